Source: an optimization exercise on an open RTL-to-GDS flow (aim: small area, a short achievable clock period and few clock cycles). Production flows keep margins and buffers that such runs may drop. Where RTL was checked, it was by simulation tests only, not by an equivalence proof against the original. The runs stand in the order in which they began. Some may have run side by side, so a run need not build on the results above it, and the first need not be the original design. The series may have gaps, and a smaller design here may also do less where the tests do not look. For runs 8 to 10 and 17, only the layout was checked, not whether the RTL still works. Power and IR drop assume default switching activity.

===== flow/config.mk =====
export PLATFORM = sky130hd
export DESIGN_NAME = cd_stat_accum
export DESIGN_NICKNAME = cd_stat_accum
export VERILOG_FILES = /design/flow/design.v
export SDC_FILE = /design/flow/constraint.sdc
export NUM_CORES = 4
export LEC_CHECK = 0
export CAP_MARGIN = 20
export CORE_MARGIN = 2
export CORE_UTILIZATION = 40
export SLEW_MARGIN = 20

===== flow/constraint.sdc =====
create_clock -name core_clock -period 10.0 [get_ports {clk}]
set_input_delay 2.0000 -clock core_clock [delete_from_list [all_inputs] [get_ports {clk}]]
set_output_delay 2.0000 -clock core_clock [all_outputs]
set_load 0.01 [all_outputs]

===== flow/design.v =====
package rbm_pkg;
   localparam int ACC_W      = 32;
   localparam int ACC_FRAC   = 23;
   localparam int PROD_SHIFT = 7;
   typedef logic signed [15:0]      q1_15_t;
   typedef logic signed [ACC_W-1:0] q7_23_t;
   typedef logic signed [31:0]      q2_30_t;
   localparam q7_23_t SAT_MAX = 32'sh7FFF_FFFF;
   localparam q7_23_t SAT_MIN = 32'sh8000_0000;
   typedef logic [2:0] state_t;
   localparam state_t S_IDLE   = 3'd0;
   localparam state_t S_CLEAR  = 3'd1;
   localparam state_t S_LOAD_V = 3'd2;
   localparam state_t S_SWEEP  = 3'd3;
   localparam state_t S_DRAIN  = 3'd4;
   localparam state_t S_DONE   = 3'd5;
   typedef struct packed {
      q7_23_t sum;
      logic   sat;
   } sat_res_t;
   function automatic sat_res_t sat_add(input q7_23_t a, input q7_23_t b);
      logic signed [ACC_W:0] s;
      logic                  ov;
      s     = {a[ACC_W-1], a} + {b[ACC_W-1], b};
      ov    = (s[ACC_W] != s[ACC_W-1]);
      if (!ov) sat_add = {s[ACC_W-1:0], 1'b0};
      else     sat_add = {(s[ACC_W] ? SAT_MIN : SAT_MAX), 1'b1};
   endfunction
endpackage
module acc_mac_pipe
#(
   parameter int AW = 12
) (
   input  logic          clk,
   input  logic          rst,
   input  logic          in_valid,
   input  rbm_pkg::q1_15_t v,
   input  rbm_pkg::q1_15_t h,
   input  logic [AW-1:0] addr,
   input  logic          phase,
   input  rbm_pkg::q7_23_t rd_data,
   output logic          pending,
   output logic [AW-1:0] wr_addr,
   output rbm_pkg::q7_23_t wr_data,
   output logic [1:0]    wr_we,
   output logic          sat
);
   rbm_pkg::q2_30_t        prod_q;
   logic [AW-1:0] addr1_q;
   logic          phase1_q;
   logic          valid1_q;
   rbm_pkg::q7_23_t        inc;
   rbm_pkg::sat_res_t      res;
   assign inc     = prod_q >>> rbm_pkg::PROD_SHIFT;
   assign res     = rbm_pkg::sat_add(rd_data, inc);
   assign pending = valid1_q;
   always_ff @(posedge clk) begin
      if (rst) begin
         prod_q   <= '0;
         addr1_q  <= '0;
         phase1_q <= 1'b0;
         valid1_q <= 1'b0;
         wr_addr  <= '0;
         wr_data  <= '0;
         wr_we    <= 2'b00;
         sat      <= 1'b0;
      end else begin
         prod_q   <= rbm_pkg::q2_30_t'(v) * rbm_pkg::q2_30_t'(h);
         addr1_q  <= addr;
         phase1_q <= phase;
         valid1_q <= in_valid;
         wr_addr  <= addr1_q;
         wr_data  <= res.sum;
         wr_we    <= valid1_q ? (phase1_q ? 2'b10 : 2'b01) : 2'b00;
         sat      <= valid1_q & res.sat;
      end
   end
endmodule
module cd_stat_accum
#(
   parameter int I_TILE = 64,
   parameter int H_TILE = 64,
   parameter int AW     = $clog2(I_TILE * H_TILE)
) (
   input  logic          clk,
   input  logic          rst,
   input  logic          clear,
   input  logic          v_valid,
   output logic          v_ready,
   input  logic [15:0]   v_data,
   input  logic          v_phase,
   input  logic          h_valid,
   output logic          h_ready,
   input  logic [15:0]   h_data,
   input  logic          h_last,
   output logic [AW-1:0] acc_rd_addr,
   output logic          acc_rd_bank,
   input  logic [31:0]   acc_rd_data,
   output logic [AW-1:0] acc_wr_addr,
   output logic [31:0]   acc_wr_data,
   output logic [1:0]    acc_wr_we,
   output logic          busy,
   output logic          done,
   output logic          sat_flag
);
   localparam int IW = $clog2(I_TILE);
   localparam int HW = (H_TILE > 1) ? $clog2(H_TILE) : 1;
   rbm_pkg::state_t        state_q;
   logic [AW-1:0] k_q;
   logic [IW-1:0] vi_q;
   logic [IW-1:0] ri_q;
   logic [HW-1:0] hi_q;
   logic          row_active_q;
   rbm_pkg::q1_15_t        h_q;
   logic          hlast_q;
   logic          phase_q;
   logic          sat_flag_q;
   rbm_pkg::q1_15_t        v_rf [I_TILE];
   logic          mac_pending;
   logic [AW-1:0] mac_wr_addr;
   rbm_pkg::q7_23_t        mac_wr_data;
   logic [1:0]    mac_wr_we;
   logic          mac_sat;
   logic          clearing;
   assign acc_rd_addr = AW'(hi_q) * AW'(I_TILE) + AW'(ri_q);
   assign acc_rd_bank = phase_q;
   assign v_ready     = (state_q == rbm_pkg::S_LOAD_V);
   assign h_ready     = (state_q == rbm_pkg::S_SWEEP) && !row_active_q;
   assign busy        = (state_q != rbm_pkg::S_IDLE);
   assign done        = (state_q == rbm_pkg::S_DONE);
   assign sat_flag    = sat_flag_q;
   assign clearing    = (state_q == rbm_pkg::S_CLEAR);
   assign acc_wr_addr = clearing ? k_q : mac_wr_addr;
   assign acc_wr_data = clearing ? 32'h0 : mac_wr_data;
   assign acc_wr_we   = clearing ? 2'b11 : mac_wr_we;
   always_ff @(posedge clk) begin
      if (rst) begin
         state_q      <= rbm_pkg::S_IDLE;
         k_q          <= '0;
         vi_q         <= '0;
         ri_q         <= '0;
         hi_q         <= '0;
         row_active_q <= 1'b0;
         h_q          <= '0;
         hlast_q      <= 1'b0;
         phase_q      <= 1'b0;
         sat_flag_q   <= 1'b0;
      end else begin
         case (state_q)
            rbm_pkg::S_IDLE: begin
               if (clear) begin
                  state_q    <= rbm_pkg::S_CLEAR;
                  k_q        <= '0;
                  sat_flag_q <= 1'b0;
               end else if (v_valid) begin
                  state_q <= rbm_pkg::S_LOAD_V;
               end
            end
            rbm_pkg::S_CLEAR: begin
               k_q <= k_q + 1'b1;
               if (k_q == AW'(I_TILE * H_TILE - 1)) state_q <= rbm_pkg::S_DONE;
            end
            rbm_pkg::S_LOAD_V: begin
               if (v_valid) begin
                  if (vi_q == '0) phase_q <= v_phase;
                  if (vi_q == IW'(I_TILE - 1)) begin
                     vi_q    <= '0;
                     hi_q    <= '0;
                     state_q <= rbm_pkg::S_SWEEP;
                  end else begin
                     vi_q <= vi_q + 1'b1;
                  end
               end
            end
            rbm_pkg::S_SWEEP: begin
               if (!row_active_q) begin
                  if (h_valid) begin
                     h_q          <= h_data;
                     hlast_q      <= h_last;
                     row_active_q <= 1'b1;
                     ri_q         <= '0;
                  end
               end else if (ri_q == IW'(I_TILE - 1)) begin
                  row_active_q <= 1'b0;
                  ri_q         <= '0;
                  if (hi_q == HW'(H_TILE - 1)) begin
                     hi_q    <= '0;
                     state_q <= hlast_q ? rbm_pkg::S_DRAIN : rbm_pkg::S_LOAD_V;
                  end else begin
                     hi_q <= hi_q + 1'b1;
                  end
               end else begin
                  ri_q <= ri_q + 1'b1;
               end
            end
            rbm_pkg::S_DRAIN: if (!mac_pending) state_q <= rbm_pkg::S_DONE;
            rbm_pkg::S_DONE:  state_q <= rbm_pkg::S_IDLE;
            default: state_q <= rbm_pkg::S_IDLE;
         endcase
         if (mac_sat) sat_flag_q <= 1'b1;
      end
   end
   always_ff @(posedge clk) begin
      if (state_q == rbm_pkg::S_LOAD_V && v_valid) v_rf[vi_q] <= v_data;
   end
   acc_mac_pipe #(
      .AW(AW)
   ) u_mac (
      .clk     (clk),
      .rst     (rst),
      .in_valid((state_q == rbm_pkg::S_SWEEP) && row_active_q),
      .v       (v_rf[ri_q]),
      .h       (h_q),
      .addr    (acc_rd_addr),
      .phase   (phase_q),
      .rd_data (acc_rd_data),
      .pending (mac_pending),
      .wr_addr (mac_wr_addr),
      .wr_data (mac_wr_data),
      .wr_we   (mac_wr_we),
      .sat     (mac_sat)
   );
endmodule

===== flow/run.sh =====
#!/bin/bash
# synth_recipe.tcl (not shown) runs the flow's synth.tcl, then flattens the netlist and writes it again
# the make line also repeats each setting of config.mk as NAME=value (left out here)
make -C /OpenROAD-flow-scripts/flow DESIGN_CONFIG=/design/flow/config.mk WORK_HOME=/design/flow/orfs CLKGATE_MAP_FILE= SYNTH_SCRIPT=/design/flow/synth_recipe.tcl finish

==> results of run 1 <==
-- registers in the layout (all words and copies together), names as in the netlist, 2 cells and up, named ones only --
name	count
u_mac.prod_q	25
k_q	12
hi_q	6
h_q	16
u_mac.wr_data	32
v_rf	1024
vi_q	6
state_q	3
u_mac.wr_addr	12
ri_q	6
u_mac.addr1_q	12
u_mac.wr_we	2
-- metal layers --
| layer | global-route usage | wire length, microns | part of all wire | up-vias |
|---|---|---|---|---|
| met5 | 0 | 42 | 0.00030 | - |
| met4 | 0.0483 | 3230 | 0.023 | 6 |
| met3 | 0.0336 | 8790 | 0.062 | 185 |
| met2 | 0.326 | 68400 | 0.49 | 978 |
| met1 | 0.273 | 60400 | 0.43 | 15910 |
| li1 | - | - | - | 13336 |
-- power by group --
group          leakage [nW]  internal (mW)  switching [mW]
Clock                  1.79           2.36            1.90
Sequential             10.4           5.43          0.0788
Combinational          9.94          0.686           0.989
Total                  22.1           8.48            2.96
-- cell usage in the layout, fill, tap and decap left out, types with 6 or more instances in the layout --
cell / Yosys / layout
o21ai_0: 23 / 23
nand2_1: 214 / 214
nand2b_1: 26 / 26
mux4_2: 294 / 294
nand4_1: 11 / 11
inv_1: 311 / 311
clkinvlp_4: 0 / 10
clkbuf_1: 88 / 17
nor2b_1: 56 / 56
clkdlybuf4s50_1: 0 / 117
clkinv_1: 0 / 30
buf_4: 15 / 110
buf_2: 37 / 11
edfxtp_1: 1024 / 1024
o21a_1: 12 / 12
or2_2: 6 / 6
a22oi_1: 31 / 31
clkinv_2: 0 / 23
buf_12: 0 / 12
xnor2_1: 41 / 41
bufinv_16: 0 / 9
o21ai_1: 6 / 6
o21bai_1: 17 / 17
o31ai_1: 27 / 27
and2_1: 158 / 158
a21o_1: 39 / 39
mux2i_1: 68 / 68
fa_1: 262 / 262
xor2_1: 26 / 26
inv_2: 10 / 10
a21oi_1: 92 / 92
and3_1: 13 / 13
nand3_1: 37 / 37
ha_1: 116 / 116
nand3b_1: 8 / 8
clkbuf_16: 0 / 116
nor2_1: 164 / 162
a31oi_1: 10 / 10
dfxtp_1: 145 / 141
nor3_1: 21 / 21
-- area by class of cell --
type,count,area (sq um),share of cell area
sequential,1169,33700,0.529
multi-input combinational,1859,20400,0.321
clock buffer,133,2970,0.0466
tap,1876,2350,0.0369
timing repair buffer,250,2290,0.0360
inverter,321,1200,0.0189
clock inverter,82,739,0.0116
antenna,3,7.51,0.000118
-- worst register-to-register path, cell delays in order (launching register included) --
cell and delay (ps):
dfxtp_4 560, buf_12 280, buf_12 280, mux4_2 550, mux4_2 510, mux4_2 690, and2_1 290, fa_1 530
inv_1 60, fa_1 560, fa_1 450, fa_1 540, inv_1 50, fa_1 470, inv_1 50, fa_1 470
inv_1 40, ha_1 330, inv_1 100, o22ai_1 90, o21ai_1 120, nand2b_1 90, a221o_1 380, and2_1 190
a211oi_4 500, o21ai_4 170, or4b_1 520, nand3_1 90
-- worst paths after layout --
check | start | to | slack, ps | cells after the start
worst max-delay path | flop | u_mac.prod_q[27] | 930 | 27
worst min register to register | u_mac.phase1_q | u_mac.wr_we[0] | 410 | 1
worst max register to register | flop | u_mac.prod_q[27] | 930 | 27
worst min-delay path | u_mac.phase1_q | u_mac.wr_we[0] | 410 | 1
-- metrics by stage --
stage | power [mW] | area (sq um)
after floorplan | 6.66 | 56100
after global placement | 7.27 | 59900
after detailed placement | 7.29 | 59900
after CTS | 11.5 | 63600
after global routing | 11.9 | 63700
final | 11.4 | 63700
-- logic make-up (layout without fill, tap and decap cells) --
kind of cell	after synthesis	count (layout)	synth area share
DFF	1169	1169	0.600
adders and majority gates	378	378	0.119
other	0	3	0
buffers and inverters	485	786	0.0354
xor gates and xnor gates	67	67	0.0105
and+or+nand+nor	742	742	0.0663
AOI/OAI and AO/OA	308	308	0.0373
muxes	364	364	0.131
==> out/results.ini, run 1 <==
[status]
status=finished clean

[floorplan]
die_w_microns=378
die-height_microns=378
core_sq_um=139000
pin_count=135
num_rows=137
start_util=0.402
die-area_sq_um=143000

[synthesis]
synth_ff_type=edfxtp_1
syn_area_per_cell_sq_um=16.0
synth.top_cell.area_share=0.548
synth_seq_area_share=0.600
syn_nets=3962
synth_area_leader_cell=edfxtp_1
async_flop_share=0
synth_common_cells=1024 x edfxtp_1, 311 x inv_1, 294 x mux4_2
yosysMostFrequentCell=edfxtp_1
ys_warn_count=2
ys_seq_elements=1169
postSynthCellCount=3513
syn_area_sq_um=56100
synth_edf_count=1024
synth_cell_types=75
synth_area_leaders=edfxtp_1 55%, mux4_2 12%, fa_1 9.4%

[critical_path]
cp_top_family=adder cells
cp_max_fo=23
cp-end-kind=flop
worstSetupPathType=flop to flop
startpoint_type=flop
arrival_ps=9680
cpPeakStageDelay_ps=690
slowest_stage=mux4_2
required_ps=10620
cp_num_buf_inv=7
cpMostUsedCell=fa_1

[global_route]
grt_first_pass_wirelength_mm=207
overflow=0
antenna_found_initial=8
grt_pass1_vias=30530
track_usage=0.198
grt_max_degree=65

[placement]
gp_congestion=0.837
dp_slack_ps=945
dp_hpwl_mm=90.8
io_buffers=134
place_inst=5475

[power]
p_leak_nw=22.1
max-vdd-ir-drop_mv=0.158
power.density_nw_per_um2=180

[finish]
layout.cells.non_filler=5693
nets=4166
layout-drive-gt1-share=0.168
area_delta_synth_final_pct=13.5
fillCellCount=12098
finish.utilization=0.457

[detailed_routing]
wirelength_mm=141
first_iter_violations=2833
wire_per_inst_microns=24.8
via_per_inst=5.34
drtAntennaViolNets=0
vias=30415
drtPass1Iterations=5
drc=0

[clock_tree]
cts_setup_buffers=0
cts_buffers=116
cts_tree=built
hold_buffers=0
cts-root-buf=clkbuf_16
clk_latency_ps=750
htree_num_levels=3
cts_resized=0
clk_pin_slew_worst_paths_ps=60
clockBufferDepth=3
clock-sinks=1169

[timing]
setup_ws_ps=934
relSlewSlack=0.298
grt_setup_unrepaired=false
fin_tns_setup_ps=0
period_share=0.907
fmax_ghz=0.110
slew_violations=0
holdWs_ps=413
setup_viol=0
worst_pin_slew_ps=1050
clock_skew_ps=81.1
period_minus_slack_ps=9070
finalHoldViolations=0

[run]
maxCapViolCount=0

[worst_hold_path]
min_path_type=flop to flop

Testbench counts, summed over its fixed seeds: cycles 304,176.
==> inputs of run 2 (changes only) <==
==> flow/design.v (replaced) <==
package rbm_pkg;
   localparam int ACC_W      = 32;
   localparam int ACC_FRAC   = 23;
   localparam int PROD_SHIFT = 7;
   typedef logic signed [15:0]      q1_15_t;
   typedef logic signed [ACC_W-1:0] q7_23_t;
   typedef logic signed [31:0]      q2_30_t;
   localparam q7_23_t SAT_MAX = 32'sh7FFF_FFFF;
   localparam q7_23_t SAT_MIN = 32'sh8000_0000;
   typedef logic [2:0] state_t;
   localparam state_t S_IDLE   = 3'd0;
   localparam state_t S_CLEAR  = 3'd1;
   localparam state_t S_LOAD_V = 3'd2;
   localparam state_t S_SWEEP  = 3'd3;
   localparam state_t S_DRAIN  = 3'd4;
   localparam state_t S_DONE   = 3'd5;
   typedef struct packed {
      q7_23_t sum;
      logic   sat;
   } sat_res_t;
   function automatic sat_res_t sat_add(input q7_23_t a, input q7_23_t b);
      logic signed [ACC_W:0] s;
      logic                  ov;
      s     = {a[ACC_W-1], a} + {b[ACC_W-1], b};
      ov    = (s[ACC_W] != s[ACC_W-1]);
      if (!ov) sat_add = {s[ACC_W-1:0], 1'b0};
      else     sat_add = {(s[ACC_W] ? SAT_MIN : SAT_MAX), 1'b1};
   endfunction
endpackage
module acc_mac_pipe (
   input  logic [15:0] v,
   input  logic [15:0] h,
   output logic [24:0] s_hi,
   output logic [24:0] c_hi,
   output logic        cin
);
   logic [31:0] row [0:7];
   logic [31:0] nk;
   logic [16:0] hx;
   assign hx = {h, 1'b0};
   always_comb begin
      nk = 32'hAAAB_0000;
      for (int k = 0; k < 8; k++) begin
         logic b2, b1, b0, one, two;
         logic [16:0] sel, r;
         b2  = hx[2*k+2];
         b1  = hx[2*k+1];
         b0  = hx[2*k];
         one = b1 ^ b0;
         two = (b2 & ~b1 & ~b0) | (~b2 & b1 & b0);
         sel = ({17{one}} & {v[15], v}) | ({17{two}} & {v, 1'b0});
         r   = sel ^ {17{b2}};
         row[k] = {15'b0, ~r[16], r[15:0]} << (2 * k);
         nk[2*k] = b2;
      end
   end
   function automatic logic [63:0] csa(input logic [31:0] a, input logic [31:0] b,
                                       input logic [31:0] c);
      logic [31:0] s, cy;
      s  = a ^ b ^ c;
      cy = ((a & b) | (a & c) | (b & c)) << 1;
      csa = {s, cy};
   endfunction
   logic [63:0] l0, l1, l2, l3, l4, l5, l6, l7;
   logic [31:0] s_all, c_all;
   logic [7:0]  low;
   assign l0 = csa(row[0], row[1], row[2]);
   assign l1 = csa(row[3], row[4], row[5]);
   assign l2 = csa(row[6], row[7], nk);
   assign l3 = csa(l0[63:32], l0[31:0], l1[63:32]);
   assign l4 = csa(l1[31:0], l2[63:32], l2[31:0]);
   assign l5 = csa(l3[63:32], l3[31:0], l4[63:32]);
   assign l6 = csa(l5[63:32], l5[31:0], l4[31:0]);
   assign s_all = l6[63:32];
   assign c_all = l6[31:0];
   assign low   = {1'b0, s_all[6:0]} + {1'b0, c_all[6:0]};
   assign s_hi = s_all[31:7];
   assign c_hi = c_all[31:7];
   assign cin  = low[7];
endmodule
module cd_stat_accum
#(
   parameter int I_TILE = 64,
   parameter int H_TILE = 64,
   parameter int AW     = $clog2(I_TILE * H_TILE)
) (
   input  logic          clk,
   input  logic          rst,
   input  logic          clear,
   input  logic          v_valid,
   output logic          v_ready,
   input  logic [15:0]   v_data,
   input  logic          v_phase,
   input  logic          h_valid,
   output logic          h_ready,
   input  logic [15:0]   h_data,
   input  logic          h_last,
   output logic [AW-1:0] acc_rd_addr,
   output logic          acc_rd_bank,
   input  logic [31:0]   acc_rd_data,
   output logic [AW-1:0] acc_wr_addr,
   output logic [31:0]   acc_wr_data,
   output logic [1:0]    acc_wr_we,
   output logic          busy,
   output logic          done,
   output logic          sat_flag
);
   localparam logic [1:0] C_IDLE  = 2'd0;
   localparam logic [1:0] C_BATCH = 2'd1;
   localparam logic [1:0] C_CLEAR = 2'd2;
   logic [1:0]    cmd_q;
   logic [5:0]    c_q;         
   logic [5:0]    j_q;         
   logic [5:0]    vi_q;        
   logic          load_q;      
   logic          fused_q;     
   logic          row_q;       
   logic          ld_q;        
   logic          drain_q;     
   logic [15:0]   hq;
   logic          hq_v, hq_last;
   logic          phase_q;
   logic [1023:0] ring;
   logic          vrdy_q, hrdy_q, busy_q, done_q, sat_q;
   logic          v1, v2, ph1, ph2, l1, l2, l3;
   logic [24:0]   s1, c1;
   logic          cin1;
   logic [24:0]   inc_q;
   logic [31:0]   rd_q;
   logic [31:0]   wd_q;
   logic [1:0]    we_q;
   logic [AW-1:0] wa_q;
   assign v_ready     = vrdy_q;
   assign h_ready     = hrdy_q;
   assign busy        = busy_q;
   assign done        = done_q;
   assign sat_flag    = sat_q;
   assign acc_rd_addr = {j_q, c_q};
   assign acc_rd_bank = phase_q;
   assign acc_wr_addr = wa_q;
   assign acc_wr_data = wd_q;
   assign acc_wr_we   = we_q;
   logic       v_acc, h_acc;
   logic       idle, batch, clr;
   logic       fuse_now, op0, rowdone, last_op, cons;
   logic [1:0] cmd_d;
   logic [5:0] c_d, j_d, vi_d;
   logic       load_d, fused_d, row_d, drain_d, hq_v_d, hq_last_d;
   logic       cons_d, canload_d;
   assign v_acc = v_valid & vrdy_q;
   assign h_acc = h_valid & hrdy_q;
   assign idle  = (cmd_q == C_IDLE);
   assign batch = (cmd_q == C_BATCH);
   assign clr   = (cmd_q == C_CLEAR);
   assign fuse_now = (vi_q == 6'd1) ? hq_v : fused_q;
   assign op0      = batch & (row_q | (ld_q & fuse_now));
   assign rowdone  = batch & (c_q == 6'd63) &
                     (row_q | (ld_q & fused_q & ~load_q & (vi_q == 6'd0)));
   assign cons     = rowdone;
   assign last_op  = batch & row_q & (c_q == 6'd63) & hq_last;
   always_comb begin
      cmd_d     = cmd_q;
      c_d       = c_q + 6'd1;
      j_d       = j_q;
      vi_d      = vi_q;
      load_d    = load_q;
      fused_d   = fused_q;
      row_d     = row_q;
      drain_d   = drain_q;
      hq_v_d    = hq_v & ~cons;
      hq_last_d = hq_last;
      if (h_acc) begin
         hq_v_d    = 1'b1;
         hq_last_d = h_last;
      end
      if (idle) begin
         c_d = 6'd63;
         if (clear) begin
            cmd_d = C_CLEAR;
         end else if (v_acc) begin
            cmd_d  = C_BATCH;
            c_d    = 6'd0;
            vi_d   = 6'd1;
            load_d = 1'b1;
         end
      end else if (batch) begin
         if (ld_q & (vi_q == 6'd1)) fused_d = hq_v;
         if (rowdone) begin
            j_d = j_q + 6'd1;
            if (row_q & (j_q == 6'd63)) begin
               if (hq_last) drain_d = 1'b1;
               else         load_d  = 1'b1;
            end
         end
         if (v_acc) begin
            vi_d   = vi_q + 6'd1;
            load_d = (vi_q != 6'd63);
         end
         if (c_q == 6'd63) row_d = ~load_d & hq_v_d & ~drain_d;
         if (done_q) begin
            cmd_d   = C_IDLE;
            c_d     = 6'd63;
            drain_d = 1'b0;
            row_d   = 1'b0;
            j_d     = 6'd0;
            vi_d    = 6'd0;
            load_d  = 1'b1;
         end
      end else begin
         if (done_q) begin
            cmd_d = C_IDLE;
            c_d   = 6'd63;
         end
      end
   end
   assign cons_d    = batch & (c_d == 6'd63) &
                      (row_d | (v_acc & (vi_q == 6'd63) & fused_d));
   assign canload_d = load_d | (row_d & (j_d == 6'd63) & ~hq_last_d);
   always_ff @(posedge clk) begin
      if (rst) begin
         cmd_q   <= C_IDLE;
         c_q     <= 6'd63;
         j_q     <= '0;
         vi_q    <= '0;
         load_q  <= 1'b1;
         fused_q <= 1'b0;
         row_q   <= 1'b0;
         ld_q    <= 1'b0;
         drain_q <= 1'b0;
         hq_v    <= 1'b0;
         hq_last <= 1'b0;
         phase_q <= 1'b0;
         vrdy_q  <= 1'b0;
         hrdy_q  <= 1'b0;
         busy_q  <= 1'b0;
         done_q  <= 1'b0;
         sat_q   <= 1'b0;
      end else begin
         cmd_q   <= cmd_d;
         c_q     <= c_d;
         j_q     <= j_d;
         vi_q    <= vi_d;
         load_q  <= load_d;
         fused_q <= fused_d;
         row_q   <= row_d;
         ld_q    <= v_acc;
         drain_q <= drain_d;
         hq_v    <= hq_v_d;
         hq_last <= hq_last_d;
         if (v_acc & (vi_q == 6'd0)) phase_q <= v_phase;
         vrdy_q  <= (cmd_d == C_IDLE) |
                    ((cmd_d == C_BATCH) & ~drain_d & canload_d & ((c_d + 6'd1) == vi_d));
         hrdy_q  <= (cmd_d != C_CLEAR) & ~drain_d & (~hq_v_d | cons_d);
         busy_q  <= (cmd_d != C_IDLE);
         done_q  <= l3 | (clr & we_q[0] & (wa_q == {AW{1'b1}}));
         if (idle & clear)      sat_q <= 1'b0;
         else if (v2 & ovf)     sat_q <= 1'b1;
      end
   end
   always_ff @(posedge clk) begin
      if (h_acc) hq <= h_data;
      ring <= {ring[1007:0], v_acc ? v_data : ring[1023:1008]};
   end
   logic [24:0] s0, c0;
   logic        cin0;
   acc_mac_pipe u_mul (
      .v    (ring[15:0]),
      .h    (hq),
      .s_hi (s0),
      .c_hi (c0),
      .cin  (cin0)
   );
   logic [31:0] inc;
   logic [32:0] sum;
   logic        ovf;
   logic [31:0] res;
   assign inc = {{7{inc_q[24]}}, inc_q};
   assign sum = {rd_q[31], rd_q} + {inc[31], inc};
   assign ovf = (sum[32] != sum[31]);
   assign res = ovf ? (sum[32] ? 32'h8000_0000 : 32'h7FFF_FFFF) : sum[31:0];
   always_ff @(posedge clk) begin
      s1    <= s0;
      c1    <= c0;
      cin1  <= cin0;
      inc_q <= s1 + c1 + {24'b0, cin1};
      rd_q  <= acc_rd_data;
      wd_q  <= clr ? 32'h0 : res;
   end
   always_ff @(posedge clk) begin
      if (rst) begin
         v1   <= 1'b0;
         v2   <= 1'b0;
         ph1  <= 1'b0;
         ph2  <= 1'b0;
         l1   <= 1'b0;
         l2   <= 1'b0;
         l3   <= 1'b0;
         we_q <= 2'b00;
         wa_q <= '0;
      end else begin
         v1   <= op0;
         ph1  <= phase_q;
         l1   <= last_op;
         v2   <= v1;
         ph2  <= ph1;
         l2   <= l1;
         l3   <= l2;
         if (clr & ~done_q) we_q <= (we_q[0] & (wa_q == {AW{1'b1}})) ? 2'b00 : 2'b11;
         else                we_q <= v2 ? (ph2 ? 2'b10 : 2'b01) : 2'b00;
         wa_q <= wa_q + {{(AW-1){1'b0}}, |we_q};
      end
   end
endmodule
==> run 2 against run 1 <==
Routed wire length is 52% lower; highest routed layer is now met4; power up 0.50%; critical path type is now input port to flop; first-iteration DRC count is 44% lower.
==> out/results.ini, run 2 <==
[status]
status=finished clean

[critical_path]
worstSetupPathType=input port to flop
crit_chain=clkdlybuf4s50_1, and2_1, buf_4, inv_1, nor4_4, a21oi_2, ha_1, xnor2_1, xnor2_1, a2111oi_0, nand3_1, o32ai_1
cp-end-kind=flop
slowest_stage=nor4_4
startpoint=v_valid
crit_end=vrdy_q
worstReg2RegEnd=s1[9]
required_ps=10590
cp_max_fo=23
cpMostUsedCell=xnor2_1
r2r_setup_slack_ps=5690
reg2reg_from=hq[5]
reg2reg_depth=11
startpoint_type=input port
cpPeakStageDelay_ps=520
arrival_ps=5340

[timing]
fin_tns_setup_ps=0
grt_setup_unrepaired=false
holdWs_ps=307
period_share=0.475
worst_pin_slew_ps=1080
clock_skew_ps=34.5
setup_ws_ps=5250
slew_violations=0
period_minus_slack_ps=4750
finalHoldViolations=0
fmax_ghz=0.210
relSlewSlack=0.277
setup_viol=0

[floorplan]
num_rows=112
die-height_microns=310
start_util=0.403
die_w_microns=310
core_sq_um=93200
pin_count=135
die-area_sq_um=96300

[finish]
largest_reg_flops=1024
final_common_cell=dfxtp_1
regMostFlops=ring
final_cell_mix=1217 x dfxtp_1, 201 x nand2_1, 196 x a21oi_1, 187 x nor2_1, 151 x o21ai_0
reg_top3=ring: 1024 flops, rd_q: 32 flops, wd_q: 32 flops
layout-drive-gt1-share=0.0721
postLayoutCellArea_sq_um=43700
nets=3525
antenna_cells=0
fillCellCount=8377
area_delta_synth_final_pct=16.3

[synthesis]
synth_edf_count=16
synth_area_leader_cell=dfxtp_1
syn_area_sq_um=37500
synth_seq_area_share=0.662
synth_cell_types=83
ys_seq_elements=1234
syn_area_per_cell_sq_um=11.9
ys_warn_count=3
synth_common_cells=1218 x dfxtp_1, 201 x nand2_1, 196 x a21oi_1
yosysMostFrequentCell=dfxtp_1
postSynthCellCount=3147
syn_nets=3425
async_flop_share=0
synth_area_leaders=dfxtp_1 65%, fa_1 4.6%, ha_1 4.0%
synth.top_cell.area_share=0.649
synth_ff_type=dfxtp_1

[detailed_routing]
drc=0
vias=21617
drtPass1Iterations=6
routed-wl-met3_mm=3.75
dr_wl_met2_mm=30.1
first_iter_violations=1594
wire_per_inst_microns=14.8
drtAntennaViolNets=0
top_layer=met4
via_per_inst=4.72
wirelength_mm=68.0
wl_met1_mm=31.9

[placement]
dp_hpwl_mm=43.9
placed_area_sq_um=40000
dp_slack_ps=4550
gp_congestion=0.853
io_buffers=134

[clock_tree]
clock-sinks=1234
clockBufferDepth=3
cts_setup_buffers=0
cts-root-buf=clkbuf_16
cts_tree=built
clk_pin_slew_worst_paths_ps=70
hold_buffers=0
clk_latency_ps=680
cts_resized=0
htree_num_levels=3
cts_buffers=108

[power]
max-vdd-ir-drop_mv=0.172
finalPower_mw=11.5
p_leak_nw=17.5
power.density_nw_per_um2=263

[global_route]
overflow=0
grt_first_pass_wirelength_mm=109
grt_max_degree=115
track_usage=0.142
antenna_found_initial=1
grt_pass1_vias=20694

[worst_hold_path]
min_path_type=flop to flop

[run]
maxCapViolCount=0

==> run 2: changes by cell type after synthesis, moves of 56 or more <==
cell	previous run	this run
mux2i_1	68	12
a21oi_1	92	196
mux4_2	294	0
edfxtp_1	1024	16
fa_1	262	87
inv_1	311	130
and2_1	158	19
dfxtp_1	145	1218
o21ai_0	23	151
==> run 2: worst min-delay path by stage <==
stage / from / endpoint / depth (start not counted)
after detailed placement: ring[199] / ring[215] / 0
after global routing: ring[224] / ring[240] / 0
after CTS: ring[224] / ring[240] / 0
after global placement: ring[564] / ring[580] / 0
final: ring[76] / ring[92] / 0
after floorplan: ring[984] / ring[1000] / 0
==> run 2: worst max-delay path, delay by kind of cell <==
family	cells	cell delay, ps
AO/OA/AOI/OAI	3	780
XOR/XNOR	2	290
adder cells (fa/ha/maj)	1	260
buffers and inverters	3	1230
AND/OR/NAND/NOR	3	780
==> run 2: cell families after synthesis <==
kind of cell	after synthesis	share of synthesized area
XOR/XNOR	100	0.0235
AND/OR/NAND/NOR	593	0.0729
adder cells (fa/ha/maj)	245	0.0965
buffers and inverters	313	0.0326
multiplexers	13	0.00350
flip-flops	1234	0.662
AO/OA/AOI/OAI	649	0.109
==> run 2: cell type report <==
cell class | instances | area (sq um) | share of cell area
multi-input combinational | 1600 | 11500 | 0.262
timing repair buffer | 168 | 1610 | 0.0368
sequential | 1234 | 24900 | 0.569
tap | 1254 | 1570 | 0.0359
inverter | 135 | 507 | 0.0116
clock buffer | 156 | 3170 | 0.0725
clock inverter | 37 | 509 | 0.0117
==> run 2: stage by stage <==
step / util / std cells
after detailed placement: 0.429 / 4389
after CTS: 0.468 / 4582
after global placement: 0.429 / 4389
final: 0.469 / 4584
after floorplan: - / 3147
after global routing: 0.469 / 4584
==> run 2: power breakdown <==
group	leakage, nW	switching, mW	internal (mW)	total (mW)
logic	5.66	1.11	0.895	2.00
clock network	1.81	1.75	2.40	4.15
registers	10.1	0.0981	5.25	5.35
total	17.5	2.95	8.54	11.5
==> run 2: per-layer routing <==
| layer | global-route usage | vias up |
|---|---|---|
| met5 | 0 | - |
| met4 | 0.0543 | 0 |
| met3 | 0.0302 | 136 |
| met2 | 0.221 | 492 |
| met1 | 0.194 | 10199 |
| li1 | - | 10790 |
Testbench counts for the RTL of run 2, summed over its fixed seeds: cycles 294,972.
==> inputs of run 3 (changes only) <==
==> flow/design.v (replaced) <==
package rbm_pkg;
   localparam int ACC_W      = 32;
   localparam int ACC_FRAC   = 23;
   localparam int PROD_SHIFT = 7;
   typedef logic signed [15:0]      q1_15_t;
   typedef logic signed [ACC_W-1:0] q7_23_t;
   typedef logic signed [31:0]      q2_30_t;
   localparam q7_23_t SAT_MAX = 32'sh7FFF_FFFF;
   localparam q7_23_t SAT_MIN = 32'sh8000_0000;
   typedef logic [2:0] state_t;
   localparam state_t S_IDLE   = 3'd0;
   localparam state_t S_CLEAR  = 3'd1;
   localparam state_t S_LOAD_V = 3'd2;
   localparam state_t S_SWEEP  = 3'd3;
   localparam state_t S_DRAIN  = 3'd4;
   localparam state_t S_DONE   = 3'd5;
   typedef struct packed {
      q7_23_t sum;
      logic   sat;
   } sat_res_t;
   function automatic sat_res_t sat_add(input q7_23_t a, input q7_23_t b);
      logic signed [ACC_W:0] s;
      logic                  ov;
      s     = {a[ACC_W-1], a} + {b[ACC_W-1], b};
      ov    = (s[ACC_W] != s[ACC_W-1]);
      if (!ov) sat_add = {s[ACC_W-1:0], 1'b0};
      else     sat_add = {(s[ACC_W] ? SAT_MIN : SAT_MAX), 1'b1};
   endfunction
endpackage
module acc_mac_pipe (
   input  logic [15:0] v,
   input  logic [7:0]  one,
   input  logic [7:0]  two,
   input  logic [7:0]  neg,
   output logic [24:0] s_hi,
   output logic [24:0] c_hi,
   output logic        cin
);
   wire pp0_0 = ((one[0] & v[0]) | (two[0] & 1'b0)) ^ neg[0];
   wire pp0_1 = ((one[0] & v[1]) | (two[0] & v[0])) ^ neg[0];
   wire pp0_2 = ((one[0] & v[2]) | (two[0] & v[1])) ^ neg[0];
   wire pp0_3 = ((one[0] & v[3]) | (two[0] & v[2])) ^ neg[0];
   wire pp0_4 = ((one[0] & v[4]) | (two[0] & v[3])) ^ neg[0];
   wire pp0_5 = ((one[0] & v[5]) | (two[0] & v[4])) ^ neg[0];
   wire pp0_6 = ((one[0] & v[6]) | (two[0] & v[5])) ^ neg[0];
   wire pp0_7 = ((one[0] & v[7]) | (two[0] & v[6])) ^ neg[0];
   wire pp0_8 = ((one[0] & v[8]) | (two[0] & v[7])) ^ neg[0];
   wire pp0_9 = ((one[0] & v[9]) | (two[0] & v[8])) ^ neg[0];
   wire pp0_10 = ((one[0] & v[10]) | (two[0] & v[9])) ^ neg[0];
   wire pp0_11 = ((one[0] & v[11]) | (two[0] & v[10])) ^ neg[0];
   wire pp0_12 = ((one[0] & v[12]) | (two[0] & v[11])) ^ neg[0];
   wire pp0_13 = ((one[0] & v[13]) | (two[0] & v[12])) ^ neg[0];
   wire pp0_14 = ((one[0] & v[14]) | (two[0] & v[13])) ^ neg[0];
   wire pp0_15 = ((one[0] & v[15]) | (two[0] & v[14])) ^ neg[0];
   wire pp0_16 = ((one[0] & v[15]) | (two[0] & v[15])) ^ neg[0];
   wire nsg0 = ~pp0_16;
   wire pp1_0 = ((one[1] & v[0]) | (two[1] & 1'b0)) ^ neg[1];
   wire pp1_1 = ((one[1] & v[1]) | (two[1] & v[0])) ^ neg[1];
   wire pp1_2 = ((one[1] & v[2]) | (two[1] & v[1])) ^ neg[1];
   wire pp1_3 = ((one[1] & v[3]) | (two[1] & v[2])) ^ neg[1];
   wire pp1_4 = ((one[1] & v[4]) | (two[1] & v[3])) ^ neg[1];
   wire pp1_5 = ((one[1] & v[5]) | (two[1] & v[4])) ^ neg[1];
   wire pp1_6 = ((one[1] & v[6]) | (two[1] & v[5])) ^ neg[1];
   wire pp1_7 = ((one[1] & v[7]) | (two[1] & v[6])) ^ neg[1];
   wire pp1_8 = ((one[1] & v[8]) | (two[1] & v[7])) ^ neg[1];
   wire pp1_9 = ((one[1] & v[9]) | (two[1] & v[8])) ^ neg[1];
   wire pp1_10 = ((one[1] & v[10]) | (two[1] & v[9])) ^ neg[1];
   wire pp1_11 = ((one[1] & v[11]) | (two[1] & v[10])) ^ neg[1];
   wire pp1_12 = ((one[1] & v[12]) | (two[1] & v[11])) ^ neg[1];
   wire pp1_13 = ((one[1] & v[13]) | (two[1] & v[12])) ^ neg[1];
   wire pp1_14 = ((one[1] & v[14]) | (two[1] & v[13])) ^ neg[1];
   wire pp1_15 = ((one[1] & v[15]) | (two[1] & v[14])) ^ neg[1];
   wire pp1_16 = ((one[1] & v[15]) | (two[1] & v[15])) ^ neg[1];
   wire nsg1 = ~pp1_16;
   wire pp2_0 = ((one[2] & v[0]) | (two[2] & 1'b0)) ^ neg[2];
   wire pp2_1 = ((one[2] & v[1]) | (two[2] & v[0])) ^ neg[2];
   wire pp2_2 = ((one[2] & v[2]) | (two[2] & v[1])) ^ neg[2];
   wire pp2_3 = ((one[2] & v[3]) | (two[2] & v[2])) ^ neg[2];
   wire pp2_4 = ((one[2] & v[4]) | (two[2] & v[3])) ^ neg[2];
   wire pp2_5 = ((one[2] & v[5]) | (two[2] & v[4])) ^ neg[2];
   wire pp2_6 = ((one[2] & v[6]) | (two[2] & v[5])) ^ neg[2];
   wire pp2_7 = ((one[2] & v[7]) | (two[2] & v[6])) ^ neg[2];
   wire pp2_8 = ((one[2] & v[8]) | (two[2] & v[7])) ^ neg[2];
   wire pp2_9 = ((one[2] & v[9]) | (two[2] & v[8])) ^ neg[2];
   wire pp2_10 = ((one[2] & v[10]) | (two[2] & v[9])) ^ neg[2];
   wire pp2_11 = ((one[2] & v[11]) | (two[2] & v[10])) ^ neg[2];
   wire pp2_12 = ((one[2] & v[12]) | (two[2] & v[11])) ^ neg[2];
   wire pp2_13 = ((one[2] & v[13]) | (two[2] & v[12])) ^ neg[2];
   wire pp2_14 = ((one[2] & v[14]) | (two[2] & v[13])) ^ neg[2];
   wire pp2_15 = ((one[2] & v[15]) | (two[2] & v[14])) ^ neg[2];
   wire pp2_16 = ((one[2] & v[15]) | (two[2] & v[15])) ^ neg[2];
   wire nsg2 = ~pp2_16;
   wire pp3_0 = ((one[3] & v[0]) | (two[3] & 1'b0)) ^ neg[3];
   wire pp3_1 = ((one[3] & v[1]) | (two[3] & v[0])) ^ neg[3];
   wire pp3_2 = ((one[3] & v[2]) | (two[3] & v[1])) ^ neg[3];
   wire pp3_3 = ((one[3] & v[3]) | (two[3] & v[2])) ^ neg[3];
   wire pp3_4 = ((one[3] & v[4]) | (two[3] & v[3])) ^ neg[3];
   wire pp3_5 = ((one[3] & v[5]) | (two[3] & v[4])) ^ neg[3];
   wire pp3_6 = ((one[3] & v[6]) | (two[3] & v[5])) ^ neg[3];
   wire pp3_7 = ((one[3] & v[7]) | (two[3] & v[6])) ^ neg[3];
   wire pp3_8 = ((one[3] & v[8]) | (two[3] & v[7])) ^ neg[3];
   wire pp3_9 = ((one[3] & v[9]) | (two[3] & v[8])) ^ neg[3];
   wire pp3_10 = ((one[3] & v[10]) | (two[3] & v[9])) ^ neg[3];
   wire pp3_11 = ((one[3] & v[11]) | (two[3] & v[10])) ^ neg[3];
   wire pp3_12 = ((one[3] & v[12]) | (two[3] & v[11])) ^ neg[3];
   wire pp3_13 = ((one[3] & v[13]) | (two[3] & v[12])) ^ neg[3];
   wire pp3_14 = ((one[3] & v[14]) | (two[3] & v[13])) ^ neg[3];
   wire pp3_15 = ((one[3] & v[15]) | (two[3] & v[14])) ^ neg[3];
   wire pp3_16 = ((one[3] & v[15]) | (two[3] & v[15])) ^ neg[3];
   wire nsg3 = ~pp3_16;
   wire pp4_0 = ((one[4] & v[0]) | (two[4] & 1'b0)) ^ neg[4];
   wire pp4_1 = ((one[4] & v[1]) | (two[4] & v[0])) ^ neg[4];
   wire pp4_2 = ((one[4] & v[2]) | (two[4] & v[1])) ^ neg[4];
   wire pp4_3 = ((one[4] & v[3]) | (two[4] & v[2])) ^ neg[4];
   wire pp4_4 = ((one[4] & v[4]) | (two[4] & v[3])) ^ neg[4];
   wire pp4_5 = ((one[4] & v[5]) | (two[4] & v[4])) ^ neg[4];
   wire pp4_6 = ((one[4] & v[6]) | (two[4] & v[5])) ^ neg[4];
   wire pp4_7 = ((one[4] & v[7]) | (two[4] & v[6])) ^ neg[4];
   wire pp4_8 = ((one[4] & v[8]) | (two[4] & v[7])) ^ neg[4];
   wire pp4_9 = ((one[4] & v[9]) | (two[4] & v[8])) ^ neg[4];
   wire pp4_10 = ((one[4] & v[10]) | (two[4] & v[9])) ^ neg[4];
   wire pp4_11 = ((one[4] & v[11]) | (two[4] & v[10])) ^ neg[4];
   wire pp4_12 = ((one[4] & v[12]) | (two[4] & v[11])) ^ neg[4];
   wire pp4_13 = ((one[4] & v[13]) | (two[4] & v[12])) ^ neg[4];
   wire pp4_14 = ((one[4] & v[14]) | (two[4] & v[13])) ^ neg[4];
   wire pp4_15 = ((one[4] & v[15]) | (two[4] & v[14])) ^ neg[4];
   wire pp4_16 = ((one[4] & v[15]) | (two[4] & v[15])) ^ neg[4];
   wire nsg4 = ~pp4_16;
   wire pp5_0 = ((one[5] & v[0]) | (two[5] & 1'b0)) ^ neg[5];
   wire pp5_1 = ((one[5] & v[1]) | (two[5] & v[0])) ^ neg[5];
   wire pp5_2 = ((one[5] & v[2]) | (two[5] & v[1])) ^ neg[5];
   wire pp5_3 = ((one[5] & v[3]) | (two[5] & v[2])) ^ neg[5];
   wire pp5_4 = ((one[5] & v[4]) | (two[5] & v[3])) ^ neg[5];
   wire pp5_5 = ((one[5] & v[5]) | (two[5] & v[4])) ^ neg[5];
   wire pp5_6 = ((one[5] & v[6]) | (two[5] & v[5])) ^ neg[5];
   wire pp5_7 = ((one[5] & v[7]) | (two[5] & v[6])) ^ neg[5];
   wire pp5_8 = ((one[5] & v[8]) | (two[5] & v[7])) ^ neg[5];
   wire pp5_9 = ((one[5] & v[9]) | (two[5] & v[8])) ^ neg[5];
   wire pp5_10 = ((one[5] & v[10]) | (two[5] & v[9])) ^ neg[5];
   wire pp5_11 = ((one[5] & v[11]) | (two[5] & v[10])) ^ neg[5];
   wire pp5_12 = ((one[5] & v[12]) | (two[5] & v[11])) ^ neg[5];
   wire pp5_13 = ((one[5] & v[13]) | (two[5] & v[12])) ^ neg[5];
   wire pp5_14 = ((one[5] & v[14]) | (two[5] & v[13])) ^ neg[5];
   wire pp5_15 = ((one[5] & v[15]) | (two[5] & v[14])) ^ neg[5];
   wire pp5_16 = ((one[5] & v[15]) | (two[5] & v[15])) ^ neg[5];
   wire nsg5 = ~pp5_16;
   wire pp6_0 = ((one[6] & v[0]) | (two[6] & 1'b0)) ^ neg[6];
   wire pp6_1 = ((one[6] & v[1]) | (two[6] & v[0])) ^ neg[6];
   wire pp6_2 = ((one[6] & v[2]) | (two[6] & v[1])) ^ neg[6];
   wire pp6_3 = ((one[6] & v[3]) | (two[6] & v[2])) ^ neg[6];
   wire pp6_4 = ((one[6] & v[4]) | (two[6] & v[3])) ^ neg[6];
   wire pp6_5 = ((one[6] & v[5]) | (two[6] & v[4])) ^ neg[6];
   wire pp6_6 = ((one[6] & v[6]) | (two[6] & v[5])) ^ neg[6];
   wire pp6_7 = ((one[6] & v[7]) | (two[6] & v[6])) ^ neg[6];
   wire pp6_8 = ((one[6] & v[8]) | (two[6] & v[7])) ^ neg[6];
   wire pp6_9 = ((one[6] & v[9]) | (two[6] & v[8])) ^ neg[6];
   wire pp6_10 = ((one[6] & v[10]) | (two[6] & v[9])) ^ neg[6];
   wire pp6_11 = ((one[6] & v[11]) | (two[6] & v[10])) ^ neg[6];
   wire pp6_12 = ((one[6] & v[12]) | (two[6] & v[11])) ^ neg[6];
   wire pp6_13 = ((one[6] & v[13]) | (two[6] & v[12])) ^ neg[6];
   wire pp6_14 = ((one[6] & v[14]) | (two[6] & v[13])) ^ neg[6];
   wire pp6_15 = ((one[6] & v[15]) | (two[6] & v[14])) ^ neg[6];
   wire pp6_16 = ((one[6] & v[15]) | (two[6] & v[15])) ^ neg[6];
   wire nsg6 = ~pp6_16;
   wire pp7_0 = ((one[7] & v[0]) | (two[7] & 1'b0)) ^ neg[7];
   wire pp7_1 = ((one[7] & v[1]) | (two[7] & v[0])) ^ neg[7];
   wire pp7_2 = ((one[7] & v[2]) | (two[7] & v[1])) ^ neg[7];
   wire pp7_3 = ((one[7] & v[3]) | (two[7] & v[2])) ^ neg[7];
   wire pp7_4 = ((one[7] & v[4]) | (two[7] & v[3])) ^ neg[7];
   wire pp7_5 = ((one[7] & v[5]) | (two[7] & v[4])) ^ neg[7];
   wire pp7_6 = ((one[7] & v[6]) | (two[7] & v[5])) ^ neg[7];
   wire pp7_7 = ((one[7] & v[7]) | (two[7] & v[6])) ^ neg[7];
   wire pp7_8 = ((one[7] & v[8]) | (two[7] & v[7])) ^ neg[7];
   wire pp7_9 = ((one[7] & v[9]) | (two[7] & v[8])) ^ neg[7];
   wire pp7_10 = ((one[7] & v[10]) | (two[7] & v[9])) ^ neg[7];
   wire pp7_11 = ((one[7] & v[11]) | (two[7] & v[10])) ^ neg[7];
   wire pp7_12 = ((one[7] & v[12]) | (two[7] & v[11])) ^ neg[7];
   wire pp7_13 = ((one[7] & v[13]) | (two[7] & v[12])) ^ neg[7];
   wire pp7_14 = ((one[7] & v[14]) | (two[7] & v[13])) ^ neg[7];
   wire pp7_15 = ((one[7] & v[15]) | (two[7] & v[14])) ^ neg[7];
   wire pp7_16 = ((one[7] & v[15]) | (two[7] & v[15])) ^ neg[7];
   wire nsg7 = ~pp7_16;
   wire hs1 = pp0_10 ^ pp1_8;
   wire hc1 = pp0_10 & pp1_8;
   wire hs2 = pp0_11 ^ pp1_9;
   wire hc2 = pp0_11 & pp1_9;
   wire fs3 = pp0_12 ^ pp1_10 ^ pp2_8;
   wire fc3 = (pp0_12 & pp1_10) | (pp0_12 & pp2_8) | (pp1_10 & pp2_8);
   wire hs4 = pp3_6 ^ pp4_4;
   wire hc4 = pp3_6 & pp4_4;
   wire fs5 = pp0_13 ^ pp1_11 ^ pp2_9;
   wire fc5 = (pp0_13 & pp1_11) | (pp0_13 & pp2_9) | (pp1_11 & pp2_9);
   wire hs6 = pp3_7 ^ pp4_5;
   wire hc6 = pp3_7 & pp4_5;
   wire fs7 = pp0_14 ^ pp1_12 ^ pp2_10;
   wire fc7 = (pp0_14 & pp1_12) | (pp0_14 & pp2_10) | (pp1_12 & pp2_10);
   wire fs8 = pp3_8 ^ pp4_6 ^ pp5_4;
   wire fc8 = (pp3_8 & pp4_6) | (pp3_8 & pp5_4) | (pp4_6 & pp5_4);
   wire hs9 = pp6_2 ^ pp7_0;
   wire hc9 = pp6_2 & pp7_0;
   wire fs10 = pp0_15 ^ pp1_13 ^ pp2_11;
   wire fc10 = (pp0_15 & pp1_13) | (pp0_15 & pp2_11) | (pp1_13 & pp2_11);
   wire fs11 = pp3_9 ^ pp4_7 ^ pp5_5;
   wire fc11 = (pp3_9 & pp4_7) | (pp3_9 & pp5_5) | (pp4_7 & pp5_5);
   wire hs12 = pp6_3 ^ pp7_1;
   wire hc12 = pp6_3 & pp7_1;
   wire fs13 = pp0_16 ^ pp1_14 ^ pp2_12;
   wire fc13 = (pp0_16 & pp1_14) | (pp0_16 & pp2_12) | (pp1_14 & pp2_12);
   wire fs14 = pp3_10 ^ pp4_8 ^ pp5_6;
   wire fc14 = (pp3_10 & pp4_8) | (pp3_10 & pp5_6) | (pp4_8 & pp5_6);
   wire hs15 = pp6_4 ^ pp7_2;
   wire hc15 = pp6_4 & pp7_2;
   wire fs16 = pp0_16 ^ pp1_15 ^ pp2_13;
   wire fc16 = (pp0_16 & pp1_15) | (pp0_16 & pp2_13) | (pp1_15 & pp2_13);
   wire fs17 = pp3_11 ^ pp4_9 ^ pp5_7;
   wire fc17 = (pp3_11 & pp4_9) | (pp3_11 & pp5_7) | (pp4_9 & pp5_7);
   wire hs18 = pp6_5 ^ pp7_3;
   wire hc18 = pp6_5 & pp7_3;
   wire fs19 = nsg0 ^ nsg1 ^ pp2_14;
   wire fc19 = (nsg0 & nsg1) | (nsg0 & pp2_14) | (nsg1 & pp2_14);
   wire fs20 = pp3_12 ^ pp4_10 ^ pp5_8;
   wire fc20 = (pp3_12 & pp4_10) | (pp3_12 & pp5_8) | (pp4_10 & pp5_8);
   wire hs21 = pp6_6 ^ pp7_4;
   wire hc21 = pp6_6 & pp7_4;
   wire fs22 = 1'b1 ^ pp2_15 ^ pp3_13;
   wire fc22 = (1'b1 & pp2_15) | (1'b1 & pp3_13) | (pp2_15 & pp3_13);
   wire fs23 = pp4_11 ^ pp5_9 ^ pp6_7;
   wire fc23 = (pp4_11 & pp5_9) | (pp4_11 & pp6_7) | (pp5_9 & pp6_7);
   wire fs24 = nsg2 ^ pp3_14 ^ pp4_12;
   wire fc24 = (nsg2 & pp3_14) | (nsg2 & pp4_12) | (pp3_14 & pp4_12);
   wire hs25 = 1'b1 ^ pp3_15;
   wire hc25 = 1'b1 & pp3_15;
   wire hs26 = pp0_6 ^ pp1_4;
   wire hc26 = pp0_6 & pp1_4;
   wire hs27 = pp0_7 ^ pp1_5;
   wire hc27 = pp0_7 & pp1_5;
   wire fs28 = pp0_8 ^ pp1_6 ^ pp2_4;
   wire fc28 = (pp0_8 & pp1_6) | (pp0_8 & pp2_4) | (pp1_6 & pp2_4);
   wire hs29 = pp3_2 ^ pp4_0;
   wire hc29 = pp3_2 & pp4_0;
   wire fs30 = pp0_9 ^ pp1_7 ^ pp2_5;
   wire fc30 = (pp0_9 & pp1_7) | (pp0_9 & pp2_5) | (pp1_7 & pp2_5);
   wire hs31 = pp3_3 ^ pp4_1;
   wire hc31 = pp3_3 & pp4_1;
   wire fs32 = hs1 ^ pp2_6 ^ pp3_4;
   wire fc32 = (hs1 & pp2_6) | (hs1 & pp3_4) | (pp2_6 & pp3_4);
   wire fs33 = pp4_2 ^ pp5_0 ^ neg[5];
   wire fc33 = (pp4_2 & pp5_0) | (pp4_2 & neg[5]) | (pp5_0 & neg[5]);
   wire fs34 = hc1 ^ hs2 ^ pp2_7;
   wire fc34 = (hc1 & hs2) | (hc1 & pp2_7) | (hs2 & pp2_7);
   wire fs35 = pp3_5 ^ pp4_3 ^ pp5_1;
   wire fc35 = (pp3_5 & pp4_3) | (pp3_5 & pp5_1) | (pp4_3 & pp5_1);
   wire fs36 = hc2 ^ fs3 ^ hs4;
   wire fc36 = (hc2 & fs3) | (hc2 & hs4) | (fs3 & hs4);
   wire fs37 = pp5_2 ^ pp6_0 ^ neg[6];
   wire fc37 = (pp5_2 & pp6_0) | (pp5_2 & neg[6]) | (pp6_0 & neg[6]);
   wire fs38 = fc3 ^ hc4 ^ fs5;
   wire fc38 = (fc3 & hc4) | (fc3 & fs5) | (hc4 & fs5);
   wire fs39 = hs6 ^ pp5_3 ^ pp6_1;
   wire fc39 = (hs6 & pp5_3) | (hs6 & pp6_1) | (pp5_3 & pp6_1);
   wire fs40 = fc5 ^ hc6 ^ fs7;
   wire fc40 = (fc5 & hc6) | (fc5 & fs7) | (hc6 & fs7);
   wire fs41 = fs8 ^ hs9 ^ neg[7];
   wire fc41 = (fs8 & hs9) | (fs8 & neg[7]) | (hs9 & neg[7]);
   wire fs42 = fc7 ^ fc8 ^ hc9;
   wire fc42 = (fc7 & fc8) | (fc7 & hc9) | (fc8 & hc9);
   wire fs43 = fs10 ^ fs11 ^ hs12;
   wire fc43 = (fs10 & fs11) | (fs10 & hs12) | (fs11 & hs12);
   wire fs44 = fc10 ^ fc11 ^ hc12;
   wire fc44 = (fc10 & fc11) | (fc10 & hc12) | (fc11 & hc12);
   wire fs45 = fs13 ^ fs14 ^ hs15;
   wire fc45 = (fs13 & fs14) | (fs13 & hs15) | (fs14 & hs15);
   wire fs46 = fc13 ^ fc14 ^ hc15;
   wire fc46 = (fc13 & fc14) | (fc13 & hc15) | (fc14 & hc15);
   wire fs47 = fs16 ^ fs17 ^ hs18;
   wire fc47 = (fs16 & fs17) | (fs16 & hs18) | (fs17 & hs18);
   wire fs48 = fc16 ^ fc17 ^ hc18;
   wire fc48 = (fc16 & fc17) | (fc16 & hc18) | (fc17 & hc18);
   wire fs49 = fs19 ^ fs20 ^ hs21;
   wire fc49 = (fs19 & fs20) | (fs19 & hs21) | (fs20 & hs21);
   wire fs50 = fc19 ^ fc20 ^ hc21;
   wire fc50 = (fc19 & fc20) | (fc19 & hc21) | (fc20 & hc21);
   wire fs51 = fs22 ^ fs23 ^ pp7_5;
   wire fc51 = (fs22 & fs23) | (fs22 & pp7_5) | (fs23 & pp7_5);
   wire fs52 = fc22 ^ fc23 ^ fs24;
   wire fc52 = (fc22 & fc23) | (fc22 & fs24) | (fc23 & fs24);
   wire fs53 = pp5_10 ^ pp6_8 ^ pp7_6;
   wire fc53 = (pp5_10 & pp6_8) | (pp5_10 & pp7_6) | (pp6_8 & pp7_6);
   wire fs54 = fc24 ^ hs25 ^ pp4_13;
   wire fc54 = (fc24 & hs25) | (fc24 & pp4_13) | (hs25 & pp4_13);
   wire fs55 = pp5_11 ^ pp6_9 ^ pp7_7;
   wire fc55 = (pp5_11 & pp6_9) | (pp5_11 & pp7_7) | (pp6_9 & pp7_7);
   wire fs56 = hc25 ^ nsg3 ^ pp4_14;
   wire fc56 = (hc25 & nsg3) | (hc25 & pp4_14) | (nsg3 & pp4_14);
   wire fs57 = pp5_12 ^ pp6_10 ^ pp7_8;
   wire fc57 = (pp5_12 & pp6_10) | (pp5_12 & pp7_8) | (pp6_10 & pp7_8);
   wire fs58 = 1'b1 ^ pp4_15 ^ pp5_13;
   wire fc58 = (1'b1 & pp4_15) | (1'b1 & pp5_13) | (pp4_15 & pp5_13);
   wire hs59 = pp6_11 ^ pp7_9;
   wire hc59 = pp6_11 & pp7_9;
   wire fs60 = nsg4 ^ pp5_14 ^ pp6_12;
   wire fc60 = (nsg4 & pp5_14) | (nsg4 & pp6_12) | (pp5_14 & pp6_12);
   wire hs61 = 1'b1 ^ pp5_15;
   wire hc61 = 1'b1 & pp5_15;
   wire hs62 = pp0_4 ^ pp1_2;
   wire hc62 = pp0_4 & pp1_2;
   wire hs63 = pp0_5 ^ pp1_3;
   wire hc63 = pp0_5 & pp1_3;
   wire fs64 = hs26 ^ pp2_2 ^ pp3_0;
   wire fc64 = (hs26 & pp2_2) | (hs26 & pp3_0) | (pp2_2 & pp3_0);
   wire fs65 = hc26 ^ hs27 ^ pp2_3;
   wire fc65 = (hc26 & hs27) | (hc26 & pp2_3) | (hs27 & pp2_3);
   wire fs66 = hc27 ^ fs28 ^ hs29;
   wire fc66 = (hc27 & fs28) | (hc27 & hs29) | (fs28 & hs29);
   wire fs67 = fc28 ^ hc29 ^ fs30;
   wire fc67 = (fc28 & hc29) | (fc28 & fs30) | (hc29 & fs30);
   wire fs68 = fc30 ^ hc31 ^ fs32;
   wire fc68 = (fc30 & hc31) | (fc30 & fs32) | (hc31 & fs32);
   wire fs69 = fc32 ^ fc33 ^ fs34;
   wire fc69 = (fc32 & fc33) | (fc32 & fs34) | (fc33 & fs34);
   wire fs70 = fc34 ^ fc35 ^ fs36;
   wire fc70 = (fc34 & fc35) | (fc34 & fs36) | (fc35 & fs36);
   wire fs71 = fc36 ^ fc37 ^ fs38;
   wire fc71 = (fc36 & fc37) | (fc36 & fs38) | (fc37 & fs38);
   wire fs72 = fc38 ^ fc39 ^ fs40;
   wire fc72 = (fc38 & fc39) | (fc38 & fs40) | (fc39 & fs40);
   wire fs73 = fc40 ^ fc41 ^ fs42;
   wire fc73 = (fc40 & fc41) | (fc40 & fs42) | (fc41 & fs42);
   wire fs74 = fc42 ^ fc43 ^ fs44;
   wire fc74 = (fc42 & fc43) | (fc42 & fs44) | (fc43 & fs44);
   wire fs75 = fc44 ^ fc45 ^ fs46;
   wire fc75 = (fc44 & fc45) | (fc44 & fs46) | (fc45 & fs46);
   wire fs76 = fc46 ^ fc47 ^ fs48;
   wire fc76 = (fc46 & fc47) | (fc46 & fs48) | (fc47 & fs48);
   wire fs77 = fc48 ^ fc49 ^ fs50;
   wire fc77 = (fc48 & fc49) | (fc48 & fs50) | (fc49 & fs50);
   wire fs78 = fc50 ^ fc51 ^ fs52;
   wire fc78 = (fc50 & fc51) | (fc50 & fs52) | (fc51 & fs52);
   wire fs79 = fc52 ^ fc53 ^ fs54;
   wire fc79 = (fc52 & fc53) | (fc52 & fs54) | (fc53 & fs54);
   wire fs80 = fc54 ^ fc55 ^ fs56;
   wire fc80 = (fc54 & fc55) | (fc54 & fs56) | (fc55 & fs56);
   wire fs81 = fc56 ^ fc57 ^ fs58;
   wire fc81 = (fc56 & fc57) | (fc56 & fs58) | (fc57 & fs58);
   wire fs82 = fc58 ^ hc59 ^ fs60;
   wire fc82 = (fc58 & hc59) | (fc58 & fs60) | (hc59 & fs60);
   wire fs83 = fc60 ^ hs61 ^ pp6_13;
   wire fc83 = (fc60 & hs61) | (fc60 & pp6_13) | (hs61 & pp6_13);
   wire fs84 = hc61 ^ nsg5 ^ pp6_14;
   wire fc84 = (hc61 & nsg5) | (hc61 & pp6_14) | (nsg5 & pp6_14);
   wire hs85 = 1'b1 ^ pp6_15;
   wire hc85 = 1'b1 & pp6_15;
   wire hs86 = pp0_2 ^ pp1_0;
   wire hc86 = pp0_2 & pp1_0;
   wire hs87 = pp0_3 ^ pp1_1;
   wire hc87 = pp0_3 & pp1_1;
   wire fs88 = hs62 ^ pp2_0 ^ neg[2];
   wire fc88 = (hs62 & pp2_0) | (hs62 & neg[2]) | (pp2_0 & neg[2]);
   wire fs89 = hc62 ^ hs63 ^ pp2_1;
   wire fc89 = (hc62 & hs63) | (hc62 & pp2_1) | (hs63 & pp2_1);
   wire fs90 = hc63 ^ fs64 ^ neg[3];
   wire fc90 = (hc63 & fs64) | (hc63 & neg[3]) | (fs64 & neg[3]);
   wire fs91 = fc64 ^ fs65 ^ pp3_1;
   wire fc91 = (fc64 & fs65) | (fc64 & pp3_1) | (fs65 & pp3_1);
   wire fs92 = fc65 ^ fs66 ^ neg[4];
   wire fc92 = (fc65 & fs66) | (fc65 & neg[4]) | (fs66 & neg[4]);
   wire fs93 = fc66 ^ fs67 ^ hs31;
   wire fc93 = (fc66 & fs67) | (fc66 & hs31) | (fs67 & hs31);
   wire fs94 = fc67 ^ fs68 ^ fs33;
   wire fc94 = (fc67 & fs68) | (fc67 & fs33) | (fs68 & fs33);
   wire fs95 = fc68 ^ fs69 ^ fs35;
   wire fc95 = (fc68 & fs69) | (fc68 & fs35) | (fs69 & fs35);
   wire fs96 = fc69 ^ fs70 ^ fs37;
   wire fc96 = (fc69 & fs70) | (fc69 & fs37) | (fs70 & fs37);
   wire fs97 = fc70 ^ fs71 ^ fs39;
   wire fc97 = (fc70 & fs71) | (fc70 & fs39) | (fs71 & fs39);
   wire fs98 = fc71 ^ fs72 ^ fs41;
   wire fc98 = (fc71 & fs72) | (fc71 & fs41) | (fs72 & fs41);
   wire fs99 = fc72 ^ fs73 ^ fs43;
   wire fc99 = (fc72 & fs73) | (fc72 & fs43) | (fs73 & fs43);
   wire fs100 = fc73 ^ fs74 ^ fs45;
   wire fc100 = (fc73 & fs74) | (fc73 & fs45) | (fs74 & fs45);
   wire fs101 = fc74 ^ fs75 ^ fs47;
   wire fc101 = (fc74 & fs75) | (fc74 & fs47) | (fs75 & fs47);
   wire fs102 = fc75 ^ fs76 ^ fs49;
   wire fc102 = (fc75 & fs76) | (fc75 & fs49) | (fs76 & fs49);
   wire fs103 = fc76 ^ fs77 ^ fs51;
   wire fc103 = (fc76 & fs77) | (fc76 & fs51) | (fs77 & fs51);
   wire fs104 = fc77 ^ fs78 ^ fs53;
   wire fc104 = (fc77 & fs78) | (fc77 & fs53) | (fs78 & fs53);
   wire fs105 = fc78 ^ fs79 ^ fs55;
   wire fc105 = (fc78 & fs79) | (fc78 & fs55) | (fs79 & fs55);
   wire fs106 = fc79 ^ fs80 ^ fs57;
   wire fc106 = (fc79 & fs80) | (fc79 & fs57) | (fs80 & fs57);
   wire fs107 = fc80 ^ fs81 ^ hs59;
   wire fc107 = (fc80 & fs81) | (fc80 & hs59) | (fs81 & hs59);
   wire fs108 = fc81 ^ fs82 ^ pp7_10;
   wire fc108 = (fc81 & fs82) | (fc81 & pp7_10) | (fs82 & pp7_10);
   wire fs109 = fc82 ^ fs83 ^ pp7_11;
   wire fc109 = (fc82 & fs83) | (fc82 & pp7_11) | (fs83 & pp7_11);
   wire fs110 = fc83 ^ fs84 ^ pp7_12;
   wire fc110 = (fc83 & fs84) | (fc83 & pp7_12) | (fs84 & pp7_12);
   wire fs111 = fc84 ^ hs85 ^ pp7_13;
   wire fc111 = (fc84 & hs85) | (fc84 & pp7_13) | (hs85 & pp7_13);
   wire fs112 = hc85 ^ nsg6 ^ pp7_14;
   wire fc112 = (hc85 & nsg6) | (hc85 & pp7_14) | (nsg6 & pp7_14);
   wire hs113 = 1'b1 ^ pp7_15;
   wire hc113 = 1'b1 & pp7_15;
   wire [31:0] rs = {1'b1, hc113, fc112, fc111, fc110, fc109, fc108, fc107, fc106, fc105, fc104, fc103, fc102, fc101, fc100, fc99, fc98, fc97, fc96, fc95, fc94, fc93, fc92, fc91, fc90, fc89, fc88, hc87, hc86, hs86, pp0_1, pp0_0};
   wire [31:0] rc = {1'b0, nsg7, hs113, fs112, fs111, fs110, fs109, fs108, fs107, fs106, fs105, fs104, fs103, fs102, fs101, fs100, fs99, fs98, fs97, fs96, fs95, fs94, fs93, fs92, fs91, fs90, fs89, fs88, hs87, neg[1], 1'b0, neg[0]};
   wire [7:0]  low = {1'b0, rs[6:0]} + {1'b0, rc[6:0]};
   assign s_hi = rs[31:7];
   assign c_hi = rc[31:7];
   assign cin  = low[7];
endmodule
module cd_stat_accum
#(
   parameter int I_TILE = 64,
   parameter int H_TILE = 64,
   parameter int AW     = $clog2(I_TILE * H_TILE)
) (
   input  logic          clk,
   input  logic          rst,
   input  logic          clear,
   input  logic          v_valid,
   output logic          v_ready,
   input  logic [15:0]   v_data,
   input  logic          v_phase,
   input  logic          h_valid,
   output logic          h_ready,
   input  logic [15:0]   h_data,
   input  logic          h_last,
   output logic [AW-1:0] acc_rd_addr,
   output logic          acc_rd_bank,
   input  logic [31:0]   acc_rd_data,
   output logic [AW-1:0] acc_wr_addr,
   output logic [31:0]   acc_wr_data,
   output logic [1:0]    acc_wr_we,
   output logic          busy,
   output logic          done,
   output logic          sat_flag
);
   localparam logic [1:0] C_IDLE  = 2'd0;
   localparam logic [1:0] C_BATCH = 2'd1;
   localparam logic [1:0] C_CLEAR = 2'd2;
   logic [1:0]    cmd_q;
   logic [5:0]    c_q;         
   logic [5:0]    j_q;         
   logic [5:0]    vi_q;        
   logic          load_q;      
   logic          fused_q;     
   logic          row_q;       
   logic          ld_q;        
   logic          drain_q;     
   logic [7:0]    one_q, two_q, neg_q;    
   logic          hq_v, hq_last;
   logic          phase_q;
   logic [1023:0] ring;
   logic          vrdy_q, hrdy_q, busy_q, done_q, sat_q;
   logic          v1, v2, ph1, ph2, l1, l2, l3;
   logic [24:0]   s1, c1;
   logic          cin1;
   logic [24:0]   inc_q;
   logic [31:0]   rd_q;
   logic [31:0]   wd_q;
   logic [1:0]    we_q;
   logic [AW-1:0] wa_q;
   assign v_ready     = vrdy_q;
   assign h_ready     = hrdy_q;
   assign busy        = busy_q;
   assign done        = done_q;
   assign sat_flag    = sat_q;
   assign acc_rd_addr = {j_q, c_q};
   assign acc_rd_bank = phase_q;
   assign acc_wr_addr = wa_q;
   assign acc_wr_data = wd_q;
   assign acc_wr_we   = we_q;
   logic       v_acc, h_acc;
   logic       idle, batch, clr;
   logic       fuse_now, op0, rowdone, last_op, ends_load;
   logic [5:0] c_inc, j_inc, vi_inc;
   assign v_acc = v_valid & vrdy_q;
   assign h_acc = h_valid & hrdy_q;
   assign idle  = (cmd_q == C_IDLE);
   assign batch = (cmd_q == C_BATCH);
   assign clr   = (cmd_q == C_CLEAR);
   assign c_inc  = c_q + 6'd1;
   assign j_inc  = j_q + 6'd1;
   assign vi_inc = vi_q + 6'd1;
   assign fuse_now = (vi_q == 6'd1) ? hq_v : fused_q;
   assign op0      = batch & (row_q | (ld_q & fuse_now));
   assign ends_load = ld_q & fused_q & ~load_q & (vi_q == 6'd0);
   assign rowdone  = batch & (c_q == 6'd63) & (row_q | ends_load);
   assign last_op  = batch & row_q & (c_q == 6'd63) & hq_last;
   logic       load_n, drain_n, fused_n, hq_v_n, row_n, rdy_n, cons_n, cons_nv;
   logic [5:0] j_n;
   always_comb begin
      j_n     = j_q;
      load_n  = load_q;
      drain_n = drain_q;
      fused_n = fused_q;
      if (batch) begin
         if (ld_q & (vi_q == 6'd1)) fused_n = hq_v;
         if (rowdone) begin
            j_n = j_inc;
            if (row_q & (j_q == 6'd63)) begin
               if (hq_last) drain_n = 1'b1;
               else         load_n  = 1'b1;
            end
         end
         if (done_q) begin
            drain_n = 1'b0;
            j_n     = 6'd0;
            load_n  = 1'b1;
         end
      end
   end
   assign hq_v_n = hq_v & ~rowdone;
   assign row_n  = batch & ~done_q & ~load_n & ~drain_n;
   assign rdy_n  = idle ? ~clear :
                   clr  ? done_q :
                   (done_q | (~drain_q & ((c_q + 6'd2) == vi_q) &
                              (load_q | (row_q & (j_q == 6'd63) & ~hq_last & (c_q == 6'd62)))));
   assign cons_n  = batch & (c_q == 6'd62) & row_q;
   assign cons_nv = batch & (c_q == 6'd62) & (vi_q == 6'd63) & fused_q;
   always_ff @(posedge clk) begin
      if (rst) begin
         cmd_q   <= C_IDLE;
         c_q     <= 6'd63;
         j_q     <= '0;
         vi_q    <= '0;
         load_q  <= 1'b1;
         fused_q <= 1'b0;
         row_q   <= 1'b0;
         ld_q    <= 1'b0;
         drain_q <= 1'b0;
         hq_v    <= 1'b0;
         hq_last <= 1'b0;
         phase_q <= 1'b0;
         vrdy_q  <= 1'b0;
         hrdy_q  <= 1'b0;
         busy_q  <= 1'b0;
         done_q  <= 1'b0;
         sat_q   <= 1'b0;
      end else begin
         if (idle) begin
            if (clear)      cmd_q <= C_CLEAR;
            else if (v_acc) cmd_q <= C_BATCH;
         end else if (done_q) begin
            cmd_q <= C_IDLE;
         end
         busy_q <= idle ? (clear | v_acc) : ~done_q;
         if (idle | done_q) c_q <= v_acc ? 6'd0 : 6'd63;
         else               c_q <= c_inc;
         j_q     <= j_n;
         drain_q <= drain_n;
         fused_q <= fused_n;
         ld_q    <= v_acc;
         if (v_acc) begin
            vi_q   <= vi_inc;
            load_q <= (vi_q != 6'd63);
         end else begin
            vi_q   <= (batch & done_q) ? 6'd0 : vi_q;
            load_q <= load_n;
         end
         if (v_acc & (vi_q == 6'd0)) phase_q <= v_phase;
         if (h_acc) begin
            hq_v    <= 1'b1;
            hq_last <= h_last;
         end else begin
            hq_v    <= hq_v_n;
         end
         if (c_q == 6'd63) row_q <= row_n & (h_acc | hq_v_n);
         else if (batch & done_q) row_q <= 1'b0;
         vrdy_q <= v_acc ? (vi_q != 6'd63) : rdy_n;
         if (idle)
            hrdy_q <= ~clear & ~h_acc & ~hq_v;
         else if (batch & ~done_q & ~drain_n)
            hrdy_q <= h_acc ? (cons_n | (v_acc & cons_nv))
                            : (~hq_v_n | cons_n | (v_acc & cons_nv));
         else
            hrdy_q <= done_q & ~hq_v;
         done_q <= l3 | (clr & we_q[0] & (wa_q == {AW{1'b1}}));
         if (idle & clear)  sat_q <= 1'b0;
         else if (v2 & ovf) sat_q <= 1'b1;
      end
   end
   logic [16:0] hx;
   logic [7:0]  one_d, two_d, neg_d;
   assign hx = {h_data, 1'b0};
   always_comb begin
      for (int k = 0; k < 8; k++) begin
         neg_d[k] = hx[2*k+2];
         one_d[k] = hx[2*k+1] ^ hx[2*k];
         two_d[k] = (hx[2*k+2] & ~hx[2*k+1] & ~hx[2*k]) | (~hx[2*k+2] & hx[2*k+1] & hx[2*k]);
      end
   end
   always_ff @(posedge clk) begin
      if (h_acc) begin
         one_q <= one_d;
         two_q <= two_d;
         neg_q <= neg_d;
      end
      ring <= {ring[1007:0], v_acc ? v_data : ring[1023:1008]};
   end
   logic [24:0] s0, c0;
   logic        cin0;
   acc_mac_pipe u_mul (
      .v    (ring[15:0]),
      .one  (one_q),
      .two  (two_q),
      .neg  (neg_q),
      .s_hi (s0),
      .c_hi (c0),
      .cin  (cin0)
   );
   logic [31:0] inc;
   logic [32:0] sum;
   logic        ovf;
   logic [31:0] res;
   assign inc = {{7{inc_q[24]}}, inc_q};
   assign sum = {rd_q[31], rd_q} + {inc[31], inc};
   assign ovf = (sum[32] != sum[31]);
   assign res = ovf ? (sum[32] ? 32'h8000_0000 : 32'h7FFF_FFFF) : sum[31:0];
   always_ff @(posedge clk) begin
      s1    <= s0;
      c1    <= c0;
      cin1  <= cin0;
      inc_q <= s1 + c1 + {24'b0, cin1};
      rd_q  <= acc_rd_data;
      wd_q  <= clr ? 32'h0 : res;
   end
   always_ff @(posedge clk) begin
      if (rst) begin
         v1   <= 1'b0;
         v2   <= 1'b0;
         ph1  <= 1'b0;
         ph2  <= 1'b0;
         l1   <= 1'b0;
         l2   <= 1'b0;
         l3   <= 1'b0;
         we_q <= 2'b00;
         wa_q <= '0;
      end else begin
         v1   <= op0;
         ph1  <= phase_q;
         l1   <= last_op;
         v2   <= v1;
         ph2  <= ph1;
         l2   <= l1;
         l3   <= l2;
         if (clr & ~done_q) we_q <= (we_q[0] & (wa_q == {AW{1'b1}})) ? 2'b00 : 2'b11;
         else                we_q <= v2 ? (ph2 ? 2'b10 : 2'b01) : 2'b00;
         wa_q <= wa_q + {{(AW-1){1'b0}}, |we_q};
      end
   end
endmodule
--- a/flow/config.mk
+++ b/flow/config.mk
@@ -5,7 +5,9 @@
 export SDC_FILE = /design/flow/constraint.sdc
 export NUM_CORES = 4
 export LEC_CHECK = 0
+export ABC_CLOCK_PERIOD_IN_PS = 3000
 export CAP_MARGIN = 20
 export CORE_MARGIN = 2
 export CORE_UTILIZATION = 40
+export SETUP_SLACK_MARGIN = 5
 export SLEW_MARGIN = 20
==> run 3 against run 2 <==
Still clean on timing, DRC and antenna; clock-buffer cell count unchanged; design area shrank 5.7%; synthesized cell count shrank 20%; utilization grew 1.3 points; final cell count down 14%; hold slack got worse by 22 ps; maximum frequency up 23%; clock power is 8.0% higher; sequential share of layout area is 3.9 points higher; die area is 7.6% lower; first-iteration DRC count is 45% lower; largest power group unchanged; highest routed layer is now met5.
==> out/results.ini, run 3 <==
[status]
status=finished clean

[clock_tree]
cts_tree=built
clk_latency_ps=680
htree_num_levels=3
cts_buffers=113
clk_pin_slew_worst_paths_ps=60
cts_resized=0
clock-sinks=1240
clockBufferDepth=3
hold_buffers=0
cts-root-buf=clkbuf_16
cts_setup_buffers=0

[detailed_routing]
first_iter_violations=882
wire_per_inst_microns=15.3
drtAntennaViolNets=0
wirelength_mm=60.1
via_per_inst=4.52
drc=0
drtPass1Iterations=5
vias=17745

[synthesis]
synth_ff_type=dfxtp_1
async_flop_share=0
synth.top_cell.area_share=0.702
postSynthCellCount=2521
synth_edf_count=24
yosysMostFrequentCell=dfxtp_1
syn_area_per_cell_sq_um=13.7
syn_area_sq_um=34700
synth_area_leader_cell=dfxtp_1
syn_nets=2767
synth_cell_types=68
ys_warn_count=1
synth_seq_area_share=0.723
synth_common_cells=1216 x dfxtp_1, 131 x xnor2_1, 123 x a22oi_1
ys_seq_elements=1240
synth_area_leaders=dfxtp_1 70%, fa_1 5.0%, xnor2_1 3.3%

[timing]
setup_ws_ps=6130
setup_viol=0
fmax_ghz=0.259
grt_setup_unrepaired=false
period_minus_slack_ps=3870
holdWs_ps=285
finalHoldViolations=0
clock_skew_ps=46.8
relSlewSlack=0.232
period_share=0.387
worst_pin_slew_ps=1150
fin_tns_setup_ps=0
slew_violations=0

[finish]
final_common_cell=dfxtp_1
layout-drive-gt1-share=0.0849
reg_top3=ring: 1024 flops, rd_q: 32 flops, wd_q: 32 flops
layout.cells.non_filler=3926
regMostFlops=ring
area_delta_synth_final_pct=18.8
fillCellCount=7340
final_cell_mix=1215 x dfxtp_1, 134 x clkdlybuf4s50_1, 131 x xnor2_1, 123 x a22oi_1, 115 x clkbuf_16
nets=2930
postLayoutCellArea_sq_um=41200
largest_reg_flops=1024
finish.utilization=0.481

[floorplan]
num_rows=107
start_util=0.405
die-area_sq_um=89000
core_sq_um=85500
die_w_microns=298
pin_count=135
die-height_microns=298

[global_route]
use_met1=0.179
grt_pass1_vias=18546
grt_first_pass_wirelength_mm=98.2
track_usage=0.136
grt_max_degree=51
use_met2=0.219
grt_use_met3=0.0322
antenna_found_initial=8
busiest_layer=met2
overflow=0

[critical_path]
cp_top_family=buffers and inverters
startpoint_type=flop
required_ps=8000
slowest_stage=clkdlybuf4s50_1
arrival_ps=1870
r2r_setup_slack_ps=6300
cp_max_fo=10
worstSetupPathType=flop to primary output
cpPeakStageDelay_ps=630
cp_num_buf_inv=1
cp-end-kind=primary output
crit_chain=clkdlybuf4s50_1

[placement]
dp_slack_ps=5880
dp_hpwl_mm=38.3
placed_area_sq_um=37100
gp_congestion=0.801
place_inst=3713
io_buffers=134

[worst_hold_path]
min_path_type=flop to flop

[power]
finalPower_mw=11.8
p_leak_nw=16.5
power.density_nw_per_um2=288
max-vdd-ir-drop_mv=0.211

[run]
maxCapViolCount=0

==> run 3: cell types whose count changed in the layout (fill, tap and decap cells not counted), sizes merged, moves of 40 or more <==
cell / change
a21oi: -133
nor2: -117
nand2: -91
a22oi: +86
o21ai: -83
xnor2: +77
o22ai: -43
xor2: +40
==> run 3: worst paths after layout <==
kind | from | to | cells past startpoint
max | c_q[3] | acc_rd_addr[3] | 1
min reg2reg | ring[854] | ring[870] | 0
max reg2reg | ring[10] | c1[5] | 9
min | ring[854] | ring[870] | 0
==> run 3: where the power goes <==
| part | internal, mW | leakage (nW) | switching (mW) | total, mW |
|---|---|---|---|---|
| Combinational | 0.862 | 4.36 | 0.996 | 1.86 |
| Sequential | 5.34 | 10.1 | 0.169 | 5.51 |
| Clock | 2.66 | 1.96 | 1.82 | 4.48 |
==> run 3: routing by layer <==
metal  up-vias  share of wire
met4         4          0.029
li1       8643              -
met5         -        0.00045
met2       422           0.45
met1      8522           0.46
met3       154          0.054
==> run 3: cell families after synthesis <==
group | count (synthesis) | synth area share
buffers and inverters | 204 | 0.0230
DFF | 1240 | 0.723
AOI/OAI and AO/OA | 368 | 0.0724
and+or+nand+nor | 307 | 0.0418
muxes | 7 | 0.00213
xor gates and xnor gates | 217 | 0.0548
adders and majority gates | 178 | 0.0827
==> run 3: layout make-up <==
type	count	area, sq um	area share
Sequential cell	1240	25100	0.609
Clock buffer	156	3240	0.0787
Antenna cell	1	2.50	0.0000608
Tap cell	1144	1430	0.0348
Timing Repair Buffer	144	1440	0.0349
Inverter	108	405	0.00984
Clock inverter	56	802	0.0195
Multi-Input combinational cell	1077	8800	0.214
Testbench counts for the RTL of run 3, summed over its fixed seeds: cycles 294,972.
==> inputs of run 4 (changes only) <==
--- a/flow/config.mk
+++ b/flow/config.mk
@@ -5,9 +5,7 @@
 export SDC_FILE = /design/flow/constraint.sdc
 export NUM_CORES = 4
 export LEC_CHECK = 0
-export ABC_CLOCK_PERIOD_IN_PS = 3000
 export CAP_MARGIN = 20
 export CORE_MARGIN = 2
 export CORE_UTILIZATION = 40
-export SETUP_SLACK_MARGIN = 5
 export SLEW_MARGIN = 20
==> run 4 against run 3 <==
Power did not move; clock power barely moved; largest power group unchanged; hold slack stayed put; non-clock buffer count did not move; utilization unchanged; die area did not move; area after synthesis did not move; still clean on timing, DRC and antenna; highest routed layer unchanged; first-iteration DRC count unchanged; critical path depth is the same; worst setup slack unchanged; largest cell class unchanged; clock-buffer cell count unchanged; routed wire length unchanged.
==> out/results.ini, run 4 <==
[synthesis]
synth_seq_area_share=0.723
syn_nets=2767
postSynthCellCount=2521
synth_ff_type=dfxtp_1
yosysMostFrequentCell=dfxtp_1
synth_cell_types=68
synth_edf_count=24
synth_area_leaders=dfxtp_1 70%, fa_1 5.0%, xnor2_1 3.3%
syn_area_per_cell_sq_um=13.7
synth.top_cell.area_share=0.702
ys_seq_elements=1240
syn_area_sq_um=34700
async_flop_share=0
synth_area_leader_cell=dfxtp_1
synth_common_cells=1216 x dfxtp_1, 131 x xnor2_1, 123 x a22oi_1
ys_warn_count=1

[clock_tree]
cts_setup_buffers=0
clock-sinks=1240
clk_latency_ps=680
cts_tree=built
clockBufferDepth=3
cts_buffers=113
cts_resized=0
hold_buffers=0
htree_num_levels=3
clk_pin_slew_worst_paths_ps=60
cts-root-buf=clkbuf_16

[critical_path]
cp.depth=1
r2r_setup_slack_ps=6300
reg2reg_from=ring[10]
cp_num_buf_inv=1
worstSetupPathType=flop to primary output
reg2reg_depth=9
crit_chain=clkdlybuf4s50_1
cp_top_family=buffers and inverters
crit_end=acc_rd_addr[3]
startpoint=c_q[3]
startpoint_type=flop
required_ps=8000
arrival_ps=1870
cp-end-kind=primary output
cpPeakStageDelay_ps=630
cp_max_fo=10
worstReg2RegEnd=c1[5]
slowest_stage=clkdlybuf4s50_1

[finish]
final_common_cell=dfxtp_1
reg_top3=ring: 1024 flops, rd_q: 32 flops, wd_q: 32 flops
regMostFlops=ring
nets=2930
layout.cells.non_filler=3926
fillCellCount=7340
largest_reg_flops=1024
multi_input_area_sq_um=8800
final_cell_mix=1215 x dfxtp_1, 134 x clkdlybuf4s50_1, 131 x xnor2_1, 123 x a22oi_1, 115 x clkbuf_16
area_delta_synth_final_pct=18.8
layout-drive-gt1-share=0.0849
seq_area_sq_um=25100

[detailed_routing]
via_per_inst=4.52
first_iter_violations=882
drtAntennaViolNets=0
wire_per_inst_microns=15.3
vias=17745
wirelength_mm=60.1
drc=0
drtPass1Iterations=5

[global_route]
track_usage=0.136
grt_pass1_vias=18546
overflow=0
grt_max_degree=51
antenna_found_initial=8
grt_first_pass_wirelength_mm=98.2

[floorplan]
die_w_microns=298
pin_count=135
die-area_sq_um=89000
core_sq_um=85500
start_util=0.405
die-height_microns=298
num_rows=107

[timing]
period_share=0.387
slew_violations=0
finalHoldViolations=0
period_minus_slack_ps=3870
relSlewSlack=0.232
fin_tns_setup_ps=0
worst_pin_slew_ps=1150
grt_setup_unrepaired=false
fmax_ghz=0.259
clock_skew_ps=46.8
setup_viol=0

[power]
power.density_nw_per_um2=288
max-vdd-ir-drop_mv=0.211
p_leak_nw=16.5

[placement]
dp_hpwl_mm=38.3
io_buffers=134
gp_congestion=0.801
place_inst=3713

[run]
maxCapViolCount=0

[status]
status=finished clean

[worst_hold_path]
min_path_type=flop to flop

run 4: cell counts after synthesis:
No cell type changed its count.
run 4: worst min path at each step:
stage	startpoint	slack, ps	cells after the start	to
6_report	ring[854]	280	0	ring[870]
4_1_cts	ring[672]	280	0	ring[688]
3_5_place_dp	ring[659]	310	0	ring[675]
3_3_place_gp	ring[902]	310	0	ring[918]
5_1_grt	ring[909]	290	0	ring[925]
2_1_floorplan	ring[984]	310	0	ring[1000]
run 4: logic make-up after synthesis:
| kind of cell | count (synthesis) | share of synthesized area |
|---|---|---|
| multiplexers | 7 | 0.00213 |
| AO/OA/AOI/OAI | 368 | 0.0724 |
| adder cells (fa/ha/maj) | 178 | 0.0827 |
| AND/OR/NAND/NOR | 307 | 0.0418 |
| buffers and inverters | 204 | 0.0230 |
| flip-flops | 1240 | 0.723 |
| XOR/XNOR | 217 | 0.0548 |
run 4: final cells by class:
class / instances / area share
Timing Repair Buffer: 144 / 0.0349
Clock inverter: 56 / 0.0195
Multi-Input combinational cell: 1077 / 0.214
Sequential cell: 1240 / 0.609
Antenna cell: 1 / 0.0000608
Inverter: 108 / 0.00984
Clock buffer: 156 / 0.0787
Tap cell: 1144 / 0.0348
run 4: power by group:
part	switching, mW	internal, mW
clock	1.82	2.66
combinational	0.996	0.862
sequential	0.169	5.34
total	2.98	8.86
run 4: per-stage QoR:
step | setup WS, ps | hold slack (ps) | area (sq um) | util | total power, mW
finish | 6130 | 285 | 41200 | 0.481 | 11.8
global route | 6040 | 287 | 41200 | 0.481 | 12.5
CTS | 6070 | 281 | 41200 | 0.481 | 12.0
detailed placement | 5880 | 312 | 37100 | 0.434 | 7.49
global placement | 5840 | 310 | 37100 | 0.434 | 7.46
floorplan | 6570 | 310 | 34700 | - | 6.90
run 4: metal layers:
metal / wire length (microns) / GRT usage
met5: 27 / 0
met4: 1740 / 0.0494
met3: 3250 / 0.0322
met2: 27200 / 0.219
met1: 27900 / 0.179
==> inputs of run 5 (changes only) <==
--- a/flow/config.mk
+++ b/flow/config.mk
@@ -5,6 +5,7 @@
 export SDC_FILE = /design/flow/constraint.sdc
 export NUM_CORES = 4
 export LEC_CHECK = 0
+export ABC_AREA = 1
 export CAP_MARGIN = 20
 export CORE_MARGIN = 2
 export CORE_UTILIZATION = 40
==> run 5 against run 4 <==
Still clean; global-route usage increased by 0.52 points; final cell count up 10%; via count increased by 6.2%; largest power group unchanged.
==> out/results.ini, run 5 <==
[status]
status=finished clean

[clock_tree]
cts_resized=0
htree_num_levels=3
cts-root-buf=clkbuf_16
cts_tree=built
clock-sinks=1240
cts_setup_buffers=0
cts_buffers=112
clk_pin_slew_worst_paths_ps=60
hold_buffers=0
clockBufferDepth=3
clk_latency_ps=690

[detailed_routing]
drc=0
drtAntennaViolNets=0
drtPass1Iterations=5
via_per_inst=4.36
first_iter_violations=980
wirelength_mm=63.3
wire_per_inst_microns=14.6
vias=18837

[timing]
slew_violations=0
period_share=0.383
finalHoldViolations=0
grt_setup_unrepaired=false
fmax_ghz=0.261
setup_ws_ps=6170
setup_viol=0
holdWs_ps=289
relSlewSlack=0.406
period_minus_slack_ps=3830
worst_pin_slew_ps=890
fin_tns_setup_ps=0
clock_skew_ps=47.9

[critical_path]
arrival_ps=1830
required_ps=8000
reg2reg_depth=9
cp_top_family=buffers and inverters
r2r_setup_slack_ps=6310
slowest_stage=clkdlybuf4s50_1
worstReg2RegEnd=c1[5]
cp_max_fo=6
startpoint_type=flop
worstSetupPathType=flop to primary output
reg2reg_from=neg_q[2]
cpPeakStageDelay_ps=640
cp-end-kind=primary output
cp_num_buf_inv=1
crit_chain=clkdlybuf4s50_1

[synthesis]
synth_ff_type=dfxtp_1
syn_nets=3108
syn_area_per_cell_sq_um=12.3
ys_seq_elements=1240
synth.top_cell.area_share=0.689
synth_area_leaders=dfxtp_1 69%, fa_1 4.9%, xor2_1 4.1%
synth_edf_count=24
synth_seq_area_share=0.709
synth_common_cells=1216 x dfxtp_1, 340 x nand2_1, 265 x inv_1
syn_area_sq_um=35300
postSynthCellCount=2862
synth_cell_types=45
ys_warn_count=1
yosysMostFrequentCell=dfxtp_1
synth_area_leader_cell=dfxtp_1
async_flop_share=0

[placement]
placed_area_sq_um=37900
gp_congestion=0.873
dp_slack_ps=6120
dp_hpwl_mm=43.0
io_buffers=134

[floorplan]
die_w_microns=301
pin_count=135
core_sq_um=88000
die-area_sq_um=90700
start_util=0.402
die-height_microns=301
num_rows=109

[worst_hold_path]
min_to=ring[953]
holdPathStages=0
min-delay-start=ring[937]
min_path_type=flop to flop

[global_route]
grt_pass1_vias=18785
track_usage=0.141
use_met1=0.196
busiest_layer=met2
grt_first_pass_wirelength_mm=101
antenna_found_initial=13
grt_use_met3=0.0396
use_met2=0.211
overflow=0
grt_max_degree=34

[finish]
nets=3303
fillCellCount=7890
postLayoutCellArea_sq_um=41900
final_cell_mix=1216 x dfxtp_1, 340 x nand2_1, 265 x inv_1, 164 x xor2_1, 134 x clkdlybuf4s50_1
regMostFlops=ring
layout-drive-gt1-share=0.0827
final_common_cell=dfxtp_1
largest_reg_flops=1024
reg_top3=ring: 1024 flops, rd_q: 32 flops, wd_q: 32 flops
area_delta_synth_final_pct=18.6

[power]
p_leak_nw=17.9
power.density_nw_per_um2=285
max-vdd-ir-drop_mv=0.177

[run]
maxCapViolCount=0

==> run 5: changes by cell type after synthesis, sizes merged, moves of 19 or more <==
cell	change
o21ai	-26
nor2	+55
xor2	+78
o22ai	+119
a21oi	+61
clkbuf	-55
xnor2	-107
nand2	+244
nand2b	-21
a22oi	-123
a21o	-19
inv	+163
nand3	+33
==> run 5: layer usage <==
metal | wire length, microns | part of all wire | up-vias
met5 | 87 | 0.0014 | -
met4 | 1500 | 0.024 | 16
met3 | 3900 | 0.062 | 121
met2 | 26800 | 0.42 | 404
met1 | 31000 | 0.49 | 8773
li1 | - | - | 9523
==> run 5: worst max path at each step <==
stage	end	start	cells after the start	slack, ps
6_report	acc_rd_addr[1]	c_q[1]	1	6170
5_1_grt	acc_rd_addr[1]	c_q[1]	1	6090
4_1_cts	acc_rd_addr[1]	c_q[1]	1	6100
3_5_place_dp	hrdy_q	h_valid	6	6120
3_3_place_gp	hrdy_q	h_valid	6	6060
2_1_floorplan	c1[5]	neg_q[0]	10	6590
==> run 5: logic make-up (layout without fill, tap and decap cells) <==
kind of cell	Yosys count	after routing	share of synthesized area
other	0	4	0
and+or+nand+nor	581	581	0.0675
muxes	7	7	0.00223
AOI/OAI and AO/OA	337	337	0.0575
DFF	1240	1240	0.709
adders and majority gates	175	175	0.0802
xor gates and xnor gates	188	188	0.0466
buffers and inverters	334	627	0.0365
==> run 5: per-stage QoR <==
stage          instances  utilization  power (mW)
2_1_floorplan       2862            -        7.06
3_3_place_gp        4107        0.431        7.69
3_5_place_dp        4107        0.431        7.70
4_1_cts             4319        0.476        12.1
5_1_grt             4323        0.476        12.6
6_report            4324        0.476        11.9
==> run 5: power breakdown <==
part | switching, mW | internal (mW)
Clock | 1.83 | 2.53
Sequential | 0.118 | 5.33
Combinational | 1.26 | 0.872
==> run 5: area by class of cell <==
type,count,area [sq um],area share
sequential,1240,25100,0.598
multi-input combinational,1288,8980,0.214
clock buffer,155,3240,0.0774
tap,1165,1460,0.0348
timing repair buffer,140,1410,0.0336
inverter,275,1030,0.0246
clock inverter,57,696,0.0166
antenna,4,10.0,0.000239
==> inputs of run 6 (changes only) <==
==> flow/flow/run.sh (new file) <==
#!/bin/bash
# Standard layout, with the timing repair steps asked for extra setup slack.
set -e
cp standard.sh standard_sh.txt
cp config.mk config_orig.mk
echo "export SETUP_SLACK_MARGIN = 7" >> config.mk
bash standard.sh > standard.log 2>&1
==> flow/standard.sh (new file) <==
#!/bin/bash
# synth_recipe.tcl (not shown) runs the flow's synth.tcl, then flattens the netlist and writes it again
# the make line also repeats each setting of config.mk as NAME=value (left out here)
make -C /OpenROAD-flow-scripts/flow DESIGN_CONFIG=/design/flow/config.mk WORK_HOME=/design/flow/orfs CLKGATE_MAP_FILE= SYNTH_SCRIPT=/design/flow/synth_recipe.tcl "${@:-finish}"
--- a/flow/config.mk
+++ b/flow/config.mk
@@ -5,8 +5,8 @@
 export SDC_FILE = /design/flow/constraint.sdc
 export NUM_CORES = 4
 export LEC_CHECK = 0
-export ABC_AREA = 1
 export CAP_MARGIN = 20
 export CORE_MARGIN = 2
 export CORE_UTILIZATION = 40
 export SLEW_MARGIN = 20
+export SETUP_SLACK_MARGIN = 7
removed: flow/run.sh
==> run 6 against run 5 <==
Still clean; hold slack better by 7.3 ps; sequential share of layout area is 1.7 points lower; area after synthesis is 1.9% lower; synthesized cell count is 12% lower; non-clock buffer count is 154 higher; worst setup slack better by 690 ps; flip-flop and latch count stayed put; routed wire length is 2.7% higher; design area is 3.5% higher; critical path type unchanged.
==> out/results.ini, run 6 <==
[critical_path]
slowest_stage=dfxtp_4
cpPeakStageDelay_ps=350
crit_chain=buf_6
r2r_setup_slack_ps=6860
required_ps=8000
arrival_ps=1150
cp_top_family=flip-flops
startpoint_type=flop
worstSetupPathType=flop to primary output
reg2reg_depth=12
cp_num_buf_inv=1
cp_max_fo=2
worstReg2RegEnd=wd_q[18]
cp-end-kind=primary output
reg2reg_from=inc_q[5]

[global_route]
overflow=0
grt_first_pass_wirelength_mm=103
antenna_found_initial=6
grt_max_degree=51
grt_pass1_vias=19149
track_usage=0.145

[floorplan]
num_rows=107
die-height_microns=298
die_w_microns=298
pin_count=135
start_util=0.405
die-area_sq_um=89000
core_sq_um=85500

[detailed_routing]
drtPass1Iterations=5
wirelength_mm=65.0
first_iter_violations=955
drtAntennaViolNets=0
drc=0
vias=18541
via_per_inst=4.55
wire_per_inst_microns=15.9

[worst_hold_path]
holdPathStages=0
min_path_type=flop to flop
min-delay-start=ring[942]
min_to=ring[958]

[synthesis]
synth_edf_count=24
syn_area_per_cell_sq_um=13.7
async_flop_share=0
synth.top_cell.area_share=0.702
ys_warn_count=1
synth_ff_type=dfxtp_1
synth_common_cells=1216 x dfxtp_1, 131 x xnor2_1, 123 x a22oi_1
synth_cell_types=68
syn_area_sq_um=34700
syn_nets=2767
synth_area_leader_cell=dfxtp_1
synth_area_leaders=dfxtp_1 70%, fa_1 5.0%, xnor2_1 3.3%
postSynthCellCount=2521
ys_seq_elements=1240
synth_seq_area_share=0.723
yosysMostFrequentCell=dfxtp_1

[clock_tree]
clockBufferDepth=3
cts_buffers=112
htree_num_levels=3
hold_buffers=0
cts_tree=built
clk_latency_ps=700
clk_pin_slew_worst_paths_ps=60
clock-sinks=1240
cts-root-buf=clkbuf_16

[finish]
final_cell_mix=1145 x dfxtp_1, 123 x xnor2_1, 120 x buf_4, 114 x clkbuf_16, 109 x nand2_1
regMostFlops=ring
largest_reg_flops=1024
seq_area_sq_um=25200
reg_top3=ring: 1024 flops, rd_q: 32 flops, wd_q: 32 flops
area_delta_synth_final_pct=25.1
multi_input_area_sq_um=9460
layout-drive-gt1-share=0.224
fillCellCount=7148
final_common_cell=dfxtp_1
nets=3083

[timing]
relSlewSlack=0.480
clock_skew_ps=35.3
fmax_ghz=0.318
setup_viol=0
slew_violations=0
period_minus_slack_ps=3150
worst_pin_slew_ps=778
grt_setup_unrepaired=true
setup_ws_ps=6850
fin_tns_setup_ps=0
finalHoldViolations=0
period_share=0.315

[power]
max-vdd-ir-drop_mv=0.190
p_leak_nw=17.5
power.density_nw_per_um2=278

[placement]
gp_congestion=0.785
dp_hpwl_mm=38.6
io_buffers=134
dp_slack_ps=6010

[run]
maxCapViolCount=0

[status]
status=finished clean

[run 6: cell count changes after synthesis, sizes merged, moves of 21 or more]
cell	delta
nand3	-33
xor2	-78
nor2	-55
inv	-163
o21ai	+26
o22ai	-119
nand2b	+21
a21oi	-61
nand2	-244
clkbuf	+55
xnor2	+107
a22oi	+123
[run 6: per-stage QoR]
step / instances / power [mW] / hold WS, ps / cell area (sq um) / utilization
3_3_place_gp: 3710 / 7.47 / 310 / 37200 / 0.435
5_1_grt: 4073 / 12.7 / 307 / 43300 / 0.507
6_report: 4076 / 12.0 / 296 / 43300 / 0.507
3_5_place_dp: 3710 / 7.51 / 312 / 37200 / 0.435
2_1_floorplan: 2521 / 6.91 / 310 / 35000 / -
4_1_cts: 4057 / 12.0 / 294 / 42800 / 0.500
[run 6: layout make-up]
| cell class | instances | area share |
|---|---|---|
| diodes | 3 | 0.000173 |
| clock buffers | 151 | 0.0745 |
| clock inverters | 55 | 0.0154 |
| inverters | 108 | 0.00944 |
| multi-input cells | 1080 | 0.218 |
| flip-flops and latches | 1240 | 0.582 |
| well taps | 1144 | 0.0330 |
| repair buffers | 294 | 0.0675 |
| repair inverters | 1 | 0.000173 |
[run 6: kinds of logic after synthesis]
kind of cell             Yosys count  synth area share
AND/OR/NAND/NOR                  307            0.0418
XOR/XNOR                         217            0.0548
flip-flops                      1240             0.723
adder cells (fa/ha/maj)          178            0.0827
multiplexers                       7           0.00213
AO/OA/AOI/OAI                    368            0.0724
buffers and inverters            204            0.0230
[run 6: per-layer routing]
metal  routed length [microns]  GRT usage  vias to the layer above
met5                        26          0                        -
met4                      2000     0.0575                        4
met3                      3640     0.0307                      159
met2                     29500      0.232                      440
met1                     29800      0.192                     8987
li1                          -          -                     8951
[run 6: power by group]
part	internal, mW	switching, mW	leakage, nW	total, mW
sequential	5.35	0.152	10.2	5.50
clock	2.50	1.82	1.91	4.31
combinational	1.03	1.19	5.47	2.22
[run 6: timing repair]
action,in CTS,in global routing
gates resized for setup,463,113
endpoints found under the setup margin,137,143
gates cloned,4,2
setup buffers,137,14
pin swaps,57,84
[run 6: worst max-delay path by stage]
stage,depth (start not counted),endpoint,start,slack (ps)
floorplan,11,c1[5],one_q[2],6960
global placement,7,hrdy_q,v_valid,5950
detailed placement,7,hrdy_q,v_valid,6010
CTS,1,acc_rd_addr[3],c_q[3],6800
global route,1,v_ready,vrdy_q,6790
finish,1,acc_rd_addr[3],c_q[3],6850
==> inputs of run 7 (changes only) <==
--- a/flow/config.mk
+++ b/flow/config.mk
@@ -8,5 +8,8 @@
 export CAP_MARGIN = 20
 export CORE_MARGIN = 2
 export CORE_UTILIZATION = 40
+export CTS_BUF_LIST = sky130_fd_sc_hd__clkbuf_8 sky130_fd_sc_hd__clkbuf_16
+export CTS_CLUSTER_DIAMETER = 100
+export CTS_CLUSTER_SIZE = 30
 export SLEW_MARGIN = 20
 export SETUP_SLACK_MARGIN = 7
==> run 7 against run 6 <==
Largest power group unchanged; design area shrank 5.8%; final cell count is 3.6% lower; via count is 3.6% lower; die area did not move; register-to-register slack got worse by 60 ps; sequential share of layout area up 3.6 points; synthesized cell count unchanged; clock skew fell by 14 ps; flip-flop and latch count is the same; clock-buffer cell count decreased by 100; critical path type is now flop to flop; combinational power shrank 4%.
==> out/results.ini, run 7 <==
[finish]
area_delta_synth_final_pct=17.7
nets=3013
largest_reg_flops=1024
layout.cells.non_filler=3930
final_cell_mix=1147 x dfxtp_1, 123 x xnor2_1, 121 x buf_4, 109 x nand2_1, 96 x inv_1
final_common_cell=dfxtp_1
layout-drive-gt1-share=0.182
regMostFlops=ring
reg_top3=ring: 1024 flops, rd_q: 32 flops, wd_q: 32 flops

[synthesis]
synth_area_leader_cell=dfxtp_1
synth_seq_area_share=0.723
synth_edf_count=24
synth_area_leaders=dfxtp_1 70%, fa_1 5.0%, xnor2_1 3.3%
async_flop_share=0
synth.top_cell.area_share=0.702
syn_nets=2767
yosysMostFrequentCell=dfxtp_1
syn_area_sq_um=34700
postSynthCellCount=2521
syn_area_per_cell_sq_um=13.7
synth_common_cells=1216 x dfxtp_1, 131 x xnor2_1, 123 x a22oi_1
ys_seq_elements=1240
synth_ff_type=dfxtp_1
ys_warn_count=1
synth_cell_types=68

[global_route]
antenna_found_initial=5
track_usage=0.137
grt_pass1_vias=18260
overflow=0
grt_first_pass_wirelength_mm=98.9
grt_max_degree=51

[timing]
relSlewSlack=0.465
slew_violations=0
period_minus_slack_ps=3200
worst_pin_slew_ps=800
fmax_ghz=0.313
setup_ws_ps=6800
finalHoldViolations=0
clock_skew_ps=21.2
grt_setup_unrepaired=true
setup_viol=0
fin_tns_setup_ps=0
period_share=0.320

[worst_hold_path]
min_path_type=flop to flop

[critical_path]
startpoint_type=flop
arrival_ps=3710
worstSetupPathType=flop to flop
required_ps=10510
cp-end-kind=flop
cp_max_fo=2

[placement]
dp_hpwl_mm=38.6
gp_congestion=0.785
dp_slack_ps=6010
io_buffers=134
place_inst=3710

[detailed_routing]
wire_per_inst_microns=15.7
vias=17873
wirelength_mm=61.8
drtAntennaViolNets=0
drtPass1Iterations=5
first_iter_violations=944
via_per_inst=4.55
drc=0

[floorplan]
core_sq_um=85500
pin_count=135
die-area_sq_um=89000
die-height_microns=298
start_util=0.405
num_rows=107
die_w_microns=298

[clock_tree]
hold_buffers=0
clk_latency_ps=630
cts_tree=built
cts-root-buf=clkbuf_16
htree_num_levels=2
clk_pin_slew_worst_paths_ps=100
cts_buffers=51
clockBufferDepth=3
clock-sinks=1240

[power]
p_leak_nw=16.3
max-vdd-ir-drop_mv=0.146
power.density_nw_per_um2=246

[run]
maxCapViolCount=0

[status]
status=finished clean

[run 7: cell counts after synthesis]
No cell type changed its count.
[run 7: through the flow]
| stage | total power, mW | hold slack, ps | utilization | instance area (sq um) |
|---|---|---|---|---|
| 5_1_grt | 10.6 | 327 | 0.477 | 40800 |
| 3_3_place_gp | 7.47 | 310 | 0.435 | 37200 |
| 2_1_floorplan | 6.91 | 310 | - | 35000 |
| 3_5_place_dp | 7.51 | 312 | 0.435 | 37200 |
| 6_report | 10.1 | 324 | 0.477 | 40800 |
| 4_1_cts | 10.1 | 323 | 0.471 | 40300 |
[run 7: final timing paths]
kind | cells past startpoint | slack [ps] | from | end
setup / recovery | 10 | 6800 | one_q[2] | c1[13]
hold / removal | 0 | 320 | ring[274] | ring[290]
setup reg to reg | 10 | 6800 | one_q[2] | c1[13]
hold reg to reg | 0 | 320 | ring[274] | ring[290]
[run 7: layout make-up]
cell class	instances	area, sq um
clock inverter	18	249
inverter	108	409
clock buffer	51	1280
multi-input combinational	1079	9400
timing repair inverter	1	7.51
fill	7388	44700
sequential	1240	25200
timing repair buffer	286	2820
antenna	3	7.51
tap	1144	1430
[run 7: report_power, final]
group | leakage (nW) | switching, mW | total (mW) | internal, mW
sequential | 10.2 | 0.151 | 5.50 | 5.34
clock | 0.753 | 1.45 | 2.42 | 0.972
combinational | 5.39 | 1.14 | 2.13 | 0.992
[run 7: timing repair]
| action | 4_1_cts | 5_1_grt |
|---|---|---|
| endpoints found under the hold margin | 0 | 0 |
| resized for setup | 459 | 82 |
| setup endpoints to repair | 139 | 145 |
| setup buffers | 123 | 21 |
| pin swaps | 51 | 62 |
| gates cloned | 4 | 0 |
[run 7: critical path: stages, from the launching register on]
cell and delay [ps]:
edfxtp_1 460, buf_4 170, buf_4 130, o21ai_2 140, xor2_1 180, fa_1 470
inv_2 80, fa_2 440, fa_2 540, inv_2 40, fa_1 440
[run 7: cell families (layout without fill, tap and decap cells)]
| logic type | after synthesis | count (layout) | synth area share |
|---|---|---|---|
| AO/OA/AOI/OAI | 368 | 370 | 0.0724 |
| XOR/XNOR | 217 | 217 | 0.0548 |
| adder cells (fa/ha/maj) | 178 | 178 | 0.0827 |
| buffers and inverters | 204 | 464 | 0.0230 |
| flip-flops | 1240 | 1240 | 0.723 |
| multiplexers | 7 | 7 | 0.00213 |
| other | 0 | 3 | 0 |
| AND/OR/NAND/NOR | 307 | 307 | 0.0418 |
[run 7: metal layers]
metal,track usage,vias up,part of all wire
li1,-,8717,-
met1,0.190,8720,0.48
met2,0.223,326,0.46
met3,0.0226,106,0.042
met4,0.0401,4,0.022
met5,0,-,0.00049
==> inputs of run 8 (changes only) <==
--- a/flow/design.v
+++ b/flow/design.v
@@ -413,6 +413,474 @@
    assign c_hi = rc[31:7];
    assign cin  = low[7];
 endmodule
+module add25 (
+   input  logic [24:0] a,
+   input  logic [24:0] b,
+   input  logic        ci,
+   output logic [24:0] s,
+   output logic        co
+);
+   wire p0_0 = a[0] ^ b[0];
+   wire g0_0 = a[0] & b[0];
+   wire p1_1 = a[1] ^ b[1];
+   wire g1_1 = a[1] & b[1];
+   wire p2_2 = a[2] ^ b[2];
+   wire g2_2 = a[2] & b[2];
+   wire p3_3 = a[3] ^ b[3];
+   wire g3_3 = a[3] & b[3];
+   wire p4_4 = a[4] ^ b[4];
+   wire g4_4 = a[4] & b[4];
+   wire p5_5 = a[5] ^ b[5];
+   wire g5_5 = a[5] & b[5];
+   wire p6_6 = a[6] ^ b[6];
+   wire g6_6 = a[6] & b[6];
+   wire p7_7 = a[7] ^ b[7];
+   wire g7_7 = a[7] & b[7];
+   wire p8_8 = a[8] ^ b[8];
+   wire g8_8 = a[8] & b[8];
+   wire p9_9 = a[9] ^ b[9];
+   wire g9_9 = a[9] & b[9];
+   wire p10_10 = a[10] ^ b[10];
+   wire g10_10 = a[10] & b[10];
+   wire p11_11 = a[11] ^ b[11];
+   wire g11_11 = a[11] & b[11];
+   wire p12_12 = a[12] ^ b[12];
+   wire g12_12 = a[12] & b[12];
+   wire p13_13 = a[13] ^ b[13];
+   wire g13_13 = a[13] & b[13];
+   wire p14_14 = a[14] ^ b[14];
+   wire g14_14 = a[14] & b[14];
+   wire p15_15 = a[15] ^ b[15];
+   wire g15_15 = a[15] & b[15];
+   wire p16_16 = a[16] ^ b[16];
+   wire g16_16 = a[16] & b[16];
+   wire p17_17 = a[17] ^ b[17];
+   wire g17_17 = a[17] & b[17];
+   wire p18_18 = a[18] ^ b[18];
+   wire g18_18 = a[18] & b[18];
+   wire p19_19 = a[19] ^ b[19];
+   wire g19_19 = a[19] & b[19];
+   wire p20_20 = a[20] ^ b[20];
+   wire g20_20 = a[20] & b[20];
+   wire p21_21 = a[21] ^ b[21];
+   wire g21_21 = a[21] & b[21];
+   wire p22_22 = a[22] ^ b[22];
+   wire g22_22 = a[22] & b[22];
+   wire p23_23 = a[23] ^ b[23];
+   wire g23_23 = a[23] & b[23];
+   wire p24_24 = a[24] ^ b[24];
+   wire g24_24 = a[24] & b[24];
+   wire g1_0 = g1_1 | (p1_1 & g0_0);
+   wire p1_0 = p1_1 & p0_0;
+   wire g3_2 = g3_3 | (p3_3 & g2_2);
+   wire p3_2 = p3_3 & p2_2;
+   wire g5_4 = g5_5 | (p5_5 & g4_4);
+   wire p5_4 = p5_5 & p4_4;
+   wire g7_6 = g7_7 | (p7_7 & g6_6);
+   wire p7_6 = p7_7 & p6_6;
+   wire g9_8 = g9_9 | (p9_9 & g8_8);
+   wire p9_8 = p9_9 & p8_8;
+   wire g11_10 = g11_11 | (p11_11 & g10_10);
+   wire p11_10 = p11_11 & p10_10;
+   wire g13_12 = g13_13 | (p13_13 & g12_12);
+   wire p13_12 = p13_13 & p12_12;
+   wire g15_14 = g15_15 | (p15_15 & g14_14);
+   wire p15_14 = p15_15 & p14_14;
+   wire g17_16 = g17_17 | (p17_17 & g16_16);
+   wire p17_16 = p17_17 & p16_16;
+   wire g19_18 = g19_19 | (p19_19 & g18_18);
+   wire p19_18 = p19_19 & p18_18;
+   wire g21_20 = g21_21 | (p21_21 & g20_20);
+   wire p21_20 = p21_21 & p20_20;
+   wire g23_22 = g23_23 | (p23_23 & g22_22);
+   wire p23_22 = p23_23 & p22_22;
+   wire g2_0 = g2_2 | (p2_2 & g1_0);
+   wire p2_0 = p2_2 & p1_0;
+   wire g3_0 = g3_2 | (p3_2 & g1_0);
+   wire p3_0 = p3_2 & p1_0;
+   wire g6_4 = g6_6 | (p6_6 & g5_4);
+   wire p6_4 = p6_6 & p5_4;
+   wire g7_4 = g7_6 | (p7_6 & g5_4);
+   wire p7_4 = p7_6 & p5_4;
+   wire g10_8 = g10_10 | (p10_10 & g9_8);
+   wire p10_8 = p10_10 & p9_8;
+   wire g11_8 = g11_10 | (p11_10 & g9_8);
+   wire p11_8 = p11_10 & p9_8;
+   wire g14_12 = g14_14 | (p14_14 & g13_12);
+   wire p14_12 = p14_14 & p13_12;
+   wire g15_12 = g15_14 | (p15_14 & g13_12);
+   wire p15_12 = p15_14 & p13_12;
+   wire g18_16 = g18_18 | (p18_18 & g17_16);
+   wire p18_16 = p18_18 & p17_16;
+   wire g19_16 = g19_18 | (p19_18 & g17_16);
+   wire p19_16 = p19_18 & p17_16;
+   wire g22_20 = g22_22 | (p22_22 & g21_20);
+   wire p22_20 = p22_22 & p21_20;
+   wire g23_20 = g23_22 | (p23_22 & g21_20);
+   wire p23_20 = p23_22 & p21_20;
+   wire g4_0 = g4_4 | (p4_4 & g3_0);
+   wire p4_0 = p4_4 & p3_0;
+   wire g5_0 = g5_4 | (p5_4 & g3_0);
+   wire p5_0 = p5_4 & p3_0;
+   wire g6_0 = g6_4 | (p6_4 & g3_0);
+   wire p6_0 = p6_4 & p3_0;
+   wire g7_0 = g7_4 | (p7_4 & g3_0);
+   wire p7_0 = p7_4 & p3_0;
+   wire g12_8 = g12_12 | (p12_12 & g11_8);
+   wire p12_8 = p12_12 & p11_8;
+   wire g13_8 = g13_12 | (p13_12 & g11_8);
+   wire p13_8 = p13_12 & p11_8;
+   wire g14_8 = g14_12 | (p14_12 & g11_8);
+   wire p14_8 = p14_12 & p11_8;
+   wire g15_8 = g15_12 | (p15_12 & g11_8);
+   wire p15_8 = p15_12 & p11_8;
+   wire g20_16 = g20_20 | (p20_20 & g19_16);
+   wire p20_16 = p20_20 & p19_16;
+   wire g21_16 = g21_20 | (p21_20 & g19_16);
+   wire p21_16 = p21_20 & p19_16;
+   wire g22_16 = g22_20 | (p22_20 & g19_16);
+   wire p22_16 = p22_20 & p19_16;
+   wire g23_16 = g23_20 | (p23_20 & g19_16);
+   wire p23_16 = p23_20 & p19_16;
+   wire g8_0 = g8_8 | (p8_8 & g7_0);
+   wire p8_0 = p8_8 & p7_0;
+   wire g9_0 = g9_8 | (p9_8 & g7_0);
+   wire p9_0 = p9_8 & p7_0;
+   wire g10_0 = g10_8 | (p10_8 & g7_0);
+   wire p10_0 = p10_8 & p7_0;
+   wire g11_0 = g11_8 | (p11_8 & g7_0);
+   wire p11_0 = p11_8 & p7_0;
+   wire g12_0 = g12_8 | (p12_8 & g7_0);
+   wire p12_0 = p12_8 & p7_0;
+   wire g13_0 = g13_8 | (p13_8 & g7_0);
+   wire p13_0 = p13_8 & p7_0;
+   wire g14_0 = g14_8 | (p14_8 & g7_0);
+   wire p14_0 = p14_8 & p7_0;
+   wire g15_0 = g15_8 | (p15_8 & g7_0);
+   wire p15_0 = p15_8 & p7_0;
+   wire g24_16 = g24_24 | (p24_24 & g23_16);
+   wire p24_16 = p24_24 & p23_16;
+   wire g16_0 = g16_16 | (p16_16 & g15_0);
+   wire p16_0 = p16_16 & p15_0;
+   wire g17_0 = g17_16 | (p17_16 & g15_0);
+   wire p17_0 = p17_16 & p15_0;
+   wire g18_0 = g18_16 | (p18_16 & g15_0);
+   wire p18_0 = p18_16 & p15_0;
+   wire g19_0 = g19_16 | (p19_16 & g15_0);
+   wire p19_0 = p19_16 & p15_0;
+   wire g20_0 = g20_16 | (p20_16 & g15_0);
+   wire p20_0 = p20_16 & p15_0;
+   wire g21_0 = g21_16 | (p21_16 & g15_0);
+   wire p21_0 = p21_16 & p15_0;
+   wire g22_0 = g22_16 | (p22_16 & g15_0);
+   wire p22_0 = p22_16 & p15_0;
+   wire g23_0 = g23_16 | (p23_16 & g15_0);
+   wire p23_0 = p23_16 & p15_0;
+   wire g24_0 = g24_16 | (p24_16 & g15_0);
+   wire p24_0 = p24_16 & p15_0;
+   wire [25:0] c;
+   assign c[0] = ci;
+   assign c[1] = g0_0 | (p0_0 & ci);
+   assign c[2] = g1_0 | (p1_0 & ci);
+   assign c[3] = g2_0 | (p2_0 & ci);
+   assign c[4] = g3_0 | (p3_0 & ci);
+   assign c[5] = g4_0 | (p4_0 & ci);
+   assign c[6] = g5_0 | (p5_0 & ci);
+   assign c[7] = g6_0 | (p6_0 & ci);
+   assign c[8] = g7_0 | (p7_0 & ci);
+   assign c[9] = g8_0 | (p8_0 & ci);
+   assign c[10] = g9_0 | (p9_0 & ci);
+   assign c[11] = g10_0 | (p10_0 & ci);
+   assign c[12] = g11_0 | (p11_0 & ci);
+   assign c[13] = g12_0 | (p12_0 & ci);
+   assign c[14] = g13_0 | (p13_0 & ci);
+   assign c[15] = g14_0 | (p14_0 & ci);
+   assign c[16] = g15_0 | (p15_0 & ci);
+   assign c[17] = g16_0 | (p16_0 & ci);
+   assign c[18] = g17_0 | (p17_0 & ci);
+   assign c[19] = g18_0 | (p18_0 & ci);
+   assign c[20] = g19_0 | (p19_0 & ci);
+   assign c[21] = g20_0 | (p20_0 & ci);
+   assign c[22] = g21_0 | (p21_0 & ci);
+   assign c[23] = g22_0 | (p22_0 & ci);
+   assign c[24] = g23_0 | (p23_0 & ci);
+   assign c[25] = g24_0 | (p24_0 & ci);
+   assign s = {p24_24 ^ c[24], p23_23 ^ c[23], p22_22 ^ c[22], p21_21 ^ c[21], p20_20 ^ c[20], p19_19 ^ c[19], p18_18 ^ c[18], p17_17 ^ c[17], p16_16 ^ c[16], p15_15 ^ c[15], p14_14 ^ c[14], p13_13 ^ c[13], p12_12 ^ c[12], p11_11 ^ c[11], p10_10 ^ c[10], p9_9 ^ c[9], p8_8 ^ c[8], p7_7 ^ c[7], p6_6 ^ c[6], p5_5 ^ c[5], p4_4 ^ c[4], p3_3 ^ c[3], p2_2 ^ c[2], p1_1 ^ c[1], p0_0 ^ c[0]};
+   assign co = c[25];
+endmodule
+module add33 (
+   input  logic [32:0] a,
+   input  logic [32:0] b,
+   input  logic        ci,
+   output logic [32:0] s,
+   output logic        co
+);
+   wire p0_0 = a[0] ^ b[0];
+   wire g0_0 = a[0] & b[0];
+   wire p1_1 = a[1] ^ b[1];
+   wire g1_1 = a[1] & b[1];
+   wire p2_2 = a[2] ^ b[2];
+   wire g2_2 = a[2] & b[2];
+   wire p3_3 = a[3] ^ b[3];
+   wire g3_3 = a[3] & b[3];
+   wire p4_4 = a[4] ^ b[4];
+   wire g4_4 = a[4] & b[4];
+   wire p5_5 = a[5] ^ b[5];
+   wire g5_5 = a[5] & b[5];
+   wire p6_6 = a[6] ^ b[6];
+   wire g6_6 = a[6] & b[6];
+   wire p7_7 = a[7] ^ b[7];
+   wire g7_7 = a[7] & b[7];
+   wire p8_8 = a[8] ^ b[8];
+   wire g8_8 = a[8] & b[8];
+   wire p9_9 = a[9] ^ b[9];
+   wire g9_9 = a[9] & b[9];
+   wire p10_10 = a[10] ^ b[10];
+   wire g10_10 = a[10] & b[10];
+   wire p11_11 = a[11] ^ b[11];
+   wire g11_11 = a[11] & b[11];
+   wire p12_12 = a[12] ^ b[12];
+   wire g12_12 = a[12] & b[12];
+   wire p13_13 = a[13] ^ b[13];
+   wire g13_13 = a[13] & b[13];
+   wire p14_14 = a[14] ^ b[14];
+   wire g14_14 = a[14] & b[14];
+   wire p15_15 = a[15] ^ b[15];
+   wire g15_15 = a[15] & b[15];
+   wire p16_16 = a[16] ^ b[16];
+   wire g16_16 = a[16] & b[16];
+   wire p17_17 = a[17] ^ b[17];
+   wire g17_17 = a[17] & b[17];
+   wire p18_18 = a[18] ^ b[18];
+   wire g18_18 = a[18] & b[18];
+   wire p19_19 = a[19] ^ b[19];
+   wire g19_19 = a[19] & b[19];
+   wire p20_20 = a[20] ^ b[20];
+   wire g20_20 = a[20] & b[20];
+   wire p21_21 = a[21] ^ b[21];
+   wire g21_21 = a[21] & b[21];
+   wire p22_22 = a[22] ^ b[22];
+   wire g22_22 = a[22] & b[22];
+   wire p23_23 = a[23] ^ b[23];
+   wire g23_23 = a[23] & b[23];
+   wire p24_24 = a[24] ^ b[24];
+   wire g24_24 = a[24] & b[24];
+   wire p25_25 = a[25] ^ b[25];
+   wire g25_25 = a[25] & b[25];
+   wire p26_26 = a[26] ^ b[26];
+   wire g26_26 = a[26] & b[26];
+   wire p27_27 = a[27] ^ b[27];
+   wire g27_27 = a[27] & b[27];
+   wire p28_28 = a[28] ^ b[28];
+   wire g28_28 = a[28] & b[28];
+   wire p29_29 = a[29] ^ b[29];
+   wire g29_29 = a[29] & b[29];
+   wire p30_30 = a[30] ^ b[30];
+   wire g30_30 = a[30] & b[30];
+   wire p31_31 = a[31] ^ b[31];
+   wire g31_31 = a[31] & b[31];
+   wire p32_32 = a[32] ^ b[32];
+   wire g32_32 = a[32] & b[32];
+   wire g1_0 = g1_1 | (p1_1 & g0_0);
+   wire p1_0 = p1_1 & p0_0;
+   wire g3_2 = g3_3 | (p3_3 & g2_2);
+   wire p3_2 = p3_3 & p2_2;
+   wire g5_4 = g5_5 | (p5_5 & g4_4);
+   wire p5_4 = p5_5 & p4_4;
+   wire g7_6 = g7_7 | (p7_7 & g6_6);
+   wire p7_6 = p7_7 & p6_6;
+   wire g9_8 = g9_9 | (p9_9 & g8_8);
+   wire p9_8 = p9_9 & p8_8;
+   wire g11_10 = g11_11 | (p11_11 & g10_10);
+   wire p11_10 = p11_11 & p10_10;
+   wire g13_12 = g13_13 | (p13_13 & g12_12);
+   wire p13_12 = p13_13 & p12_12;
+   wire g15_14 = g15_15 | (p15_15 & g14_14);
+   wire p15_14 = p15_15 & p14_14;
+   wire g17_16 = g17_17 | (p17_17 & g16_16);
+   wire p17_16 = p17_17 & p16_16;
+   wire g19_18 = g19_19 | (p19_19 & g18_18);
+   wire p19_18 = p19_19 & p18_18;
+   wire g21_20 = g21_21 | (p21_21 & g20_20);
+   wire p21_20 = p21_21 & p20_20;
+   wire g23_22 = g23_23 | (p23_23 & g22_22);
+   wire p23_22 = p23_23 & p22_22;
+   wire g25_24 = g25_25 | (p25_25 & g24_24);
+   wire p25_24 = p25_25 & p24_24;
+   wire g27_26 = g27_27 | (p27_27 & g26_26);
+   wire p27_26 = p27_27 & p26_26;
+   wire g29_28 = g29_29 | (p29_29 & g28_28);
+   wire p29_28 = p29_29 & p28_28;
+   wire g31_30 = g31_31 | (p31_31 & g30_30);
+   wire p31_30 = p31_31 & p30_30;
+   wire g2_0 = g2_2 | (p2_2 & g1_0);
+   wire p2_0 = p2_2 & p1_0;
+   wire g3_0 = g3_2 | (p3_2 & g1_0);
+   wire p3_0 = p3_2 & p1_0;
+   wire g6_4 = g6_6 | (p6_6 & g5_4);
+   wire p6_4 = p6_6 & p5_4;
+   wire g7_4 = g7_6 | (p7_6 & g5_4);
+   wire p7_4 = p7_6 & p5_4;
+   wire g10_8 = g10_10 | (p10_10 & g9_8);
+   wire p10_8 = p10_10 & p9_8;
+   wire g11_8 = g11_10 | (p11_10 & g9_8);
+   wire p11_8 = p11_10 & p9_8;
+   wire g14_12 = g14_14 | (p14_14 & g13_12);
+   wire p14_12 = p14_14 & p13_12;
+   wire g15_12 = g15_14 | (p15_14 & g13_12);
+   wire p15_12 = p15_14 & p13_12;
+   wire g18_16 = g18_18 | (p18_18 & g17_16);
+   wire p18_16 = p18_18 & p17_16;
+   wire g19_16 = g19_18 | (p19_18 & g17_16);
+   wire p19_16 = p19_18 & p17_16;
+   wire g22_20 = g22_22 | (p22_22 & g21_20);
+   wire p22_20 = p22_22 & p21_20;
+   wire g23_20 = g23_22 | (p23_22 & g21_20);
+   wire p23_20 = p23_22 & p21_20;
+   wire g26_24 = g26_26 | (p26_26 & g25_24);
+   wire p26_24 = p26_26 & p25_24;
+   wire g27_24 = g27_26 | (p27_26 & g25_24);
+   wire p27_24 = p27_26 & p25_24;
+   wire g30_28 = g30_30 | (p30_30 & g29_28);
+   wire p30_28 = p30_30 & p29_28;
+   wire g31_28 = g31_30 | (p31_30 & g29_28);
+   wire p31_28 = p31_30 & p29_28;
+   wire g4_0 = g4_4 | (p4_4 & g3_0);
+   wire p4_0 = p4_4 & p3_0;
+   wire g5_0 = g5_4 | (p5_4 & g3_0);
+   wire p5_0 = p5_4 & p3_0;
+   wire g6_0 = g6_4 | (p6_4 & g3_0);
+   wire p6_0 = p6_4 & p3_0;
+   wire g7_0 = g7_4 | (p7_4 & g3_0);
+   wire p7_0 = p7_4 & p3_0;
+   wire g12_8 = g12_12 | (p12_12 & g11_8);
+   wire p12_8 = p12_12 & p11_8;
+   wire g13_8 = g13_12 | (p13_12 & g11_8);
+   wire p13_8 = p13_12 & p11_8;
+   wire g14_8 = g14_12 | (p14_12 & g11_8);
+   wire p14_8 = p14_12 & p11_8;
+   wire g15_8 = g15_12 | (p15_12 & g11_8);
+   wire p15_8 = p15_12 & p11_8;
+   wire g20_16 = g20_20 | (p20_20 & g19_16);
+   wire p20_16 = p20_20 & p19_16;
+   wire g21_16 = g21_20 | (p21_20 & g19_16);
+   wire p21_16 = p21_20 & p19_16;
+   wire g22_16 = g22_20 | (p22_20 & g19_16);
+   wire p22_16 = p22_20 & p19_16;
+   wire g23_16 = g23_20 | (p23_20 & g19_16);
+   wire p23_16 = p23_20 & p19_16;
+   wire g28_24 = g28_28 | (p28_28 & g27_24);
+   wire p28_24 = p28_28 & p27_24;
+   wire g29_24 = g29_28 | (p29_28 & g27_24);
+   wire p29_24 = p29_28 & p27_24;
+   wire g30_24 = g30_28 | (p30_28 & g27_24);
+   wire p30_24 = p30_28 & p27_24;
+   wire g31_24 = g31_28 | (p31_28 & g27_24);
+   wire p31_24 = p31_28 & p27_24;
+   wire g8_0 = g8_8 | (p8_8 & g7_0);
+   wire p8_0 = p8_8 & p7_0;
+   wire g9_0 = g9_8 | (p9_8 & g7_0);
+   wire p9_0 = p9_8 & p7_0;
+   wire g10_0 = g10_8 | (p10_8 & g7_0);
+   wire p10_0 = p10_8 & p7_0;
+   wire g11_0 = g11_8 | (p11_8 & g7_0);
+   wire p11_0 = p11_8 & p7_0;
+   wire g12_0 = g12_8 | (p12_8 & g7_0);
+   wire p12_0 = p12_8 & p7_0;
+   wire g13_0 = g13_8 | (p13_8 & g7_0);
+   wire p13_0 = p13_8 & p7_0;
+   wire g14_0 = g14_8 | (p14_8 & g7_0);
+   wire p14_0 = p14_8 & p7_0;
+   wire g15_0 = g15_8 | (p15_8 & g7_0);
+   wire p15_0 = p15_8 & p7_0;
+   wire g24_16 = g24_24 | (p24_24 & g23_16);
+   wire p24_16 = p24_24 & p23_16;
+   wire g25_16 = g25_24 | (p25_24 & g23_16);
+   wire p25_16 = p25_24 & p23_16;
+   wire g26_16 = g26_24 | (p26_24 & g23_16);
+   wire p26_16 = p26_24 & p23_16;
+   wire g27_16 = g27_24 | (p27_24 & g23_16);
+   wire p27_16 = p27_24 & p23_16;
+   wire g28_16 = g28_24 | (p28_24 & g23_16);
+   wire p28_16 = p28_24 & p23_16;
+   wire g29_16 = g29_24 | (p29_24 & g23_16);
+   wire p29_16 = p29_24 & p23_16;
+   wire g30_16 = g30_24 | (p30_24 & g23_16);
+   wire p30_16 = p30_24 & p23_16;
+   wire g31_16 = g31_24 | (p31_24 & g23_16);
+   wire p31_16 = p31_24 & p23_16;
+   wire g16_0 = g16_16 | (p16_16 & g15_0);
+   wire p16_0 = p16_16 & p15_0;
+   wire g17_0 = g17_16 | (p17_16 & g15_0);
+   wire p17_0 = p17_16 & p15_0;
+   wire g18_0 = g18_16 | (p18_16 & g15_0);
+   wire p18_0 = p18_16 & p15_0;
+   wire g19_0 = g19_16 | (p19_16 & g15_0);
+   wire p19_0 = p19_16 & p15_0;
+   wire g20_0 = g20_16 | (p20_16 & g15_0);
+   wire p20_0 = p20_16 & p15_0;
+   wire g21_0 = g21_16 | (p21_16 & g15_0);
+   wire p21_0 = p21_16 & p15_0;
+   wire g22_0 = g22_16 | (p22_16 & g15_0);
+   wire p22_0 = p22_16 & p15_0;
+   wire g23_0 = g23_16 | (p23_16 & g15_0);
+   wire p23_0 = p23_16 & p15_0;
+   wire g24_0 = g24_16 | (p24_16 & g15_0);
+   wire p24_0 = p24_16 & p15_0;
+   wire g25_0 = g25_16 | (p25_16 & g15_0);
+   wire p25_0 = p25_16 & p15_0;
+   wire g26_0 = g26_16 | (p26_16 & g15_0);
+   wire p26_0 = p26_16 & p15_0;
+   wire g27_0 = g27_16 | (p27_16 & g15_0);
+   wire p27_0 = p27_16 & p15_0;
+   wire g28_0 = g28_16 | (p28_16 & g15_0);
+   wire p28_0 = p28_16 & p15_0;
+   wire g29_0 = g29_16 | (p29_16 & g15_0);
+   wire p29_0 = p29_16 & p15_0;
+   wire g30_0 = g30_16 | (p30_16 & g15_0);
+   wire p30_0 = p30_16 & p15_0;
+   wire g31_0 = g31_16 | (p31_16 & g15_0);
+   wire p31_0 = p31_16 & p15_0;
+   wire g32_0 = g32_32 | (p32_32 & g31_0);
+   wire p32_0 = p32_32 & p31_0;
+   wire [33:0] c;
+   assign c[0] = ci;
+   assign c[1] = g0_0 | (p0_0 & ci);
+   assign c[2] = g1_0 | (p1_0 & ci);
+   assign c[3] = g2_0 | (p2_0 & ci);
+   assign c[4] = g3_0 | (p3_0 & ci);
+   assign c[5] = g4_0 | (p4_0 & ci);
+   assign c[6] = g5_0 | (p5_0 & ci);
+   assign c[7] = g6_0 | (p6_0 & ci);
+   assign c[8] = g7_0 | (p7_0 & ci);
+   assign c[9] = g8_0 | (p8_0 & ci);
+   assign c[10] = g9_0 | (p9_0 & ci);
+   assign c[11] = g10_0 | (p10_0 & ci);
+   assign c[12] = g11_0 | (p11_0 & ci);
+   assign c[13] = g12_0 | (p12_0 & ci);
+   assign c[14] = g13_0 | (p13_0 & ci);
+   assign c[15] = g14_0 | (p14_0 & ci);
+   assign c[16] = g15_0 | (p15_0 & ci);
+   assign c[17] = g16_0 | (p16_0 & ci);
+   assign c[18] = g17_0 | (p17_0 & ci);
+   assign c[19] = g18_0 | (p18_0 & ci);
+   assign c[20] = g19_0 | (p19_0 & ci);
+   assign c[21] = g20_0 | (p20_0 & ci);
+   assign c[22] = g21_0 | (p21_0 & ci);
+   assign c[23] = g22_0 | (p22_0 & ci);
+   assign c[24] = g23_0 | (p23_0 & ci);
+   assign c[25] = g24_0 | (p24_0 & ci);
+   assign c[26] = g25_0 | (p25_0 & ci);
+   assign c[27] = g26_0 | (p26_0 & ci);
+   assign c[28] = g27_0 | (p27_0 & ci);
+   assign c[29] = g28_0 | (p28_0 & ci);
+   assign c[30] = g29_0 | (p29_0 & ci);
+   assign c[31] = g30_0 | (p30_0 & ci);
+   assign c[32] = g31_0 | (p31_0 & ci);
+   assign c[33] = g32_0 | (p32_0 & ci);
+   assign s = {p32_32 ^ c[32], p31_31 ^ c[31], p30_30 ^ c[30], p29_29 ^ c[29], p28_28 ^ c[28], p27_27 ^ c[27], p26_26 ^ c[26], p25_25 ^ c[25], p24_24 ^ c[24], p23_23 ^ c[23], p22_22 ^ c[22], p21_21 ^ c[21], p20_20 ^ c[20], p19_19 ^ c[19], p18_18 ^ c[18], p17_17 ^ c[17], p16_16 ^ c[16], p15_15 ^ c[15], p14_14 ^ c[14], p13_13 ^ c[13], p12_12 ^ c[12], p11_11 ^ c[11], p10_10 ^ c[10], p9_9 ^ c[9], p8_8 ^ c[8], p7_7 ^ c[7], p6_6 ^ c[6], p5_5 ^ c[5], p4_4 ^ c[4], p3_3 ^ c[3], p2_2 ^ c[2], p1_1 ^ c[1], p0_0 ^ c[0]};
+   assign co = c[33];
+endmodule
 module cd_stat_accum
 #(
    parameter int I_TILE = 64,
@@ -619,14 +1087,17 @@
    logic        ovf;
    logic [31:0] res;
    assign inc = {{7{inc_q[24]}}, inc_q};
-   assign sum = {rd_q[31], rd_q} + {inc[31], inc};
+   logic [24:0] inc_d;
+   logic        co25, co33;
+   add33 u_add (.a({rd_q[31], rd_q}), .b({inc[31], inc}), .ci(1'b0), .s(sum), .co(co33));
+   add25 u_inc (.a(s1), .b(c1), .ci(cin1), .s(inc_d), .co(co25));
    assign ovf = (sum[32] != sum[31]);
    assign res = ovf ? (sum[32] ? 32'h8000_0000 : 32'h7FFF_FFFF) : sum[31:0];
    always_ff @(posedge clk) begin
       s1    <= s0;
       c1    <= c0;
       cin1  <= cin0;
-      inc_q <= s1 + c1 + {24'b0, cin1};
+      inc_q <= inc_d;
       rd_q  <= acc_rd_data;
       wd_q  <= clr ? 32'h0 : res;
    end
==> run 8 against run 7 <==
Combinational power fell by 8%; sequential power barely moved; still clean; via count fell by 2.5%; register-to-register slack barely moved; clock power fell by 3%; synthesized cell count fell by 1.9%; worst setup slack got worse by 0.67 ps.
==> out/results.ini, run 8 <==
[status]
status=finished clean

[global_route]
track_usage=0.134
grt_max_degree=51
overflow=0
grt_pass1_vias=18070
grt_first_pass_wirelength_mm=96.4
antenna_found_initial=9

[floorplan]
core_sq_um=85100
die_w_microns=297
pin_count=135
die-height_microns=297
start_util=0.403
die-area_sq_um=88200
num_rows=107

[timing]
period_share=0.320
clock_skew_ps=24.5
finalHoldViolations=0
slew_violations=0
setup_ws_ps=6800
relSlewSlack=0.347
fmax_ghz=0.313
fin_tns_setup_ps=0
worst_pin_slew_ps=978
grt_setup_unrepaired=true
setup_viol=0
period_minus_slack_ps=3200

[synthesis]
postSynthCellCount=2472
synth_ff_type=dfxtp_1
syn_nets=2721
syn_area_sq_um=34300
synth.top_cell.area_share=0.709
async_flop_share=0
synth_common_cells=1216 x dfxtp_1, 125 x xnor2_1, 120 x a22oi_1
syn_area_per_cell_sq_um=13.9
ys_seq_elements=1240
ys_warn_count=1
yosysMostFrequentCell=dfxtp_1
synth_area_leaders=dfxtp_1 71%, fa_1 5.2%, ha_1 3.2%
synth_edf_count=24
synth_area_leader_cell=dfxtp_1
synth_cell_types=63
synth_seq_area_share=0.730

[finish]
final_common_cell=dfxtp_1
nets=2965
seq_area_sq_um=25200
final_cell_mix=1145 x dfxtp_1, 113 x buf_4, 108 x xnor2_1, 106 x nand2_1, 90 x inv_1
postLayoutCellArea_sq_um=40400
fillCellCount=7451
regMostFlops=ring
layout-drive-gt1-share=0.184
area_delta_synth_final_pct=17.7
layout.cells.non_filler=3871
largest_reg_flops=1024
multi_input_area_sq_um=9210
reg_top3=ring: 1024 flops, rd_q: 32 flops, wd_q: 32 flops

[detailed_routing]
vias=17431
wirelength_mm=59.4
drtPass1Iterations=5
drc=0
via_per_inst=4.50
wire_per_inst_microns=15.4
drtAntennaViolNets=0
first_iter_violations=933

[power]
max-vdd-ir-drop_mv=0.174
p_leak_nw=16.1
finalPower_mw=9.81
power.density_nw_per_um2=243

[critical_path]
worstReg2RegEnd=wd_q[26]
cp-end-kind=flop
startpoint=inc_q[0]
cpPeakStageDelay_ps=360
cpMostUsedCell=o211ai_1
worstSetupPathType=flop to flop
reg2reg_from=inc_q[0]
arrival_ps=3710
r2r_setup_slack_ps=6800
reg2reg_depth=13
crit_chain=ha_4, fa_2, a211oi_2, o211ai_1, a41oi_2, o22ai_4, o211a_4, a2111oi_4, buf_4, buf_6, nor2_4, o211ai_1, a21oi_2
required_ps=10510
startpoint_type=flop
slowest_stage=fa_2
cp_max_fo=8

[worst_hold_path]
min-delay-start=ring[211]
holdPathStages=0
min_path_type=flop to flop
min_to=ring[227]

[placement]
dp_slack_ps=5790
dp_hpwl_mm=37.6
gp_congestion=0.799
io_buffers=134
placed_area_sq_um=36800
place_inst=3661

[clock_tree]
clock-sinks=1240
cts_tree=built
clk_latency_ps=640
cts_buffers=49
cts-root-buf=clkbuf_16
hold_buffers=0
clockBufferDepth=3
htree_num_levels=2
clk_pin_slew_worst_paths_ps=120

[run]
maxCapViolCount=0

## run 8: cell types whose count changed after synthesis, moves of 6 or more
| cell | change |
|---|---|
| nand2b_1 | -6 |
| nor3_1 | +8 |
| nand4_1 | -7 |
| inv_1 | -7 |
| o21ai_2 | -11 |
| a21oi_2 | +9 |
| a21oi_1 | -6 |
| xnor2_1 | -6 |
## run 8: worst max-delay path by stage
stage	end
after floorplan	c1[9]
after global placement	vi_q[5]
after detailed placement	vi_q[5]
after CTS	acc_rd_addr[3]
after global routing	wd_q[26]
final	wd_q[26]
## run 8: critical path, delay by kind of cell, from the launching register on
| kind | cells | cell delay [ps] |
|---|---|---|
| AOI/OAI and AO/OA | 8 | 1840 |
| adders and majority gates | 2 | 510 |
| buffers and inverters | 2 | 330 |
| and+or+nand+nor | 1 | 70 |
| DFF | 1 | 340 |
## run 8: cell families (layout without fill, tap and decap cells)
logic type	Yosys count	in the layout	share of synthesized area
and+or+nand+nor	304	306	0.0413
muxes	6	6	0.00182
adders and majority gates	180	180	0.0849
buffers and inverters	194	443	0.0215
DFF	1240	1240	0.730
AOI/OAI and AO/OA	337	340	0.0668
other	0	1	0
xor gates and xnor gates	211	211	0.0538
## run 8: final cells by class
cell class / instances / share of cell area
sequential: 1240 / 0.624
antenna: 1 / 0.0000619
tap: 1144 / 0.0354
timing repair inverter: 1 / 0.000186
inverter: 101 / 0.00948
clock inverter: 11 / 0.00424
timing repair buffer: 280 / 0.0678
clock buffer: 50 / 0.0310
multi-input combinational: 1043 / 0.228
## run 8: per-layer routing
metal / GRT usage / up-vias / wire, microns
met1: 0.182 / 8447 / 27800
met4: 0.0380 / 4 / 1430
li1: - / 8524 / -
met5: 0 / - / 25
met3: 0.0251 / 107 / 3080
met2: 0.218 / 349 / 27000
## run 8: per-stage QoR
| stage | utilization | hold WS (ps) |
|---|---|---|
| 3_5_place_dp | 0.433 | 312 |
| 2_1_floorplan | - | 310 |
| 5_1_grt | 0.475 | 299 |
| 3_3_place_gp | 0.433 | 310 |
| 4_1_cts | 0.467 | 300 |
| 6_report | 0.475 | 313 |
## run 8: report_power, final
group	switching (mW)	total (mW)	internal [mW]
Clock	1.41	2.35	0.933
Combinational	1.04	1.97	0.929
Sequential	0.151	5.49	5.34
## run 8: repair_timing
| item | in CTS | in global routing |
|---|---|---|
| setup buffers | 117 | 23 |
| resized for setup | 479 | 105 |
| endpoints found under the setup margin | 176 | 152 |
| pin swaps | 69 | 92 |
| gates cloned | 6 | 2 |
==> inputs of run 9 (changes only) <==
--- a/flow/design.v
+++ b/flow/design.v
@@ -494,90 +494,66 @@
    wire p21_20 = p21_21 & p20_20;
    wire g23_22 = g23_23 | (p23_23 & g22_22);
    wire p23_22 = p23_23 & p22_22;
-   wire g2_0 = g2_2 | (p2_2 & g1_0);
-   wire p2_0 = p2_2 & p1_0;
    wire g3_0 = g3_2 | (p3_2 & g1_0);
    wire p3_0 = p3_2 & p1_0;
-   wire g6_4 = g6_6 | (p6_6 & g5_4);
-   wire p6_4 = p6_6 & p5_4;
    wire g7_4 = g7_6 | (p7_6 & g5_4);
    wire p7_4 = p7_6 & p5_4;
-   wire g10_8 = g10_10 | (p10_10 & g9_8);
-   wire p10_8 = p10_10 & p9_8;
    wire g11_8 = g11_10 | (p11_10 & g9_8);
    wire p11_8 = p11_10 & p9_8;
-   wire g14_12 = g14_14 | (p14_14 & g13_12);
-   wire p14_12 = p14_14 & p13_12;
    wire g15_12 = g15_14 | (p15_14 & g13_12);
    wire p15_12 = p15_14 & p13_12;
-   wire g18_16 = g18_18 | (p18_18 & g17_16);
-   wire p18_16 = p18_18 & p17_16;
    wire g19_16 = g19_18 | (p19_18 & g17_16);
    wire p19_16 = p19_18 & p17_16;
-   wire g22_20 = g22_22 | (p22_22 & g21_20);
-   wire p22_20 = p22_22 & p21_20;
    wire g23_20 = g23_22 | (p23_22 & g21_20);
    wire p23_20 = p23_22 & p21_20;
-   wire g4_0 = g4_4 | (p4_4 & g3_0);
-   wire p4_0 = p4_4 & p3_0;
-   wire g5_0 = g5_4 | (p5_4 & g3_0);
-   wire p5_0 = p5_4 & p3_0;
-   wire g6_0 = g6_4 | (p6_4 & g3_0);
-   wire p6_0 = p6_4 & p3_0;
    wire g7_0 = g7_4 | (p7_4 & g3_0);
    wire p7_0 = p7_4 & p3_0;
-   wire g12_8 = g12_12 | (p12_12 & g11_8);
-   wire p12_8 = p12_12 & p11_8;
-   wire g13_8 = g13_12 | (p13_12 & g11_8);
-   wire p13_8 = p13_12 & p11_8;
-   wire g14_8 = g14_12 | (p14_12 & g11_8);
-   wire p14_8 = p14_12 & p11_8;
    wire g15_8 = g15_12 | (p15_12 & g11_8);
    wire p15_8 = p15_12 & p11_8;
-   wire g20_16 = g20_20 | (p20_20 & g19_16);
-   wire p20_16 = p20_20 & p19_16;
-   wire g21_16 = g21_20 | (p21_20 & g19_16);
-   wire p21_16 = p21_20 & p19_16;
-   wire g22_16 = g22_20 | (p22_20 & g19_16);
-   wire p22_16 = p22_20 & p19_16;
    wire g23_16 = g23_20 | (p23_20 & g19_16);
    wire p23_16 = p23_20 & p19_16;
-   wire g8_0 = g8_8 | (p8_8 & g7_0);
-   wire p8_0 = p8_8 & p7_0;
-   wire g9_0 = g9_8 | (p9_8 & g7_0);
-   wire p9_0 = p9_8 & p7_0;
-   wire g10_0 = g10_8 | (p10_8 & g7_0);
-   wire p10_0 = p10_8 & p7_0;
-   wire g11_0 = g11_8 | (p11_8 & g7_0);
-   wire p11_0 = p11_8 & p7_0;
-   wire g12_0 = g12_8 | (p12_8 & g7_0);
-   wire p12_0 = p12_8 & p7_0;
-   wire g13_0 = g13_8 | (p13_8 & g7_0);
-   wire p13_0 = p13_8 & p7_0;
-   wire g14_0 = g14_8 | (p14_8 & g7_0);
-   wire p14_0 = p14_8 & p7_0;
    wire g15_0 = g15_8 | (p15_8 & g7_0);
    wire p15_0 = p15_8 & p7_0;
-   wire g24_16 = g24_24 | (p24_24 & g23_16);
-   wire p24_16 = p24_24 & p23_16;
-   wire g16_0 = g16_16 | (p16_16 & g15_0);
-   wire p16_0 = p16_16 & p15_0;
-   wire g17_0 = g17_16 | (p17_16 & g15_0);
-   wire p17_0 = p17_16 & p15_0;
-   wire g18_0 = g18_16 | (p18_16 & g15_0);
-   wire p18_0 = p18_16 & p15_0;
-   wire g19_0 = g19_16 | (p19_16 & g15_0);
-   wire p19_0 = p19_16 & p15_0;
-   wire g20_0 = g20_16 | (p20_16 & g15_0);
-   wire p20_0 = p20_16 & p15_0;
-   wire g21_0 = g21_16 | (p21_16 & g15_0);
-   wire p21_0 = p21_16 & p15_0;
-   wire g22_0 = g22_16 | (p22_16 & g15_0);
-   wire p22_0 = p22_16 & p15_0;
    wire g23_0 = g23_16 | (p23_16 & g15_0);
    wire p23_0 = p23_16 & p15_0;
-   wire g24_0 = g24_16 | (p24_16 & g15_0);
-   wire p24_0 = p24_16 & p15_0;
+   wire g11_0 = g11_8 | (p11_8 & g7_0);
+   wire p11_0 = p11_8 & p7_0;
+   wire g19_0 = g19_16 | (p19_16 & g15_0);
+   wire p19_0 = p19_16 & p15_0;
+   wire g5_0 = g5_4 | (p5_4 & g3_0);
+   wire p5_0 = p5_4 & p3_0;
+   wire g9_0 = g9_8 | (p9_8 & g7_0);
+   wire p9_0 = p9_8 & p7_0;
+   wire g13_0 = g13_12 | (p13_12 & g11_0);
+   wire p13_0 = p13_12 & p11_0;
+   wire g17_0 = g17_16 | (p17_16 & g15_0);
+   wire p17_0 = p17_16 & p15_0;
+   wire g21_0 = g21_20 | (p21_20 & g19_0);
+   wire p21_0 = p21_20 & p19_0;
+   wire g2_0 = g2_2 | (p2_2 & g1_0);
+   wire p2_0 = p2_2 & p1_0;
+   wire g4_0 = g4_4 | (p4_4 & g3_0);
+   wire p4_0 = p4_4 & p3_0;
+   wire g6_0 = g6_6 | (p6_6 & g5_0);
+   wire p6_0 = p6_6 & p5_0;
+   wire g8_0 = g8_8 | (p8_8 & g7_0);
+   wire p8_0 = p8_8 & p7_0;
+   wire g10_0 = g10_10 | (p10_10 & g9_0);
+   wire p10_0 = p10_10 & p9_0;
+   wire g12_0 = g12_12 | (p12_12 & g11_0);
+   wire p12_0 = p12_12 & p11_0;
+   wire g14_0 = g14_14 | (p14_14 & g13_0);
+   wire p14_0 = p14_14 & p13_0;
+   wire g16_0 = g16_16 | (p16_16 & g15_0);
+   wire p16_0 = p16_16 & p15_0;
+   wire g18_0 = g18_18 | (p18_18 & g17_0);
+   wire p18_0 = p18_18 & p17_0;
+   wire g20_0 = g20_20 | (p20_20 & g19_0);
+   wire p20_0 = p20_20 & p19_0;
+   wire g22_0 = g22_22 | (p22_22 & g21_0);
+   wire p22_0 = p22_22 & p21_0;
+   wire g24_0 = g24_24 | (p24_24 & g23_0);
+   wire p24_0 = p24_24 & p23_0;
    wire [25:0] c;
    assign c[0] = ci;
    assign c[1] = g0_0 | (p0_0 & ci);
@@ -713,134 +689,88 @@
    wire p29_28 = p29_29 & p28_28;
    wire g31_30 = g31_31 | (p31_31 & g30_30);
    wire p31_30 = p31_31 & p30_30;
-   wire g2_0 = g2_2 | (p2_2 & g1_0);
-   wire p2_0 = p2_2 & p1_0;
    wire g3_0 = g3_2 | (p3_2 & g1_0);
    wire p3_0 = p3_2 & p1_0;
-   wire g6_4 = g6_6 | (p6_6 & g5_4);
-   wire p6_4 = p6_6 & p5_4;
    wire g7_4 = g7_6 | (p7_6 & g5_4);
    wire p7_4 = p7_6 & p5_4;
-   wire g10_8 = g10_10 | (p10_10 & g9_8);
-   wire p10_8 = p10_10 & p9_8;
    wire g11_8 = g11_10 | (p11_10 & g9_8);
    wire p11_8 = p11_10 & p9_8;
-   wire g14_12 = g14_14 | (p14_14 & g13_12);
-   wire p14_12 = p14_14 & p13_12;
    wire g15_12 = g15_14 | (p15_14 & g13_12);
    wire p15_12 = p15_14 & p13_12;
-   wire g18_16 = g18_18 | (p18_18 & g17_16);
-   wire p18_16 = p18_18 & p17_16;
    wire g19_16 = g19_18 | (p19_18 & g17_16);
    wire p19_16 = p19_18 & p17_16;
-   wire g22_20 = g22_22 | (p22_22 & g21_20);
-   wire p22_20 = p22_22 & p21_20;
    wire g23_20 = g23_22 | (p23_22 & g21_20);
    wire p23_20 = p23_22 & p21_20;
-   wire g26_24 = g26_26 | (p26_26 & g25_24);
-   wire p26_24 = p26_26 & p25_24;
    wire g27_24 = g27_26 | (p27_26 & g25_24);
    wire p27_24 = p27_26 & p25_24;
-   wire g30_28 = g30_30 | (p30_30 & g29_28);
-   wire p30_28 = p30_30 & p29_28;
    wire g31_28 = g31_30 | (p31_30 & g29_28);
    wire p31_28 = p31_30 & p29_28;
-   wire g4_0 = g4_4 | (p4_4 & g3_0);
-   wire p4_0 = p4_4 & p3_0;
-   wire g5_0 = g5_4 | (p5_4 & g3_0);
-   wire p5_0 = p5_4 & p3_0;
-   wire g6_0 = g6_4 | (p6_4 & g3_0);
-   wire p6_0 = p6_4 & p3_0;
    wire g7_0 = g7_4 | (p7_4 & g3_0);
    wire p7_0 = p7_4 & p3_0;
-   wire g12_8 = g12_12 | (p12_12 & g11_8);
-   wire p12_8 = p12_12 & p11_8;
-   wire g13_8 = g13_12 | (p13_12 & g11_8);
-   wire p13_8 = p13_12 & p11_8;
-   wire g14_8 = g14_12 | (p14_12 & g11_8);
-   wire p14_8 = p14_12 & p11_8;
    wire g15_8 = g15_12 | (p15_12 & g11_8);
    wire p15_8 = p15_12 & p11_8;
-   wire g20_16 = g20_20 | (p20_20 & g19_16);
-   wire p20_16 = p20_20 & p19_16;
-   wire g21_16 = g21_20 | (p21_20 & g19_16);
-   wire p21_16 = p21_20 & p19_16;
-   wire g22_16 = g22_20 | (p22_20 & g19_16);
-   wire p22_16 = p22_20 & p19_16;
    wire g23_16 = g23_20 | (p23_20 & g19_16);
    wire p23_16 = p23_20 & p19_16;
-   wire g28_24 = g28_28 | (p28_28 & g27_24);
-   wire p28_24 = p28_28 & p27_24;
-   wire g29_24 = g29_28 | (p29_28 & g27_24);
-   wire p29_24 = p29_28 & p27_24;
-   wire g30_24 = g30_28 | (p30_28 & g27_24);
-   wire p30_24 = p30_28 & p27_24;
    wire g31_24 = g31_28 | (p31_28 & g27_24);
    wire p31_24 = p31_28 & p27_24;
-   wire g8_0 = g8_8 | (p8_8 & g7_0);
-   wire p8_0 = p8_8 & p7_0;
-   wire g9_0 = g9_8 | (p9_8 & g7_0);
-   wire p9_0 = p9_8 & p7_0;
-   wire g10_0 = g10_8 | (p10_8 & g7_0);
-   wire p10_0 = p10_8 & p7_0;
-   wire g11_0 = g11_8 | (p11_8 & g7_0);
-   wire p11_0 = p11_8 & p7_0;
-   wire g12_0 = g12_8 | (p12_8 & g7_0);
-   wire p12_0 = p12_8 & p7_0;
-   wire g13_0 = g13_8 | (p13_8 & g7_0);
-   wire p13_0 = p13_8 & p7_0;
-   wire g14_0 = g14_8 | (p14_8 & g7_0);
-   wire p14_0 = p14_8 & p7_0;
    wire g15_0 = g15_8 | (p15_8 & g7_0);
    wire p15_0 = p15_8 & p7_0;
-   wire g24_16 = g24_24 | (p24_24 & g23_16);
-   wire p24_16 = p24_24 & p23_16;
-   wire g25_16 = g25_24 | (p25_24 & g23_16);
-   wire p25_16 = p25_24 & p23_16;
-   wire g26_16 = g26_24 | (p26_24 & g23_16);
-   wire p26_16 = p26_24 & p23_16;
-   wire g27_16 = g27_24 | (p27_24 & g23_16);
-   wire p27_16 = p27_24 & p23_16;
-   wire g28_16 = g28_24 | (p28_24 & g23_16);
-   wire p28_16 = p28_24 & p23_16;
-   wire g29_16 = g29_24 | (p29_24 & g23_16);
-   wire p29_16 = p29_24 & p23_16;
-   wire g30_16 = g30_24 | (p30_24 & g23_16);
-   wire p30_16 = p30_24 & p23_16;
    wire g31_16 = g31_24 | (p31_24 & g23_16);
    wire p31_16 = p31_24 & p23_16;
-   wire g16_0 = g16_16 | (p16_16 & g15_0);
-   wire p16_0 = p16_16 & p15_0;
-   wire g17_0 = g17_16 | (p17_16 & g15_0);
-   wire p17_0 = p17_16 & p15_0;
-   wire g18_0 = g18_16 | (p18_16 & g15_0);
-   wire p18_0 = p18_16 & p15_0;
-   wire g19_0 = g19_16 | (p19_16 & g15_0);
-   wire p19_0 = p19_16 & p15_0;
-   wire g20_0 = g20_16 | (p20_16 & g15_0);
-   wire p20_0 = p20_16 & p15_0;
-   wire g21_0 = g21_16 | (p21_16 & g15_0);
-   wire p21_0 = p21_16 & p15_0;
-   wire g22_0 = g22_16 | (p22_16 & g15_0);
-   wire p22_0 = p22_16 & p15_0;
-   wire g23_0 = g23_16 | (p23_16 & g15_0);
-   wire p23_0 = p23_16 & p15_0;
-   wire g24_0 = g24_16 | (p24_16 & g15_0);
-   wire p24_0 = p24_16 & p15_0;
-   wire g25_0 = g25_16 | (p25_16 & g15_0);
-   wire p25_0 = p25_16 & p15_0;
-   wire g26_0 = g26_16 | (p26_16 & g15_0);
-   wire p26_0 = p26_16 & p15_0;
-   wire g27_0 = g27_16 | (p27_16 & g15_0);
-   wire p27_0 = p27_16 & p15_0;
-   wire g28_0 = g28_16 | (p28_16 & g15_0);
-   wire p28_0 = p28_16 & p15_0;
-   wire g29_0 = g29_16 | (p29_16 & g15_0);
-   wire p29_0 = p29_16 & p15_0;
-   wire g30_0 = g30_16 | (p30_16 & g15_0);
-   wire p30_0 = p30_16 & p15_0;
    wire g31_0 = g31_16 | (p31_16 & g15_0);
    wire p31_0 = p31_16 & p15_0;
+   wire g23_0 = g23_16 | (p23_16 & g15_0);
+   wire p23_0 = p23_16 & p15_0;
+   wire g11_0 = g11_8 | (p11_8 & g7_0);
+   wire p11_0 = p11_8 & p7_0;
+   wire g19_0 = g19_16 | (p19_16 & g15_0);
+   wire p19_0 = p19_16 & p15_0;
+   wire g27_0 = g27_24 | (p27_24 & g23_0);
+   wire p27_0 = p27_24 & p23_0;
+   wire g5_0 = g5_4 | (p5_4 & g3_0);
+   wire p5_0 = p5_4 & p3_0;
+   wire g9_0 = g9_8 | (p9_8 & g7_0);
+   wire p9_0 = p9_8 & p7_0;
+   wire g13_0 = g13_12 | (p13_12 & g11_0);
+   wire p13_0 = p13_12 & p11_0;
+   wire g17_0 = g17_16 | (p17_16 & g15_0);
+   wire p17_0 = p17_16 & p15_0;
+   wire g21_0 = g21_20 | (p21_20 & g19_0);
+   wire p21_0 = p21_20 & p19_0;
+   wire g25_0 = g25_24 | (p25_24 & g23_0);
+   wire p25_0 = p25_24 & p23_0;
+   wire g29_0 = g29_28 | (p29_28 & g27_0);
+   wire p29_0 = p29_28 & p27_0;
+   wire g2_0 = g2_2 | (p2_2 & g1_0);
+   wire p2_0 = p2_2 & p1_0;
+   wire g4_0 = g4_4 | (p4_4 & g3_0);
+   wire p4_0 = p4_4 & p3_0;
+   wire g6_0 = g6_6 | (p6_6 & g5_0);
+   wire p6_0 = p6_6 & p5_0;
+   wire g8_0 = g8_8 | (p8_8 & g7_0);
+   wire p8_0 = p8_8 & p7_0;
+   wire g10_0 = g10_10 | (p10_10 & g9_0);
+   wire p10_0 = p10_10 & p9_0;
+   wire g12_0 = g12_12 | (p12_12 & g11_0);
+   wire p12_0 = p12_12 & p11_0;
+   wire g14_0 = g14_14 | (p14_14 & g13_0);
+   wire p14_0 = p14_14 & p13_0;
+   wire g16_0 = g16_16 | (p16_16 & g15_0);
+   wire p16_0 = p16_16 & p15_0;
+   wire g18_0 = g18_18 | (p18_18 & g17_0);
+   wire p18_0 = p18_18 & p17_0;
+   wire g20_0 = g20_20 | (p20_20 & g19_0);
+   wire p20_0 = p20_20 & p19_0;
+   wire g22_0 = g22_22 | (p22_22 & g21_0);
+   wire p22_0 = p22_22 & p21_0;
+   wire g24_0 = g24_24 | (p24_24 & g23_0);
+   wire p24_0 = p24_24 & p23_0;
+   wire g26_0 = g26_26 | (p26_26 & g25_0);
+   wire p26_0 = p26_26 & p25_0;
+   wire g28_0 = g28_28 | (p28_28 & g27_0);
+   wire p28_0 = p28_28 & p27_0;
+   wire g30_0 = g30_30 | (p30_30 & g29_0);
+   wire p30_0 = p30_30 & p29_0;
    wire g32_0 = g32_32 | (p32_32 & g31_0);
    wire p32_0 = p32_32 & p31_0;
    wire [33:0] c;
==> run 9 against run 8 <==
Still clean; hold slack improved by 12 ps; combinational power decreased by 8%; synthesized cell count is 1.5% lower; routed wire length down 1.3%; via count is 1.4% lower; clock power is essentially flat; power fell by 1.4%; utilization barely moved; first-iteration DRC count decreased by 18%; critical path type unchanged.
==> out/results.ini, run 9 <==
[status]
status=finished clean

[finish]
area_delta_synth_final_pct=17.9
nets=2954
postLayoutCellArea_sq_um=40300
reg_top3=ring: 1024 flops, rd_q: 32 flops, wd_q: 32 flops
layout-drive-gt1-share=0.186
final_common_cell=dfxtp_1
regMostFlops=ring
final_cell_mix=1141 x dfxtp_1, 126 x buf_4, 113 x inv_1, 96 x xnor2_1, 91 x nand2_1
fillCellCount=7319
largest_reg_flops=1024
finish.utilization=0.474

[power]
power.density_nw_per_um2=240
p_leak_nw=16.3
finalPower_mw=9.67
max-vdd-ir-drop_mv=0.174

[global_route]
overflow=0
grt_first_pass_wirelength_mm=92.9
antenna_found_initial=5
grt_pass1_vias=17787
track_usage=0.132
grt_max_degree=50

[critical_path]
cpPeakStageDelay_ps=380
cp_top_family=compound AO/OA/AOI/OAI gates
worstSetupPathType=flop to flop
startpoint_type=flop
cp_num_buf_inv=3
arrival_ps=4220
crit_chain=ha_4, fa_2, a211oi_4, o211ai_1, a221oi_2, buf_4, o31ai_4, a211o_1, a21o_1, a21o_1, fa_2, inv_2, buf_4, o31ai_4, o21ai_2, o21ai_1
cp_max_fo=5
cp-end-kind=flop
slowest_stage=fa_2
required_ps=10510

[synthesis]
synth_edf_count=24
synthXorXnorAreaFrac=0.0499
ys_warn_count=1
synth_seq_area_share=0.733
ys_seq_elements=1240
synth_area_leaders=dfxtp_1 71%, fa_1 6.0%, ha_1 3.3%
synth_comb_area_leader=adder cells
synth_ff_type=dfxtp_1
syn_area_sq_um=34200
synth_area_leader_cell=dfxtp_1
syn_area_per_cell_sq_um=14.0
syn_nets=2699
synthAdderAreaFrac=0.0929
yosysMostFrequentCell=dfxtp_1
synth_compound_area_frac=0.0606
synth_common_cells=1216 x dfxtp_1, 136 x inv_1, 120 x a22oi_1
synth_cell_types=56
muxShareOfSynthArea=0.00150
synth.top_cell.area_share=0.712
synthSimpleGateAreaFrac=0.0371
postSynthCellCount=2436
async_flop_share=0

[clock_tree]
htree_num_levels=2
clockBufferDepth=3
hold_buffers=0
clk_pin_slew_worst_paths_ps=110
cts_tree=built
cts-root-buf=clkbuf_16
cts_buffers=49
clk_latency_ps=630
clock-sinks=1240

[detailed_routing]
first_iter_violations=769
drc=0
via_per_inst=4.47
wire_per_inst_microns=15.2
drtAntennaViolNets=0
wirelength_mm=58.6
vias=17194
drtPass1Iterations=5

[placement]
dp_hpwl_mm=36.9
placed_area_sq_um=36700
gp_congestion=0.829
io_buffers=134

[timing]
worst_pin_slew_ps=882
fin_tns_setup_ps=0
period_minus_slack_ps=3710
relSlewSlack=0.412
finalHoldViolations=0
slew_violations=0
clock_skew_ps=18.4
fmax_ghz=0.269
grt_setup_unrepaired=true
period_share=0.371
setup_viol=0

[worst_hold_path]
min_path_type=flop to flop

[floorplan]
start_util=0.402
core_sq_um=85000
die_w_microns=296
pin_count=135
die-area_sq_um=87900
die-height_microns=296
num_rows=107

[run]
maxCapViolCount=0

-- run 9: cell types whose count changed after synthesis, sizes merged, moves of 6 or more --
cell	change
xnor2	-14
nand2	-16
a31oi	-12
fa	+14
nand3	-6
nor2	-14
inv	+36
nor3	-8
nand4	+6
o21a	-8
clkbuf	-9
-- run 9: routing by layer --
layer  global-route usage  vias up  wire, microns
met3               0.0245       96           2710
met2                0.219      335          27300
li1                     -     8343              -
met1                0.177     8416          27300
met5                    0        -             30
met4               0.0405        4           1310
-- run 9: worst reg2reg max path: stages, from the launching register on --
cell and delay (ps):
dfxtp_2 350, ha_4 150, fa_2 370, a211oi_4 240, o211ai_1 170, a221oi_2 270
buf_4 160, o31ai_4 70, a211o_1 330, a21o_1 170, a21o_1 200, fa_2 380
inv_2 70, buf_4 110, o31ai_4 100, o21ai_2 340, o21ai_1 110
-- run 9: layout make-up --
class / count / area (sq um) / area share
clock buffer: 51 / 1260 / 0.0314
inverter: 137 / 518 / 0.0128
multi-input combinational: 974 / 8940 / 0.222
timing repair inverter: 1 / 7.51 / 0.000186
tap: 1144 / 1430 / 0.0355
antenna: 1 / 2.50 / 0.0000620
timing repair buffer: 288 / 2790 / 0.0692
clock inverter: 11 / 158 / 0.00391
sequential: 1240 / 25200 / 0.625
-- run 9: where the power goes --
group	internal, mW	switching, mW	leakage, nW
logic	0.859	0.950	5.41
registers	5.34	0.162	10.2
clock network	0.943	1.41	0.701
total	7.14	2.53	16.3
-- run 9: stage by stage --
stage          std cells  hold WS, ps  setup slack [ps]
5_1_grt             3846          320              6120
2_1_floorplan       2436          310              6480
4_1_cts             3818          326              6250
3_3_place_gp        3626          310              5470
6_report            3847          325              6290
3_5_place_dp        3626          312              5660
-- run 9: logic make-up (layout without fill, tap and decap cells) --
| logic type | Yosys count | after routing |
|---|---|---|
| buf+inv | 226 | 488 |
| fa+ha+maj | 192 | 192 |
| other cells | 0 | 1 |
| compound gates | 313 | 316 |
| mux | 5 | 5 |
| simple gates | 265 | 266 |
| flops | 1240 | 1240 |
| xor+xnor | 195 | 195 |
-- run 9: final timing paths --
path | depth (start not counted) | startpoint | to | slack [ps]
setup / recovery | 16 | inc_q[0] | wd_q[9] | 6290
hold / removal | 0 | ring[237] | ring[253] | 320
setup reg to reg | 16 | inc_q[0] | wd_q[9] | 6290
hold reg to reg | 0 | ring[237] | ring[253] | 320
-- run 9: what timing repair did --
action,in CTS,in global routing
setup endpoints to repair,176,125
cloned,3,3
pin swaps,60,78
gates resized for setup,470,93
setup buffers,127,25
==> inputs of run 10 (changes only) <==
--- a/flow/design.v
+++ b/flow/design.v
@@ -34,7 +34,9 @@
    input  logic [7:0]  neg,
    output logic [24:0] s_hi,
    output logic [24:0] c_hi,
-   output logic        cin
+   output logic [24:0] t_hi,
+   output logic        cin_a,
+   output logic        cin_b
 );
    wire pp0_0 = ((one[0] & v[0]) | (two[0] & 1'b0)) ^ neg[0];
    wire pp0_1 = ((one[0] & v[1]) | (two[0] & v[0])) ^ neg[0];
@@ -350,466 +352,15 @@
    wire fc84 = (hc61 & nsg5) | (hc61 & pp6_14) | (nsg5 & pp6_14);
    wire hs85 = 1'b1 ^ pp6_15;
    wire hc85 = 1'b1 & pp6_15;
-   wire hs86 = pp0_2 ^ pp1_0;
-   wire hc86 = pp0_2 & pp1_0;
-   wire hs87 = pp0_3 ^ pp1_1;
-   wire hc87 = pp0_3 & pp1_1;
-   wire fs88 = hs62 ^ pp2_0 ^ neg[2];
-   wire fc88 = (hs62 & pp2_0) | (hs62 & neg[2]) | (pp2_0 & neg[2]);
-   wire fs89 = hc62 ^ hs63 ^ pp2_1;
-   wire fc89 = (hc62 & hs63) | (hc62 & pp2_1) | (hs63 & pp2_1);
-   wire fs90 = hc63 ^ fs64 ^ neg[3];
-   wire fc90 = (hc63 & fs64) | (hc63 & neg[3]) | (fs64 & neg[3]);
-   wire fs91 = fc64 ^ fs65 ^ pp3_1;
-   wire fc91 = (fc64 & fs65) | (fc64 & pp3_1) | (fs65 & pp3_1);
-   wire fs92 = fc65 ^ fs66 ^ neg[4];
-   wire fc92 = (fc65 & fs66) | (fc65 & neg[4]) | (fs66 & neg[4]);
-   wire fs93 = fc66 ^ fs67 ^ hs31;
-   wire fc93 = (fc66 & fs67) | (fc66 & hs31) | (fs67 & hs31);
-   wire fs94 = fc67 ^ fs68 ^ fs33;
-   wire fc94 = (fc67 & fs68) | (fc67 & fs33) | (fs68 & fs33);
-   wire fs95 = fc68 ^ fs69 ^ fs35;
-   wire fc95 = (fc68 & fs69) | (fc68 & fs35) | (fs69 & fs35);
-   wire fs96 = fc69 ^ fs70 ^ fs37;
-   wire fc96 = (fc69 & fs70) | (fc69 & fs37) | (fs70 & fs37);
-   wire fs97 = fc70 ^ fs71 ^ fs39;
-   wire fc97 = (fc70 & fs71) | (fc70 & fs39) | (fs71 & fs39);
-   wire fs98 = fc71 ^ fs72 ^ fs41;
-   wire fc98 = (fc71 & fs72) | (fc71 & fs41) | (fs72 & fs41);
-   wire fs99 = fc72 ^ fs73 ^ fs43;
-   wire fc99 = (fc72 & fs73) | (fc72 & fs43) | (fs73 & fs43);
-   wire fs100 = fc73 ^ fs74 ^ fs45;
-   wire fc100 = (fc73 & fs74) | (fc73 & fs45) | (fs74 & fs45);
-   wire fs101 = fc74 ^ fs75 ^ fs47;
-   wire fc101 = (fc74 & fs75) | (fc74 & fs47) | (fs75 & fs47);
-   wire fs102 = fc75 ^ fs76 ^ fs49;
-   wire fc102 = (fc75 & fs76) | (fc75 & fs49) | (fs76 & fs49);
-   wire fs103 = fc76 ^ fs77 ^ fs51;
-   wire fc103 = (fc76 & fs77) | (fc76 & fs51) | (fs77 & fs51);
-   wire fs104 = fc77 ^ fs78 ^ fs53;
-   wire fc104 = (fc77 & fs78) | (fc77 & fs53) | (fs78 & fs53);
-   wire fs105 = fc78 ^ fs79 ^ fs55;
-   wire fc105 = (fc78 & fs79) | (fc78 & fs55) | (fs79 & fs55);
-   wire fs106 = fc79 ^ fs80 ^ fs57;
-   wire fc106 = (fc79 & fs80) | (fc79 & fs57) | (fs80 & fs57);
-   wire fs107 = fc80 ^ fs81 ^ hs59;
-   wire fc107 = (fc80 & fs81) | (fc80 & hs59) | (fs81 & hs59);
-   wire fs108 = fc81 ^ fs82 ^ pp7_10;
-   wire fc108 = (fc81 & fs82) | (fc81 & pp7_10) | (fs82 & pp7_10);
-   wire fs109 = fc82 ^ fs83 ^ pp7_11;
-   wire fc109 = (fc82 & fs83) | (fc82 & pp7_11) | (fs83 & pp7_11);
-   wire fs110 = fc83 ^ fs84 ^ pp7_12;
-   wire fc110 = (fc83 & fs84) | (fc83 & pp7_12) | (fs84 & pp7_12);
-   wire fs111 = fc84 ^ hs85 ^ pp7_13;
-   wire fc111 = (fc84 & hs85) | (fc84 & pp7_13) | (hs85 & pp7_13);
-   wire fs112 = hc85 ^ nsg6 ^ pp7_14;
-   wire fc112 = (hc85 & nsg6) | (hc85 & pp7_14) | (nsg6 & pp7_14);
-   wire hs113 = 1'b1 ^ pp7_15;
-   wire hc113 = 1'b1 & pp7_15;
-   wire [31:0] rs = {1'b1, hc113, fc112, fc111, fc110, fc109, fc108, fc107, fc106, fc105, fc104, fc103, fc102, fc101, fc100, fc99, fc98, fc97, fc96, fc95, fc94, fc93, fc92, fc91, fc90, fc89, fc88, hc87, hc86, hs86, pp0_1, pp0_0};
-   wire [31:0] rc = {1'b0, nsg7, hs113, fs112, fs111, fs110, fs109, fs108, fs107, fs106, fs105, fs104, fs103, fs102, fs101, fs100, fs99, fs98, fs97, fs96, fs95, fs94, fs93, fs92, fs91, fs90, fs89, fs88, hs87, neg[1], 1'b0, neg[0]};
-   wire [7:0]  low = {1'b0, rs[6:0]} + {1'b0, rc[6:0]};
-   assign s_hi = rs[31:7];
-   assign c_hi = rc[31:7];
-   assign cin  = low[7];
-endmodule
-module add25 (
-   input  logic [24:0] a,
-   input  logic [24:0] b,
-   input  logic        ci,
-   output logic [24:0] s,
-   output logic        co
-);
-   wire p0_0 = a[0] ^ b[0];
-   wire g0_0 = a[0] & b[0];
-   wire p1_1 = a[1] ^ b[1];
-   wire g1_1 = a[1] & b[1];
-   wire p2_2 = a[2] ^ b[2];
-   wire g2_2 = a[2] & b[2];
-   wire p3_3 = a[3] ^ b[3];
-   wire g3_3 = a[3] & b[3];
-   wire p4_4 = a[4] ^ b[4];
-   wire g4_4 = a[4] & b[4];
-   wire p5_5 = a[5] ^ b[5];
-   wire g5_5 = a[5] & b[5];
-   wire p6_6 = a[6] ^ b[6];
-   wire g6_6 = a[6] & b[6];
-   wire p7_7 = a[7] ^ b[7];
-   wire g7_7 = a[7] & b[7];
-   wire p8_8 = a[8] ^ b[8];
-   wire g8_8 = a[8] & b[8];
-   wire p9_9 = a[9] ^ b[9];
-   wire g9_9 = a[9] & b[9];
-   wire p10_10 = a[10] ^ b[10];
-   wire g10_10 = a[10] & b[10];
-   wire p11_11 = a[11] ^ b[11];
-   wire g11_11 = a[11] & b[11];
-   wire p12_12 = a[12] ^ b[12];
-   wire g12_12 = a[12] & b[12];
-   wire p13_13 = a[13] ^ b[13];
-   wire g13_13 = a[13] & b[13];
-   wire p14_14 = a[14] ^ b[14];
-   wire g14_14 = a[14] & b[14];
-   wire p15_15 = a[15] ^ b[15];
-   wire g15_15 = a[15] & b[15];
-   wire p16_16 = a[16] ^ b[16];
-   wire g16_16 = a[16] & b[16];
-   wire p17_17 = a[17] ^ b[17];
-   wire g17_17 = a[17] & b[17];
-   wire p18_18 = a[18] ^ b[18];
-   wire g18_18 = a[18] & b[18];
-   wire p19_19 = a[19] ^ b[19];
-   wire g19_19 = a[19] & b[19];
-   wire p20_20 = a[20] ^ b[20];
-   wire g20_20 = a[20] & b[20];
-   wire p21_21 = a[21] ^ b[21];
-   wire g21_21 = a[21] & b[21];
-   wire p22_22 = a[22] ^ b[22];
-   wire g22_22 = a[22] & b[22];
-   wire p23_23 = a[23] ^ b[23];
-   wire g23_23 = a[23] & b[23];
-   wire p24_24 = a[24] ^ b[24];
-   wire g24_24 = a[24] & b[24];
-   wire g1_0 = g1_1 | (p1_1 & g0_0);
-   wire p1_0 = p1_1 & p0_0;
-   wire g3_2 = g3_3 | (p3_3 & g2_2);
-   wire p3_2 = p3_3 & p2_2;
-   wire g5_4 = g5_5 | (p5_5 & g4_4);
-   wire p5_4 = p5_5 & p4_4;
-   wire g7_6 = g7_7 | (p7_7 & g6_6);
-   wire p7_6 = p7_7 & p6_6;
-   wire g9_8 = g9_9 | (p9_9 & g8_8);
-   wire p9_8 = p9_9 & p8_8;
-   wire g11_10 = g11_11 | (p11_11 & g10_10);
-   wire p11_10 = p11_11 & p10_10;
-   wire g13_12 = g13_13 | (p13_13 & g12_12);
-   wire p13_12 = p13_13 & p12_12;
-   wire g15_14 = g15_15 | (p15_15 & g14_14);
-   wire p15_14 = p15_15 & p14_14;
-   wire g17_16 = g17_17 | (p17_17 & g16_16);
-   wire p17_16 = p17_17 & p16_16;
-   wire g19_18 = g19_19 | (p19_19 & g18_18);
-   wire p19_18 = p19_19 & p18_18;
-   wire g21_20 = g21_21 | (p21_21 & g20_20);
-   wire p21_20 = p21_21 & p20_20;
-   wire g23_22 = g23_23 | (p23_23 & g22_22);
-   wire p23_22 = p23_23 & p22_22;
-   wire g3_0 = g3_2 | (p3_2 & g1_0);
-   wire p3_0 = p3_2 & p1_0;
-   wire g7_4 = g7_6 | (p7_6 & g5_4);
-   wire p7_4 = p7_6 & p5_4;
-   wire g11_8 = g11_10 | (p11_10 & g9_8);
-   wire p11_8 = p11_10 & p9_8;
-   wire g15_12 = g15_14 | (p15_14 & g13_12);
-   wire p15_12 = p15_14 & p13_12;
-   wire g19_16 = g19_18 | (p19_18 & g17_16);
-   wire p19_16 = p19_18 & p17_16;
-   wire g23_20 = g23_22 | (p23_22 & g21_20);
-   wire p23_20 = p23_22 & p21_20;
-   wire g7_0 = g7_4 | (p7_4 & g3_0);
-   wire p7_0 = p7_4 & p3_0;
-   wire g15_8 = g15_12 | (p15_12 & g11_8);
-   wire p15_8 = p15_12 & p11_8;
-   wire g23_16 = g23_20 | (p23_20 & g19_16);
-   wire p23_16 = p23_20 & p19_16;
-   wire g15_0 = g15_8 | (p15_8 & g7_0);
-   wire p15_0 = p15_8 & p7_0;
-   wire g23_0 = g23_16 | (p23_16 & g15_0);
-   wire p23_0 = p23_16 & p15_0;
-   wire g11_0 = g11_8 | (p11_8 & g7_0);
-   wire p11_0 = p11_8 & p7_0;
-   wire g19_0 = g19_16 | (p19_16 & g15_0);
-   wire p19_0 = p19_16 & p15_0;
-   wire g5_0 = g5_4 | (p5_4 & g3_0);
-   wire p5_0 = p5_4 & p3_0;
-   wire g9_0 = g9_8 | (p9_8 & g7_0);
-   wire p9_0 = p9_8 & p7_0;
-   wire g13_0 = g13_12 | (p13_12 & g11_0);
-   wire p13_0 = p13_12 & p11_0;
-   wire g17_0 = g17_16 | (p17_16 & g15_0);
-   wire p17_0 = p17_16 & p15_0;
-   wire g21_0 = g21_20 | (p21_20 & g19_0);
-   wire p21_0 = p21_20 & p19_0;
-   wire g2_0 = g2_2 | (p2_2 & g1_0);
-   wire p2_0 = p2_2 & p1_0;
-   wire g4_0 = g4_4 | (p4_4 & g3_0);
-   wire p4_0 = p4_4 & p3_0;
-   wire g6_0 = g6_6 | (p6_6 & g5_0);
-   wire p6_0 = p6_6 & p5_0;
-   wire g8_0 = g8_8 | (p8_8 & g7_0);
-   wire p8_0 = p8_8 & p7_0;
-   wire g10_0 = g10_10 | (p10_10 & g9_0);
-   wire p10_0 = p10_10 & p9_0;
-   wire g12_0 = g12_12 | (p12_12 & g11_0);
-   wire p12_0 = p12_12 & p11_0;
-   wire g14_0 = g14_14 | (p14_14 & g13_0);
-   wire p14_0 = p14_14 & p13_0;
-   wire g16_0 = g16_16 | (p16_16 & g15_0);
-   wire p16_0 = p16_16 & p15_0;
-   wire g18_0 = g18_18 | (p18_18 & g17_0);
-   wire p18_0 = p18_18 & p17_0;
-   wire g20_0 = g20_20 | (p20_20 & g19_0);
-   wire p20_0 = p20_20 & p19_0;
-   wire g22_0 = g22_22 | (p22_22 & g21_0);
-   wire p22_0 = p22_22 & p21_0;
-   wire g24_0 = g24_24 | (p24_24 & g23_0);
-   wire p24_0 = p24_24 & p23_0;
-   wire [25:0] c;
-   assign c[0] = ci;
-   assign c[1] = g0_0 | (p0_0 & ci);
-   assign c[2] = g1_0 | (p1_0 & ci);
-   assign c[3] = g2_0 | (p2_0 & ci);
-   assign c[4] = g3_0 | (p3_0 & ci);
-   assign c[5] = g4_0 | (p4_0 & ci);
-   assign c[6] = g5_0 | (p5_0 & ci);
-   assign c[7] = g6_0 | (p6_0 & ci);
-   assign c[8] = g7_0 | (p7_0 & ci);
-   assign c[9] = g8_0 | (p8_0 & ci);
-   assign c[10] = g9_0 | (p9_0 & ci);
-   assign c[11] = g10_0 | (p10_0 & ci);
-   assign c[12] = g11_0 | (p11_0 & ci);
-   assign c[13] = g12_0 | (p12_0 & ci);
-   assign c[14] = g13_0 | (p13_0 & ci);
-   assign c[15] = g14_0 | (p14_0 & ci);
-   assign c[16] = g15_0 | (p15_0 & ci);
-   assign c[17] = g16_0 | (p16_0 & ci);
-   assign c[18] = g17_0 | (p17_0 & ci);
-   assign c[19] = g18_0 | (p18_0 & ci);
-   assign c[20] = g19_0 | (p19_0 & ci);
-   assign c[21] = g20_0 | (p20_0 & ci);
-   assign c[22] = g21_0 | (p21_0 & ci);
-   assign c[23] = g22_0 | (p22_0 & ci);
-   assign c[24] = g23_0 | (p23_0 & ci);
-   assign c[25] = g24_0 | (p24_0 & ci);
-   assign s = {p24_24 ^ c[24], p23_23 ^ c[23], p22_22 ^ c[22], p21_21 ^ c[21], p20_20 ^ c[20], p19_19 ^ c[19], p18_18 ^ c[18], p17_17 ^ c[17], p16_16 ^ c[16], p15_15 ^ c[15], p14_14 ^ c[14], p13_13 ^ c[13], p12_12 ^ c[12], p11_11 ^ c[11], p10_10 ^ c[10], p9_9 ^ c[9], p8_8 ^ c[8], p7_7 ^ c[7], p6_6 ^ c[6], p5_5 ^ c[5], p4_4 ^ c[4], p3_3 ^ c[3], p2_2 ^ c[2], p1_1 ^ c[1], p0_0 ^ c[0]};
-   assign co = c[25];
-endmodule
-module add33 (
-   input  logic [32:0] a,
-   input  logic [32:0] b,
-   input  logic        ci,
-   output logic [32:0] s,
-   output logic        co
-);
-   wire p0_0 = a[0] ^ b[0];
-   wire g0_0 = a[0] & b[0];
-   wire p1_1 = a[1] ^ b[1];
-   wire g1_1 = a[1] & b[1];
-   wire p2_2 = a[2] ^ b[2];
-   wire g2_2 = a[2] & b[2];
-   wire p3_3 = a[3] ^ b[3];
-   wire g3_3 = a[3] & b[3];
-   wire p4_4 = a[4] ^ b[4];
-   wire g4_4 = a[4] & b[4];
-   wire p5_5 = a[5] ^ b[5];
-   wire g5_5 = a[5] & b[5];
-   wire p6_6 = a[6] ^ b[6];
-   wire g6_6 = a[6] & b[6];
-   wire p7_7 = a[7] ^ b[7];
-   wire g7_7 = a[7] & b[7];
-   wire p8_8 = a[8] ^ b[8];
-   wire g8_8 = a[8] & b[8];
-   wire p9_9 = a[9] ^ b[9];
-   wire g9_9 = a[9] & b[9];
-   wire p10_10 = a[10] ^ b[10];
-   wire g10_10 = a[10] & b[10];
-   wire p11_11 = a[11] ^ b[11];
-   wire g11_11 = a[11] & b[11];
-   wire p12_12 = a[12] ^ b[12];
-   wire g12_12 = a[12] & b[12];
-   wire p13_13 = a[13] ^ b[13];
-   wire g13_13 = a[13] & b[13];
-   wire p14_14 = a[14] ^ b[14];
-   wire g14_14 = a[14] & b[14];
-   wire p15_15 = a[15] ^ b[15];
-   wire g15_15 = a[15] & b[15];
-   wire p16_16 = a[16] ^ b[16];
-   wire g16_16 = a[16] & b[16];
-   wire p17_17 = a[17] ^ b[17];
-   wire g17_17 = a[17] & b[17];
-   wire p18_18 = a[18] ^ b[18];
-   wire g18_18 = a[18] & b[18];
-   wire p19_19 = a[19] ^ b[19];
-   wire g19_19 = a[19] & b[19];
-   wire p20_20 = a[20] ^ b[20];
-   wire g20_20 = a[20] & b[20];
-   wire p21_21 = a[21] ^ b[21];
-   wire g21_21 = a[21] & b[21];
-   wire p22_22 = a[22] ^ b[22];
-   wire g22_22 = a[22] & b[22];
-   wire p23_23 = a[23] ^ b[23];
-   wire g23_23 = a[23] & b[23];
-   wire p24_24 = a[24] ^ b[24];
-   wire g24_24 = a[24] & b[24];
-   wire p25_25 = a[25] ^ b[25];
-   wire g25_25 = a[25] & b[25];
-   wire p26_26 = a[26] ^ b[26];
-   wire g26_26 = a[26] & b[26];
-   wire p27_27 = a[27] ^ b[27];
-   wire g27_27 = a[27] & b[27];
-   wire p28_28 = a[28] ^ b[28];
-   wire g28_28 = a[28] & b[28];
-   wire p29_29 = a[29] ^ b[29];
-   wire g29_29 = a[29] & b[29];
-   wire p30_30 = a[30] ^ b[30];
-   wire g30_30 = a[30] & b[30];
-   wire p31_31 = a[31] ^ b[31];
-   wire g31_31 = a[31] & b[31];
-   wire p32_32 = a[32] ^ b[32];
-   wire g32_32 = a[32] & b[32];
-   wire g1_0 = g1_1 | (p1_1 & g0_0);
-   wire p1_0 = p1_1 & p0_0;
-   wire g3_2 = g3_3 | (p3_3 & g2_2);
-   wire p3_2 = p3_3 & p2_2;
-   wire g5_4 = g5_5 | (p5_5 & g4_4);
-   wire p5_4 = p5_5 & p4_4;
-   wire g7_6 = g7_7 | (p7_7 & g6_6);
-   wire p7_6 = p7_7 & p6_6;
-   wire g9_8 = g9_9 | (p9_9 & g8_8);
-   wire p9_8 = p9_9 & p8_8;
-   wire g11_10 = g11_11 | (p11_11 & g10_10);
-   wire p11_10 = p11_11 & p10_10;
-   wire g13_12 = g13_13 | (p13_13 & g12_12);
-   wire p13_12 = p13_13 & p12_12;
-   wire g15_14 = g15_15 | (p15_15 & g14_14);
-   wire p15_14 = p15_15 & p14_14;
-   wire g17_16 = g17_17 | (p17_17 & g16_16);
-   wire p17_16 = p17_17 & p16_16;
-   wire g19_18 = g19_19 | (p19_19 & g18_18);
-   wire p19_18 = p19_19 & p18_18;
-   wire g21_20 = g21_21 | (p21_21 & g20_20);
-   wire p21_20 = p21_21 & p20_20;
-   wire g23_22 = g23_23 | (p23_23 & g22_22);
-   wire p23_22 = p23_23 & p22_22;
-   wire g25_24 = g25_25 | (p25_25 & g24_24);
-   wire p25_24 = p25_25 & p24_24;
-   wire g27_26 = g27_27 | (p27_27 & g26_26);
-   wire p27_26 = p27_27 & p26_26;
-   wire g29_28 = g29_29 | (p29_29 & g28_28);
-   wire p29_28 = p29_29 & p28_28;
-   wire g31_30 = g31_31 | (p31_31 & g30_30);
-   wire p31_30 = p31_31 & p30_30;
-   wire g3_0 = g3_2 | (p3_2 & g1_0);
-   wire p3_0 = p3_2 & p1_0;
-   wire g7_4 = g7_6 | (p7_6 & g5_4);
-   wire p7_4 = p7_6 & p5_4;
-   wire g11_8 = g11_10 | (p11_10 & g9_8);
-   wire p11_8 = p11_10 & p9_8;
-   wire g15_12 = g15_14 | (p15_14 & g13_12);
-   wire p15_12 = p15_14 & p13_12;
-   wire g19_16 = g19_18 | (p19_18 & g17_16);
-   wire p19_16 = p19_18 & p17_16;
-   wire g23_20 = g23_22 | (p23_22 & g21_20);
-   wire p23_20 = p23_22 & p21_20;
-   wire g27_24 = g27_26 | (p27_26 & g25_24);
-   wire p27_24 = p27_26 & p25_24;
-   wire g31_28 = g31_30 | (p31_30 & g29_28);
-   wire p31_28 = p31_30 & p29_28;
-   wire g7_0 = g7_4 | (p7_4 & g3_0);
-   wire p7_0 = p7_4 & p3_0;
-   wire g15_8 = g15_12 | (p15_12 & g11_8);
-   wire p15_8 = p15_12 & p11_8;
-   wire g23_16 = g23_20 | (p23_20 & g19_16);
-   wire p23_16 = p23_20 & p19_16;
-   wire g31_24 = g31_28 | (p31_28 & g27_24);
-   wire p31_24 = p31_28 & p27_24;
-   wire g15_0 = g15_8 | (p15_8 & g7_0);
-   wire p15_0 = p15_8 & p7_0;
-   wire g31_16 = g31_24 | (p31_24 & g23_16);
-   wire p31_16 = p31_24 & p23_16;
-   wire g31_0 = g31_16 | (p31_16 & g15_0);
-   wire p31_0 = p31_16 & p15_0;
-   wire g23_0 = g23_16 | (p23_16 & g15_0);
-   wire p23_0 = p23_16 & p15_0;
-   wire g11_0 = g11_8 | (p11_8 & g7_0);
-   wire p11_0 = p11_8 & p7_0;
-   wire g19_0 = g19_16 | (p19_16 & g15_0);
-   wire p19_0 = p19_16 & p15_0;
-   wire g27_0 = g27_24 | (p27_24 & g23_0);
-   wire p27_0 = p27_24 & p23_0;
-   wire g5_0 = g5_4 | (p5_4 & g3_0);
-   wire p5_0 = p5_4 & p3_0;
-   wire g9_0 = g9_8 | (p9_8 & g7_0);
-   wire p9_0 = p9_8 & p7_0;
-   wire g13_0 = g13_12 | (p13_12 & g11_0);
-   wire p13_0 = p13_12 & p11_0;
-   wire g17_0 = g17_16 | (p17_16 & g15_0);
-   wire p17_0 = p17_16 & p15_0;
-   wire g21_0 = g21_20 | (p21_20 & g19_0);
-   wire p21_0 = p21_20 & p19_0;
-   wire g25_0 = g25_24 | (p25_24 & g23_0);
-   wire p25_0 = p25_24 & p23_0;
-   wire g29_0 = g29_28 | (p29_28 & g27_0);
-   wire p29_0 = p29_28 & p27_0;
-   wire g2_0 = g2_2 | (p2_2 & g1_0);
-   wire p2_0 = p2_2 & p1_0;
-   wire g4_0 = g4_4 | (p4_4 & g3_0);
-   wire p4_0 = p4_4 & p3_0;
-   wire g6_0 = g6_6 | (p6_6 & g5_0);
-   wire p6_0 = p6_6 & p5_0;
-   wire g8_0 = g8_8 | (p8_8 & g7_0);
-   wire p8_0 = p8_8 & p7_0;
-   wire g10_0 = g10_10 | (p10_10 & g9_0);
-   wire p10_0 = p10_10 & p9_0;
-   wire g12_0 = g12_12 | (p12_12 & g11_0);
-   wire p12_0 = p12_12 & p11_0;
-   wire g14_0 = g14_14 | (p14_14 & g13_0);
-   wire p14_0 = p14_14 & p13_0;
-   wire g16_0 = g16_16 | (p16_16 & g15_0);
-   wire p16_0 = p16_16 & p15_0;
-   wire g18_0 = g18_18 | (p18_18 & g17_0);
-   wire p18_0 = p18_18 & p17_0;
-   wire g20_0 = g20_20 | (p20_20 & g19_0);
-   wire p20_0 = p20_20 & p19_0;
-   wire g22_0 = g22_22 | (p22_22 & g21_0);
-   wire p22_0 = p22_22 & p21_0;
-   wire g24_0 = g24_24 | (p24_24 & g23_0);
-   wire p24_0 = p24_24 & p23_0;
-   wire g26_0 = g26_26 | (p26_26 & g25_0);
-   wire p26_0 = p26_26 & p25_0;
-   wire g28_0 = g28_28 | (p28_28 & g27_0);
-   wire p28_0 = p28_28 & p27_0;
-   wire g30_0 = g30_30 | (p30_30 & g29_0);
-   wire p30_0 = p30_30 & p29_0;
-   wire g32_0 = g32_32 | (p32_32 & g31_0);
-   wire p32_0 = p32_32 & p31_0;
-   wire [33:0] c;
-   assign c[0] = ci;
-   assign c[1] = g0_0 | (p0_0 & ci);
-   assign c[2] = g1_0 | (p1_0 & ci);
-   assign c[3] = g2_0 | (p2_0 & ci);
-   assign c[4] = g3_0 | (p3_0 & ci);
-   assign c[5] = g4_0 | (p4_0 & ci);
-   assign c[6] = g5_0 | (p5_0 & ci);
-   assign c[7] = g6_0 | (p6_0 & ci);
-   assign c[8] = g7_0 | (p7_0 & ci);
-   assign c[9] = g8_0 | (p8_0 & ci);
-   assign c[10] = g9_0 | (p9_0 & ci);
-   assign c[11] = g10_0 | (p10_0 & ci);
-   assign c[12] = g11_0 | (p11_0 & ci);
-   assign c[13] = g12_0 | (p12_0 & ci);
-   assign c[14] = g13_0 | (p13_0 & ci);
-   assign c[15] = g14_0 | (p14_0 & ci);
-   assign c[16] = g15_0 | (p15_0 & ci);
-   assign c[17] = g16_0 | (p16_0 & ci);
-   assign c[18] = g17_0 | (p17_0 & ci);
-   assign c[19] = g18_0 | (p18_0 & ci);
-   assign c[20] = g19_0 | (p19_0 & ci);
-   assign c[21] = g20_0 | (p20_0 & ci);
-   assign c[22] = g21_0 | (p21_0 & ci);
-   assign c[23] = g22_0 | (p22_0 & ci);
-   assign c[24] = g23_0 | (p23_0 & ci);
-   assign c[25] = g24_0 | (p24_0 & ci);
-   assign c[26] = g25_0 | (p25_0 & ci);
-   assign c[27] = g26_0 | (p26_0 & ci);
-   assign c[28] = g27_0 | (p27_0 & ci);
-   assign c[29] = g28_0 | (p28_0 & ci);
-   assign c[30] = g29_0 | (p29_0 & ci);
-   assign c[31] = g30_0 | (p30_0 & ci);
-   assign c[32] = g31_0 | (p31_0 & ci);
-   assign c[33] = g32_0 | (p32_0 & ci);
-   assign s = {p32_32 ^ c[32], p31_31 ^ c[31], p30_30 ^ c[30], p29_29 ^ c[29], p28_28 ^ c[28], p27_27 ^ c[27], p26_26 ^ c[26], p25_25 ^ c[25], p24_24 ^ c[24], p23_23 ^ c[23], p22_22 ^ c[22], p21_21 ^ c[21], p20_20 ^ c[20], p19_19 ^ c[19], p18_18 ^ c[18], p17_17 ^ c[17], p16_16 ^ c[16], p15_15 ^ c[15], p14_14 ^ c[14], p13_13 ^ c[13], p12_12 ^ c[12], p11_11 ^ c[11], p10_10 ^ c[10], p9_9 ^ c[9], p8_8 ^ c[8], p7_7 ^ c[7], p6_6 ^ c[6], p5_5 ^ c[5], p4_4 ^ c[4], p3_3 ^ c[3], p2_2 ^ c[2], p1_1 ^ c[1], p0_0 ^ c[0]};
-   assign co = c[33];
+   wire [31:0] rs = {1'b1, nsg7, 1'b1, hc85, fc84, fc83, fc82, fc81, fc80, fc79, fc78, fc77, fc76, fc75, fc74, fc73, fc72, fc71, fc70, fc69, fc68, fc67, fc66, fc65, fc64, hc63, hc62, hs62, pp0_3, pp0_2, pp0_1, pp0_0};
+   wire [31:0] rc = {1'b0, 1'b0, pp7_15, nsg6, hs85, fs84, fs83, fs82, fs81, fs80, fs79, fs78, fs77, fs76, fs75, fs74, fs73, fs72, fs71, fs70, fs69, fs68, fs67, fs66, fs65, fs64, hs63, pp2_0, pp1_1, pp1_0, 1'b0, neg[0]};
+   wire [31:0] rt = {1'b0, 1'b0, 1'b0, pp7_14, pp7_13, pp7_12, pp7_11, pp7_10, hs59, fs57, fs55, fs53, fs51, fs49, fs47, fs45, fs43, fs41, fs39, fs37, fs35, fs33, hs31, neg[4], pp3_1, neg[3], pp2_1, neg[2], 1'b0, neg[1], 1'b0, 1'b0};
+   wire [8:0]  low = {2'b0, rs[6:0]} + {2'b0, rc[6:0]} + {2'b0, rt[6:0]};
+   assign s_hi  = rs[31:7];
+   assign c_hi  = rc[31:7];
+   assign t_hi  = rt[31:7];
+   assign cin_a = low[8] | low[7];
+   assign cin_b = low[8];
 endmodule
 module cd_stat_accum
 #(
@@ -855,9 +406,9 @@
    logic          phase_q;
    logic [1023:0] ring;
    logic          vrdy_q, hrdy_q, busy_q, done_q, sat_q;
-   logic          v1, v2, ph1, ph2, l1, l2, l3;
-   logic [24:0]   s1, c1;
-   logic          cin1;
+   logic          v1, v2, ph1, ph2, l1, l2, l3, clr2;
+   logic [24:0]   s1, c1, t1;
+   logic          cina1, cinb1;
    logic [24:0]   inc_q;
    logic [31:0]   rd_q;
    logic [31:0]   wd_q;
@@ -1001,8 +552,8 @@
       end
       ring <= {ring[1007:0], v_acc ? v_data : ring[1023:1008]};
    end
-   logic [24:0] s0, c0;
-   logic        cin0;
+   logic [24:0] s0, c0, t0;
+   logic        cina0, cinb0;
    acc_mac_pipe u_mul (
       .v    (ring[15:0]),
       .one  (one_q),
@@ -1010,26 +561,36 @@
       .neg  (neg_q),
       .s_hi (s0),
       .c_hi (c0),
-      .cin  (cin0)
+      .t_hi (t0),
+      .cin_a(cina0),
+      .cin_b(cinb0)
    );
-   logic [31:0] inc;
-   logic [32:0] sum;
-   logic        ovf;
+   logic [24:0] x3, y3, inc_d;
+   assign x3    = s1 ^ c1 ^ t1;
+   assign y3    = (s1 & c1) | (s1 & t1) | (c1 & t1);
+   assign inc_d = x3 + {y3[23:0], cina1} + {24'b0, cinb1};
+   logic [24:0] lo;
+   logic [7:0]  m_hi, hi_p, hi_m, r_hi;
+   logic        up, dn, ovf;
    logic [31:0] res;
-   assign inc = {{7{inc_q[24]}}, inc_q};
-   logic [24:0] inc_d;
-   logic        co25, co33;
-   add33 u_add (.a({rd_q[31], rd_q}), .b({inc[31], inc}), .ci(1'b0), .s(sum), .co(co33));
-   add25 u_inc (.a(s1), .b(c1), .ci(cin1), .s(inc_d), .co(co25));
-   assign ovf = (sum[32] != sum[31]);
-   assign res = ovf ? (sum[32] ? 32'h8000_0000 : 32'h7FFF_FFFF) : sum[31:0];
+   assign lo   = {1'b0, rd_q[23:0]} + {1'b0, inc_q[23:0]};
+   assign m_hi = rd_q[31:24];
+   assign hi_p = m_hi + 8'd1;
+   assign hi_m = m_hi - 8'd1;
+   assign up   = lo[24] & ~inc_q[24];
+   assign dn   = ~lo[24] & inc_q[24];
+   assign r_hi = up ? hi_p : (dn ? hi_m : m_hi);
+   assign ovf  = (up & (m_hi == 8'h7F)) | (dn & (m_hi == 8'h80));
+   assign res  = ovf ? {m_hi[7], {31{~m_hi[7]}}} : {r_hi, lo[23:0]};
    always_ff @(posedge clk) begin
       s1    <= s0;
       c1    <= c0;
-      cin1  <= cin0;
-      inc_q <= inc_d;
-      rd_q  <= acc_rd_data;
-      wd_q  <= clr ? 32'h0 : res;
+      t1    <= t0;
+      cina1 <= cina0;
+      cinb1 <= cinb0;
+      inc_q <= clr ? 25'd0 : inc_d;
+      rd_q  <= clr ? 32'd0 : acc_rd_data;
+      wd_q  <= res;
    end
    always_ff @(posedge clk) begin
       if (rst) begin
@@ -1042,6 +603,7 @@
          l3   <= 1'b0;
          we_q <= 2'b00;
          wa_q <= '0;
+         clr2 <= 1'b0;
       end else begin
          v1   <= op0;
          ph1  <= phase_q;
@@ -1050,7 +612,8 @@
          ph2  <= ph1;
          l2   <= l1;
          l3   <= l2;
-         if (clr & ~done_q) we_q <= (we_q[0] & (wa_q == {AW{1'b1}})) ? 2'b00 : 2'b11;
+         clr2 <= clr & ~done_q;
+         if (clr & ~done_q) we_q <= (we_q[0] & (wa_q == {AW{1'b1}})) ? 2'b00 : {2{clr2}};
          else                we_q <= v2 ? (ph2 ? 2'b10 : 2'b01) : 2'b00;
          wa_q <= wa_q + {{(AW-1){1'b0}}, |we_q};
       end
==> run 10 against run 9 <==
Register-to-register slack improved by 390 ps; critical path type unchanged; clock power increased by 4%; worst setup slack improved by 390 ps; maximum frequency increased by 12%; via count increased by 4.0%.
==> out/results.ini, run 10 <==
[status]
status=finished clean

[timing]
fin_tns_setup_ps=0
slew_violations=0
worst_pin_slew_ps=1050
period_minus_slack_ps=3320
period_share=0.332
fmax_ghz=0.301
holdWs_ps=302
clock_skew_ps=54.2
setup_ws_ps=6680
grt_setup_unrepaired=true
relSlewSlack=0.299
setup_viol=0
finalHoldViolations=0

[synthesis]
synth.top_cell.area_share=0.705
syn_area_sq_um=35100
ys_seq_elements=1262
synth_common_cells=1238 x dfxtp_1, 127 x xnor2_1, 121 x a22oi_1
synth_ff_type=dfxtp_1
synth_seq_area_share=0.726
async_flop_share=0
synth_edf_count=24
yosysMostFrequentCell=dfxtp_1
syn_area_per_cell_sq_um=13.7
postSynthCellCount=2567
synth_area_leaders=dfxtp_1 71%, fa_1 5.1%, xnor2_1 3.2%
syn_nets=2808
synth_area_leader_cell=dfxtp_1
synth_cell_types=64
ys_warn_count=1

[clock_tree]
htree_num_levels=2
clk_latency_ps=660
cts_tree=built
hold_buffers=0
clockBufferDepth=3
clk_pin_slew_worst_paths_ps=120
cts-root-buf=clkbuf_16
cts_buffers=50
clock-sinks=1262

[finish]
final_cell_mix=1166 x dfxtp_1, 125 x xnor2_1, 118 x a22oi_1, 118 x nand2_1, 86 x fa_1
layout.cells.non_filler=3909
reg_top3=ring: 1024 flops, rd_q: 32 flops, wd_q: 32 flops
regMostFlops=ring
area_delta_synth_final_pct=14.2
nets=2981
fillCellCount=7658
antenna_cells=0
layout-drive-gt1-share=0.128
finish.utilization=0.462
largest_reg_flops=1024
postLayoutCellArea_sq_um=40100
final_common_cell=dfxtp_1

[floorplan]
start_util=0.404
die-area_sq_um=90200
die_w_microns=300
core_sq_um=86900
num_rows=108
pin_count=135
die-height_microns=300

[run]
maxCapViolCount=0

[detailed_routing]
via_per_inst=4.57
drtPass1Iterations=5
wire_per_inst_microns=15.6
drtAntennaViolNets=0
drc=0
vias=17876
first_iter_violations=1090
wirelength_mm=60.9

[placement]
placed_area_sq_um=37600
place_inst=3763
dp_hpwl_mm=39.0
dp_slack_ps=5730
io_buffers=134
gp_congestion=0.806

[power]
power.density_nw_per_um2=260
max-vdd-ir-drop_mv=0.145
finalPower_mw=10.4
p_leak_nw=15.9

[global_route]
grt_pass1_vias=18286
grt_first_pass_wirelength_mm=98.5
track_usage=0.135
grt_max_degree=59
antenna_found_initial=6
overflow=0

[worst_hold_path]
min-delay-start=ring[962]
holdPathStages=0
min_path_type=flop to flop
min_to=ring[978]

[critical_path]
reg2reg_depth=11
r2r_setup_slack_ps=6680
worstSetupPathType=flop to flop
arrival_ps=3830
cp-end-kind=flop
cp_max_fo=2
worstReg2RegEnd=inc_q[20]
reg2reg_from=t1[0]
startpoint_type=flop
required_ps=10510

==> run 10: worst max-delay path by stage <==
| stage | endpoint | slack, ps | startpoint |
|---|---|---|---|
| floorplan | inc_q[20] | 6830 | t1[0] |
| global placement | hrdy_q | 5760 | v_valid |
| detailed placement | hrdy_q | 5730 | v_valid |
| CTS | inc_q[20] | 6560 | t1[0] |
| global route | inc_q[20] | 6470 | t1[0] |
| finish | inc_q[20] | 6680 | t1[0] |
==> run 10: kinds of logic after synthesis <==
kind of cell / count (synthesis) / share of synthesized area
flops: 1262 / 0.726
buf+inv: 181 / 0.0196
simple gates: 390 / 0.0550
mux: 8 / 0.00246
compound gates: 346 / 0.0653
xor+xnor: 210 / 0.0523
fa+ha+maj: 170 / 0.0795
==> run 10: critical path: stages (launching register included) <==
cell and delay [ps]:
dfxtp_2 330, fa_1 480, fa_2 380, fa_2 350, a21o_1 220, a311oi_2 280
o211a_1 270, a2111oi_4 100, or3_4 400, o221ai_4 170, xor2_1 170, nor2_1 50
==> run 10: report_power, final <==
group	switching, mW	internal [mW]	total, mW
clock	1.46	0.996	2.45
combinational	1.31	1.09	2.39
sequential	0.178	5.42	5.60
total	2.94	7.51	10.4
==> run 10: cell type report <==
type                       instances  area [sq um]  area share
inverter                          80           304     0.00758
multi-input combinational       1126          9200       0.229
timing repair buffer             219          2060      0.0513
timing repair inverter             1          7.51    0.000187
tap                             1155          1450      0.0360
sequential                      1262         25600       0.639
clock buffer                      53          1300      0.0325
clock inverter                    13           184     0.00458
==> run 10: what timing repair did <==
action	CTS	global route
cloned	4	0
setup endpoints to repair	167	158
resized for setup	410	44
endpoints found under the hold margin	0	0
pin swaps	12	19
setup buffers	53	23
==> run 10: layer usage <==
layer  global-route usage  wire length, microns  vias to the layer above  share of wire
met2                0.211                 27100                      362           0.45
met5                    0                    46                        -        0.00076
met1                0.192                 29200                     8686           0.48
met3               0.0261                  3180                       94          0.052
met4               0.0357                  1360                        8          0.022
li1                     -                     -                     8726              -
==> inputs of run 11 (changes only) <==
--- a/flow/design.v
+++ b/flow/design.v
@@ -34,9 +34,7 @@
    input  logic [7:0]  neg,
    output logic [24:0] s_hi,
    output logic [24:0] c_hi,
-   output logic [24:0] t_hi,
-   output logic        cin_a,
-   output logic        cin_b
+   output logic        cin
 );
    wire pp0_0 = ((one[0] & v[0]) | (two[0] & 1'b0)) ^ neg[0];
    wire pp0_1 = ((one[0] & v[1]) | (two[0] & v[0])) ^ neg[0];
@@ -352,15 +350,68 @@
    wire fc84 = (hc61 & nsg5) | (hc61 & pp6_14) | (nsg5 & pp6_14);
    wire hs85 = 1'b1 ^ pp6_15;
    wire hc85 = 1'b1 & pp6_15;
-   wire [31:0] rs = {1'b1, nsg7, 1'b1, hc85, fc84, fc83, fc82, fc81, fc80, fc79, fc78, fc77, fc76, fc75, fc74, fc73, fc72, fc71, fc70, fc69, fc68, fc67, fc66, fc65, fc64, hc63, hc62, hs62, pp0_3, pp0_2, pp0_1, pp0_0};
-   wire [31:0] rc = {1'b0, 1'b0, pp7_15, nsg6, hs85, fs84, fs83, fs82, fs81, fs80, fs79, fs78, fs77, fs76, fs75, fs74, fs73, fs72, fs71, fs70, fs69, fs68, fs67, fs66, fs65, fs64, hs63, pp2_0, pp1_1, pp1_0, 1'b0, neg[0]};
-   wire [31:0] rt = {1'b0, 1'b0, 1'b0, pp7_14, pp7_13, pp7_12, pp7_11, pp7_10, hs59, fs57, fs55, fs53, fs51, fs49, fs47, fs45, fs43, fs41, fs39, fs37, fs35, fs33, hs31, neg[4], pp3_1, neg[3], pp2_1, neg[2], 1'b0, neg[1], 1'b0, 1'b0};
-   wire [8:0]  low = {2'b0, rs[6:0]} + {2'b0, rc[6:0]} + {2'b0, rt[6:0]};
-   assign s_hi  = rs[31:7];
-   assign c_hi  = rc[31:7];
-   assign t_hi  = rt[31:7];
-   assign cin_a = low[8] | low[7];
-   assign cin_b = low[8];
+   wire hs86 = pp0_2 ^ pp1_0;
+   wire hc86 = pp0_2 & pp1_0;
+   wire hs87 = pp0_3 ^ pp1_1;
+   wire hc87 = pp0_3 & pp1_1;
+   wire fs88 = hs62 ^ pp2_0 ^ neg[2];
+   wire fc88 = (hs62 & pp2_0) | (hs62 & neg[2]) | (pp2_0 & neg[2]);
+   wire fs89 = hc62 ^ hs63 ^ pp2_1;
+   wire fc89 = (hc62 & hs63) | (hc62 & pp2_1) | (hs63 & pp2_1);
+   wire fs90 = hc63 ^ fs64 ^ neg[3];
+   wire fc90 = (hc63 & fs64) | (hc63 & neg[3]) | (fs64 & neg[3]);
+   wire fs91 = fc64 ^ fs65 ^ pp3_1;
+   wire fc91 = (fc64 & fs65) | (fc64 & pp3_1) | (fs65 & pp3_1);
+   wire fs92 = fc65 ^ fs66 ^ neg[4];
+   wire fc92 = (fc65 & fs66) | (fc65 & neg[4]) | (fs66 & neg[4]);
+   wire fs93 = fc66 ^ fs67 ^ hs31;
+   wire fc93 = (fc66 & fs67) | (fc66 & hs31) | (fs67 & hs31);
+   wire fs94 = fc67 ^ fs68 ^ fs33;
+   wire fc94 = (fc67 & fs68) | (fc67 & fs33) | (fs68 & fs33);
+   wire fs95 = fc68 ^ fs69 ^ fs35;
+   wire fc95 = (fc68 & fs69) | (fc68 & fs35) | (fs69 & fs35);
+   wire fs96 = fc69 ^ fs70 ^ fs37;
+   wire fc96 = (fc69 & fs70) | (fc69 & fs37) | (fs70 & fs37);
+   wire fs97 = fc70 ^ fs71 ^ fs39;
+   wire fc97 = (fc70 & fs71) | (fc70 & fs39) | (fs71 & fs39);
+   wire fs98 = fc71 ^ fs72 ^ fs41;
+   wire fc98 = (fc71 & fs72) | (fc71 & fs41) | (fs72 & fs41);
+   wire fs99 = fc72 ^ fs73 ^ fs43;
+   wire fc99 = (fc72 & fs73) | (fc72 & fs43) | (fs73 & fs43);
+   wire fs100 = fc73 ^ fs74 ^ fs45;
+   wire fc100 = (fc73 & fs74) | (fc73 & fs45) | (fs74 & fs45);
+   wire fs101 = fc74 ^ fs75 ^ fs47;
+   wire fc101 = (fc74 & fs75) | (fc74 & fs47) | (fs75 & fs47);
+   wire fs102 = fc75 ^ fs76 ^ fs49;
+   wire fc102 = (fc75 & fs76) | (fc75 & fs49) | (fs76 & fs49);
+   wire fs103 = fc76 ^ fs77 ^ fs51;
+   wire fc103 = (fc76 & fs77) | (fc76 & fs51) | (fs77 & fs51);
+   wire fs104 = fc77 ^ fs78 ^ fs53;
+   wire fc104 = (fc77 & fs78) | (fc77 & fs53) | (fs78 & fs53);
+   wire fs105 = fc78 ^ fs79 ^ fs55;
+   wire fc105 = (fc78 & fs79) | (fc78 & fs55) | (fs79 & fs55);
+   wire fs106 = fc79 ^ fs80 ^ fs57;
+   wire fc106 = (fc79 & fs80) | (fc79 & fs57) | (fs80 & fs57);
+   wire fs107 = fc80 ^ fs81 ^ hs59;
+   wire fc107 = (fc80 & fs81) | (fc80 & hs59) | (fs81 & hs59);
+   wire fs108 = fc81 ^ fs82 ^ pp7_10;
+   wire fc108 = (fc81 & fs82) | (fc81 & pp7_10) | (fs82 & pp7_10);
+   wire fs109 = fc82 ^ fs83 ^ pp7_11;
+   wire fc109 = (fc82 & fs83) | (fc82 & pp7_11) | (fs83 & pp7_11);
+   wire fs110 = fc83 ^ fs84 ^ pp7_12;
+   wire fc110 = (fc83 & fs84) | (fc83 & pp7_12) | (fs84 & pp7_12);
+   wire fs111 = fc84 ^ hs85 ^ pp7_13;
+   wire fc111 = (fc84 & hs85) | (fc84 & pp7_13) | (hs85 & pp7_13);
+   wire fs112 = hc85 ^ nsg6 ^ pp7_14;
+   wire fc112 = (hc85 & nsg6) | (hc85 & pp7_14) | (nsg6 & pp7_14);
+   wire hs113 = 1'b1 ^ pp7_15;
+   wire hc113 = 1'b1 & pp7_15;
+   wire [31:0] rs = {1'b1, hc113, fc112, fc111, fc110, fc109, fc108, fc107, fc106, fc105, fc104, fc103, fc102, fc101, fc100, fc99, fc98, fc97, fc96, fc95, fc94, fc93, fc92, fc91, fc90, fc89, fc88, hc87, hc86, hs86, pp0_1, pp0_0};
+   wire [31:0] rc = {1'b0, nsg7, hs113, fs112, fs111, fs110, fs109, fs108, fs107, fs106, fs105, fs104, fs103, fs102, fs101, fs100, fs99, fs98, fs97, fs96, fs95, fs94, fs93, fs92, fs91, fs90, fs89, fs88, hs87, neg[1], 1'b0, neg[0]};
+   wire [7:0]  low = {1'b0, rs[6:0]} + {1'b0, rc[6:0]};
+   assign s_hi = rs[31:7];
+   assign c_hi = rc[31:7];
+   assign cin  = low[7];
 endmodule
 module cd_stat_accum
 #(
@@ -407,8 +458,8 @@
    logic [1023:0] ring;
    logic          vrdy_q, hrdy_q, busy_q, done_q, sat_q;
    logic          v1, v2, ph1, ph2, l1, l2, l3, clr2;
-   logic [24:0]   s1, c1, t1;
-   logic          cina1, cinb1;
+   logic [24:0]   s1, c1;
+   logic          cin1;
    logic [24:0]   inc_q;
    logic [31:0]   rd_q;
    logic [31:0]   wd_q;
@@ -552,8 +603,8 @@
       end
       ring <= {ring[1007:0], v_acc ? v_data : ring[1023:1008]};
    end
-   logic [24:0] s0, c0, t0;
-   logic        cina0, cinb0;
+   logic [24:0] s0, c0;
+   logic        cin0;
    acc_mac_pipe u_mul (
       .v    (ring[15:0]),
       .one  (one_q),
@@ -561,14 +612,8 @@
       .neg  (neg_q),
       .s_hi (s0),
       .c_hi (c0),
-      .t_hi (t0),
-      .cin_a(cina0),
-      .cin_b(cinb0)
+      .cin  (cin0)
    );
-   logic [24:0] x3, y3, inc_d;
-   assign x3    = s1 ^ c1 ^ t1;
-   assign y3    = (s1 & c1) | (s1 & t1) | (c1 & t1);
-   assign inc_d = x3 + {y3[23:0], cina1} + {24'b0, cinb1};
    logic [24:0] lo;
    logic [7:0]  m_hi, hi_p, hi_m, r_hi;
    logic        up, dn, ovf;
@@ -585,10 +630,8 @@
    always_ff @(posedge clk) begin
       s1    <= s0;
       c1    <= c0;
-      t1    <= t0;
-      cina1 <= cina0;
-      cinb1 <= cinb0;
-      inc_q <= clr ? 25'd0 : inc_d;
+      cin1  <= cin0;
+      inc_q <= clr ? 25'd0 : (s1 + c1 + {24'b0, cin1});
       rd_q  <= clr ? 32'd0 : acc_rd_data;
       wd_q  <= res;
    end
==> run 11 against run 10 <==
Still clean on timing, DRC and antenna; critical path depth is 2 lower; routed wire length is 1.3% lower; final cell count is 1.2% higher; flip-flop and latch count is 21 lower; design area is 0.96% higher; non-clock buffer count is 38 higher; clock-buffer cell count is 3 lower; clock power is 2% lower.
==> out/results.ini, run 11 <==
[finish]
final_common_cell=dfxtp_1
antenna_cells=0
largest_reg_flops=1024
multi_input_area_sq_um=9430
reg_top3=ring: 1024 flops, rd_q: 32 flops, wd_q: 32 flops
seq_area_sq_um=25200
area_delta_synth_final_pct=16.3
regMostFlops=ring
layout-drive-gt1-share=0.159
nets=3026
final_cell_mix=1148 x dfxtp_1, 111 x xnor2_1, 99 x buf_4, 98 x nand2_1, 94 x inv_1
fillCellCount=7626

[timing]
finalHoldViolations=0
period_minus_slack_ps=3120
relSlewSlack=0.468
clock_skew_ps=21.9
holdWs_ps=321
slew_violations=0
worst_pin_slew_ps=792
period_share=0.312
fin_tns_setup_ps=0
fmax_ghz=0.320
grt_setup_unrepaired=true
setup_viol=0

[detailed_routing]
drtAntennaViolNets=0
drc=0
wire_per_inst_microns=15.2
wl_met1_mm=28.5
routed-wl-met3_mm=2.67
top_layer=met5
vias=18097
first_iter_violations=880
drtPass1Iterations=5
via_per_inst=4.58
wirelength_mm=60.1
dr_wl_met2_mm=27.4

[clock_tree]
clk_latency_ps=630
clockBufferDepth=3
cts-root-buf=clkbuf_16
clk_pin_slew_worst_paths_ps=110
clock-sinks=1241
cts_tree=built
cts_buffers=50
htree_num_levels=2
hold_buffers=0

[critical_path]
cp_max_fo=5
worstSetupPathType=flop to flop
arrival_ps=3690
startpoint_type=flop
startpoint=one_q[2]
required_ps=10570
cp-end-kind=flop
reg2reg_from=one_q[2]

[floorplan]
start_util=0.402
die-height_microns=299
die-area_sq_um=89500
num_rows=108
pin_count=135
core_sq_um=86600
die_w_microns=299

[synthesis]
synth_area_leaders=dfxtp_1 70%, fa_1 4.9%, xnor2_1 3.0%
postSynthCellCount=2580
synth_seq_area_share=0.720
syn_nets=2820
synth_cell_types=66
synth_common_cells=1217 x dfxtp_1, 122 x a22oi_1, 119 x xnor2_1
ys_seq_elements=1241
synth_ff_type=dfxtp_1
syn_area_per_cell_sq_um=13.5
async_flop_share=0
synth.top_cell.area_share=0.699
synth_edf_count=24
yosysMostFrequentCell=dfxtp_1
syn_area_sq_um=34900
ys_warn_count=1
synth_area_leader_cell=dfxtp_1

[worst_hold_path]
min-delay-start=ring[963]
min_path_type=flop to flop

[global_route]
track_usage=0.133
grt_first_pass_wirelength_mm=97.9
grt_max_degree=52
overflow=0
antenna_found_initial=6
grt_pass1_vias=18817

[placement]
io_buffers=134
dp_hpwl_mm=38.3
gp_congestion=0.822

[power]
p_leak_nw=16.2
power.density_nw_per_um2=243
max-vdd-ir-drop_mv=0.161

[status]
status=finished clean

[run]
maxCapViolCount=0

run 11: changes by cell type in the layout (fill, tap and decap cells not counted), moves of 14 or more:
cell / before / now
dfxtp_1: 1166 / 1148
xnor2_1: 125 / 111
fa_2: 3 / 19
nor2_1: 74 / 89
nor2b_1: 46 / 15
inv_2: 1 / 17
fa_1: 86 / 67
nand2_1: 118 / 98
buf_4: 80 / 99
and2_1: 5 / 39
a22oi_2: 3 / 36
a22oi_1: 118 / 86
run 11: power by group:
group | internal, mW | switching [mW] | total, mW | leakage (nW)
registers | 5.34 | 0.152 | 5.49 | 10.2
logic | 0.892 | 1.06 | 1.95 | 5.27
clock network | 0.967 | 1.43 | 2.40 | 0.727
run 11: repair_timing:
action / in CTS / in global routing
gates cloned: 2 / 0
gates resized for setup: 452 / 72
setup endpoints to repair: 165 / 163
setup buffers: 102 / 11
pin swaps: 36 / 59
run 11: kinds of logic after synthesis:
| logic type | Yosys count | synth area share |
|---|---|---|
| AND/OR/NAND/NOR | 371 | 0.0528 |
| AO/OA/AOI/OAI | 368 | 0.0699 |
| XOR/XNOR | 211 | 0.0530 |
| flip-flops | 1241 | 0.720 |
| adder cells (fa/ha/maj) | 172 | 0.0800 |
| buffers and inverters | 212 | 0.0231 |
| multiplexers | 5 | 0.00147 |
run 11: path summary, 6_finish.rpt:
kind	end	slack [ps]	depth (start not counted)
worst min-delay path	ring[979]	320	0
worst min register to register	ring[979]	320	0
worst max register to register	c1[6]	6880	9
worst max-delay path	c1[6]	6880	9
run 11: critical path, stage by stage, from the launching register on:
cell and delay, ps:
edfxtp_1 460, buf_12 170, a22oi_2 180, xnor2_2 160
fa_2 470, fa_1 510, inv_2 50, fa_1 480
inv_2 40, fa_2 520
run 11: per-stage QoR:
step            util  setup WS [ps]  total power, mW  std cells  area [sq um]
2_1_floorplan      -           6960             6.84       2580         35100
3_3_place_gp   0.432           5800             7.39       3773         37400
3_5_place_dp   0.432           5820             7.42       3774         37400
4_1_cts        0.464           6840             9.89       3944         40200
5_1_grt        0.468           6770             10.4       3955         40500
6_report       0.468           6880             9.84       3955         40500
run 11: routing by layer:
layer	GRT usage	up-vias
li1	-	8803
met1	0.182	8813
met2	0.218	365
met3	0.0228	108
met4	0.0393	8
met5	0	-
run 11: final cells by class:
class,count,area share
multi-input cells,1128,0.233
inverters,108,0.0101
clock buffers,50,0.0309
flip-flops and latches,1241,0.623
repair buffers,257,0.0626
well taps,1155,0.0357
clock inverters,16,0.00547
Testbench counts for the RTL of run 11, summed over its fixed seeds: cycles 294,972.
==> inputs of run 12 (changes only) <==
==> flow/flow/run.sh (replaced) <==
#!/bin/bash
# Standard layout, with the timing repair steps asked for extra setup slack
# and plain buffers on the ports.
set -e
cp config.mk config_orig.mk
echo "export SETUP_SLACK_MARGIN = 7" >> config.mk
echo "export BUFFER_PORTS_ARGS = -buffer_cell sky130_fd_sc_hd__buf_2" >> config.mk
bash standard.sh > standard.log 2>&1
--- a/flow/config.mk
+++ b/flow/config.mk
@@ -13,3 +13,4 @@
 export CTS_CLUSTER_SIZE = 30
 export SLEW_MARGIN = 20
 export SETUP_SLACK_MARGIN = 7
+export BUFFER_PORTS_ARGS = -buffer_cell sky130_fd_sc_hd__buf_2
==> run 12 against run 11 <==
Critical path depth increased by 1; worst setup slack got worse by 19 ps; die area unchanged; clock-buffer cell count unchanged; combinational power about the same; area after synthesis unchanged; hold slack got worse by 7.4 ps; first-iteration DRC count increased by 5.5%; critical path type unchanged.
==> out/results.ini, run 12 <==
[timing]
setup_ws_ps=6860
worst_pin_slew_ps=936
setup_viol=0
period_minus_slack_ps=3140
fmax_ghz=0.319
holdWs_ps=314
period_share=0.314
fin_tns_setup_ps=0
finalHoldViolations=0
grt_setup_unrepaired=true
slew_violations=0
clock_skew_ps=26.8
relSlewSlack=0.376

[floorplan]
die-area_sq_um=89500
die_w_microns=299
pin_count=135
num_rows=108
start_util=0.402
core_sq_um=86600
die-height_microns=299

[critical_path]
slowest_stage=fa_2
worstReg2RegEnd=c1[9]
crit_chain=buf_4, buf_4, a22oi_2, xnor2_2, fa_2, inv_2, fa_2, fa_2, inv_1, fa_1
worstSetupPathType=flop to flop
cp-end-kind=flop
cpMostUsedCell=fa_2
arrival_ps=3660
r2r_setup_slack_ps=6860
cpPeakStageDelay_ps=530
required_ps=10520
startpoint=two_q[0]
startpoint_type=flop
cp_max_fo=4
reg2reg_depth=10
reg2reg_from=two_q[0]

[synthesis]
ys_warn_count=1
syn_area_per_cell_sq_um=13.5
yosysMostFrequentCell=dfxtp_1
synth_seq_area_share=0.720
postSynthCellCount=2580
syn_nets=2820
synth_edf_count=24
syn_area_sq_um=34900
synth_ff_type=dfxtp_1
synth_common_cells=1217 x dfxtp_1, 122 x a22oi_1, 119 x xnor2_1
synth_cell_types=66
ys_seq_elements=1241
synth_area_leaders=dfxtp_1 70%, fa_1 4.9%, xnor2_1 3.0%
synth.top_cell.area_share=0.699
async_flop_share=0
synth_area_leader_cell=dfxtp_1

[global_route]
antenna_found_initial=18
grt_max_degree=52
overflow=0
grt_first_pass_wirelength_mm=97.3
track_usage=0.134
grt_pass1_vias=18362

[placement]
io_buffers=134
gp_congestion=0.805
dp_slack_ps=6270
dp_hpwl_mm=38.3
place_inst=3772

[clock_tree]
clk_latency_ps=640
cts_tree=built
htree_num_levels=2
hold_buffers=0
cts_buffers=49
cts-root-buf=clkbuf_16
clock-sinks=1241
clockBufferDepth=3
clk_pin_slew_worst_paths_ps=110

[worst_hold_path]
holdPathStages=0
min_to=ring[98]
min-delay-start=ring[82]
min_path_type=flop to flop

[power]
power.density_nw_per_um2=243
p_leak_nw=16.3
max-vdd-ir-drop_mv=0.146

[detailed_routing]
drtAntennaViolNets=0
wirelength_mm=60.6
drtPass1Iterations=5
wire_per_inst_microns=15.2
vias=18189
via_per_inst=4.57
first_iter_violations=928
drc=0

[finish]
final_common_cell=dfxtp_1
final_cell_mix=1147 x dfxtp_1, 111 x buf_4, 110 x xnor2_1, 100 x inv_1, 98 x nand2_1
reg_top3=ring: 1024 flops, rd_q: 32 flops, wd_q: 32 flops
area_delta_synth_final_pct=15.8
fillCellCount=7597
nets=3045
regMostFlops=ring
largest_reg_flops=1024
finish.utilization=0.466
layout.cells.non_filler=3979
layout-drive-gt1-share=0.190

[run]
maxCapViolCount=0

[status]
status=finished clean

-- run 12: metal layers --
metal,vias to the layer above,global-route usage,part of all wire
met4,14,0.0407,0.028
met5,-,0,0.0013
li1,8871,-,-
met2,335,0.214,0.45
met3,125,0.0252,0.045
met1,8844,0.184,0.48
-- run 12: worst max-delay path: cells and delay by family, from the launching register on --
family / cells / cell delay (ps)
flip-flops: 1 / 490
AO/OA/AOI/OAI: 1 / 190
XOR/XNOR: 1 / 90
buffers and inverters: 4 / 400
adder cells (fa/ha/maj): 4 / 1850
-- run 12: layout make-up --
type,instances,area [sq um],area share
well taps,1155,1450,0.0358
flip-flops and latches,1241,25200,0.625
repair buffers,276,2400,0.0594
inverters,108,405,0.0100
multi-input cells,1129,9460,0.234
clock buffers,50,1240,0.0307
diodes,4,10.0,0.000248
clock inverters,16,183,0.00452
-- run 12: kinds of logic after synthesis --
family / Yosys count / share of synthesized area
xor+xnor: 211 / 0.0530
fa+ha+maj: 172 / 0.0800
compound gates: 368 / 0.0699
buf+inv: 212 / 0.0231
mux: 5 / 0.00147
simple gates: 371 / 0.0528
flops: 1241 / 0.720
-- run 12: report_power, final --
group,internal [mW],switching [mW]
registers,5.34,0.156
clock network,0.928,1.42
logic,0.884,1.07
total,7.15,2.65
-- run 12: worst max path at each step --
stage	end	slack (ps)
4_1_cts	sat_flag	6810
5_1_grt	c1[6]	6790
2_1_floorplan	c1[5]	6960
3_5_place_dp	hrdy_q	6270
3_3_place_gp	hrdy_q	6300
6_report	c1[9]	6860
-- run 12: what timing repair did --
action | CTS | global route
gates cloned | 3 | 0
setup endpoints to repair | 136 | 130
hold endpoints to repair | 0 | 0
pin swaps | 58 | 48
gates resized for setup | 210 | 64
setup buffers | 119 | 15
-- run 12: through the flow --
| step | cell area [sq um] | total power [mW] |
|---|---|---|
| floorplan | 35100 | 6.84 |
| global route | 40400 | 10.3 |
| finish | 40400 | 9.79 |
| detailed placement | 36700 | 7.35 |
| global placement | 36700 | 7.32 |
| CTS | 40000 | 9.84 |
==> inputs of run 13 (changes only) <==
==> flow/flow/run.sh (replaced) <==
#!/bin/bash
# Standard layout, with the timing repair steps asked for extra setup slack.
set -e
cp standard.sh standard_sh.txt
cp config.mk config_orig.mk
echo "export SETUP_SLACK_MARGIN = 7" >> config.mk
bash standard.sh > standard.log 2>&1
--- a/flow/config.mk
+++ b/flow/config.mk
@@ -7,10 +7,9 @@
 export LEC_CHECK = 0
 export CAP_MARGIN = 20
 export CORE_MARGIN = 2
-export CORE_UTILIZATION = 40
+export CORE_UTILIZATION = 55
 export CTS_BUF_LIST = sky130_fd_sc_hd__clkbuf_8 sky130_fd_sc_hd__clkbuf_16
 export CTS_CLUSTER_DIAMETER = 100
 export CTS_CLUSTER_SIZE = 30
 export SLEW_MARGIN = 20
 export SETUP_SLACK_MARGIN = 7
-export BUFFER_PORTS_ARGS = -buffer_cell sky130_fd_sc_hd__buf_2
==> run 13 against run 12 <==
Non-clock buffer count grew 13; power decreased by 0.43%; global-route usage rose by 4.7 points; combinational power about the same; synthesized cell count did not move; largest cell class unchanged; highest routed layer unchanged; clock skew grew 12 ps; die area is 27% lower; worst setup slack got worse by 31 ps; final cell count shrank 7.6%; sequential share of layout area hardly changed; utilization grew 18 points; hold slack improved by 9.6 ps.
==> out/results.ini, run 13 <==
[critical_path]
startpoint_type=flop
crit_chain=buf_6
reg2reg_depth=10
cpPeakStageDelay_ps=430
worstReg2RegEnd=c1[13]
cp-end-kind=primary output
worstSetupPathType=flop to primary output
r2r_setup_slack_ps=6830
reg2reg_from=two_q[3]
required_ps=8000
arrival_ps=1170
slowest_stage=dfxtp_2
cp_max_fo=4
cp.depth=1
cp_num_buf_inv=1
cp_top_family=flip-flops

[floorplan]
die_w_microns=256
pin_count=135
start_util=0.555
num_rows=92
die-height_microns=256
die-area_sq_um=65400
core_sq_um=62900

[detailed_routing]
drtPass1Iterations=5
vias=17998
via_per_inst=4.90
drc=0
drtAntennaViolNets=0
wire_per_inst_microns=16.3
first_iter_violations=1043
wirelength_mm=59.9

[global_route]
overflow=0
grt_pass1_vias=18241
track_usage=0.180
grt_first_pass_wirelength_mm=95.7
grt_use_met3=0.0299
grt_max_degree=52
busiest_layer=met2
use_met2=0.289
use_met1=0.253
antenna_found_initial=6

[synthesis]
synth_area_leaders=dfxtp_1 70%, fa_1 4.9%, xnor2_1 3.0%
synth_cell_types=66
synth_area_leader_cell=dfxtp_1
async_flop_share=0
postSynthCellCount=2580
syn_nets=2820
ys_seq_elements=1241
yosysMostFrequentCell=dfxtp_1
syn_area_per_cell_sq_um=13.5
synth.top_cell.area_share=0.699
synth_ff_type=dfxtp_1
syn_area_sq_um=34900
synth_common_cells=1217 x dfxtp_1, 122 x a22oi_1, 119 x xnor2_1
synth_seq_area_share=0.720
synth_edf_count=24
ys_warn_count=1

[worst_hold_path]
min_to=ring[897]
min-delay-start=ring[881]
min_path_type=flop to flop
holdPathStages=0

[status]
status=finished clean

[finish]
area_delta_synth_final_pct=15.7
finish.utilization=0.641
final_common_cell=dfxtp_1
final_cell_mix=1149 x dfxtp_1, 128 x buf_4, 108 x xnor2_1, 98 x nand2_1, 96 x inv_1
fillCellCount=4811
layout.cells.non_filler=3676
nets=3058
reg_top3=ring: 1024 flops, rd_q: 32 flops, wd_q: 32 flops
layout-drive-gt1-share=0.169
regMostFlops=ring
largest_reg_flops=1024

[power]
power.density_nw_per_um2=242
max-vdd-ir-drop_mv=0.182
p_leak_nw=16.3

[timing]
setup_viol=0
fin_tns_setup_ps=0
worst_pin_slew_ps=694
clock_skew_ps=38.4
slew_violations=0
finalHoldViolations=0
relSlewSlack=0.534
fmax_ghz=0.315
period_share=0.317
period_minus_slack_ps=3170
grt_setup_unrepaired=true

[clock_tree]
htree_num_levels=2
cts_tree=built
clockBufferDepth=3
clock-sinks=1241
clk_latency_ps=640
cts_buffers=48
cts-root-buf=clkbuf_16
clk_pin_slew_worst_paths_ps=110

[placement]
dp_hpwl_mm=36.9
place_inst=3470
io_buffers=134
gp_congestion=0.859

[run]
maxCapViolCount=0

## run 13: what timing repair did
| item | in CTS | in global routing |
|---|---|---|
| setup buffers | 118 | 23 |
| cloned | 0 | 3 |
| hold buffers | 0 | 0 |
| pin swaps | 34 | 54 |
| resized for setup | 437 | 83 |
| endpoints found under the setup margin | 168 | 159 |
## run 13: through the flow
stage          total power, mW  setup WS (ps)  hold WS (ps)  instance area, sq um
2_1_floorplan             6.84           6960           310                 35100
3_3_place_gp              7.35           5820           310                 37000
3_5_place_dp              7.39           5820           312                 37100
4_1_cts                   9.76           6840           325                 39800
5_1_grt                   10.3           6720           327                 40300
6_report                  9.75           6830           323                 40300
## run 13: kinds of logic after synthesis
group | Yosys count | synth area share
AOI/OAI and AO/OA | 368 | 0.0699
xor gates and xnor gates | 211 | 0.0530
adders and majority gates | 172 | 0.0800
buffers and inverters | 212 | 0.0231
DFF | 1241 | 0.720
muxes | 5 | 0.00147
and+or+nand+nor | 371 | 0.0528
## run 13: where the power goes
group / leakage, nW / internal (mW) / total [mW] / switching [mW]
Sequential: 10.2 / 5.34 / 5.49 / 0.153
Combinational: 5.45 / 0.898 / 1.93 / 1.03
Clock: 0.686 / 0.934 / 2.33 / 1.40
## run 13: worst max path at each step
stage                  start              to  slack [ps]
global route        two_q[1]           c1[5]        6720
floorplan           one_q[2]           c1[5]        6960
detailed placement   v_valid          hrdy_q        5820
global placement     v_valid          hrdy_q        5820
CTS                   c_q[3]  acc_rd_addr[3]        6840
finish                vrdy_q         v_ready        6830
## run 13: per-layer routing
| metal | up-vias | wire length [microns] |
|---|---|---|
| met5 | - | 112 |
| li1 | 8869 | - |
| met4 | 8 | 1460 |
| met3 | 97 | 2820 |
| met1 | 8685 | 29000 |
| met2 | 339 | 26500 |
## run 13: final cells by class
class	count	area (sq um)	share of cell area
inverter	108	409	0.0101
timing repair inverter	1	7.51	0.000186
sequential	1241	25200	0.626
clock inverter	12	150	0.00372
timing repair buffer	289	2810	0.0696
tap	846	1060	0.0263
multi-input combinational	1129	9430	0.234
antenna	1	2.50	0.0000621
clock buffer	49	1230	0.0304
## run 13: worst reg2reg max path: cells and delay by family (launching register included)
| family | cells | cell delay [ps] |
|---|---|---|
| buffers and inverters | 4 | 360 |
| xor gates and xnor gates | 1 | 100 |
| AOI/OAI and AO/OA | 1 | 180 |
| DFF | 1 | 430 |
| adders and majority gates | 4 | 2040 |
==> inputs of run 14 (changes only) <==
==> flow/flow/run.sh (replaced) <==
#!/bin/bash
# Standard layout, with the timing repair steps asked for extra setup slack.
set -e
cp standard.sh standard_sh.txt
cp config.mk config_orig.mk
echo "export SETUP_SLACK_MARGIN = 6.7" >> config.mk
bash standard.sh > standard.log 2>&1
--- a/flow/config.mk
+++ b/flow/config.mk
@@ -7,9 +7,9 @@
 export LEC_CHECK = 0
 export CAP_MARGIN = 20
 export CORE_MARGIN = 2
-export CORE_UTILIZATION = 55
+export CORE_UTILIZATION = 40
 export CTS_BUF_LIST = sky130_fd_sc_hd__clkbuf_8 sky130_fd_sc_hd__clkbuf_16
 export CTS_CLUSTER_DIAMETER = 100
 export CTS_CLUSTER_SIZE = 30
 export SLEW_MARGIN = 20
-export SETUP_SLACK_MARGIN = 7
+export SETUP_SLACK_MARGIN = 6.7
==> run 14 against run 13 <==
Non-clock buffer count is 72 lower; combinational power is 6% lower; maximum frequency is 2.2% lower; worst setup slack worse by 73 ps; hold slack worse by 6.8 ps; clock skew is 14 ps lower; largest power group unchanged; highest routed layer unchanged.
==> out/results.ini, run 14 <==
[global_route]
antenna_found_initial=5
grt_first_pass_wirelength_mm=94.7
grt_pass1_vias=17970
track_usage=0.129
grt_max_degree=52
overflow=0

[synthesis]
async_flop_share=0
synth_seq_area_share=0.720
yosysMostFrequentCell=dfxtp_1
syn_area_per_cell_sq_um=13.5
postSynthCellCount=2580
synth_edf_count=24
synth_ff_type=dfxtp_1
syn_nets=2820
syn_area_sq_um=34900
synth_common_cells=1217 x dfxtp_1, 122 x a22oi_1, 119 x xnor2_1
ys_warn_count=1
synth_area_leader_cell=dfxtp_1
synth_cell_types=66
synth.top_cell.area_share=0.699
ys_seq_elements=1241
synth_area_leaders=dfxtp_1 70%, fa_1 4.9%, xnor2_1 3.0%

[detailed_routing]
wire_per_inst_microns=14.7
wirelength_mm=57.7
drtPass1Iterations=8
via_per_inst=4.55
drc=0
drtAntennaViolNets=0
vias=17796
first_iter_violations=1019

[finish]
nets=2984
final_cell_mix=1177 x dfxtp_1, 122 x a22oi_1, 118 x xnor2_1, 110 x inv_1, 99 x nand2_1
layout.cells.non_filler=3911
area_delta_synth_final_pct=13.1
regMostFlops=ring
antenna_cells=0
final_common_cell=dfxtp_1
layout-drive-gt1-share=0.0820
largest_reg_flops=1024
reg_top3=ring: 1024 flops, rd_q: 32 flops, wd_q: 32 flops

[floorplan]
die-height_microns=299
die-area_sq_um=89500
core_sq_um=86600
num_rows=108
pin_count=135
start_util=0.402
die_w_microns=299

[clock_tree]
hold_buffers=0
clk_pin_slew_worst_paths_ps=100
clk_latency_ps=630
cts_buffers=49
htree_num_levels=2
clock-sinks=1241
cts-root-buf=clkbuf_16
cts_tree=built
clockBufferDepth=3

[timing]
period_share=0.324
setup_viol=0
worst_pin_slew_ps=776
period_minus_slack_ps=3240
fin_tns_setup_ps=0
clock_skew_ps=24.7
setup_ws_ps=6760
grt_setup_unrepaired=false
slew_violations=0
finalHoldViolations=0
fmax_ghz=0.308
relSlewSlack=0.482

[power]
max-vdd-ir-drop_mv=0.134
p_leak_nw=15.8
p_sw_frac=0.266
clockPowerShare=0.242
seqPwrFrac=0.569
p_sw_mw=2.56
internal_power_mw=7.06
power.density_nw_per_um2=244
p_comb_frac=0.189

[status]
status=finished clean

[placement]
dp_hpwl_mm=38.0
dp_slack_ps=5830
place_inst=3774
gp_congestion=0.797
io_buffers=134

[critical_path]
required_ps=8000
worstSetupPathType=flop to primary output
cp-end-kind=primary output
r2r_setup_slack_ps=6830
arrival_ps=1240
cp_max_fo=1
cp_num_buf_inv=1
crit_chain=dlygate4sd2_1
startpoint_type=flop
cp_top_family=flip-flops
slowest_stage=dfxtp_1
cpPeakStageDelay_ps=320

[worst_hold_path]
min_path_type=flop to flop

[run]
maxCapViolCount=0

run 14: metal layers:
layer	GRT usage	vias to the layer above	wire [microns]
met3	0.0245	90	3070
met1	0.180	8594	27300
li1	-	8724	-
met2	0.204	384	25900
met5	0	-	33
met4	0.0394	4	1360
run 14: path summary, 6_finish.rpt:
path,to,from,cells after the start
worst max-delay path,acc_wr_data[1],wd_q[1],1
worst min-delay path,ring[379],ring[363],0
worst max register to register,c1[10],ring[6],7
worst min register to register,ring[379],ring[363],0
run 14: layout make-up:
type / instances / area (sq um)
inverter: 108 / 405
sequential: 1241 / 25200
multi-input combinational: 1127 / 9000
clock inverter: 14 / 170
tap: 1155 / 1450
clock buffer: 49 / 1230
fill: 7682 / 47200
timing repair buffer: 217 / 2010
run 14: kinds of logic (layout without fill, tap and decap cells):
logic type	after synthesis	count (layout)	share of synthesized area
fa+ha+maj	172	172	0.0800
xor+xnor	211	211	0.0530
flops	1241	1241	0.720
simple gates	371	371	0.0528
compound gates	368	368	0.0699
buf+inv	212	388	0.0231
mux	5	5	0.00147
run 14: repair_timing:
| item | 4_1_cts | 5_1_grt |
|---|---|---|
| resized for setup | 139 | 46 |
| pin swaps | 0 | 1 |
| setup buffers | 52 | 22 |
| gates cloned | 0 | 0 |
| setup endpoints to repair | 89 | 85 |
run 14: power by group through the flow:
stage | combinational, mW | sequential (mW) | clock [mW]
floorplan | 1.28 | 5.55 | 0
global placement | 1.78 | 5.61 | 0
detailed placement | 1.81 | 5.61 | 0
CTS | 1.81 | 5.48 | 2.43
global route | 2.06 | 5.51 | 2.60
finish | 1.82 | 5.47 | 2.33
run 14: metrics by stage:
step / util / power (mW) / cell area [sq um] / hold slack (ps)
2_1_floorplan: - / 6.83 / 34900 / 310
3_3_place_gp: 0.431 / 7.39 / 37300 / 310
3_5_place_dp: 0.431 / 7.42 / 37300 / 312
4_1_cts: 0.453 / 9.72 / 39200 / 318
5_1_grt: 0.455 / 10.2 / 39400 / 314
6_report: 0.455 / 9.61 / 39400 / 316
==> inputs of run 15 (changes only) <==
==> flow/flow/run.sh (replaced) <==
#!/bin/bash
# Standard layout, with the timing repair steps asked for extra setup slack.
set -e
cp standard.sh standard_sh.txt
cp config.mk config_orig.mk
echo "export SETUP_SLACK_MARGIN = 6.85" >> config.mk
bash standard.sh > standard.log 2>&1
--- a/flow/config.mk
+++ b/flow/config.mk
@@ -12,4 +12,4 @@
 export CTS_CLUSTER_DIAMETER = 100
 export CTS_CLUSTER_SIZE = 30
 export SLEW_MARGIN = 20
-export SETUP_SLACK_MARGIN = 6.7
+export SETUP_SLACK_MARGIN = 6.85
==> run 15 against run 14 <==
Still clean on timing, DRC and antenna; flip-flop and latch count did not move; routed wire length rose by 0.98%; hold slack improved by 7.3 ps; utilization rose by 0.59 points; via count rose by 0.85%; die area did not move; maximum frequency rose by 3.5%; area after synthesis did not move; critical path type unchanged; critical endpoint is now acc_rd_bank.
==> out/results.ini, run 15 <==
[power]
power.density_nw_per_um2=243
p_leak_nw=16.0
max-vdd-ir-drop_mv=0.132

[critical_path]
cp_top_family=flip-flops
startpoint_type=flop
crit_chain=buf_6
cp_num_buf_inv=1
slowest_stage=dfxtp_4
cp-end-kind=primary output
cp_max_fo=2
worstSetupPathType=flop to primary output
required_ps=8000
cpPeakStageDelay_ps=380
arrival_ps=1130

[status]
status=finished clean

[synthesis]
synth_edf_count=24
synth_cell_types=66
synth_area_leaders=dfxtp_1 70%, fa_1 4.9%, xnor2_1 3.0%
postSynthCellCount=2580
syn_area_per_cell_sq_um=13.5
syn_nets=2820
async_flop_share=0
ys_warn_count=1
yosysMostFrequentCell=dfxtp_1
synth_ff_type=dfxtp_1
ys_seq_elements=1241
synth_seq_area_share=0.720
syn_area_sq_um=34900
synth.top_cell.area_share=0.699
synth_area_leader_cell=dfxtp_1
synth_common_cells=1217 x dfxtp_1, 122 x a22oi_1, 119 x xnor2_1

[detailed_routing]
vias=17948
drc=0
via_per_inst=4.56
drtAntennaViolNets=0
wirelength_mm=58.2
wire_per_inst_microns=14.8
drtPass1Iterations=5
first_iter_violations=1037

[placement]
gp_congestion=0.788
dp_hpwl_mm=37.9
placed_area_sq_um=37300
io_buffers=134
place_inst=3772

[floorplan]
die-height_microns=299
num_rows=108
core_sq_um=86600
die_w_microns=299
start_util=0.402
die-area_sq_um=89500
pin_count=135

[timing]
fmax_ghz=0.319
period_share=0.313
setup_viol=0
fin_tns_setup_ps=0
worst_pin_slew_ps=776
relSlewSlack=0.482
grt_setup_unrepaired=true
period_minus_slack_ps=3130
slew_violations=0
holdWs_ps=324
clock_skew_ps=21.3
finalHoldViolations=0

[clock_tree]
clk_latency_ps=640
clock-sinks=1241
cts_buffers=49
cts-root-buf=clkbuf_16
clockBufferDepth=3
clk_pin_slew_worst_paths_ps=120
cts_tree=built
hold_buffers=0
htree_num_levels=2

[finish]
layout-drive-gt1-share=0.128
largest_reg_flops=1024
finish.utilization=0.461
reg_top3=ring: 1024 flops, rd_q: 32 flops, wd_q: 32 flops
layout.cells.non_filler=3937
final_common_cell=dfxtp_1
area_delta_synth_final_pct=14.6
final_cell_mix=1151 x dfxtp_1, 119 x xnor2_1, 109 x inv_1, 100 x a22oi_1, 98 x nand2_1
regMostFlops=ring
nets=3009
postLayoutCellArea_sq_um=39900

[worst_hold_path]
min_path_type=flop to flop

[global_route]
grt_first_pass_wirelength_mm=95.2
grt_pass1_vias=18332
overflow=0
grt_max_degree=52
track_usage=0.130
antenna_found_initial=6

[run]
maxCapViolCount=0

[run 15: cell count changes in the layout (fill, tap and decap cells not counted), sizes merged]
cell and delta:
buf +86, clkdlybuf4s15 -28, dlygate4sd2 -25, clkbuf -8
inv -4, bufinv +2, clkinv +1, diode +1
nand4 +1
[run 15: area by class of cell]
type / count / area, sq um
timing repair buffer: 241 / 2250
tap: 1155 / 1450
clock buffer: 50 / 1240
multi-input combinational: 1128 / 9150
sequential: 1241 / 25200
fill: 7596 / 46700
inverter: 108 / 405
antenna: 1 / 2.50
clock inverter: 13 / 228
[run 15: logic make-up (layout without fill, tap and decap cells)]
| group | count (synthesis) | count (layout) | synth area share |
|---|---|---|---|
| simple gates | 371 | 372 | 0.0528 |
| xor+xnor | 211 | 211 | 0.0530 |
| compound gates | 368 | 368 | 0.0699 |
| buf+inv | 212 | 412 | 0.0231 |
| other cells | 0 | 1 | 0 |
| fa+ha+maj | 172 | 172 | 0.0800 |
| mux | 5 | 5 | 0.00147 |
| flops | 1241 | 1241 | 0.720 |
[run 15: power breakdown]
group	total [mW]	switching (mW)	internal, mW	leakage (nW)
Combinational	1.83	1.00	0.826	5.10
Clock	2.39	1.42	0.978	0.720
Sequential	5.49	0.149	5.34	10.2
Total	9.71	2.57	7.14	16.0
[run 15: through the flow]
stage / setup WS [ps] / power, mW
2_1_floorplan: 6840 / 6.83
3_3_place_gp: 5770 / 7.38
3_5_place_dp: 5850 / 7.40
4_1_cts: 6600 / 9.79
5_1_grt: 6780 / 10.3
6_report: 6870 / 9.71
[run 15: layer usage]
metal  GRT usage  routed length, microns  vias up
met3      0.0242                    2880       88
met4      0.0383                    1430        4
met5           0                      16        -
met1       0.178                   27700     8744
li1            -                       -     8779
met2       0.208                   26200      333
[run 15: final timing paths]
check | startpoint | to | slack, ps | cells after the start
setup / recovery | phase_q | acc_rd_bank | 6870 | 1
hold reg to reg | ring[361] | ring[377] | 320 | 0
hold / removal | ring[361] | ring[377] | 320 | 0
setup reg to reg | two_q[1] | c1[10] | 6890 | 9
[run 15: what timing repair did]
| action | in CTS | in global routing |
|---|---|---|
| gates resized for setup | 370 | 66 |
| pin swaps | 3 | 25 |
| setup buffers | 88 | 12 |
| setup endpoints to repair | 136 | 63 |
| cloned | 1 | 0 |
==> inputs of run 16 (changes only) <==
--- a/flow/design.v
+++ b/flow/design.v
@@ -413,6 +413,177 @@
    assign c_hi = rc[31:7];
    assign cin  = low[7];
 endmodule
+module add25 (
+   input  logic [24:0] a,
+   input  logic [24:0] b,
+   input  logic        ci,
+   output logic [24:0] s,
+   output logic        co
+);
+   wire p0_0 = a[0] ^ b[0];
+   wire g0_0 = a[0] & b[0];
+   wire p1_1 = a[1] ^ b[1];
+   wire g1_1 = a[1] & b[1];
+   wire p2_2 = a[2] ^ b[2];
+   wire g2_2 = a[2] & b[2];
+   wire p3_3 = a[3] ^ b[3];
+   wire g3_3 = a[3] & b[3];
+   wire p4_4 = a[4] ^ b[4];
+   wire g4_4 = a[4] & b[4];
+   wire p5_5 = a[5] ^ b[5];
+   wire g5_5 = a[5] & b[5];
+   wire p6_6 = a[6] ^ b[6];
+   wire g6_6 = a[6] & b[6];
+   wire p7_7 = a[7] ^ b[7];
+   wire g7_7 = a[7] & b[7];
+   wire p8_8 = a[8] ^ b[8];
+   wire g8_8 = a[8] & b[8];
+   wire p9_9 = a[9] ^ b[9];
+   wire g9_9 = a[9] & b[9];
+   wire p10_10 = a[10] ^ b[10];
+   wire g10_10 = a[10] & b[10];
+   wire p11_11 = a[11] ^ b[11];
+   wire g11_11 = a[11] & b[11];
+   wire p12_12 = a[12] ^ b[12];
+   wire g12_12 = a[12] & b[12];
+   wire p13_13 = a[13] ^ b[13];
+   wire g13_13 = a[13] & b[13];
+   wire p14_14 = a[14] ^ b[14];
+   wire g14_14 = a[14] & b[14];
+   wire p15_15 = a[15] ^ b[15];
+   wire g15_15 = a[15] & b[15];
+   wire p16_16 = a[16] ^ b[16];
+   wire g16_16 = a[16] & b[16];
+   wire p17_17 = a[17] ^ b[17];
+   wire g17_17 = a[17] & b[17];
+   wire p18_18 = a[18] ^ b[18];
+   wire g18_18 = a[18] & b[18];
+   wire p19_19 = a[19] ^ b[19];
+   wire g19_19 = a[19] & b[19];
+   wire p20_20 = a[20] ^ b[20];
+   wire g20_20 = a[20] & b[20];
+   wire p21_21 = a[21] ^ b[21];
+   wire g21_21 = a[21] & b[21];
+   wire p22_22 = a[22] ^ b[22];
+   wire g22_22 = a[22] & b[22];
+   wire p23_23 = a[23] ^ b[23];
+   wire g23_23 = a[23] & b[23];
+   wire p24_24 = a[24] ^ b[24];
+   wire g24_24 = a[24] & b[24];
+   wire g1_0 = g1_1 | (p1_1 & g0_0);
+   wire p1_0 = p1_1 & p0_0;
+   wire g3_2 = g3_3 | (p3_3 & g2_2);
+   wire p3_2 = p3_3 & p2_2;
+   wire g5_4 = g5_5 | (p5_5 & g4_4);
+   wire p5_4 = p5_5 & p4_4;
+   wire g7_6 = g7_7 | (p7_7 & g6_6);
+   wire p7_6 = p7_7 & p6_6;
+   wire g9_8 = g9_9 | (p9_9 & g8_8);
+   wire p9_8 = p9_9 & p8_8;
+   wire g11_10 = g11_11 | (p11_11 & g10_10);
+   wire p11_10 = p11_11 & p10_10;
+   wire g13_12 = g13_13 | (p13_13 & g12_12);
+   wire p13_12 = p13_13 & p12_12;
+   wire g15_14 = g15_15 | (p15_15 & g14_14);
+   wire p15_14 = p15_15 & p14_14;
+   wire g17_16 = g17_17 | (p17_17 & g16_16);
+   wire p17_16 = p17_17 & p16_16;
+   wire g19_18 = g19_19 | (p19_19 & g18_18);
+   wire p19_18 = p19_19 & p18_18;
+   wire g21_20 = g21_21 | (p21_21 & g20_20);
+   wire p21_20 = p21_21 & p20_20;
+   wire g23_22 = g23_23 | (p23_23 & g22_22);
+   wire p23_22 = p23_23 & p22_22;
+   wire g3_0 = g3_2 | (p3_2 & g1_0);
+   wire p3_0 = p3_2 & p1_0;
+   wire g7_4 = g7_6 | (p7_6 & g5_4);
+   wire p7_4 = p7_6 & p5_4;
+   wire g11_8 = g11_10 | (p11_10 & g9_8);
+   wire p11_8 = p11_10 & p9_8;
+   wire g15_12 = g15_14 | (p15_14 & g13_12);
+   wire p15_12 = p15_14 & p13_12;
+   wire g19_16 = g19_18 | (p19_18 & g17_16);
+   wire p19_16 = p19_18 & p17_16;
+   wire g23_20 = g23_22 | (p23_22 & g21_20);
+   wire p23_20 = p23_22 & p21_20;
+   wire g7_0 = g7_4 | (p7_4 & g3_0);
+   wire p7_0 = p7_4 & p3_0;
+   wire g15_8 = g15_12 | (p15_12 & g11_8);
+   wire p15_8 = p15_12 & p11_8;
+   wire g23_16 = g23_20 | (p23_20 & g19_16);
+   wire p23_16 = p23_20 & p19_16;
+   wire g15_0 = g15_8 | (p15_8 & g7_0);
+   wire p15_0 = p15_8 & p7_0;
+   wire g23_0 = g23_16 | (p23_16 & g15_0);
+   wire p23_0 = p23_16 & p15_0;
+   wire g11_0 = g11_8 | (p11_8 & g7_0);
+   wire p11_0 = p11_8 & p7_0;
+   wire g19_0 = g19_16 | (p19_16 & g15_0);
+   wire p19_0 = p19_16 & p15_0;
+   wire g5_0 = g5_4 | (p5_4 & g3_0);
+   wire p5_0 = p5_4 & p3_0;
+   wire g9_0 = g9_8 | (p9_8 & g7_0);
+   wire p9_0 = p9_8 & p7_0;
+   wire g13_0 = g13_12 | (p13_12 & g11_0);
+   wire p13_0 = p13_12 & p11_0;
+   wire g17_0 = g17_16 | (p17_16 & g15_0);
+   wire p17_0 = p17_16 & p15_0;
+   wire g21_0 = g21_20 | (p21_20 & g19_0);
+   wire p21_0 = p21_20 & p19_0;
+   wire g2_0 = g2_2 | (p2_2 & g1_0);
+   wire p2_0 = p2_2 & p1_0;
+   wire g4_0 = g4_4 | (p4_4 & g3_0);
+   wire p4_0 = p4_4 & p3_0;
+   wire g6_0 = g6_6 | (p6_6 & g5_0);
+   wire p6_0 = p6_6 & p5_0;
+   wire g8_0 = g8_8 | (p8_8 & g7_0);
+   wire p8_0 = p8_8 & p7_0;
+   wire g10_0 = g10_10 | (p10_10 & g9_0);
+   wire p10_0 = p10_10 & p9_0;
+   wire g12_0 = g12_12 | (p12_12 & g11_0);
+   wire p12_0 = p12_12 & p11_0;
+   wire g14_0 = g14_14 | (p14_14 & g13_0);
+   wire p14_0 = p14_14 & p13_0;
+   wire g16_0 = g16_16 | (p16_16 & g15_0);
+   wire p16_0 = p16_16 & p15_0;
+   wire g18_0 = g18_18 | (p18_18 & g17_0);
+   wire p18_0 = p18_18 & p17_0;
+   wire g20_0 = g20_20 | (p20_20 & g19_0);
+   wire p20_0 = p20_20 & p19_0;
+   wire g22_0 = g22_22 | (p22_22 & g21_0);
+   wire p22_0 = p22_22 & p21_0;
+   wire g24_0 = g24_24 | (p24_24 & g23_0);
+   wire p24_0 = p24_24 & p23_0;
+   wire [25:0] c;
+   assign c[0] = ci;
+   assign c[1] = g0_0 | (p0_0 & ci);
+   assign c[2] = g1_0 | (p1_0 & ci);
+   assign c[3] = g2_0 | (p2_0 & ci);
+   assign c[4] = g3_0 | (p3_0 & ci);
+   assign c[5] = g4_0 | (p4_0 & ci);
+   assign c[6] = g5_0 | (p5_0 & ci);
+   assign c[7] = g6_0 | (p6_0 & ci);
+   assign c[8] = g7_0 | (p7_0 & ci);
+   assign c[9] = g8_0 | (p8_0 & ci);
+   assign c[10] = g9_0 | (p9_0 & ci);
+   assign c[11] = g10_0 | (p10_0 & ci);
+   assign c[12] = g11_0 | (p11_0 & ci);
+   assign c[13] = g12_0 | (p12_0 & ci);
+   assign c[14] = g13_0 | (p13_0 & ci);
+   assign c[15] = g14_0 | (p14_0 & ci);
+   assign c[16] = g15_0 | (p15_0 & ci);
+   assign c[17] = g16_0 | (p16_0 & ci);
+   assign c[18] = g17_0 | (p17_0 & ci);
+   assign c[19] = g18_0 | (p18_0 & ci);
+   assign c[20] = g19_0 | (p19_0 & ci);
+   assign c[21] = g20_0 | (p20_0 & ci);
+   assign c[22] = g21_0 | (p21_0 & ci);
+   assign c[23] = g22_0 | (p22_0 & ci);
+   assign c[24] = g23_0 | (p23_0 & ci);
+   assign c[25] = g24_0 | (p24_0 & ci);
+   assign s = {p24_24 ^ c[24], p23_23 ^ c[23], p22_22 ^ c[22], p21_21 ^ c[21], p20_20 ^ c[20], p19_19 ^ c[19], p18_18 ^ c[18], p17_17 ^ c[17], p16_16 ^ c[16], p15_15 ^ c[15], p14_14 ^ c[14], p13_13 ^ c[13], p12_12 ^ c[12], p11_11 ^ c[11], p10_10 ^ c[10], p9_9 ^ c[9], p8_8 ^ c[8], p7_7 ^ c[7], p6_6 ^ c[6], p5_5 ^ c[5], p4_4 ^ c[4], p3_3 ^ c[3], p2_2 ^ c[2], p1_1 ^ c[1], p0_0 ^ c[0]};
+   assign co = c[25];
+endmodule
 module cd_stat_accum
 #(
    parameter int I_TILE = 64,
@@ -627,11 +798,14 @@
    assign r_hi = up ? hi_p : (dn ? hi_m : m_hi);
    assign ovf  = (up & (m_hi == 8'h7F)) | (dn & (m_hi == 8'h80));
    assign res  = ovf ? {m_hi[7], {31{~m_hi[7]}}} : {r_hi, lo[23:0]};
+   logic [24:0] inc_d;
+   logic        inc_co;
+   add25 u_inc (.a(s1), .b(c1), .ci(cin1), .s(inc_d), .co(inc_co));
    always_ff @(posedge clk) begin
       s1    <= s0;
       c1    <= c0;
       cin1  <= cin0;
-      inc_q <= clr ? 25'd0 : (s1 + c1 + {24'b0, cin1});
+      inc_q <= clr ? 25'd0 : inc_d;
       rd_q  <= clr ? 32'd0 : acc_rd_data;
       wd_q  <= res;
    end
==> run 16 against run 15 <==
First-iteration DRC count is 22% lower; largest power group unchanged; clock skew is 11 ps higher; area after synthesis is 0.76% lower; design area is 0.57% lower; largest cell class unchanged; die area is 0.75% lower; clock-buffer cell count is 2 higher; maximum frequency is 0.48% higher; final cell count is 0.99% lower; critical path type unchanged.
==> out/results.ini, run 16 <==
[power]
p_sw_frac=0.259
p_sw_mw=2.46
power.density_nw_per_um2=239
internal_power_mw=7.05
p_leak_nw=15.9
p_comb_frac=0.173
clockPowerShare=0.250
seqPwrFrac=0.576
finalPower_mw=9.50
max-vdd-ir-drop_mv=0.140

[critical_path]
cp_max_fo=2
cp_top_family=flip-flops
cp_num_buf_inv=1
required_ps=8000
cpPeakStageDelay_ps=380
arrival_ps=1120
cp-end-kind=primary output
slowest_stage=dfxtp_4
startpoint_type=flop
crit_chain=buf_6
worstSetupPathType=flop to primary output

[synthesis]
syn_area_per_cell_sq_um=13.7
synth_cell_types=73
synth_seq_area_share=0.725
synth_ff_type=dfxtp_1
async_flop_share=0
yosysMostFrequentCell=dfxtp_1
synth.top_cell.area_share=0.704
postSynthCellCount=2530
synth_edf_count=24
synth_area_leaders=dfxtp_1 70%, fa_1 5.1%, ha_1 3.0%
synth_area_leader_cell=dfxtp_1
syn_area_sq_um=34600
ys_warn_count=1
ys_seq_elements=1241
syn_nets=2773
synth_common_cells=1217 x dfxtp_1, 123 x a22oi_1, 113 x xnor2_1

[global_route]
antenna_found_initial=6
track_usage=0.129
grt_pass1_vias=18207
grt_first_pass_wirelength_mm=93.5
overflow=0
grt_max_degree=52

[detailed_routing]
via_per_inst=4.52
wirelength_mm=58.1
drc=0
wire_per_inst_microns=14.9
drtAntennaViolNets=0
drtPass1Iterations=5
vias=17608
first_iter_violations=814

[finish]
final_cell_mix=1147 x dfxtp_1, 114 x inv_1, 111 x xnor2_1, 111 x buf_4, 105 x nand2_1
final_common_cell=dfxtp_1
regMostFlops=ring
layout.cells.non_filler=3898
nets=2985
antenna_cells=0
layout-drive-gt1-share=0.144
reg_top3=ring: 1024 flops, rd_q: 32 flops, wd_q: 32 flops
largest_reg_flops=1024
area_delta_synth_final_pct=14.8

[status]
status=finished clean

[floorplan]
num_rows=107
core_sq_um=85400
start_util=0.405
die_w_microns=298
pin_count=135
die-height_microns=298
die-area_sq_um=88800

[timing]
fin_tns_setup_ps=0
period_share=0.312
setup_viol=0
clock_skew_ps=31.8
slew_violations=0
fmax_ghz=0.321
grt_setup_unrepaired=true
period_minus_slack_ps=3120
worst_pin_slew_ps=932
finalHoldViolations=0
relSlewSlack=0.378

[run]
maxCapViolCount=0

[worst_hold_path]
min_path_type=flop to flop

[clock_tree]
htree_num_levels=2
clk_latency_ps=630
cts-root-buf=clkbuf_16
clockBufferDepth=3
clk_pin_slew_worst_paths_ps=110
cts_tree=built
cts_buffers=49
clock-sinks=1241

[placement]
gp_congestion=0.809
place_inst=3714
dp_hpwl_mm=37.2
io_buffers=134

[run 16: cell types whose count changed after synthesis, moves of 4 or more]
| cell | previous run | this run |
|---|---|---|
| a21oi_1 | 71 | 67 |
| or3_1 | 6 | 11 |
| nor2_1 | 90 | 77 |
| a21o_1 | 27 | 19 |
| inv_1 | 108 | 112 |
| o21ai_0 | 81 | 66 |
| and2_1 | 40 | 35 |
| nand4_1 | 13 | 8 |
| o21bai_1 | 3 | 8 |
| clkbuf_1 | 101 | 93 |
| xnor2_1 | 119 | 113 |
| o21ai_1 | 0 | 6 |
| o21a_1 | 10 | 4 |
| nand2_1 | 99 | 105 |
[run 16: logic make-up after synthesis]
logic type,share of synthesized area
and+or+nand+nor,0.0507
muxes,0.00148
adders and majority gates,0.0813
AOI/OAI and AO/OA,0.0671
buffers and inverters,0.0231
DFF,0.725
xor gates and xnor gates,0.0511
[run 16: worst paths after layout]
kind	start	end	slack [ps]	cells past startpoint
setup / recovery	phase_q	acc_rd_bank	6880	1
hold / removal	ring[291]	ring[307]	310	0
setup reg to reg	two_q[1]	c1[5]	6920	10
hold reg to reg	ring[291]	ring[307]	310	0
[run 16: area by class of cell]
| class | instances | area, sq um |
|---|---|---|
| repair buffers | 257 | 2170 |
| clock inverters | 11 | 186 |
| fillers | 7592 | 45700 |
| clock buffers | 52 | 1280 |
| flip-flops and latches | 1241 | 25200 |
| multi-input cells | 1081 | 8990 |
| inverters | 112 | 424 |
| well taps | 1144 | 1430 |
[run 16: power by group through the flow]
stage          registers, mW  clock network, mW  logic [mW]
5_1_grt                 5.51               2.65        1.87
3_3_place_gp            5.61                  0        1.58
2_1_floorplan           5.55                  0        1.15
4_1_cts                 5.49               2.47        1.60
6_report                5.48               2.38        1.65
3_5_place_dp            5.61                  0        1.61
[run 16: timing repair]
action | in CTS | in global routing
pin swaps | 2 | 23
hold buffers | 0 | 0
resized for setup | 375 | 58
cloned | 1 | 2
setup buffers | 88 | 30
setup endpoints to repair | 151 | 72
[run 16: layer usage]
layer | routed length (microns) | global-route usage | up-vias | part of all wire
met5 | 13 | 0 | - | 0.00022
met4 | 1740 | 0.0446 | 2 | 0.030
met3 | 2360 | 0.0211 | 122 | 0.041
met2 | 26700 | 0.212 | 318 | 0.46
met1 | 27300 | 0.172 | 8551 | 0.47
li1 | - | - | 8615 | -
[run 16: per-stage QoR]
stage / hold WS, ps / setup slack, ps / cell area, sq um / util
4_1_cts: 301 / 6830 / 39200 / 0.459
3_5_place_dp: 312 / 5860 / 37000 / 0.433
5_1_grt: 318 / 6710 / 39700 / 0.465
2_1_floorplan: 310 / 6840 / 34600 / -
3_3_place_gp: 310 / 5840 / 37000 / 0.433
6_report: 306 / 6880 / 39700 / 0.465
Testbench counts for the RTL of run 16, summed over its fixed seeds: cycles 294,972.
==> inputs of run 17 (changes only) <==
--- a/flow/design.v
+++ b/flow/design.v
@@ -584,6 +584,172 @@
    assign s = {p24_24 ^ c[24], p23_23 ^ c[23], p22_22 ^ c[22], p21_21 ^ c[21], p20_20 ^ c[20], p19_19 ^ c[19], p18_18 ^ c[18], p17_17 ^ c[17], p16_16 ^ c[16], p15_15 ^ c[15], p14_14 ^ c[14], p13_13 ^ c[13], p12_12 ^ c[12], p11_11 ^ c[11], p10_10 ^ c[10], p9_9 ^ c[9], p8_8 ^ c[8], p7_7 ^ c[7], p6_6 ^ c[6], p5_5 ^ c[5], p4_4 ^ c[4], p3_3 ^ c[3], p2_2 ^ c[2], p1_1 ^ c[1], p0_0 ^ c[0]};
    assign co = c[25];
 endmodule
+module add24 (
+   input  logic [23:0] a,
+   input  logic [23:0] b,
+   input  logic        ci,
+   output logic [23:0] s,
+   output logic        co
+);
+   wire p0_0 = a[0] ^ b[0];
+   wire g0_0 = a[0] & b[0];
+   wire p1_1 = a[1] ^ b[1];
+   wire g1_1 = a[1] & b[1];
+   wire p2_2 = a[2] ^ b[2];
+   wire g2_2 = a[2] & b[2];
+   wire p3_3 = a[3] ^ b[3];
+   wire g3_3 = a[3] & b[3];
+   wire p4_4 = a[4] ^ b[4];
+   wire g4_4 = a[4] & b[4];
+   wire p5_5 = a[5] ^ b[5];
+   wire g5_5 = a[5] & b[5];
+   wire p6_6 = a[6] ^ b[6];
+   wire g6_6 = a[6] & b[6];
+   wire p7_7 = a[7] ^ b[7];
+   wire g7_7 = a[7] & b[7];
+   wire p8_8 = a[8] ^ b[8];
+   wire g8_8 = a[8] & b[8];
+   wire p9_9 = a[9] ^ b[9];
+   wire g9_9 = a[9] & b[9];
+   wire p10_10 = a[10] ^ b[10];
+   wire g10_10 = a[10] & b[10];
+   wire p11_11 = a[11] ^ b[11];
+   wire g11_11 = a[11] & b[11];
+   wire p12_12 = a[12] ^ b[12];
+   wire g12_12 = a[12] & b[12];
+   wire p13_13 = a[13] ^ b[13];
+   wire g13_13 = a[13] & b[13];
+   wire p14_14 = a[14] ^ b[14];
+   wire g14_14 = a[14] & b[14];
+   wire p15_15 = a[15] ^ b[15];
+   wire g15_15 = a[15] & b[15];
+   wire p16_16 = a[16] ^ b[16];
+   wire g16_16 = a[16] & b[16];
+   wire p17_17 = a[17] ^ b[17];
+   wire g17_17 = a[17] & b[17];
+   wire p18_18 = a[18] ^ b[18];
+   wire g18_18 = a[18] & b[18];
+   wire p19_19 = a[19] ^ b[19];
+   wire g19_19 = a[19] & b[19];
+   wire p20_20 = a[20] ^ b[20];
+   wire g20_20 = a[20] & b[20];
+   wire p21_21 = a[21] ^ b[21];
+   wire g21_21 = a[21] & b[21];
+   wire p22_22 = a[22] ^ b[22];
+   wire g22_22 = a[22] & b[22];
+   wire p23_23 = a[23] ^ b[23];
+   wire g23_23 = a[23] & b[23];
+   wire g1_0 = g1_1 | (p1_1 & g0_0);
+   wire p1_0 = p1_1 & p0_0;
+   wire g3_2 = g3_3 | (p3_3 & g2_2);
+   wire p3_2 = p3_3 & p2_2;
+   wire g5_4 = g5_5 | (p5_5 & g4_4);
+   wire p5_4 = p5_5 & p4_4;
+   wire g7_6 = g7_7 | (p7_7 & g6_6);
+   wire p7_6 = p7_7 & p6_6;
+   wire g9_8 = g9_9 | (p9_9 & g8_8);
+   wire p9_8 = p9_9 & p8_8;
+   wire g11_10 = g11_11 | (p11_11 & g10_10);
+   wire p11_10 = p11_11 & p10_10;
+   wire g13_12 = g13_13 | (p13_13 & g12_12);
+   wire p13_12 = p13_13 & p12_12;
+   wire g15_14 = g15_15 | (p15_15 & g14_14);
+   wire p15_14 = p15_15 & p14_14;
+   wire g17_16 = g17_17 | (p17_17 & g16_16);
+   wire p17_16 = p17_17 & p16_16;
+   wire g19_18 = g19_19 | (p19_19 & g18_18);
+   wire p19_18 = p19_19 & p18_18;
+   wire g21_20 = g21_21 | (p21_21 & g20_20);
+   wire p21_20 = p21_21 & p20_20;
+   wire g23_22 = g23_23 | (p23_23 & g22_22);
+   wire p23_22 = p23_23 & p22_22;
+   wire g3_0 = g3_2 | (p3_2 & g1_0);
+   wire p3_0 = p3_2 & p1_0;
+   wire g7_4 = g7_6 | (p7_6 & g5_4);
+   wire p7_4 = p7_6 & p5_4;
+   wire g11_8 = g11_10 | (p11_10 & g9_8);
+   wire p11_8 = p11_10 & p9_8;
+   wire g15_12 = g15_14 | (p15_14 & g13_12);
+   wire p15_12 = p15_14 & p13_12;
+   wire g19_16 = g19_18 | (p19_18 & g17_16);
+   wire p19_16 = p19_18 & p17_16;
+   wire g23_20 = g23_22 | (p23_22 & g21_20);
+   wire p23_20 = p23_22 & p21_20;
+   wire g7_0 = g7_4 | (p7_4 & g3_0);
+   wire p7_0 = p7_4 & p3_0;
+   wire g15_8 = g15_12 | (p15_12 & g11_8);
+   wire p15_8 = p15_12 & p11_8;
+   wire g23_16 = g23_20 | (p23_20 & g19_16);
+   wire p23_16 = p23_20 & p19_16;
+   wire g15_0 = g15_8 | (p15_8 & g7_0);
+   wire p15_0 = p15_8 & p7_0;
+   wire g23_0 = g23_16 | (p23_16 & g15_0);
+   wire p23_0 = p23_16 & p15_0;
+   wire g11_0 = g11_8 | (p11_8 & g7_0);
+   wire p11_0 = p11_8 & p7_0;
+   wire g19_0 = g19_16 | (p19_16 & g15_0);
+   wire p19_0 = p19_16 & p15_0;
+   wire g5_0 = g5_4 | (p5_4 & g3_0);
+   wire p5_0 = p5_4 & p3_0;
+   wire g9_0 = g9_8 | (p9_8 & g7_0);
+   wire p9_0 = p9_8 & p7_0;
+   wire g13_0 = g13_12 | (p13_12 & g11_0);
+   wire p13_0 = p13_12 & p11_0;
+   wire g17_0 = g17_16 | (p17_16 & g15_0);
+   wire p17_0 = p17_16 & p15_0;
+   wire g21_0 = g21_20 | (p21_20 & g19_0);
+   wire p21_0 = p21_20 & p19_0;
+   wire g2_0 = g2_2 | (p2_2 & g1_0);
+   wire p2_0 = p2_2 & p1_0;
+   wire g4_0 = g4_4 | (p4_4 & g3_0);
+   wire p4_0 = p4_4 & p3_0;
+   wire g6_0 = g6_6 | (p6_6 & g5_0);
+   wire p6_0 = p6_6 & p5_0;
+   wire g8_0 = g8_8 | (p8_8 & g7_0);
+   wire p8_0 = p8_8 & p7_0;
+   wire g10_0 = g10_10 | (p10_10 & g9_0);
+   wire p10_0 = p10_10 & p9_0;
+   wire g12_0 = g12_12 | (p12_12 & g11_0);
+   wire p12_0 = p12_12 & p11_0;
+   wire g14_0 = g14_14 | (p14_14 & g13_0);
+   wire p14_0 = p14_14 & p13_0;
+   wire g16_0 = g16_16 | (p16_16 & g15_0);
+   wire p16_0 = p16_16 & p15_0;
+   wire g18_0 = g18_18 | (p18_18 & g17_0);
+   wire p18_0 = p18_18 & p17_0;
+   wire g20_0 = g20_20 | (p20_20 & g19_0);
+   wire p20_0 = p20_20 & p19_0;
+   wire g22_0 = g22_22 | (p22_22 & g21_0);
+   wire p22_0 = p22_22 & p21_0;
+   wire [24:0] c;
+   assign c[0] = ci;
+   assign c[1] = g0_0 | (p0_0 & ci);
+   assign c[2] = g1_0 | (p1_0 & ci);
+   assign c[3] = g2_0 | (p2_0 & ci);
+   assign c[4] = g3_0 | (p3_0 & ci);
+   assign c[5] = g4_0 | (p4_0 & ci);
+   assign c[6] = g5_0 | (p5_0 & ci);
+   assign c[7] = g6_0 | (p6_0 & ci);
+   assign c[8] = g7_0 | (p7_0 & ci);
+   assign c[9] = g8_0 | (p8_0 & ci);
+   assign c[10] = g9_0 | (p9_0 & ci);
+   assign c[11] = g10_0 | (p10_0 & ci);
+   assign c[12] = g11_0 | (p11_0 & ci);
+   assign c[13] = g12_0 | (p12_0 & ci);
+   assign c[14] = g13_0 | (p13_0 & ci);
+   assign c[15] = g14_0 | (p14_0 & ci);
+   assign c[16] = g15_0 | (p15_0 & ci);
+   assign c[17] = g16_0 | (p16_0 & ci);
+   assign c[18] = g17_0 | (p17_0 & ci);
+   assign c[19] = g18_0 | (p18_0 & ci);
+   assign c[20] = g19_0 | (p19_0 & ci);
+   assign c[21] = g20_0 | (p20_0 & ci);
+   assign c[22] = g21_0 | (p21_0 & ci);
+   assign c[23] = g22_0 | (p22_0 & ci);
+   assign c[24] = g23_0 | (p23_0 & ci);
+   assign s = {p23_23 ^ c[23], p22_22 ^ c[22], p21_21 ^ c[21], p20_20 ^ c[20], p19_19 ^ c[19], p18_18 ^ c[18], p17_17 ^ c[17], p16_16 ^ c[16], p15_15 ^ c[15], p14_14 ^ c[14], p13_13 ^ c[13], p12_12 ^ c[12], p11_11 ^ c[11], p10_10 ^ c[10], p9_9 ^ c[9], p8_8 ^ c[8], p7_7 ^ c[7], p6_6 ^ c[6], p5_5 ^ c[5], p4_4 ^ c[4], p3_3 ^ c[3], p2_2 ^ c[2], p1_1 ^ c[1], p0_0 ^ c[0]};
+   assign co = c[24];
+endmodule
 module cd_stat_accum
 #(
    parameter int I_TILE = 64,
@@ -789,7 +955,7 @@
    logic [7:0]  m_hi, hi_p, hi_m, r_hi;
    logic        up, dn, ovf;
    logic [31:0] res;
-   assign lo   = {1'b0, rd_q[23:0]} + {1'b0, inc_q[23:0]};
+   add24 u_lo (.a(rd_q[23:0]), .b(inc_q[23:0]), .ci(1'b0), .s(lo[23:0]), .co(lo[24]));
    assign m_hi = rd_q[31:24];
    assign hi_p = m_hi + 8'd1;
    assign hi_m = m_hi - 8'd1;
==> run 17 against run 16 <==
Combinational power is 4% lower; maximum frequency is 1.1% lower; die area hardly changed; highest routed layer unchanged; synthesized cell count is 1.3% lower; sequential share of layout area is 0.43 points higher; area after synthesis hardly changed.
==> out/results.ini, run 17 <==
[global_route]
track_usage=0.129
use_met2=0.207
overflow=0
grt_use_met3=0.0245
use_met1=0.176
grt_pass1_vias=17640
antenna_found_initial=12
busiest_layer=met2
grt_first_pass_wirelength_mm=93.7
grt_max_degree=52

[floorplan]
num_rows=107
die_w_microns=298
pin_count=135
start_util=0.405
core_sq_um=85400
die-height_microns=298
die-area_sq_um=88900

[critical_path]
r2r_setup_slack_ps=6850
reg2reg_from=two_q[1]
worstSetupPathType=flop to flop
cp_max_fo=8
arrival_ps=3660
required_ps=10510
startpoint_type=flop
cp-end-kind=flop
reg2reg_depth=8
worstReg2RegEnd=c1[10]

[placement]
dp_hpwl_mm=36.6
gp_congestion=0.809
dp_slack_ps=5870
io_buffers=134
place_inst=3684
placed_area_sq_um=37000

[synthesis]
async_flop_share=0
yosysMostFrequentCell=dfxtp_1
ys_seq_elements=1241
synth_area_leader_cell=dfxtp_1
syn_nets=2749
synth_edf_count=24
synth_seq_area_share=0.725
postSynthCellCount=2496
ys_warn_count=1
syn_area_per_cell_sq_um=13.9
synth_cell_types=76
synth.top_cell.area_share=0.704
syn_area_sq_um=34600
synth_ff_type=dfxtp_1
synth_area_leaders=dfxtp_1 70%, fa_1 5.7%, ha_1 3.0%
synth_common_cells=1217 x dfxtp_1, 121 x a22oi_1, 119 x inv_1

[clock_tree]
clk_latency_ps=640
clk_pin_slew_worst_paths_ps=110
hold_buffers=0
cts_buffers=49
htree_num_levels=2
cts-root-buf=clkbuf_16
cts_tree=built
clock-sinks=1241
clockBufferDepth=3

[detailed_routing]
drtAntennaViolNets=0
drtPass1Iterations=5
via_per_inst=4.48
vias=17209
wire_per_inst_microns=14.8
first_iter_violations=824
drc=0
wirelength_mm=56.9

[timing]
grt_setup_unrepaired=true
relSlewSlack=0.345
period_minus_slack_ps=3150
fin_tns_setup_ps=0
fmax_ghz=0.317
clock_skew_ps=35.6
period_share=0.315
setup_ws_ps=6850
slew_violations=0
finalHoldViolations=0
worst_pin_slew_ps=978
setup_viol=0

[power]
power.density_nw_per_um2=240
p_leak_nw=15.9
max-vdd-ir-drop_mv=0.169

[finish]
largest_reg_flops=1024
finish.utilization=0.462
reg_top3=ring: 1024 flops, rd_q: 32 flops, wd_q: 32 flops
regMostFlops=ring
layout.cells.non_filler=3845
layout-drive-gt1-share=0.135
final_cell_mix=1152 x dfxtp_1, 121 x inv_1, 115 x nand2_1, 105 x xnor2_1, 104 x a22oi_1
final_common_cell=dfxtp_1
antenna_cells=0
nets=2941
area_delta_synth_final_pct=14.0
postLayoutCellArea_sq_um=39400

[worst_hold_path]
min_to=ring[1021]
holdPathStages=0
min_path_type=flop to flop
min-delay-start=ring[1005]

[status]
status=finished clean

[run]
maxCapViolCount=0

-- run 17: changes by cell type in the layout (fill, tap and decap cells not counted), sizes merged, moves of 7 or more --
cell / previous run / this run
buf: 188 / 165
o21ai: 75 / 57
fa: 88 / 99
inv: 116 / 127
nand2: 105 / 115
or3: 13 / 4
a21o: 20 / 12
nand3: 29 / 21
a21oi: 68 / 61
-- run 17: worst max path at each step --
stage | startpoint | end | cells past startpoint
3_5_place_dp | v_valid | vi_q[5] | 6
2_1_floorplan | neg_q[0] | c1[12] | 9
5_1_grt | two_q[1] | c1[5] | 9
6_report | two_q[1] | c1[10] | 8
4_1_cts | c_q[3] | acc_rd_addr[3] | 1
3_3_place_gp | v_valid | vi_q[5] | 6
-- run 17: per-layer routing --
layer | share of wire | routed length, microns
met1 | 0.48 | 27100
met2 | 0.45 | 25800
met3 | 0.045 | 2570
met4 | 0.024 | 1370
met5 | 0.0014 | 82
-- run 17: cell families (layout without fill, tap and decap cells) --
kind of cell | Yosys count | count (layout) | synth area share
DFF | 1241 | 1241 | 0.725
and+or+nand+nor | 355 | 355 | 0.0512
AOI/OAI and AO/OA | 302 | 302 | 0.0607
buffers and inverters | 214 | 419 | 0.0241
xor gates and xnor gates | 193 | 193 | 0.0491
adders and majority gates | 182 | 182 | 0.0873
muxes | 9 | 9 | 0.00264
-- run 17: worst max-delay path: stages, from the launching register on --
cell	delay (ps)
edfxtp_1	580
a22oi_1	260
xnor2_1	120
fa_1	510
inv_1	80
fa_1	450
fa_1	530
inv_1	60
fa_1	440
-- run 17: cell type report --
| class | instances | area (sq um) |
|---|---|---|
| fillers | 7619 | 46000 |
| flip-flops and latches | 1241 | 25200 |
| multi-input cells | 1041 | 8850 |
| repair buffers | 236 | 2040 |
| well taps | 1144 | 1430 |
| clock buffers | 49 | 1230 |
| inverters | 119 | 450 |
| clock inverters | 15 | 205 |
-- run 17: timing repair --
item / in CTS / in global routing
setup buffers: 83 / 14
endpoints found under the setup margin: 127 / 51
gates cloned: 0 / 0
pin swaps: 2 / 18
resized for setup: 359 / 53
-- run 17: through the flow --
| stage | total power [mW] | hold WS, ps |
|---|---|---|
| 2_1_floorplan | 6.68 | 310 |
| 3_3_place_gp | 7.17 | 310 |
| 3_5_place_dp | 7.20 | 312 |
| 4_1_cts | 9.54 | 305 |
| 5_1_grt | 9.99 | 305 |
| 6_report | 9.45 | 311 |
-- run 17: report_power, final --
| group | internal [mW] | leakage, nW | total [mW] | switching [mW] |
|---|---|---|---|---|
| logic | 0.722 | 4.97 | 1.58 | 0.861 |
| registers | 5.33 | 10.2 | 5.49 | 0.156 |
| clock network | 0.947 | 0.707 | 2.38 | 1.43 |
==> inputs of run 18 (changes only) <==
==> flow/design.v: back to that of run 16 <==
--- a/flow/config.mk
+++ b/flow/config.mk
@@ -8,8 +8,8 @@
 export CAP_MARGIN = 20
 export CORE_MARGIN = 2
 export CORE_UTILIZATION = 40
-export CTS_BUF_LIST = sky130_fd_sc_hd__clkbuf_8 sky130_fd_sc_hd__clkbuf_16
-export CTS_CLUSTER_DIAMETER = 100
+export CTS_BUF_LIST = sky130_fd_sc_hd__clkbuf_16
+export CTS_CLUSTER_DIAMETER = 60
 export CTS_CLUSTER_SIZE = 30
 export SLEW_MARGIN = 20
 export SETUP_SLACK_MARGIN = 6.85
==> run 18 against run 17 <==
Still clean; synthesized cell count increased by 1.4%; power rose by 8.5%; critical path depth is 7 lower; design area grew 2.7%; area after synthesis barely moved; hold slack gained 5.9 ps; utilization increased by 1.3 points; register-to-register slack improved by 30 ps; final cell count rose by 2.1%; clock power grew 32%; worst setup slack gained 25 ps; sequential power is essentially flat.
==> out/results.ini, run 18 <==
[status]
status=finished clean

[detailed_routing]
vias=17714
wirelength_mm=58.1
drtPass1Iterations=5
drc=0
drtAntennaViolNets=0
wire_per_inst_microns=14.8
via_per_inst=4.51
first_iter_violations=835

[global_route]
grt_pass1_vias=18459
overflow=0
grt_first_pass_wirelength_mm=94.2
antenna_found_initial=8
grt_max_degree=52
track_usage=0.130

[timing]
slew_violations=0
fmax_ghz=0.320
clock_skew_ps=35.4
setup_viol=0
relSlewSlack=0.366
period_share=0.313
grt_setup_unrepaired=true
worst_pin_slew_ps=950
period_minus_slack_ps=3130
fin_tns_setup_ps=0
finalHoldViolations=0

[floorplan]
core_sq_um=85400
die-height_microns=298
pin_count=135
die-area_sq_um=88800
die_w_microns=298
start_util=0.405
num_rows=107

[finish]
antenna_cells=0
area_delta_synth_final_pct=17.1
layout-drive-gt1-share=0.148
reg_top3=ring: 1024 flops, rd_q: 32 flops, wd_q: 32 flops
regMostFlops=ring
nets=2984
final_cell_mix=1161 x dfxtp_1, 111 x inv_1, 110 x xnor2_1, 105 x nand2_1, 103 x a22oi_1
layout.cells.non_filler=3925
largest_reg_flops=1024
final_common_cell=dfxtp_1

[critical_path]
worstReg2RegEnd=c1[5]
cp-end-kind=primary output
reg2reg_from=ring[7]
startpoint_type=flop
cp_top_family=flip-flops
startpoint=phase_q
arrival_ps=1130
cp_num_buf_inv=1
required_ps=8000
cpPeakStageDelay_ps=370
crit_chain=buf_6
r2r_setup_slack_ps=6880
slowest_stage=dfxtp_4
worstSetupPathType=flop to primary output
cp_max_fo=2
reg2reg_depth=9

[power]
power.density_nw_per_um2=253
p_leak_nw=16.3
max-vdd-ir-drop_mv=0.147

[synthesis]
synth_seq_area_share=0.725
async_flop_share=0
synth_area_leader_cell=dfxtp_1
synth_ff_type=dfxtp_1
yosysMostFrequentCell=dfxtp_1
synth_common_cells=1217 x dfxtp_1, 123 x a22oi_1, 113 x xnor2_1
syn_nets=2773
synth_area_leaders=dfxtp_1 70%, fa_1 5.1%, ha_1 3.0%
ys_seq_elements=1241
postSynthCellCount=2530
syn_area_per_cell_sq_um=13.7
synth_cell_types=73
synth.top_cell.area_share=0.704
synth_edf_count=24
ys_warn_count=1
syn_area_sq_um=34600

[clock_tree]
cts_tree=built
htree_num_levels=3
clk_pin_slew_worst_paths_ps=100
clock-sinks=1241
clk_latency_ps=630
clockBufferDepth=3
cts-root-buf=clkbuf_16
cts_buffers=66

[placement]
dp_hpwl_mm=37.2
place_inst=3714
gp_congestion=0.809
io_buffers=134

[worst_hold_path]
holdPathStages=0
min_to=ring[128]
min_path_type=flop to flop
min-delay-start=ring[112]

[run]
maxCapViolCount=0

-- run 18: cell count changes in the layout (fill, tap and decap cells not counted), moves of 8 or more --
cell / change
clkbuf_16: +20
inv_1: -10
a21o_1: +8
dfxtp_2: -11
o21ai_0: +15
fa_1: -16
nand2_1: -10
dfxtp_1: +9
-- run 18: cell type report --
cell class	count	area [sq um]
clock inverters	39	673
inverters	112	424
well taps	1144	1430
flip-flops and latches	1241	25200
multi-input cells	1081	8990
fillers	7530	44900
clock buffers	69	1730
repair buffers	239	2050
-- run 18: cell families (layout without fill, tap and decap cells) --
| family | Yosys count | count (layout) | synth area share |
|---|---|---|---|
| compound gates | 345 | 346 | 0.0671 |
| xor+xnor | 202 | 202 | 0.0511 |
| fa+ha+maj | 172 | 172 | 0.0813 |
| buf+inv | 211 | 459 | 0.0231 |
| flops | 1241 | 1241 | 0.725 |
| mux | 5 | 5 | 0.00148 |
| simple gates | 354 | 356 | 0.0507 |
-- run 18: timing repair --
item / CTS / global route
gates cloned: 1 / 2
gates resized for setup: 360 / 63
hold buffers: 0 / 0
setup buffers: 85 / 15
pin swaps: 5 / 32
setup endpoints to repair: 142 / 76
-- run 18: power breakdown --
part	switching, mW	internal [mW]	leakage [nW]
clock	1.67	1.47	1.17
combinational	0.904	0.727	4.98
sequential	0.145	5.33	10.2
total	2.72	7.53	16.3
-- run 18: routing by layer --
metal | GRT usage | up-vias | wire [microns]
met3 | 0.0273 | 127 | 2730
li1 | - | 8650 | -
met5 | 0 | - | 13
met4 | 0.0510 | 2 | 1770
met1 | 0.171 | 8590 | 26900
met2 | 0.211 | 345 | 26700
-- run 18: through the flow --
step / cell area (sq um) / setup WS (ps) / total power, mW / hold WS [ps] / util
after global placement: 37000 / 5840 / 7.19 / 310 / 0.433
after CTS: 40100 / 6630 / 10.3 / 306 / 0.469
after detailed placement: 37000 / 5860 / 7.22 / 312 / 0.433
final: 40500 / 6870 / 10.2 / 317 / 0.474
after floorplan: 34600 / 6840 / 6.70 / 310 / -
after global routing: 40500 / 6750 / 10.8 / 309 / 0.474
-- run 18: worst max path at each step --
stage                        endpoint  cells past startpoint
final                     acc_rd_bank                      1
after global routing            c1[5]                     10
after CTS                        done                      1
after detailed placement       hrdy_q                      6
after global placement         hrdy_q                      6
after floorplan                c1[12]                      9
Testbench counts for the RTL of run 18, summed over its fixed seeds: cycles 294,972.
==> inputs of run 19 (changes only) <==
--- a/flow/design.v
+++ b/flow/design.v
@@ -628,7 +628,7 @@
    logic          phase_q;
    logic [1023:0] ring;
    logic          vrdy_q, hrdy_q, busy_q, done_q, sat_q;
-   logic          v1, v2, ph1, ph2, l1, l2, l3, clr2;
+   logic          v1, v2, ph1, ph2, l1, l2, l3;
    logic [24:0]   s1, c1;
    logic          cin1;
    logic [24:0]   inc_q;
@@ -788,7 +788,7 @@
    logic [24:0] lo;
    logic [7:0]  m_hi, hi_p, hi_m, r_hi;
    logic        up, dn, ovf;
-   logic [31:0] res;
+   logic [31:0] res, cval;
    assign lo   = {1'b0, rd_q[23:0]} + {1'b0, inc_q[23:0]};
    assign m_hi = rd_q[31:24];
    assign hi_p = m_hi + 8'd1;
@@ -797,7 +797,8 @@
    assign dn   = ~lo[24] & inc_q[24];
    assign r_hi = up ? hi_p : (dn ? hi_m : m_hi);
    assign ovf  = (up & (m_hi == 8'h7F)) | (dn & (m_hi == 8'h80));
-   assign res  = ovf ? {m_hi[7], {31{~m_hi[7]}}} : {r_hi, lo[23:0]};
+   assign cval = clr ? 32'd0 : {m_hi[7], {31{~m_hi[7]}}};
+   assign res  = (ovf | clr) ? cval : {r_hi, lo[23:0]};
    logic [24:0] inc_d;
    logic        inc_co;
    add25 u_inc (.a(s1), .b(c1), .ci(cin1), .s(inc_d), .co(inc_co));
@@ -805,8 +806,8 @@
       s1    <= s0;
       c1    <= c0;
       cin1  <= cin0;
-      inc_q <= clr ? 25'd0 : inc_d;
-      rd_q  <= clr ? 32'd0 : acc_rd_data;
+      inc_q <= inc_d;
+      rd_q  <= acc_rd_data;
       wd_q  <= res;
    end
    always_ff @(posedge clk) begin
@@ -820,7 +821,6 @@
          l3   <= 1'b0;
          we_q <= 2'b00;
          wa_q <= '0;
-         clr2 <= 1'b0;
       end else begin
          v1   <= op0;
          ph1  <= phase_q;
@@ -829,8 +829,7 @@
          ph2  <= ph1;
          l2   <= l1;
          l3   <= l2;
-         clr2 <= clr & ~done_q;
-         if (clr & ~done_q) we_q <= (we_q[0] & (wa_q == {AW{1'b1}})) ? 2'b00 : {2{clr2}};
+         if (clr & ~done_q) we_q <= (we_q[0] & (wa_q == {AW{1'b1}})) ? 2'b00 : 2'b11;
          else                we_q <= v2 ? (ph2 ? 2'b10 : 2'b01) : 2'b00;
          wa_q <= wa_q + {{(AW-1){1'b0}}, |we_q};
       end
--- a/flow/config.mk
+++ b/flow/config.mk
@@ -8,8 +8,8 @@
 export CAP_MARGIN = 20
 export CORE_MARGIN = 2
 export CORE_UTILIZATION = 40
-export CTS_BUF_LIST = sky130_fd_sc_hd__clkbuf_16
-export CTS_CLUSTER_DIAMETER = 60
+export CTS_BUF_LIST = sky130_fd_sc_hd__clkbuf_8 sky130_fd_sc_hd__clkbuf_16
+export CTS_CLUSTER_DIAMETER = 100
 export CTS_CLUSTER_SIZE = 30
 export SLEW_MARGIN = 20
 export SETUP_SLACK_MARGIN = 6.85
==> run 19 against run 18 <==
Largest cell class unchanged; die area decreased by 0.84%; worst setup slack worse by 36 ps; sequential share of layout area rose by 2.3 points; clock-buffer cell count fell by 20; critical path type is now flop to flop.
==> out/results.ini, run 19 <==
[timing]
setup_ws_ps=6830
finalHoldViolations=0
grt_setup_unrepaired=true
fmax_ghz=0.316
slew_violations=0
worst_pin_slew_ps=886
setup_viol=0
relSlewSlack=0.402
clock_skew_ps=17.3
fin_tns_setup_ps=0
period_share=0.317
period_minus_slack_ps=3170

[synthesis]
ys_seq_elements=1240
synth_cell_types=65
async_flop_share=0
syn_area_sq_um=34300
synth_ff_type=dfxtp_1
synth_area_leaders=dfxtp_1 71%, fa_1 5.1%, ha_1 3.1%
synth_common_cells=1216 x dfxtp_1, 122 x a22oi_1, 113 x nand2_1
postSynthCellCount=2482
synth_area_leader_cell=dfxtp_1
ys_warn_count=1
synth_edf_count=24
synth.top_cell.area_share=0.710
syn_nets=2725
synth_seq_area_share=0.731
syn_area_per_cell_sq_um=13.8
yosysMostFrequentCell=dfxtp_1

[power]
p_sw_mw=2.47
p_leak_nw=15.6
clockPowerShare=0.248
finalPower_mw=9.43
p_sw_frac=0.262
seqPwrFrac=0.579
power.density_nw_per_um2=241
max-vdd-ir-drop_mv=0.180
p_comb_frac=0.173
internal_power_mw=6.96

[detailed_routing]
wirelength_mm=56.6
routed-wl-met3_mm=2.28
via_per_inst=4.48
vias=17160
wl_met1_mm=27.4
wire_per_inst_microns=14.8
drtAntennaViolNets=0
top_layer=met4
first_iter_violations=787
dr_wl_met2_mm=25.8
drtPass1Iterations=5
drc=0

[critical_path]
required_ps=10570
cp_max_fo=5
arrival_ps=3740
reg2reg_depth=10
worstSetupPathType=flop to flop
startpoint_type=flop
cp-end-kind=flop

[floorplan]
core_sq_um=85000
die-area_sq_um=88100
pin_count=135
die-height_microns=297
die_w_microns=297
num_rows=107
start_util=0.403

[finish]
final_cell_mix=1152 x dfxtp_1, 112 x nand2_1, 106 x inv_1, 106 x xnor2_1, 106 x a22oi_1
regMostFlops=ring
reg_top3=ring: 1024 flops, rd_q: 32 flops, wd_q: 32 flops
layout.cells.non_filler=3830
nets=2919
area_delta_synth_final_pct=13.9
layout-drive-gt1-share=0.133
final_common_cell=dfxtp_1
largest_reg_flops=1024
antenna_cells=0

[global_route]
overflow=0
grt_first_pass_wirelength_mm=92.2
grt_pass1_vias=17504
antenna_found_initial=1
grt_max_degree=51
track_usage=0.127

[placement]
dp_hpwl_mm=37.4
place_inst=3673
gp_congestion=0.782
io_buffers=134
dp_slack_ps=5740

[clock_tree]
cts_tree=built
clk_latency_ps=620
hold_buffers=0
clk_pin_slew_worst_paths_ps=110
cts_buffers=49
cts-root-buf=clkbuf_16
clockBufferDepth=3
clock-sinks=1240
htree_num_levels=2

[status]
status=finished clean

[worst_hold_path]
holdPathStages=0
min_path_type=flop to flop

[run]
maxCapViolCount=0

## run 19: cell count changes after synthesis, sizes merged, moves of 5 or more
cell    before  now
a21oi       68   57
and2        37    3
clkbuf      93   79
inv        112  104
nand2      105  113
nor2        77   82
nor3        16   27
o21ai       75   70
or3         13    7
xnor2      113  107
## run 19: path summary, 6_finish.rpt
check             slack [ps]          to       start
setup reg to reg        6830       c1[5]    two_q[0]
hold / removal           320  ring[1017]  ring[1001]
setup / recovery        6830       c1[5]    two_q[0]
hold reg to reg          320  ring[1017]  ring[1001]
## run 19: power by group through the flow
stage          sequential, mW  clock [mW]  combinational [mW]
2_1_floorplan            5.54           0                1.15
6_report                 5.46        2.34                1.64
4_1_cts                  5.47        2.43                1.64
5_1_grt                  5.50        2.61                1.86
3_5_place_dp             5.60           0                1.63
3_3_place_gp             5.59           0                1.61
## run 19: cell families after synthesis
logic type,synth area share
mux,0.00179
buf+inv,0.0216
compound gates,0.0668
flops,0.731
simple gates,0.0467
xor+xnor,0.0503
fa+ha+maj,0.0820
## run 19: cell type report
type | count | area (sq um)
Fill cell | 7608 | 45900
Sequential cell | 1240 | 25200
Multi-Input combinational cell | 1049 | 8700
Timing Repair Buffer | 232 | 1970
Tap cell | 1144 | 1430
Clock buffer | 49 | 1230
Inverter | 104 | 394
Clock inverter | 12 | 148
## run 19: worst max-delay path, cell delays in order, from the launching register on
cell and delay (ps):
edfxtp_1 460, buf_6 170, a22oi_2 190, xor2_2 100, fa_1 540, inv_1 60
fa_1 490, inv_1 50, fa_1 480, inv_1 60, fa_2 520
## run 19: routing by layer
metal | vias to the layer above | GRT usage
met5 | - | 0
met4 | 0 | 0.0317
met3 | 75 | 0.0203
met2 | 290 | 0.208
met1 | 8323 | 0.176
li1 | 8472 | -
## run 19: stage by stage
| step | util | hold WS, ps | cell area [sq um] |
|---|---|---|---|
| after global placement | 0.432 | 310 | 36700 |
| final | 0.460 | 321 | 39100 |
| after detailed placement | 0.432 | 312 | 36700 |
| after global routing | 0.460 | 320 | 39100 |
| after floorplan | - | 310 | 34300 |
| after CTS | 0.456 | 324 | 38800 |
## run 19: repair_timing
item | 4_1_cts | 5_1_grt
endpoints found under the setup margin | 161 | 41
resized for setup | 373 | 47
pin swaps | 1 | 11
setup buffers | 85 | 11
Testbench counts for the RTL of run 19, summed over its fixed seeds: cycles 294,972.
==> inputs of run 20 (changes only) <==
==> flow/flow/run.sh (replaced) <==
#!/bin/bash
# Standard layout, with the timing repair steps asked for extra setup slack.
set -e
cp standard.sh standard_sh.txt
cp config.mk config_orig.mk
echo "export SETUP_SLACK_MARGIN = 7.0" >> config.mk
bash standard.sh > standard.log 2>&1
--- a/flow/config.mk
+++ b/flow/config.mk
@@ -12,4 +12,4 @@
 export CTS_CLUSTER_DIAMETER = 100
 export CTS_CLUSTER_SIZE = 30
 export SLEW_MARGIN = 20
-export SETUP_SLACK_MARGIN = 6.85
+export SETUP_SLACK_MARGIN = 7.0
==> run 20 against run 19 <==
Still clean; register-to-register slack about the same; design area increased by 2.2%; largest cell class unchanged; critical endpoint is now c1[9]; final cell count increased by 0.94%.
==> out/results.ini, run 20 <==
[timing]
setup_viol=0
fmax_ghz=0.316
clock_skew_ps=21.5
grt_setup_unrepaired=true
fin_tns_setup_ps=0
period_share=0.316
period_minus_slack_ps=3160
worst_pin_slew_ps=1040
slew_violations=0
relSlewSlack=0.302
finalHoldViolations=0

[finish]
layout.cells.non_filler=3866
multi_input_area_sq_um=8940
seq_area_sq_um=25200
fillCellCount=7478
regMostFlops=ring
final_common_cell=dfxtp_1
area_delta_synth_final_pct=16.5
nets=2953
largest_reg_flops=1024
final_cell_mix=1143 x dfxtp_1, 113 x nand2_1, 100 x xnor2_1, 100 x buf_4, 91 x a22oi_1
reg_top3=ring: 1024 flops, rd_q: 32 flops, wd_q: 32 flops
layout-drive-gt1-share=0.169

[floorplan]
die_w_microns=297
pin_count=135
start_util=0.403
die-height_microns=297
num_rows=107
core_sq_um=85000
die-area_sq_um=88100

[detailed_routing]
vias=17360
via_per_inst=4.49
first_iter_violations=873
wire_per_inst_microns=15.0
wirelength_mm=58.1
drc=0
drtPass1Iterations=6
drtAntennaViolNets=0

[critical_path]
arrival_ps=3740
startpoint_type=flop
cp-end-kind=flop
required_ps=10570
worstSetupPathType=flop to flop
cp_max_fo=4

[run]
maxCapViolCount=0

[placement]
gp_congestion=0.786
io_buffers=134
dp_hpwl_mm=36.9
place_inst=3673

[synthesis]
synth.top_cell.area_share=0.710
synth_cell_types=65
ys_seq_elements=1240
postSynthCellCount=2482
synth_edf_count=24
yosysMostFrequentCell=dfxtp_1
synth_area_leader_cell=dfxtp_1
synth_common_cells=1216 x dfxtp_1, 122 x a22oi_1, 113 x nand2_1
async_flop_share=0
syn_area_per_cell_sq_um=13.8
synth_seq_area_share=0.731
synth_ff_type=dfxtp_1
syn_area_sq_um=34300
synth_area_leaders=dfxtp_1 71%, fa_1 5.1%, ha_1 3.1%
syn_nets=2725
ys_warn_count=1

[clock_tree]
cts_buffers=48
clock-sinks=1240
cts-root-buf=clkbuf_16
clockBufferDepth=3
clk_pin_slew_worst_paths_ps=100
htree_num_levels=2
cts_tree=built
clk_latency_ps=630
hold_buffers=0

[global_route]
overflow=0
antenna_found_initial=6
grt_first_pass_wirelength_mm=93.2
track_usage=0.130
grt_max_degree=51
grt_pass1_vias=17722

[power]
max-vdd-ir-drop_mv=0.172
p_leak_nw=15.9
power.density_nw_per_um2=239

[worst_hold_path]
min_path_type=flop to flop

[status]
status=finished clean

==> run 20: where the power goes <==
part	switching, mW	internal [mW]	total, mW
clock network	1.39	0.895	2.29
logic	0.951	0.820	1.77
registers	0.146	5.33	5.47
==> run 20: routing by layer <==
metal / GRT usage / vias to the layer above / wire, microns
met5: 0 / - / 12
met4: 0.0424 / 2 / 1440
met3: 0.0245 / 89 / 2680
met2: 0.209 / 316 / 26100
met1: 0.176 / 8378 / 27800
li1: - / 8575 / -
==> run 20: logic make-up (layout without fill, tap and decap cells) <==
group | after synthesis | count (layout) | synth area share
xor gates and xnor gates | 197 | 197 | 0.0503
and+or+nand+nor | 339 | 340 | 0.0467
other | 0 | 2 | 0
muxes | 6 | 6 | 0.00179
AOI/OAI and AO/OA | 335 | 338 | 0.0668
buffers and inverters | 193 | 427 | 0.0216
adders and majority gates | 172 | 172 | 0.0820
DFF | 1240 | 1240 | 0.731
==> run 20: worst paths after layout <==
| path | startpoint | to | slack [ps] | cells after the start |
|---|---|---|---|---|
| max reg2reg | one_q[2] | c1[9] | 6840 | 11 |
| max | one_q[2] | c1[9] | 6840 | 11 |
| min reg2reg | ring[240] | ring[256] | 320 | 0 |
| min | ring[240] | ring[256] | 320 | 0 |
==> run 20: worst max-delay path, stage by stage (launching register included) <==
cell      delay [ps]
edfxtp_1         450
buf_4            180
buf_6            120
buf_16           130
a22oi_2          150
xnor2_1          110
fa_1             500
inv_2             50
fa_2             340
fa_1             510
inv_1             60
fa_2             510
==> run 20: cell type report <==
cell class / instances / share of cell area
Clock buffer: 48 / 0.0301
Timing Repair Buffer: 263 / 0.0653
Multi-Input combinational cell: 1053 / 0.224
Tap cell: 1144 / 0.0358
Inverter: 104 / 0.00987
Clock inverter: 12 / 0.00360
Antenna cell: 2 / 0.000125
Sequential cell: 1240 / 0.631
==> run 20: what timing repair did <==
action | in CTS | in global routing
gates resized for setup | 471 | 53
pin swaps | 53 | 38
cloned | 2 | 3
setup buffers | 104 | 22
setup endpoints to repair | 161 | 158
==> run 20: metrics by stage <==
stage / utilization / power [mW] / cell area, sq um / setup slack, ps / hold slack (ps)
final: 0.470 / 9.53 / 39900 / 6840 / 317
after global routing: 0.470 / 10.1 / 39900 / 6760 / 326
after CTS: 0.465 / 9.59 / 39500 / 6830 / 321
after detailed placement: 0.433 / 7.23 / 36800 / 5980 / 312
after global placement: 0.433 / 7.20 / 36800 / 5950 / 310
after floorplan: - / 6.70 / 34500 / 6970 / 310
==> inputs of run 21 (changes only) <==
==> flow/flow/run.sh (replaced) <==
#!/bin/bash
# Standard layout, with the timing repair steps asked for extra setup slack.
set -e
cp standard.sh standard_sh.txt
cp config.mk config_orig.mk
echo "export SETUP_SLACK_MARGIN = 6.92" >> config.mk
bash standard.sh > standard.log 2>&1
--- a/flow/config.mk
+++ b/flow/config.mk
@@ -12,4 +12,4 @@
 export CTS_CLUSTER_DIAMETER = 100
 export CTS_CLUSTER_SIZE = 30
 export SLEW_MARGIN = 20
-export SETUP_SLACK_MARGIN = 7.0
+export SETUP_SLACK_MARGIN = 6.92
==> run 21 against run 20 <==
Maximum frequency is 1.7% higher; first-iteration DRC count is 5.0% higher; via count is 0.51% lower; worst setup slack better by 54 ps; area after synthesis stayed put; clock-buffer cell count is 1 higher; global-route usage is 0.16 points lower; critical endpoint is now acc_rd_addr[2].
==> out/results.ini, run 21 <==
[detailed_routing]
wirelength_mm=56.5
wire_per_inst_microns=14.7
drc=0
drtAntennaViolNets=0
drtPass1Iterations=5
via_per_inst=4.50
vias=17271
first_iter_violations=917

[critical_path]
arrival_ps=1110
cp-end-kind=primary output
required_ps=8000
cp_max_fo=2
worstSetupPathType=flop to primary output
cpPeakStageDelay_ps=370
cp_top_family=flip-flops
cp_num_buf_inv=1
slowest_stage=dfxtp_4
startpoint_type=flop
crit_chain=buf_6

[status]
status=finished clean

[timing]
clock_skew_ps=30.4
holdWs_ps=318
period_minus_slack_ps=3110
grt_setup_unrepaired=true
fin_tns_setup_ps=0
slew_violations=0
worst_pin_slew_ps=942
period_share=0.311
fmax_ghz=0.321
finalHoldViolations=0
relSlewSlack=0.372
setup_viol=0

[synthesis]
syn_area_sq_um=34300
synth_area_leader_cell=dfxtp_1
async_flop_share=0
synth_edf_count=24
syn_area_per_cell_sq_um=13.8
ys_warn_count=1
synth_ff_type=dfxtp_1
synth_cell_types=65
syn_nets=2725
synth_seq_area_share=0.731
synth_common_cells=1216 x dfxtp_1, 122 x a22oi_1, 113 x nand2_1
synth_area_leaders=dfxtp_1 71%, fa_1 5.1%, ha_1 3.1%
synth.top_cell.area_share=0.710
yosysMostFrequentCell=dfxtp_1
ys_seq_elements=1240
postSynthCellCount=2482

[global_route]
grt_pass1_vias=17851
grt_max_degree=51
antenna_found_initial=5
overflow=0
track_usage=0.128
grt_first_pass_wirelength_mm=92.9

[floorplan]
die-height_microns=297
die_w_microns=297
die-area_sq_um=88100
num_rows=107
core_sq_um=85000
start_util=0.403
pin_count=135

[finish]
largest_reg_flops=1024
final_common_cell=dfxtp_1
layout-drive-gt1-share=0.141
final_cell_mix=1147 x dfxtp_1, 113 x nand2_1, 104 x xnor2_1, 103 x inv_1, 100 x a22oi_1
multi_input_area_sq_um=8790
area_delta_synth_final_pct=15.0
regMostFlops=ring
nets=2923
fillCellCount=7487
reg_top3=ring: 1024 flops, rd_q: 32 flops, wd_q: 32 flops
seq_area_sq_um=25200

[worst_hold_path]
min_path_type=flop to flop

[power]
p_leak_nw=15.7
power.density_nw_per_um2=241
seqPwrFrac=0.576
p_sw_frac=0.262
p_comb_frac=0.178
clockPowerShare=0.246
internal_power_mw=7.01
p_sw_mw=2.49
max-vdd-ir-drop_mv=0.170

[clock_tree]
clk_latency_ps=640
cts-root-buf=clkbuf_16
clockBufferDepth=3
clk_pin_slew_worst_paths_ps=110
cts_buffers=49
htree_num_levels=2
clock-sinks=1240
cts_tree=built

[run]
maxCapViolCount=0

[placement]
io_buffers=134
gp_congestion=0.813
dp_hpwl_mm=36.5

[run 21: cell counts after synthesis]
No cell type changed its count.
[run 21: worst reg2reg max path, stage by stage, from the launching register on]
cell	delay, ps
edfxtp_1	390
buf_6	160
a22oi_2	200
xor2_1	120
fa_1	550
inv_1	60
fa_1	490
inv_1	50
fa_1	480
inv_1	50
fa_1	430
[run 21: worst paths after layout]
check / start / to / slack (ps) / cells after the start
min reg2reg: ring[450] / ring[466] / 320 / 0
min: ring[450] / ring[466] / 320 / 0
max: c_q[2] / acc_rd_addr[2] / 6890 / 1
max reg2reg: two_q[2] / c1[5] / 6910 / 10
[run 21: power by group through the flow]
| stage | logic, mW | clock network (mW) | registers, mW |
|---|---|---|---|
| 2_1_floorplan | 1.15 | 0 | 5.54 |
| 3_3_place_gp | 1.61 | 0 | 5.59 |
| 3_5_place_dp | 1.62 | 0 | 5.60 |
| 4_1_cts | 1.66 | 2.44 | 5.47 |
| 5_1_grt | 1.92 | 2.62 | 5.51 |
| 6_report | 1.69 | 2.34 | 5.47 |
[run 21: logic make-up (layout without fill, tap and decap cells)]
family          Yosys count  after routing  synth area share
compound gates          335            337            0.0668
xor+xnor                197            197            0.0503
other cells               0              2                 0
flops                  1240           1240             0.731
simple gates            339            340            0.0467
buf+inv                 193            398            0.0216
mux                       6              6           0.00179
fa+ha+maj               172            172            0.0820
[run 21: timing repair]
item                       in CTS  in global routing
setup buffers                  89                  8
setup endpoints to repair     147                122
gates cloned                    0                  3
gates resized for setup       402                 58
hold buffers                    0                  0
pin swaps                      16                 33
[run 21: layer usage]
metal	vias up	share of wire	routed length, microns	GRT usage
met5	-	0.00023	13	0
met3	86	0.045	2550	0.0233
met1	8342	0.48	27400	0.178
met2	332	0.45	25200	0.203
met4	2	0.024	1340	0.0377
li1	8509	-	-	-
[run 21: per-stage QoR]
| stage | total power [mW] | utilization | instances | instance area [sq um] | worst slack, ps |
|---|---|---|---|---|---|
| finish | 9.50 | 0.464 | 3836 | 39400 | 6890 |
| global route | 10.1 | 0.464 | 3835 | 39400 | 6770 |
| CTS | 9.57 | 0.460 | 3823 | 39100 | 6830 |
| detailed placement | 7.22 | 0.432 | 3673 | 36700 | 6140 |
| global placement | 7.20 | 0.432 | 3673 | 36700 | 6170 |
| floorplan | 6.69 | - | 2482 | 34400 | 6920 |
[run 21: cell type report]
class                      count  share of cell area
multi-input combinational   1052               0.223
timing repair buffer         233              0.0566
antenna                        2            0.000127
inverter                     104             0.00999
clock inverter                12             0.00406
clock buffer                  49              0.0311
tap                         1144              0.0363
sequential                  1240               0.639
==> inputs of run 22 (changes only) <==
--- a/flow/design.v
+++ b/flow/design.v
@@ -628,7 +628,7 @@
    logic          phase_q;
    logic [1023:0] ring;
    logic          vrdy_q, hrdy_q, busy_q, done_q, sat_q;
-   logic          v1, v2, ph1, ph2, l1, l2, l3;
+   logic          v1, v2, ph1, ph2, l1, l2, l3, clr2;
    logic [24:0]   s1, c1;
    logic          cin1;
    logic [24:0]   inc_q;
@@ -788,7 +788,7 @@
    logic [24:0] lo;
    logic [7:0]  m_hi, hi_p, hi_m, r_hi;
    logic        up, dn, ovf;
-   logic [31:0] res, cval;
+   logic [31:0] res;
    assign lo   = {1'b0, rd_q[23:0]} + {1'b0, inc_q[23:0]};
    assign m_hi = rd_q[31:24];
    assign hi_p = m_hi + 8'd1;
@@ -797,8 +797,7 @@
    assign dn   = ~lo[24] & inc_q[24];
    assign r_hi = up ? hi_p : (dn ? hi_m : m_hi);
    assign ovf  = (up & (m_hi == 8'h7F)) | (dn & (m_hi == 8'h80));
-   assign cval = clr ? 32'd0 : {m_hi[7], {31{~m_hi[7]}}};
-   assign res  = (ovf | clr) ? cval : {r_hi, lo[23:0]};
+   assign res  = ovf ? {m_hi[7], {31{~m_hi[7]}}} : {r_hi, lo[23:0]};
    logic [24:0] inc_d;
    logic        inc_co;
    add25 u_inc (.a(s1), .b(c1), .ci(cin1), .s(inc_d), .co(inc_co));
@@ -806,8 +805,8 @@
       s1    <= s0;
       c1    <= c0;
       cin1  <= cin0;
-      inc_q <= inc_d;
-      rd_q  <= acc_rd_data;
+      inc_q <= clr ? 25'd0 : inc_d;
+      rd_q  <= clr ? 32'd0 : acc_rd_data;
       wd_q  <= res;
    end
    always_ff @(posedge clk) begin
@@ -821,6 +820,7 @@
          l3   <= 1'b0;
          we_q <= 2'b00;
          wa_q <= '0;
+         clr2 <= 1'b0;
       end else begin
          v1   <= op0;
          ph1  <= phase_q;
@@ -829,7 +829,8 @@
          ph2  <= ph1;
          l2   <= l1;
          l3   <= l2;
-         if (clr & ~done_q) we_q <= (we_q[0] & (wa_q == {AW{1'b1}})) ? 2'b00 : 2'b11;
+         clr2 <= clr & ~done_q;
+         if (clr & ~done_q) we_q <= (we_q[0] & (wa_q == {AW{1'b1}})) ? 2'b00 : {2{clr2}};
          else                we_q <= v2 ? (ph2 ? 2'b10 : 2'b01) : 2'b00;
          wa_q <= wa_q + {{(AW-1){1'b0}}, |we_q};
       end
==> flow/run.sh (new file) <==
#!/bin/bash
# synth_recipe.tcl (not shown) runs the flow's synth.tcl, then flattens the netlist and writes it again
# the make line also repeats each setting of config.mk as NAME=value (left out here)
make -C /OpenROAD-flow-scripts/flow DESIGN_CONFIG=/design/flow/config.mk WORK_HOME=/design/flow/orfs CLKGATE_MAP_FILE= SYNTH_SCRIPT=/design/flow/synth_recipe.tcl finish
--- a/flow/config.mk
+++ b/flow/config.mk
@@ -11,5 +11,5 @@
 export CTS_BUF_LIST = sky130_fd_sc_hd__clkbuf_8 sky130_fd_sc_hd__clkbuf_16
 export CTS_CLUSTER_DIAMETER = 100
 export CTS_CLUSTER_SIZE = 30
+export SETUP_SLACK_MARGIN = 5
 export SLEW_MARGIN = 20
-export SETUP_SLACK_MARGIN = 6.92
removed: flow/flow/run.sh
removed: flow/standard.sh
==> run 22 against run 21 <==
Global-route usage is 0.15 points lower; non-clock buffer count is 91 lower; maximum frequency shrank 18%; design area decreased by 2.4%; register-to-register slack worse by 720 ps; via count is 1.6% lower; combinational power fell by 6%; largest cell class unchanged.
==> out/results.ini, run 22 <==
[detailed_routing]
drtPass1Iterations=5
drc=0
wirelength_mm=56.0
wire_per_inst_microns=14.8
drtAntennaViolNets=0
via_per_inst=4.50
first_iter_violations=852
vias=16999

[placement]
io_buffers=134
place_inst=3716
gp_congestion=0.799
placed_area_sq_um=37000
dp_hpwl_mm=37.4

[clock_tree]
cts_setup_buffers=0
clockBufferDepth=3
hold_buffers=0
cts_resized=0
cts-root-buf=clkbuf_16
cts_buffers=49
clk_pin_slew_worst_paths_ps=110
clk_latency_ps=630
cts_tree=built
htree_num_levels=2
clock-sinks=1241

[global_route]
track_usage=0.126
grt_first_pass_wirelength_mm=92.0
overflow=0
grt_pass1_vias=17470
busiest_layer=met2
grt_max_degree=52
use_met1=0.172
use_met2=0.206
grt_use_met3=0.0219
antenna_found_initial=7

[timing]
clock_skew_ps=24.4
period_share=0.381
fin_tns_setup_ps=0
finalHoldViolations=0
period_minus_slack_ps=3810
grt_setup_unrepaired=false
holdWs_ps=322
setup_viol=0
fmax_ghz=0.262
relSlewSlack=0.282
slew_violations=0
worst_pin_slew_ps=1080

[floorplan]
start_util=0.405
die-height_microns=298
die_w_microns=298
core_sq_um=85400
die-area_sq_um=88800
pin_count=135
num_rows=107

[synthesis]
yosysMostFrequentCell=dfxtp_1
synth_ff_type=dfxtp_1
synth_seq_area_share=0.725
synth.top_cell.area_share=0.704
syn_area_sq_um=34600
async_flop_share=0
syn_area_per_cell_sq_um=13.7
synth_edf_count=24
synth_cell_types=73
ys_warn_count=1
syn_nets=2773
ys_seq_elements=1241
synth_common_cells=1217 x dfxtp_1, 123 x a22oi_1, 113 x xnor2_1
postSynthCellCount=2530
synth_area_leader_cell=dfxtp_1
synth_area_leaders=dfxtp_1 70%, fa_1 5.1%, ha_1 3.0%

[worst_hold_path]
min_to=ring[127]
holdPathStages=0
min-delay-start=ring[111]
min_path_type=flop to flop

[critical_path]
r2r_setup_slack_ps=6190
required_ps=10510
reg2reg_from=ring[15]
cp-end-kind=flop
cp_max_fo=17
reg2reg_depth=9
worstSetupPathType=flop to flop
arrival_ps=4330
startpoint_type=flop
worstReg2RegEnd=c1[12]

[finish]
largest_reg_flops=1024
area_delta_synth_final_pct=11.3
reg_top3=ring: 1024 flops, rd_q: 32 flops, wd_q: 32 flops
final_common_cell=dfxtp_1
layout-drive-gt1-share=0.0391
seq_area_sq_um=25100
postLayoutCellArea_sq_um=38500
nets=2867
regMostFlops=ring
fillCellCount=7692
final_cell_mix=1217 x dfxtp_1, 133 x clkdlybuf4s50_1, 123 x a22oi_1, 114 x inv_1, 113 x xnor2_1
multi_input_area_sq_um=8720
layout.cells.non_filler=3781

[power]
max-vdd-ir-drop_mv=0.150
p_leak_nw=15.2
power.density_nw_per_um2=245

[status]
status=finished clean

[run]
maxCapViolCount=0

==> run 22: cells by family after synthesis <==
group,after synthesis,share of synthesized area
flops,1241,0.725
simple gates,354,0.0507
compound gates,345,0.0671
buf+inv,211,0.0231
xor+xnor,202,0.0511
fa+ha+maj,172,0.0813
mux,5,0.00148
==> run 22: worst max-delay path by stage <==
stage | from | end | cells after the start | slack, ps
6_report | ring[15] | c1[12] | 9 | 6190
2_1_floorplan | neg_q[3] | c1[13] | 9 | 6570
3_5_place_dp | v_valid | hrdy_q | 6 | 5830
3_3_place_gp | v_valid | hrdy_q | 6 | 5810
4_1_cts | ring[15] | c1[12] | 9 | 6170
5_1_grt | ring[15] | c1[12] | 9 | 5940
==> run 22: worst max-delay path, cell delays in order (launching register included) <==
cell	delay, ps
dfxtp_1	850
o21ai_0	250
xnor2_1	450
inv_1	130
fa_1	550
inv_1	60
fa_1	440
fa_1	510
inv_1	50
fa_1	430
==> run 22: routing by layer <==
layer / vias to the layer above / wire (microns)
met2: 296 / 25400
met5: - / 13
met3: 90 / 2430
li1: 8376 / -
met1: 8235 / 26800
met4: 2 / 1440
==> run 22: layout make-up <==
type,instances,share of cell area
Sequential cell,1241,0.652
Multi-Input combinational cell,1078,0.226
Tap cell,1144,0.0372
Timing Repair Buffer,142,0.0365
Clock buffer,51,0.0329
Inverter,112,0.0109
Clock inverter,12,0.00429
Antenna cell,1,0.0000650
==> run 22: stage by stage <==
| step | total power, mW | setup slack (ps) | utilization |
|---|---|---|---|
| floorplan | 6.70 | 6570 | - |
| global route | 9.98 | 5940 | 0.451 |
| detailed placement | 7.22 | 5830 | 0.434 |
| global placement | 7.19 | 5810 | 0.434 |
| CTS | 9.57 | 6170 | 0.450 |
| finish | 9.44 | 6190 | 0.451 |
==> run 22: power by group <==
part,switching (mW),internal [mW]
sequential,0.164,5.33
clock,1.42,0.943
combinational,0.850,0.742
total,2.43,7.01
Testbench counts for the RTL of run 22, summed over its fixed seeds: cycles 294,972.
==> inputs of run 23 (changes only) <==
--- a/flow/design.v
+++ b/flow/design.v
@@ -628,7 +628,7 @@
    logic          phase_q;
    logic [1023:0] ring;
    logic          vrdy_q, hrdy_q, busy_q, done_q, sat_q;
-   logic          v1, v2, ph1, ph2, l1, l2, l3, clr2;
+   logic          v1, v2, ph1, ph2, l1, l2, l3;
    logic [24:0]   s1, c1;
    logic          cin1;
    logic [24:0]   inc_q;
@@ -788,7 +788,7 @@
    logic [24:0] lo;
    logic [7:0]  m_hi, hi_p, hi_m, r_hi;
    logic        up, dn, ovf;
-   logic [31:0] res;
+   logic [31:0] res, cval;
    assign lo   = {1'b0, rd_q[23:0]} + {1'b0, inc_q[23:0]};
    assign m_hi = rd_q[31:24];
    assign hi_p = m_hi + 8'd1;
@@ -797,7 +797,8 @@
    assign dn   = ~lo[24] & inc_q[24];
    assign r_hi = up ? hi_p : (dn ? hi_m : m_hi);
    assign ovf  = (up & (m_hi == 8'h7F)) | (dn & (m_hi == 8'h80));
-   assign res  = ovf ? {m_hi[7], {31{~m_hi[7]}}} : {r_hi, lo[23:0]};
+   assign cval = clr ? 32'd0 : {m_hi[7], {31{~m_hi[7]}}};
+   assign res  = (ovf | clr) ? cval : {r_hi, lo[23:0]};
    logic [24:0] inc_d;
    logic        inc_co;
    add25 u_inc (.a(s1), .b(c1), .ci(cin1), .s(inc_d), .co(inc_co));
@@ -805,8 +806,8 @@
       s1    <= s0;
       c1    <= c0;
       cin1  <= cin0;
-      inc_q <= clr ? 25'd0 : inc_d;
-      rd_q  <= clr ? 32'd0 : acc_rd_data;
+      inc_q <= inc_d;
+      rd_q  <= acc_rd_data;
       wd_q  <= res;
    end
    always_ff @(posedge clk) begin
@@ -820,7 +821,6 @@
          l3   <= 1'b0;
          we_q <= 2'b00;
          wa_q <= '0;
-         clr2 <= 1'b0;
       end else begin
          v1   <= op0;
          ph1  <= phase_q;
@@ -829,8 +829,7 @@
          ph2  <= ph1;
          l2   <= l1;
          l3   <= l2;
-         clr2 <= clr & ~done_q;
-         if (clr & ~done_q) we_q <= (we_q[0] & (wa_q == {AW{1'b1}})) ? 2'b00 : {2{clr2}};
+         if (clr & ~done_q) we_q <= (we_q[0] & (wa_q == {AW{1'b1}})) ? 2'b00 : 2'b11;
          else                we_q <= v2 ? (ph2 ? 2'b10 : 2'b01) : 2'b00;
          wa_q <= wa_q + {{(AW-1){1'b0}}, |we_q};
       end
==> flow/flow/run.sh (new file) <==
#!/bin/bash
# Standard layout, with the timing repair steps asked for extra setup slack.
set -e
cp standard.sh standard_sh.txt
cp config.mk config_orig.mk
echo "export SETUP_SLACK_MARGIN = 6.92" >> config.mk
bash standard.sh > standard.log 2>&1
==> flow/standard.sh (new file) <==
#!/bin/bash
# synth_recipe.tcl (not shown) runs the flow's synth.tcl, then flattens the netlist and writes it again
# the make line also repeats each setting of config.mk as NAME=value (left out here)
make -C /OpenROAD-flow-scripts/flow DESIGN_CONFIG=/design/flow/config.mk WORK_HOME=/design/flow/orfs CLKGATE_MAP_FILE= SYNTH_SCRIPT=/design/flow/synth_recipe.tcl "${@:-finish}"
--- a/flow/config.mk
+++ b/flow/config.mk
@@ -11,5 +11,6 @@
 export CTS_BUF_LIST = sky130_fd_sc_hd__clkbuf_8 sky130_fd_sc_hd__clkbuf_16
 export CTS_CLUSTER_DIAMETER = 100
 export CTS_CLUSTER_SIZE = 30
-export SETUP_SLACK_MARGIN = 5
+export PLACE_DENSITY = 0.75
 export SLEW_MARGIN = 20
+export SETUP_SLACK_MARGIN = 6.92
removed: flow/run.sh
==> run 23 against run 22 <==
Maximum frequency is 20% higher; clock power is 2% lower; via count is 1.3% higher; utilization is 1.4 points higher; routed wire length is 1.4% higher; first-iteration DRC count is 0.12% lower; worst setup slack better by 650 ps; sequential power hardly changed; sequential share of layout area is 1.3 points lower; synthesized cell count is 1.9% lower.
==> out/results.ini, run 23 <==
[status]
status=finished clean

[global_route]
grt_max_degree=51
grt_pass1_vias=16986
overflow=0
grt_first_pass_wirelength_mm=89.4
antenna_found_initial=18
track_usage=0.125

[finish]
regMostFlops=ring
nets=2941
fillCellCount=7281
reg_top3=ring: 1024 flops, rd_q: 32 flops, wd_q: 32 flops
largest_reg_flops=1024
final_common_cell=dfxtp_1
final_cell_mix=1152 x dfxtp_1, 113 x nand2_1, 109 x a22oi_1, 106 x buf_4, 104 x xnor2_1
finish.utilization=0.464
area_delta_synth_final_pct=15.1
layout-drive-gt1-share=0.139

[critical_path]
cp_num_buf_inv=4
arrival_ps=3670
worstSetupPathType=flop to flop
cpPeakStageDelay_ps=550
cp_top_family=adder cells
reg2reg_from=one_q[2]
required_ps=10510
slowest_stage=fa_1
cp-end-kind=flop
crit_chain=buf_12, a22oi_2, xor2_1, fa_1, inv_2, fa_1, inv_2, fa_1, inv_1, fa_1
startpoint_type=flop
cp_max_fo=9
startpoint=one_q[2]
cpMostUsedCell=fa_1

[synthesis]
synth.top_cell.area_share=0.710
ys_seq_elements=1240
synth_common_cells=1216 x dfxtp_1, 122 x a22oi_1, 113 x nand2_1
synth_area_leader_cell=dfxtp_1
syn_area_sq_um=34300
ys_warn_count=1
synth_ff_type=dfxtp_1
synth_area_leaders=dfxtp_1 71%, fa_1 5.1%, ha_1 3.1%
synth_cell_types=65
synth_edf_count=24
synth_seq_area_share=0.731
syn_area_per_cell_sq_um=13.8
async_flop_share=0
yosysMostFrequentCell=dfxtp_1
syn_nets=2725
postSynthCellCount=2482

[floorplan]
die-area_sq_um=88100
start_util=0.403
die-height_microns=297
die_w_microns=297
pin_count=135
num_rows=107
core_sq_um=85000

[timing]
grt_setup_unrepaired=true
worst_pin_slew_ps=899
setup_viol=0
period_minus_slack_ps=3170
setup_ws_ps=6840
fmax_ghz=0.316
period_share=0.317
finalHoldViolations=0
holdWs_ps=306
fin_tns_setup_ps=0
slew_violations=0
relSlewSlack=0.401
clock_skew_ps=30.1

[power]
p_sw_mw=2.45
p_comb_frac=0.179
clockPowerShare=0.245
power.density_nw_per_um2=241
seqPwrFrac=0.577
max-vdd-ir-drop_mv=0.175
p_sw_frac=0.259
p_leak_nw=15.8
internal_power_mw=7.04

[clock_tree]
cts_tree=built
cts_buffers=48
cts-root-buf=clkbuf_16
htree_num_levels=2
clockBufferDepth=3
clk_pin_slew_worst_paths_ps=110
clock-sinks=1240
hold_buffers=0
clk_latency_ps=640

[placement]
gp_congestion=0.838
dp_hpwl_mm=35.7
io_buffers=134
dp_slack_ps=6030

[run]
maxCapViolCount=0

[detailed_routing]
drc=0
wire_per_inst_microns=14.7
drtAntennaViolNets=0
wirelength_mm=56.8
drtPass1Iterations=7
via_per_inst=4.47
first_iter_violations=851
vias=17212

[worst_hold_path]
min_path_type=flop to flop
min-delay-start=ring[994]

run 23: kinds of logic after synthesis:
group,share of synthesized area
AOI/OAI and AO/OA,0.0668
and+or+nand+nor,0.0467
DFF,0.731
muxes,0.00179
buffers and inverters,0.0216
xor gates and xnor gates,0.0503
adders and majority gates,0.0820
run 23: through the flow:
step	instances	instance area, sq um	power (mW)
CTS	3823	39000	9.52
floorplan	2482	34400	6.69
detailed placement	3680	36800	7.21
global placement	3680	36800	7.18
global route	3852	39500	9.98
finish	3854	39500	9.49
run 23: path summary, 6_finish.rpt:
path / to / cells after the start / slack (ps)
setup / recovery: c1[5] / 10 / 6840
setup reg to reg: c1[5] / 10 / 6840
hold reg to reg: ring[1010] / 0 / 310
hold / removal: ring[1010] / 0 / 310
run 23: timing repair:
item	in CTS	in global routing
setup endpoints to repair	148	121
resized for setup	398	56
pin swaps	7	21
setup buffers	85	26
cloned	0	1
run 23: metal layers:
metal | wire length [microns] | GRT usage | share of wire | up-vias
met3 | 3140 | 0.0286 | 0.055 | 134
li1 | - | - | - | 8514
met2 | 25400 | 0.198 | 0.45 | 376
met1 | 26400 | 0.167 | 0.46 | 8166
met4 | 1800 | 0.0463 | 0.032 | 22
met5 | 151 | 0 | 0.0027 | -
run 23: layout make-up:
| type | count | area [sq um] | area share |
|---|---|---|---|
| Sequential cell | 1240 | 25200 | 0.638 |
| Timing Repair Buffer | 254 | 2380 | 0.0603 |
| Antenna cell | 4 | 10.0 | 0.000254 |
| Multi-Input combinational cell | 1050 | 8690 | 0.220 |
| Inverter | 104 | 394 | 0.00999 |
| Tap cell | 1144 | 1430 | 0.0363 |
| Clock inverter | 9 | 146 | 0.00371 |
| Clock buffer | 49 | 1210 | 0.0308 |
run 23: power groups by stage:
stage          sequential (mW)  combinational, mW  clock, mW
2_1_floorplan             5.54               1.15          0
3_3_place_gp              5.59               1.59          0
3_5_place_dp              5.60               1.61          0
4_1_cts                   5.48               1.65       2.40
5_1_grt                   5.51               1.91       2.56
6_report                  5.47               1.70       2.32
Testbench counts for the RTL of run 23, summed over its fixed seeds: cycles 294,972.
==> inputs of run 24 (changes only) <==
==> flow/config.mk (replaced) <==
export PLATFORM = sky130hd
export DESIGN_NAME = cd_stat_accum
export DESIGN_NICKNAME = cd_stat_accum
export VERILOG_FILES = /design/flow/design.v
export SDC_FILE = /design/flow/constraint.sdc
export NUM_CORES = 4
export LEC_CHECK = 0
export CAP_MARGIN = 5
export CORE_MARGIN = 2
export CORE_UTILIZATION = 40
export CTS_BUF_LIST = sky130_fd_sc_hd__clkbuf_8 sky130_fd_sc_hd__clkbuf_16
export CTS_CLUSTER_DIAMETER = 100
export CTS_CLUSTER_SIZE = 30
export SLEW_MARGIN = 5
export SETUP_SLACK_MARGIN = 6.92
==> run 24 against run 23 <==
Die area did not move; critical path depth is 9 lower; worst setup slack gained 54 ps; still clean on timing, DRC and antenna; register-to-register slack better by 80 ps; synthesized cell count unchanged; hold slack improved by 12 ps; utilization about the same; routed wire length fell by 0.57%; maximum frequency up 1.7%; combinational power about the same; highest routed layer unchanged; non-clock buffer count is 21 lower; via count grew 0.34%.
==> out/results.ini, run 24 <==
[status]
status=finished clean

[timing]
period_minus_slack_ps=3110
finalHoldViolations=0
slew_violations=0
holdWs_ps=318
worst_pin_slew_ps=942
fin_tns_setup_ps=0
clock_skew_ps=30.4
period_share=0.311
setup_ws_ps=6890
setup_viol=0
grt_setup_unrepaired=true
fmax_ghz=0.321
relSlewSlack=0.372

[power]
finalPower_mw=9.50
max-vdd-ir-drop_mv=0.170
p_leak_nw=15.7
power.density_nw_per_um2=241

[critical_path]
required_ps=8000
cp-end-kind=primary output
cp_top_family=flip-flops
arrival_ps=1110
worstSetupPathType=flop to primary output
startpoint_type=flop
cp_num_buf_inv=1
slowest_stage=dfxtp_4
startpoint=c_q[2]
crit_chain=buf_6
cp_max_fo=2
reg2reg_from=two_q[2]
cpPeakStageDelay_ps=370

[synthesis]
synth_edf_count=24
synth_common_cells=1216 x dfxtp_1, 122 x a22oi_1, 113 x nand2_1
async_flop_share=0
synth_ff_type=dfxtp_1
synth_seq_area_share=0.731
synth.top_cell.area_share=0.710
synth_cell_types=65
yosysMostFrequentCell=dfxtp_1
ys_warn_count=1
postSynthCellCount=2482
synth_area_leaders=dfxtp_1 71%, fa_1 5.1%, ha_1 3.1%
ys_seq_elements=1240
syn_area_per_cell_sq_um=13.8
syn_nets=2725
synth_area_leader_cell=dfxtp_1
syn_area_sq_um=34300

[global_route]
antenna_found_initial=5
grt_pass1_vias=17851
overflow=0
grt_first_pass_wirelength_mm=92.9
track_usage=0.128
grt_max_degree=51

[floorplan]
die_w_microns=297
num_rows=107
die-height_microns=297
pin_count=135
die-area_sq_um=88100
core_sq_um=85000
start_util=0.403

[detailed_routing]
routed-wl-met3_mm=2.55
drc=0
wl_met1_mm=27.4
top_layer=met5
drtAntennaViolNets=0
first_iter_violations=917
vias=17271
dr_wl_met2_mm=25.2
via_per_inst=4.50
drtPass1Iterations=5
wirelength_mm=56.5
wire_per_inst_microns=14.7

[finish]
reg_top3=ring: 1024 flops, rd_q: 32 flops, wd_q: 32 flops
seq_area_sq_um=25200
nets=2923
fillCellCount=7487
regMostFlops=ring
final_cell_mix=1147 x dfxtp_1, 113 x nand2_1, 104 x xnor2_1, 103 x inv_1, 100 x a22oi_1
final_common_cell=dfxtp_1
layout-drive-gt1-share=0.141
multi_input_area_sq_um=8790
area_delta_synth_final_pct=15.0
largest_reg_flops=1024

[placement]
io_buffers=134
gp_congestion=0.813
dp_slack_ps=6140
dp_hpwl_mm=36.5

[worst_hold_path]
min_path_type=flop to flop
min-delay-start=ring[450]

[clock_tree]
htree_num_levels=2
clockBufferDepth=3
hold_buffers=0
cts_buffers=49
clock-sinks=1240
clk_latency_ps=640
cts_tree=built
cts-root-buf=clkbuf_16
clk_pin_slew_worst_paths_ps=110

[run]
maxCapViolCount=0

-- run 24: path summary, 6_finish.rpt --
kind / cells after the start / slack (ps) / to
max reg2reg: 10 / 6910 / c1[5]
min: 0 / 320 / ring[466]
min reg2reg: 0 / 320 / ring[466]
max: 1 / 6890 / acc_rd_addr[2]
-- run 24: area by class of cell --
cell class	instances	share of cell area
Tap cell	1144	0.0363
Timing Repair Buffer	233	0.0566
Clock inverter	12	0.00406
Antenna cell	2	0.000127
Multi-Input combinational cell	1052	0.223
Inverter	104	0.00999
Sequential cell	1240	0.639
Clock buffer	49	0.0311
-- run 24: stage by stage --
step	instances	util	cell area (sq um)
final	3836	0.464	39400
after global routing	3835	0.464	39400
after CTS	3823	0.460	39100
after detailed placement	3673	0.432	36700
after global placement	3673	0.432	36700
after floorplan	2482	-	34400
-- run 24: kinds of logic (layout without fill, tap and decap cells) --
kind of cell | Yosys count | after routing | synth area share
other | 0 | 2 | 0
multiplexers | 6 | 6 | 0.00179
buffers and inverters | 193 | 398 | 0.0216
AO/OA/AOI/OAI | 335 | 337 | 0.0668
flip-flops | 1240 | 1240 | 0.731
adder cells (fa/ha/maj) | 172 | 172 | 0.0820
XOR/XNOR | 197 | 197 | 0.0503
AND/OR/NAND/NOR | 339 | 340 | 0.0467
-- run 24: what timing repair did --
| action | CTS | global route |
|---|---|---|
| pin swaps | 16 | 33 |
| resized for setup | 402 | 58 |
| setup buffers | 89 | 8 |
| cloned | 0 | 3 |
| endpoints found under the setup margin | 147 | 122 |
-- run 24: power breakdown --
group	switching, mW	internal, mW	leakage, nW
logic	0.924	0.766	4.84
registers	0.147	5.32	10.2
clock network	1.42	0.921	0.686
total	2.49	7.01	15.7
-- run 24: layer usage --
metal / track usage / vias up
met5: 0 / -
met4: 0.0377 / 2
met3: 0.0233 / 86
met2: 0.203 / 332
met1: 0.178 / 8342
li1: - / 8509

## port drivers added, routing unchanged
The flow's constraints put no driver on any port. The routed layouts listed below were extracted and timed again, unchanged, in two steps. Step 1 (the two cells are an assumption about what drives the block):
set clk [get_ports {clk}]
set_driving_cell -lib_cell sky130_fd_sc_hd__clkbuf_16 $clk
set_driving_cell -lib_cell sky130_fd_sc_hd__buf_2 [delete_from_list [all_inputs] $clk]
Step 2 adds t to the input delays and takes it off the output delays; t is the mean of the earliest and latest rising clock arrival at the registers after step 1. Input paths then give back, and output paths get back, about the clock's delay inside the block. Three values: ideal, step 1, step 2; two values: the first two.
run	shift t [ns]	setup slack, ns	hold WS [ns]	clock arrival spread, ns	worst slew at a driven data input, ns
run 1	0.790	0.934 / 0.934 / 0.934	0.413 / 0.413 / 0.413	0.081 / 0.082	0.14
run 2	0.729	5.248 / 5.283 / 4.554	0.307 / 0.307 / 0.307	0.036 / 0.036	0.08
run 3	0.716	6.134 / 6.070 / 5.994	0.285 / 0.285 / 0.285	0.050 / 0.049	0.11
run 4	0.716	6.134 / 6.070 / 5.994	0.285 / 0.285 / 0.285	0.050 / 0.049	0.11
run 5	0.730	6.165 / 6.105 / 6.188	0.289 / 0.289 / 0.289	0.049 / 0.049	0.15
run 6	0.740	6.854 / 6.790 / 6.309	0.296 / 0.296 / 0.296	0.039 / 0.040	0.13
run 7	0.680	6.803 / 6.803 / 6.452	0.324 / 0.324 / 0.324	0.025 / 0.025	0.13
run 8	0.682	6.802 / 6.753 / 6.544	0.313 / 0.313 / 0.313	0.032 / 0.032	0.11
run 9	0.688	6.285 / 6.285 / 6.285	0.325 / 0.325 / 0.325	0.021 / 0.021	0.12
run 10	0.690	6.680 / 6.680 / 6.458	0.302 / 0.302 / 0.302	0.056 / 0.056	0.09
run 11	0.683	6.880 / 6.826 / 6.332	0.321 / 0.321 / 0.321	0.027 / 0.027	0.10
run 12	0.688	6.860 / 6.826 / 6.593	0.314 / 0.314 / 0.314	0.035 / 0.035	0.10
run 13	0.688	6.829 / 6.765 / 6.288	0.323 / 0.323 / 0.323	0.039 / 0.040	0.10
run 14	0.681	6.756 / 6.692 / 6.199	0.316 / 0.316 / 0.316	0.027 / 0.027	0.09
run 15	0.696	6.865 / 6.802 / 6.318	0.324 / 0.324 / 0.324	0.022 / 0.021	0.09
run 16	0.684	6.880 / 6.813 / 6.340	0.306 / 0.306 / 0.306	0.035 / 0.035	0.13
run 17	0.682	6.846 / 6.803 / 6.253	0.311 / 0.311 / 0.311	0.039 / 0.039	0.11
run 18	0.680	6.871 / 6.804 / 6.354	0.317 / 0.317 / 0.317	0.039 / 0.039	0.12
run 19	0.679	6.835 / 6.796 / 6.366	0.321 / 0.321 / 0.321	0.024 / 0.024	0.11
run 20	0.682	6.835 / 6.828 / 6.362	0.317 / 0.317 / 0.317	0.025 / 0.025	0.13
run 21	0.680	6.889 / 6.827 / 6.294	0.318 / 0.318 / 0.318	0.035 / 0.035	0.10
run 22	0.683	6.186 / 6.156 / 5.825	0.322 / 0.322 / 0.322	0.029 / 0.029	0.15
run 23	0.673	6.835 / 6.813 / 6.346	0.306 / 0.306 / 0.306	0.034 / 0.033	0.12
run 24	0.680	6.889 / 6.827 / 6.294	0.318 / 0.318 / 0.318	0.035 / 0.035	0.10
After both steps setup and hold are still met in every run listed. For run 2, which loses most, drivers alone change the setup slack by +0.035 ns; drivers and shift together by -0.694 ns.
